Source: an optimization exercise on an open RTL-to-GDS flow (aim: small area). Production flows keep margins and buffers that such runs may drop.
At most, simulation tests tie the RTL to the original design; equivalence was not proved.
The runs stand in the order in which they began. Some may have run side by side, so a run need not build on the results above it, and the first need not be the original design.
Some runs may be left out. An edit can pass the tests and still lose a function that they never use.
No functional check of the RTL was part of runs 5 to 13, 17, 18, 29, 31 and 44.
No activity file was given, so power comes from the tool's default toggle rates.

### design/flow/design.v
`default_nettype none
package corr_pkg;
  localparam int N_ANT     = 4;
  localparam int N_BASE    = 6;   
  localparam int ANT_BITS  = 2;
  localparam int BASE_BITS = 3;
  localparam int ACCUM     = 32;
  localparam int WORD_BITS = 2 * ACCUM;   
  localparam logic [N_BASE*ANT_BITS-1:0] BASE_A = {
    2'd2, 2'd1, 2'd1, 2'd0, 2'd0, 2'd0
  };
  localparam logic [N_BASE*ANT_BITS-1:0] BASE_B = {
    2'd3, 2'd3, 2'd2, 2'd3, 2'd2, 2'd1
  };
  typedef enum logic {
    FILL,
    REPLAY
  } buf_state_e;
endpackage
`default_nettype wire
`timescale 1ns/1ps
`default_nettype none
module sample_buffer #(
  parameter int COUNT = 8
) (
  input  logic                       vis_clock,
  input  logic                       vis_reset,
  input  logic                       sig_valid_i,
  input  logic [corr_pkg::N_ANT-1:0] sig_idata_i,
  input  logic [corr_pkg::N_ANT-1:0] sig_qdata_i,
  output logic                       start_o,
  output logic                       frame_o,
  output logic                           feed_valid_o,
  output logic                           feed_first_o,   
  output logic                           feed_last_o,    
  output logic [corr_pkg::BASE_BITS-1:0] feed_baseline_o,
  output logic                           feed_a_i_o,
  output logic                           feed_a_q_o,
  output logic                           feed_b_i_o,
  output logic                           feed_b_q_o
);
  localparam int ADDR_W = (COUNT > 1) ? $clog2(COUNT) : 1;
  logic [corr_pkg::N_ANT-1:0] mem_i [2][COUNT];
  logic [corr_pkg::N_ANT-1:0] mem_q [2][COUNT];
  corr_pkg::buf_state_e           state;
  logic                           wr_bank;
  logic [ADDR_W-1:0]              wr_addr;
  logic                           rd_bank;
  logic [ADDR_W-1:0]              rd_addr;
  logic [corr_pkg::BASE_BITS-1:0] rd_base;
  logic                           block_done;
  logic                           pass_end;
  logic [corr_pkg::N_ANT-1:0]     rd_i;
  logic [corr_pkg::N_ANT-1:0]     rd_q;
  logic [corr_pkg::ANT_BITS-1:0]  ant_a;
  logic [corr_pkg::ANT_BITS-1:0]  ant_b;
  assign block_done = sig_valid_i && (wr_addr == ADDR_W'(COUNT - 1));
  assign pass_end   = (rd_addr == ADDR_W'(COUNT - 1));
  always_ff @(posedge vis_clock) begin
    if (sig_valid_i) begin
      mem_i[wr_bank][wr_addr] <= sig_idata_i;
      mem_q[wr_bank][wr_addr] <= sig_qdata_i;
    end
  end
  always_ff @(posedge vis_clock) begin
    if (vis_reset) begin
      state   <= corr_pkg::FILL;
      wr_bank <= 1'b0;
      wr_addr <= '0;
      rd_bank <= 1'b0;
      rd_addr <= '0;
      rd_base <= '0;
    end else begin
      if (sig_valid_i) begin
        wr_addr <= block_done ? '0 : wr_addr + 1'b1;
      end
      if (state == corr_pkg::REPLAY) begin
        if (pass_end) begin
          rd_addr <= '0;
          rd_base <= rd_base + 1'b1;   
          if (rd_base == corr_pkg::BASE_BITS'(corr_pkg::N_BASE - 1)) begin
            state <= corr_pkg::FILL;
          end
        end else begin
          rd_addr <= rd_addr + 1'b1;
        end
      end
      if (block_done) begin
        wr_bank <= ~wr_bank;
        rd_bank <= wr_bank;
        rd_addr <= '0;
        rd_base <= '0;
        state   <= corr_pkg::REPLAY;
      end
    end
  end
  always_ff @(posedge vis_clock) begin
    if (vis_reset) begin
      start_o <= 1'b0;
      frame_o <= 1'b0;
    end else begin
      start_o <= block_done && !frame_o;
      if (block_done) begin
        frame_o <= 1'b1;
      end
    end
  end
  assign rd_i  = mem_i[rd_bank][rd_addr];
  assign rd_q  = mem_q[rd_bank][rd_addr];
  assign ant_a = corr_pkg::BASE_A[rd_base*corr_pkg::ANT_BITS +: corr_pkg::ANT_BITS];
  assign ant_b = corr_pkg::BASE_B[rd_base*corr_pkg::ANT_BITS +: corr_pkg::ANT_BITS];
  assign feed_valid_o    = (state == corr_pkg::REPLAY);
  assign feed_first_o    = (rd_addr == '0);
  assign feed_last_o     = pass_end;
  assign feed_baseline_o = rd_base;
  assign feed_a_i_o      = rd_i[ant_a];
  assign feed_a_q_o      = rd_q[ant_a];
  assign feed_b_i_o      = rd_i[ant_b];
  assign feed_b_q_o      = rd_q[ant_b];
endmodule
`default_nettype wire
`timescale 1ns/1ps
`default_nettype none
module baseline_correlator #(
  parameter int COUNT      = 8,
  parameter int ACC_BLOCKS = 4
) (
  input  logic         vis_clock,
  input  logic                           vis_reset,
  input  logic                           feed_valid,
  input  logic                           feed_first,
  input  logic                           feed_last,
  input  logic [corr_pkg::BASE_BITS-1:0] feed_baseline,
  input  logic                           feed_a_i,
  input  logic                           feed_a_q,
  input  logic                           feed_b_i,
  input  logic                           feed_b_q,
  output logic                           vis_valid,
  output logic [corr_pkg::BASE_BITS-1:0] vis_baseline,
  output logic                           vis_block_first,   
  output logic                           vis_block_last,    
  output logic signed [$clog2(COUNT)+2:0] vis_re,
  output logic signed [$clog2(COUNT)+2:0] vis_im
);
  localparam int PSUM_W = $clog2(COUNT) + 3;   
  localparam int BLK_W  = (ACC_BLOCKS > 1) ? $clog2(ACC_BLOCKS) : 1;
  logic signed [1:0]        p_ii;
  logic signed [1:0]        p_qq;
  logic signed [1:0]        p_qi;
  logic signed [1:0]        p_iq;
  logic signed [PSUM_W-1:0] c_re;
  logic signed [PSUM_W-1:0] c_im;
  logic signed [PSUM_W-1:0] sum_re;
  logic signed [PSUM_W-1:0] sum_im;
  logic signed [PSUM_W-1:0] nxt_re;
  logic signed [PSUM_W-1:0] nxt_im;
  logic [BLK_W-1:0]         blk_cnt;
  logic                     emit;
  function automatic logic signed [1:0] sign_mul(input logic x, input logic y);
    sign_mul = (x == y) ? 2'sb01 : 2'sb11;
  endfunction
  assign p_ii = sign_mul(feed_a_i, feed_b_i);
  assign p_qq = sign_mul(feed_a_q, feed_b_q);
  assign p_qi = sign_mul(feed_a_q, feed_b_i);
  assign p_iq = sign_mul(feed_a_i, feed_b_q);
  assign c_re = p_ii + p_qq;
  assign c_im = p_qi - p_iq;
  assign nxt_re = feed_first ? c_re : sum_re + c_re;   
  assign nxt_im = feed_first ? c_im : sum_im + c_im;
  assign emit   = feed_valid && feed_last;
  always_ff @(posedge vis_clock) begin
    if (feed_valid) begin
      sum_re <= nxt_re;
      sum_im <= nxt_im;
    end
  end
  always_ff @(posedge vis_clock) begin
    if (vis_reset) begin
      vis_valid <= 1'b0;
      blk_cnt   <= '0;
    end else begin
      vis_valid <= emit;
      if (emit && feed_baseline == corr_pkg::BASE_BITS'(corr_pkg::N_BASE - 1)) begin
        blk_cnt <= (blk_cnt == BLK_W'(ACC_BLOCKS - 1)) ? '0 : blk_cnt + 1'b1;
      end
    end
  end
  always_ff @(posedge vis_clock) begin
    if (emit) begin
      vis_re          <= nxt_re;
      vis_im          <= nxt_im;
      vis_baseline    <= feed_baseline;
      vis_block_first <= (blk_cnt == '0);
      vis_block_last  <= (blk_cnt == BLK_W'(ACC_BLOCKS - 1));
    end
  end
endmodule
`default_nettype wire
`timescale 1ns/1ps
`default_nettype none
module vis_accumulator #(
  parameter int COUNT = 8
) (
  input  logic                           vis_clock,
  input  logic                           vis_reset,
  input  logic                           vis_valid,
  input  logic [corr_pkg::BASE_BITS-1:0] vis_baseline,
  input  logic                           vis_block_first,
  input  logic                           vis_block_last,
  input  logic signed [$clog2(COUNT)+2:0] vis_re,
  input  logic signed [$clog2(COUNT)+2:0] vis_im,
  output logic                           wr_o,
  output logic [corr_pkg::WORD_BITS-1:0] word_o,
  output logic                           last_o
);
  localparam int PSUM_W = $clog2(COUNT) + 3;
  localparam int EXT_W  = corr_pkg::ACCUM - PSUM_W;
  logic signed [corr_pkg::ACCUM-1:0] acc_re [corr_pkg::N_BASE];
  logic signed [corr_pkg::ACCUM-1:0] acc_im [corr_pkg::N_BASE];
  logic signed [corr_pkg::ACCUM-1:0] ext_re;
  logic signed [corr_pkg::ACCUM-1:0] ext_im;
  logic signed [corr_pkg::ACCUM-1:0] nxt_re;
  logic signed [corr_pkg::ACCUM-1:0] nxt_im;
  logic                              done;
  assign ext_re = {{EXT_W{vis_re[PSUM_W-1]}}, vis_re};
  assign ext_im = {{EXT_W{vis_im[PSUM_W-1]}}, vis_im};
  assign nxt_re = vis_block_first ? ext_re : acc_re[vis_baseline] + ext_re;
  assign nxt_im = vis_block_first ? ext_im : acc_im[vis_baseline] + ext_im;
  assign done   = vis_valid && vis_block_last;
  always_ff @(posedge vis_clock) begin
    if (vis_valid) begin
      acc_re[vis_baseline] <= nxt_re;
      acc_im[vis_baseline] <= nxt_im;
    end
  end
  always_ff @(posedge vis_clock) begin
    if (vis_reset) begin
      wr_o <= 1'b0;
    end else begin
      wr_o <= done;
    end
  end
  always_ff @(posedge vis_clock) begin
    if (done) begin
      word_o <= {nxt_re, nxt_im};   
      last_o <= (vis_baseline == corr_pkg::BASE_BITS'(corr_pkg::N_BASE - 1));
    end
  end
endmodule
`default_nettype wire
`timescale 1ns/1ps
`default_nettype none
module vis_fifo #(
  parameter int FIFO_DEPTH = 8
) (
  input  logic                           vis_clock,
  input  logic                           vis_reset,
  input  logic                           wr_i,
  input  logic [corr_pkg::WORD_BITS-1:0] word_i,
  input  logic                           last_i,
  input  logic                           ready_i,
  output logic                           valid_o,
  output logic [corr_pkg::WORD_BITS-1:0] word_o,
  output logic                           last_o,
  output logic                           overflow_o
);
  localparam int PTR_W = (FIFO_DEPTH > 1) ? $clog2(FIFO_DEPTH) : 1;
  localparam int CNT_W = $clog2(FIFO_DEPTH + 1);
  logic [corr_pkg::WORD_BITS-1:0] mem_word [FIFO_DEPTH];
  logic                           mem_last [FIFO_DEPTH];
  logic [PTR_W-1:0] wr_ptr;
  logic [PTR_W-1:0] rd_ptr;
  logic [CNT_W-1:0] count;
  logic             full;
  logic             push;
  logic             pop;
  function automatic logic [PTR_W-1:0] ptr_next(input logic [PTR_W-1:0] p);
    ptr_next = (p == PTR_W'(FIFO_DEPTH - 1)) ? '0 : p + 1'b1;
  endfunction
  assign full    = (count == CNT_W'(FIFO_DEPTH));
  assign push    = wr_i && !full;   
  assign pop     = valid_o && ready_i;
  assign valid_o = (count != '0);
  assign word_o  = mem_word[rd_ptr];
  assign last_o  = mem_last[rd_ptr];
  always_ff @(posedge vis_clock) begin
    if (push) begin
      mem_word[wr_ptr] <= word_i;
      mem_last[wr_ptr] <= last_i;
    end
  end
  always_ff @(posedge vis_clock) begin
    if (vis_reset) begin
      wr_ptr     <= '0;
      rd_ptr     <= '0;
      count      <= '0;
      overflow_o <= 1'b0;
    end else begin
      if (push) begin
        wr_ptr <= ptr_next(wr_ptr);
      end
      if (pop) begin
        rd_ptr <= ptr_next(rd_ptr);
      end
      count <= count + CNT_W'(push) - CNT_W'(pop);
      if (wr_i && full) begin
        overflow_o <= 1'b1;   
      end
    end
  end
endmodule
`default_nettype wire
`timescale 1ns/1ps
`default_nettype none
module byte_serializer (
  input  logic                           vis_clock,
  input  logic                           vis_reset,
  input  logic                           valid_i,
  input  logic [corr_pkg::WORD_BITS-1:0] word_i,
  input  logic                           last_i,
  input  logic                           m_tready_i,
  output logic                           ready_o,
  output logic                           m_tvalid_o,
  output logic [7:0]                     m_tdata_o,
  output logic                           m_tlast_o
);
  localparam int N_BYTES = corr_pkg::WORD_BITS / 8;
  localparam int IDX_W   = $clog2(N_BYTES);
  logic                           busy;
  logic [IDX_W-1:0]               byte_idx;
  logic [corr_pkg::WORD_BITS-1:0] shreg;
  logic                           word_last;
  logic                           final_byte;
  logic                           fire;
  assign ready_o    = !busy;   
  assign fire       = busy && m_tready_i;
  assign final_byte = (byte_idx == IDX_W'(N_BYTES - 1));
  assign m_tvalid_o = busy;
  assign m_tdata_o  = shreg[7:0];   
  assign m_tlast_o  = busy && word_last && final_byte;
  always_ff @(posedge vis_clock) begin
    if (vis_reset) begin
      busy     <= 1'b0;
      byte_idx <= '0;
    end else begin
      if (valid_i && ready_o) begin
        busy     <= 1'b1;
        byte_idx <= '0;
      end else if (fire) begin
        byte_idx <= byte_idx + 1'b1;
        if (final_byte) begin
          busy <= 1'b0;
        end
      end
    end
  end
  always_ff @(posedge vis_clock) begin
    if (valid_i && ready_o) begin
      shreg     <= word_i;
      word_last <= last_i;
    end else if (fire) begin
      shreg <= shreg >> 8;
    end
  end
endmodule
`default_nettype wire
`timescale 1ns/1ps
`default_nettype none
module toy_correlator #(
  parameter int COUNT      = 8,   
  parameter int ACC_BLOCKS = 4,   
  parameter int FIFO_DEPTH = 8
) (
  input  logic                       vis_clock,
  input  logic                       vis_reset,
  input  logic                       sig_valid_i,
  input  logic [corr_pkg::N_ANT-1:0] sig_idata_i,
  input  logic [corr_pkg::N_ANT-1:0] sig_qdata_i,
  input  logic                       m_tready_i,
  output logic                       vis_start_o,
  output logic                       vis_frame_o,
  output logic                       m_tvalid_o,
  output logic [7:0]                 m_tdata_o,
  output logic                       m_tlast_o,
  output logic                       vis_overflow_o
);
  localparam int PSUM_W = $clog2(COUNT) + 3;
  logic                           acc_wr;
  logic [corr_pkg::WORD_BITS-1:0] acc_word;
  logic                           acc_last;
  logic                           q_valid;
  logic                           q_ready;
  logic [corr_pkg::WORD_BITS-1:0] q_word;
  logic                           q_last;
  logic                           feed_valid;
  logic                           feed_first;
  logic                           feed_last;
  logic [corr_pkg::BASE_BITS-1:0] feed_baseline;
  logic                           feed_a_i;
  logic                           feed_a_q;
  logic                           feed_b_i;
  logic                           feed_b_q;
  logic                           vis_valid;
  logic [corr_pkg::BASE_BITS-1:0] vis_baseline;
  logic                           vis_block_first;
  logic                           vis_block_last;
  logic signed [PSUM_W-1:0]       vis_re;
  logic signed [PSUM_W-1:0]       vis_im;
  sample_buffer #(.COUNT(COUNT)) u_buffer (
    .vis_clock   (vis_clock),
    .vis_reset   (vis_reset),
    .sig_valid_i (sig_valid_i),
    .sig_idata_i (sig_idata_i),
    .sig_qdata_i (sig_qdata_i),
    .start_o     (vis_start_o),
    .frame_o     (vis_frame_o),
    .feed_valid_o    (feed_valid),
    .feed_first_o    (feed_first),
    .feed_last_o     (feed_last),
    .feed_baseline_o (feed_baseline),
    .feed_a_i_o      (feed_a_i),
    .feed_a_q_o      (feed_a_q),
    .feed_b_i_o      (feed_b_i),
    .feed_b_q_o      (feed_b_q)
  );
  baseline_correlator #(
    .COUNT      (COUNT),
    .ACC_BLOCKS (ACC_BLOCKS)
  ) u_correlator (
    .vis_clock (vis_clock),
    .vis_reset (vis_reset),
    .feed_valid (feed_valid),
    .feed_first (feed_first),
    .feed_last (feed_last),
    .feed_baseline (feed_baseline),
    .feed_a_i (feed_a_i),
    .feed_a_q (feed_a_q),
    .feed_b_i (feed_b_i),
    .feed_b_q (feed_b_q),
    .vis_valid (vis_valid),
    .vis_baseline (vis_baseline),
    .vis_block_first (vis_block_first),
    .vis_block_last (vis_block_last),
    .vis_re (vis_re),
    .vis_im (vis_im)
  );
  vis_accumulator #(.COUNT(COUNT)) u_accum (
    .vis_clock (vis_clock),
    .vis_reset (vis_reset),
    .vis_valid (vis_valid),
    .vis_baseline (vis_baseline),
    .vis_block_first (vis_block_first),
    .vis_block_last (vis_block_last),
    .vis_re (vis_re),
    .vis_im (vis_im),
    .wr_o      (acc_wr),
    .word_o    (acc_word),
    .last_o    (acc_last)
  );
  vis_fifo #(.FIFO_DEPTH(FIFO_DEPTH)) u_fifo (
    .vis_clock  (vis_clock),
    .vis_reset  (vis_reset),
    .wr_i       (acc_wr),
    .word_i     (acc_word),
    .last_i     (acc_last),
    .ready_i    (q_ready),
    .valid_o    (q_valid),
    .word_o     (q_word),
    .last_o     (q_last),
    .overflow_o (vis_overflow_o)
  );
  byte_serializer u_serializer (
    .vis_clock  (vis_clock),
    .vis_reset  (vis_reset),
    .valid_i    (q_valid),
    .word_i     (q_word),
    .last_i     (q_last),
    .m_tready_i (m_tready_i),
    .ready_o    (q_ready),
    .m_tvalid_o (m_tvalid_o),
    .m_tdata_o  (m_tdata_o),
    .m_tlast_o  (m_tlast_o)
  );
endmodule
`default_nettype wire
### design/flow/run.sh
#!/bin/bash
# synth_recipe.tcl (not shown) runs the flow's synth.tcl, then flattens the netlist and writes it again
# the make line also repeats each setting of config.mk as NAME=value (left out here)
make -C /OpenROAD-flow-scripts/flow DESIGN_CONFIG=/design/flow/config.mk WORK_HOME=/design/flow/orfs CLKGATE_MAP_FILE= SYNTH_SCRIPT=/design/flow/synth_recipe.tcl finish
### design/flow/config.mk
export PLATFORM = sky130hd
export DESIGN_NAME = toy_correlator
export DESIGN_NICKNAME = toy_correlator
export VERILOG_FILES = /design/flow/design.v
export SDC_FILE = /design/flow/constraint.sdc
export NUM_CORES = 4
export LEC_CHECK = 0
export CAP_MARGIN = 20
export CORE_MARGIN = 2
export CORE_UTILIZATION = 40
export SLEW_MARGIN = 20
### design/flow/constraint.sdc
create_clock -name core_clock -period 6.0 [get_ports {vis_clock}]
set_input_delay 1.2000 -clock core_clock [delete_from_list [all_inputs] [get_ports {vis_clock}]]
set_output_delay 1.2000 -clock core_clock [all_outputs]
set_load 0.01 [all_outputs]
==> flow_summary.ini, run 1 <==
[cts]
post_cts_buffers = 0
cts_buffers = 121
clock-sinks = 1230
cts_buffer_depth = 3
cts_tree = done
clock_latency_ns = 0.72
root_buffer = clkbuf_16
post_cts_resized = 0
postCtsHoldBufs = 0
htree_levels = 3
clkTransAtPathRegs_ns = 0.06

[pwr]
vdd_ir_drop_max_mv = 0.251
p_switching_mw = 4.65
pwr-share-comb = 0.113
leakage_nw = 18.1
p_sw_frac = 0.233
power_frac_seq = 0.501
internal_power_mw = 15.3
clockPowerShare = 0.386
p_total_mw = 19.9
power_density_mw_per_mm2 = 354

[outcome]
status = no timing/DRC/antenna violations

[yosys]
ys_ff_latch = 1230
yosys_warnings = 5
syn_nets = 2847
synthCells = 2730
yosysUniqueCellTypes = 61
syn-cell-area_sq_mm = 0.0500
synth_edf_count = 1191
synth-async-reset-ratio = 0
seq_area_frac_synth = 0.732
synth-main-ff-cell = edfxtp_1
avgSynthCellArea_sq_um = 18.3

[setup_path]
worst-path-max-fanout = 33
r2r_end = u_accum.acc_im[3][16]$_DFFE_PP_
start_kind = register
crit_type = reg2reg
cp.arrival_ns = 5.08
cp.required_ns = 6.37
ff2ff_setup_slack_ns = 1.29
rr_worst_depth = 13
end_kind = register

[finish]
area_delta_synth_final_pct = 12.9
utilization = 0.456
final_common_cell = edfxtp_1
drive_gt1_frac = 0.170
fin_nets = 2919
fillers = 10312
final_cell_mix = edfxtp_1 (1,191), mux4_2 (227), a21oi_1 (197)

[die]
dieArea_sq_mm = 0.128
die_y_um = 357
die_width_um = 357
fp-row-count = 129
initial_core_util = 0.403
coreArea_sq_mm = 0.124
ioPinCount = 25

[placement]
routabilityCongestion = 0.848
dp_hpwl_um = 59700
port_buffers = 24

[grt]
grt_pass1_wl_um = 158000
grt_pass1_vias = 26019
grt_max_degree = 85
grt_util_all_layers = 0.163
grt.overflow.total = 0
grt_antenna_before_repair = 2

[timing]
setup_viol = 0
rsz0062_at_grt = false
final.period_utilization = 0.785
fin_setup_tns_ns = 0
hold_viol_final = 0
relSlewSlack = 0.167
drv_slew = 0
min_period_ns = 4.71
max_freq_mhz = 212
worst_slew_pin_slew_ns = 1.24
fin_skew_ns = 0.0367

[routing]
drc = 0
dr.pass1.iters = 5
vias = 24558
antenna_left = 0
wl_per_cell_um = 22.7
drt_iter0_drc = 1987
vias_per_cell = 5.40
routed_wl_um = 103000

[min_path]
worstHoldPathCells = 1
whs_endpoint = u_buffer.start_o$_SDFF_PP0_
hp-start = u_buffer.frame_o$_SDFFE_PP0P_
min_path_type = reg2reg

[flow_run]
cap_viol_max_count = 0
[cells by family after synthesis]
group | synth area share
XOR/XNOR | 0.0135
flip-flops | 0.732
multiplexers | 0.136
AND/OR/NAND/NOR | 0.0326
adder cells (fa/ha/maj) | 0.0271
AO/OA/AOI/OAI | 0.0459
buffers and inverters | 0.0134
[layout make-up]
type                    instances  area, sq um  share of cell area
clock inverters                81          952              0.0169
multi-input cells            1341        12900               0.228
repair buffers                 77          713              0.0126
flip-flops and latches       1230        36600               0.648
diodes                          1         2.50           0.0000444
inverters                      31          119             0.00211
well taps                    1637         2050              0.0363
clock buffers                 148         3150              0.0558
[synthesized netlist by cell type (all sizes together), types with 6 or more instances]
| cell | n | area share |
|---|---|---|
| a211oi | 9 | 0.0014 |
| mux2i | 136 | 0.027 |
| clkbuf | 85 | 0.0064 |
| nand3 | 17 | 0.0017 |
| edfxtp | 1191 | 0.72 |
| nor2b | 8 | 0.0010 |
| o21ai | 91 | 0.0091 |
| nand2 | 88 | 0.0066 |
| nor3 | 26 | 0.0026 |
| dfxtp | 39 | 0.016 |
| xnor2 | 41 | 0.0072 |
| o21bai | 9 | 0.0014 |
| nand2b | 14 | 0.0018 |
| a21oi | 198 | 0.020 |
| a31oi | 11 | 0.0014 |
| ha | 100 | 0.025 |
| nor2 | 196 | 0.015 |
| nand4 | 9 | 0.0011 |
| o21a | 12 | 0.0018 |
| mux2 | 7 | 0.0016 |
| mux4 | 236 | 0.11 |
| buf | 43 | 0.0047 |
| a21o | 35 | 0.0053 |
| inv | 31 | 0.0023 |
| xor2 | 36 | 0.0063 |
| o211ai | 6 | 0.00090 |
[registers in the layout, summed over array words and instances, names as in the netlist, 2 cells and up, named ones only]
name                       cells
u_correlator.blk_cnt           2
u_buffer.rd_base               3
u_buffer.wr_addr               3
u_accum.acc_re               192
u_correlator.vis_baseline      3
u_accum.acc_im               192
u_accum.word_o                64
u_fifo.count                   4
u_fifo.rd_ptr                  3
u_correlator.vis_im            6
u_correlator.vis_re            6
u_fifo.wr_ptr                  3
u_serializer.shreg            64
u_fifo.mem_word              512
u_serializer.byte_idx          3
u_buffer.rd_addr               3
u_fifo.mem_last                8
u_correlator.sum_re            6
u_buffer.mem_q                64
u_correlator.sum_im            6
u_buffer.mem_i                64
[worst max path at each step]
stage,slack (ns),from,end
2_1_floorplan,0.02,u_fifo.count[2]$_SDFF_PP0_,u_fifo.mem_last[1]$_DFFE_PP_
3_3_place_gp,1.33,register,u_accum.word_o[16]$_DFFE_PP_
3_5_place_dp,1.29,register,u_accum.word_o[16]$_DFFE_PP_
4_1_cts,1.25,register,u_accum.acc_im[3][31]$_DFFE_PP_
5_1_grt,0.86,register,u_accum.acc_im[0][31]$_DFFE_PP_
6_report,1.29,register,u_accum.acc_im[3][16]$_DFFE_PP_
[worst max-delay path: stages (launching register included)]
cell	delay [ns]
dfxtp_4	0.71
buf_12	0.34
buf_4	0.40
mux4_2	0.54
nor2_1	0.10
a21oi_1	0.06
ha_1	0.42
o21a_1	0.16
o31ai_1	0.11
a21oi_1	0.29
nand3_1	0.12
o21a_1	0.20
xor2_1	0.14
o21ai_0	0.70
[routing by layer]
metal,track usage,vias to the layer above,routed length [um]
li1,-,11080,-
met4,0.0435,0,2090
met2,0.278,516,51200
met1,0.221,12815,45700
met3,0.0204,147,4010
met5,0,-,0
[power by group through the flow]
stage / registers, mW / logic (mW) / clock network, mW
final: 9.99 / 2.26 / 7.70
after global routing: 10.0 / 2.49 / 8.17
after CTS: 10.0 / 2.32 / 7.86
after detailed placement: 10.2 / 2.31 / 0
after global placement: 10.2 / 2.27 / 0
after floorplan: 10.0 / 1.82 / 0
[per-stage QoR]
step / area, sq um / cells / setup WS [ns] / hold WS (ns)
floorplan: 50000 / 2730 / 0.0159 / 0.406
global placement: 52300 / 4316 / 1.33 / 0.451
detailed placement: 52300 / 4316 / 1.29 / 0.467
CTS: 56400 / 4545 / 1.25 / 0.480
global route: 56400 / 4545 / 0.864 / 0.494
finish: 56400 / 4546 / 1.29 / 0.470
==> inputs of run 2 (changes only) <==
==> design/flow/design.v (replaced) <==
`timescale 1ns/1ps
`default_nettype none
module toy_correlator (
  input  logic       vis_clock,
  input  logic       vis_reset,
  input  logic       sig_valid_i,
  input  logic [3:0] sig_idata_i,
  input  logic [3:0] sig_qdata_i,
  input  logic       m_tready_i,
  output logic       vis_start_o,
  output logic       vis_frame_o,
  output logic       m_tvalid_o,
  output logic [7:0] m_tdata_o,
  output logic       m_tlast_o,
  output logic       vis_overflow_o
);
  localparam logic [11:0] BASE_A = {2'd2, 2'd1, 2'd1, 2'd0, 2'd0, 2'd0};
  localparam logic [11:0] BASE_B = {2'd3, 2'd3, 2'd2, 2'd3, 2'd2, 2'd1};
  logic [2:0] wcnt;      
  logic [1:0] blk;       
  logic       rst_d;     
  logic       block_done;
  logic       frame_end;
  assign block_done = sig_valid_i && (wcnt == 3'd7);
  assign frame_end  = block_done && (blk == 2'd3) && !vis_reset;
  always_ff @(posedge vis_clock) begin
    rst_d <= vis_reset;
    if (vis_reset) begin
      wcnt        <= '0;
      blk         <= '0;
      vis_start_o <= 1'b0;
      vis_frame_o <= 1'b0;
    end else begin
      if (sig_valid_i) wcnt <= wcnt + 1'b1;
      if (block_done) blk <= blk + 1'b1;
      vis_start_o <= block_done && !vis_frame_o;
      if (block_done) vis_frame_o <= 1'b1;
    end
  end
  logic [6:0] pend;
  logic [2:0] ph;
  logic       strobe;
  logic [5:0] sel;
  logic       wr;
  logic       wr_last;
  assign strobe  = pend[6] && (ph == 3'd1);
  assign wr      = strobe && !pend[0];
  assign wr_last = strobe && !pend[5];
  always_comb begin
    for (int k = 0; k < 6; k++) sel[k] = strobe && pend[k+1] && !pend[k];
  end
  always_ff @(posedge vis_clock) begin
    ph <= frame_end ? 3'd0 : ph + 1'b1;
    if (vis_reset) begin
      pend <= '0;
    end else if (frame_end) begin
      pend <= '1;
    end else if (strobe) begin
      pend <= {pend[5:0], 1'b0};
    end
  end
  logic [5:0] inc_f;
  logic [5:0] inc_g;
  logic [5:0] cnt_f [6];
  logic [5:0] cnt_g [6];
  always_comb begin
    for (int k = 0; k < 6; k++) begin
      logic ai, aq, bi, bq, e;
      ai = sig_idata_i[BASE_A[2*k +: 2]];
      aq = sig_qdata_i[BASE_A[2*k +: 2]];
      bi = sig_idata_i[BASE_B[2*k +: 2]];
      bq = sig_qdata_i[BASE_B[2*k +: 2]];
      e  = bi ^ bq;
      inc_f[k] = sig_valid_i && (bi ^ (e ? ai : aq));
      inc_g[k] = sig_valid_i && (e ? (aq ^ bq) : (ai ^ bi));
    end
  end
  genvar gk;
  generate
    for (gk = 0; gk < 6; gk++) begin : g_base
      localparam int PW = (gk == 5) ? 4 : 3;
      logic [PW-1:0] pnd_f;
      logic [PW-1:0] pnd_g;
      logic          take;
      logic          hold;
      assign take = sel[gk] || rst_d;
      assign hold = pend[gk+1] && !sel[gk];   
      always_ff @(posedge vis_clock) begin
        cnt_f[gk] <= (take ? 6'(pnd_f) : cnt_f[gk]) + 6'(inc_f[gk] && !hold);
        cnt_g[gk] <= (take ? 6'(pnd_g) : cnt_g[gk]) + 6'(inc_g[gk] && !hold);
        if (vis_reset || frame_end) begin
          pnd_f <= '0;
          pnd_g <= '0;
        end else begin
          pnd_f <= pnd_f + PW'(inc_f[gk] && pend[gk+1]);
          pnd_g <= pnd_g + PW'(inc_g[gk] && pend[gk+1]);
        end
      end
    end
  endgenerate
  logic [12:0] wr_word;
  always_comb begin
    wr_word = '0;
    for (int k = 0; k < 6; k++) begin
      if (sel[k]) wr_word[12:1] = wr_word[12:1] | {cnt_f[k], cnt_g[k]};
    end
    wr_word[0] = wr_last;
  end
  logic [12:0] mem [8];
  logic [2:0]  wp;
  logic [2:0]  rp;
  logic        full;
  logic        q_valid;
  logic        push;
  logic        pop;
  logic        busy;
  assign q_valid = full || (wp != rp);
  assign push    = wr && !full;
  assign pop     = q_valid && !busy;
  always_ff @(posedge vis_clock) begin
    if (push) mem[wp] <= wr_word;
  end
  always_ff @(posedge vis_clock) begin
    if (vis_reset) begin
      wp             <= '0;
      rp             <= '0;
      full           <= 1'b0;
      vis_overflow_o <= 1'b0;
    end else begin
      if (push) wp <= wp + 1'b1;
      if (pop) rp <= rp + 1'b1;
      full <= full ? !pop : (push && !pop && (3'(wp + 1'b1) == rp));
      if (wr && full) vis_overflow_o <= 1'b1;
    end
  end
  logic [2:0]  idx;
  logic [11:0] sw;
  logic        slast;
  logic [6:0]  dv;
  always_ff @(posedge vis_clock) begin
    if (vis_reset) begin
      busy <= 1'b0;
      idx  <= '0;
    end else if (pop) begin
      busy <= 1'b1;
      idx  <= '0;
    end else if (busy && m_tready_i) begin
      idx <= idx + 1'b1;
      if (idx == 3'd7) busy <= 1'b0;
    end
  end
  always_ff @(posedge vis_clock) begin
    if (pop) {sw, slast} <= mem[rp];
  end
  assign dv = idx[2] ? (7'd32 - 7'(sw[11:6]) - 7'(sw[5:0]))
                     : (7'(sw[5:0]) - 7'(sw[11:6]));
  assign m_tvalid_o = busy;
  assign m_tdata_o  = (idx[1:0] == 2'd0) ? {dv, 1'b0} : {8{dv[6]}};
  assign m_tlast_o  = busy && slast && (idx == 3'd7);
endmodule
`default_nettype wire
==> flow_summary.ini, run 2 <==
[outcome]
status = no timing/DRC/antenna violations

[routing]
wl_met2_um = 12000
vias = 7550
wl_met1_um = 10900
met3_length_um = 800
antenna_left = 0
highest_layer = met4
vias_per_cell = 5.11
drc = 0
wl_per_cell_um = 16.4
drt_iter0_drc = 446
routed_wl_um = 24300
dr.pass1.iters = 5

[die]
ioPinCount = 25
coreArea_sq_mm = 0.0295
die_y_um = 177
die_width_um = 177
fp-row-count = 63
dieArea_sq_mm = 0.0312
initial_core_util = 0.405

[finish]
drive_gt1_frac = 0.112
largest_register_ff_count = 104
top_regs = mem (104), cnt_f (36), cnt_g (36)
fin_nets = 1155
insertedDiodeCount = 0
final_common_cell = dfxtp_1
final_cell_mix = dfxtp_1 (139), nand2_1 (122), edfxtp_1 (117)
top_register = mem
area_delta_synth_final_pct = 13.1
final_cells = 1478

[yosys]
yosys_warnings = 3
yosysTopAreaCell = edfxtp_1
post-synth-top-count-cell = dfxtp_1
syn_nets = 1130
synthCells = 1041
synth_edf_count = 117
avgSynthCellArea_sq_um = 11.5
synth_common_cells = dfxtp_1 (140), nand2_1 (122), edfxtp_1 (117), nor2_1 (89), ha_1 (75)
synth-async-reset-ratio = 0
seq_area_frac_synth = 0.529
syn-cell-area_sq_mm = 0.0119
yosysUniqueCellTypes = 54
synth.area.top_cells = edfxtp_1 (29%), dfxtp_1 (23%), ha_1 (7.9%), mux4_2 (4.9%), nand2_1 (3.8%)
synth-main-ff-cell = dfxtp_1
yosysTopAreaCellShare = 0.294
ys_ff_latch = 257

[setup_path]
start_kind = register
cp.arrival_ns = 3.28
end_kind = output pin
crit_type = reg2out
cp.required_ns = 4.80
worst-path-max-fanout = 5

[timing]
final.period_utilization = 0.746
relSlewSlack = 0.254
fin_skew_ns = 0.0173
setup_viol = 0
rsz0062_at_grt = false
hold_viol_final = 0
fin_setup_tns_ns = 0
max_freq_mhz = 223
min_period_ns = 4.48
drv_slew = 0
worst_slew_pin_slew_ns = 1.12

[grt]
grt_pass1_wl_um = 39200
grt_pass1_vias = 7380
grt_antenna_before_repair = 0
grt_max_degree = 31
grt.overflow.total = 0
grt_util_all_layers = 0.158

[cts]
clock-sinks = 257
root_buffer = clkbuf_16
clock_latency_ns = 0.54
clkTransAtPathRegs_ns = 0.06
post_cts_buffers = 0
cts_tree = done
htree_levels = 1
postCtsHoldBufs = 0
cts_buffers = 29
post_cts_resized = 0
cts_buffer_depth = 3

[pwr]
leakage_nw = 5.13
vdd_ir_drop_max_mv = 0.162
power_density_mw_per_mm2 = 325

[placement]
routabilityCongestion = 0.778
dp_hpwl_um = 16800
port_buffers = 24
dp.cells = 1424

[flow_run]
cap_viol_max_count = 0

[min_path]
min_path_type = reg2reg
[run 2: cell types whose count changed after synthesis, moves of 36 or more]
| cell | delta |
|---|---|
| o21ai_1 | -36 |
| nor2_1 | -107 |
| edfxtp_1 | -1074 |
| a21oi_1 | -170 |
| mux4_2 | -201 |
| clkbuf_1 | -62 |
| dfxtp_1 | +101 |
| mux2i_1 | -98 |
[run 2: routing by layer]
| layer | vias up | track usage |
|---|---|---|
| met1 | 3626 | 0.203 |
| li1 | 3771 | - |
| met3 | 43 | 0.0180 |
| met5 | - | 0 |
| met4 | 0 | 0.0420 |
| met2 | 110 | 0.281 |
[run 2: cell type report]
type	count	area, sq um
inverters	32	120
clock inverters	19	168
repair buffers	38	349
well taps	390	488
multi-input cells	708	5300
flip-flops and latches	257	6320
fillers	2772	16000
clock buffers	34	744
[run 2: logic make-up after synthesis]
logic type | count (synthesis) | share of synthesized area
AOI/OAI and AO/OA | 127 | 0.0703
xor gates and xnor gates | 75 | 0.0551
adders and majority gates | 77 | 0.0820
buffers and inverters | 76 | 0.0277
DFF | 257 | 0.529
muxes | 84 | 0.0998
and+or+nand+nor | 345 | 0.136
[run 2: power breakdown]
| group | switching (mW) | internal, mW | total [mW] |
|---|---|---|---|
| clock | 0.688 | 1.01 | 1.70 |
| combinational | 0.368 | 0.389 | 0.756 |
| sequential | 0.0391 | 1.89 | 1.93 |
[run 2: critical path, stage by stage (launching register included)]
cell and delay [ns]:
edfxtp_1 0.36, inv_1 0.05, ha_1 0.33, ha_1 0.35, a21o_1 0.21, a21o_1 0.20, nor2_1 0.13, mux2i_1 0.39
o32a_1 0.20, clkdlybuf4s50_1 0.53
[run 2: stage by stage]
step | setup slack (ns) | utilization | power [mW] | hold slack (ns) | instance area, sq um
after global placement | 2.14 | 0.426 | 2.72 | 0.438 | 12600
after detailed placement | 2.13 | 0.426 | 2.73 | 0.448 | 12600
after global routing | 1.32 | 0.458 | 4.60 | 0.470 | 13500
final | 1.52 | 0.458 | 4.39 | 0.449 | 13500
after floorplan | 2.67 | - | 2.51 | 0.421 | 11900
after CTS | 1.52 | 0.457 | 4.43 | 0.462 | 13500
[run 2: path summary, 6_finish.rpt]
check	end	startpoint	cells after the start	slack, ns
max	m_tdata_o[6]	sw[4]$_DFFE_PP_	9	1.52
min	ph[0]$_SDFF_PP0_	ph[0]$_SDFF_PP0_	1	0.45
max reg2reg	cnt_g[5][4]$_DFF_P_	ph[0]$_SDFF_PP0_	12	2.92
min reg2reg	ph[0]$_SDFF_PP0_	ph[0]$_SDFF_PP0_	1	0.45
==> inputs of run 3 (changes only) <==
--- a/design/flow/config.mk
+++ b/design/flow/config.mk
@@ -7,5 +7,6 @@
 export LEC_CHECK = 0
 export CAP_MARGIN = 20
 export CORE_MARGIN = 2
-export CORE_UTILIZATION = 40
+export CORE_UTILIZATION = 60
+export CTS_BUF_LIST = sky130_fd_sc_hd__clkbuf_4 sky130_fd_sc_hd__clkbuf_8
 export SLEW_MARGIN = 20
==> flow_summary.ini, run 3 <==
[outcome]
status = no timing/DRC/antenna violations

[finish]
top_register = mem
largest_register_ff_count = 104
fillers = 1467
fin_nets = 1167
final_cell_mix = dfxtp_1 (139), nand2_1 (122), edfxtp_1 (117)
area_delta_synth_final_pct = 11.4
top_regs = mem (104), cnt_f (36), cnt_g (36)
drive_gt1_frac = 0.136
insertedDiodeCount = 0
final_common_cell = dfxtp_1

[grt]
grt_pass1_vias = 7335
grt_max_degree = 30
grt_antenna_before_repair = 0
grt.overflow.total = 0
grt_util_all_layers = 0.235
grt_pass1_wl_um = 39000

[placement]
routabilityCongestion = 0.791
dp_hpwl_um = 16800
port_buffers = 24

[pwr]
clockPowerShare = 0.369
power_density_mw_per_mm2 = 321
internal_power_mw = 3.17
pwr-share-comb = 0.166
leakage_nw = 5.15
vdd_ir_drop_max_mv = 0.188
p_switching_mw = 1.10
p_total_mw = 4.26
power_frac_seq = 0.466
p_sw_frac = 0.257

[die]
initial_core_util = 0.613
die_y_um = 145
fp-row-count = 51
dieArea_sq_mm = 0.0210
die_width_um = 145
coreArea_sq_mm = 0.0195
ioPinCount = 25

[timing]
rsz0062_at_grt = false
min_period_ns = 4.45
relSlewSlack = 0.289
drv_slew = 0
fin_setup_tns_ns = 0
max_freq_mhz = 225
final.period_utilization = 0.742
hold_viol_final = 0
fin_skew_ns = 0.0130
setup_viol = 0
worst_slew_pin_slew_ns = 1.07

[yosys]
synth_comb_area_leader = simple AND/OR/NAND/NOR gates
synth-async-reset-ratio = 0
synth_common_cells = dfxtp_1 (140), nand2_1 (122), edfxtp_1 (117), nor2_1 (89), ha_1 (75)
synthMuxAreaShare = 0.0998
syn-cell-area_sq_mm = 0.0119
yosysTopAreaCellShare = 0.294
post-synth-top-count-cell = dfxtp_1
synthSimpleGateAreaFrac = 0.136
syn_nets = 1130
synth-main-ff-cell = dfxtp_1
synth.area.top_cells = edfxtp_1 (29%), dfxtp_1 (23%), ha_1 (7.9%), mux4_2 (4.9%), nand2_1 (3.8%)
synthXorXnorAreaFrac = 0.0551
ys_ff_latch = 257
yosysUniqueCellTypes = 54
yosys_warnings = 3
synth_edf_count = 117
seq_area_frac_synth = 0.529
synthCells = 1041
avgSynthCellArea_sq_um = 11.5
synth_compound_area_frac = 0.0703
yosysTopAreaCell = edfxtp_1
yosys.area_share.adder = 0.0820

[min_path]
min_path_type = reg2reg
hp-start = vis_frame_o$_SDFFE_PP0P_

[cts]
post_cts_buffers = 0
postCtsHoldBufs = 0
root_buffer = clkbuf_8
clkTransAtPathRegs_ns = 0.06
cts_buffer_depth = 3
cts_tree = done
post_cts_resized = 0
cts_buffers = 43
clock_latency_ns = 0.55
htree_levels = 2
clock-sinks = 257

[routing]
drt_iter0_drc = 323
vias = 7626
drc = 0
vias_per_cell = 5.55
wl_per_cell_um = 17.5
routed_wl_um = 24100
dr.pass1.iters = 5
antenna_left = 0

[setup_path]
cp-startpoint = sw[4]$_DFFE_PP_
start_kind = register
end_kind = output pin
crit-reg2reg-launch = ph[0]$_SDFF_PP0_
worst-path-max-fanout = 5
crit_type = reg2out
crit_buf_inv = 2
path_delay_family = adder cells
cp.required_ns = 4.80
path_cells = inv_1, ha_1, ha_1, a21o_1, a21o_1, nor2_1, mux2i_1, o32a_1, clkdlybuf4s50_1
cp.arrival_ns = 3.25
slowest_delay_ns = 0.53
ff2ff_setup_slack_ns = 2.64
cp_slowest_cell = clkdlybuf4s50_1

[flow_run]
cap_viol_max_count = 0
## run 3: cell counts after synthesis
Identical to the previous run, type by type.
## run 3: worst paths after layout
| path | endpoint | cells after the start |
|---|---|---|
| max | m_tdata_o[6] | 9 |
| min | vis_start_o$_SDFF_PP0_ | 1 |
| max reg2reg | cnt_f[1][4]$_DFF_P_ | 11 |
| min reg2reg | vis_start_o$_SDFF_PP0_ | 1 |
## run 3: worst reg2reg max path, stage by stage, from the launching register on
cell	delay (ns)
dfxtp_1	0.36
ha_1	0.23
nand3b_4	0.22
nor3_2	0.75
or2_0	0.72
nand2_1	0.11
nand2_1	0.09
ha_1	0.22
ha_1	0.21
nand3_1	0.11
xor2_1	0.14
nor2_1	0.05
## run 3: power groups by stage
| stage | logic [mW] | registers, mW | clock network [mW] |
|---|---|---|---|
| finish | 0.705 | 1.98 | 1.57 |
| global route | 0.776 | 2.00 | 1.69 |
| CTS | 0.719 | 1.99 | 1.61 |
| detailed placement | 0.714 | 2.02 | 0 |
| global placement | 0.709 | 2.02 | 0 |
| floorplan | 0.553 | 1.96 | 0 |
## run 3: layout make-up
class	count	area [sq um]	share of cell area
Multi-Input combinational cell	708	5310	0.399
Clock buffer	62	785	0.0590
Inverter	32	120	0.00903
Sequential cell	257	6320	0.475
Timing Repair Buffer	36	330	0.0248
Clock inverter	14	101	0.00762
Tap cell	265	332	0.0249
## run 3: routing by layer
| layer | track usage | vias up | routed length [um] |
|---|---|---|---|
| met5 | 0 | - | 0 |
| met3 | 0.0390 | 41 | 880 |
| met1 | 0.305 | 3659 | 10600 |
| li1 | - | 3804 | - |
| met2 | 0.408 | 122 | 12100 |
| met4 | 0.0663 | 0 | 495 |
## run 3: logic make-up after synthesis
family / Yosys count
adders and majority gates: 77
xor gates and xnor gates: 75
AOI/OAI and AO/OA: 127
DFF: 257
muxes: 84
and+or+nand+nor: 345
buffers and inverters: 76
## run 3: metrics by stage
step           worst slack (ns)  instance area (sq um)  hold WS [ns]  instances  utilization
2_1_floorplan              2.67                  11900         0.421       1041            -
5_1_grt                    1.41                  13300         0.493       1374        0.683
4_1_cts                    1.50                  13300         0.460       1374        0.683
3_3_place_gp               2.16                  12400         0.439       1298        0.637
3_5_place_dp               2.09                  12400         0.446       1298        0.637
6_report                   1.55                  13300         0.455       1374        0.683
==> inputs of run 4 (changes only) <==
--- a/design/flow/config.mk
+++ b/design/flow/config.mk
@@ -8,5 +8,6 @@
 export CAP_MARGIN = 20
 export CORE_MARGIN = 2
 export CORE_UTILIZATION = 60
-export CTS_BUF_LIST = sky130_fd_sc_hd__clkbuf_4 sky130_fd_sc_hd__clkbuf_8
+export CTS_BUF_LIST = sky130_fd_sc_hd__clkbuf_2 sky130_fd_sc_hd__clkbuf_4
+export CTS_CLUSTER_SIZE = 30
 export SLEW_MARGIN = 20
==> flow_summary.ini, run 4 <==
[yosys]
seq_area_frac_synth = 0.529
post-synth-top-count-cell = dfxtp_1
ys_ff_latch = 257
synth_edf_count = 117
yosysTopAreaCell = edfxtp_1
syn-cell-area_sq_mm = 0.0119
synth-async-reset-ratio = 0
syn_nets = 1130
yosys_warnings = 3
avgSynthCellArea_sq_um = 11.5
synth_common_cells = dfxtp_1 (140), nand2_1 (122), edfxtp_1 (117), nor2_1 (89), ha_1 (75)
yosysUniqueCellTypes = 54
synth.area.top_cells = edfxtp_1 (29%), dfxtp_1 (23%), ha_1 (7.9%), mux4_2 (4.9%), nand2_1 (3.8%)
synth-main-ff-cell = dfxtp_1
yosysTopAreaCellShare = 0.294
synthCells = 1041

[die]
die_y_um = 145
coreArea_sq_mm = 0.0195
die_width_um = 145
fp-row-count = 51
ioPinCount = 25
initial_core_util = 0.613
dieArea_sq_mm = 0.0210

[routing]
wl_per_cell_um = 17.2
routed_wl_um = 24300
drc = 0
vias_per_cell = 5.55
antenna_left = 0
vias = 7855
drt_iter0_drc = 329
dr.pass1.iters = 5

[setup_path]
crit-reg2reg-launch = ph[0]$_SDFF_PP0_
rr_worst_depth = 11
cp-startpoint = sw[4]$_DFFE_PP_
worst-path-max-fanout = 5
end_kind = output pin
cp.arrival_ns = 3.37
crit_type = reg2out
start_kind = register
cp.required_ns = 4.80

[cts]
cts_tree = done
clock_latency_ns = 0.68
post_cts_buffers = 0
htree_levels = 3
clkTransAtPathRegs_ns = 0.06
cts_buffer_depth = 3
post_cts_resized = 0
root_buffer = clkbuf_4
postCtsHoldBufs = 0
clock-sinks = 257
cts_buffers = 68

[finish]
fillers = 1528
largest_register_ff_count = 104
fin_nets = 1192
final_cell_mix = dfxtp_1 (139), nand2_1 (122), edfxtp_1 (117)
area_delta_synth_final_pct = 11.1
top_regs = mem (104), cnt_f (36), cnt_g (36)
drive_gt1_frac = 0.164
final_common_cell = dfxtp_1
utilization = 0.681
top_register = mem

[timing]
setup_viol = 0
hold_viol_final = 0
fin_skew_ns = 0.0324
max_freq_mhz = 219
relSlewSlack = 0.298
final.period_utilization = 0.761
min_period_ns = 4.57
worst_slew_pin_slew_ns = 1.05
rsz0062_at_grt = false
fin_setup_tns_ns = 0
drv_slew = 0

[grt]
grt_antenna_before_repair = 2
grt_util_all_layers = 0.238
grt.overflow.total = 0
grt_max_degree = 30
grt_pass1_vias = 7517
grt_pass1_wl_um = 39300

[outcome]
status = no timing/DRC/antenna violations

[placement]
routabilityCongestion = 0.791
dp_hpwl_um = 16800
port_buffers = 24

[min_path]
worstHoldPathCells = 1
hp-start = ph[0]$_SDFF_PP0_
min_path_type = reg2reg

[pwr]
vdd_ir_drop_max_mv = 0.224
power_density_mw_per_mm2 = 315
leakage_nw = 5.18

[flow_run]
cap_viol_max_count = 0
## run 4: metal layers
layer  wire (um)  up-vias  track usage
met2       12400      180        0.407
met5           0        -            0
li1            -     3885            -
met1       10600     3759        0.301
met3         954       31       0.0525
met4         418        0       0.0792
## run 4: final cells by class
class                      count  area [sq um]  share of cell area
antenna                        2          5.00            0.000378
tap                          265           332              0.0250
clock inverter                17           104             0.00784
sequential                   257          6320               0.477
clock buffer                  98           736              0.0555
multi-input combinational    708          5310               0.400
inverter                      32           120             0.00906
timing repair buffer          36           330              0.0249
## run 4: critical path, stage by stage (launching register included)
cell and delay (ns):
edfxtp_1 0.36, inv_1 0.05, ha_1 0.32, ha_1 0.34, a21o_1 0.21, a21o_1 0.20, nor2_1 0.13, mux2i_1 0.39
o32a_1 0.19, clkdlybuf4s50_1 0.53
## run 4: where the power goes
group / total [mW] / switching [mW] / internal [mW]
logic: 0.704 / 0.324 / 0.381
clock network: 1.48 / 0.692 / 0.793
registers: 1.98 / 0.0867 / 1.90
## run 4: per-stage QoR
stage	instance area (sq um)	hold slack [ns]	power (mW)	setup slack, ns	instances
floorplan	11900	0.421	2.51	2.67	1041
global placement	12400	0.439	2.73	2.16	1298
detailed placement	12400	0.446	2.74	2.09	1298
CTS	13200	0.462	4.22	1.37	1413
global route	13300	0.493	4.39	1.26	1415
finish	13300	0.460	4.17	1.43	1415
## run 4: logic make-up after synthesis
group                    synth area share
AO/OA/AOI/OAI                      0.0703
XOR/XNOR                           0.0551
multiplexers                       0.0998
AND/OR/NAND/NOR                     0.136
flip-flops                          0.529
adder cells (fa/ha/maj)            0.0820
buffers and inverters              0.0277
## run 4: final timing paths
check / end / slack (ns)
worst min-delay path: ph[0]$_SDFF_PP0_ / 0.46
worst min register to register: ph[0]$_SDFF_PP0_ / 0.46
worst max register to register: cnt_f[1][4]$_DFF_P_ / 2.63
worst max-delay path: m_tdata_o[6] / 1.43
==> inputs of run 5 (changes only) <==
==> design/flow/design.v (replaced) <==
`timescale 1ns/1ps
`default_nettype none
module vis_accumulator (
  input  logic        vis_clock,
  input  logic        vis_reset,
  input  logic        rst_d,       
  input  logic        frame_end,   
  input  logic        sig_valid_i,
  input  logic [3:0]  sig_idata_i,
  input  logic [3:0]  sig_qdata_i,
  input  logic [5:0]  pend,        
  input  logic [5:0]  sel,         
  output logic [11:0] word_o       
);
  localparam logic [11:0] BASE_A = {2'd2, 2'd1, 2'd1, 2'd0, 2'd0, 2'd0};
  localparam logic [11:0] BASE_B = {2'd3, 2'd3, 2'd2, 2'd3, 2'd2, 2'd1};
  logic [5:0] inc_f;
  logic [5:0] inc_g;
  logic [5:0] cnt_f [6];
  logic [5:0] cnt_g [6];
  always_comb begin
    for (int k = 0; k < 6; k++) begin
      logic ai, aq, bi, bq, e;
      ai = sig_idata_i[BASE_A[2*k +: 2]];
      aq = sig_qdata_i[BASE_A[2*k +: 2]];
      bi = sig_idata_i[BASE_B[2*k +: 2]];
      bq = sig_qdata_i[BASE_B[2*k +: 2]];
      e  = bi ^ bq;
      inc_f[k] = sig_valid_i && (bi ^ (e ? ai : aq));
      inc_g[k] = sig_valid_i && (e ? (aq ^ bq) : (ai ^ bi));
    end
  end
  genvar gk;
  generate
    for (gk = 0; gk < 6; gk++) begin : g_base
      localparam int PW = (gk == 5) ? 4 : 3;
      logic [PW-1:0] pnd_f;
      logic [PW-1:0] pnd_g;
      logic          take;
      logic          hold;
      assign take = sel[gk] || rst_d;
      assign hold = pend[gk] && !sel[gk];
      always_ff @(posedge vis_clock) begin
        cnt_f[gk] <= (take ? 6'(pnd_f) : cnt_f[gk]) + 6'(inc_f[gk] && !hold);
        cnt_g[gk] <= (take ? 6'(pnd_g) : cnt_g[gk]) + 6'(inc_g[gk] && !hold);
        if (vis_reset || frame_end) begin
          pnd_f <= '0;
          pnd_g <= '0;
        end else begin
          pnd_f <= pnd_f + PW'(inc_f[gk] && pend[gk]);
          pnd_g <= pnd_g + PW'(inc_g[gk] && pend[gk]);
        end
      end
    end
  endgenerate
  always_comb begin
    word_o = '0;
    for (int k = 0; k < 6; k++) begin
      word_o = word_o | ({cnt_f[k], cnt_g[k]} & {12{sel[k]}});
    end
  end
endmodule
`default_nettype wire
`timescale 1ns/1ps
`default_nettype none
module vis_fifo (
  input  logic        vis_clock,
  input  logic        vis_reset,
  input  logic        wr_i,
  input  logic [12:0] word_i,
  input  logic        ready_i,
  output logic        valid_o,
  output logic [12:0] word_o,
  output logic        overflow_o
);
  logic [12:0] mem [8];
  logic [2:0]  wp;
  logic [2:0]  rp;
  logic        full;
  logic        push;
  logic        pop;
  assign valid_o = full || (wp != rp);
  assign push    = wr_i && !full;
  assign pop     = valid_o && ready_i;
  assign word_o  = mem[rp];
  always_ff @(posedge vis_clock) begin
    if (push) mem[wp] <= word_i;
  end
  always_ff @(posedge vis_clock) begin
    if (vis_reset) begin
      wp         <= '0;
      rp         <= '0;
      full       <= 1'b0;
      overflow_o <= 1'b0;
    end else begin
      if (push) wp <= wp + 1'b1;
      if (pop) rp <= rp + 1'b1;
      full <= full ? !pop : (push && !pop && (3'(wp + 1'b1) == rp));
      if (wr_i && full) overflow_o <= 1'b1;
    end
  end
endmodule
`default_nettype wire
`timescale 1ns/1ps
`default_nettype none
module byte_serializer (
  input  logic        vis_clock,
  input  logic        vis_reset,
  input  logic        valid_i,
  input  logic [12:0] word_i,
  input  logic        m_tready_i,
  output logic        ready_o,
  output logic        m_tvalid_o,
  output logic [7:0]  m_tdata_o,
  output logic        m_tlast_o
);
  logic        busy;
  logic [2:0]  idx;
  logic [11:0] sw;
  logic        slast;
  logic [6:0]  dv;
  assign ready_o = !busy;
  always_ff @(posedge vis_clock) begin
    if (vis_reset) begin
      busy <= 1'b0;
      idx  <= '0;
    end else if (valid_i && !busy) begin
      busy <= 1'b1;
      idx  <= '0;
    end else if (busy && m_tready_i) begin
      idx <= idx + 1'b1;
      if (idx == 3'd7) busy <= 1'b0;
    end
  end
  always_ff @(posedge vis_clock) begin
    if (valid_i && !busy) {sw, slast} <= word_i;
  end
  assign dv = idx[2] ? (7'd32 - 7'(sw[11:6]) - 7'(sw[5:0]))
                     : (7'(sw[5:0]) - 7'(sw[11:6]));
  assign m_tvalid_o = busy;
  assign m_tdata_o  = (idx[1:0] == 2'd0) ? {dv, 1'b0} : {8{dv[6]}};
  assign m_tlast_o  = busy && slast && (idx == 3'd7);
endmodule
`default_nettype wire
`timescale 1ns/1ps
`default_nettype none
module toy_correlator (
  input  logic       vis_clock,
  input  logic       vis_reset,
  input  logic       sig_valid_i,
  input  logic [3:0] sig_idata_i,
  input  logic [3:0] sig_qdata_i,
  input  logic       m_tready_i,
  output logic       vis_start_o,
  output logic       vis_frame_o,
  output logic       m_tvalid_o,
  output logic [7:0] m_tdata_o,
  output logic       m_tlast_o,
  output logic       vis_overflow_o
);
  logic [2:0] wcnt;      
  logic [1:0] blk;       
  logic       rst_d;     
  logic       block_done;
  logic       frame_end;
  assign block_done = sig_valid_i && (wcnt == 3'd7);
  assign frame_end  = block_done && (blk == 2'd3) && !vis_reset;
  always_ff @(posedge vis_clock) begin
    rst_d <= vis_reset;
    if (vis_reset) begin
      wcnt        <= '0;
      blk         <= '0;
      vis_start_o <= 1'b0;
      vis_frame_o <= 1'b0;
    end else begin
      if (sig_valid_i) wcnt <= wcnt + 1'b1;
      if (block_done) blk <= blk + 1'b1;
      vis_start_o <= block_done && !vis_frame_o;
      if (block_done) vis_frame_o <= 1'b1;
    end
  end
  logic [6:0] pend;
  logic [2:0] ph;
  logic       strobe;
  logic [5:0] sel;
  logic       wr;
  assign strobe = pend[6] && (ph == 3'd1);
  assign wr     = strobe && !pend[0];
  always_comb begin
    for (int k = 0; k < 6; k++) sel[k] = strobe && pend[k+1] && !pend[k];
  end
  always_ff @(posedge vis_clock) begin
    ph <= frame_end ? 3'd0 : ph + 1'b1;
    if (vis_reset) begin
      pend <= '0;
    end else if (frame_end) begin
      pend <= '1;
    end else if (strobe) begin
      pend <= {pend[5:0], 1'b0};
    end
  end
  logic [11:0] acc_word;
  logic        q_valid;
  logic        q_ready;
  logic [12:0] q_word;
  vis_accumulator u_accum (
    .vis_clock   (vis_clock),
    .vis_reset   (vis_reset),
    .rst_d       (rst_d),
    .frame_end   (frame_end),
    .sig_valid_i (sig_valid_i),
    .sig_idata_i (sig_idata_i),
    .sig_qdata_i (sig_qdata_i),
    .pend        (pend[6:1]),
    .sel         (sel),
    .word_o      (acc_word)
  );
  vis_fifo u_fifo (
    .vis_clock  (vis_clock),
    .vis_reset  (vis_reset),
    .wr_i       (wr),
    .word_i     ({acc_word, sel[5]}),
    .ready_i    (q_ready),
    .valid_o    (q_valid),
    .word_o     (q_word),
    .overflow_o (vis_overflow_o)
  );
  byte_serializer u_serializer (
    .vis_clock  (vis_clock),
    .vis_reset  (vis_reset),
    .valid_i    (q_valid),
    .word_i     (q_word),
    .m_tready_i (m_tready_i),
    .ready_o    (q_ready),
    .m_tvalid_o (m_tvalid_o),
    .m_tdata_o  (m_tdata_o),
    .m_tlast_o  (m_tlast_o)
  );
endmodule
`default_nettype wire
--- a/design/flow/config.mk
+++ b/design/flow/config.mk
@@ -8,6 +8,7 @@
 export CAP_MARGIN = 20
 export CORE_MARGIN = 2
 export CORE_UTILIZATION = 60
-export CTS_BUF_LIST = sky130_fd_sc_hd__clkbuf_2 sky130_fd_sc_hd__clkbuf_4
-export CTS_CLUSTER_SIZE = 30
+export CTS_BUF_LIST = sky130_fd_sc_hd__clkbuf_16
+export CTS_CLUSTER_DIAMETER = 80
+export CTS_CLUSTER_SIZE = 25
 export SLEW_MARGIN = 20
==> flow_summary.ini, run 5 <==
[outcome]
status = no timing/DRC/antenna violations

[flow_run]
cap_viol_max_count = 0

[pwr]
p_switching_mw = 1.00
power_density_mw_per_mm2 = 293
power_frac_seq = 0.530
p_sw_frac = 0.267
internal_power_mw = 2.75
pwr-share-comb = 0.196
vdd_ir_drop_max_mv = 0.237
clockPowerShare = 0.274
leakage_nw = 4.85

[yosys]
yosysTopAreaCellShare = 0.296
synth_common_cells = dfxtp_1 (140), nand2_1 (119), edfxtp_1 (117), nor2_1 (86), ha_1 (75)
syn_nets = 1124
synth-async-reset-ratio = 0
yosysUniqueCellTypes = 54
synthCells = 1035
synth-main-ff-cell = dfxtp_1
yosys_warnings = 6
avgSynthCellArea_sq_um = 11.5
synth_edf_count = 117
post-synth-top-count-cell = dfxtp_1
syn-cell-area_sq_mm = 0.0119
ys_ff_latch = 257
yosysTopAreaCell = edfxtp_1
synth.area.top_cells = edfxtp_1 (30%), dfxtp_1 (24%), ha_1 (7.9%), mux4_2 (4.9%), nand2_1 (3.8%)
seq_area_frac_synth = 0.532

[cts]
clock_latency_ns = 0.49
root_buffer = clkbuf_16
htree_levels = 1
cts_buffers = 14
cts_tree = done
clock-sinks = 257
postCtsHoldBufs = 0
cts_buffer_depth = 3
post_cts_resized = 0
clkTransAtPathRegs_ns = 0.09
post_cts_buffers = 0

[placement]
dp_hpwl_um = 17000
port_buffers = 24
routabilityCongestion = 0.802

[setup_path]
worst-path-max-fanout = 8
cp_common_cell = ha_1
slowest_delay_ns = 0.54
cp.arrival_ns = 3.31
path_cells = inv_1, ha_1, ha_1, and3_1, a221oi_1, xor2_1, a21o_1, mux2_2, clkdlybuf4s50_1
crit_type = reg2out
r2r_end = u_accum.cnt_g[5][4]$_DFF_P_
cp_slowest_cell = clkdlybuf4s50_1
start_kind = register
end_kind = output pin
crit-reg2reg-launch = ph[0]$_SDFF_PP0_
cp.required_ns = 4.80
rr_worst_depth = 11
ff2ff_setup_slack_ns = 2.72

[timing]
relSlewSlack = 0.316
setup_viol = 0
whs_ns = 0.465
min_period_ns = 4.51
worst_slew_pin_slew_ns = 1.03
hold_viol_final = 0
max_freq_mhz = 222
rsz0062_at_grt = false
fin_skew_ns = 0.0131
drv_slew = 0
final.period_utilization = 0.752
fin_setup_tns_ns = 0

[routing]
vias_per_cell = 5.68
drc = 0
routed_wl_um = 24300
wl_per_cell_um = 18.5
antenna_left = 0
drt_iter0_drc = 503
dr.pass1.iters = 8
vias = 7480

[die]
die_width_um = 145
coreArea_sq_mm = 0.0195
initial_core_util = 0.611
ioPinCount = 25
die_y_um = 145
dieArea_sq_mm = 0.0209
fp-row-count = 51

[grt]
grt_pass1_vias = 7266
grt_antenna_before_repair = 0
grt_pass1_wl_um = 39200
grt_max_degree = 31
grt_util_all_layers = 0.243
grt.overflow.total = 0

[finish]
top_regs = u_fifo.mem (104), u_accum.cnt_f (36), u_accum.cnt_g (36)
area_delta_synth_final_pct = 7.89
insertedDiodeCount = 0
top_register = u_fifo.mem
final_common_cell = dfxtp_1
fin_nets = 1133
final_cell_mix = dfxtp_1 (139), nand2_1 (119), edfxtp_1 (117)
largest_register_ff_count = 104
drive_gt1_frac = 0.0856

[min_path]
worstHoldPathCells = 1
hp-start = ph[0]$_SDFF_PP0_
min_path_type = reg2reg
whs_endpoint = ph[0]$_SDFF_PP0_
==> run 5: cell types whose count changed in the layout (fill, tap and decap cells not counted), moves of 6 or more <==
cell / previous run / this run
a222oi_1: 0 / 12
clkinv_1: 8 / 0
a22oi_1: 36 / 15
clkbuf_16: 0 / 15
clkbuf_4: 98 / 0
nor3_1: 7 / 13
nor3_2: 8 / 2
==> run 5: power groups by stage <==
stage | Clock (mW) | Sequential (mW) | Combinational, mW
6_report | 1.03 | 1.99 | 0.735
5_1_grt | 1.11 | 2.01 | 0.809
4_1_cts | 1.05 | 1.99 | 0.748
3_5_place_dp | 0 | 2.03 | 0.743
3_3_place_gp | 0 | 2.03 | 0.735
2_1_floorplan | 0 | 1.96 | 0.568
==> run 5: logic make-up after synthesis <==
family | after synthesis | synth area share
simple gates | 340 | 0.131
fa+ha+maj | 77 | 0.0823
xor+xnor | 78 | 0.0575
flops | 257 | 0.532
mux | 85 | 0.101
buf+inv | 74 | 0.0255
compound gates | 124 | 0.0714
==> run 5: how the worst max path moves through the flow <==
stage | startpoint | end | slack [ns]
floorplan | u_serializer.sw[5]$_DFFE_PP_ | m_tdata_o[1] | 2.61
global placement | u_serializer.sw[5]$_DFFE_PP_ | m_tdata_o[1] | 2.10
detailed placement | u_serializer.sw[3]$_DFFE_PP_ | m_tdata_o[5] | 2.02
CTS | u_serializer.sw[3]$_DFFE_PP_ | m_tdata_o[5] | 1.48
global route | u_serializer.sw[10]$_DFFE_PP_ | m_tdata_o[5] | 1.27
finish | u_serializer.sw[3]$_DFFE_PP_ | m_tdata_o[5] | 1.49
==> run 5: final cells by class <==
type	count	area, sq um
repair buffers	38	345
clock inverters	8	45.0
well taps	265	332
inverters	29	109
clock buffers	15	375
multi-input cells	704	5290
flip-flops and latches	257	6320
fillers	1521	6640
==> run 5: critical path: cells and delay by family, from the launching register on <==
| kind | cells | cell delay (ns) |
|---|---|---|
| AOI/OAI and AO/OA | 2 | 0.60 |
| xor gates and xnor gates | 1 | 0.18 |
| adders and majority gates | 2 | 0.73 |
| buffers and inverters | 2 | 0.59 |
| DFF | 1 | 0.37 |
| muxes | 1 | 0.19 |
| and+or+nand+nor | 1 | 0.19 |
==> run 5: per-layer routing <==
layer | wire length (um) | track usage
met5 | 0 | 0
met4 | 497 | 0.0588
met3 | 726 | 0.0214
met2 | 12300 | 0.436
met1 | 10800 | 0.322
==> run 5: stage by stage <==
stage               power [mW]  cells   util  worst slack (ns)  area (sq um)
floorplan                 2.53   1035      -              2.61         11900
global placement          2.77   1293  0.637              2.10         12400
detailed placement        2.77   1293  0.637              2.02         12400
CTS                       3.79   1316  0.658              1.48         12800
global route              3.92   1316  0.659              1.27         12800
finish                    3.75   1316  0.659              1.49         12800
==> inputs of run 6 (changes only) <==
--- a/design/flow/config.mk
+++ b/design/flow/config.mk
@@ -8,7 +8,7 @@
 export CAP_MARGIN = 20
 export CORE_MARGIN = 2
 export CORE_UTILIZATION = 60
-export CTS_BUF_LIST = sky130_fd_sc_hd__clkbuf_16
-export CTS_CLUSTER_DIAMETER = 80
-export CTS_CLUSTER_SIZE = 25
+export CTS_BUF_LIST = sky130_fd_sc_hd__clkbuf_8
+export CTS_CLUSTER_DIAMETER = 60
+export CTS_CLUSTER_SIZE = 16
 export SLEW_MARGIN = 20
==> flow_summary.ini, run 6 <==
[cts]
clock-sinks = 257
clkTransAtPathRegs_ns = 0.10
root_buffer = clkbuf_8
postCtsHoldBufs = 0
clock_latency_ns = 0.55
htree_levels = 1
cts_buffers = 22
cts_buffer_depth = 3
post_cts_resized = 0
cts_tree = done
post_cts_buffers = 0

[finish]
drive_gt1_frac = 0.0975
fin_nets = 1141
final_cell_mix = dfxtp_1 (139), nand2_1 (119), edfxtp_1 (117)
fillers = 1541
seq_area_sq_mm = 0.00632
top_regs = u_fifo.mem (104), u_accum.cnt_f (36), u_accum.cnt_g (36)
area_delta_synth_final_pct = 7.98
final_common_cell = dfxtp_1
insertedDiodeCount = 0
multiInputGateArea_sq_mm = 0.00529
largest_register_ff_count = 104
top_register = u_fifo.mem

[pwr]
p_total_mw = 3.73
power_density_mw_per_mm2 = 291
vdd_ir_drop_max_mv = 0.168
leakage_nw = 4.87

[yosys]
synth-main-ff-cell = dfxtp_1
synthCells = 1035
syn_nets = 1124
syn-cell-area_sq_mm = 0.0119
synth_common_cells = dfxtp_1 (140), nand2_1 (119), edfxtp_1 (117), nor2_1 (86), ha_1 (75)
yosys_warnings = 6
seq_area_frac_synth = 0.532
synth-async-reset-ratio = 0
ys_ff_latch = 257
avgSynthCellArea_sq_um = 11.5
yosysTopAreaCellShare = 0.296
synth_edf_count = 117
post-synth-top-count-cell = dfxtp_1
synth.area.top_cells = edfxtp_1 (30%), dfxtp_1 (24%), ha_1 (7.9%), mux4_2 (4.9%), nand2_1 (3.8%)
yosysTopAreaCell = edfxtp_1
yosysUniqueCellTypes = 54

[timing]
final.period_utilization = 0.767
worst_slew_pin_slew_ns = 1.02
drv_slew = 0
setup_viol = 0
rsz0062_at_grt = false
fin_setup_tns_ns = 0
max_freq_mhz = 217
fin_skew_ns = 0.0255
relSlewSlack = 0.317
hold_viol_final = 0
min_period_ns = 4.60

[setup_path]
rr_worst_depth = 11
r2r_end = u_accum.cnt_g[5][4]$_DFF_P_
end_kind = output pin
cp-startpoint = u_serializer.sw[3]$_DFFE_PP_
crit-reg2reg-launch = ph[0]$_SDFF_PP0_
ff2ff_setup_slack_ns = 2.71
crit_type = reg2out
worst-path-max-fanout = 8
cp.arrival_ns = 3.40
start_kind = register
cp.required_ns = 4.80

[grt]
busiest_layer = met2
grt_use_met2 = 0.432
grt_use_met3 = 0.0276
grt_pass1_wl_um = 39200
grt_antenna_before_repair = 0
grt_max_degree = 31
grt_util_all_layers = 0.244
met1_usage = 0.323
grt_pass1_vias = 7243
grt.overflow.total = 0

[die]
dieArea_sq_mm = 0.0209
die_width_um = 145
ioPinCount = 25
initial_core_util = 0.611
fp-row-count = 51
coreArea_sq_mm = 0.0195
die_y_um = 145

[min_path]
worstHoldPathCells = 1
min_path_type = reg2reg
hp-start = ph[0]$_SDFF_PP0_
whs_endpoint = ph[0]$_SDFF_PP0_

[routing]
drc = 0
routed_wl_um = 24400
dr.pass1.iters = 5
antenna_left = 0
vias = 7483
wl_per_cell_um = 18.3
drt_iter0_drc = 490
vias_per_cell = 5.62

[flow_run]
cap_viol_max_count = 0

[placement]
routabilityCongestion = 0.802
dp_hpwl_um = 17000
port_buffers = 24

[outcome]
status = no timing/DRC/antenna violations
-- run 6: changes by cell type in the layout (fill, tap and decap cells not counted) --
cell	delta
clkbuf_8	+25
clkbuf_16	-15
clkinvlp_4	+2
inv_1	+2
inv_6	+2
inv_8	-2
clkinv_4	+1
inv_12	+1
-- run 6: report_power, final --
part / internal [mW] / switching (mW)
logic: 0.389 / 0.346
clock network: 0.399 / 0.605
registers: 1.90 / 0.0917
total: 2.69 / 1.04
-- run 6: kinds of logic after synthesis --
logic type	after synthesis	share of synthesized area
compound gates	124	0.0714
flops	257	0.532
simple gates	340	0.131
xor+xnor	78	0.0575
buf+inv	74	0.0255
fa+ha+maj	77	0.0823
mux	85	0.101
-- run 6: worst max path at each step --
stage / end / slack, ns / cells past startpoint
after detailed placement: m_tdata_o[5] / 2.02 / 9
final: m_tdata_o[5] / 1.40 / 9
after CTS: m_tdata_o[5] / 1.39 / 9
after global placement: m_tdata_o[1] / 2.10 / 8
after global routing: m_tdata_o[5] / 1.19 / 9
after floorplan: m_tdata_o[1] / 2.61 / 7
-- run 6: routing by layer --
| layer | vias to the layer above | wire (um) |
|---|---|---|
| li1 | 3748 | - |
| met1 | 3614 | 10900 |
| met2 | 89 | 12300 |
| met3 | 32 | 734 |
| met4 | 0 | 516 |
| met5 | - | 0 |
-- run 6: cell type report --
| type | count | area share |
|---|---|---|
| clock buffers | 25 | 0.0268 |
| clock inverters | 14 | 0.00683 |
| inverters | 29 | 0.00848 |
| multi-input cells | 704 | 0.413 |
| flip-flops and latches | 257 | 0.493 |
| well taps | 265 | 0.0258 |
| repair buffers | 38 | 0.0269 |
-- run 6: per-stage QoR --
stage | setup slack (ns) | util | hold slack, ns | instances | cell area [sq um]
2_1_floorplan | 2.61 | - | 0.421 | 1035 | 11900
3_3_place_gp | 2.10 | 0.637 | 0.437 | 1293 | 12400
3_5_place_dp | 2.02 | 0.637 | 0.447 | 1293 | 12400
4_1_cts | 1.39 | 0.659 | 0.464 | 1332 | 12800
5_1_grt | 1.19 | 0.659 | 0.493 | 1332 | 12800
6_report | 1.40 | 0.659 | 0.466 | 1332 | 12800
-- run 6: critical path, cell delays in order, from the launching register on --
cell and delay [ns]:
edfxtp_1 0.37, inv_1 0.05, ha_1 0.35, ha_1 0.38
and3_1 0.19, a221oi_1 0.35, xor2_1 0.18, a21o_1 0.26
mux2_2 0.19, clkdlybuf4s50_1 0.53
==> inputs of run 7 (changes only) <==
--- a/design/flow/design.v
+++ b/design/flow/design.v
@@ -26,7 +26,7 @@
       bi = sig_idata_i[BASE_B[2*k +: 2]];
       bq = sig_qdata_i[BASE_B[2*k +: 2]];
       e  = bi ^ bq;
-      inc_f[k] = sig_valid_i && (bi ^ (e ? ai : aq));
+      inc_f[k] = sig_valid_i && !(bi ^ (e ? ai : aq));
       inc_g[k] = sig_valid_i && (e ? (aq ^ bq) : (ai ^ bi));
     end
   end
@@ -70,32 +70,31 @@
   input  logic [12:0] word_i,
   input  logic        ready_i,
   output logic        valid_o,
-  output logic [12:0] word_o,
+  output logic [12:0] word_o,     
   output logic        overflow_o
 );
-  logic [12:0] mem [8];
-  logic [2:0]  wp;
-  logic [2:0]  rp;
+  logic [12:0] sh [9];
+  logic [3:0]  count;
   logic        full;
   logic        push;
   logic        pop;
-  assign valid_o = full || (wp != rp);
+  assign full    = count[3];   
+  assign valid_o = (count != 4'd0);
   assign push    = wr_i && !full;
   assign pop     = valid_o && ready_i;
-  assign word_o  = mem[rp];
-  always_ff @(posedge vis_clock) begin
-    if (push) mem[wp] <= word_i;
-  end
-  always_ff @(posedge vis_clock) begin
-    if (vis_reset) begin
-      wp         <= '0;
-      rp         <= '0;
-      full       <= 1'b0;
+  assign word_o  = sh[count];
+  always_ff @(posedge vis_clock) begin
+    if (push) begin
+      sh[0] <= word_i;
+      for (int i = 1; i < 9; i++) sh[i] <= sh[i-1];
+    end
+  end
+  always_ff @(posedge vis_clock) begin
+    if (vis_reset) begin
+      count      <= '0;
       overflow_o <= 1'b0;
     end else begin
-      if (push) wp <= wp + 1'b1;
-      if (pop) rp <= rp + 1'b1;
-      full <= full ? !pop : (push && !pop && (3'(wp + 1'b1) == rp));
+      count <= count + 4'(push) - 4'(pop);
       if (wr_i && full) overflow_o <= 1'b1;
     end
   end
@@ -132,11 +131,10 @@
       if (idx == 3'd7) busy <= 1'b0;
     end
   end
-  always_ff @(posedge vis_clock) begin
-    if (valid_i && !busy) {sw, slast} <= word_i;
-  end
-  assign dv = idx[2] ? (7'd32 - 7'(sw[11:6]) - 7'(sw[5:0]))
-                     : (7'(sw[5:0]) - 7'(sw[11:6]));
+  assign {sw, slast} = word_i;
+  logic [6:0] sum;
+  assign sum = {1'b0, sw[11:6]} + ({1'b0, sw[5:0]} ^ {7{idx[2]}}) + 7'(idx[2]);
+  assign dv  = idx[2] ? sum : {sum[6:5] - 2'd1, sum[4:0]};
   assign m_tvalid_o = busy;
   assign m_tdata_o  = (idx[1:0] == 2'd0) ? {dv, 1'b0} : {8{dv[6]}};
   assign m_tlast_o  = busy && slast && (idx == 3'd7);
==> design/flow/config.mk (replaced) <==
export PLATFORM = sky130hd
export DESIGN_NAME = toy_correlator
export DESIGN_NICKNAME = toy_correlator
export VERILOG_FILES = /design/flow/design.v
export SDC_FILE = /design/flow/constraint.sdc
export NUM_CORES = 4
export LEC_CHECK = 0
export ABC_AREA = 1
export CAP_MARGIN = 20
export CORE_MARGIN = 2
export CORE_UTILIZATION = 60
export CTS_BUF_LIST = sky130_fd_sc_hd__clkbuf_16
export CTS_CLUSTER_DIAMETER = 80
export CTS_CLUSTER_SIZE = 28
export SLEW_MARGIN = 20
==> flow_summary.ini, run 7 <==
[outcome]
status = no timing/DRC/antenna violations

[grt]
grt_pass1_vias = 7287
grt_pass1_wl_um = 37100
grt_max_degree = 61
grt_antenna_before_repair = 0
grt_util_all_layers = 0.231
grt.overflow.total = 0

[timing]
relSlewSlack = 0.376
final.period_utilization = 0.939
rsz0062_at_grt = false
setup_viol = 0
hold_viol_final = 0
min_period_ns = 5.63
setup_ws_ns = 0.365
fin_skew_ns = 0.0189
fin_setup_tns_ns = 0
drv_slew = 0
worst_slew_pin_slew_ns = 0.933
max_freq_mhz = 177

[die]
ioPinCount = 25
die_width_um = 142
die_y_um = 142
coreArea_sq_mm = 0.0187
fp-row-count = 50
initial_core_util = 0.611
dieArea_sq_mm = 0.0202

[yosys]
seq_area_frac_synth = 0.547
yosys.area_share.adder = 0.0779
synthCells = 1156
synth_compound_area_frac = 0.0952
synthSimpleGateAreaFrac = 0.166
yosysTopAreaCell = edfxtp_1
yosysUniqueCellTypes = 49
synth.area.top_cells = edfxtp_1 (31%), dfxtp_1 (24%), ha_1 (7.4%), nand2_1 (4.8%), inv_1 (4.2%)
avgSynthCellArea_sq_um = 9.89
syn-cell-area_sq_mm = 0.0114
synthMuxAreaShare = 0.00558
synthXorXnorAreaFrac = 0.0498
yosys_warnings = 7
ys_ff_latch = 254
synth_edf_count = 117
synth-async-reset-ratio = 0
yosysTopAreaCellShare = 0.307
synth_comb_area_leader = simple AND/OR/NAND/NOR gates
post-synth-top-count-cell = nand2_1
synth-main-ff-cell = dfxtp_1
synth_common_cells = nand2_1 (146), dfxtp_1 (137), inv_1 (127), edfxtp_1 (117), nor2_1 (114)
syn_nets = 1238

[finish]
drive_gt1_frac = 0.0562
area_delta_synth_final_pct = 7.84
largest_register_ff_count = 117
fin_nets = 1249
top_regs = u_fifo.sh (117), u_accum.cnt_f (36), u_accum.cnt_g (36)
final_cell_mix = nand2_1 (146), dfxtp_1 (135), inv_1 (130)
utilization = 0.659
seq_area_sq_mm = 0.00626
final_common_cell = nand2_1
insertedDiodeCount = 0
multiInputGateArea_sq_mm = 0.00453
fillers = 1572
top_register = u_fifo.sh

[cts]
clock-sinks = 254
post_cts_buffers = 0
clock_latency_ns = 0.49
cts_tree = done
htree_levels = 1
clkTransAtPathRegs_ns = 0.11
root_buffer = clkbuf_16
cts_buffer_depth = 3
cts_buffers = 14
postCtsHoldBufs = 0
post_cts_resized = 0

[placement]
port_buffers = 24
dp_hpwl_um = 16900
preCtsSetupSlack_ns = 0.669
routabilityCongestion = 0.827

[routing]
antenna_left = 0
routed_wl_um = 23000
vias_per_cell = 5.49
vias = 7734
drt_iter0_drc = 539
wl_per_cell_um = 16.3
drc = 0
dr.pass1.iters = 4

[setup_path]
cp_common_cell = nand2_1
start_kind = register
end_kind = output pin
cp_slowest_cell = ha_1
crit_type = reg2out
worst-path-max-fanout = 15
path_cells = ha_1, nand2_1, nand2_2, or2_1, nand2_1, nand2_1, nand2_1, fa_1, o21ai_0, a21oi_1, o21bai_1, nand4_1, nand2_2, nand2_4, nand2_1, clkdlybuf4s50_1
cp.arrival_ns = 4.43
cp.required_ns = 4.80
slowest_delay_ns = 0.57

[pwr]
power_density_mw_per_mm2 = 376
vdd_ir_drop_max_mv = 0.335
leakage_nw = 4.89

[flow_run]
cap_viol_max_count = 0

[min_path]
min_path_type = reg2reg
-- run 7: worst max-delay path, delay by kind of cell, from the launching register on --
kind / cells / cell delay [ns]
flops: 1 / 0.41
fa+ha+maj: 2 / 0.97
simple gates: 10 / 1.43
buf+inv: 1 / 0.52
compound gates: 3 / 0.61
-- run 7: final timing paths --
kind,start,end,slack [ns],cells after the start
min,u_fifo.sh[3][8]$_DFFE_PP_,u_fifo.sh[4][8]$_DFFE_PP_,0.45,0
max,u_fifo.count[3]$_SDFF_PP0_,m_tdata_o[5],0.37,16
max reg2reg,ph[0]$_SDFF_PP0_,u_accum.cnt_f[2][4]$_DFF_P_,2.86,14
min reg2reg,u_fifo.sh[3][8]$_DFFE_PP_,u_fifo.sh[4][8]$_DFFE_PP_,0.45,0
-- run 7: logic make-up (layout without fill, tap and decap cells) --
group                      after synthesis  in the layout
and+or+nand+nor                        418            419
DFF                                    254            254
buffers and inverters                  172            189
AOI/OAI and AO/OA                      171            171
adders and majority gates               70             70
xor gates and xnor gates                65             65
muxes                                    6              6
-- run 7: cell type report --
cell class                 instances  share of cell area
tap                              234              0.0237
timing repair buffer              30              0.0231
inverter                         136              0.0416
clock buffer                      15              0.0304
clock inverter                     8             0.00629
sequential                       254               0.508
multi-input combinational        731               0.367
-- run 7: per-layer routing --
| layer | share of wire | global-route usage | up-vias | routed length, um |
|---|---|---|---|---|
| met5 | 0 | 0 | - | 0 |
| met4 | 0.018 | 0.0584 | 0 | 405 |
| met3 | 0.034 | 0.0252 | 22 | 792 |
| met2 | 0.49 | 0.405 | 129 | 11200 |
| met1 | 0.46 | 0.309 | 3576 | 10500 |
| li1 | - | - | 4007 | - |
-- run 7: per-stage QoR --
step	std cells	hold WS, ns	total power [mW]	instance area, sq um
2_1_floorplan	1156	0.418	3.05	11400
3_3_place_gp	1384	0.429	3.58	11900
3_5_place_dp	1384	0.433	3.61	11900
4_1_cts	1407	0.449	4.66	12300
5_1_grt	1408	0.457	4.95	12300
6_report	1408	0.453	4.63	12300
-- run 7: where the power goes --
part           switching, mW  total, mW  internal (mW)  leakage [nW]
Clock                  0.572       1.05          0.478         0.233
Sequential            0.0576       1.90           1.84          2.12
Combinational          0.922       1.68          0.763          2.53
Total                   1.55       4.63           3.08          4.89
==> inputs of run 8 (changes only) <==
--- a/design/flow/config.mk
+++ b/design/flow/config.mk
@@ -5,7 +5,6 @@
 export SDC_FILE = /design/flow/constraint.sdc
 export NUM_CORES = 4
 export LEC_CHECK = 0
-export ABC_AREA = 1
 export CAP_MARGIN = 20
 export CORE_MARGIN = 2
 export CORE_UTILIZATION = 60
==> flow_summary.ini, run 8 <==
[outcome]
status = no timing/DRC/antenna violations

[die]
fp-row-count = 51
die_width_um = 143
initial_core_util = 0.606
coreArea_sq_mm = 0.0193
ioPinCount = 25
die_y_um = 143
dieArea_sq_mm = 0.0206

[cts]
clkTransAtPathRegs_ns = 0.10
clock-sinks = 254
htree_levels = 1
cts_tree = done
cts_buffer_depth = 3
clock_latency_ns = 0.49
cts_buffers = 14
postCtsHoldBufs = 0
root_buffer = clkbuf_16

[timing]
min_period_ns = 5.73
max_freq_mhz = 175
final.period_utilization = 0.955
setup_viol = 0
fin_setup_tns_ns = 0
whs_ns = 0.458
hold_viol_final = 0
fin_skew_ns = 0.0157
setup_ws_ns = 0.271
rsz0062_at_grt = false
relSlewSlack = 0.337
worst_slew_pin_slew_ns = 0.989
drv_slew = 0

[pwr]
p_total_mw = 4.73
vdd_ir_drop_max_mv = 0.247
power_density_mw_per_mm2 = 372
leakage_nw = 4.96

[yosys]
synth-async-reset-ratio = 0
synth-main-ff-cell = dfxtp_1
seq_area_frac_synth = 0.536
post-synth-top-count-cell = nand2_1
syn_nets = 1168
yosysTopAreaCell = edfxtp_1
avgSynthCellArea_sq_um = 10.7
synth_edf_count = 117
yosysUniqueCellTypes = 63
synth_common_cells = nand2_1 (141), dfxtp_1 (137), edfxtp_1 (117), nor2_1 (83), ha_1 (68)
yosys_warnings = 7
synthCells = 1086
synth.area.top_cells = edfxtp_1 (30%), dfxtp_1 (23%), ha_1 (7.3%), nand2_1 (4.5%), mux2i_1 (3.2%)
syn-cell-area_sq_mm = 0.0117
yosysTopAreaCellShare = 0.301
ys_ff_latch = 254

[grt]
grt_util_all_layers = 0.247
grt_max_degree = 83
grt_antenna_before_repair = 0
grt_pass1_wl_um = 39700
grt.overflow.total = 0
grt_pass1_vias = 7554

[finish]
insertedDiodeCount = 0
final_common_cell = nand2_1
utilization = 0.660
seq_area_sq_mm = 0.00626
drive_gt1_frac = 0.0777
top_register = u_fifo.sh
multiInputGateArea_sq_mm = 0.00514
final_area_sq_mm = 0.0127
final_cell_mix = nand2_1 (141), dfxtp_1 (134), edfxtp_1 (117)
largest_register_ff_count = 117
fillers = 1621
top_regs = u_fifo.sh (117), u_accum.cnt_f (36), u_accum.cnt_g (36)
area_delta_synth_final_pct = 8.97
final_cells = 1372
fin_nets = 1181

[setup_path]
cp-startpoint = u_fifo.count[3]$_SDFF_PP0_
cp.required_ns = 4.80
start_kind = register
critical_path_cell_count = 19
slowest_delay_ns = 0.38
crit_type = reg2out
cp_slowest_cell = dfxtp_4
crit_buf_inv = 4
r2r_end = u_accum.cnt_g[2][4]$_DFF_P_
crit-reg2reg-launch = ph[0]$_SDFF_PP0_
path_cells = inv_1, ha_1, buf_4, and3_1, a311oi_2, a21oi_1, or3_1, o21ai_0, xnor2_1, ha_1, a21oi_1, nor2b_1, a211o_1, a311oi_4, mux2i_2, o31ai_4, buf_4, o21ai_2, dlygate4sd2_1
worstSetupEndpoint = m_tdata_o[2]
cp.arrival_ns = 4.53
end_kind = output pin
rr_worst_depth = 10
worst-path-max-fanout = 15
path_delay_family = compound AO/OA/AOI/OAI gates
ff2ff_setup_slack_ns = 2.47

[min_path]
hp-start = u_fifo.sh[7][4]$_DFFE_PP_
min_path_type = reg2reg

[placement]
port_buffers = 24
dp_hpwl_um = 18200
preCtsSetupSlack_ns = 0.407
post_dp_cell_area_sq_mm = 0.0122
routabilityCongestion = 0.889
dp.cells = 1342

[routing]
wl_per_cell_um = 18.3
routed_wl_um = 25000
dr.pass1.iters = 5
antenna_left = 0
vias_per_cell = 5.81
drt_iter0_drc = 419
drc = 0
vias = 7972

[flow_run]
cap_viol_max_count = 0
run 8: cell types whose count changed after synthesis, moves of 15 or more:
cell      before  now
a22o_1         1   16
a22oi_1        0   18
and2_1         0   24
clkbuf_1      24   41
inv_1        127   23
mux2i_1        3   37
nand3_1       90   57
nor2_1       114   83
nor3_1         3   23
o21ai_0       62   28
run 8: final cells by class:
class | count | area share
Multi-Input combinational cell | 753 | 0.404
Clock inverter | 9 | 0.00600
Inverter | 25 | 0.00738
Sequential cell | 254 | 0.492
Tap cell | 265 | 0.0261
Timing Repair Buffer | 51 | 0.0345
Clock buffer | 15 | 0.0295
run 8: where the power goes:
part           leakage, nW  switching, mW  internal [mW]
registers             2.18         0.0467           1.84
logic                 2.54          0.962          0.819
clock network        0.234          0.582          0.478
total                 4.96           1.59           3.14
run 8: how the worst min path moves through the flow:
stage / to / slack (ns) / cells past startpoint
2_1_floorplan: u_fifo.sh[2][4]$_DFFE_PP_ / 0.42 / 0
6_report: u_fifo.sh[8][4]$_DFFE_PP_ / 0.46 / 0
3_5_place_dp: u_fifo.sh[8][4]$_DFFE_PP_ / 0.43 / 0
5_1_grt: u_fifo.sh[2][1]$_DFFE_PP_ / 0.47 / 0
4_1_cts: u_fifo.sh[8][4]$_DFFE_PP_ / 0.46 / 0
3_3_place_gp: u_fifo.sh[8][4]$_DFFE_PP_ / 0.43 / 0
run 8: metal layers:
metal	track usage	routed length, um	share of wire	vias to the layer above
met5	0	0	0	-
met2	0.439	12500	0.50	146
met4	0.0609	552	0.022	0
met3	0.0280	802	0.032	38
li1	-	-	-	3918
met1	0.322	11200	0.45	3870
run 8: timing repair:
item / CTS / global route
pin swaps: 4 / 3
gates resized for setup: 10 / 13
setup buffers: 4 / 1
endpoints found under the setup margin: 8 / 8
run 8: worst register-to-register path, delay by kind of cell (launching register included):
| kind | cells | cell delay (ns) |
|---|---|---|
| and+or+nand+nor | 5 | 1.84 |
| xor gates and xnor gates | 1 | 0.16 |
| muxes | 1 | 0.39 |
| adders and majority gates | 3 | 0.63 |
| DFF | 1 | 0.37 |
run 8: logic make-up (layout without fill, tap and decap cells):
group	after synthesis	after routing	share of synthesized area
xor+xnor	77	77	0.0578
buf+inv	79	100	0.0276
fa+ha+maj	70	70	0.0763
simple gates	377	377	0.149
flops	254	254	0.536
mux	51	51	0.0481
compound gates	178	178	0.105
==> inputs of run 9 (changes only) <==
--- a/design/flow/design.v
+++ b/design/flow/design.v
@@ -70,31 +70,32 @@
   input  logic [12:0] word_i,
   input  logic        ready_i,
   output logic        valid_o,
-  output logic [12:0] word_o,     
+  output logic [12:0] word_o,
   output logic        overflow_o
 );
-  logic [12:0] sh [9];
-  logic [3:0]  count;
+  logic [12:0] mem [8];
+  logic [2:0]  wp;
+  logic [2:0]  rp;
   logic        full;
   logic        push;
   logic        pop;
-  assign full    = count[3];   
-  assign valid_o = (count != 4'd0);
+  assign valid_o = full || (wp != rp);
   assign push    = wr_i && !full;
   assign pop     = valid_o && ready_i;
-  assign word_o  = sh[count];
-  always_ff @(posedge vis_clock) begin
-    if (push) begin
-      sh[0] <= word_i;
-      for (int i = 1; i < 9; i++) sh[i] <= sh[i-1];
-    end
-  end
-  always_ff @(posedge vis_clock) begin
-    if (vis_reset) begin
-      count      <= '0;
+  assign word_o  = mem[rp];
+  always_ff @(posedge vis_clock) begin
+    if (push) mem[wp] <= word_i;
+  end
+  always_ff @(posedge vis_clock) begin
+    if (vis_reset) begin
+      wp         <= '0;
+      rp         <= '0;
+      full       <= 1'b0;
       overflow_o <= 1'b0;
     end else begin
-      count <= count + 4'(push) - 4'(pop);
+      if (push) wp <= wp + 1'b1;
+      if (pop) rp <= rp + 1'b1;
+      full <= full ? !pop : (push && !pop && (3'(wp + 1'b1) == rp));
       if (wr_i && full) overflow_o <= 1'b1;
     end
   end
@@ -131,7 +132,9 @@
       if (idx == 3'd7) busy <= 1'b0;
     end
   end
-  assign {sw, slast} = word_i;
+  always_ff @(posedge vis_clock) begin
+    if (valid_i && !busy) {sw, slast} <= word_i;
+  end
   logic [6:0] sum;
   assign sum = {1'b0, sw[11:6]} + ({1'b0, sw[5:0]} ^ {7{idx[2]}}) + 7'(idx[2]);
   assign dv  = idx[2] ? sum : {sum[6:5] - 2'd1, sum[4:0]};
--- a/design/flow/config.mk
+++ b/design/flow/config.mk
@@ -5,6 +5,7 @@
 export SDC_FILE = /design/flow/constraint.sdc
 export NUM_CORES = 4
 export LEC_CHECK = 0
+export ABC_AREA = 1
 export CAP_MARGIN = 20
 export CORE_MARGIN = 2
 export CORE_UTILIZATION = 60
==> flow_summary.ini, run 9 <==
[outcome]
status = no timing/DRC/antenna violations

[yosys]
seq_area_frac_synth = 0.516
synth-main-ff-cell = dfxtp_1
yosys_warnings = 6
syn-cell-area_sq_mm = 0.0122
avgSynthCellArea_sq_um = 8.66
synth-async-reset-ratio = 0
yosysUniqueCellTypes = 42
post-synth-top-count-cell = nand2_1
synth.area.top_cells = edfxtp_1 (29%), dfxtp_1 (23%), nand2_1 (9.0%), ha_1 (6.5%), nor2_1 (6.4%)
syn_nets = 1491
synthCells = 1414
synth_edf_count = 117
yosysTopAreaCellShare = 0.287
synth_common_cells = nand2_1 (294), nor2_1 (209), inv_1 (175), dfxtp_1 (140), edfxtp_1 (117)
ys_ff_latch = 257
yosysTopAreaCell = edfxtp_1

[timing]
max_freq_mhz = 238
worst_slew_pin_slew_ns = 1.01
drv_slew = 0
setup_ws_ns = 1.80
setup_viol = 0
rsz0062_at_grt = false
min_period_ns = 4.20
relSlewSlack = 0.321
hold_viol_final = 0
fin_skew_ns = 0.0185
final.period_utilization = 0.700
fin_setup_tns_ns = 0

[pwr]
power_density_mw_per_mm2 = 293
vdd_ir_drop_max_mv = 0.210
p_total_mw = 3.88
leakage_nw = 5.22

[cts]
clock-sinks = 257
root_buffer = clkbuf_16
clock_latency_ns = 0.49
cts_tree = done
postCtsHoldBufs = 0
cts_buffers = 14
clkTransAtPathRegs_ns = 0.10
htree_levels = 1
post_cts_resized = 0
cts_buffer_depth = 3
post_cts_buffers = 0

[routing]
vias_per_cell = 5.26
vias = 8955
drt_iter0_drc = 581
routed_wl_um = 25700
antenna_left = 0
drc = 0
wl_per_cell_um = 15.1
dr.pass1.iters = 7

[grt]
grt_max_degree = 58
grt_pass1_vias = 8272
grt_pass1_wl_um = 41200
grt_util_all_layers = 0.240
grt_antenna_before_repair = 0
grt.overflow.total = 0

[setup_path]
cp.arrival_ns = 3.00
cp.required_ns = 4.80
cp_common_cell = nand2_1
path_cells = xor2_1, ha_1, nand2_1, nand2_1, nand2_1, nand3_1, nand2_1, nand2_1, nand3_1, nand2_1, nand2_1, nand2_1, clkdlybuf4s50_1
end_kind = output pin
cp_slowest_cell = dfxtp_1
slowest_delay_ns = 0.60
crit_type = reg2out
worst-path-max-fanout = 10
start_kind = register

[finish]
final_common_cell = nand2_1
final_area_sq_mm = 0.0132
largest_register_ff_count = 104
insertedDiodeCount = 0
fillers = 1718
final_cell_mix = nand2_1 (294), nor2_1 (207), inv_1 (177)
drive_gt1_frac = 0.0488
top_register = u_fifo.mem
fin_nets = 1502
utilization = 0.657
area_delta_synth_final_pct = 7.85
top_regs = u_fifo.mem (104), u_accum.cnt_f (36), u_accum.cnt_g (36)

[die]
die_width_um = 147
die_y_um = 147
ioPinCount = 25
initial_core_util = 0.609
coreArea_sq_mm = 0.0201
dieArea_sq_mm = 0.0216
fp-row-count = 52

[placement]
post_dp_cell_area_sq_mm = 0.0127
preCtsSetupSlack_ns = 2.32
port_buffers = 24
dp_hpwl_um = 18000
routabilityCongestion = 0.864

[flow_run]
cap_viol_max_count = 0

[min_path]
min_path_type = reg2reg
## run 9: area by class of cell
cell class                      instances  area, sq um  share of cell area
Clock inverter                          8         87.6             0.00663
Inverter                              183          687              0.0520
Tap cell                              270          338              0.0256
Clock buffer                           16          400              0.0303
Sequential cell                       257         6320               0.478
Multi-Input combinational cell        935         5060               0.383
Timing Repair Buffer                   34          315              0.0239
## run 9: metrics by stage
step | hold slack, ns | cells
after floorplan | 0.421 | 1414
after global placement | 0.435 | 1679
after detailed placement | 0.445 | 1679
after CTS | 0.459 | 1703
after global routing | 0.503 | 1703
final | 0.458 | 1703
## run 9: power breakdown
group | total (mW) | internal [mW] | switching [mW]
Clock | 1.13 | 0.543 | 0.584
Combinational | 0.799 | 0.306 | 0.493
Sequential | 1.95 | 1.91 | 0.0409
## run 9: worst paths after layout
path | startpoint | to | slack (ns) | depth (start not counted)
setup / recovery | u_serializer.idx[2]$_SDFFE_PP0P_ | m_tdata_o[4] | 1.80 | 13
hold / removal | vis_frame_o$_SDFFE_PP0P_ | vis_start_o$_SDFF_PP0_ | 0.46 | 1
setup reg to reg | ph[0]$_SDFF_PP0_ | u_fifo.mem[5][6]$_DFFE_PP_ | 3.20 | 10
hold reg to reg | vis_frame_o$_SDFFE_PP0P_ | vis_start_o$_SDFF_PP0_ | 0.46 | 1
## run 9: metal layers
layer | vias up | wire length (um) | GRT usage
met5 | - | 0 | 0
met4 | 0 | 892 | 0.0825
met3 | 40 | 932 | 0.0248
met2 | 170 | 12400 | 0.417
met1 | 4102 | 11500 | 0.314
li1 | 4643 | - | -
## run 9: cell families after synthesis
group                      share of synthesized area
buffers and inverters                         0.0716
and+or+nand+nor                                0.214
adders and majority gates                     0.0670
xor gates and xnor gates                      0.0358
DFF                                            0.516
AOI/OAI and AO/OA                             0.0963
## run 9: worst max-delay path: cells and delay by family (launching register included)
kind / cells / cell delay [ns]
xor+xnor: 1 / 0.13
fa+ha+maj: 1 / 0.40
buf+inv: 1 / 0.53
flops: 1 / 0.60
simple gates: 10 / 0.84
==> inputs of run 10 (changes only) <==
--- a/design/flow/design.v
+++ b/design/flow/design.v
@@ -63,39 +63,40 @@
 `default_nettype wire
 `timescale 1ns/1ps
 `default_nettype none
-module vis_fifo (
+module vis_fifo #(
+  parameter int W = 13
+) (
   input  logic        vis_clock,
   input  logic        vis_reset,
   input  logic        wr_i,
-  input  logic [12:0] word_i,
+  input  logic [W-1:0] word_i,
   input  logic        ready_i,
   output logic        valid_o,
-  output logic [12:0] word_o,
+  output logic [W-1:0] word_o,     
   output logic        overflow_o
 );
-  logic [12:0] mem [8];
-  logic [2:0]  wp;
-  logic [2:0]  rp;
+  logic [W-1:0] sh [9];
+  logic [3:0]  count;
   logic        full;
   logic        push;
   logic        pop;
-  assign valid_o = full || (wp != rp);
+  assign full    = count[3];   
+  assign valid_o = (count != 4'd0);
   assign push    = wr_i && !full;
   assign pop     = valid_o && ready_i;
-  assign word_o  = mem[rp];
-  always_ff @(posedge vis_clock) begin
-    if (push) mem[wp] <= word_i;
-  end
-  always_ff @(posedge vis_clock) begin
-    if (vis_reset) begin
-      wp         <= '0;
-      rp         <= '0;
-      full       <= 1'b0;
+  assign word_o  = sh[count];
+  always_ff @(posedge vis_clock) begin
+    if (push) begin
+      sh[0] <= word_i;
+      for (int i = 1; i < 9; i++) sh[i] <= sh[i-1];
+    end
+  end
+  always_ff @(posedge vis_clock) begin
+    if (vis_reset) begin
+      count      <= '0;
       overflow_o <= 1'b0;
     end else begin
-      if (push) wp <= wp + 1'b1;
-      if (pop) rp <= rp + 1'b1;
-      full <= full ? !pop : (push && !pop && (3'(wp + 1'b1) == rp));
+      count <= count + 4'(push) - 4'(pop);
       if (wr_i && full) overflow_o <= 1'b1;
     end
   end
@@ -132,9 +133,7 @@
       if (idx == 3'd7) busy <= 1'b0;
     end
   end
-  always_ff @(posedge vis_clock) begin
-    if (valid_i && !busy) {sw, slast} <= word_i;
-  end
+  assign {sw, slast} = word_i;
   logic [6:0] sum;
   assign sum = {1'b0, sw[11:6]} + ({1'b0, sw[5:0]} ^ {7{idx[2]}}) + 7'(idx[2]);
   assign dv  = idx[2] ? sum : {sum[6:5] - 2'd1, sum[4:0]};
@@ -201,9 +200,20 @@
     end
   end
   logic [11:0] acc_word;
+  logic [10:0] acc_code;
   logic        q_valid;
   logic        q_ready;
+  logic [11:0] q_code;
   logic [12:0] q_word;
+  logic        x5, y5;
+  logic [4:0]  ca, cb;
+  assign x5       = acc_word[11];
+  assign y5       = acc_word[5];
+  assign acc_code = (x5 || y5) ? {1'b1, x5, y5, 3'b000, (y5 && !x5) ? acc_word[10:6] : acc_word[4:0]}
+                               : {1'b0, acc_word[10:6], acc_word[4:0]};
+  assign {ca, cb} = q_code[10:1];
+  assign q_word   = q_code[11] ? {ca[4], ca[4] ? 5'd0 : cb, ca[3], ca[3] ? 5'd0 : cb, q_code[0]}
+                               : {1'b0, ca, 1'b0, cb, q_code[0]};
   vis_accumulator u_accum (
     .vis_clock   (vis_clock),
     .vis_reset   (vis_reset),
@@ -216,14 +226,14 @@
     .sel         (sel),
     .word_o      (acc_word)
   );
-  vis_fifo u_fifo (
+  vis_fifo #(.W(12)) u_fifo (
     .vis_clock  (vis_clock),
     .vis_reset  (vis_reset),
     .wr_i       (wr),
-    .word_i     ({acc_word, sel[5]}),
+    .word_i     ({acc_code, sel[5]}),
     .ready_i    (q_ready),
     .valid_o    (q_valid),
-    .word_o     (q_word),
+    .word_o     (q_code),
     .overflow_o (vis_overflow_o)
   );
   byte_serializer u_serializer (
==> flow_summary.ini, run 10 <==
[outcome]
status = no timing/DRC/antenna violations

[finish]
final_cell_mix = nand2_1 (170), inv_1 (143), nor2_1 (140)
drive_gt1_frac = 0.0854
insertedDiodeCount = 0
largest_register_ff_count = 108
fillers = 1547
top_regs = u_fifo.sh (108), u_accum.cnt_f (36), u_accum.cnt_g (36)
utilization = 0.663
area_delta_synth_final_pct = 8.39
fin_nets = 1315
top_register = u_fifo.sh
final_common_cell = nand2_1

[min_path]
min_path_type = reg2reg
hp-start = u_fifo.sh[2][10]$_DFFE_PP_
worstHoldPathCells = 0
whs_endpoint = u_fifo.sh[3][10]$_DFFE_PP_

[grt]
grt.overflow.total = 0
grt_antenna_before_repair = 0
grt_pass1_wl_um = 38400
grt_max_degree = 88
grt_pass1_vias = 7662
grt_util_all_layers = 0.239

[timing]
final.period_utilization = 0.945
fin_setup_tns_ns = 0
setup_viol = 0
hold_viol_final = 0
max_freq_mhz = 176
drv_slew = 0
relSlewSlack = 0.314
worst_slew_pin_slew_ns = 1.03
min_period_ns = 5.67
fin_skew_ns = 0.0265

[yosys]
yosysTopAreaCell = edfxtp_1
synth_common_cells = nand2_1 (171), inv_1 (142), nor2_1 (140), dfxtp_1 (137), edfxtp_1 (108)
yosys_warnings = 7
post-synth-top-count-cell = nand2_1
synth_edf_count = 108
synth-main-ff-cell = dfxtp_1
syn-cell-area_sq_mm = 0.0115
yosysTopAreaCellShare = 0.282
seq_area_frac_synth = 0.521
ys_ff_latch = 245
synth-async-reset-ratio = 0
avgSynthCellArea_sq_um = 9.48
synthCells = 1212
yosysUniqueCellTypes = 55
syn_nets = 1294
synth.area.top_cells = edfxtp_1 (28%), dfxtp_1 (24%), ha_1 (7.4%), nand2_1 (5.6%), inv_1 (4.6%)

[routing]
drt_iter0_drc = 525
vias_per_cell = 5.44
wl_per_cell_um = 15.9
drc = 0
vias = 8024
dr.pass1.iters = 5
routed_wl_um = 23400
antenna_left = 0

[cts]
root_buffer = clkbuf_16
cts_buffers = 14
postCtsHoldBufs = 0
clkTransAtPathRegs_ns = 0.11
cts_buffer_depth = 3
htree_levels = 1
clock_latency_ns = 0.50
cts_tree = done
clock-sinks = 245

[pwr]
leakage_nw = 4.96
power_density_mw_per_mm2 = 412
vdd_ir_drop_max_mv = 0.392

[setup_path]
worst-path-max-fanout = 22
start_kind = register
r2r_end = u_accum.cnt_f[2][5]$_DFF_P_
cp.arrival_ns = 4.47
cp_common_cell = inv_1
crit-reg2reg-launch = ph[0]$_SDFF_PP0_
crit_type = reg2out
path_cells = inv_1, ha_1, inv_1, nand3_4, or2_1, nand3_2, xor2_1, inv_1, o21ai_0, ha_1, a21oi_1, nor2_1, a211oi_2, nand3_1, nand4_2, nand3_4, nand2_1, clkdlybuf4s50_1
cp_slowest_cell = clkdlybuf4s50_1
rr_worst_depth = 13
cp.required_ns = 4.80
end_kind = output pin
slowest_delay_ns = 0.52
ff2ff_setup_slack_ns = 3.12

[placement]
port_buffers = 24
routabilityCongestion = 0.914
dp_hpwl_um = 17300

[die]
fp-row-count = 50
coreArea_sq_mm = 0.0188
dieArea_sq_mm = 0.0203
die_width_um = 142
ioPinCount = 25
die_y_um = 142
initial_core_util = 0.612

[flow_run]
cap_viol_max_count = 0
==> run 10: routing by layer <==
layer  global-route usage  vias to the layer above  share of wire
met5                    0                        -              0
met4               0.0771                        0          0.035
met3               0.0310                       51          0.038
met2                0.403                      168           0.47
met1                0.322                     3682           0.46
li1                     -                     4123              -
==> run 10: layout make-up <==
cell class | instances | area (sq um) | area share
Sequential cell | 245 | 5990 | 0.481
Tap cell | 234 | 293 | 0.0235
Multi-Input combinational cell | 782 | 4780 | 0.384
Inverter | 156 | 598 | 0.0480
Timing Repair inverter | 1 | 7.51 | 0.000603
Timing Repair Buffer | 33 | 320 | 0.0257
Clock buffer | 15 | 375 | 0.0302
Clock inverter | 9 | 85.1 | 0.00683
==> run 10: repair_timing <==
item,CTS,global route
setup buffers,0,3
gates cloned,0,1
endpoints found under the setup margin,6,8
resized for setup,1,11
pin swaps,0,1
==> run 10: through the flow <==
stage | hold WS [ns] | setup WS, ns | area (sq um) | cells | total power [mW]
final | 0.453 | 0.330 | 12400 | 1475 | 5.13
after global routing | 0.469 | -0.0325 | 12400 | 1475 | 5.49
after CTS | 0.455 | 0.0424 | 12400 | 1471 | 5.10
after global placement | 0.429 | 0.607 | 11900 | 1447 | 4.02
after floorplan | 0.418 | 1.37 | 11500 | 1212 | 3.39
after detailed placement | 0.435 | 0.510 | 11900 | 1447 | 4.06
==> run 10: power breakdown <==
group / leakage, nW / switching (mW) / total, mW / internal (mW)
sequential: 2.04 / 0.0568 / 1.83 / 1.78
combinational: 2.69 / 1.25 / 2.25 / 0.996
clock: 0.229 / 0.569 / 1.05 / 0.480
==> run 10: cell families after synthesis <==
| family | after synthesis | share of synthesized area |
|---|---|---|
| muxes | 5 | 0.00436 |
| DFF | 245 | 0.521 |
| adders and majority gates | 70 | 0.0776 |
| xor gates and xnor gates | 64 | 0.0488 |
| and+or+nand+nor | 460 | 0.185 |
| buffers and inverters | 185 | 0.0669 |
| AOI/OAI and AO/OA | 183 | 0.0962 |
==> run 10: worst max-delay path by stage <==
| stage | from | end | slack, ns | cells past startpoint |
|---|---|---|---|---|
| floorplan | ph[0]$_SDFF_PP0_ | u_fifo.count[2]$_SDFF_PP0_ | 1.37 | 10 |
| global placement | u_fifo.count[0]$_SDFF_PP0_ | m_tdata_o[6] | 0.61 | 17 |
| detailed placement | u_fifo.count[0]$_SDFF_PP0_ | m_tdata_o[2] | 0.51 | 17 |
| CTS | u_fifo.count[3]$_SDFF_PP0_ | m_tdata_o[2] | 0.04 | 18 |
| global route | u_fifo.count[3]$_SDFF_PP0_ | m_tdata_o[5] | -0.03 | 20 |
| finish | u_fifo.count[3]$_SDFF_PP0_ | m_tdata_o[2] | 0.33 | 18 |
==> run 10: worst max-delay path, delay by kind of cell, from the launching register on <==
| kind | cells | cell delay (ns) |
|---|---|---|
| AND/OR/NAND/NOR | 8 | 1.30 |
| buffers and inverters | 4 | 0.91 |
| AO/OA/AOI/OAI | 3 | 0.65 |
| adder cells (fa/ha/maj) | 2 | 0.58 |
| flip-flops | 1 | 0.40 |
| XOR/XNOR | 1 | 0.15 |
==> inputs of run 11 (changes only) <==
--- a/design/flow/design.v
+++ b/design/flow/design.v
@@ -63,19 +63,17 @@
 `default_nettype wire
 `timescale 1ns/1ps
 `default_nettype none
-module vis_fifo #(
-  parameter int W = 13
-) (
+module vis_fifo (
   input  logic        vis_clock,
   input  logic        vis_reset,
   input  logic        wr_i,
-  input  logic [W-1:0] word_i,
+  input  logic [12:0] word_i,
   input  logic        ready_i,
   output logic        valid_o,
-  output logic [W-1:0] word_o,     
+  output logic [12:0] word_o,     
   output logic        overflow_o
 );
-  logic [W-1:0] sh [9];
+  logic [12:0] sh [9];
   logic [3:0]  count;
   logic        full;
   logic        push;
@@ -200,20 +198,9 @@
     end
   end
   logic [11:0] acc_word;
-  logic [10:0] acc_code;
   logic        q_valid;
   logic        q_ready;
-  logic [11:0] q_code;
   logic [12:0] q_word;
-  logic        x5, y5;
-  logic [4:0]  ca, cb;
-  assign x5       = acc_word[11];
-  assign y5       = acc_word[5];
-  assign acc_code = (x5 || y5) ? {1'b1, x5, y5, 3'b000, (y5 && !x5) ? acc_word[10:6] : acc_word[4:0]}
-                               : {1'b0, acc_word[10:6], acc_word[4:0]};
-  assign {ca, cb} = q_code[10:1];
-  assign q_word   = q_code[11] ? {ca[4], ca[4] ? 5'd0 : cb, ca[3], ca[3] ? 5'd0 : cb, q_code[0]}
-                               : {1'b0, ca, 1'b0, cb, q_code[0]};
   vis_accumulator u_accum (
     .vis_clock   (vis_clock),
     .vis_reset   (vis_reset),
@@ -226,14 +213,14 @@
     .sel         (sel),
     .word_o      (acc_word)
   );
-  vis_fifo #(.W(12)) u_fifo (
+  vis_fifo u_fifo (
     .vis_clock  (vis_clock),
     .vis_reset  (vis_reset),
     .wr_i       (wr),
-    .word_i     ({acc_code, sel[5]}),
+    .word_i     ({acc_word, sel[5]}),
     .ready_i    (q_ready),
     .valid_o    (q_valid),
-    .word_o     (q_code),
+    .word_o     (q_word),
     .overflow_o (vis_overflow_o)
   );
   byte_serializer u_serializer (
--- a/design/flow/config.mk
+++ b/design/flow/config.mk
@@ -8,8 +8,9 @@
 export ABC_AREA = 1
 export CAP_MARGIN = 20
 export CORE_MARGIN = 2
-export CORE_UTILIZATION = 60
+export CORE_UTILIZATION = 80
 export CTS_BUF_LIST = sky130_fd_sc_hd__clkbuf_16
 export CTS_CLUSTER_DIAMETER = 80
 export CTS_CLUSTER_SIZE = 28
+export PLACE_DENSITY = 0.8
 export SLEW_MARGIN = 20
==> flow_summary.ini, run 11 <==
[routing]
drc = 0
routed_wl_um = 25100
dr.pass1.iters = 6
wl_per_cell_um = 18.6
vias_per_cell = 6.28
drt_iter0_drc = 927
antenna_left = 0
vias = 8481

[grt]
grt_use_met2 = 0.597
grt_pass1_wl_um = 39800
grt_util_all_layers = 0.335
grt_use_met3 = 0.0420
grt_antenna_before_repair = 0
grt.overflow.total = 0
busiest_layer = met2
met1_usage = 0.412
grt_pass1_vias = 8017
grt_max_degree = 87

[cts]
clkTransAtPathRegs_ns = 0.11
cts_buffer_depth = 3
root_buffer = clkbuf_16
htree_levels = 1
clock-sinks = 254
postCtsHoldBufs = 0
cts_tree = done
post_cts_buffers = 0
clock_latency_ns = 0.48
cts_buffers = 13

[flow_run]
cap_viol_max_count = 0

[timing]
drv_slew = 0
final.period_utilization = 0.938
rsz0062_at_grt = false
min_period_ns = 5.63
fin_setup_tns_ns = 0
relSlewSlack = 0.328
hold_viol_final = 0
max_freq_mhz = 178
setup_viol = 0
worst_slew_pin_slew_ns = 1.01
fin_skew_ns = 0.0294
whs_ns = 0.450

[yosys]
ys_ff_latch = 254
yosys.area_share.adder = 0.0779
synthCells = 1156
yosysTopAreaCell = edfxtp_1
synthMuxAreaShare = 0.00558
yosysTopAreaCellShare = 0.307
synth_comb_area_leader = simple AND/OR/NAND/NOR gates
synthSimpleGateAreaFrac = 0.166
synth_edf_count = 117
synthXorXnorAreaFrac = 0.0498
synth_common_cells = nand2_1 (146), dfxtp_1 (137), inv_1 (127), edfxtp_1 (117), nor2_1 (114)
avgSynthCellArea_sq_um = 9.89
synth-main-ff-cell = dfxtp_1
yosys_warnings = 7
syn-cell-area_sq_mm = 0.0114
post-synth-top-count-cell = nand2_1
seq_area_frac_synth = 0.547
synth-async-reset-ratio = 0
synth_compound_area_frac = 0.0952
synth.area.top_cells = edfxtp_1 (31%), dfxtp_1 (24%), ha_1 (7.4%), nand2_1 (4.8%), inv_1 (4.2%)
yosysUniqueCellTypes = 49
syn_nets = 1238

[placement]
routabilityCongestion = 0.896
dp_hpwl_um = 16900
port_buffers = 24

[die]
fp-row-count = 43
die_y_um = 124
dieArea_sq_mm = 0.0153
die_width_um = 124
initial_core_util = 0.820
ioPinCount = 25
coreArea_sq_mm = 0.0139

[setup_path]
cp.required_ns = 4.80
crit_type = reg2out
end_kind = output pin
cp.arrival_ns = 4.43
worst-path-max-fanout = 11
start_kind = register

[min_path]
min_path_type = reg2reg

[pwr]
p_total_mw = 4.66
vdd_ir_drop_max_mv = 0.373
leakage_nw = 4.86
power_density_mw_per_mm2 = 382

[finish]
final_cell_mix = nand2_1 (146), dfxtp_1 (135), inv_1 (130)
drive_gt1_frac = 0.0564
top_regs = u_fifo.sh (117), u_accum.cnt_f (36), u_accum.cnt_g (36)
area_delta_synth_final_pct = 6.81
insertedDiodeCount = 0
fin_nets = 1247
final_common_cell = nand2_1
top_register = u_fifo.sh
largest_register_ff_count = 117

[outcome]
status = no timing/DRC/antenna violations
run 11: changes by cell type in the layout (fill, tap and decap cells not counted), moves of 9 or more:
cell	previous run	this run
edfxtp_1	108	117
inv_1	143	130
nand3_1	65	90
nand2_1	170	146
nor2_1	140	113
nand4_1	17	26
o21ai_0	85	61
run 11: worst max-delay path, cell delays in order, from the launching register on:
cell and delay [ns]:
dfxtp_1 0.42, inv_1 0.11, ha_1 0.26, nand3_1 0.33
o21ai_0 0.17, a221oi_1 0.31, nand3_1 0.14, o21ai_0 0.11
inv_1 0.08, ha_1 0.36, a21oi_1 0.20, nor2_1 0.06
a211oi_1 0.23, nand3_1 0.17, nand3_1 0.14, nand2_1 0.08
nand2_2 0.09, nand2_4 0.08, nand2_1 0.07, clkdlybuf4s50_1 0.53
run 11: logic make-up after synthesis:
| group | after synthesis |
|---|---|
| compound gates | 171 |
| flops | 254 |
| buf+inv | 172 |
| xor+xnor | 65 |
| mux | 6 |
| simple gates | 418 |
| fa+ha+maj | 70 |
run 11: metrics by stage:
stage / setup slack [ns] / util / std cells / cell area [sq um]
after floorplan: 0.769 / - / 1156 / 11400
after global placement: 0.968 / 0.846 / 1329 / 11800
after detailed placement: 0.730 / 0.846 / 1329 / 11800
after CTS: 0.123 / 0.874 / 1350 / 12200
after global routing: 0.0501 / 0.876 / 1351 / 12200
final: 0.372 / 0.876 / 1351 / 12200
run 11: power by group:
group	switching, mW	internal [mW]
clock	0.543	0.434
combinational	1.00	0.778
sequential	0.0616	1.84
total	1.61	3.05
run 11: area by class of cell:
type / instances / area (sq um)
inverters: 136 / 513
repair buffers: 29 / 278
clock buffers: 13 / 325
well taps: 180 / 225
multi-input cells: 731 / 4540
clock inverters: 8 / 67.6
fillers: 679 / 1720
flip-flops and latches: 254 / 6260
run 11: path summary, 6_finish.rpt:
path | startpoint | end | slack (ns) | cells after the start
setup reg to reg | ph[0]$_SDFF_PP0_ | u_accum.cnt_f[2][4]$_DFF_P_ | 2.63 | 14
hold / removal | u_fifo.sh[4][3]$_DFFE_PP_ | u_fifo.sh[5][3]$_DFFE_PP_ | 0.45 | 0
hold reg to reg | u_fifo.sh[4][3]$_DFFE_PP_ | u_fifo.sh[5][3]$_DFFE_PP_ | 0.45 | 0
setup / recovery | u_fifo.count[3]$_SDFF_PP0_ | m_tdata_o[6] | 0.37 | 19
run 11: repair_timing:
action	CTS	global route
hold endpoints to repair	0	0
resized for setup	0	7
endpoints found under the setup margin	0	8
run 11: layer usage:
metal  wire length, um  up-vias
met3              1630       81
met4              1060        0
met1              9730     3973
met5                 0        -
li1                  -     4005
met2             12600      422
==> inputs of run 12 (changes only) <==
--- a/design/flow/config.mk
+++ b/design/flow/config.mk
@@ -8,9 +8,8 @@
 export ABC_AREA = 1
 export CAP_MARGIN = 20
 export CORE_MARGIN = 2
-export CORE_UTILIZATION = 80
+export CORE_UTILIZATION = 70
 export CTS_BUF_LIST = sky130_fd_sc_hd__clkbuf_16
-export CTS_CLUSTER_DIAMETER = 80
-export CTS_CLUSTER_SIZE = 28
-export PLACE_DENSITY = 0.8
+export CTS_CLUSTER_DIAMETER = 100
+export CTS_CLUSTER_SIZE = 32
 export SLEW_MARGIN = 20
==> flow_summary.ini, run 12 <==
[yosys]
yosysTopAreaCell = edfxtp_1
ys_ff_latch = 254
syn-cell-area_sq_mm = 0.0114
avgSynthCellArea_sq_um = 9.89
post-synth-top-count-cell = nand2_1
synthCells = 1156
synth_common_cells = nand2_1 (146), dfxtp_1 (137), inv_1 (127), edfxtp_1 (117), nor2_1 (114)
synth_edf_count = 117
yosysTopAreaCellShare = 0.307
synth-main-ff-cell = dfxtp_1
yosys_warnings = 7
syn_nets = 1238
yosysUniqueCellTypes = 49
synth-async-reset-ratio = 0
synth.area.top_cells = edfxtp_1 (31%), dfxtp_1 (24%), ha_1 (7.4%), nand2_1 (4.8%), inv_1 (4.2%)
seq_area_frac_synth = 0.547

[placement]
port_buffers = 24
routabilityCongestion = 0.874
post_dp_cell_area_sq_mm = 0.0118
dp_hpwl_um = 16900

[timing]
fin_setup_tns_ns = 0
drv_slew = 0
fin_skew_ns = 0.0253
relSlewSlack = 0.312
worst_slew_pin_slew_ns = 1.03
setup_viol = 0
min_period_ns = 5.74
hold_viol_final = 0
rsz0062_at_grt = false
final.period_utilization = 0.956
max_freq_mhz = 174

[routing]
routed_wl_um = 23300
antenna_left = 0
vias = 8045
dr.pass1.iters = 5
drt_iter0_drc = 868
vias_per_cell = 5.81
wl_per_cell_um = 16.8
drc = 0

[finish]
fillers = 1155
area_delta_synth_final_pct = 6.56
drive_gt1_frac = 0.0539
top_regs = u_fifo.sh (117), u_accum.cnt_f (36), u_accum.cnt_g (36)
largest_register_ff_count = 117
final_cell_mix = nand2_1 (146), dfxtp_1 (135), inv_1 (131)
fin_nets = 1247
top_register = u_fifo.sh
insertedDiodeCount = 0
final_common_cell = nand2_1
final_area_sq_mm = 0.0122

[setup_path]
worst-path-max-fanout = 9
cp-startpoint = u_fifo.count[3]$_SDFF_PP0_
worstSetupEndpoint = m_tdata_o[6]
cp.required_ns = 4.80
start_kind = register
r2r_end = u_fifo.sh[5][8]$_DFFE_PP_
ff2ff_setup_slack_ns = 2.77
crit_type = reg2out
crit-reg2reg-launch = ph[0]$_SDFF_PP0_
cp.arrival_ns = 4.54
rr_worst_depth = 8
end_kind = output pin

[grt]
grt_antenna_before_repair = 0
grt.overflow.total = 0
grt_max_degree = 86
grt_util_all_layers = 0.265
grt_pass1_vias = 7500
grt_pass1_wl_um = 37400

[pwr]
leakage_nw = 4.81
power_density_mw_per_mm2 = 368
vdd_ir_drop_max_mv = 0.555

[die]
coreArea_sq_mm = 0.0159
die_y_um = 132
dieArea_sq_mm = 0.0174
initial_core_util = 0.717
die_width_um = 132
fp-row-count = 46
ioPinCount = 25

[outcome]
status = no timing/DRC/antenna violations

[cts]
root_buffer = clkbuf_16
post_cts_resized = 0
clock-sinks = 254
cts_tree = done
postCtsHoldBufs = 0
cts_buffers = 11
clock_latency_ns = 0.48
post_cts_buffers = 0
clkTransAtPathRegs_ns = 0.12
htree_levels = 1
cts_buffer_depth = 3

[flow_run]
cap_viol_max_count = 0

[min_path]
min_path_type = reg2reg
[run 12: worst min path at each step]
stage	from	to	slack [ns]	cells past startpoint
after floorplan	u_fifo.sh[0][1]$_DFFE_PP_	u_fifo.sh[1][1]$_DFFE_PP_	0.42	0
after global placement	u_fifo.sh[3][6]$_DFFE_PP_	u_fifo.sh[4][6]$_DFFE_PP_	0.43	0
after detailed placement	u_fifo.sh[0][7]$_DFFE_PP_	u_fifo.sh[1][7]$_DFFE_PP_	0.43	0
after CTS	u_fifo.sh[7][9]$_DFFE_PP_	u_fifo.sh[8][9]$_DFFE_PP_	0.46	0
after global routing	u_fifo.sh[4][2]$_DFFE_PP_	u_fifo.sh[5][2]$_DFFE_PP_	0.47	0
final	u_fifo.sh[7][9]$_DFFE_PP_	u_fifo.sh[8][9]$_DFFE_PP_	0.46	0
[run 12: cell families after synthesis]
logic type / Yosys count / share of synthesized area
compound gates: 171 / 0.0952
fa+ha+maj: 70 / 0.0779
flops: 254 / 0.547
mux: 6 / 0.00558
simple gates: 418 / 0.166
buf+inv: 172 / 0.0581
xor+xnor: 65 / 0.0498
[run 12: cell type report]
type / instances / area [sq um] / share of cell area
clock buffers: 11 / 275 / 0.0226
clock inverters: 6 / 22.5 / 0.00185
inverters: 136 / 517 / 0.0424
multi-input cells: 731 / 4540 / 0.373
flip-flops and latches: 254 / 6260 / 0.514
well taps: 216 / 270 / 0.0222
repair buffers: 30 / 293 / 0.0240
repair inverters: 1 / 5.00 / 0.000411
[run 12: stage by stage]
stage	total power, mW	setup WS (ns)	utilization	cells	hold slack (ns)
global placement	3.58	0.885	0.742	1365	0.429
floorplan	3.05	0.769	-	1156	0.418
CTS	4.46	0.161	0.761	1382	0.456
detailed placement	3.64	0.687	0.742	1365	0.432
finish	4.48	0.261	0.764	1385	0.457
global route	4.76	0.00634	0.764	1385	0.474
[run 12: report_power, final]
group | leakage [nW] | internal (mW) | switching (mW) | total (mW)
combinational | 2.52 | 0.772 | 0.967 | 1.74
clock | 0.164 | 0.340 | 0.499 | 0.839
sequential | 2.12 | 1.84 | 0.0585 | 1.90
total | 4.81 | 2.95 | 1.52 | 4.48
[run 12: critical path, stage by stage, from the launching register on]
cell and delay (ns):
dfxtp_1 0.42, inv_1 0.11, ha_2 0.26, nand3_2 0.16, clkinvlp_4 0.20, a32o_1 0.25
a221oi_1 0.28, nand3_1 0.11, o21ai_0 0.09, inv_1 0.08, ha_1 0.35, a21oi_1 0.24
nor2_1 0.07, a211oi_1 0.27, nand3_1 0.18, nand3_1 0.13, nand2_1 0.08, nand2_2 0.09
nand2_4 0.09, nand2_1 0.08, clkdlybuf4s50_1 0.54
[run 12: routing by layer]
metal,share of wire,track usage,up-vias
met5,0,0,-
met4,0.030,0.0779,0
met3,0.044,0.0254,47
met2,0.49,0.461,251
met1,0.43,0.356,3755
li1,-,-,3992
==> inputs of run 13 (changes only) <==
--- a/design/flow/design.v
+++ b/design/flow/design.v
@@ -18,16 +18,18 @@
   logic [5:0] inc_g;
   logic [5:0] cnt_f [6];
   logic [5:0] cnt_g [6];
+  logic [3:0] x;
+  assign x = sig_idata_i ^ sig_qdata_i;
   always_comb begin
     for (int k = 0; k < 6; k++) begin
-      logic ai, aq, bi, bq, e;
+      logic ai, aq, bi, bq, bw;
       ai = sig_idata_i[BASE_A[2*k +: 2]];
       aq = sig_qdata_i[BASE_A[2*k +: 2]];
       bi = sig_idata_i[BASE_B[2*k +: 2]];
       bq = sig_qdata_i[BASE_B[2*k +: 2]];
-      e  = bi ^ bq;
-      inc_f[k] = sig_valid_i && !(bi ^ (e ? ai : aq));
-      inc_g[k] = sig_valid_i && (e ? (aq ^ bq) : (ai ^ bi));
+      bw = !x[BASE_A[2*k +: 2]] && x[BASE_B[2*k +: 2]];   
+      inc_f[k] = sig_valid_i && !(aq ^ bq ^ bw);
+      inc_g[k] = sig_valid_i && (ai ^ bi ^ bw);
     end
   end
   genvar gk;
@@ -63,17 +65,19 @@
 `default_nettype wire
 `timescale 1ns/1ps
 `default_nettype none
-module vis_fifo (
+module vis_fifo #(
+  parameter int W = 13
+) (
   input  logic        vis_clock,
   input  logic        vis_reset,
   input  logic        wr_i,
-  input  logic [12:0] word_i,
+  input  logic [W-1:0] word_i,
   input  logic        ready_i,
   output logic        valid_o,
-  output logic [12:0] word_o,     
+  output logic [W-1:0] word_o,     
   output logic        overflow_o
 );
-  logic [12:0] sh [9];
+  logic [W-1:0] sh [9];
   logic [3:0]  count;
   logic        full;
   logic        push;
@@ -198,9 +202,20 @@
     end
   end
   logic [11:0] acc_word;
+  logic [10:0] acc_code;
   logic        q_valid;
   logic        q_ready;
+  logic [11:0] q_code;
   logic [12:0] q_word;
+  logic        x5, y5;
+  logic [4:0]  ca, cb;
+  assign x5       = acc_word[11];
+  assign y5       = acc_word[5];
+  assign acc_code = (x5 || y5) ? {1'b1, x5, y5, 3'b000, (y5 && !x5) ? acc_word[10:6] : acc_word[4:0]}
+                               : {1'b0, acc_word[10:6], acc_word[4:0]};
+  assign {ca, cb} = q_code[10:1];
+  assign q_word   = q_code[11] ? {ca[4], ca[4] ? 5'd0 : cb, ca[3], ca[3] ? 5'd0 : cb, q_code[0]}
+                               : {1'b0, ca, 1'b0, cb, q_code[0]};
   vis_accumulator u_accum (
     .vis_clock   (vis_clock),
     .vis_reset   (vis_reset),
@@ -213,14 +228,14 @@
     .sel         (sel),
     .word_o      (acc_word)
   );
-  vis_fifo u_fifo (
+  vis_fifo #(.W(12)) u_fifo (
     .vis_clock  (vis_clock),
     .vis_reset  (vis_reset),
     .wr_i       (wr),
-    .word_i     ({acc_word, sel[5]}),
+    .word_i     ({acc_code, sel[5]}),
     .ready_i    (q_ready),
     .valid_o    (q_valid),
-    .word_o     (q_word),
+    .word_o     (q_code),
     .overflow_o (vis_overflow_o)
   );
   byte_serializer u_serializer (
--- a/design/flow/config.mk
+++ b/design/flow/config.mk
@@ -11,5 +11,5 @@
 export CORE_UTILIZATION = 70
 export CTS_BUF_LIST = sky130_fd_sc_hd__clkbuf_16
 export CTS_CLUSTER_DIAMETER = 100
-export CTS_CLUSTER_SIZE = 32
+export CTS_CLUSTER_SIZE = 30
 export SLEW_MARGIN = 20
==> flow_summary.ini, run 13 <==
[setup_path]
end_kind = output pin
cp.arrival_ns = 4.54
cp.required_ns = 4.80
crit-reg2reg-launch = ph[0]$_SDFF_PP0_
worst-path-max-fanout = 12
crit_type = reg2out
cp-startpoint = u_fifo.count[3]$_SDFF_PP0_
start_kind = register

[die]
initial_core_util = 0.720
ioPinCount = 25
dieArea_sq_mm = 0.0174
die_y_um = 132
coreArea_sq_mm = 0.0159
fp-row-count = 46
die_width_um = 132

[yosys]
syn_nets = 1282
synth.area.top_cells = edfxtp_1 (28%), dfxtp_1 (24%), ha_1 (7.4%), nand2_1 (5.3%), inv_1 (4.9%)
synth-async-reset-ratio = 0
synthCells = 1200
yosys_warnings = 7
yosysTopAreaCellShare = 0.282
seq_area_frac_synth = 0.521
ys_ff_latch = 245
yosysTopAreaCell = edfxtp_1
synth_common_cells = nand2_1 (161), inv_1 (149), dfxtp_1 (137), nor2_1 (134), edfxtp_1 (108)
synth_edf_count = 108
yosysUniqueCellTypes = 59
synth-main-ff-cell = dfxtp_1
post-synth-top-count-cell = nand2_1
syn-cell-area_sq_mm = 0.0115
avgSynthCellArea_sq_um = 9.57

[routing]
antenna_left = 0
dr.pass1.iters = 6
routed_wl_um = 24100
met3_length_um = 1110
vias_per_cell = 5.69
drt_iter0_drc = 779
highest_layer = met4
drc = 0
vias = 8214
wl_per_cell_um = 16.7
wl_met1_um = 10100
wl_met2_um = 11600

[cts]
cts_buffer_depth = 3
root_buffer = clkbuf_16
clock_latency_ns = 0.49
clock-sinks = 245
clkTransAtPathRegs_ns = 0.12
htree_levels = 1
cts_tree = done
cts_buffers = 12

[grt]
grt.overflow.total = 0
grt_util_all_layers = 0.273
grt_pass1_wl_um = 38400
grt_antenna_before_repair = 0
grt_max_degree = 78
grt_pass1_vias = 7879

[pwr]
power_frac_seq = 0.355
clockPowerShare = 0.180
leakage_nw = 4.91
p_sw_frac = 0.372
internal_power_mw = 3.23
power_density_mw_per_mm2 = 415
p_switching_mw = 1.91
vdd_ir_drop_max_mv = 0.849
pwr-share-comb = 0.465

[finish]
fin_nets = 1304
final_cell_mix = nand2_1 (161), inv_1 (153), dfxtp_1 (136)
area_delta_synth_final_pct = 7.78
drive_gt1_frac = 0.0815
top_regs = u_fifo.sh (108), u_accum.cnt_f (36), u_accum.cnt_g (36)
top_register = u_fifo.sh
largest_register_ff_count = 108
final_common_cell = nand2_1
insertedDiodeCount = 0
utilization = 0.776

[timing]
worst_slew_pin_slew_ns = 0.924
relSlewSlack = 0.384
fin_skew_ns = 0.0408
min_period_ns = 5.74
whs_ns = 0.454
final.period_utilization = 0.956
hold_viol_final = 0
drv_slew = 0
max_freq_mhz = 174
setup_viol = 0

[outcome]
status = no timing/DRC/antenna violations

[placement]
routabilityCongestion = 0.919
dp_hpwl_um = 17400
port_buffers = 24

[flow_run]
cap_viol_max_count = 0

[min_path]
hp-start = u_fifo.sh[3][10]$_DFFE_PP_
min_path_type = reg2reg
[run 13: layer usage]
layer | vias to the layer above | global-route usage
met2 | 231 | 0.470
met5 | - | 0
met3 | 68 | 0.0342
li1 | 4067 | -
met4 | 0 | 0.122
met1 | 3848 | 0.347
[run 13: stage by stage]
stage / TNS (ns) / cells / power [mW] / setup slack, ns / instance area, sq um
floorplan: 0 / 1200 / 3.39 / 1.41 / 11500
global placement: 0 / 1415 / 4.01 / 0.543 / 11900
detailed placement: 0 / 1415 / 4.10 / 0.375 / 11900
CTS: 0 / 1434 / 5.01 / 0.129 / 12300
global route: -0.452 / 1443 / 5.47 / -0.0907 / 12400
finish: 0 / 1443 / 5.13 / 0.264 / 12400
[run 13: cell families (layout without fill, tap and decap cells)]
group	count (synthesis)	in the layout	synth area share
adder cells (fa/ha/maj)	70	70	0.0776
AO/OA/AOI/OAI	174	174	0.0922
XOR/XNOR	75	75	0.0572
AND/OR/NAND/NOR	440	441	0.179
multiplexers	6	6	0.00534
flip-flops	245	245	0.521
buffers and inverters	190	216	0.0679
[run 13: layout make-up]
class / count / area (sq um)
clock inverters: 6 / 48.8
multi-input cells: 766 / 4790
fillers: 1079 / 3570
repair buffers: 39 / 350
well taps: 216 / 270
clock buffers: 13 / 325
inverters: 158 / 603
flip-flops and latches: 245 / 5990
[run 13: final timing paths]
path | endpoint | slack (ns) | cells past startpoint
worst max-delay path | m_tdata_o[3] | 0.26 | 22
worst min-delay path | u_fifo.sh[4][10]$_DFFE_PP_ | 0.45 | 0
worst max register to register | u_accum.cnt_g[1][4]$_DFF_P_ | 2.70 | 15
worst min register to register | u_fifo.sh[4][10]$_DFFE_PP_ | 0.45 | 0
[run 13: critical path, cell delays in order (launching register included)]
cell	delay, ns
dfxtp_4	0.41
inv_1	0.07
ha_2	0.27
nand3_1	0.15
clkinvlp_4	0.19
buf_4	0.18
buf_4	0.12
a22o_1	0.20
a221oi_1	0.27
nand3_1	0.11
o21ai_0	0.14
o22ai_1	0.16
ha_1	0.24
a21oi_2	0.17
nor2_1	0.08
a211oi_2	0.20
nand2_1	0.10
nand2_2	0.09
nand3_2	0.09
nand2_2	0.10
nand3_4	0.10
nand2_1	0.09
clkdlybuf4s50_1	0.54
[run 13: what timing repair did]
action | in CTS | in global routing
gates cloned | 0 | 1
setup buffers | 0 | 8
setup endpoints to repair | 8 | 8
hold buffers | 0 | 0
gates resized for setup | 3 | 13
pin swaps | 0 | 3
[run 13: power groups by stage]
| stage | clock [mW] | sequential [mW] | combinational [mW] |
|---|---|---|---|
| 2_1_floorplan | 0 | 1.85 | 1.54 |
| 4_1_cts | 0.930 | 1.82 | 2.26 |
| 6_report | 0.923 | 1.82 | 2.39 |
| 5_1_grt | 0.986 | 1.83 | 2.66 |
| 3_3_place_gp | 0 | 1.86 | 2.15 |
| 3_5_place_dp | 0 | 1.86 | 2.24 |
==> inputs of run 14 (changes only) <==
--- a/design/flow/design.v
+++ b/design/flow/design.v
@@ -65,19 +65,17 @@
 `default_nettype wire
 `timescale 1ns/1ps
 `default_nettype none
-module vis_fifo #(
-  parameter int W = 13
-) (
+module vis_fifo (
   input  logic        vis_clock,
   input  logic        vis_reset,
   input  logic        wr_i,
-  input  logic [W-1:0] word_i,
+  input  logic [12:0] word_i,
   input  logic        ready_i,
   output logic        valid_o,
-  output logic [W-1:0] word_o,     
+  output logic [12:0] word_o,     
   output logic        overflow_o
 );
-  logic [W-1:0] sh [9];
+  logic [12:0] sh [9];
   logic [3:0]  count;
   logic        full;
   logic        push;
@@ -202,20 +200,9 @@
     end
   end
   logic [11:0] acc_word;
-  logic [10:0] acc_code;
   logic        q_valid;
   logic        q_ready;
-  logic [11:0] q_code;
   logic [12:0] q_word;
-  logic        x5, y5;
-  logic [4:0]  ca, cb;
-  assign x5       = acc_word[11];
-  assign y5       = acc_word[5];
-  assign acc_code = (x5 || y5) ? {1'b1, x5, y5, 3'b000, (y5 && !x5) ? acc_word[10:6] : acc_word[4:0]}
-                               : {1'b0, acc_word[10:6], acc_word[4:0]};
-  assign {ca, cb} = q_code[10:1];
-  assign q_word   = q_code[11] ? {ca[4], ca[4] ? 5'd0 : cb, ca[3], ca[3] ? 5'd0 : cb, q_code[0]}
-                               : {1'b0, ca, 1'b0, cb, q_code[0]};
   vis_accumulator u_accum (
     .vis_clock   (vis_clock),
     .vis_reset   (vis_reset),
@@ -228,14 +215,14 @@
     .sel         (sel),
     .word_o      (acc_word)
   );
-  vis_fifo #(.W(12)) u_fifo (
+  vis_fifo u_fifo (
     .vis_clock  (vis_clock),
     .vis_reset  (vis_reset),
     .wr_i       (wr),
-    .word_i     ({acc_code, sel[5]}),
+    .word_i     ({acc_word, sel[5]}),
     .ready_i    (q_ready),
     .valid_o    (q_valid),
-    .word_o     (q_code),
+    .word_o     (q_word),
     .overflow_o (vis_overflow_o)
   );
   byte_serializer u_serializer (
==> flow_summary.ini, run 14 <==
[outcome]
status = no timing/DRC/antenna violations

[grt]
grt_use_met2 = 0.454
grt_pass1_vias = 7466
grt.overflow.total = 0
grt_antenna_before_repair = 0
busiest_layer = met2
met1_usage = 0.348
grt_pass1_wl_um = 36800
grt_use_met3 = 0.0285
grt_max_degree = 67
grt_util_all_layers = 0.261

[finish]
seq_area_sq_mm = 0.00626
top_register = u_fifo.sh
utilization = 0.769
final_cells = 1379
drive_gt1_frac = 0.0619
final_common_cell = nand2_1
fin_nets = 1240
area_delta_synth_final_pct = 7.36
top_regs = u_fifo.sh (117), u_accum.cnt_f (36), u_accum.cnt_g (36)
final_cell_mix = nand2_1 (137), dfxtp_1 (136), inv_1 (133)
largest_register_ff_count = 117
fillers = 1130
multiInputGateArea_sq_mm = 0.00453
insertedDiodeCount = 0

[cts]
cts_buffers = 12
cts_tree = done
postCtsHoldBufs = 0
htree_levels = 1
clkTransAtPathRegs_ns = 0.10
clock-sinks = 254
root_buffer = clkbuf_16
clock_latency_ns = 0.49
cts_buffer_depth = 3

[placement]
dp_hpwl_um = 16300
dp.cells = 1358
port_buffers = 24
routabilityCongestion = 0.881

[yosys]
synth_edf_count = 117
yosysTopAreaCell = edfxtp_1
yosysUniqueCellTypes = 50
synth_common_cells = dfxtp_1 (137), nand2_1 (137), inv_1 (130), edfxtp_1 (117), nor2_1 (110)
yosysTopAreaCellShare = 0.307
syn-cell-area_sq_mm = 0.0114
yosys_warnings = 7
seq_area_frac_synth = 0.548
synth-async-reset-ratio = 0
synthCells = 1141
syn_nets = 1223
synth-main-ff-cell = dfxtp_1
ys_ff_latch = 254
avgSynthCellArea_sq_um = 10.0
synth.area.top_cells = edfxtp_1 (31%), dfxtp_1 (24%), ha_1 (7.4%), nand2_1 (4.5%), inv_1 (4.3%)

[routing]
vias = 7800
vias_per_cell = 5.66
dr.pass1.iters = 5
drc = 0
drt_iter0_drc = 563
routed_wl_um = 22500
wl_per_cell_um = 16.3
antenna_left = 0

[die]
fp-row-count = 46
dieArea_sq_mm = 0.0174
initial_core_util = 0.717
die_width_um = 132
ioPinCount = 25
die_y_um = 132
coreArea_sq_mm = 0.0159

[pwr]
leakage_nw = 4.86
internal_power_mw = 3.01
p_sw_frac = 0.335
power_frac_seq = 0.419
power_density_mw_per_mm2 = 369
p_total_mw = 4.53
pwr-share-comb = 0.378
clockPowerShare = 0.203
p_switching_mw = 1.52
vdd_ir_drop_max_mv = 0.684

[timing]
final.period_utilization = 0.941
hold_viol_final = 0
min_period_ns = 5.65
worst_slew_pin_slew_ns = 0.879
relSlewSlack = 0.412
max_freq_mhz = 177
fin_setup_tns_ns = 0
rsz0062_at_grt = false
setup_viol = 0
fin_skew_ns = 0.0173
drv_slew = 0

[setup_path]
cp_slowest_cell = clkdlybuf4s50_1
cp.required_ns = 4.80
slowest_delay_ns = 0.54
worst-path-max-fanout = 9
path_cells = inv_1, ha_1, nand3_2, clkinvlp_4, a22o_1, a221oi_1, nand3_1, xor2_1, fa_1, o21ai_0, a21oi_1, o21bai_1, nand4_1, nand2_2, nand2_4, nand2_1, clkdlybuf4s50_1
crit_buf_inv = 3
cp.arrival_ns = 4.45
start_kind = register
end_kind = output pin
path_delay_family = compound AO/OA/AOI/OAI gates
crit_type = reg2out

[flow_run]
cap_viol_max_count = 0

[min_path]
min_path_type = reg2reg
-- run 14: changes by cell type in the layout (fill, tap and decap cells not counted), moves of 6 or more --
| cell | previous run | this run |
|---|---|---|
| a21oi_1 | 35 | 45 |
| a221oi_1 | 14 | 24 |
| edfxtp_1 | 108 | 117 |
| inv_1 | 153 | 133 |
| nand2_1 | 161 | 137 |
| nand3_1 | 56 | 75 |
| nor2_1 | 134 | 109 |
| o2111ai_1 | 1 | 7 |
| o21ai_0 | 67 | 54 |
| or2_2 | 16 | 8 |
-- run 14: timing repair --
action,CTS,global route
gates resized for setup,0,5
hold endpoints to repair,0,0
endpoints found under the setup margin,0,8
setup buffers,0,1
-- run 14: per-stage QoR --
stage          hold WS [ns]  area (sq um)  setup WS [ns]
2_1_floorplan         0.418         11400          0.776
5_1_grt               0.473         12300         0.0209
3_5_place_dp          0.435         11900          0.723
3_3_place_gp          0.430         11900          0.972
6_report              0.462         12300          0.353
4_1_cts               0.463         12200          0.199
-- run 14: area by class of cell --
| type | count | share of cell area |
|---|---|---|
| flip-flops and latches | 254 | 0.510 |
| multi-input cells | 717 | 0.370 |
| inverters | 137 | 0.0422 |
| clock buffers | 13 | 0.0265 |
| repair buffers | 35 | 0.0263 |
| well taps | 216 | 0.0220 |
| clock inverters | 6 | 0.00275 |
| repair inverters | 1 | 0.000408 |
-- run 14: final timing paths --
check	from	to	slack, ns	cells after the start
setup / recovery	u_fifo.count[3]$_SDFF_PP0_	m_tdata_o[6]	0.35	17
hold / removal	u_fifo.sh[3][0]$_DFFE_PP_	u_fifo.sh[4][0]$_DFFE_PP_	0.46	0
setup reg to reg	ph[0]$_SDFF_PP0_	u_accum.cnt_f[3][4]$_DFF_P_	2.42	13
hold reg to reg	u_fifo.sh[3][0]$_DFFE_PP_	u_fifo.sh[4][0]$_DFFE_PP_	0.46	0
-- run 14: layer usage --
| layer | part of all wire | up-vias |
|---|---|---|
| met5 | 0 | - |
| met2 | 0.49 | 217 |
| met1 | 0.44 | 3616 |
| li1 | - | 3926 |
| met4 | 0.029 | 0 |
| met3 | 0.039 | 41 |
-- run 14: logic make-up after synthesis --
kind of cell,Yosys count,synth area share
AOI/OAI and AO/OA,168,0.0924
xor gates and xnor gates,75,0.0575
adders and majority gates,70,0.0780
buffers and inverters,170,0.0574
DFF,254,0.548
muxes,7,0.00657
and+or+nand+nor,397,0.161
-- run 14: power by group through the flow --
stage,clock (mW),sequential [mW],combinational [mW]
finish,0.920,1.90,1.71
global placement,0,1.93,1.63
global route,0.992,1.90,1.90
CTS,0.941,1.89,1.68
floorplan,0,1.91,1.12
detailed placement,0,1.93,1.68
==> inputs of run 15 (changes only) <==
==> design/flow/flow/run.sh (new file) <==
#!/bin/bash
# Standard layout, with the smallest buffer on each port
set -euo pipefail
export BUFFER_PORTS_ARGS="-buffer_cell sky130_fd_sc_hd__buf_1"
bash standard.sh > standard.log 2>&1
==> design/flow/standard.sh (new file) <==
#!/bin/bash
# synth_recipe.tcl (not shown) runs the flow's synth.tcl, then flattens the netlist and writes it again
# the make line also repeats each setting of config.mk as NAME=value (left out here)
make -C /OpenROAD-flow-scripts/flow DESIGN_CONFIG=/design/flow/config.mk WORK_HOME=/design/flow/orfs CLKGATE_MAP_FILE= SYNTH_SCRIPT=/design/flow/synth_recipe.tcl "${@:-finish}"
removed: design/flow/run.sh
==> flow_summary.ini, run 15 <==
[cts]
htree_levels = 1
root_buffer = clkbuf_16
postCtsHoldBufs = 0
clock_latency_ns = 0.49
cts_buffers = 12
clkTransAtPathRegs_ns = 0.12
cts_buffer_depth = 3
clock-sinks = 254
post_cts_buffers = 0
cts_tree = done
post_cts_resized = 0

[routing]
routed_wl_um = 22200
dr.pass1.iters = 5
wl_per_cell_um = 16.1
antenna_left = 0
vias = 7847
drt_iter0_drc = 716
vias_per_cell = 5.69
drc = 0

[grt]
grt.overflow.total = 0
grt_pass1_wl_um = 36400
grt_pass1_vias = 7367
grt_util_all_layers = 0.258
grt_antenna_before_repair = 0
grt_max_degree = 64

[yosys]
ys_ff_latch = 254
synth_edf_count = 117
synth-async-reset-ratio = 0
yosysUniqueCellTypes = 50
synth-main-ff-cell = dfxtp_1
yosysTopAreaCell = edfxtp_1
yosysTopAreaCellShare = 0.307
seq_area_frac_synth = 0.548
yosys_warnings = 7
synthCells = 1141
avgSynthCellArea_sq_um = 10.0
syn-cell-area_sq_mm = 0.0114
syn_nets = 1223
synth.area.top_cells = edfxtp_1 (31%), dfxtp_1 (24%), ha_1 (7.4%), nand2_1 (4.5%), inv_1 (4.3%)
synth_common_cells = dfxtp_1 (137), nand2_1 (137), inv_1 (130), edfxtp_1 (117), nor2_1 (110)

[placement]
dp_hpwl_um = 16300
port_buffers = 24
routabilityCongestion = 0.871
post_dp_cell_area_sq_mm = 0.0117

[die]
die_width_um = 132
initial_core_util = 0.717
coreArea_sq_mm = 0.0159
ioPinCount = 25
fp-row-count = 46
die_y_um = 132
dieArea_sq_mm = 0.0174

[setup_path]
start_kind = register
worst-path-max-fanout = 19
end_kind = output pin
crit_type = reg2out
crit-reg2reg-launch = ph[0]$_SDFF_PP0_
cp-startpoint = u_fifo.count[1]$_SDFF_PP0_
cp.required_ns = 4.80
cp.arrival_ns = 4.44

[min_path]
hp-start = u_fifo.sh[4][0]$_DFFE_PP_
min_path_type = reg2reg

[timing]
drv_slew = 0
relSlewSlack = 0.453
min_period_ns = 5.64
fin_setup_tns_ns = 0
max_freq_mhz = 177
worst_slew_pin_slew_ns = 0.820
fin_skew_ns = 0.0290
hold_viol_final = 0
setup_viol = 0
final.period_utilization = 0.940
rsz0062_at_grt = false
whs_ns = 0.456

[finish]
largest_register_ff_count = 117
final_cell_mix = nand2_1 (137), dfxtp_1 (137), inv_1 (136)
top_regs = u_fifo.sh (117), u_accum.cnt_f (36), u_accum.cnt_g (36)
insertedDiodeCount = 0
final_area_sq_mm = 0.0121
drive_gt1_frac = 0.0542
top_register = u_fifo.sh
fin_nets = 1238
area_delta_synth_final_pct = 5.83

[pwr]
p_total_mw = 4.30
leakage_nw = 4.80
vdd_ir_drop_max_mv = 0.581
power_density_mw_per_mm2 = 356

[outcome]
status = no timing/DRC/antenna violations

[flow_run]
cap_viol_max_count = 0
## run 15: cell counts after synthesis
Identical to the previous run, type by type.
## run 15: path summary, 6_finish.rpt
path,to,slack [ns],cells past startpoint
setup / recovery,m_tdata_o[4],0.36,16
hold / removal,u_fifo.sh[5][0]$_DFFE_PP_,0.46,0
setup reg to reg,u_accum.cnt_f[1][4]$_DFF_P_,2.98,13
hold reg to reg,u_fifo.sh[5][0]$_DFFE_PP_,0.46,0
## run 15: logic make-up after synthesis
kind of cell / count (synthesis) / share of synthesized area
adders and majority gates: 70 / 0.0780
and+or+nand+nor: 397 / 0.161
DFF: 254 / 0.548
muxes: 7 / 0.00657
xor gates and xnor gates: 75 / 0.0575
buffers and inverters: 170 / 0.0574
AOI/OAI and AO/OA: 168 / 0.0924
## run 15: power breakdown
part | switching, mW | internal, mW
clock | 0.521 | 0.404
sequential | 0.0500 | 1.85
combinational | 0.930 | 0.552
total | 1.50 | 2.80
## run 15: metrics by stage
stage / instances / setup slack (ns) / util
2_1_floorplan: 1141 / 0.776 / -
3_3_place_gp: 1358 / 1.05 / 0.736
3_5_place_dp: 1358 / 0.902 / 0.736
4_1_cts: 1378 / 0.391 / 0.758
5_1_grt: 1378 / 0.0563 / 0.758
6_report: 1378 / 0.359 / 0.758
## run 15: cell type report
cell class	count	area (sq um)
clock buffers	13	325
fillers	1163	3850
clock inverters	7	38.8
well taps	216	270
flip-flops and latches	254	6260
repair buffers	34	165
multi-input cells	717	4520
inverters	137	514
## run 15: critical path: stages, from the launching register on
cell and delay (ns):
dfxtp_1 0.53, nor2_4 0.51, inv_1 0.12, nor2_1 0.64
a22o_1 0.24, a221oi_1 0.05, nand3_1 0.07, o21ai_0 0.17
fa_1 0.50, o21ai_0 0.29, a21oi_1 0.12, o21bai_1 0.18
nand4_1 0.13, nand2_2 0.12, nand2_4 0.07, nand2_1 0.07
buf_1 0.15
## run 15: layer usage
layer | GRT usage | routed length [um]
met1 | 0.345 | 9790
met2 | 0.454 | 10900
met3 | 0.0261 | 985
met4 | 0.0707 | 517
met5 | 0 | 0
==> inputs of run 16 (changes only) <==
--- a/design/flow/config.mk
+++ b/design/flow/config.mk
@@ -9,7 +9,7 @@
 export CAP_MARGIN = 20
 export CORE_MARGIN = 2
 export CORE_UTILIZATION = 70
-export CTS_BUF_LIST = sky130_fd_sc_hd__clkbuf_16
-export CTS_CLUSTER_DIAMETER = 100
-export CTS_CLUSTER_SIZE = 30
+export CTS_BUF_LIST = sky130_fd_sc_hd__clkbuf_8
+export CTS_CLUSTER_DIAMETER = 60
+export CTS_CLUSTER_SIZE = 16
 export SLEW_MARGIN = 20
==> flow_summary.ini, run 16 <==
[routing]
routed_wl_um = 22300
antenna_left = 0
wl_per_cell_um = 16.1
dr.pass1.iters = 5
drc = 0
drt_iter0_drc = 552
vias_per_cell = 5.69
vias = 7887

[min_path]
min_path_type = reg2reg

[outcome]
status = no timing/DRC/antenna violations

[die]
dieArea_sq_mm = 0.0174
die_width_um = 132
coreArea_sq_mm = 0.0159
fp-row-count = 46
die_y_um = 132
initial_core_util = 0.717
ioPinCount = 25

[yosys]
ys_ff_latch = 254
synth-main-ff-cell = dfxtp_1
synthCells = 1141
syn_nets = 1223
avgSynthCellArea_sq_um = 10.0
synth_edf_count = 117
synth.area.top_cells = edfxtp_1 (31%), dfxtp_1 (24%), ha_1 (7.4%), nand2_1 (4.5%), inv_1 (4.3%)
yosysTopAreaCellShare = 0.307
synth-async-reset-ratio = 0
yosysTopAreaCell = edfxtp_1
syn-cell-area_sq_mm = 0.0114
yosys_warnings = 7
synth_common_cells = dfxtp_1 (137), nand2_1 (137), inv_1 (130), edfxtp_1 (117), nor2_1 (110)
seq_area_frac_synth = 0.548
yosysUniqueCellTypes = 50

[grt]
grt.overflow.total = 0
grt_pass1_vias = 7419
grt_util_all_layers = 0.259
grt_max_degree = 64
grt_antenna_before_repair = 0
grt_pass1_wl_um = 36400

[setup_path]
cp.arrival_ns = 4.45
cp.required_ns = 4.80
worst-path-max-fanout = 19
crit_type = reg2out
end_kind = output pin
start_kind = register

[finish]
final_cell_mix = inv_1 (139), nand2_1 (137), dfxtp_1 (137)
area_delta_synth_final_pct = 5.34
largest_register_ff_count = 117
top_register = u_fifo.sh
drive_gt1_frac = 0.0589
insertedDiodeCount = 0
top_regs = u_fifo.sh (117), u_accum.cnt_f (36), u_accum.cnt_g (36)
final_common_cell = inv_1
fin_nets = 1245

[cts]
cts_buffer_depth = 3
clock_latency_ns = 0.52
cts_buffers = 19
clkTransAtPathRegs_ns = 0.11
root_buffer = clkbuf_8
htree_levels = 1
clock-sinks = 254
postCtsHoldBufs = 0
post_cts_buffers = 0
post_cts_resized = 0
cts_tree = done

[timing]
relSlewSlack = 0.447
rsz0062_at_grt = false
hold_viol_final = 0
max_freq_mhz = 177
worst_slew_pin_slew_ns = 0.828
final.period_utilization = 0.942
fin_skew_ns = 0.0152
drv_slew = 0
setup_viol = 0
fin_setup_tns_ns = 0
min_period_ns = 5.65
setup_ws_ns = 0.349

[pwr]
power_density_mw_per_mm2 = 349
vdd_ir_drop_max_mv = 0.580
leakage_nw = 4.80

[placement]
preCtsSetupSlack_ns = 0.902
routabilityCongestion = 0.871
dp_hpwl_um = 16300
port_buffers = 24

[flow_run]
cap_viol_max_count = 0
run 16: cell count changes in the layout (fill, tap and decap cells not counted), sizes merged:
cell    previous run  this run
clkbuf            13        20
inv              142       144
run 16: cells by family (layout without fill, tap and decap cells):
| family | after synthesis | in the layout | synth area share |
|---|---|---|---|
| XOR/XNOR | 75 | 75 | 0.0575 |
| multiplexers | 7 | 7 | 0.00657 |
| AO/OA/AOI/OAI | 168 | 168 | 0.0924 |
| flip-flops | 254 | 254 | 0.548 |
| buffers and inverters | 170 | 200 | 0.0574 |
| AND/OR/NAND/NOR | 397 | 397 | 0.161 |
| adder cells (fa/ha/maj) | 70 | 70 | 0.0780 |
run 16: report_power, final:
group	switching (mW)	internal (mW)
clock	0.523	0.308
combinational	0.928	0.553
sequential	0.0495	1.85
total	1.50	2.71
run 16: stage by stage:
step,hold WS (ns),utilization,cells,instance area [sq um],power [mW]
4_1_cts,0.456,0.755,1387,12000,4.23
3_5_place_dp,0.434,0.736,1358,11700,3.41
3_3_place_gp,0.429,0.736,1358,11700,3.38
5_1_grt,0.459,0.755,1387,12000,4.48
6_report,0.457,0.755,1387,12000,4.21
2_1_floorplan,0.418,-,1141,11400,3.03
run 16: metal layers:
layer / global-route usage / vias up / share of wire
met1: 0.344 / 3690 / 0.44
met4: 0.0713 / 0 / 0.023
met3: 0.0308 / 35 / 0.052
li1: - / 3934 / -
met2: 0.452 / 228 / 0.49
met5: 0 / - / 0
run 16: final timing paths:
kind         slack [ns]                          end                        from  cells past startpoint
min                0.46    u_fifo.sh[8][2]$_DFFE_PP_   u_fifo.sh[7][2]$_DFFE_PP_                      0
min reg2reg        0.46    u_fifo.sh[8][2]$_DFFE_PP_   u_fifo.sh[7][2]$_DFFE_PP_                      0
max reg2reg        2.97  u_accum.cnt_f[1][4]$_DFF_P_            ph[0]$_SDFF_PP0_                     13
max                0.35                 m_tdata_o[4]  u_fifo.count[1]$_SDFF_PP0_                     16
run 16: layout make-up:
class,count,area (sq um)
clock buffer,20,275
clock inverter,9,33.8
fill,1179,3910
inverter,137,514
multi-input combinational,717,4520
sequential,254,6260
tap,216,270
timing repair buffer,34,165
run 16: worst max-delay path, cell delays in order (launching register included):
cell and delay, ns:
dfxtp_1 0.53, nor2_4 0.51, inv_1 0.12, nor2_1 0.64, a22o_1 0.23, a221oi_1 0.05, nand3_1 0.07, o21ai_0 0.16
fa_1 0.50, o21ai_0 0.28, a21oi_1 0.12, o21bai_1 0.18, nand4_1 0.13, nand2_2 0.12, nand2_4 0.07, nand2_1 0.07
buf_1 0.15
==> inputs of run 17 (changes only) <==
--- a/design/flow/design.v
+++ b/design/flow/design.v
@@ -65,17 +65,19 @@
 `default_nettype wire
 `timescale 1ns/1ps
 `default_nettype none
-module vis_fifo (
+module vis_fifo #(
+  parameter int W = 13
+) (
   input  logic        vis_clock,
   input  logic        vis_reset,
   input  logic        wr_i,
-  input  logic [12:0] word_i,
+  input  logic [W-1:0] word_i,
   input  logic        ready_i,
   output logic        valid_o,
-  output logic [12:0] word_o,     
+  output logic [W-1:0] word_o,     
   output logic        overflow_o
 );
-  logic [12:0] sh [9];
+  logic [W-1:0] sh [9];
   logic [3:0]  count;
   logic        full;
   logic        push;
@@ -200,9 +202,20 @@
     end
   end
   logic [11:0] acc_word;
+  logic [10:0] acc_code;
   logic        q_valid;
   logic        q_ready;
+  logic [11:0] q_code;
   logic [12:0] q_word;
+  logic        x5, y5;
+  logic [4:0]  ca, cb;
+  assign x5       = acc_word[11];
+  assign y5       = acc_word[5];
+  assign acc_code = (x5 || y5) ? {1'b1, x5, y5, 3'b000, (y5 && !x5) ? acc_word[10:6] : acc_word[4:0]}
+                               : {1'b0, acc_word[10:6], acc_word[4:0]};
+  assign {ca, cb} = q_code[10:1];
+  assign q_word   = q_code[11] ? {ca[4], ca[4] ? 5'd0 : cb, ca[3], ca[3] ? 5'd0 : cb, q_code[0]}
+                               : {1'b0, ca, 1'b0, cb, q_code[0]};
   vis_accumulator u_accum (
     .vis_clock   (vis_clock),
     .vis_reset   (vis_reset),
@@ -215,14 +228,14 @@
     .sel         (sel),
     .word_o      (acc_word)
   );
-  vis_fifo u_fifo (
+  vis_fifo #(.W(12)) u_fifo (
     .vis_clock  (vis_clock),
     .vis_reset  (vis_reset),
     .wr_i       (wr),
-    .word_i     ({acc_word, sel[5]}),
+    .word_i     ({acc_code, sel[5]}),
     .ready_i    (q_ready),
     .valid_o    (q_valid),
-    .word_o     (q_word),
+    .word_o     (q_code),
     .overflow_o (vis_overflow_o)
   );
   byte_serializer u_serializer (
--- a/design/flow/config.mk
+++ b/design/flow/config.mk
@@ -9,7 +9,7 @@
 export CAP_MARGIN = 20
 export CORE_MARGIN = 2
 export CORE_UTILIZATION = 70
-export CTS_BUF_LIST = sky130_fd_sc_hd__clkbuf_8
-export CTS_CLUSTER_DIAMETER = 60
-export CTS_CLUSTER_SIZE = 16
+export CTS_BUF_LIST = sky130_fd_sc_hd__clkbuf_16
+export CTS_CLUSTER_DIAMETER = 100
+export CTS_CLUSTER_SIZE = 30
 export SLEW_MARGIN = 20
==> flow_summary.ini, run 17 <==
[outcome]
status = no timing/DRC/antenna violations

[yosys]
avgSynthCellArea_sq_um = 9.57
ys_ff_latch = 245
yosysUniqueCellTypes = 59
yosys_warnings = 7
seq_area_frac_synth = 0.521
syn-cell-area_sq_mm = 0.0115
synthCells = 1200
syn_nets = 1282
post-synth-top-count-cell = nand2_1
synth_common_cells = nand2_1 (161), inv_1 (149), dfxtp_1 (137), nor2_1 (134), edfxtp_1 (108)
synth_edf_count = 108
synth-async-reset-ratio = 0
synth.area.top_cells = edfxtp_1 (28%), dfxtp_1 (24%), ha_1 (7.4%), nand2_1 (5.3%), inv_1 (4.9%)
synth-main-ff-cell = dfxtp_1
yosysTopAreaCellShare = 0.282
yosysTopAreaCell = edfxtp_1

[finish]
fin_nets = 1295
multiInputGateArea_sq_mm = 0.00474
utilization = 0.760
insertedDiodeCount = 0
area_delta_synth_final_pct = 5.48
seq_area_sq_mm = 0.00599
drive_gt1_frac = 0.0681
fillers = 1165
top_register = u_fifo.sh
final_cell_mix = nand2_1 (161), inv_1 (154), dfxtp_1 (137)
top_regs = u_fifo.sh (108), u_accum.cnt_f (36), u_accum.cnt_g (36)
largest_register_ff_count = 108
final_common_cell = nand2_1

[routing]
antenna_left = 0
vias_per_cell = 5.67
wl_per_cell_um = 16.2
vias = 8142
routed_wl_um = 23200
dr.pass1.iters = 6
drc = 0
drt_iter0_drc = 725

[setup_path]
cp-startpoint = u_fifo.count[3]$_SDFF_PP0_
path_cells = inv_1, ha_1, nand3_1, inv_1, nand2_1, nand2_1, nor2_1, nand3_2, nand3_2, xor2_1, inv_1, o21ai_0, ha_1, a21oi_1, nor2_1, a211oi_1, nand3_1, nand4_2, nand3_4, nand2_1, buf_1
path_delay_family = simple AND/OR/NAND/NOR gates
cp_slowest_cell = ha_1
crit_type = reg2out
start_kind = register
worst-path-max-fanout = 12
crit_buf_inv = 4
critical_path_cell_count = 21
slowest_delay_ns = 0.43
cp.arrival_ns = 4.33
cp.required_ns = 4.80
worstSetupEndpoint = m_tdata_o[4]
r2r_end = u_accum.cnt_f[1][5]$_DFF_P_
crit-reg2reg-launch = ph[0]$_SDFF_PP0_
rr_worst_depth = 14
ff2ff_setup_slack_ns = 2.82
end_kind = output pin

[cts]
root_buffer = clkbuf_16
cts_buffers = 12
clock_latency_ns = 0.49
cts_buffer_depth = 3
htree_levels = 1
clkTransAtPathRegs_ns = 0.11
clock-sinks = 245
cts_tree = done
postCtsHoldBufs = 0

[placement]
routabilityCongestion = 0.889
port_buffers = 24
dp_hpwl_um = 17300

[grt]
grt.overflow.total = 0
grt_antenna_before_repair = 0
grt_pass1_vias = 7915
grt_max_degree = 75
grt_pass1_wl_um = 38500
met1_usage = 0.349
grt_use_met3 = 0.0338
grt_use_met2 = 0.459
grt_util_all_layers = 0.271
busiest_layer = met2

[die]
dieArea_sq_mm = 0.0174
coreArea_sq_mm = 0.0159
fp-row-count = 46
initial_core_util = 0.720
ioPinCount = 25
die_width_um = 132
die_y_um = 132

[timing]
min_period_ns = 5.53
setup_viol = 0
fin_setup_tns_ns = 0
fin_skew_ns = 0.0289
worst_slew_pin_slew_ns = 0.882
relSlewSlack = 0.412
final.period_utilization = 0.921
hold_viol_final = 0
rsz0062_at_grt = false
max_freq_mhz = 181
drv_slew = 0

[pwr]
power_density_mw_per_mm2 = 391
leakage_nw = 4.80
vdd_ir_drop_max_mv = 0.655

[flow_run]
cap_viol_max_count = 0

[min_path]
min_path_type = reg2reg
run 17: changes by cell type in the layout (fill, tap and decap cells not counted), sizes merged, moves of 5 or more:
cell     before  now
o21ai        59   77
a21oi        45   36
a221oi       24   15
or2          12   19
nand2       144  166
edfxtp      117  108
clkbuf       20   13
nand3        79   67
xor2         43   38
xnor2        32   37
nor2        119  146
o2111ai       7    1
inv         144  164
run 17: area by class of cell:
class                   count  share of cell area
flip-flops and latches    245               0.494
multi-input cells         765               0.391
inverters                 158              0.0495
clock buffers              13              0.0269
well taps                 216              0.0223
repair buffers             31              0.0118
clock inverters             7             0.00393
run 17: per-layer routing:
layer  part of all wire  wire length [um]  up-vias
met5                  0                 0        -
met3              0.048              1110       60
met2               0.48             11100      247
met4              0.046              1070        0
met1               0.43              9910     3783
li1                   -                 -     4052
run 17: cells by family after synthesis:
| family | share of synthesized area |
|---|---|
| flops | 0.521 |
| xor+xnor | 0.0572 |
| mux | 0.00534 |
| simple gates | 0.179 |
| fa+ha+maj | 0.0776 |
| buf+inv | 0.0679 |
| compound gates | 0.0922 |
run 17: repair_timing:
item                       CTS  global route
setup endpoints to repair    0             8
setup buffers                0             0
gates resized for setup      0             3
run 17: how the worst min path moves through the flow:
stage,slack (ns),startpoint,cells past startpoint,endpoint
after floorplan,0.42,u_fifo.sh[0][11]$_DFFE_PP_,0,u_fifo.sh[1][11]$_DFFE_PP_
after global placement,0.43,u_fifo.sh[7][9]$_DFFE_PP_,0,u_fifo.sh[8][9]$_DFFE_PP_
after detailed placement,0.43,u_fifo.sh[2][9]$_DFFE_PP_,0,u_fifo.sh[3][9]$_DFFE_PP_
after CTS,0.44,u_fifo.sh[7][4]$_DFFE_PP_,0,u_fifo.sh[8][4]$_DFFE_PP_
after global routing,0.45,u_fifo.sh[7][4]$_DFFE_PP_,0,u_fifo.sh[8][4]$_DFFE_PP_
final,0.44,u_fifo.sh[7][4]$_DFFE_PP_,0,u_fifo.sh[8][4]$_DFFE_PP_
run 17: per-stage QoR:
step	instances	instance area (sq um)	setup WS [ns]	hold WS, ns	power, mW
2_1_floorplan	1200	11500	1.41	0.418	3.39
3_3_place_gp	1415	11700	0.938	0.428	3.75
3_5_place_dp	1415	11700	0.782	0.433	3.82
4_1_cts	1435	12100	0.238	0.442	4.74
5_1_grt	1435	12100	0.0231	0.448	5.09
6_report	1435	12100	0.472	0.442	4.73
run 17: worst register-to-register path, stage by stage, from the launching register on:
cell and delay [ns]:
dfxtp_1 0.39, ha_1 0.17, nand2_1 0.08, nor2_4 0.20
inv_4 0.12, nor2_1 0.10, nand2_1 0.29, inv_1 0.19
or2_0 0.68, nand2_1 0.09, o21ai_0 0.11, ha_1 0.20
and3_1 0.22, nand3_1 0.10, xnor2_1 0.13
run 17: power breakdown:
group	leakage, nW	switching, mW	internal [mW]
logic	2.56	1.26	0.722
clock network	0.201	0.522	0.408
registers	2.04	0.0402	1.78
==> inputs of run 18 (changes only) <==
--- a/design/flow/config.mk
+++ b/design/flow/config.mk
@@ -5,7 +5,6 @@
 export SDC_FILE = /design/flow/constraint.sdc
 export NUM_CORES = 4
 export LEC_CHECK = 0
-export ABC_AREA = 1
 export CAP_MARGIN = 20
 export CORE_MARGIN = 2
 export CORE_UTILIZATION = 70
==> flow_summary.ini, run 18 <==
[yosys]
post-synth-top-count-cell = nand2_1
syn-cell-area_sq_mm = 0.0114
synth.area.top_cells = edfxtp_1 (28%), dfxtp_1 (24%), ha_1 (7.4%), nand2_1 (4.7%), mux2i_1 (3.3%)
avgSynthCellArea_sq_um = 10.6
synth-async-reset-ratio = 0
seq_area_frac_synth = 0.523
yosys_warnings = 7
yosysUniqueCellTypes = 68
synth_edf_count = 108
ys_ff_latch = 245
yosysTopAreaCellShare = 0.284
synthCells = 1075
syn_nets = 1157
synth-main-ff-cell = dfxtp_1
yosysTopAreaCell = edfxtp_1
synth_common_cells = nand2_1 (143), dfxtp_1 (137), edfxtp_1 (108), nor2_1 (101), ha_1 (68)

[placement]
routabilityCongestion = 0.910
dp.cells = 1279
dp_hpwl_um = 18000
port_buffers = 24

[timing]
whs_ns = 0.457
relSlewSlack = 0.355
max_freq_mhz = 175
setup_viol = 0
final.period_utilization = 0.953
drv_slew = 0
worst_slew_pin_slew_ns = 0.968
hold_viol_final = 0
fin_skew_ns = 0.0377
min_period_ns = 5.72

[routing]
dr.pass1.iters = 5
wl_met2_um = 11600
drc = 0
routed_wl_um = 24700
highest_layer = met4
vias = 7965
vias_per_cell = 6.10
met3_length_um = 1320
wl_per_cell_um = 18.9
antenna_left = 0
drt_iter0_drc = 756
wl_met1_um = 11100

[pwr]
internal_power_mw = 3.02
pwr-share-comb = 0.419
p_switching_mw = 1.73
power_frac_seq = 0.386
clockPowerShare = 0.195
leakage_nw = 4.91
p_sw_frac = 0.363
p_total_mw = 4.75
power_density_mw_per_mm2 = 387
vdd_ir_drop_max_mv = 0.390

[setup_path]
start_kind = register
rr_worst_depth = 12
path_delay_family = simple AND/OR/NAND/NOR gates
path_cells = inv_2, ha_4, nor3b_4, a211oi_4, buf_4, nor4b_4, o21bai_4, nand2_1, o22ai_2, inv_1, fa_1, nor2b_1, o21ai_0, a21oi_1, o21ai_0, nand2b_1, nor3b_1, o21ai_1, nand3_2, a2bb2oi_1, buf_1
crit_buf_inv = 4
critical_path_cell_count = 21
cp_slowest_cell = fa_1
cp.arrival_ns = 4.52
end_kind = output pin
cp_common_cell = o21ai_0
crit_type = reg2out
worst-path-max-fanout = 7
slowest_delay_ns = 0.45
cp.required_ns = 4.80

[cts]
clock_latency_ns = 0.49
root_buffer = clkbuf_16
postCtsHoldBufs = 0
clock-sinks = 245
cts_buffer_depth = 3
clkTransAtPathRegs_ns = 0.11
cts_buffers = 12
cts_tree = done
htree_levels = 1

[grt]
grt_max_degree = 81
grt_util_all_layers = 0.285
grt_pass1_vias = 7370
grt.overflow.total = 0
grt_pass1_wl_um = 39400
grt_antenna_before_repair = 0

[finish]
fin_nets = 1165
final_common_cell = nand2_1
seq_area_sq_mm = 0.00599
top_register = u_fifo.sh
area_delta_synth_final_pct = 7.23
final_cell_mix = nand2_1 (143), dfxtp_1 (134), edfxtp_1 (108)
fillers = 1095
top_regs = u_fifo.sh (108), u_accum.cnt_f (36), u_accum.cnt_g (36)
drive_gt1_frac = 0.0716
multiInputGateArea_sq_mm = 0.00526
final_cells = 1305
largest_register_ff_count = 108
insertedDiodeCount = 0

[min_path]
worstHoldPathCells = 2
min_path_type = reg2reg

[die]
coreArea_sq_mm = 0.0159
dieArea_sq_mm = 0.0174
initial_core_util = 0.717
fp-row-count = 46
die_y_um = 132
die_width_um = 132
ioPinCount = 25

[outcome]
status = no timing/DRC/antenna violations

[flow_run]
cap_viol_max_count = 0
-- run 18: timing repair --
| action | in CTS | in global routing |
|---|---|---|
| setup endpoints to repair | 0 | 8 |
| endpoints found under the hold margin | 0 | 0 |
| setup buffers | 0 | 6 |
| resized for setup | 0 | 22 |
-- run 18: cells by family after synthesis --
group                    synth area share
AO/OA/AOI/OAI                       0.115
XOR/XNOR                           0.0604
adder cells (fa/ha/maj)            0.0779
buffers and inverters              0.0268
flip-flops                          0.523
multiplexers                       0.0431
AND/OR/NAND/NOR                     0.153
-- run 18: final timing paths --
kind,start,end,slack [ns]
worst max-delay path,u_fifo.count[2]$_SDFF_PP0_,m_tdata_o[1],0.28
worst min-delay path,pend[0]$_SDFFE_PP0P_,pend[0]$_SDFFE_PP0P_,0.46
worst max register to register,ph[0]$_SDFF_PP0_,u_accum.cnt_f[0][4]$_DFF_P_,2.22
worst min register to register,pend[0]$_SDFFE_PP0P_,pend[0]$_SDFFE_PP0P_,0.46
-- run 18: cell type report --
type | instances | area share
repair buffers | 44 | 0.0209
well taps | 216 | 0.0220
inverters | 27 | 0.00827
flip-flops and latches | 245 | 0.489
clock inverters | 7 | 0.00429
multi-input cells | 753 | 0.429
clock buffers | 13 | 0.0265
-- run 18: layer usage --
layer	global-route usage	vias up
met3	0.0281	38
met1	0.408	3814
met5	0	-
met4	0.0731	0
met2	0.472	273
li1	-	3840
-- run 18: per-stage QoR --
stage	TNS (ns)	setup WS (ns)	instance area, sq um	util
after floorplan	0	0.892	11400	-
after global placement	0	0.703	11700	0.735
after detailed placement	0	0.578	11700	0.735
after CTS	0	0.0287	12100	0.759
after global routing	-0.471	-0.0971	12300	0.769
final	0	0.283	12300	0.769
-- run 18: power groups by stage --
stage	clock [mW]	sequential [mW]	combinational (mW)
final	0.927	1.83	1.99
after global routing	0.996	1.84	2.17
after floorplan	0	1.83	1.42
after CTS	0.938	1.82	1.81
after global placement	0	1.86	1.76
after detailed placement	0	1.86	1.79
-- run 18: worst min-delay path: stages, from the launching register on --
cell and delay [ns]:
dfxtp_1 0.32, nand2_1 0.05, a21oi_1 0.05
==> inputs of run 19 (changes only) <==
--- a/design/flow/design.v
+++ b/design/flow/design.v
@@ -65,19 +65,17 @@
 `default_nettype wire
 `timescale 1ns/1ps
 `default_nettype none
-module vis_fifo #(
-  parameter int W = 13
-) (
+module vis_fifo (
   input  logic        vis_clock,
   input  logic        vis_reset,
   input  logic        wr_i,
-  input  logic [W-1:0] word_i,
+  input  logic [12:0] word_i,
   input  logic        ready_i,
   output logic        valid_o,
-  output logic [W-1:0] word_o,     
+  output logic [12:0] word_o,     
   output logic        overflow_o
 );
-  logic [W-1:0] sh [9];
+  logic [12:0] sh [9];
   logic [3:0]  count;
   logic        full;
   logic        push;
@@ -202,20 +200,9 @@
     end
   end
   logic [11:0] acc_word;
-  logic [10:0] acc_code;
   logic        q_valid;
   logic        q_ready;
-  logic [11:0] q_code;
   logic [12:0] q_word;
-  logic        x5, y5;
-  logic [4:0]  ca, cb;
-  assign x5       = acc_word[11];
-  assign y5       = acc_word[5];
-  assign acc_code = (x5 || y5) ? {1'b1, x5, y5, 3'b000, (y5 && !x5) ? acc_word[10:6] : acc_word[4:0]}
-                               : {1'b0, acc_word[10:6], acc_word[4:0]};
-  assign {ca, cb} = q_code[10:1];
-  assign q_word   = q_code[11] ? {ca[4], ca[4] ? 5'd0 : cb, ca[3], ca[3] ? 5'd0 : cb, q_code[0]}
-                               : {1'b0, ca, 1'b0, cb, q_code[0]};
   vis_accumulator u_accum (
     .vis_clock   (vis_clock),
     .vis_reset   (vis_reset),
@@ -228,14 +215,14 @@
     .sel         (sel),
     .word_o      (acc_word)
   );
-  vis_fifo #(.W(12)) u_fifo (
+  vis_fifo u_fifo (
     .vis_clock  (vis_clock),
     .vis_reset  (vis_reset),
     .wr_i       (wr),
-    .word_i     ({acc_code, sel[5]}),
+    .word_i     ({acc_word, sel[5]}),
     .ready_i    (q_ready),
     .valid_o    (q_valid),
-    .word_o     (q_code),
+    .word_o     (q_word),
     .overflow_o (vis_overflow_o)
   );
   byte_serializer u_serializer (
==> flow_summary.ini, run 19 <==
[placement]
dp_hpwl_um = 16700
port_buffers = 24
dp.cells = 1260
post_dp_cell_area_sq_mm = 0.0119
routabilityCongestion = 0.883
preCtsSetupSlack_ns = 0.626

[die]
ioPinCount = 25
initial_core_util = 0.709
fp-row-count = 47
die_width_um = 133
coreArea_sq_mm = 0.0164
die_y_um = 133
dieArea_sq_mm = 0.0177

[grt]
grt_max_degree = 92
grt.overflow.total = 0
grt_antenna_before_repair = 0
grt_util_all_layers = 0.267
grt_pass1_wl_um = 37800
grt_pass1_vias = 7487

[cts]
htree_levels = 1
cts_buffer_depth = 3
clock_latency_ns = 0.48
cts_buffers = 12
post_cts_resized = 0
clock-sinks = 254
cts_tree = done
post_cts_buffers = 0
postCtsHoldBufs = 0
clkTransAtPathRegs_ns = 0.12
root_buffer = clkbuf_16

[yosys]
synth_compound_area_frac = 0.121
post-synth-top-count-cell = dfxtp_1
ys_ff_latch = 254
syn_nets = 1134
synth-async-reset-ratio = 0
synthSimpleGateAreaFrac = 0.134
seq_area_frac_synth = 0.538
synth_edf_count = 117
yosys.area_share.adder = 0.0766
synth.area.top_cells = edfxtp_1 (30%), dfxtp_1 (24%), ha_1 (7.3%), nand2_1 (3.7%), xnor2_1 (3.5%)
synthMuxAreaShare = 0.0452
synth_comb_area_leader = simple AND/OR/NAND/NOR gates
yosysTopAreaCell = edfxtp_1
synthCells = 1052
avgSynthCellArea_sq_um = 11.1
yosysUniqueCellTypes = 70
syn-cell-area_sq_mm = 0.0116
synth-main-ff-cell = dfxtp_1
synthXorXnorAreaFrac = 0.0580
yosysTopAreaCellShare = 0.302
yosys_warnings = 7
synth_common_cells = dfxtp_1 (137), edfxtp_1 (117), nand2_1 (115), nor2_1 (81), ha_1 (68)

[timing]
drv_slew = 0
final.period_utilization = 0.966
max_freq_mhz = 173
setup_viol = 0
fin_skew_ns = 0.0258
min_period_ns = 5.80
worst_slew_pin_slew_ns = 0.894
fin_setup_tns_ns = 0
hold_viol_final = 0
relSlewSlack = 0.404
setup_ws_ns = 0.203

[setup_path]
worst-path-max-fanout = 15
start_kind = register
crit-reg2reg-launch = ph[0]$_SDFF_PP0_
end_kind = output pin
crit_type = reg2out
cp.required_ns = 4.80
ff2ff_setup_slack_ns = 2.73
r2r_end = u_fifo.sh[5][5]$_DFFE_PP_
cp.arrival_ns = 4.60
rr_worst_depth = 6

[routing]
wl_per_cell_um = 18.3
drt_iter0_drc = 606
antenna_left = 0
routed_wl_um = 23400
drc = 0
dr.pass1.iters = 5
vias = 7793
vias_per_cell = 6.09

[finish]
top_regs = u_fifo.sh (117), u_accum.cnt_f (36), u_accum.cnt_g (36)
final_common_cell = dfxtp_1
fillers = 1139
final_area_sq_mm = 0.0123
insertedDiodeCount = 0
multiInputGateArea_sq_mm = 0.00510
final_cell_mix = dfxtp_1 (137), edfxtp_1 (117), nand2_1 (114)
final_cells = 1280
drive_gt1_frac = 0.0613
largest_register_ff_count = 117
top_register = u_fifo.sh
seq_area_sq_mm = 0.00626
fin_nets = 1137
area_delta_synth_final_pct = 5.98

[flow_run]
cap_viol_max_count = 0

[pwr]
power_density_mw_per_mm2 = 350
p_total_mw = 4.31
leakage_nw = 4.72
vdd_ir_drop_max_mv = 0.467

[min_path]
min_path_type = reg2reg
whs_endpoint = u_fifo.sh[4][11]$_DFFE_PP_
hp-start = u_fifo.sh[3][11]$_DFFE_PP_
worstHoldPathCells = 0

[outcome]
status = no timing/DRC/antenna violations
run 19: changes by cell type after synthesis, sizes merged, moves of 9 or more:
cell | before | now
o21ai | 34 | 20
nor2 | 101 | 83
edfxtp | 108 | 117
nand2 | 143 | 115
a22oi | 33 | 49
nand3 | 36 | 47
run 19: final cells by class:
type,instances,area share
Sequential cell,254,0.508
Tap cell,220,0.0223
Inverter,27,0.00822
Multi-Input combinational cell,720,0.414
Clock inverter,6,0.00284
Clock buffer,13,0.0264
Timing Repair Buffer,40,0.0187
run 19: worst max path at each step:
| stage | startpoint | endpoint | slack [ns] | depth (start not counted) |
|---|---|---|---|---|
| finish | u_fifo.count[3]$_SDFF_PP0_ | m_tdata_o[1] | 0.20 | 15 |
| global route | u_fifo.count[3]$_SDFF_PP0_ | m_tdata_o[3] | -0.03 | 15 |
| CTS | u_fifo.count[3]$_SDFF_PP0_ | m_tdata_o[3] | 0.11 | 16 |
| detailed placement | u_fifo.count[3]$_SDFF_PP0_ | m_tdata_o[3] | 0.63 | 16 |
| global placement | u_fifo.count[3]$_SDFF_PP0_ | m_tdata_o[3] | 0.83 | 12 |
| floorplan | ph[0]$_SDFF_PP0_ | u_fifo.count[2]$_SDFF_PP0_ | 0.67 | 10 |
run 19: critical path, stage by stage (launching register included):
cell and delay [ns]:
dfxtp_1 0.43, inv_1 0.11, ha_1 0.33, buf_4 0.24, a221oi_1 0.26, a21oi_1 0.07
a221oi_1 0.47, xnor2_1 0.13, ha_1 0.34, o21ai_0 0.14, o21bai_1 0.49, o41ai_2 0.16
a311oi_2 0.29, a21oi_1 0.16, o32a_1 0.37, buf_1 0.13
run 19: logic make-up (layout without fill, tap and decap cells):
kind of cell | Yosys count | count (layout)
flops | 254 | 254
compound gates | 191 | 191
fa+ha+maj | 70 | 70
mux | 49 | 49
simple gates | 333 | 333
buf+inv | 78 | 86
xor+xnor | 77 | 77
run 19: per-stage QoR:
stage                     hold slack (ns)   util
after floorplan                     0.418      -
after global placement              0.429  0.726
after detailed placement            0.434  0.726
after CTS                           0.449  0.748
after global routing                0.464  0.751
final                               0.447  0.751
run 19: per-layer routing:
layer  GRT usage  vias up  share of wire
met5           0        -              0
met4      0.0878        0          0.027
met3      0.0284       39          0.035
met2       0.458      174           0.48
met1       0.358     3766           0.45
li1            -     3814              -
run 19: power breakdown:
group / switching [mW] / internal, mW / total (mW)
Combinational: 0.909 / 0.607 / 1.52
Sequential: 0.0354 / 1.84 / 1.87
Clock: 0.525 / 0.403 / 0.928
Total: 1.47 / 2.84 / 4.31
==> inputs of run 20 (changes only) <==
==> design/flow/flow/run.sh (replaced) <==
#!/bin/bash
# Standard layout, with the smallest buffer on each port and a leaner clock tree
set -euo pipefail
export BUFFER_PORTS_ARGS="-buffer_cell sky130_fd_sc_hd__buf_1"
export CTS_ARGS="-sink_clustering_enable -repair_clock_nets -sink_clustering_size 30 -sink_clustering_max_diameter 100 -buf_list sky130_fd_sc_hd__clkbuf_16 -dont_use_dummy_load"
bash standard.sh > standard.log 2>&1
==> design/flow/config.mk (replaced) <==
export PLATFORM = sky130hd
export DESIGN_NAME = toy_correlator
export DESIGN_NICKNAME = toy_correlator
export VERILOG_FILES = /design/flow/design.v
export SDC_FILE = /design/flow/constraint.sdc
export NUM_CORES = 4
export LEC_CHECK = 0
export ABC_AREA = 1
export CAP_MARGIN = 20
export CORE_MARGIN = 2
export CORE_UTILIZATION = 70
export SLEW_MARGIN = 20
==> flow_summary.ini, run 20 <==
[routing]
dr.pass1.iters = 6
wl_per_cell_um = 16.2
antenna_left = 0
drt_iter0_drc = 669
routed_wl_um = 22200
drc = 0
vias = 7817
vias_per_cell = 5.71

[pwr]
power_density_mw_per_mm2 = 352
leakage_nw = 4.75
vdd_ir_drop_max_mv = 0.577

[setup_path]
cp-startpoint = u_fifo.count[1]$_SDFF_PP0_
crit_type = reg2out
cp.required_ns = 4.80
crit_buf_inv = 2
ff2ff_setup_slack_ns = 2.98
rr_worst_depth = 13
path_cells = nor2_4, inv_1, nor2_1, a22o_1, a221oi_1, nand3_1, o21ai_0, fa_1, o21ai_0, a21oi_1, o21bai_1, nand4_1, nand2_2, nand2_4, nand2_1, buf_1
worst-path-max-fanout = 19
cp_slowest_cell = nor2_1
slowest_delay_ns = 0.65
path_delay_family = simple AND/OR/NAND/NOR gates
crit-reg2reg-launch = ph[0]$_SDFF_PP0_
start_kind = register
cp_common_cell = o21ai_0
worstSetupEndpoint = m_tdata_o[4]
r2r_end = u_accum.cnt_f[1][4]$_DFF_P_
end_kind = output pin
cp.arrival_ns = 4.42
critical_path_cell_count = 16

[yosys]
synth-async-reset-ratio = 0
yosys_warnings = 7
yosysTopAreaCellShare = 0.307
yosys.area_share.adder = 0.0780
synthCells = 1141
syn_nets = 1223
synth-main-ff-cell = dfxtp_1
synthXorXnorAreaFrac = 0.0575
synth_comb_area_leader = simple AND/OR/NAND/NOR gates
yosysTopAreaCell = edfxtp_1
synthMuxAreaShare = 0.00657
synthSimpleGateAreaFrac = 0.161
synth_edf_count = 117
seq_area_frac_synth = 0.548
yosysUniqueCellTypes = 50
avgSynthCellArea_sq_um = 10.0
syn-cell-area_sq_mm = 0.0114
synth_common_cells = dfxtp_1 (137), nand2_1 (137), inv_1 (130), edfxtp_1 (117), nor2_1 (110)
ys_ff_latch = 254
synth_compound_area_frac = 0.0924
synth.area.top_cells = edfxtp_1 (31%), dfxtp_1 (24%), ha_1 (7.4%), nand2_1 (4.5%), inv_1 (4.3%)

[placement]
preCtsSetupSlack_ns = 0.902
dp.cells = 1358
routabilityCongestion = 0.871
dp_hpwl_um = 16300
port_buffers = 24

[finish]
drive_gt1_frac = 0.0529
utilization = 0.754
top_regs = u_fifo.sh (117), u_accum.cnt_f (36), u_accum.cnt_g (36)
insertedDiodeCount = 0
largest_register_ff_count = 117
top_register = u_fifo.sh
area_delta_synth_final_pct = 5.27
fin_nets = 1238
seq_area_sq_mm = 0.00626
final_cell_mix = nand2_1 (137), dfxtp_1 (137), inv_1 (130)
fillers = 1168
final_cells = 1370
multiInputGateArea_sq_mm = 0.00452

[cts]
post_cts_buffers = 0
post_cts_resized = 0
clock-sinks = 254
cts_tree = done
root_buffer = clkbuf_16
postCtsHoldBufs = 0
cts_buffers = 12
clock_latency_ns = 0.47
cts_buffer_depth = 3
htree_levels = 1
clkTransAtPathRegs_ns = 0.11

[timing]
setup_ws_ns = 0.384
fin_setup_tns_ns = 0
fin_skew_ns = 0.0379
min_period_ns = 5.62
max_freq_mhz = 178
setup_viol = 0
worst_slew_pin_slew_ns = 0.833
rsz0062_at_grt = false
relSlewSlack = 0.444
hold_viol_final = 0
final.period_utilization = 0.936
drv_slew = 0

[grt]
grt_util_all_layers = 0.257
grt_max_degree = 64
grt_pass1_vias = 7336
grt.overflow.total = 0
grt_antenna_before_repair = 0
grt_pass1_wl_um = 36200

[die]
dieArea_sq_mm = 0.0174
die_y_um = 132
coreArea_sq_mm = 0.0159
fp-row-count = 46
ioPinCount = 25
die_width_um = 132
initial_core_util = 0.717

[min_path]
min_path_type = reg2reg

[outcome]
status = no timing/DRC/antenna violations

[flow_run]
cap_viol_max_count = 0
## run 20: area by class of cell
cell class	instances	share of cell area
sequential	254	0.520
multi-input combinational	717	0.376
clock buffer	12	0.0250
timing repair buffer	34	0.0137
tap	216	0.0225
inverter	137	0.0428
## run 20: logic make-up (layout without fill, tap and decap cells)
family	after synthesis	count (layout)
mux	7	7
buf+inv	170	183
xor+xnor	75	75
simple gates	397	397
flops	254	254
compound gates	168	168
fa+ha+maj	70	70
## run 20: how the worst min path moves through the flow
| stage | start | to | slack (ns) | depth (start not counted) |
|---|---|---|---|---|
| detailed placement | u_fifo.sh[3][6]$_DFFE_PP_ | u_fifo.sh[4][6]$_DFFE_PP_ | 0.43 | 0 |
| global route | u_fifo.sh[3][6]$_DFFE_PP_ | u_fifo.sh[4][6]$_DFFE_PP_ | 0.47 | 0 |
| floorplan | u_fifo.sh[0][1]$_DFFE_PP_ | u_fifo.sh[1][1]$_DFFE_PP_ | 0.42 | 0 |
| global placement | u_fifo.sh[3][10]$_DFFE_PP_ | u_fifo.sh[4][10]$_DFFE_PP_ | 0.43 | 0 |
| CTS | u_fifo.sh[4][3]$_DFFE_PP_ | u_fifo.sh[5][3]$_DFFE_PP_ | 0.46 | 0 |
| finish | u_fifo.sh[4][3]$_DFFE_PP_ | u_fifo.sh[5][3]$_DFFE_PP_ | 0.45 | 0 |
## run 20: routing by layer
| metal | wire length [um] | vias to the layer above | GRT usage |
|---|---|---|---|
| li1 | - | 3913 | - |
| met1 | 9860 | 3677 | 0.346 |
| met2 | 11000 | 199 | 0.453 |
| met3 | 885 | 28 | 0.0242 |
| met4 | 493 | 0 | 0.0664 |
| met5 | 0 | - | 0 |
## run 20: report_power, final
group	switching (mW)	total [mW]	internal, mW
logic	0.928	1.48	0.552
clock network	0.495	0.857	0.363
registers	0.0500	1.90	1.85
total	1.47	4.23	2.76
## run 20: per-stage QoR
step	power, mW	hold slack [ns]	cell area [sq um]
3_3_place_gp	3.38	0.429	11700
3_5_place_dp	3.41	0.434	11700
4_1_cts	4.25	0.456	12000
5_1_grt	4.51	0.470	12000
2_1_floorplan	3.03	0.418	11400
6_report	4.23	0.455	12000
==> inputs of run 21 (changes only) <==
--- a/design/flow/design.v
+++ b/design/flow/design.v
@@ -75,7 +75,7 @@
   output logic [12:0] word_o,     
   output logic        overflow_o
 );
-  logic [12:0] sh [9];
+  logic [12:0] sh [8];
   logic [3:0]  count;
   logic        full;
   logic        push;
@@ -84,11 +84,11 @@
   assign valid_o = (count != 4'd0);
   assign push    = wr_i && !full;
   assign pop     = valid_o && ready_i;
-  assign word_o  = sh[count];
+  assign word_o  = sh[3'(count - 1'b1)];
   always_ff @(posedge vis_clock) begin
     if (push) begin
       sh[0] <= word_i;
-      for (int i = 1; i < 9; i++) sh[i] <= sh[i-1];
+      for (int i = 1; i < 8; i++) sh[i] <= sh[i-1];
     end
   end
   always_ff @(posedge vis_clock) begin
@@ -133,7 +133,9 @@
       if (idx == 3'd7) busy <= 1'b0;
     end
   end
-  assign {sw, slast} = word_i;
+  always_ff @(posedge vis_clock) begin
+    if (valid_i && !busy) {sw, slast} <= word_i;
+  end
   logic [6:0] sum;
   assign sum = {1'b0, sw[11:6]} + ({1'b0, sw[5:0]} ^ {7{idx[2]}}) + 7'(idx[2]);
   assign dv  = idx[2] ? sum : {sum[6:5] - 2'd1, sum[4:0]};
==> design/flow/flow/run.sh (replaced) <==
#!/bin/bash
# Standard layout, with the smallest buffer on each port and a leaner clock tree
set -euo pipefail
export BUFFER_PORTS_ARGS="-buffer_cell sky130_fd_sc_hd__buf_1"
export CTS_ARGS="-sink_clustering_enable -repair_clock_nets -sink_clustering_size 16 -sink_clustering_max_diameter 60 -buf_list sky130_fd_sc_hd__clkbuf_8 -dont_use_dummy_load"
bash standard.sh > standard.log 2>&1
--- a/design/flow/config.mk
+++ b/design/flow/config.mk
@@ -5,7 +5,6 @@
 export SDC_FILE = /design/flow/constraint.sdc
 export NUM_CORES = 4
 export LEC_CHECK = 0
-export ABC_AREA = 1
 export CAP_MARGIN = 20
 export CORE_MARGIN = 2
 export CORE_UTILIZATION = 70
==> flow_summary.ini, run 21 <==
[outcome]
status = no timing/DRC/antenna violations

[cts]
root_buffer = clkbuf_8
cts_buffers = 20
clock_latency_ns = 0.55
cts_tree = done
htree_levels = 1
postCtsHoldBufs = 0
clock-sinks = 254
post_cts_resized = 0
clkTransAtPathRegs_ns = 0.10
cts_buffer_depth = 3
post_cts_buffers = 0

[finish]
final_common_cell = nand2_1
largest_register_ff_count = 104
fin_nets = 1144
top_regs = u_fifo.sh (104), u_accum.cnt_f (36), u_accum.cnt_g (36)
utilization = 0.742
insertedDiodeCount = 0
top_register = u_fifo.sh
final_cell_mix = nand2_1 (152), dfxtp_1 (137), edfxtp_1 (117)
area_delta_synth_final_pct = 4.55
final_area_sq_mm = 0.0122
drive_gt1_frac = 0.0679
final_cells = 1281
fillers = 1178

[routing]
antenna_left = 0
drc = 0
vias = 7857
wl_per_cell_um = 19.2
routed_wl_um = 24500
vias_per_cell = 6.13
drt_iter0_drc = 665
dr.pass1.iters = 5

[die]
initial_core_util = 0.710
die_width_um = 133
coreArea_sq_mm = 0.0165
dieArea_sq_mm = 0.0177
ioPinCount = 25
fp-row-count = 47
die_y_um = 133

[timing]
final.period_utilization = 0.743
setup_viol = 0
min_period_ns = 4.46
fin_skew_ns = 0.0605
drv_slew = 0
worst_slew_pin_slew_ns = 1.03
max_freq_mhz = 224
whs_ns = 0.445
relSlewSlack = 0.313
fin_setup_tns_ns = 0
hold_viol_final = 0
rsz0062_at_grt = false
setup_ws_ns = 1.54

[grt]
grt_use_met2 = 0.484
grt.overflow.total = 0
busiest_layer = met2
grt_pass1_wl_um = 39300
grt_use_met3 = 0.0339
grt_util_all_layers = 0.280
grt_max_degree = 86
met1_usage = 0.370
grt_antenna_before_repair = 0
grt_pass1_vias = 7532

[placement]
routabilityCongestion = 0.929
port_buffers = 24
dp_hpwl_um = 17600
dp.cells = 1261
preCtsSetupSlack_ns = 2.12
post_dp_cell_area_sq_mm = 0.0119

[setup_path]
cp.required_ns = 4.80
worst-path-max-fanout = 10
start_kind = register
crit_type = reg2out
end_kind = output pin
crit-reg2reg-launch = ph[0]$_SDFF_PP0_
cp-startpoint = u_serializer.idx[2]$_SDFFE_PP0P_
cp.arrival_ns = 3.26

[pwr]
p_sw_frac = 0.328
power_density_mw_per_mm2 = 329
vdd_ir_drop_max_mv = 0.386
clockPowerShare = 0.202
p_switching_mw = 1.32
internal_power_mw = 2.70
pwr-share-comb = 0.300
leakage_nw = 4.70
p_total_mw = 4.02
power_frac_seq = 0.498

[yosys]
synth_common_cells = nand2_1 (152), dfxtp_1 (137), edfxtp_1 (117), nor2_1 (77), ha_1 (67)
post-synth-top-count-cell = nand2_1
synth-main-ff-cell = dfxtp_1
synth-async-reset-ratio = 0
ys_ff_latch = 254
synth_edf_count = 117
seq_area_frac_synth = 0.535
yosysTopAreaCellShare = 0.301
yosys_warnings = 7
syn_nets = 1133
yosysTopAreaCell = edfxtp_1
synth.area.top_cells = edfxtp_1 (30%), dfxtp_1 (23%), ha_1 (7.2%), nand2_1 (4.9%), mux2i_1 (3.7%)
synthCells = 1052
avgSynthCellArea_sq_um = 11.1
syn-cell-area_sq_mm = 0.0117
yosysUniqueCellTypes = 64

[min_path]
hp-start = u_fifo.sh[0][9]$_DFFE_PN_
min_path_type = reg2reg

[flow_run]
cap_viol_max_count = 0
## run 21: cell types whose count changed in the layout (fill, tap and decap cells not counted), sizes merged, moves of 10 or more
cell	previous run	this run
a221oi	24	9
a22oi	0	37
and2	0	26
inv	135	18
mux2	4	16
mux2i	3	43
mux4	0	12
nand3	79	41
nand4	25	4
nor2	119	78
o211ai	3	27
o21ai	59	28
or2	12	2
## run 21: power by group through the flow
stage               logic (mW)  clock network, mW  registers [mW]
global placement          1.15                  0            2.04
CTS                       1.20              0.835            2.00
global route              1.32              0.888            2.01
floorplan                0.897                  0            2.00
detailed placement        1.20                  0            2.04
finish                    1.21              0.814            2.00
## run 21: cells by family after synthesis
family / after synthesis / share of synthesized area
flip-flops: 254 / 0.535
AO/OA/AOI/OAI: 171 / 0.101
AND/OR/NAND/NOR: 353 / 0.138
XOR/XNOR: 69 / 0.0524
multiplexers: 71 / 0.0757
adder cells (fa/ha/maj): 69 / 0.0752
buffers and inverters: 65 / 0.0232
## run 21: area by class of cell
class | instances | area (sq um) | share of cell area
well taps | 220 | 275 | 0.0225
multi-input cells | 733 | 5170 | 0.423
clock buffers | 20 | 275 | 0.0225
inverters | 20 | 75.1 | 0.00614
repair buffers | 34 | 165 | 0.0135
flip-flops and latches | 254 | 6260 | 0.512
## run 21: layer usage
| layer | up-vias | routed length (um) |
|---|---|---|
| met3 | 55 | 1050 |
| met2 | 206 | 12200 |
| met5 | - | 0 |
| li1 | 3810 | - |
| met1 | 3786 | 10500 |
| met4 | 0 | 771 |
## run 21: critical path, cell delays in order (launching register included)
cell       delay, ns
dfxtp_1         0.66
xor2_1          0.14
ha_1            0.39
a21oi_1         0.32
o2bb2ai_1       0.21
a2111oi_4       0.42
xnor2_2         0.19
a21oi_1         0.21
buf_1           0.17
## run 21: worst paths after layout
kind / slack, ns / end / cells past startpoint
worst min-delay path: 0.45 / u_fifo.sh[1][9]$_DFFE_PN_ / 0
worst max register to register: 2.60 / u_fifo.sh[2][3]$_DFFE_PN_ / 5
worst max-delay path: 1.54 / m_tdata_o[1] / 8
worst min register to register: 0.45 / u_fifo.sh[1][9]$_DFFE_PN_ / 0
==> inputs of run 22 (changes only) <==
--- a/design/flow/config.mk
+++ b/design/flow/config.mk
@@ -5,6 +5,7 @@
 export SDC_FILE = /design/flow/constraint.sdc
 export NUM_CORES = 4
 export LEC_CHECK = 0
+export ABC_AREA = 1
 export CAP_MARGIN = 20
 export CORE_MARGIN = 2
 export CORE_UTILIZATION = 70
==> flow_summary.ini, run 22 <==
[finish]
final_cell_mix = nand2_1 (260), inv_1 (179), dfxtp_1 (137)
final_cells = 1543
largest_register_ff_count = 104
area_delta_synth_final_pct = 4.13
top_regs = u_fifo.sh (104), u_accum.cnt_f (36), u_accum.cnt_g (36)
top_register = u_fifo.sh
insertedDiodeCount = 0
final_common_cell = nand2_1
fin_nets = 1406
drive_gt1_frac = 0.0522

[yosys]
yosysTopAreaCell = edfxtp_1
synth_comb_area_leader = simple AND/OR/NAND/NOR gates
synth.area.top_cells = edfxtp_1 (29%), dfxtp_1 (23%), nand2_1 (8.2%), ha_1 (7.0%), inv_1 (5.6%)
synth-async-reset-ratio = 0
seq_area_frac_synth = 0.524
synthCells = 1309
yosys.area_share.adder = 0.0736
ys_ff_latch = 254
synth_edf_count = 117
avgSynthCellArea_sq_um = 9.12
syn_nets = 1390
yosysUniqueCellTypes = 48
synth-main-ff-cell = dfxtp_1
synthSimpleGateAreaFrac = 0.192
synthMuxAreaShare = 0
synthXorXnorAreaFrac = 0.0448
yosys_warnings = 7
yosysTopAreaCellShare = 0.294
post-synth-top-count-cell = nand2_1
synth_compound_area_frac = 0.0908
synth_common_cells = nand2_1 (260), inv_1 (179), dfxtp_1 (137), nor2_1 (125), edfxtp_1 (117)
syn-cell-area_sq_mm = 0.0119

[timing]
hold_viol_final = 0
fin_skew_ns = 0.0275
final.period_utilization = 0.661
min_period_ns = 3.97
worst_slew_pin_slew_ns = 1.07
setup_viol = 0
rsz0062_at_grt = false
fin_setup_tns_ns = 0
drv_slew = 0
relSlewSlack = 0.280
max_freq_mhz = 252

[placement]
dp.cells = 1524
routabilityCongestion = 0.889
dp_hpwl_um = 17200
port_buffers = 24

[cts]
root_buffer = clkbuf_8
clkTransAtPathRegs_ns = 0.10
htree_levels = 1
clock-sinks = 254
cts_buffer_depth = 3
clock_latency_ns = 0.53
postCtsHoldBufs = 0
post_cts_buffers = 0
cts_buffers = 19
post_cts_resized = 0
cts_tree = done

[setup_path]
cp_slowest_cell = dfxtp_1
path_cells = xor2_1, ha_1, nand2_1, inv_1, nand2_1, nand3_1, nand2_1, nand3_1, nand2_1, nand2_1, nand2_1, nand2_1, buf_1
path_delay_family = simple AND/OR/NAND/NOR gates
crit_buf_inv = 2
cp_common_cell = nand2_1
end_kind = output pin
start_kind = register
crit_type = reg2out
slowest_delay_ns = 0.63
cp.arrival_ns = 2.77
ff2ff_setup_slack_ns = 2.83
worst-path-max-fanout = 10
cp.required_ns = 4.80

[pwr]
vdd_ir_drop_max_mv = 0.319
p_sw_frac = 0.327
leakage_nw = 5.05
clockPowerShare = 0.202
pwr-share-comb = 0.279
internal_power_mw = 2.63
power_frac_seq = 0.519
power_density_mw_per_mm2 = 315
p_switching_mw = 1.28

[min_path]
min_path_type = reg2reg

[routing]
vias = 8444
antenna_left = 0
routed_wl_um = 23600
drc = 0
drt_iter0_drc = 563
dr.pass1.iters = 5
wl_per_cell_um = 15.3
vias_per_cell = 5.47

[grt]
grt_antenna_before_repair = 0
grt.overflow.total = 0
grt_pass1_vias = 7880
grt_pass1_wl_um = 38500
grt_max_degree = 69
grt_util_all_layers = 0.267

[die]
fp-row-count = 47
coreArea_sq_mm = 0.0166
initial_core_util = 0.717
die_y_um = 135
die_width_um = 135
dieArea_sq_mm = 0.0181
ioPinCount = 25

[flow_run]
cap_viol_max_count = 0

[outcome]
status = no timing/DRC/antenna violations
==> run 22: path summary, 6_finish.rpt <==
kind                                     from                           to  depth (start not counted)
min               u_accum.cnt_f[3][4]$_DFF_P_  u_accum.cnt_f[3][4]$_DFF_P_                          1
max          u_serializer.idx[2]$_SDFFE_PP0P_                 m_tdata_o[6]                         13
max reg2reg                  ph[0]$_SDFF_PP0_    u_fifo.sh[7][9]$_DFFE_PN_                          6
min reg2reg       u_accum.cnt_f[3][4]$_DFF_P_  u_accum.cnt_f[3][4]$_DFF_P_                          1
==> run 22: cell type report <==
class                   count  area [sq um]
inverters                 186           698
clock buffers              19           262
repair buffers             28           120
multi-input cells         836          4820
well taps                 220           275
flip-flops and latches    254          6260
fillers                  1248          4210
==> run 22: routing by layer <==
metal	track usage	share of wire	vias up
met5	0	0	-
met4	0.0784	0.021	0
met3	0.0282	0.041	33
met2	0.468	0.49	194
met1	0.353	0.45	3910
li1	-	-	4307
==> run 22: power by group through the flow <==
stage / clock, mW / combinational (mW) / sequential, mW
finish: 0.790 / 1.09 / 2.03
global route: 0.863 / 1.25 / 2.04
CTS: 0.809 / 1.09 / 2.03
detailed placement: 0 / 1.09 / 2.07
global placement: 0 / 1.04 / 2.06
floorplan: 0 / 0.808 / 2.03
==> run 22: cells by family after synthesis <==
logic type      count (synthesis)
flops                         254
fa+ha+maj                      69
buf+inv                       219
simple gates                  524
compound gates                182
xor+xnor                       61
==> run 22: per-stage QoR <==
| stage | total power [mW] | instance area, sq um | worst slack [ns] | hold WS [ns] | util |
|---|---|---|---|---|---|
| after floorplan | 2.84 | 11900 | 1.17 | 0.413 | - |
| after global placement | 3.11 | 12200 | 2.74 | 0.425 | 0.731 |
| after detailed placement | 3.16 | 12200 | 2.61 | 0.429 | 0.731 |
| after CTS | 3.93 | 12400 | 2.03 | 0.446 | 0.746 |
| after global routing | 4.15 | 12400 | 1.79 | 0.456 | 0.747 |
| final | 3.91 | 12400 | 2.03 | 0.442 | 0.747 |
==> inputs of run 23 (changes only) <==
--- a/design/flow/design.v
+++ b/design/flow/design.v
@@ -75,7 +75,7 @@
   output logic [12:0] word_o,     
   output logic        overflow_o
 );
-  logic [12:0] sh [8];
+  logic [12:0] sh [9];
   logic [3:0]  count;
   logic        full;
   logic        push;
@@ -84,11 +84,11 @@
   assign valid_o = (count != 4'd0);
   assign push    = wr_i && !full;
   assign pop     = valid_o && ready_i;
-  assign word_o  = sh[3'(count - 1'b1)];
+  assign word_o  = sh[count];
   always_ff @(posedge vis_clock) begin
     if (push) begin
       sh[0] <= word_i;
-      for (int i = 1; i < 8; i++) sh[i] <= sh[i-1];
+      for (int i = 1; i < 9; i++) sh[i] <= sh[i-1];
     end
   end
   always_ff @(posedge vis_clock) begin
@@ -133,9 +133,7 @@
       if (idx == 3'd7) busy <= 1'b0;
     end
   end
-  always_ff @(posedge vis_clock) begin
-    if (valid_i && !busy) {sw, slast} <= word_i;
-  end
+  assign {sw, slast} = word_i;
   logic [6:0] sum;
   assign sum = {1'b0, sw[11:6]} + ({1'b0, sw[5:0]} ^ {7{idx[2]}}) + 7'(idx[2]);
   assign dv  = idx[2] ? sum : {sum[6:5] - 2'd1, sum[4:0]};
==> flow_summary.ini, run 23 <==
[outcome]
status = no timing/DRC/antenna violations

[min_path]
min_path_type = reg2reg
worstHoldPathCells = 0

[cts]
clkTransAtPathRegs_ns = 0.09
post_cts_buffers = 0
post_cts_resized = 0
cts_tree = done
htree_levels = 1
cts_buffer_depth = 3
clock-sinks = 254
cts_buffers = 19
root_buffer = clkbuf_8
clock_latency_ns = 0.52
postCtsHoldBufs = 0

[yosys]
yosysTopAreaCellShare = 0.307
synth-async-reset-ratio = 0
seq_area_frac_synth = 0.548
synth.area.top_cells = edfxtp_1 (31%), dfxtp_1 (24%), ha_1 (7.4%), nand2_1 (4.5%), inv_1 (4.3%)
avgSynthCellArea_sq_um = 10.0
syn-cell-area_sq_mm = 0.0114
synth_edf_count = 117
syn_nets = 1223
yosysTopAreaCell = edfxtp_1
synthCells = 1141
yosysUniqueCellTypes = 50
ys_ff_latch = 254
synth_common_cells = dfxtp_1 (137), nand2_1 (137), inv_1 (130), edfxtp_1 (117), nor2_1 (110)
yosys_warnings = 7
synth-main-ff-cell = dfxtp_1

[grt]
grt_pass1_vias = 7415
grt_util_all_layers = 0.258
grt_antenna_before_repair = 0
grt_pass1_wl_um = 36300
grt.overflow.total = 0
grt_max_degree = 64

[setup_path]
end_kind = output pin
rr_worst_depth = 13
ff2ff_setup_slack_ns = 2.99
path_cells = nor2_4, inv_1, nor2_1, a22o_1, a221oi_1, nand3_1, o21ai_0, fa_1, o21ai_0, a21oi_1, o21bai_1, nand4_1, nand2_2, nand2_4, nand2_1, buf_1
crit_buf_inv = 2
r2r_end = u_accum.cnt_f[1][4]$_DFF_P_
start_kind = register
worstSetupEndpoint = m_tdata_o[4]
slowest_delay_ns = 0.63
worst-path-max-fanout = 19
crit-reg2reg-launch = ph[0]$_SDFF_PP0_
path_delay_family = simple AND/OR/NAND/NOR gates
cp.required_ns = 4.80
cp-startpoint = u_fifo.count[1]$_SDFF_PP0_
cp_slowest_cell = nor2_1
cp_common_cell = o21ai_0
cp.arrival_ns = 4.45
crit_type = reg2out
critical_path_cell_count = 16

[routing]
vias_per_cell = 5.73
routed_wl_um = 22400
dr.pass1.iters = 5
drt_iter0_drc = 553
wl_per_cell_um = 16.2
drc = 0
antenna_left = 0
vias = 7891

[timing]
setup_ws_ns = 0.347
fin_skew_ns = 0.0140
rsz0062_at_grt = false
hold_viol_final = 0
setup_viol = 0
relSlewSlack = 0.440
fin_setup_tns_ns = 0
min_period_ns = 5.65
drv_slew = 0
worst_slew_pin_slew_ns = 0.839
max_freq_mhz = 177
final.period_utilization = 0.942

[die]
fp-row-count = 46
die_y_um = 132
die_width_um = 132
ioPinCount = 25
dieArea_sq_mm = 0.0174
initial_core_util = 0.717
coreArea_sq_mm = 0.0159

[finish]
fillers = 1195
fin_nets = 1245
top_register = u_fifo.sh
top_regs = u_fifo.sh (117), u_accum.cnt_f (36), u_accum.cnt_g (36)
drive_gt1_frac = 0.0586
insertedDiodeCount = 0
final_cell_mix = nand2_1 (137), dfxtp_1 (137), inv_1 (130)
area_delta_synth_final_pct = 4.93
final_area_sq_mm = 0.0120
largest_register_ff_count = 117

[pwr]
power_density_mw_per_mm2 = 348
vdd_ir_drop_max_mv = 0.577
leakage_nw = 4.74
p_total_mw = 4.17

[placement]
dp_hpwl_um = 16300
routabilityCongestion = 0.871
preCtsSetupSlack_ns = 0.902
port_buffers = 24
post_dp_cell_area_sq_mm = 0.0117

[flow_run]
cap_viol_max_count = 0
run 23: cell count changes after synthesis, moves of 9 or more:
cell / change
nand2_1: -123
inv_1: -49
a21oi_1: -17
nand4_1: +16
nor2_1: -15
a221oi_1: +11
nand3_1: -10
xor2_1: +10
and3_1: +9
run 23: worst reg2reg max path, delay by kind of cell, from the launching register on:
family | cells | cell delay, ns
flops | 1 | 0.37
compound gates | 1 | 0.10
simple gates | 7 | 1.33
fa+ha+maj | 3 | 0.62
buf+inv | 1 | 0.13
mux | 1 | 0.39
run 23: final cells by class:
cell class,instances,area (sq um),area share
multi-input cells,717,4520,0.377
repair buffers,34,165,0.0138
clock buffers,19,262,0.0218
flip-flops and latches,254,6260,0.522
well taps,216,270,0.0225
inverters,137,514,0.0429
run 23: kinds of logic after synthesis:
group,share of synthesized area
AO/OA/AOI/OAI,0.0924
buffers and inverters,0.0574
flip-flops,0.548
AND/OR/NAND/NOR,0.161
adder cells (fa/ha/maj),0.0780
XOR/XNOR,0.0575
multiplexers,0.00657
run 23: worst min path at each step:
stage	from	endpoint	slack (ns)
2_1_floorplan	u_fifo.sh[0][1]$_DFFE_PP_	u_fifo.sh[1][1]$_DFFE_PP_	0.42
3_3_place_gp	u_fifo.sh[3][10]$_DFFE_PP_	u_fifo.sh[4][10]$_DFFE_PP_	0.43
3_5_place_dp	u_fifo.sh[3][6]$_DFFE_PP_	u_fifo.sh[4][6]$_DFFE_PP_	0.43
4_1_cts	u_fifo.sh[4][5]$_DFFE_PP_	u_fifo.sh[5][5]$_DFFE_PP_	0.46
5_1_grt	u_fifo.sh[7][2]$_DFFE_PP_	u_fifo.sh[8][2]$_DFFE_PP_	0.46
6_report	u_fifo.sh[6][3]$_DFFE_PP_	u_fifo.sh[7][3]$_DFFE_PP_	0.46
run 23: report_power, final:
group | total [mW] | internal [mW] | switching [mW]
registers | 1.89 | 1.85 | 0.0495
logic | 1.48 | 0.553 | 0.930
clock network | 0.795 | 0.286 | 0.508
total | 4.17 | 2.68 | 1.49
run 23: per-stage QoR:
stage / std cells / util / hold slack [ns]
2_1_floorplan: 1141 / - / 0.418
3_3_place_gp: 1358 / 0.736 / 0.429
3_5_place_dp: 1358 / 0.736 / 0.434
4_1_cts: 1377 / 0.752 / 0.459
5_1_grt: 1377 / 0.752 / 0.461
6_report: 1377 / 0.752 / 0.460
run 23: layer usage:
layer | track usage | vias to the layer above | wire length, um
li1 | - | 3922 | -
met1 | 0.342 | 3725 | 9880
met2 | 0.452 | 206 | 10800
met3 | 0.0308 | 38 | 1060
met4 | 0.0713 | 0 | 592
met5 | 0 | - | 0
==> inputs of run 24 (changes only) <==
==> design/flow/flow/run.sh (replaced) <==
#!/bin/bash
# Own synthesis (flow/synth.tcl: the standard one with an area-oriented ABC
# mapping), then the standard layout from the synthesized netlist, with the
# smallest buffer on each port and a clock tree without dummy loads.
set -euo pipefail
W=$(pwd)
export OWN_ABC_SCRIPT="$W/flow/area.abc"
export BUFFER_PORTS_ARGS="-buffer_cell sky130_fd_sc_hd__buf_1"
export CTS_ARGS="-sink_clustering_enable -repair_clock_nets -sink_clustering_size 16 -sink_clustering_max_diameter 60 -buf_list sky130_fd_sc_hd__clkbuf_8 -dont_use_dummy_load"
sed -e "s#SYNTH_SCRIPT=[^ ]*#SYNTH_SCRIPT=$W/flow/synth.tcl#" standard.sh > own_synth.sh
bash own_synth.sh synth > synth.log 2>&1
bash standard.sh > standard.log 2>&1
==> design/flow/flow/area.abc (new file) <==
&get -n
&st
&dch
&nf -R 1000 -p -F 8 -A 4
&put
mfs2
&get -n
&st
&dch
&nf -R 1000 -p -F 8 -A 4
&put
mfs2
&get -n
&st
&dch
&nf -R 1000 -p -F 8 -A 4
&put
==> design/flow/flow/synth.tcl (new file) <==
# synth_recipe.tcl (the standard synthesis), with the final ABC mapping run for
# area and the arithmetic left to ABC instead of fixed half/full-adder cells.
# Flip-flops are mapped before ABC runs, so the registers, their names and
# cell types are those of the standard synthesis.
proc synth {args} { yosys synth -nofsm -noshare {*}$args }
proc extract_fa {args} { }
proc abc {args} {
  foreach o {-script -D} {
    set i [lsearch -exact $args $o]
    if { $i >= 0 } { set args [lreplace $args $i [expr {$i + 1}]] }
  }
  yosys abc {*}$args -script $::env(OWN_ABC_SCRIPT)
}
source $::env(SCRIPTS_DIR)/synth.tcl
# left out here: clear keep_hierarchy, flatten, clean up, hide names made inside functions, write 1_2_yosys.v
--- a/design/flow/config.mk
+++ b/design/flow/config.mk
@@ -5,7 +5,6 @@
 export SDC_FILE = /design/flow/constraint.sdc
 export NUM_CORES = 4
 export LEC_CHECK = 0
-export ABC_AREA = 1
 export CAP_MARGIN = 20
 export CORE_MARGIN = 2
 export CORE_UTILIZATION = 70
==> flow_summary.ini, run 24 <==
[finish]
area_delta_synth_final_pct = 8.76
fin_nets = 979
final_cells = 1149
final_common_cell = dfxtp_1
largest_register_ff_count = 117
fillers = 927
final_cell_mix = dfxtp_1 (133), edfxtp_1 (117), nor2_1 (90)
drive_gt1_frac = 0.0684
insertedDiodeCount = 0
top_regs = u_fifo.sh (117), u_accum.cnt_f (36), u_accum.cnt_g (36)
utilization = 0.773
final_area_sq_mm = 0.0111
top_register = u_fifo.sh

[yosys]
yosysUniqueCellTypes = 34
ys_ff_latch = 254
yosys_warnings = 7
avgSynthCellArea_sq_um = 11.4
synth_comb_area_leader = simple AND/OR/NAND/NOR gates
synth-async-reset-ratio = 0
yosysTopAreaCell = edfxtp_1
seq_area_frac_synth = 0.613
synthMuxAreaShare = 0.0382
synth_common_cells = dfxtp_1 (137), edfxtp_1 (117), nor2_1 (91), nand2_1 (68), xor2_1 (54)
synth_edf_count = 117
post-synth-top-count-cell = dfxtp_1
synth.area.top_cells = edfxtp_1 (34%), dfxtp_1 (27%), xor2_1 (4.6%), mux2i_1 (3.8%), nor2_1 (3.3%)
synth-main-ff-cell = dfxtp_1
yosys.area_share.adder = 0.00294
syn-cell-area_sq_mm = 0.0102
synth_compound_area_frac = 0.113
synthSimpleGateAreaFrac = 0.158
syn_nets = 905
yosysTopAreaCellShare = 0.344
synthXorXnorAreaFrac = 0.0729
synthCells = 893

[cts]
clkTransAtPathRegs_ns = 0.10
clock_latency_ns = 0.55
cts_buffer_depth = 3
htree_levels = 1
cts_buffers = 20
cts_tree = done
root_buffer = clkbuf_8
clock-sinks = 254

[grt]
grt_pass1_vias = 7262
grt_util_all_layers = 0.297
grt_antenna_before_repair = 0
grt_pass1_wl_um = 37200
grt.overflow.total = 0
grt_max_degree = 92

[routing]
wl_per_cell_um = 20.5
antenna_left = 0
dr.pass1.iters = 12
vias_per_cell = 6.59
vias = 7573
drc = 0
routed_wl_um = 23500
drt_iter0_drc = 989

[timing]
relSlewSlack = 0.297
drv_slew = 0
fin_skew_ns = 0.0485
worst_slew_pin_slew_ns = 1.05
min_period_ns = 5.75
final.period_utilization = 0.958
setup_viol = 0
max_freq_mhz = 174
setup_ws_ns = 0.254
hold_viol_final = 0

[setup_path]
cp.arrival_ns = 4.55
path_delay_family = simple AND/OR/NAND/NOR gates
cp_slowest_cell = dfxtp_4
start_kind = register
crit_buf_inv = 4
ff2ff_setup_slack_ns = 2.29
crit_type = reg2out
worst-path-max-fanout = 11
end_kind = output pin
path_cells = nor3_4, and2_1, buf_6, nor2_1, buf_4, a222oi_1, nand3_1, a21oi_1, xnor2_1, maj3_1, clkinv_1, maj3_1, a21oi_2, xnor2_1, nor2_1, xnor2_2, nand2_2, o21ai_1, clkbuf_2
cp.required_ns = 4.80
slowest_delay_ns = 0.41

[die]
die_y_um = 125
dieArea_sq_mm = 0.0156
ioPinCount = 25
coreArea_sq_mm = 0.0144
initial_core_util = 0.711
die_width_um = 125
fp-row-count = 44

[placement]
dp.cells = 1125
port_buffers = 24
post_dp_cell_area_sq_mm = 0.0107
preCtsSetupSlack_ns = 0.425
dp_hpwl_um = 16700
routabilityCongestion = 0.890

[pwr]
p_total_mw = 3.83
power_density_mw_per_mm2 = 345
vdd_ir_drop_max_mv = 0.210
leakage_nw = 3.87

[min_path]
min_path_type = reg2reg

[flow_run]
cap_viol_max_count = 0

[outcome]
status = no timing/DRC/antenna violations
==> run 24: cell count changes in the layout (fill, tap and decap cells not counted), moves of 23 or more <==
cell | before | now
inv_1 | 130 | 0
nand2_1 | 137 | 67
ha_1 | 68 | 0
mux2i_1 | 3 | 39
a22oi_1 | 0 | 33
a222oi_1 | 0 | 30
nor3_1 | 8 | 35
nand3_1 | 76 | 53
o21ai_0 | 54 | 31
==> run 24: worst paths after layout <==
kind,endpoint,cells after the start,start
worst max-delay path,m_tdata_o[6],19,u_fifo.count[2]$_SDFF_PP0_
worst max register to register,u_accum.cnt_f[2][4]$_DFF_P_,12,ph[1]$_SDFF_PP0_
worst min register to register,vis_start_o$_SDFF_PP0_,1,vis_frame_o$_SDFFE_PP0P_
worst min-delay path,vis_start_o$_SDFF_PP0_,1,vis_frame_o$_SDFFE_PP0P_
==> run 24: report_power, final <==
| part | switching (mW) | leakage [nW] | internal, mW | total (mW) |
|---|---|---|---|---|
| logic | 0.653 | 1.51 | 0.446 | 1.10 |
| registers | 0.0720 | 2.22 | 1.85 | 1.92 |
| clock network | 0.504 | 0.144 | 0.300 | 0.804 |
| total | 1.23 | 3.87 | 2.60 | 3.83 |
==> run 24: layer usage <==
metal	wire [um]	vias up	global-route usage
met4	1160	0	0.133
met3	1640	89	0.0447
li1	-	3493	-
met2	11700	365	0.510
met5	0	-	0
met1	9000	3626	0.374
==> run 24: cell families after synthesis <==
| group | count (synthesis) |
|---|---|
| xor+xnor | 85 |
| compound gates | 170 |
| mux | 39 |
| flops | 254 |
| simple gates | 336 |
| fa+ha+maj | 3 |
| buf+inv | 6 |
==> run 24: what timing repair did <==
| item | CTS | global route |
|---|---|---|
| endpoints found under the setup margin | 7 | 8 |
| pin swaps | 0 | 6 |
| gates resized for setup | 4 | 21 |
| setup buffers | 0 | 4 |
| hold buffers | 0 | 0 |
| hold endpoints to repair | 0 | 0 |
==> run 24: cell type report <==
class	instances	area, sq um	area share
Sequential cell	254	6270	0.564
Tap cell	184	230	0.0207
Multi-Input combinational cell	633	3990	0.360
Inverter	6	26.3	0.00237
Clock buffer	20	275	0.0248
Timing Repair Buffer	52	312	0.0281
==> run 24: per-stage QoR <==
step / hold slack (ns) / setup TNS, ns
2_1_floorplan: 0.425 / 0
3_3_place_gp: 0.427 / 0
3_5_place_dp: 0.437 / 0
4_1_cts: 0.450 / 0
5_1_grt: 0.469 / -0.0806
6_report: 0.454 / 0
==> inputs of run 25 (changes only) <==
==> design/flow/flow/area.abc (replaced) <==
&get -n
&st
&dch
&nf -R 1000 -p -F 8 -A 4
&put
&get -n
&st
&dch
&nf -R 1000 -p -F 8 -A 4
&put
&get -n
&st
&dch
&nf -R 1000 -p -F 8 -A 4
&put
--- a/design/flow/config.mk
+++ b/design/flow/config.mk
@@ -5,7 +5,7 @@
 export SDC_FILE = /design/flow/constraint.sdc
 export NUM_CORES = 4
 export LEC_CHECK = 0
-export CAP_MARGIN = 20
+export CAP_MARGIN = 0
 export CORE_MARGIN = 2
 export CORE_UTILIZATION = 70
-export SLEW_MARGIN = 20
+export SLEW_MARGIN = 0
==> flow_summary.ini, run 25 <==
[outcome]
status = no timing/DRC/antenna violations

[timing]
worst_slew_pin_slew_ns = 1.24
fin_skew_ns = 0.0515
whs_ns = 0.448
max_freq_mhz = 173
setup_viol = 0
drv_slew = 0
hold_viol_final = 0
final.period_utilization = 0.961
relSlewSlack = 0.172
min_period_ns = 5.77

[yosys]
synth-main-ff-cell = dfxtp_1
synth_common_cells = dfxtp_1 (137), edfxtp_1 (117), a21oi_1 (75), nand2_1 (66), nor2_1 (59)
yosysUniqueCellTypes = 33
post-synth-top-count-cell = dfxtp_1
yosysTopAreaCell = edfxtp_1
syn_nets = 878
yosys_warnings = 7
syn-cell-area_sq_mm = 0.0101
yosysTopAreaCellShare = 0.347
ys_ff_latch = 254
synth.area.top_cells = edfxtp_1 (35%), dfxtp_1 (27%), mux2i_1 (3.9%), xor2_1 (3.8%), a21oi_1 (3.7%)
seq_area_frac_synth = 0.617
synthCells = 866
synth_edf_count = 117
synth-async-reset-ratio = 0
avgSynthCellArea_sq_um = 11.7

[routing]
drt_iter0_drc = 1023
antenna_left = 0
vias = 7465
drc = 0
routed_wl_um = 23300
wl_per_cell_um = 20.8
dr.pass1.iters = 9
vias_per_cell = 6.69

[setup_path]
rr_worst_depth = 9
end_kind = output pin
worst-path-max-fanout = 13
crit_type = reg2out
crit-reg2reg-launch = pend[6]$_SDFFE_PP0P_
start_kind = register
ff2ff_setup_slack_ns = 2.47
cp.required_ns = 4.80
cp.arrival_ns = 4.57
r2r_end = u_accum.cnt_g[5][5]$_DFF_P_

[cts]
cts_buffers = 20
clkTransAtPathRegs_ns = 0.10
cts_buffer_depth = 3
htree_levels = 1
cts_tree = done
clock_latency_ns = 0.53
clock-sinks = 254
root_buffer = clkbuf_8

[grt]
grt_pass1_wl_um = 36500
grt_pass1_vias = 7218
grt_max_degree = 89
grt.overflow.total = 0
grt_antenna_before_repair = 0
grt_util_all_layers = 0.292

[placement]
routabilityCongestion = 0.984
port_buffers = 24
dp_hpwl_um = 16500

[finish]
fillers = 890
area_delta_synth_final_pct = 8.22
insertedDiodeCount = 0
largest_register_ff_count = 117
top_regs = u_fifo.sh (117), u_accum.cnt_f (36), u_accum.cnt_g (36)
final_common_cell = dfxtp_1
seq_area_sq_mm = 0.00626
top_register = u_fifo.sh
fin_nets = 950
drive_gt1_frac = 0.0609
multiInputGateArea_sq_mm = 0.00391
final_cell_mix = dfxtp_1 (134), edfxtp_1 (117), a21oi_1 (74)
utilization = 0.784

[die]
coreArea_sq_mm = 0.0140
initial_core_util = 0.725
die_width_um = 124
fp-row-count = 43
ioPinCount = 25
dieArea_sq_mm = 0.0155
die_y_um = 124

[min_path]
hp-start = u_fifo.sh[7][9]$_DFFE_PP_
whs_endpoint = u_fifo.sh[8][9]$_DFFE_PP_
worstHoldPathCells = 0
min_path_type = reg2reg

[pwr]
vdd_ir_drop_max_mv = 0.186
power_density_mw_per_mm2 = 335
leakage_nw = 3.79

[flow_run]
cap_viol_max_count = 0
==> run 25: changes by cell type after synthesis, moves of 4 or more <==
cell      before  now
nor2_1        91   59
a21boi_0       0    9
a222oi_1      30   36
a311oi_1       0    9
a31oi_1        5    9
nand3_1       53   36
xor2_1        54   44
nor3b_1       15    3
a21oi_1       47   75
a22oi_1       33   23
==> run 25: timing repair <==
item                                   in CTS  in global routing
endpoints found under the hold margin       0                  0
hold buffers                                0                  0
setup buffers                               0                  1
resized for setup                           0                 10
setup endpoints to repair                   0                  7
==> run 25: where the power goes <==
group | switching [mW] | total, mW | internal (mW)
sequential | 0.0550 | 1.90 | 1.84
combinational | 0.569 | 0.971 | 0.403
clock | 0.506 | 0.806 | 0.300
total | 1.13 | 3.68 | 2.55
==> run 25: layer usage <==
layer | GRT usage | vias to the layer above | wire length (um)
met4 | 0.134 | 0 | 1110
met3 | 0.0442 | 88 | 1640
met2 | 0.498 | 380 | 11600
met1 | 0.370 | 3537 | 8860
li1 | - | 3460 | -
met5 | 0 | - | 0
==> run 25: final cells by class <==
class                   count  share of cell area
flip-flops and latches    254               0.571
multi-input cells         609               0.357
repair buffers             50              0.0260
clock buffers              20              0.0251
well taps                 180              0.0205
inverters                   3             0.00103
==> run 25: worst max-delay path by stage <==
stage | from | to | slack, ns | cells past startpoint
2_1_floorplan | u_fifo.count[2]$_SDFF_PP0_ | m_tdata_o[1] | 0.56 | 15
3_3_place_gp | u_fifo.count[0]$_SDFF_PP0_ | m_tdata_o[1] | 0.91 | 16
3_5_place_dp | u_fifo.count[0]$_SDFF_PP0_ | m_tdata_o[6] | 0.59 | 17
4_1_cts | u_fifo.count[0]$_SDFF_PP0_ | m_tdata_o[6] | 0.02 | 17
5_1_grt | u_fifo.count[3]$_SDFF_PP0_ | m_tdata_o[6] | -0.02 | 15
6_report | u_fifo.count[1]$_SDFF_PP0_ | m_tdata_o[6] | 0.23 | 16
==> run 25: through the flow <==
stage	setup slack [ns]	power (mW)	TNS [ns]	instance area (sq um)	cells
finish	0.233	3.68	0	11000	1116
global route	-0.0170	3.84	-0.0170	11000	1116
CTS	0.0153	3.61	0	10900	1115
detailed placement	0.589	2.83	0	10700	1095
global placement	0.910	2.77	0	10700	1095
floorplan	0.563	2.56	0	10100	866
==> run 25: logic make-up (layout without fill, tap and decap cells) <==
family / Yosys count / count (layout) / share of synthesized area
buf+inv: 3 / 73 / 0.00111
simple gates: 269 / 269 / 0.127
fa+ha+maj: 3 / 3 / 0.00296
flops: 254 / 254 / 0.617
mux: 39 / 39 / 0.0385
xor+xnor: 77 / 77 / 0.0665
compound gates: 221 / 221 / 0.147
==> run 25: critical path: stages, from the launching register on <==
cell and delay, ns:
dfxtp_2 0.44, nand2b_1 0.16, nor3_1 0.05, buf_4 0.20
a222oi_1 0.30, nand3_1 0.11, a221o_1 0.33, mux2i_1 0.19
maj3_1 0.43, maj3_1 0.42, a21oi_2 0.20, o21ai_0 0.17
maj3_1 0.43, xnor2_2 0.18, nand2_2 0.12, o21ai_0 0.13
buf_1 0.18
==> inputs of run 26 (changes only) <==
--- a/design/flow/design.v
+++ b/design/flow/design.v
@@ -65,17 +65,19 @@
 `default_nettype wire
 `timescale 1ns/1ps
 `default_nettype none
-module vis_fifo (
+module vis_fifo #(
+  parameter int W = 13
+) (
   input  logic        vis_clock,
   input  logic        vis_reset,
   input  logic        wr_i,
-  input  logic [12:0] word_i,
+  input  logic [W-1:0] word_i,
   input  logic        ready_i,
   output logic        valid_o,
-  output logic [12:0] word_o,     
+  output logic [W-1:0] word_o,     
   output logic        overflow_o
 );
-  logic [12:0] sh [9];
+  logic [W-1:0] sh [8];
   logic [3:0]  count;
   logic        full;
   logic        push;
@@ -84,11 +86,11 @@
   assign valid_o = (count != 4'd0);
   assign push    = wr_i && !full;
   assign pop     = valid_o && ready_i;
-  assign word_o  = sh[count];
+  assign word_o  = sh[3'(count - 1'b1)];
   always_ff @(posedge vis_clock) begin
     if (push) begin
       sh[0] <= word_i;
-      for (int i = 1; i < 9; i++) sh[i] <= sh[i-1];
+      for (int i = 1; i < 8; i++) sh[i] <= sh[i-1];
     end
   end
   always_ff @(posedge vis_clock) begin
@@ -108,7 +110,7 @@
   input  logic        vis_clock,
   input  logic        vis_reset,
   input  logic        valid_i,
-  input  logic [12:0] word_i,
+  input  logic [11:0] word_i,      
   input  logic        m_tready_i,
   output logic        ready_o,
   output logic        m_tvalid_o,
@@ -117,6 +119,7 @@
 );
   logic        busy;
   logic [2:0]  idx;
+  logic [10:0] sc;
   logic [11:0] sw;
   logic        slast;
   logic [6:0]  dv;
@@ -133,7 +136,11 @@
       if (idx == 3'd7) busy <= 1'b0;
     end
   end
-  assign {sw, slast} = word_i;
+  always_ff @(posedge vis_clock) begin
+    if (valid_i && !busy) {sc, slast} <= word_i;
+  end
+  assign sw = sc[10] ? {sc[9], sc[9] ? 5'd0 : sc[4:0], sc[8], sc[8] ? 5'd0 : sc[4:0]}
+                     : {1'b0, sc[9:5], 1'b0, sc[4:0]};
   logic [6:0] sum;
   assign sum = {1'b0, sw[11:6]} + ({1'b0, sw[5:0]} ^ {7{idx[2]}}) + 7'(idx[2]);
   assign dv  = idx[2] ? sum : {sum[6:5] - 2'd1, sum[4:0]};
@@ -200,9 +207,15 @@
     end
   end
   logic [11:0] acc_word;
+  logic [10:0] acc_code;
+  logic        x5, y5;
   logic        q_valid;
   logic        q_ready;
-  logic [12:0] q_word;
+  logic [11:0] q_code;
+  assign x5       = acc_word[11];
+  assign y5       = acc_word[5];
+  assign acc_code = (x5 || y5) ? {1'b1, x5, y5, 3'b000, (y5 && !x5) ? acc_word[10:6] : acc_word[4:0]}
+                               : {1'b0, acc_word[10:6], acc_word[4:0]};
   vis_accumulator u_accum (
     .vis_clock   (vis_clock),
     .vis_reset   (vis_reset),
@@ -215,21 +228,21 @@
     .sel         (sel),
     .word_o      (acc_word)
   );
-  vis_fifo u_fifo (
+  vis_fifo #(.W(12)) u_fifo (
     .vis_clock  (vis_clock),
     .vis_reset  (vis_reset),
     .wr_i       (wr),
-    .word_i     ({acc_word, sel[5]}),
+    .word_i     ({acc_code, sel[5]}),
     .ready_i    (q_ready),
     .valid_o    (q_valid),
-    .word_o     (q_word),
+    .word_o     (q_code),
     .overflow_o (vis_overflow_o)
   );
   byte_serializer u_serializer (
     .vis_clock  (vis_clock),
     .vis_reset  (vis_reset),
     .valid_i    (q_valid),
-    .word_i     (q_word),
+    .word_i     (q_code),
     .m_tready_i (m_tready_i),
     .ready_o    (q_ready),
     .m_tvalid_o (m_tvalid_o),
==> flow_summary.ini, run 26 <==
[timing]
drv_slew = 0
fin_setup_tns_ns = 0
hold_viol_final = 0
worst_slew_pin_slew_ns = 1.17
fin_skew_ns = 0.0438
relSlewSlack = 0.216
rsz0062_at_grt = false
min_period_ns = 5.15
final.period_utilization = 0.858
setup_viol = 0
whs_ns = 0.449
max_freq_mhz = 194

[finish]
fin_nets = 962
utilization = 0.767
final_common_cell = dfxtp_1
final_cell_mix = dfxtp_1 (137), edfxtp_1 (108), a21oi_1 (86)
top_register = u_fifo.sh
final_cells = 1128
largest_register_ff_count = 96
insertedDiodeCount = 0
area_delta_synth_final_pct = 7.19
top_regs = u_fifo.sh (96), u_accum.cnt_f (36), u_accum.cnt_g (36)
drive_gt1_frac = 0.0401

[yosys]
synthCells = 889
syn_nets = 901
seq_area_frac_synth = 0.603
synth_edf_count = 108
synth.area.top_cells = edfxtp_1 (33%), dfxtp_1 (28%), a21oi_1 (4.3%), mux2i_1 (4.3%), nand2_1 (3.1%)
yosysTopAreaCell = edfxtp_1
yosysUniqueCellTypes = 30
post-synth-top-count-cell = dfxtp_1
ys_ff_latch = 245
synth-main-ff-cell = dfxtp_1
yosys_warnings = 7
synth_common_cells = dfxtp_1 (137), edfxtp_1 (108), a21oi_1 (86), nand2_1 (83), nor2_1 (68)
synth-async-reset-ratio = 0
syn-cell-area_sq_mm = 0.00993
avgSynthCellArea_sq_um = 11.2
yosysTopAreaCellShare = 0.326

[cts]
post_cts_resized = 0
cts_tree = done
clock-sinks = 245
cts_buffer_depth = 3
cts_buffers = 19
clock_latency_ns = 0.53
clkTransAtPathRegs_ns = 0.10
postCtsHoldBufs = 0
root_buffer = clkbuf_8
htree_levels = 1
post_cts_buffers = 0

[min_path]
whs_endpoint = u_fifo.sh[2][8]$_DFFE_PP_
min_path_type = reg2reg
worstHoldPathCells = 0
hp-start = u_fifo.sh[1][8]$_DFFE_PP_

[setup_path]
crit_type = reg2out
rr_worst_depth = 10
ff2ff_setup_slack_ns = 2.39
cp.required_ns = 4.80
r2r_end = u_accum.cnt_f[1][5]$_DFF_P_
cp.arrival_ns = 3.95
slowest_delay_ns = 0.44
worst-path-max-fanout = 7
cp_slowest_cell = edfxtp_1
crit-reg2reg-launch = pend[6]$_SDFFE_PP0P_
cp_common_cell = nand2_1
path_cells = clkinv_1, nor2_1, a22oi_1, o21ai_0, nand2_1, nand2_1, o21ai_0, o21a_1, o21ai_0, nand2_1, nand2_1, xnor2_1, nor2_1, nor3_1, nand2_1, o21ai_0, buf_1
start_kind = register
end_kind = output pin

[pwr]
p_switching_mw = 1.10
leakage_nw = 3.65
p_sw_frac = 0.309
power_frac_seq = 0.544
clockPowerShare = 0.218
pwr-share-comb = 0.238
internal_power_mw = 2.45
power_density_mw_per_mm2 = 333
p_total_mw = 3.55
vdd_ir_drop_max_mv = 0.223

[placement]
port_buffers = 24
dp.cells = 1109
dp_hpwl_um = 15600
routabilityCongestion = 0.881

[die]
coreArea_sq_mm = 0.0139
die_y_um = 123
ioPinCount = 25
die_width_um = 123
fp-row-count = 43
initial_core_util = 0.716
dieArea_sq_mm = 0.0152

[routing]
routed_wl_um = 21900
vias_per_cell = 6.49
antenna_left = 0
drt_iter0_drc = 713
vias = 7318
dr.pass1.iters = 10
drc = 0
wl_per_cell_um = 19.4

[grt]
grt_max_degree = 98
grt_pass1_vias = 6984
grt_antenna_before_repair = 0
grt_pass1_wl_um = 34200
grt.overflow.total = 0
grt_util_all_layers = 0.289

[flow_run]
cap_viol_max_count = 0

[outcome]
status = no timing/DRC/antenna violations
-- run 26: cell types whose count changed in the layout (fill, tap and decap cells not counted), moves of 10 or more --
cell      delta
a21oi_1     +12
buf_4       -10
nand2_1     +18
and3_1      +13
a222oi_1    -19
a22o_1      +10
nand3_1     -12
a22oi_1     +14
-- run 26: per-layer routing --
metal  track usage  wire (um)
met3        0.0466       1220
met2         0.514      11100
met1         0.358       8780
met5             0          0
met4         0.100        736
-- run 26: critical path: cells and delay by family (launching register included) --
family,cells,cell delay [ns]
flops,1,0.44
xor+xnor,1,0.16
buf+inv,2,0.33
compound gates,6,1.25
simple gates,8,1.24
-- run 26: cells by family (layout without fill, tap and decap cells) --
logic type                count (synthesis)  in the layout  share of synthesized area
AOI/OAI and AO/OA                       227            227                      0.147
xor gates and xnor gates                 66             66                     0.0582
buffers and inverters                     3             62                    0.00113
DFF                                     245            245                      0.603
muxes                                    43             43                     0.0433
and+or+nand+nor                         305            305                      0.147
-- run 26: cell type report --
type / count / area [sq um]
inverter: 3 / 11.3
sequential: 245 / 5990
multi-input combinational: 641 / 3960
fill: 939 / 3230
clock buffer: 19 / 262
tap: 180 / 225
timing repair buffer: 40 / 210
-- run 26: through the flow --
stage | instance area [sq um] | setup WS (ns)
4_1_cts | 10600 | 0.947
3_3_place_gp | 10400 | 1.87
5_1_grt | 10600 | 0.440
6_report | 10600 | 0.852
2_1_floorplan | 9930 | 0.638
3_5_place_dp | 10400 | 1.49
-- run 26: how the worst max path moves through the flow --
stage	start	endpoint	slack (ns)
2_1_floorplan	ph[1]$_SDFF_PP0_	u_fifo.sh[0][0]$_DFFE_PP_	0.64
3_3_place_gp	u_serializer.sc[10]$_DFFE_PP_	m_tdata_o[6]	1.87
3_5_place_dp	u_serializer.sc[10]$_DFFE_PP_	m_tdata_o[2]	1.49
4_1_cts	u_serializer.sc[10]$_DFFE_PP_	m_tdata_o[2]	0.95
5_1_grt	u_serializer.sc[10]$_DFFE_PP_	m_tdata_o[6]	0.44
6_report	u_serializer.sc[10]$_DFFE_PP_	m_tdata_o[2]	0.85
-- run 26: power by group through the flow --
stage / Combinational (mW) / Clock, mW / Sequential [mW]
floorplan: 0.591 / 0 / 1.94
finish: 0.845 / 0.773 / 1.93
global route: 0.937 / 0.842 / 1.94
CTS: 0.841 / 0.784 / 1.93
detailed placement: 0.838 / 0 / 1.97
global placement: 0.779 / 0 / 1.96
==> inputs of run 27 (changes only) <==
==> design/flow/design.v: back to that of run 21 <==
==> flow_summary.ini, run 27 <==
[outcome]
status = no timing/DRC/antenna violations

[yosys]
synth-main-ff-cell = dfxtp_1
synth_compound_area_frac = 0.141
syn_nets = 868
yosys_warnings = 7
synth_comb_area_leader = compound AO/OA/AOI/OAI gates
synthMuxAreaShare = 0.0388
yosys.area_share.adder = 0.00398
yosysTopAreaCell = edfxtp_1
synth.area.top_cells = edfxtp_1 (35%), dfxtp_1 (27%), a21oi_1 (3.9%), xor2_1 (3.9%), mux2i_1 (3.9%)
seq_area_frac_synth = 0.622
yosysUniqueCellTypes = 35
synth_edf_count = 117
synthXorXnorAreaFrac = 0.0635
synth_common_cells = dfxtp_1 (137), edfxtp_1 (117), a21oi_1 (79), nand2_1 (72), nor2_1 (51)
synthCells = 856
ys_ff_latch = 254
yosysTopAreaCellShare = 0.349
post-synth-top-count-cell = dfxtp_1
synthSimpleGateAreaFrac = 0.130
avgSynthCellArea_sq_um = 11.8
syn-cell-area_sq_mm = 0.0101
synth-async-reset-ratio = 0

[finish]
top_regs = u_fifo.sh (104), u_accum.cnt_f (36), u_accum.cnt_g (36)
final_common_cell = dfxtp_1
fin_nets = 925
top_register = u_fifo.sh
largest_register_ff_count = 104
final_cells = 1091
seq_area_sq_mm = 0.00626
insertedDiodeCount = 0
area_delta_synth_final_pct = 6.75
multiInputGateArea_sq_mm = 0.00381
fillers = 910
final_cell_mix = dfxtp_1 (137), edfxtp_1 (117), a21oi_1 (79)
drive_gt1_frac = 0.0362
final_area_sq_mm = 0.0107

[min_path]
whs_endpoint = vis_start_o$_SDFF_PP0_
hp-start = vis_frame_o$_SDFFE_PP0P_
min_path_type = reg2reg
worstHoldPathCells = 1

[pwr]
clockPowerShare = 0.219
p_switching_mw = 1.04
power_frac_seq = 0.565
p_sw_frac = 0.292
vdd_ir_drop_max_mv = 0.199
internal_power_mw = 2.52
leakage_nw = 3.73
pwr-share-comb = 0.217
p_total_mw = 3.56
power_density_mw_per_mm2 = 331

[grt]
grt_max_degree = 75
grt_antenna_before_repair = 0
grt_util_all_layers = 0.289
grt.overflow.total = 0
grt_pass1_vias = 7000
grt_pass1_wl_um = 34400

[die]
die_width_um = 124
initial_core_util = 0.722
dieArea_sq_mm = 0.0154
die_y_um = 124
coreArea_sq_mm = 0.0139
ioPinCount = 25
fp-row-count = 43

[setup_path]
cp.required_ns = 4.80
rr_worst_depth = 10
end_kind = output pin
cp.arrival_ns = 4.10
crit-reg2reg-launch = ph[1]$_SDFF_PP0_
ff2ff_setup_slack_ns = 2.28
start_kind = register
cp_common_cell = maj3_1
r2r_end = u_accum.cnt_f[0][5]$_DFF_P_
crit_type = reg2out
path_cells = xor2_1, xnor2_1, or2_0, nand2_1, maj3_1, maj3_1, maj3_1, maj3_1, xnor2_1, nand2_1, o21ai_0, buf_1
slowest_delay_ns = 0.62
cp_slowest_cell = dfxtp_1
worst-path-max-fanout = 11

[cts]
clock-sinks = 254
cts_buffer_depth = 3
root_buffer = clkbuf_8
clock_latency_ns = 0.52
postCtsHoldBufs = 0
post_cts_resized = 0
cts_tree = done
post_cts_buffers = 0
cts_buffers = 19
clkTransAtPathRegs_ns = 0.09
htree_levels = 1

[routing]
drt_iter0_drc = 902
antenna_left = 0
routed_wl_um = 21600
wl_per_cell_um = 19.8
vias_per_cell = 6.62
dr.pass1.iters = 8
drc = 0
vias = 7224

[timing]
min_period_ns = 5.30
setup_viol = 0
relSlewSlack = 0.0922
final.period_utilization = 0.883
max_freq_mhz = 189
whs_ns = 0.451
fin_setup_tns_ns = 0
worst_slew_pin_slew_ns = 1.36
rsz0062_at_grt = false
hold_viol_final = 0
fin_skew_ns = 0.0217
drv_slew = 0

[placement]
dp.cells = 1072
routabilityCongestion = 0.879
port_buffers = 24
dp_hpwl_um = 15300
post_dp_cell_area_sq_mm = 0.0105

[flow_run]
cap_viol_max_count = 0
run 27: kinds of logic (layout without fill, tap and decap cells):
family / after synthesis / in the layout
and+or+nand+nor: 271 / 271
adders and majority gates: 4 / 4
xor gates and xnor gates: 73 / 73
AOI/OAI and AO/OA: 214 / 214
buffers and inverters: 1 / 56
muxes: 39 / 39
DFF: 254 / 254
run 27: cell type report:
class	count	area share
timing repair buffer	36	0.0168
tap	180	0.0210
multi-input combinational	601	0.355
inverter	1	0.000349
clock buffer	19	0.0243
sequential	254	0.582
run 27: power groups by stage:
stage | clock [mW] | combinational, mW | sequential (mW)
floorplan | 0 | 0.549 | 2.02
global placement | 0 | 0.736 | 2.04
detailed placement | 0 | 0.774 | 2.05
CTS | 0.791 | 0.777 | 2.01
global route | 0.851 | 0.871 | 2.02
finish | 0.777 | 0.771 | 2.01
run 27: stage by stage:
stage | utilization | setup slack (ns)
finish | 0.771 | 0.703
global route | 0.771 | 0.343
CTS | 0.771 | 0.662
detailed placement | 0.752 | 1.22
global placement | 0.752 | 1.45
floorplan | - | 0.293
run 27: how the worst max path moves through the flow:
| stage | slack, ns | cells past startpoint | startpoint | end |
|---|---|---|---|---|
| after global routing | 0.34 | 12 | u_serializer.idx[2]$_SDFFE_PP0P_ | m_tdata_o[5] |
| after global placement | 1.45 | 12 | u_serializer.idx[2]$_SDFFE_PP0P_ | m_tdata_o[6] |
| after floorplan | 0.29 | 4 | ph[1]$_SDFF_PP0_ | u_fifo.sh[0][0]$_DFFE_PN_ |
| after CTS | 0.66 | 12 | u_serializer.idx[2]$_SDFFE_PP0P_ | m_tdata_o[4] |
| after detailed placement | 1.22 | 12 | u_serializer.idx[2]$_SDFFE_PP0P_ | m_tdata_o[4] |
| final | 0.70 | 12 | u_serializer.idx[2]$_SDFFE_PP0P_ | m_tdata_o[4] |
run 27: per-layer routing:
metal,GRT usage,vias up,share of wire
met1,0.351,3525,0.40
met4,0.101,0,0.028
met2,0.525,271,0.52
met5,0,-,0
met3,0.0403,53,0.056
li1,-,3375,-
run 27: worst max-delay path, delay by kind of cell, from the launching register on:
family                     cells  cell delay [ns]
AOI/OAI and AO/OA              1             0.13
xor gates and xnor gates       3             0.64
adders and majority gates      4             1.59
buffers and inverters          1             0.18
DFF                            1             0.62
and+or+nand+nor                3             0.42
==> inputs of run 28 (changes only) <==
==> design/flow/design.v: back to that of run 26 <==
==> design/flow/flow/run.sh (replaced) <==
#!/bin/bash
# Own synthesis (flow/synth.tcl: the standard one with an area-oriented ABC
# mapping), then the standard layout from the synthesized netlist, with the
# smallest buffer on each port and a clock tree without dummy loads.
set -euo pipefail
W=$(pwd)
export OWN_ABC_SCRIPT="$W/flow/area.abc"
export BUFFER_PORTS_ARGS="-buffer_cell sky130_fd_sc_hd__buf_1"
export CTS_ARGS="-sink_clustering_enable -repair_clock_nets -sink_clustering_size 30 -sink_clustering_max_diameter 100 -buf_list sky130_fd_sc_hd__clkbuf_16 -dont_use_dummy_load"
sed -e "s#SYNTH_SCRIPT=[^ ]*#SYNTH_SCRIPT=$W/flow/synth.tcl#" standard.sh > own_synth.sh
bash own_synth.sh synth > synth.log 2>&1
bash standard.sh > standard.log 2>&1
==> flow_summary.ini, run 28 <==
[cts]
post_cts_buffers = 0
cts_buffer_depth = 3
post_cts_resized = 0
postCtsHoldBufs = 0
clock_latency_ns = 0.47
cts_tree = done
root_buffer = clkbuf_16
cts_buffers = 12
clkTransAtPathRegs_ns = 0.10
htree_levels = 1
clock-sinks = 245

[die]
dieArea_sq_mm = 0.0152
coreArea_sq_mm = 0.0139
die_width_um = 123
die_y_um = 123
initial_core_util = 0.716
fp-row-count = 43
ioPinCount = 25

[outcome]
status = no timing/DRC/antenna violations

[placement]
dp_hpwl_um = 15600
port_buffers = 24
routabilityCongestion = 0.881
dp.cells = 1109
preCtsSetupSlack_ns = 1.49

[grt]
grt_max_degree = 98
grt.overflow.total = 0
grt_util_all_layers = 0.291
grt_antenna_before_repair = 0
grt_pass1_vias = 6970
grt_pass1_wl_um = 34600

[routing]
vias_per_cell = 6.56
dr.pass1.iters = 5
vias = 7356
antenna_left = 0
drt_iter0_drc = 735
wl_per_cell_um = 19.6
routed_wl_um = 22000
drc = 0

[finish]
top_register = u_fifo.sh
final_common_cell = dfxtp_1
final_cell_mix = dfxtp_1 (137), edfxtp_1 (108), a21oi_1 (86)
utilization = 0.770
final_cells = 1121
fin_nets = 955
largest_register_ff_count = 96
top_regs = u_fifo.sh (96), u_accum.cnt_f (36), u_accum.cnt_g (36)
insertedDiodeCount = 0
area_delta_synth_final_pct = 7.58
drive_gt1_frac = 0.0329

[timing]
setup_viol = 0
drv_slew = 0
fin_setup_tns_ns = 0
setup_ws_ns = 0.805
min_period_ns = 5.19
relSlewSlack = 0.199
worst_slew_pin_slew_ns = 1.20
hold_viol_final = 0
max_freq_mhz = 193
fin_skew_ns = 0.0726
rsz0062_at_grt = false
final.period_utilization = 0.866

[yosys]
yosysTopAreaCellShare = 0.326
ys_ff_latch = 245
synth.area.top_cells = edfxtp_1 (33%), dfxtp_1 (28%), a21oi_1 (4.3%), mux2i_1 (4.3%), nand2_1 (3.1%)
syn-cell-area_sq_mm = 0.00993
post-synth-top-count-cell = dfxtp_1
synthCells = 889
synth-async-reset-ratio = 0
synth_edf_count = 108
synth_common_cells = dfxtp_1 (137), edfxtp_1 (108), a21oi_1 (86), nand2_1 (83), nor2_1 (68)
yosys_warnings = 7
synth-main-ff-cell = dfxtp_1
seq_area_frac_synth = 0.603
avgSynthCellArea_sq_um = 11.2
yosysTopAreaCell = edfxtp_1
syn_nets = 901
yosysUniqueCellTypes = 30

[setup_path]
ff2ff_setup_slack_ns = 2.46
cp.arrival_ns = 3.99
worst-path-max-fanout = 7
crit_type = reg2out
start_kind = register
crit-reg2reg-launch = ph[2]$_SDFF_PP0_
r2r_end = u_accum.cnt_f[1][5]$_DFF_P_
end_kind = output pin
cp.required_ns = 4.80
rr_worst_depth = 11

[flow_run]
cap_viol_max_count = 0

[min_path]
worstHoldPathCells = 0
hp-start = u_fifo.sh[6][4]$_DFFE_PP_
min_path_type = reg2reg
whs_endpoint = u_fifo.sh[7][4]$_DFFE_PP_

[pwr]
leakage_nw = 3.66
vdd_ir_drop_max_mv = 0.213
power_density_mw_per_mm2 = 339
run 28: cell families (layout without fill, tap and decap cells):
group / count (synthesis) / after routing / synth area share
AND/OR/NAND/NOR: 305 / 305 / 0.147
flip-flops: 245 / 245 / 0.603
AO/OA/AOI/OAI: 227 / 227 / 0.147
XOR/XNOR: 66 / 66 / 0.0582
multiplexers: 43 / 43 / 0.0433
buffers and inverters: 3 / 55 / 0.00113
run 28: layout make-up:
| cell class | count | area [sq um] |
|---|---|---|
| fillers | 936 | 3190 |
| inverters | 3 | 11.3 |
| flip-flops and latches | 245 | 5990 |
| multi-input cells | 641 | 3960 |
| clock buffers | 12 | 300 |
| well taps | 180 | 225 |
| repair buffers | 40 | 210 |
run 28: metal layers:
layer / part of all wire / GRT usage / routed length, um / up-vias
met5: 0 / 0 / 0 / -
met4: 0.027 / 0.0817 / 592 / 0
met3: 0.051 / 0.0360 / 1120 / 43
met2: 0.52 / 0.528 / 11400 / 274
met1: 0.40 / 0.365 / 8890 / 3573
li1: - / - / - / 3466
run 28: worst max-delay path by stage:
stage	slack, ns	to	depth (start not counted)	from
CTS	0.96	m_tdata_o[4]	17	u_serializer.sc[10]$_DFFE_PP_
global placement	1.87	m_tdata_o[6]	17	u_serializer.sc[10]$_DFFE_PP_
floorplan	0.64	u_fifo.sh[0][0]$_DFFE_PP_	4	ph[1]$_SDFF_PP0_
global route	0.48	m_tdata_o[6]	17	u_serializer.sc[10]$_DFFE_PP_
detailed placement	1.49	m_tdata_o[2]	17	u_serializer.sc[10]$_DFFE_PP_
finish	0.81	m_tdata_o[4]	17	u_serializer.sc[10]$_DFFE_PP_
run 28: through the flow:
step	hold WS (ns)	total power [mW]	cell area (sq um)
2_1_floorplan	0.422	2.53	9930
3_3_place_gp	0.430	2.74	10400
3_5_place_dp	0.436	2.80	10400
4_1_cts	0.457	3.62	10700
5_1_grt	0.477	3.78	10700
6_report	0.457	3.62	10700
run 28: critical path, stage by stage, from the launching register on:
cell,delay [ns]
edfxtp_1,0.44
clkinv_1,0.17
nor2_1,0.25
a22oi_1,0.14
o21ai_0,0.39
nand2_1,0.11
nand2_1,0.08
o21ai_0,0.13
o21a_1,0.25
o21ai_0,0.29
nand2_1,0.16
nand2_1,0.12
xnor2_1,0.17
nor2_1,0.09
nor3_1,0.27
nand2_1,0.19
o21ai_0,0.12
buf_1,0.16
run 28: where the power goes:
group | total (mW) | leakage (nW) | switching, mW | internal, mW
logic | 0.854 | 1.37 | 0.536 | 0.318
registers | 1.93 | 2.14 | 0.0867 | 1.85
clock network | 0.830 | 0.148 | 0.469 | 0.361
==> inputs of run 29 (changes only) <==
--- a/design/flow/design.v
+++ b/design/flow/design.v
@@ -49,8 +49,8 @@
           pnd_f <= '0;
           pnd_g <= '0;
         end else begin
-          pnd_f <= pnd_f + PW'(inc_f[gk] && pend[gk]);
-          pnd_g <= pnd_g + PW'(inc_g[gk] && pend[gk]);
+          pnd_f <= pnd_f + PW'(inc_f[gk]);
+          pnd_g <= pnd_g + PW'(inc_g[gk]);
         end
       end
     end
==> design/flow/flow/run.sh (replaced) <==
#!/bin/bash
# Own synthesis (flow/synth.tcl: the standard one with an area-oriented ABC
# mapping), then the standard layout from the synthesized netlist, with the
# smallest buffer on each port and a clock tree without dummy loads.
set -euo pipefail
W=$(pwd)
export OWN_ABC_SCRIPT="$W/flow/area.abc"
export BUFFER_PORTS_ARGS="-buffer_cell sky130_fd_sc_hd__buf_1"
export CTS_ARGS="-sink_clustering_enable -repair_clock_nets -sink_clustering_size 16 -sink_clustering_max_diameter 60 -buf_list sky130_fd_sc_hd__clkbuf_8 -dont_use_dummy_load"
sed -e "s#SYNTH_SCRIPT=[^ ]*#SYNTH_SCRIPT=$W/flow/synth.tcl#" standard.sh > own_synth.sh
bash own_synth.sh synth > synth.log 2>&1
bash standard.sh > standard.log 2>&1
==> flow_summary.ini, run 29 <==
[cts]
clkTransAtPathRegs_ns = 0.10
clock_latency_ns = 0.52
cts_buffers = 19
cts_buffer_depth = 3
post_cts_buffers = 0
post_cts_resized = 0
cts_tree = done
clock-sinks = 245
htree_levels = 1
postCtsHoldBufs = 0
root_buffer = clkbuf_8

[setup_path]
cp.arrival_ns = 3.96
crit_type = reg2out
start_kind = register
slowest_delay_ns = 0.46
path_delay_family = simple AND/OR/NAND/NOR gates
path_cells = clkinv_1, nor2_1, a22oi_1, o21ai_0, nand2_1, nand2_1, nand2_1, or2_0, nand2_1, nand2_1, o21ai_0, maj3_1, xor2_1, nor2_1, nor2_1, nand2_1, o21ai_0, buf_1
worst-path-max-fanout = 7
end_kind = output pin
cp_slowest_cell = edfxtp_1
rr_worst_depth = 11
cp_common_cell = nand2_1
cp.required_ns = 4.80
crit_buf_inv = 2
critical_path_cell_count = 18

[grt]
grt_max_degree = 81
grt_util_all_layers = 0.304
grt_antenna_before_repair = 0
grt_pass1_vias = 7406
grt_pass1_wl_um = 36000
grt.overflow.total = 0

[routing]
antenna_left = 0
drt_iter0_drc = 740
dr.pass1.iters = 7
vias_per_cell = 6.46
vias = 7336
routed_wl_um = 22500
wl_per_cell_um = 19.8
drc = 0

[finish]
fillers = 936
drive_gt1_frac = 0.0418
top_register = u_fifo.sh
area_delta_synth_final_pct = 7.25
largest_register_ff_count = 96
insertedDiodeCount = 0
fin_nets = 970
final_cell_mix = dfxtp_1 (137), edfxtp_1 (108), nand2_1 (91)
final_common_cell = dfxtp_1
top_regs = u_fifo.sh (96), u_accum.cnt_f (36), u_accum.cnt_g (36)
final_area_sq_mm = 0.0107

[timing]
drv_slew = 0
fin_setup_tns_ns = 0
max_freq_mhz = 194
whs_ns = 0.458
setup_viol = 0
min_period_ns = 5.16
hold_viol_final = 0
relSlewSlack = 0.213
final.period_utilization = 0.860
rsz0062_at_grt = false
fin_skew_ns = 0.0236
worst_slew_pin_slew_ns = 1.18

[min_path]
min_path_type = reg2reg
worstHoldPathCells = 0

[pwr]
vdd_ir_drop_max_mv = 0.229
leakage_nw = 3.76
power_density_mw_per_mm2 = 339

[die]
initial_core_util = 0.718
ioPinCount = 25
fp-row-count = 43
coreArea_sq_mm = 0.0139
die_width_um = 123
dieArea_sq_mm = 0.0152
die_y_um = 123

[yosys]
synth_edf_count = 108
post-synth-top-count-cell = dfxtp_1
synthCells = 897
seq_area_frac_synth = 0.600
synth.area.top_cells = edfxtp_1 (33%), dfxtp_1 (28%), mux2i_1 (3.8%), xor2_1 (3.8%), nand2_1 (3.4%)
synth-main-ff-cell = dfxtp_1
avgSynthCellArea_sq_um = 11.1
yosysUniqueCellTypes = 33
synth_common_cells = dfxtp_1 (137), edfxtp_1 (108), nand2_1 (91), nor2_1 (74), a21oi_1 (64)
yosysTopAreaCell = edfxtp_1
syn_nets = 909
ys_ff_latch = 245
yosysTopAreaCellShare = 0.325
synth-async-reset-ratio = 0
syn-cell-area_sq_mm = 0.00997
yosys_warnings = 7

[outcome]
status = no timing/DRC/antenna violations

[placement]
post_dp_cell_area_sq_mm = 0.0104
dp_hpwl_um = 15900
routabilityCongestion = 0.888
port_buffers = 24

[flow_run]
cap_viol_max_count = 0
==> run 29: changes by cell type in the layout (fill, tap and decap cells not counted), sizes merged, moves of 4 or more <==
| cell | before | now |
|---|---|---|
| nor2 | 68 | 74 |
| xor2 | 35 | 43 |
| and2 | 5 | 14 |
| o21ai | 39 | 54 |
| a222oi | 17 | 22 |
| nor3 | 34 | 23 |
| or2 | 8 | 14 |
| xnor2 | 31 | 23 |
| and3 | 30 | 25 |
| nand3 | 24 | 28 |
| nand2 | 83 | 91 |
| clkbuf | 12 | 19 |
| a21oi | 86 | 64 |
| mux2i | 43 | 38 |
==> run 29: area by class of cell <==
cell class                 count  area (sq um)  area share
inverter                       2          7.51    0.000702
multi-input combinational    650          4000       0.374
clock buffer                  19           262      0.0245
sequential                   245          5990       0.560
tap                          180           225      0.0211
timing repair buffer          40           210      0.0197
==> run 29: final timing paths <==
| check | from | endpoint | slack, ns |
|---|---|---|---|
| worst max-delay path | u_serializer.sc[10]$_DFFE_PP_ | m_tdata_o[5] | 0.84 |
| worst min-delay path | u_fifo.sh[0][7]$_SDFFCE_PN0P_ | u_fifo.sh[1][7]$_DFFE_PP_ | 0.46 |
| worst max register to register | ph[1]$_SDFF_PP0_ | u_accum.cnt_f[4][5]$_DFF_P_ | 2.68 |
| worst min register to register | u_fifo.sh[0][7]$_SDFFCE_PN0P_ | u_fifo.sh[1][7]$_DFFE_PP_ | 0.46 |
==> run 29: per-layer routing <==
metal	track usage	routed length (um)
met1	0.360	9040
met2	0.534	11200
met3	0.0484	1290
met4	0.156	988
met5	0	0
==> run 29: cells by family after synthesis <==
family / count (synthesis) / synth area share
simple gates: 318 / 0.153
fa+ha+maj: 1 / 0.00100
xor+xnor: 66 / 0.0580
buf+inv: 2 / 0.000753
mux: 38 / 0.0381
compound gates: 227 / 0.149
flops: 245 / 0.600
==> run 29: power breakdown <==
part | total (mW) | switching, mW | internal (mW)
Clock | 0.779 | 0.493 | 0.286
Combinational | 0.861 | 0.533 | 0.328
Sequential | 1.99 | 0.109 | 1.88
Total | 3.63 | 1.14 | 2.49
==> run 29: worst register-to-register path, stage by stage (launching register included) <==
cell and delay [ns]:
dfxtp_1 0.36, nor2_1 0.07, nand3_1 0.25, nor3b_1 0.09, buf_4 0.22, nor2_1 0.68, buf_4 0.32, mux2i_1 0.12
or2_0 0.27, nor3_1 0.43, nand4_1 0.21, xor2_1 0.18
==> run 29: through the flow <==
step,utilization,total power [mW],setup WS (ns),instances
global route,0.770,3.81,0.452,1136
finish,0.770,3.63,0.839,1136
floorplan,-,2.60,0.638,897
detailed placement,0.752,2.88,1.45,1117
CTS,0.770,3.63,0.883,1136
global placement,0.752,2.82,1.80,1117
==> inputs of run 30 (changes only) <==
--- a/design/flow/design.v
+++ b/design/flow/design.v
@@ -49,8 +49,8 @@
           pnd_f <= '0;
           pnd_g <= '0;
         end else begin
-          pnd_f <= pnd_f + PW'(inc_f[gk]);
-          pnd_g <= pnd_g + PW'(inc_g[gk]);
+          pnd_f <= pnd_f + PW'(inc_f[gk] && pend[gk]);
+          pnd_g <= pnd_g + PW'(inc_g[gk] && pend[gk]);
         end
       end
     end
==> design/flow/flow/run.sh (replaced) <==
#!/bin/bash
# Own synthesis (flow/synth.tcl: the standard one with an area-oriented ABC
# mapping), then the standard layout from the synthesized netlist, with the
# smallest buffer on each port and a clock tree without dummy loads.
set -euo pipefail
W=$(pwd)
export OWN_ABC_SCRIPT="$W/flow/area.abc"
export BUFFER_PORTS_ARGS="-buffer_cell sky130_fd_sc_hd__buf_1"
export CTS_ARGS="-sink_clustering_enable -repair_clock_nets -sink_clustering_size 20 -sink_clustering_max_diameter 70 -buf_list sky130_fd_sc_hd__clkbuf_8 -dont_use_dummy_load"
sed -e "s#SYNTH_SCRIPT=[^ ]*#SYNTH_SCRIPT=$W/flow/synth.tcl#" standard.sh > own_synth.sh
bash own_synth.sh synth > synth.log 2>&1
bash standard.sh > standard.log 2>&1
==> flow_summary.ini, run 30 <==
[timing]
setup_viol = 0
rsz0062_at_grt = false
final.period_utilization = 0.852
fin_setup_tns_ns = 0
max_freq_mhz = 196
fin_skew_ns = 0.0506
drv_slew = 0
worst_slew_pin_slew_ns = 1.20
relSlewSlack = 0.201
hold_viol_final = 0
min_period_ns = 5.11
whs_ns = 0.460

[yosys]
yosysTopAreaCellShare = 0.326
avgSynthCellArea_sq_um = 11.2
synthCells = 889
synth-async-reset-ratio = 0
seq_area_frac_synth = 0.603
syn-cell-area_sq_mm = 0.00993
ys_ff_latch = 245
yosysUniqueCellTypes = 30
post-synth-top-count-cell = dfxtp_1
yosysTopAreaCell = edfxtp_1
synth_edf_count = 108
synth_common_cells = dfxtp_1 (137), edfxtp_1 (108), a21oi_1 (86), nand2_1 (83), nor2_1 (68)
yosys_warnings = 7
synth-main-ff-cell = dfxtp_1
synth.area.top_cells = edfxtp_1 (33%), dfxtp_1 (28%), a21oi_1 (4.3%), mux2i_1 (4.3%), nand2_1 (3.1%)
syn_nets = 901

[cts]
htree_levels = 1
cts_tree = done
cts_buffers = 16
cts_buffer_depth = 3
root_buffer = clkbuf_8
clock_latency_ns = 0.52
clkTransAtPathRegs_ns = 0.10
post_cts_resized = 0
postCtsHoldBufs = 0
clock-sinks = 245
post_cts_buffers = 0

[finish]
area_delta_synth_final_pct = 6.78
fin_nets = 959
top_register = u_fifo.sh
drive_gt1_frac = 0.0370
top_regs = u_fifo.sh (96), u_accum.cnt_f (36), u_accum.cnt_g (36)
final_cells = 1125
largest_register_ff_count = 96
final_area_sq_mm = 0.0106
insertedDiodeCount = 0
final_common_cell = dfxtp_1
final_cell_mix = dfxtp_1 (137), edfxtp_1 (108), a21oi_1 (86)

[flow_run]
cap_viol_max_count = 0

[min_path]
min_path_type = reg2reg
worstHoldPathCells = 1

[grt]
grt_max_degree = 98
grt_util_all_layers = 0.287
grt_pass1_vias = 6924
grt.overflow.total = 0
grt_antenna_before_repair = 0
grt_pass1_wl_um = 33900

[pwr]
power_density_mw_per_mm2 = 329
internal_power_mw = 2.41
vdd_ir_drop_max_mv = 0.226
pwr-share-comb = 0.242
p_switching_mw = 1.08
clockPowerShare = 0.204
power_frac_seq = 0.554
leakage_nw = 3.63
p_sw_frac = 0.309

[setup_path]
worstSetupEndpoint = m_tdata_o[2]
end_kind = output pin
start_kind = register
crit_buf_inv = 2
ff2ff_setup_slack_ns = 2.44
worst-path-max-fanout = 7
r2r_end = u_accum.cnt_f[1][5]$_DFF_P_
cp-startpoint = u_serializer.sc[10]$_DFFE_PP_
cp.arrival_ns = 3.91
cp_common_cell = nand2_1
critical_path_cell_count = 17
rr_worst_depth = 10
path_cells = clkinv_1, nor2_1, a22oi_1, o21ai_0, nand2_1, nand2_1, o21ai_0, o21a_1, o21ai_0, nand2_1, nand2_1, xnor2_1, nor2_1, nor3_1, nand2_1, o21ai_0, buf_1
slowest_delay_ns = 0.44
crit-reg2reg-launch = pend[6]$_SDFFE_PP0P_
crit_type = reg2out
cp.required_ns = 4.80
path_delay_family = compound AO/OA/AOI/OAI gates
cp_slowest_cell = edfxtp_1

[placement]
routabilityCongestion = 0.881
port_buffers = 24
dp.cells = 1109
dp_hpwl_um = 15600
post_dp_cell_area_sq_mm = 0.0104

[routing]
drc = 0
drt_iter0_drc = 786
wl_per_cell_um = 19.3
dr.pass1.iters = 6
vias_per_cell = 6.49
vias = 7304
routed_wl_um = 21700
antenna_left = 0

[die]
fp-row-count = 43
die_width_um = 123
initial_core_util = 0.716
die_y_um = 123
ioPinCount = 25
coreArea_sq_mm = 0.0139
dieArea_sq_mm = 0.0152

[outcome]
status = no timing/DRC/antenna violations
-- run 30: layout make-up --
class / count / area (sq um)
Clock buffer: 16 / 220
Fill cell: 943 / 3270
Inverter: 3 / 11.3
Multi-Input combinational cell: 641 / 3960
Timing Repair Buffer: 40 / 210
Sequential cell: 245 / 5990
Tap cell: 180 / 225
-- run 30: cell families (layout without fill, tap and decap cells) --
| family | after synthesis | after routing | synth area share |
|---|---|---|---|
| buffers and inverters | 3 | 59 | 0.00113 |
| multiplexers | 43 | 43 | 0.0433 |
| flip-flops | 245 | 245 | 0.603 |
| AND/OR/NAND/NOR | 305 | 305 | 0.147 |
| XOR/XNOR | 66 | 66 | 0.0582 |
| AO/OA/AOI/OAI | 227 | 227 | 0.147 |
-- run 30: worst min path at each step --
stage | slack (ns) | to | from
2_1_floorplan | 0.42 | u_accum.g_base[2].pnd_g[2]$_SDFF_PP0_ | u_accum.g_base[2].pnd_g[2]$_SDFF_PP0_
3_3_place_gp | 0.43 | u_fifo.sh[4][8]$_DFFE_PP_ | u_fifo.sh[3][8]$_DFFE_PP_
3_5_place_dp | 0.44 | u_fifo.sh[1][8]$_DFFE_PP_ | u_fifo.sh[0][8]$_SDFFCE_PN0P_
4_1_cts | 0.46 | vis_start_o$_SDFF_PP0_ | vis_frame_o$_SDFFE_PP0P_
5_1_grt | 0.48 | u_fifo.sh[4][3]$_DFFE_PP_ | u_fifo.sh[3][3]$_DFFE_PP_
6_report | 0.46 | vis_start_o$_SDFF_PP0_ | vis_frame_o$_SDFFE_PP0P_
-- run 30: per-stage QoR --
stage               power (mW)  worst slack, ns   util
floorplan                 2.53            0.638      -
global placement          2.74             1.87  0.748
detailed placement        2.80             1.49  0.748
CTS                       3.49            0.934  0.764
global route              3.66            0.426  0.764
finish                    3.49            0.888  0.764
-- run 30: worst register-to-register path: stages, from the launching register on --
cell	delay, ns
dfxtp_1	0.42
and3_1	0.27
nand2_1	0.12
nor2_1	0.04
buf_4	0.19
nor2_1	0.90
mux2i_1	0.34
nor4_1	0.61
nand3_1	0.20
nor2b_1	0.25
xnor2_1	0.14
-- run 30: power groups by stage --
stage	Sequential, mW	Combinational [mW]	Clock [mW]
detailed placement	1.97	0.838	0
global placement	1.96	0.779	0
floorplan	1.94	0.591	0
finish	1.93	0.843	0.712
global route	1.94	0.938	0.780
CTS	1.93	0.841	0.721
-- run 30: metal layers --
layer / global-route usage / share of wire
met5: 0 / 0
met2: 0.515 / 0.51
met3: 0.0406 / 0.059
met1: 0.359 / 0.40
met4: 0.0930 / 0.027
==> inputs of run 31 (changes only) <==
--- a/design/flow/design.v
+++ b/design/flow/design.v
@@ -49,8 +49,8 @@
           pnd_f <= '0;
           pnd_g <= '0;
         end else begin
-          pnd_f <= pnd_f + PW'(inc_f[gk] && pend[gk]);
-          pnd_g <= pnd_g + PW'(inc_g[gk] && pend[gk]);
+          pnd_f <= pnd_f + PW'(inc_f[gk]);
+          pnd_g <= pnd_g + PW'(inc_g[gk]);
         end
       end
     end
==> flow_summary.ini, run 31 <==
[outcome]
status = no timing/DRC/antenna violations

[finish]
insertedDiodeCount = 0
drive_gt1_frac = 0.0388
fin_nets = 967
seq_area_sq_mm = 0.00599
final_area_sq_mm = 0.0107
final_cells = 1133
top_register = u_fifo.sh
top_regs = u_fifo.sh (96), u_accum.cnt_f (36), u_accum.cnt_g (36)
final_cell_mix = dfxtp_1 (137), edfxtp_1 (108), nand2_1 (91)
area_delta_synth_final_pct = 6.84
multiInputGateArea_sq_mm = 0.00400
fillers = 942
largest_register_ff_count = 96
final_common_cell = dfxtp_1

[cts]
clkTransAtPathRegs_ns = 0.12
root_buffer = clkbuf_8
postCtsHoldBufs = 0
clock_latency_ns = 0.52
clock-sinks = 245
post_cts_resized = 0
cts_buffers = 16
htree_levels = 1
post_cts_buffers = 0
cts_buffer_depth = 3
cts_tree = done

[setup_path]
cp.required_ns = 4.80
start_kind = register
end_kind = output pin
crit-reg2reg-launch = ph[1]$_SDFF_PP0_
cp_common_cell = nand2_1
cp.arrival_ns = 3.96
cp_slowest_cell = edfxtp_1
path_cells = clkinv_1, nor2_1, a22oi_1, o21ai_0, nand2_1, nand2_1, nand2_1, or2_0, nand2_1, nand2_1, o21ai_0, maj3_1, xor2_1, nor2_1, nor2_1, nand2_1, o21ai_0, buf_1
crit_type = reg2out
worst-path-max-fanout = 7
cp-startpoint = u_serializer.sc[10]$_DFFE_PP_
slowest_delay_ns = 0.46

[yosys]
syn-cell-area_sq_mm = 0.00997
synthXorXnorAreaFrac = 0.0580
synthMuxAreaShare = 0.0381
yosys.area_share.adder = 0.00100
synth_comb_area_leader = simple AND/OR/NAND/NOR gates
synth-async-reset-ratio = 0
yosysTopAreaCellShare = 0.325
yosysTopAreaCell = edfxtp_1
seq_area_frac_synth = 0.600
avgSynthCellArea_sq_um = 11.1
synth-main-ff-cell = dfxtp_1
synth.area.top_cells = edfxtp_1 (33%), dfxtp_1 (28%), mux2i_1 (3.8%), xor2_1 (3.8%), nand2_1 (3.4%)
syn_nets = 909
synth_common_cells = dfxtp_1 (137), edfxtp_1 (108), nand2_1 (91), nor2_1 (74), a21oi_1 (64)
synth_compound_area_frac = 0.149
post-synth-top-count-cell = dfxtp_1
synthSimpleGateAreaFrac = 0.153
ys_ff_latch = 245
synth_edf_count = 108
yosys_warnings = 7
synthCells = 897
yosysUniqueCellTypes = 33

[die]
initial_core_util = 0.718
die_y_um = 123
fp-row-count = 43
coreArea_sq_mm = 0.0139
ioPinCount = 25
die_width_um = 123
dieArea_sq_mm = 0.0152

[pwr]
p_total_mw = 3.58
leakage_nw = 3.73
vdd_ir_drop_max_mv = 0.253
power_density_mw_per_mm2 = 336

[placement]
routabilityCongestion = 0.888
dp.cells = 1117
dp_hpwl_um = 15900
port_buffers = 24
post_dp_cell_area_sq_mm = 0.0104
preCtsSetupSlack_ns = 1.45

[routing]
drc = 0
dr.pass1.iters = 8
routed_wl_um = 22600
vias_per_cell = 6.48
antenna_left = 0
wl_per_cell_um = 20.0
drt_iter0_drc = 699
vias = 7342

[min_path]
hp-start = u_fifo.sh[1][7]$_DFFE_PP_
min_path_type = reg2reg

[timing]
max_freq_mhz = 194
min_period_ns = 5.16
rsz0062_at_grt = false
worst_slew_pin_slew_ns = 1.16
setup_ws_ns = 0.836
hold_viol_final = 0
drv_slew = 0
relSlewSlack = 0.226
fin_skew_ns = 0.0603
final.period_utilization = 0.861
setup_viol = 0
fin_setup_tns_ns = 0

[grt]
grt_max_degree = 81
grt.overflow.total = 0
grt_antenna_before_repair = 0
grt_util_all_layers = 0.305
grt_pass1_vias = 7374
grt_pass1_wl_um = 36000

[flow_run]
cap_viol_max_count = 0
==> run 31: metrics by stage <==
step / hold WS [ns] / utilization
3_5_place_dp: 0.435 / 0.752
4_1_cts: 0.446 / 0.767
6_report: 0.448 / 0.767
5_1_grt: 0.477 / 0.767
2_1_floorplan: 0.423 / -
3_3_place_gp: 0.429 / 0.752
==> run 31: critical path: cells and delay by family (launching register included) <==
| kind | cells | cell delay [ns] |
|---|---|---|
| fa+ha+maj | 1 | 0.30 |
| buf+inv | 2 | 0.35 |
| compound gates | 4 | 0.80 |
| simple gates | 10 | 1.31 |
| xor+xnor | 1 | 0.23 |
| flops | 1 | 0.46 |
==> run 31: where the power goes <==
group | switching [mW] | internal, mW | total [mW]
Clock | 0.484 | 0.243 | 0.727
Combinational | 0.533 | 0.328 | 0.861
Sequential | 0.108 | 1.88 | 1.99
==> run 31: path summary, 6_finish.rpt <==
kind	cells past startpoint	slack, ns	end
worst max-delay path	18	0.84	m_tdata_o[5]
worst min-delay path	0	0.45	u_fifo.sh[2][7]$_DFFE_PP_
worst max register to register	11	2.68	u_accum.cnt_f[4][5]$_DFF_P_
worst min register to register	0	0.45	u_fifo.sh[2][7]$_DFFE_PP_
==> run 31: layout make-up <==
cell class                      instances  area share
Clock buffer                           16      0.0207
Sequential cell                       245       0.562
Timing Repair Buffer                   40      0.0197
Multi-Input combinational cell        650       0.376
Tap cell                              180      0.0211
Inverter                                2    0.000705
==> run 31: per-layer routing <==
metal	part of all wire	track usage
met3	0.053	0.0480
met2	0.50	0.536
met1	0.41	0.369
met4	0.039	0.137
met5	0	0
==> run 31: kinds of logic (layout without fill, tap and decap cells) <==
group	count (synthesis)	after routing
multiplexers	38	38
buffers and inverters	2	58
AO/OA/AOI/OAI	227	227
adder cells (fa/ha/maj)	1	1
AND/OR/NAND/NOR	318	318
XOR/XNOR	66	66
flip-flops	245	245
==> inputs of run 32 (changes only) <==
--- a/design/flow/design.v
+++ b/design/flow/design.v
@@ -49,8 +49,8 @@
           pnd_f <= '0;
           pnd_g <= '0;
         end else begin
-          pnd_f <= pnd_f + PW'(inc_f[gk]);
-          pnd_g <= pnd_g + PW'(inc_g[gk]);
+          pnd_f <= pnd_f + PW'(inc_f[gk] && pend[gk]);
+          pnd_g <= pnd_g + PW'(inc_g[gk] && pend[gk]);
         end
       end
     end
--- a/design/flow/config.mk
+++ b/design/flow/config.mk
@@ -7,5 +7,5 @@
 export LEC_CHECK = 0
 export CAP_MARGIN = 0
 export CORE_MARGIN = 2
-export CORE_UTILIZATION = 70
+export CORE_UTILIZATION = 60
 export SLEW_MARGIN = 0
==> flow_summary.ini, run 32 <==
[finish]
final_cell_mix = dfxtp_1 (137), edfxtp_1 (108), a21oi_1 (86)
top_register = u_fifo.sh
area_delta_synth_final_pct = 7.28
final_cells = 1165
utilization = 0.650
largest_register_ff_count = 96
final_common_cell = dfxtp_1
final_area_sq_mm = 0.0107
top_regs = u_fifo.sh (96), u_accum.cnt_f (36), u_accum.cnt_g (36)
multiInputGateArea_sq_mm = 0.00396
insertedDiodeCount = 0
seq_area_sq_mm = 0.00599
fillers = 1301
fin_nets = 959
drive_gt1_frac = 0.0370

[setup_path]
crit-reg2reg-launch = ph[1]$_SDFF_PP0_
path_delay_family = compound AO/OA/AOI/OAI gates
worst-path-max-fanout = 7
crit_type = reg2out
crit_buf_inv = 2
path_cells = clkinv_1, nor2_1, a22oi_1, o21ai_0, nand2_1, nand2_1, o21ai_0, o21a_1, o21ai_0, nand2_1, nand2_1, xnor2_1, nor2_1, nor3_1, nand2_1, o21ai_0, buf_1
cp_common_cell = nand2_1
cp.arrival_ns = 3.89
rr_worst_depth = 11
slowest_delay_ns = 0.45
start_kind = register
cp-startpoint = u_serializer.sc[10]$_DFFE_PP_
critical_path_cell_count = 17
end_kind = output pin
cp.required_ns = 4.80
cp_slowest_cell = edfxtp_1

[placement]
preCtsSetupSlack_ns = 1.58
dp.cells = 1149
port_buffers = 24
dp_hpwl_um = 15800
routabilityCongestion = 0.850
post_dp_cell_area_sq_mm = 0.0104

[die]
dieArea_sq_mm = 0.0176
initial_core_util = 0.606
die_y_um = 133
die_width_um = 133
coreArea_sq_mm = 0.0164
ioPinCount = 25
fp-row-count = 47

[timing]
min_period_ns = 5.09
fin_setup_tns_ns = 0
setup_viol = 0
whs_ns = 0.459
setup_ws_ns = 0.912
rsz0062_at_grt = false
drv_slew = 0
worst_slew_pin_slew_ns = 1.26
fin_skew_ns = 0.0614
relSlewSlack = 0.159
final.period_utilization = 0.848
max_freq_mhz = 197
hold_viol_final = 0

[pwr]
power_frac_seq = 0.555
power_density_mw_per_mm2 = 326
p_total_mw = 3.48
pwr-share-comb = 0.238
leakage_nw = 3.63
internal_power_mw = 2.41
p_sw_frac = 0.307
p_switching_mw = 1.07
clockPowerShare = 0.207
vdd_ir_drop_max_mv = 0.308

[grt]
grt_max_degree = 80
grt_antenna_before_repair = 0
grt_pass1_wl_um = 34900
grt.overflow.total = 0
grt_pass1_vias = 6862
grt_util_all_layers = 0.247

[yosys]
yosysTopAreaCellShare = 0.326
synth_common_cells = dfxtp_1 (137), edfxtp_1 (108), a21oi_1 (86), nand2_1 (83), nor2_1 (68)
syn-cell-area_sq_mm = 0.00993
yosysUniqueCellTypes = 30
synth-async-reset-ratio = 0
avgSynthCellArea_sq_um = 11.2
yosysTopAreaCell = edfxtp_1
yosys_warnings = 7
synth.area.top_cells = edfxtp_1 (33%), dfxtp_1 (28%), a21oi_1 (4.3%), mux2i_1 (4.3%), nand2_1 (3.1%)
seq_area_frac_synth = 0.603
syn_nets = 901
synth_edf_count = 108
synth-main-ff-cell = dfxtp_1
post-synth-top-count-cell = dfxtp_1
synthCells = 889
ys_ff_latch = 245

[routing]
dr.pass1.iters = 5
vias_per_cell = 6.20
antenna_left = 0
drc = 0
wl_per_cell_um = 19.0
routed_wl_um = 22100
drt_iter0_drc = 627
vias = 7222

[cts]
clock-sinks = 245
post_cts_buffers = 0
postCtsHoldBufs = 0
clock_latency_ns = 0.52
cts_buffers = 16
post_cts_resized = 0
root_buffer = clkbuf_8
cts_tree = done
clkTransAtPathRegs_ns = 0.11
htree_levels = 1
cts_buffer_depth = 3

[min_path]
min_path_type = reg2reg
hp-start = vis_frame_o$_SDFFE_PP0P_
worstHoldPathCells = 1

[flow_run]
cap_viol_max_count = 0

[outcome]
status = no timing/DRC/antenna violations
## run 32: cells by family (layout without fill, tap and decap cells)
family	after synthesis	count (layout)	synth area share
AO/OA/AOI/OAI	227	227	0.147
XOR/XNOR	66	66	0.0582
buffers and inverters	3	59	0.00113
flip-flops	245	245	0.603
multiplexers	43	43	0.0433
AND/OR/NAND/NOR	305	305	0.147
## run 32: area by class of cell
type / instances / area share
sequential: 245 / 0.562
multi-input combinational: 641 / 0.371
tap: 220 / 0.0258
clock buffer: 16 / 0.0207
timing repair buffer: 40 / 0.0197
inverter: 3 / 0.00106
## run 32: layer usage
layer / global-route usage / wire length, um / vias up
li1: - / - / 3463
met1: 0.310 / 9420 / 3525
met2: 0.443 / 11200 / 189
met3: 0.0291 / 886 / 45
met4: 0.0872 / 640 / 0
met5: 0 / 0 / -
## run 32: final timing paths
check	slack, ns	endpoint
setup reg to reg	2.33	u_accum.cnt_g[1][5]$_DFF_P_
hold reg to reg	0.46	vis_start_o$_SDFF_PP0_
setup / recovery	0.91	m_tdata_o[2]
hold / removal	0.46	vis_start_o$_SDFF_PP0_
## run 32: power groups by stage
stage / Combinational (mW) / Clock, mW / Sequential, mW
2_1_floorplan: 0.591 / 0 / 1.94
3_3_place_gp: 0.791 / 0 / 1.96
3_5_place_dp: 0.825 / 0 / 1.97
4_1_cts: 0.828 / 0.740 / 1.93
5_1_grt: 0.917 / 0.789 / 1.94
6_report: 0.827 / 0.720 / 1.93
==> inputs of run 33 (changes only) <==
--- a/design/flow/config.mk
+++ b/design/flow/config.mk
@@ -7,5 +7,5 @@
 export LEC_CHECK = 0
 export CAP_MARGIN = 0
 export CORE_MARGIN = 2
-export CORE_UTILIZATION = 60
+export CORE_UTILIZATION = 80
 export SLEW_MARGIN = 0
==> flow_summary.ini, run 33 <==
[setup_path]
crit_type = reg2out
cp.required_ns = 4.80
start_kind = register
worst-path-max-fanout = 7
end_kind = output pin
cp.arrival_ns = 3.97

[yosys]
yosys.area_share.adder = 0
syn_nets = 901
synthCells = 889
yosysTopAreaCell = edfxtp_1
synth_compound_area_frac = 0.147
ys_ff_latch = 245
syn-cell-area_sq_mm = 0.00993
synthMuxAreaShare = 0.0433
synth_common_cells = dfxtp_1 (137), edfxtp_1 (108), a21oi_1 (86), nand2_1 (83), nor2_1 (68)
yosysTopAreaCellShare = 0.326
yosysUniqueCellTypes = 30
post-synth-top-count-cell = dfxtp_1
yosys_warnings = 7
synth-main-ff-cell = dfxtp_1
synthSimpleGateAreaFrac = 0.147
avgSynthCellArea_sq_um = 11.2
synthXorXnorAreaFrac = 0.0582
synth.area.top_cells = edfxtp_1 (33%), dfxtp_1 (28%), a21oi_1 (4.3%), mux2i_1 (4.3%), nand2_1 (3.1%)
seq_area_frac_synth = 0.603
synth_comb_area_leader = simple AND/OR/NAND/NOR gates
synth_edf_count = 108
synth-async-reset-ratio = 0

[finish]
drive_gt1_frac = 0.0381
fillers = 592
final_cell_mix = dfxtp_1 (137), edfxtp_1 (108), a21oi_1 (86)
top_regs = u_fifo.sh (96), u_accum.cnt_f (36), u_accum.cnt_g (36)
final_common_cell = dfxtp_1
largest_register_ff_count = 96
top_register = u_fifo.sh
fin_nets = 960
insertedDiodeCount = 0
area_delta_synth_final_pct = 6.70

[cts]
cts_tree = done
clkTransAtPathRegs_ns = 0.11
htree_levels = 1
post_cts_buffers = 0
postCtsHoldBufs = 0
clock_latency_ns = 0.52
post_cts_resized = 0
cts_buffers = 16
clock-sinks = 245
cts_buffer_depth = 3
root_buffer = clkbuf_8

[pwr]
vdd_ir_drop_max_mv = 0.277
power_density_mw_per_mm2 = 330
leakage_nw = 3.64

[grt]
grt_pass1_wl_um = 36700
grt_max_degree = 98
grt_antenna_before_repair = 0
grt.overflow.total = 0
grt_util_all_layers = 0.353
grt_pass1_vias = 7368

[routing]
routed_wl_um = 22800
antenna_left = 0
vias = 7574
dr.pass1.iters = 9
wl_per_cell_um = 20.5
drt_iter0_drc = 987
vias_per_cell = 6.80
drc = 0

[timing]
hold_viol_final = 0
whs_ns = 0.461
final.period_utilization = 0.862
min_period_ns = 5.17
rsz0062_at_grt = false
setup_viol = 0
drv_slew = 0
fin_skew_ns = 0.0475
max_freq_mhz = 193
fin_setup_tns_ns = 0
relSlewSlack = 0.164
worst_slew_pin_slew_ns = 1.25

[die]
dieArea_sq_mm = 0.0133
fp-row-count = 40
initial_core_util = 0.824
ioPinCount = 25
die_width_um = 115
die_y_um = 115
coreArea_sq_mm = 0.0121

[placement]
port_buffers = 24
dp_hpwl_um = 16100
routabilityCongestion = 0.937

[outcome]
status = no timing/DRC/antenna violations

[min_path]
min_path_type = reg2reg

[flow_run]
cap_viol_max_count = 0
run 33: cell counts after synthesis:
Identical to the previous run, type by type.
run 33: path summary, 6_finish.rpt:
check             cells past startpoint                     startpoint                          end  slack (ns)
hold / removal                        0      u_fifo.sh[6][4]$_DFFE_PP_    u_fifo.sh[7][4]$_DFFE_PP_        0.46
setup / recovery                     17  u_serializer.sc[10]$_DFFE_PP_                 m_tdata_o[6]        0.83
setup reg to reg                      9           pend[6]$_SDFFE_PP0P_  u_accum.cnt_f[4][4]$_DFF_P_        2.41
hold reg to reg                       0      u_fifo.sh[6][4]$_DFFE_PP_    u_fifo.sh[7][4]$_DFFE_PP_        0.46
run 33: logic make-up after synthesis:
logic type	after synthesis
compound gates	227
xor+xnor	66
buf+inv	3
flops	245
mux	43
simple gates	305
run 33: through the flow:
stage	cell area (sq um)	worst slack [ns]	total power [mW]	instances	utilization
final	10600	0.829	3.50	1114	0.879
after global routing	10600	0.341	3.65	1114	0.879
after CTS	10600	0.878	3.48	1114	0.879
after detailed placement	10400	1.43	2.80	1098	0.861
after global placement	10400	1.88	2.73	1098	0.861
after floorplan	9930	0.638	2.53	889	-
run 33: layout make-up:
type                            count  area, sq um  share of cell area
Clock buffer                       16          220              0.0208
Multi-Input combinational cell    641         3960               0.373
Tap cell                          168          210              0.0198
Sequential cell                   245         5990               0.565
Inverter                            3         11.3             0.00106
Timing Repair Buffer               41          218              0.0205
run 33: critical path: stages (launching register included):
cell and delay [ns]:
edfxtp_1 0.47, clkinv_1 0.20, nor2_1 0.31, a22oi_1 0.17, o21ai_0 0.36, nand2_1 0.09, nand2_1 0.08, o21ai_0 0.13
o21a_1 0.24, o21ai_0 0.25, nand2_1 0.14, nand2_1 0.11, xnor2_1 0.17, nor2_1 0.08, nor3_1 0.24, nand2_1 0.18
o21ai_0 0.12, buf_1 0.17
run 33: metal layers:
metal,vias up,global-route usage,part of all wire
met4,0,0.141,0.038
met5,-,0,0
li1,3481,-,-
met3,75,0.0455,0.074
met1,3597,0.434,0.37
met2,421,0.634,0.52
run 33: where the power goes:
| part | switching (mW) | internal, mW | total, mW |
|---|---|---|---|
| Combinational | 0.529 | 0.319 | 0.848 |
| Sequential | 0.0870 | 1.85 | 1.93 |
| Clock | 0.470 | 0.243 | 0.714 |
| Total | 1.09 | 2.41 | 3.50 |
==> inputs of run 34 (changes only) <==
--- a/design/flow/design.v
+++ b/design/flow/design.v
@@ -214,8 +214,9 @@
   logic [11:0] q_code;
   assign x5       = acc_word[11];
   assign y5       = acc_word[5];
-  assign acc_code = (x5 || y5) ? {1'b1, x5, y5, 3'b000, (y5 && !x5) ? acc_word[10:6] : acc_word[4:0]}
-                               : {1'b0, acc_word[10:6], acc_word[4:0]};
+  assign acc_code = {x5 || y5,
+                     x5 || (acc_word[10] && !y5), y5 || acc_word[9], acc_word[8:6] & {3{!y5}},
+                     y5 ? acc_word[10:6] : acc_word[4:0]};
   vis_accumulator u_accum (
     .vis_clock   (vis_clock),
     .vis_reset   (vis_reset),
--- a/design/flow/config.mk
+++ b/design/flow/config.mk
@@ -7,5 +7,5 @@
 export LEC_CHECK = 0
 export CAP_MARGIN = 0
 export CORE_MARGIN = 2
-export CORE_UTILIZATION = 80
+export CORE_UTILIZATION = 70
 export SLEW_MARGIN = 0
==> flow_summary.ini, run 34 <==
[pwr]
power_frac_seq = 0.559
vdd_ir_drop_max_mv = 0.236
clockPowerShare = 0.207
internal_power_mw = 2.40
p_switching_mw = 1.07
p_sw_frac = 0.308
power_density_mw_per_mm2 = 328
pwr-share-comb = 0.233
leakage_nw = 3.66

[min_path]
whs_endpoint = vis_start_o$_SDFF_PP0_
worstHoldPathCells = 1
min_path_type = reg2reg
hp-start = vis_frame_o$_SDFFE_PP0P_

[yosys]
yosysUniqueCellTypes = 33
syn-cell-area_sq_mm = 0.00990
yosysTopAreaCellShare = 0.328
synth-main-ff-cell = dfxtp_1
synth_common_cells = dfxtp_1 (137), edfxtp_1 (108), a21oi_1 (88), nand2_1 (78), nor2_1 (62)
synth.area.top_cells = edfxtp_1 (33%), dfxtp_1 (28%), a21oi_1 (4.4%), mux2i_1 (3.8%), xor2_1 (3.3%)
post-synth-top-count-cell = dfxtp_1
syn_nets = 896
synthCells = 884
synth-async-reset-ratio = 0
avgSynthCellArea_sq_um = 11.2
ys_ff_latch = 245
synth_edf_count = 108
yosys_warnings = 7
yosysTopAreaCell = edfxtp_1
seq_area_frac_synth = 0.604

[timing]
final.period_utilization = 0.833
fin_skew_ns = 0.0374
worst_slew_pin_slew_ns = 1.20
hold_viol_final = 0
min_period_ns = 5.00
fin_setup_tns_ns = 0
rsz0062_at_grt = false
setup_viol = 0
relSlewSlack = 0.197
max_freq_mhz = 200
drv_slew = 0

[setup_path]
r2r_end = u_accum.cnt_f[4][5]$_DFF_P_
cp.required_ns = 4.80
slowest_delay_ns = 0.51
crit_type = reg2out
cp_common_cell = nand2_1
path_delay_family = compound AO/OA/AOI/OAI gates
rr_worst_depth = 12
crit-reg2reg-launch = ph[1]$_SDFF_PP0_
start_kind = register
ff2ff_setup_slack_ns = 2.55
cp.arrival_ns = 3.80
end_kind = output pin
worst-path-max-fanout = 10
crit_buf_inv = 1
path_cells = nand2_1, xnor2_1, a21oi_1, and2_0, nor2_1, nand2_1, o21ai_0, a21oi_1, a21boi_0, xnor2_1, or2_0, o211a_1, nand2_1, o21ai_0, buf_1
cp_slowest_cell = edfxtp_1

[finish]
top_regs = u_fifo.sh (96), u_accum.cnt_f (36), u_accum.cnt_g (36)
largest_register_ff_count = 96
top_register = u_fifo.sh
final_area_sq_mm = 0.0106
final_cell_mix = dfxtp_1 (137), edfxtp_1 (108), a21oi_1 (88)
fin_nets = 954
insertedDiodeCount = 0
area_delta_synth_final_pct = 6.89
drive_gt1_frac = 0.0383
utilization = 0.765
final_common_cell = dfxtp_1

[cts]
clock_latency_ns = 0.51
cts_tree = done
clkTransAtPathRegs_ns = 0.11
htree_levels = 1
post_cts_buffers = 0
postCtsHoldBufs = 0
cts_buffers = 16
root_buffer = clkbuf_8
post_cts_resized = 0
cts_buffer_depth = 3
clock-sinks = 245

[die]
initial_core_util = 0.716
fp-row-count = 43
ioPinCount = 25
dieArea_sq_mm = 0.0151
die_width_um = 123
die_y_um = 123
coreArea_sq_mm = 0.0138

[outcome]
status = no timing/DRC/antenna violations

[routing]
wl_per_cell_um = 19.8
highest_layer = met4
wl_met2_um = 11200
antenna_left = 0
vias = 7291
drt_iter0_drc = 829
vias_per_cell = 6.51
met3_length_um = 1200
routed_wl_um = 22100
drc = 0
dr.pass1.iters = 6
wl_met1_um = 9030

[grt]
grt_max_degree = 83
grt_util_all_layers = 0.301
grt.overflow.total = 0
grt_pass1_vias = 7191
grt_pass1_wl_um = 35500
grt_antenna_before_repair = 0

[placement]
post_dp_cell_area_sq_mm = 0.0104
dp_hpwl_um = 15800
port_buffers = 24
routabilityCongestion = 0.856

[flow_run]
cap_viol_max_count = 0
[run 34: cell types whose count changed after synthesis, moves of 5 or more]
cell,before,now
nor2_1,68,62
nand3_1,24,34
nand2_1,83,78
and3_1,30,24
a22o_1,10,2
nand4_1,13,6
mux2i_1,43,38
a222oi_1,17,26
[run 34: how the worst max path moves through the flow]
stage | end | cells past startpoint | from | slack, ns
global placement | m_tdata_o[3] | 15 | u_serializer.sc[10]$_DFFE_PP_ | 1.91
finish | m_tdata_o[2] | 15 | u_serializer.sc[10]$_DFFE_PP_ | 1.00
detailed placement | m_tdata_o[2] | 15 | u_serializer.sc[10]$_DFFE_PP_ | 1.61
CTS | m_tdata_o[2] | 15 | u_serializer.sc[10]$_DFFE_PP_ | 1.05
floorplan | u_fifo.count[2]$_SDFF_PP0_ | 8 | ph[1]$_SDFF_PP0_ | 0.59
global route | m_tdata_o[4] | 15 | u_serializer.sc[10]$_DFFE_PP_ | 0.61
[run 34: power by group through the flow]
stage,Combinational [mW],Clock [mW],Sequential [mW]
5_1_grt,0.905,0.783,1.96
6_report,0.810,0.719,1.94
3_3_place_gp,0.758,0,1.97
3_5_place_dp,0.803,0,1.98
4_1_cts,0.805,0.726,1.94
2_1_floorplan,0.580,0,1.94
[run 34: layout make-up]
| type | count | area (sq um) |
|---|---|---|
| flip-flops and latches | 245 | 5990 |
| multi-input cells | 635 | 3930 |
| fillers | 951 | 3240 |
| well taps | 180 | 225 |
| clock buffers | 16 | 220 |
| repair buffers | 40 | 210 |
| inverters | 4 | 15.0 |
[run 34: through the flow]
stage                     hold WS (ns)  setup slack [ns]  std cells  power (mW)
after floorplan                  0.422             0.589        884        2.52
after global placement           0.429              1.91       1104        2.73
after detailed placement         0.436              1.61       1104        2.78
after CTS                        0.453              1.05       1120        3.47
after global routing             0.461             0.612       1120        3.64
final                            0.451              1.00       1120        3.47
[run 34: cells by family (layout without fill, tap and decap cells)]
| group | count (synthesis) | count (layout) | synth area share |
|---|---|---|---|
| AOI/OAI and AO/OA | 230 | 230 | 0.149 |
| xor gates and xnor gates | 66 | 66 | 0.0584 |
| buffers and inverters | 4 | 60 | 0.00152 |
| DFF | 245 | 245 | 0.604 |
| muxes | 38 | 38 | 0.0384 |
| and+or+nand+nor | 301 | 301 | 0.148 |
[run 34: routing by layer]
metal  up-vias  global-route usage
li1       3456                   -
met1      3526               0.373
met2       262               0.531
met3        47              0.0452
met4         0               0.119
met5         -                   0
==> inputs of run 35 (changes only) <==
==> design/flow/flow/run.sh (replaced) <==
#!/bin/bash
# Own synthesis (flow/synth.tcl: the standard one with an area-oriented ABC
# mapping), then the standard layout from the synthesized netlist, with the
# smallest buffer on each port and a clock tree without dummy loads.
set -euo pipefail
W=$(pwd)
export OWN_ABC_SCRIPT="$W/flow/area.abc"
export BUFFER_PORTS_ARGS="-buffer_cell sky130_fd_sc_hd__buf_1"
export CTS_ARGS="-sink_clustering_enable -repair_clock_nets -sink_clustering_size 16 -sink_clustering_max_diameter 60 -buf_list sky130_fd_sc_hd__clkbuf_8 -dont_use_dummy_load"
sed -e "s#SYNTH_SCRIPT=[^ ]*#SYNTH_SCRIPT=$W/flow/synth.tcl#" standard.sh > own_synth.sh
bash own_synth.sh synth > synth.log 2>&1
bash standard.sh > standard.log 2>&1
==> flow_summary.ini, run 35 <==
[grt]
grt_util_all_layers = 0.301
grt.overflow.total = 0
grt_pass1_vias = 7251
grt_antenna_before_repair = 0
grt_max_degree = 83
grt_pass1_wl_um = 35500

[routing]
vias = 7366
routed_wl_um = 22100
wl_per_cell_um = 19.7
antenna_left = 0
vias_per_cell = 6.56
drt_iter0_drc = 769
dr.pass1.iters = 5
drc = 0

[timing]
drv_slew = 0
relSlewSlack = 0.217
final.period_utilization = 0.831
min_period_ns = 4.98
fin_setup_tns_ns = 0
rsz0062_at_grt = false
worst_slew_pin_slew_ns = 1.17
max_freq_mhz = 201
setup_viol = 0
hold_viol_final = 0
fin_skew_ns = 0.0315

[die]
ioPinCount = 25
dieArea_sq_mm = 0.0151
coreArea_sq_mm = 0.0138
fp-row-count = 43
initial_core_util = 0.716
die_width_um = 123
die_y_um = 123

[finish]
fin_nets = 957
area_delta_synth_final_pct = 7.30
multiInputGateArea_sq_mm = 0.00393
insertedDiodeCount = 0
top_register = u_fifo.sh
utilization = 0.768
fillers = 946
final_common_cell = dfxtp_1
seq_area_sq_mm = 0.00599
final_cells = 1123
drive_gt1_frac = 0.0414
final_cell_mix = dfxtp_1 (137), edfxtp_1 (108), a21oi_1 (88)
top_regs = u_fifo.sh (96), u_accum.cnt_f (36), u_accum.cnt_g (36)
largest_register_ff_count = 96

[min_path]
min_path_type = reg2reg
hp-start = u_fifo.sh[4][8]$_DFFE_PN_
worstHoldPathCells = 0
whs_endpoint = u_fifo.sh[5][8]$_DFFE_PN_

[setup_path]
crit-reg2reg-launch = ph[1]$_SDFF_PP0_
rr_worst_depth = 12
start_kind = register
r2r_end = u_accum.cnt_f[4][5]$_DFF_P_
worst-path-max-fanout = 10
end_kind = output pin
cp.arrival_ns = 3.78
cp.required_ns = 4.80
crit_type = reg2out
ff2ff_setup_slack_ns = 2.57

[cts]
htree_levels = 1
cts_buffers = 19
root_buffer = clkbuf_8
clock_latency_ns = 0.52
clock-sinks = 245
cts_tree = done
postCtsHoldBufs = 0
cts_buffer_depth = 3
post_cts_resized = 0
clkTransAtPathRegs_ns = 0.10
post_cts_buffers = 0

[pwr]
clockPowerShare = 0.219
vdd_ir_drop_max_mv = 0.197
leakage_nw = 3.68
p_sw_frac = 0.305
power_frac_seq = 0.551
internal_power_mw = 2.44
pwr-share-comb = 0.229
p_switching_mw = 1.07
power_density_mw_per_mm2 = 331

[yosys]
syn-cell-area_sq_mm = 0.00990
seq_area_frac_synth = 0.604
yosysTopAreaCellShare = 0.328
syn_nets = 896
synthCells = 884
synth-async-reset-ratio = 0
yosys_warnings = 7
ys_ff_latch = 245
yosysUniqueCellTypes = 33
post-synth-top-count-cell = dfxtp_1
synth_common_cells = dfxtp_1 (137), edfxtp_1 (108), a21oi_1 (88), nand2_1 (78), nor2_1 (62)
synth-main-ff-cell = dfxtp_1
synth.area.top_cells = edfxtp_1 (33%), dfxtp_1 (28%), a21oi_1 (4.4%), mux2i_1 (3.8%), xor2_1 (3.3%)
yosysTopAreaCell = edfxtp_1
avgSynthCellArea_sq_um = 11.2
synth_edf_count = 108

[placement]
port_buffers = 24
dp.cells = 1104
dp_hpwl_um = 15800
routabilityCongestion = 0.856

[flow_run]
cap_viol_max_count = 0

[outcome]
status = no timing/DRC/antenna violations
run 35: changes by cell type in the layout (fill, tap and decap cells not counted):
| cell | before | now |
|---|---|---|
| clkbuf_8 | 16 | 19 |
run 35: cell families after synthesis:
kind of cell              share of synthesized area
buffers and inverters                       0.00152
AOI/OAI and AO/OA                             0.149
muxes                                        0.0384
xor gates and xnor gates                     0.0584
and+or+nand+nor                               0.148
DFF                                           0.604
run 35: worst max-delay path, cell delays in order (launching register included):
cell and delay [ns]:
edfxtp_1 0.50, nand2_1 0.13, xnor2_1 0.43, a21oi_1 0.17, and2_0 0.20, nor2_1 0.17
nand2_1 0.08, o21ai_0 0.14, a21oi_1 0.16, a21boi_0 0.32, xnor2_1 0.19, or2_0 0.18
o211a_1 0.19, nand2_1 0.14, o21ai_0 0.12, buf_1 0.17
run 35: worst max path at each step:
stage                                 endpoint  cells after the start  slack (ns)                          start
finish                            m_tdata_o[2]                     15        1.02  u_serializer.sc[10]$_DFFE_PP_
global route                      m_tdata_o[4]                     15        0.63  u_serializer.sc[10]$_DFFE_PP_
CTS                               m_tdata_o[2]                     15        1.06  u_serializer.sc[10]$_DFFE_PP_
detailed placement                m_tdata_o[2]                     15        1.61  u_serializer.sc[10]$_DFFE_PP_
global placement                  m_tdata_o[3]                     15        1.91  u_serializer.sc[10]$_DFFE_PP_
floorplan           u_fifo.count[2]$_SDFF_PP0_                      8        0.59               ph[1]$_SDFF_PP0_
run 35: cell type report:
type                    instances  share of cell area
clock buffers                  19              0.0246
inverters                       4             0.00141
multi-input cells             635               0.370
flip-flops and latches        245               0.563
well taps                     180              0.0212
repair buffers                 40              0.0198
run 35: through the flow:
stage	hold WS (ns)	setup slack, ns	power, mW	cell area, sq um
5_1_grt	0.469	0.630	3.70	10600
6_report	0.444	1.02	3.52	10600
3_3_place_gp	0.429	1.91	2.73	10400
2_1_floorplan	0.422	0.589	2.52	9910
4_1_cts	0.450	1.06	3.52	10600
3_5_place_dp	0.436	1.61	2.78	10400
run 35: power groups by stage:
stage / clock, mW / sequential (mW) / combinational [mW]
after detailed placement: 0 / 1.98 / 0.803
after CTS: 0.783 / 1.94 / 0.804
after floorplan: 0 / 1.94 / 0.580
after global routing: 0.838 / 1.96 / 0.904
after global placement: 0 / 1.97 / 0.758
final: 0.772 / 1.94 / 0.807
run 35: metal layers:
metal  vias up  global-route usage  part of all wire
li1       3462                   -                 -
met1      3563               0.366              0.40
met2       269               0.521              0.50
met3        72              0.0530             0.056
met4         0               0.139             0.042
met5         -                   0                 0
==> inputs of run 36 (changes only) <==
==> design/flow/flow/run.sh (replaced) <==
#!/bin/bash
# Own synthesis (flow/synth.tcl: the standard one with an area-oriented ABC
# mapping), then the standard layout from the synthesized netlist, with the
# smallest buffer on each port and a clock tree without dummy loads.
set -euo pipefail
W=$(pwd)
export OWN_ABC_SCRIPT="$W/flow/area.abc"
export BUFFER_PORTS_ARGS="-buffer_cell sky130_fd_sc_hd__buf_1"
export CTS_ARGS="-sink_clustering_enable -repair_clock_nets -sink_clustering_size 18 -sink_clustering_max_diameter 60 -buf_list sky130_fd_sc_hd__clkbuf_8 -dont_use_dummy_load"
sed -e "s#SYNTH_SCRIPT=[^ ]*#SYNTH_SCRIPT=$W/flow/synth.tcl#" standard.sh > own_synth.sh
bash own_synth.sh synth > synth.log 2>&1
bash standard.sh > standard.log 2>&1
==> flow_summary.ini, run 36 <==
[timing]
hold_viol_final = 0
fin_setup_tns_ns = 0
rsz0062_at_grt = false
min_period_ns = 5.00
relSlewSlack = 0.226
max_freq_mhz = 200
drv_slew = 0
final.period_utilization = 0.833
worst_slew_pin_slew_ns = 1.16
fin_skew_ns = 0.0525
setup_viol = 0

[cts]
clock_latency_ns = 0.52
postCtsHoldBufs = 0
htree_levels = 1
cts_buffer_depth = 3
cts_tree = done
clkTransAtPathRegs_ns = 0.10
clock-sinks = 245
cts_buffers = 17
root_buffer = clkbuf_8
post_cts_buffers = 0
post_cts_resized = 0

[pwr]
p_total_mw = 3.48
vdd_ir_drop_max_mv = 0.220
pwr-share-comb = 0.232
leakage_nw = 3.67
p_sw_frac = 0.306
power_density_mw_per_mm2 = 328
power_frac_seq = 0.558
internal_power_mw = 2.42
clockPowerShare = 0.210
p_switching_mw = 1.06

[setup_path]
cp.required_ns = 4.80
cp_common_cell = nand2_1
slowest_delay_ns = 0.50
start_kind = register
end_kind = output pin
cp_slowest_cell = edfxtp_1
path_cells = nand2_1, xnor2_1, a21oi_1, and2_0, nor2_1, nand2_1, o21ai_0, a21oi_1, a21boi_0, xnor2_1, or2_0, o211a_1, nand2_1, o21ai_0, buf_1
worst-path-max-fanout = 10
crit_type = reg2out
cp.arrival_ns = 3.80

[yosys]
syn-cell-area_sq_mm = 0.00990
synth.area.top_cells = edfxtp_1 (33%), dfxtp_1 (28%), a21oi_1 (4.4%), mux2i_1 (3.8%), xor2_1 (3.3%)
yosysTopAreaCellShare = 0.328
syn_nets = 896
yosys_warnings = 7
synth_comb_area_leader = compound AO/OA/AOI/OAI gates
synthXorXnorAreaFrac = 0.0584
yosysTopAreaCell = edfxtp_1
synth_compound_area_frac = 0.149
synth-main-ff-cell = dfxtp_1
post-synth-top-count-cell = dfxtp_1
synthCells = 884
synth-async-reset-ratio = 0
synthMuxAreaShare = 0.0384
yosysUniqueCellTypes = 33
synth_edf_count = 108
avgSynthCellArea_sq_um = 11.2
seq_area_frac_synth = 0.604
ys_ff_latch = 245
yosys.area_share.adder = 0
synthSimpleGateAreaFrac = 0.148
synth_common_cells = dfxtp_1 (137), edfxtp_1 (108), a21oi_1 (88), nand2_1 (78), nor2_1 (62)

[finish]
utilization = 0.766
largest_register_ff_count = 96
drive_gt1_frac = 0.0393
top_register = u_fifo.sh
fin_nets = 955
final_cell_mix = dfxtp_1 (137), edfxtp_1 (108), a21oi_1 (88)
final_cells = 1121
top_regs = u_fifo.sh (96), u_accum.cnt_f (36), u_accum.cnt_g (36)
area_delta_synth_final_pct = 7.03
final_common_cell = dfxtp_1
insertedDiodeCount = 0
fillers = 949

[placement]
routabilityCongestion = 0.856
port_buffers = 24
dp_hpwl_um = 15800
dp.cells = 1104

[die]
fp-row-count = 43
coreArea_sq_mm = 0.0138
dieArea_sq_mm = 0.0151
ioPinCount = 25
die_y_um = 123
initial_core_util = 0.716
die_width_um = 123

[flow_run]
cap_viol_max_count = 0

[grt]
grt_antenna_before_repair = 0
grt_max_degree = 83
grt_util_all_layers = 0.302
grt.overflow.total = 0
grt_pass1_vias = 7207
grt_pass1_wl_um = 35600

[routing]
dr.pass1.iters = 8
drt_iter0_drc = 818
routed_wl_um = 22100
vias = 7352
drc = 0
wl_per_cell_um = 19.7
antenna_left = 0
vias_per_cell = 6.56

[outcome]
status = no timing/DRC/antenna violations

[min_path]
min_path_type = reg2reg
[run 36: cell counts after synthesis]
No cell type changed its count.
[run 36: cells by family after synthesis]
group / Yosys count
AND/OR/NAND/NOR: 301
flip-flops: 245
AO/OA/AOI/OAI: 230
XOR/XNOR: 66
multiplexers: 38
buffers and inverters: 4
[run 36: path summary, 6_finish.rpt]
| check | depth (start not counted) | to | slack, ns | startpoint |
|---|---|---|---|---|
| min | 0 | u_fifo.sh[7][1]$_DFFE_PN_ | 0.44 | u_fifo.sh[6][1]$_DFFE_PN_ |
| max reg2reg | 12 | u_accum.cnt_f[4][5]$_DFF_P_ | 2.65 | ph[1]$_SDFF_PP0_ |
| min reg2reg | 0 | u_fifo.sh[7][1]$_DFFE_PN_ | 0.44 | u_fifo.sh[6][1]$_DFFE_PN_ |
| max | 15 | m_tdata_o[2] | 1.00 | u_serializer.sc[10]$_DFFE_PP_ |
[run 36: metrics by stage]
stage,setup slack (ns),hold WS (ns),area [sq um]
final,1.00,0.443,10600
after global routing,0.613,0.454,10600
after CTS,1.05,0.440,10600
after detailed placement,1.61,0.436,10400
after global placement,1.91,0.429,10400
after floorplan,0.589,0.422,9910
[run 36: worst max-delay path, delay by kind of cell, from the launching register on]
family	cells	cell delay, ns
AO/OA/AOI/OAI	6	1.09
XOR/XNOR	2	0.62
buffers and inverters	1	0.17
flip-flops	1	0.50
AND/OR/NAND/NOR	6	0.91
[run 36: final cells by class]
cell class | instances | area (sq um) | share of cell area
sequential | 245 | 5990 | 0.565
clock buffer | 17 | 234 | 0.0221
tap | 180 | 225 | 0.0213
timing repair buffer | 40 | 210 | 0.0198
multi-input combinational | 635 | 3930 | 0.371
inverter | 4 | 15.0 | 0.00142
[run 36: per-layer routing]
metal / up-vias / track usage / part of all wire
li1: 3466 / - / -
met1: 3532 / 0.373 / 0.39
met2: 296 / 0.526 / 0.51
met3: 58 / 0.0457 / 0.064
met4: 0 / 0.131 / 0.035
met5: - / 0 / 0
[run 36: power groups by stage]
stage | registers, mW | logic [mW] | clock network, mW
final | 1.94 | 0.807 | 0.732
after global routing | 1.96 | 0.904 | 0.806
after CTS | 1.94 | 0.805 | 0.740
after detailed placement | 1.98 | 0.803 | 0
after global placement | 1.97 | 0.758 | 0
after floorplan | 1.94 | 0.580 | 0
==> inputs of run 37 (changes only) <==
==> design/flow/flow/area.abc (replaced) <==
strash
dch
amap
mfs2
strash
dch
amap
==> flow_summary.ini, run 37 <==
[yosys]
syn-cell-area_sq_mm = 0.00988
synth-main-ff-cell = dfxtp_1
yosysUniqueCellTypes = 38
synth.area.top_cells = edfxtp_1 (33%), dfxtp_1 (28%), nor2_1 (6.7%), clkinv_1 (3.0%), nand2_1 (3.0%)
synth_common_cells = nor2_1 (175), dfxtp_1 (137), edfxtp_1 (108), clkinv_1 (79), nand2_1 (79)
yosysTopAreaCellShare = 0.328
avgSynthCellArea_sq_um = 10.1
synth_edf_count = 108
yosysTopAreaCell = edfxtp_1
syn_nets = 989
synthCells = 977
post-synth-top-count-cell = nor2_1
ys_ff_latch = 245
yosys_warnings = 7
seq_area_frac_synth = 0.606
synth-async-reset-ratio = 0

[timing]
setup_viol = 0
min_period_ns = 5.10
relSlewSlack = 0.307
rsz0062_at_grt = false
final.period_utilization = 0.850
fin_skew_ns = 0.0250
fin_setup_tns_ns = 0
max_freq_mhz = 196
drv_slew = 0
hold_viol_final = 0
worst_slew_pin_slew_ns = 1.03

[pwr]
clockPowerShare = 0.211
vdd_ir_drop_max_mv = 0.230
p_switching_mw = 1.08
power_frac_seq = 0.543
pwr-share-comb = 0.246
internal_power_mw = 2.46
power_density_mw_per_mm2 = 336
leakage_nw = 3.40
p_sw_frac = 0.306

[grt]
grt_use_met2 = 0.502
busiest_layer = met2
grt_pass1_wl_um = 34900
grt_pass1_vias = 7151
grt_max_degree = 73
grt_use_met3 = 0.0414
met1_usage = 0.389
grt_util_all_layers = 0.296
grt.overflow.total = 0
grt_antenna_before_repair = 0

[cts]
clock_latency_ns = 0.52
root_buffer = clkbuf_8
clkTransAtPathRegs_ns = 0.10
cts_tree = done
htree_levels = 1
post_cts_resized = 0
cts_buffers = 18
cts_buffer_depth = 3
clock-sinks = 245
postCtsHoldBufs = 0
post_cts_buffers = 0

[die]
coreArea_sq_mm = 0.0138
fp-row-count = 43
die_width_um = 123
dieArea_sq_mm = 0.0151
die_y_um = 123
initial_core_util = 0.714
ioPinCount = 25

[finish]
final_area_sq_mm = 0.0106
area_delta_synth_final_pct = 6.99
final_common_cell = nor2_1
insertedDiodeCount = 0
drive_gt1_frac = 0.0348
fin_nets = 1047
top_register = u_fifo.sh
fillers = 954
top_regs = u_fifo.sh (96), u_accum.cnt_f (36), u_accum.cnt_g (36)
largest_register_ff_count = 96
final_cell_mix = nor2_1 (174), dfxtp_1 (137), edfxtp_1 (108)

[routing]
antenna_left = 0
drt_iter0_drc = 798
vias_per_cell = 6.25
wl_per_cell_um = 17.9
vias = 7587
routed_wl_um = 21700
drc = 0
dr.pass1.iters = 7

[setup_path]
crit_type = reg2out
start_kind = register
worst-path-max-fanout = 6
cp.arrival_ns = 3.90
end_kind = output pin
cp.required_ns = 4.80

[min_path]
min_path_type = reg2reg

[flow_run]
cap_viol_max_count = 0

[placement]
routabilityCongestion = 0.959
post_dp_cell_area_sq_mm = 0.0103
port_buffers = 24
dp_hpwl_um = 15800

[outcome]
status = no timing/DRC/antenna violations
[run 37: cell count changes in the layout (fill, tap and decap cells not counted), moves of 37 or more]
cell,previous run,this run
mux2i_1,38,0
nor2_1,62,174
xor2_1,37,0
o22ai_1,0,41
clkinv_1,4,79
[run 37: layout make-up]
type | instances | area, sq um | area share
sequential | 245 | 5990 | 0.566
multi-input combinational | 653 | 3620 | 0.342
inverter | 79 | 297 | 0.0281
clock buffer | 18 | 248 | 0.0234
tap | 180 | 225 | 0.0213
timing repair buffer | 38 | 195 | 0.0185
[run 37: worst paths after layout]
check | to | cells after the start | start | slack [ns]
worst max register to register | u_accum.cnt_f[0][5]$_DFF_P_ | 16 | ph[0]$_SDFF_PP0_ | 2.22
worst min register to register | u_fifo.sh[3][4]$_DFFE_PN_ | 0 | u_fifo.sh[2][4]$_DFFE_PN_ | 0.46
worst max-delay path | m_tdata_o[1] | 16 | u_serializer.sc[10]$_DFFE_PP_ | 0.90
worst min-delay path | u_fifo.sh[3][4]$_DFFE_PN_ | 0 | u_fifo.sh[2][4]$_DFFE_PN_ | 0.46
[run 37: metal layers]
layer,vias to the layer above,share of wire
li1,3754,-
met5,-,0
met1,3496,0.43
met2,269,0.48
met3,68,0.055
met4,0,0.035
[run 37: through the flow]
stage	worst slack (ns)	instances	hold WS (ns)	util	total power [mW]
final	0.900	1213	0.457	0.764	3.55
after global routing	0.531	1213	0.466	0.764	3.72
after CTS	0.918	1213	0.458	0.764	3.55
after detailed placement	1.50	1195	0.434	0.746	2.82
after global placement	1.71	1195	0.429	0.746	2.80
after floorplan	1.46	977	0.418	-	2.56
[run 37: kinds of logic after synthesis]
| logic type | Yosys count | synth area share |
|---|---|---|
| buffers and inverters | 79 | 0.0300 |
| DFF | 245 | 0.606 |
| and+or+nand+nor | 356 | 0.156 |
| AOI/OAI and AO/OA | 297 | 0.208 |
[run 37: critical path: stages (launching register included)]
cell	delay (ns)
edfxtp_1	0.41
clkinv_1	0.16
nor2_1	0.29
nor2_1	0.09
a21oi_1	0.27
o22ai_1	0.14
nand2_1	0.12
o21a_1	0.14
nand2_1	0.08
a21o_1	0.22
a21o_1	0.21
a21o_1	0.19
nand2_1	0.09
a21oi_1	0.10
nor3_1	0.54
a31o_1	0.19
buf_1	0.15
[run 37: power by group through the flow]
stage / combinational (mW) / clock [mW] / sequential [mW]
after floorplan: 0.618 / 0 / 1.94
after global placement: 0.837 / 0 / 1.96
after detailed placement: 0.862 / 0 / 1.96
after CTS: 0.867 / 0.761 / 1.92
after global routing: 0.965 / 0.819 / 1.94
final: 0.871 / 0.748 / 1.93
==> inputs of run 38 (changes only) <==
==> design/flow/flow/area.abc (replaced) <==
strash
dch
amap
mfs2
strash
dch
amap
mfs2
strash
dch
amap
==> flow_summary.ini, run 38 <==
[min_path]
worstHoldPathCells = 1
hp-start = ph[2]$_SDFF_PP0_
min_path_type = reg2reg
whs_endpoint = ph[2]$_SDFF_PP0_

[die]
die_y_um = 123
ioPinCount = 25
dieArea_sq_mm = 0.0150
initial_core_util = 0.713
coreArea_sq_mm = 0.0138
die_width_um = 123
fp-row-count = 43

[pwr]
p_total_mw = 3.52
vdd_ir_drop_max_mv = 0.187
leakage_nw = 3.37
power_density_mw_per_mm2 = 334

[timing]
fin_setup_tns_ns = 0
fin_skew_ns = 0.0294
setup_ws_ns = 0.580
worst_slew_pin_slew_ns = 1.11
whs_ns = 0.454
min_period_ns = 5.42
setup_viol = 0
final.period_utilization = 0.903
relSlewSlack = 0.255
drv_slew = 0
max_freq_mhz = 185
hold_viol_final = 0
rsz0062_at_grt = false

[yosys]
synthXorXnorAreaFrac = 0
synth-async-reset-ratio = 0
avgSynthCellArea_sq_um = 9.99
yosys_warnings = 7
synth.area.top_cells = edfxtp_1 (33%), dfxtp_1 (28%), nor2_1 (7.1%), clkinv_1 (3.7%), o22ai_1 (3.4%)
synth-main-ff-cell = dfxtp_1
yosys.area_share.adder = 0
synthCells = 986
synthMuxAreaShare = 0
synth_compound_area_frac = 0.202
yosysTopAreaCell = edfxtp_1
seq_area_frac_synth = 0.607
synth_comb_area_leader = compound AO/OA/AOI/OAI gates
syn_nets = 998
post-synth-top-count-cell = nor2_1
synth_edf_count = 108
yosysUniqueCellTypes = 32
yosysTopAreaCellShare = 0.329
synth_common_cells = nor2_1 (187), dfxtp_1 (137), edfxtp_1 (108), clkinv_1 (96), nand2_1 (86)
synthSimpleGateAreaFrac = 0.154
ys_ff_latch = 245
syn-cell-area_sq_mm = 0.00985

[cts]
htree_levels = 1
clock_latency_ns = 0.52
cts_buffer_depth = 3
clock-sinks = 245
root_buffer = clkbuf_8
cts_buffers = 17
clkTransAtPathRegs_ns = 0.11
postCtsHoldBufs = 0
cts_tree = done
post_cts_buffers = 0
post_cts_resized = 0

[finish]
largest_register_ff_count = 96
fin_nets = 1054
multiInputGateArea_sq_mm = 0.00352
drive_gt1_frac = 0.0308
utilization = 0.760
top_regs = u_fifo.sh (96), u_accum.cnt_f (36), u_accum.cnt_g (36)
fillers = 972
final_cell_mix = nor2_1 (186), dfxtp_1 (137), edfxtp_1 (108)
insertedDiodeCount = 0
top_register = u_fifo.sh
final_common_cell = nor2_1
area_delta_synth_final_pct = 6.69
seq_area_sq_mm = 0.00599

[grt]
grt_use_met3 = 0.0418
grt_use_met2 = 0.500
grt_max_degree = 38
grt_util_all_layers = 0.301
grt_antenna_before_repair = 0
grt_pass1_wl_um = 35000
grt_pass1_vias = 6983
grt.overflow.total = 0
busiest_layer = met2
met1_usage = 0.391

[setup_path]
ff2ff_setup_slack_ns = 2.36
path_delay_family = compound AO/OA/AOI/OAI gates
worst-path-max-fanout = 6
end_kind = output pin
cp.arrival_ns = 4.22
cp_slowest_cell = nor3_1
cp-startpoint = u_serializer.sc[10]$_DFFE_PP_
cp.required_ns = 4.80
crit-reg2reg-launch = ph[0]$_SDFF_PP0_
path_cells = clkinv_1, nor2_1, clkinv_1, o22ai_1, nor2_1, a21oi_1, nor2_1, a21oi_1, nand2_1, o21ai_0, nand2_1, a21o_1, a21o_1, nand2_1, a21oi_1, nor3_1, a31o_1, buf_1
start_kind = register
crit_buf_inv = 3
crit_type = reg2out
rr_worst_depth = 15
r2r_end = u_accum.cnt_f[3][5]$_DFF_P_
slowest_delay_ns = 0.57

[routing]
dr.pass1.iters = 6
drc = 0
vias = 7617
antenna_left = 0
routed_wl_um = 22100
drt_iter0_drc = 781
wl_per_cell_um = 18.1
vias_per_cell = 6.24

[placement]
dp_hpwl_um = 16000
port_buffers = 24
routabilityCongestion = 0.850
preCtsSetupSlack_ns = 1.21

[flow_run]
cap_viol_max_count = 0

[outcome]
status = no timing/DRC/antenna violations
## run 38: per-layer routing
layer	wire length, um	up-vias	part of all wire
li1	-	3756	-
met3	1540	73	0.070
met2	10500	322	0.48
met4	1080	0	0.049
met5	0	-	0
met1	8950	3466	0.41
## run 38: worst reg2reg max path, cell delays in order, from the launching register on
cell	delay (ns)
dfxtp_1	0.38
and2_0	0.20
nor2_1	0.07
nand3_1	0.21
nor2_1	0.10
nand2_1	0.20
clkinv_1	0.42
nor2_1	0.27
clkinv_1	0.41
o22ai_1	0.38
nand2_1	0.14
nor2_1	0.29
nand2_1	0.14
nor2_1	0.18
nor2_1	0.08
a21oi_1	0.11
## run 38: cells by family after synthesis
logic type / count (synthesis)
and+or+nand+nor: 360
buffers and inverters: 96
DFF: 245
AOI/OAI and AO/OA: 285
## run 38: report_power, final
part | total (mW) | switching, mW | leakage [nW] | internal (mW)
logic | 0.867 | 0.552 | 1.21 | 0.315
clock network | 0.733 | 0.476 | 0.122 | 0.257
registers | 1.92 | 0.0616 | 2.03 | 1.85
## run 38: cell type report
type                            count  area share
Multi-Input combinational cell    645       0.335
Tap cell                          180      0.0214
Sequential cell                   245       0.569
Inverter                           96      0.0343
Timing Repair Buffer               37      0.0179
Clock buffer                       17      0.0223
## run 38: worst max-delay path by stage
| stage | endpoint | slack, ns | cells after the start |
|---|---|---|---|
| 2_1_floorplan | u_fifo.count[3]$_SDFF_PP0_ | 1.46 | 9 |
| 3_3_place_gp | m_tdata_o[2] | 1.49 | 18 |
| 3_5_place_dp | m_tdata_o[2] | 1.21 | 18 |
| 4_1_cts | m_tdata_o[2] | 0.64 | 18 |
| 5_1_grt | m_tdata_o[2] | 0.18 | 18 |
| 6_report | m_tdata_o[2] | 0.58 | 18 |
## run 38: stage by stage
stage          instance area (sq um)  instances
2_1_floorplan                   9860        986
3_3_place_gp                   10300       1203
3_5_place_dp                   10300       1203
4_1_cts                        10500       1220
5_1_grt                        10500       1220
6_report                       10500       1220
==> inputs of run 39 (changes only) <==
==> design/flow/flow/run.sh (replaced) <==
#!/bin/bash
# Own synthesis (flow/synth.tcl: the standard one with an area-oriented ABC
# mapping), then the standard layout from the synthesized netlist, with the
# smallest buffer on each port and a clock tree without dummy loads.
set -euo pipefail
W=$(pwd)
export OWN_ABC_SCRIPT="$W/flow/area.abc"
export BUFFER_PORTS_ARGS="-buffer_cell sky130_fd_sc_hd__buf_1"
export CTS_ARGS="-sink_clustering_enable -repair_clock_nets -sink_clustering_size 10 -sink_clustering_max_diameter 45 -buf_list sky130_fd_sc_hd__clkbuf_4 -dont_use_dummy_load"
sed -e "s#SYNTH_SCRIPT=[^ ]*#SYNTH_SCRIPT=$W/flow/synth.tcl#" standard.sh > own_synth.sh
bash own_synth.sh synth > synth.log 2>&1
bash standard.sh > standard.log 2>&1
==> flow_summary.ini, run 39 <==
[cts]
root_buffer = clkbuf_4
clkTransAtPathRegs_ns = 0.11
cts_buffers = 30
cts_tree = done
htree_levels = 1
cts_buffer_depth = 3
clock-sinks = 245
clock_latency_ns = 0.70
post_cts_buffers = 0

[timing]
min_period_ns = 5.40
rsz0062_at_grt = false
drv_slew = 0
max_freq_mhz = 185
relSlewSlack = 0.251
hold_viol_final = 0
worst_slew_pin_slew_ns = 1.12
setup_ws_ns = 0.597
fin_setup_tns_ns = 0
final.period_utilization = 0.901
fin_skew_ns = 0.0969
setup_viol = 0

[pwr]
power_density_mw_per_mm2 = 335
leakage_nw = 3.39
vdd_ir_drop_max_mv = 0.186

[setup_path]
start_kind = register
cp-startpoint = u_serializer.sc[10]$_DFFE_PP_
cp.required_ns = 4.80
crit-reg2reg-launch = ph[0]$_SDFF_PP0_
cp.arrival_ns = 4.20
crit_type = reg2out
end_kind = output pin
worst-path-max-fanout = 6

[yosys]
synth_compound_area_frac = 0.202
post-synth-top-count-cell = nor2_1
synth-async-reset-ratio = 0
synthCells = 986
seq_area_frac_synth = 0.607
synthMuxAreaShare = 0
yosysUniqueCellTypes = 32
synth_common_cells = nor2_1 (187), dfxtp_1 (137), edfxtp_1 (108), clkinv_1 (96), nand2_1 (86)
synth-main-ff-cell = dfxtp_1
syn_nets = 998
synthXorXnorAreaFrac = 0
synthSimpleGateAreaFrac = 0.154
synth.area.top_cells = edfxtp_1 (33%), dfxtp_1 (28%), nor2_1 (7.1%), clkinv_1 (3.7%), o22ai_1 (3.4%)
syn-cell-area_sq_mm = 0.00985
synth_comb_area_leader = compound AO/OA/AOI/OAI gates
yosys_warnings = 7
yosysTopAreaCellShare = 0.329
ys_ff_latch = 245
yosys.area_share.adder = 0
avgSynthCellArea_sq_um = 9.99
synth_edf_count = 108
yosysTopAreaCell = edfxtp_1

[die]
ioPinCount = 25
die_width_um = 123
fp-row-count = 43
die_y_um = 123
initial_core_util = 0.713
dieArea_sq_mm = 0.0150
coreArea_sq_mm = 0.0138

[placement]
port_buffers = 24
dp.cells = 1203
routabilityCongestion = 0.850
post_dp_cell_area_sq_mm = 0.0103
preCtsSetupSlack_ns = 1.21
dp_hpwl_um = 16000

[grt]
grt_antenna_before_repair = 1
grt_pass1_wl_um = 35500
grt_max_degree = 38
grt_util_all_layers = 0.305
grt_pass1_vias = 7110
grt.overflow.total = 0

[outcome]
status = no timing/DRC/antenna violations

[flow_run]
cap_viol_max_count = 0

[routing]
antenna_left = 0
routed_wl_um = 22300
dr.pass1.iters = 7
drt_iter0_drc = 951
drc = 0
wl_per_cell_um = 18.1
vias = 7713
vias_per_cell = 6.25

[finish]
final_area_sq_mm = 0.0105
drive_gt1_frac = 0.0437
fin_nets = 1067
area_delta_synth_final_pct = 6.68
final_cells = 1234
largest_register_ff_count = 96
top_regs = u_fifo.sh (96), u_accum.cnt_f (36), u_accum.cnt_g (36)
top_register = u_fifo.sh
final_cell_mix = nor2_1 (186), dfxtp_1 (137), edfxtp_1 (108)
final_common_cell = nor2_1

[min_path]
min_path_type = reg2reg
hp-start = u_fifo.sh[6][11]$_DFFE_PN_
[run 39: cell counts after synthesis]
No cell type changed its count.
[run 39: cell type report]
type	count	area [sq um]
Inverter	96	360
Tap cell	180	225
Sequential cell	245	5990
Multi-Input combinational cell	645	3520
Clock buffer	30	225
Fill cell	1000	3320
Timing Repair Buffer	37	188
Antenna cell	1	2.50
[run 39: cells by family (layout without fill, tap and decap cells)]
group / Yosys count / count (layout)
buffers and inverters: 96 / 163
and+or+nand+nor: 360 / 360
DFF: 245 / 245
AOI/OAI and AO/OA: 285 / 285
other: 0 / 1
[run 39: per-layer routing]
layer  GRT usage  vias up  wire length (um)
met5           0        -                 0
met4       0.138        0               946
met3      0.0479       68              1700
met2       0.503      342             10600
met1       0.398     3512              9030
li1            -     3791                 -
[run 39: path summary, 6_finish.rpt]
path / endpoint / slack [ns] / cells past startpoint
setup / recovery: m_tdata_o[2] / 0.60 / 18
hold / removal: u_fifo.sh[7][11]$_DFFE_PN_ / 0.44 / 0
setup reg to reg: u_accum.cnt_f[3][5]$_DFF_P_ / 2.37 / 15
hold reg to reg: u_fifo.sh[7][11]$_DFFE_PN_ / 0.44 / 0
[run 39: through the flow]
step / power [mW] / hold slack [ns] / util
after floorplan: 2.54 / 0.418 / -
after global placement: 2.77 / 0.430 / 0.743
after detailed placement: 2.81 / 0.432 / 0.743
after CTS: 3.52 / 0.446 / 0.760
after global routing: 3.69 / 0.460 / 0.760
final: 3.52 / 0.435 / 0.760
[run 39: timing repair]
action	in CTS	in global routing
resized for setup	0	1
endpoints found under the setup margin	0	1
hold buffers	0	0
[run 39: worst max-delay path, cell delays in order, from the launching register on]
cell and delay (ns):
edfxtp_1 0.42, clkinv_1 0.16, nor2_1 0.30, clkinv_1 0.15, o22ai_1 0.30, nor2_1 0.07, a21oi_1 0.20, nor2_1 0.06
a21oi_1 0.15, nand2_1 0.11, o21ai_0 0.13, nand2_1 0.13, a21o_1 0.22, a21o_1 0.20, nand2_1 0.08, a21oi_1 0.10
nor3_2 0.38, a31o_1 0.18, buf_1 0.15
[run 39: power by group]
| group | internal, mW | total, mW | switching (mW) |
|---|---|---|---|
| sequential | 1.85 | 1.91 | 0.0612 |
| clock | 0.229 | 0.737 | 0.508 |
| combinational | 0.316 | 0.869 | 0.553 |
==> inputs of run 40 (changes only) <==
--- a/design/flow/design.v
+++ b/design/flow/design.v
@@ -4,7 +4,6 @@
   input  logic        vis_clock,
   input  logic        vis_reset,
   input  logic        rst_d,       
-  input  logic        frame_end,   
   input  logic        sig_valid_i,
   input  logic [3:0]  sig_idata_i,
   input  logic [3:0]  sig_qdata_i,
@@ -45,12 +44,12 @@
       always_ff @(posedge vis_clock) begin
         cnt_f[gk] <= (take ? 6'(pnd_f) : cnt_f[gk]) + 6'(inc_f[gk] && !hold);
         cnt_g[gk] <= (take ? 6'(pnd_g) : cnt_g[gk]) + 6'(inc_g[gk] && !hold);
-        if (vis_reset || frame_end) begin
+        if (vis_reset || !pend[gk]) begin
           pnd_f <= '0;
           pnd_g <= '0;
         end else begin
-          pnd_f <= pnd_f + PW'(inc_f[gk] && pend[gk]);
-          pnd_g <= pnd_g + PW'(inc_g[gk] && pend[gk]);
+          pnd_f <= pnd_f + PW'(inc_f[gk]);
+          pnd_g <= pnd_g + PW'(inc_g[gk]);
         end
       end
     end
@@ -129,8 +128,7 @@
       busy <= 1'b0;
       idx  <= '0;
     end else if (valid_i && !busy) begin
-      busy <= 1'b1;
-      idx  <= '0;
+      busy <= 1'b1;   
     end else if (busy && m_tready_i) begin
       idx <= idx + 1'b1;
       if (idx == 3'd7) busy <= 1'b0;
@@ -221,7 +219,6 @@
     .vis_clock   (vis_clock),
     .vis_reset   (vis_reset),
     .rst_d       (rst_d),
-    .frame_end   (frame_end),
     .sig_valid_i (sig_valid_i),
     .sig_idata_i (sig_idata_i),
     .sig_qdata_i (sig_qdata_i),
==> design/flow/flow/run.sh (replaced) <==
#!/bin/bash
# Own synthesis (flow/synth.tcl: the standard one with an area-oriented ABC
# mapping), then the standard layout from the synthesized netlist, with the
# smallest buffer on each port and a clock tree without dummy loads.
set -euo pipefail
W=$(pwd)
export OWN_ABC_SCRIPT="$W/flow/area.abc"
export BUFFER_PORTS_ARGS="-buffer_cell sky130_fd_sc_hd__buf_1"
export CTS_ARGS="-sink_clustering_enable -repair_clock_nets -sink_clustering_size 18 -sink_clustering_max_diameter 60 -buf_list sky130_fd_sc_hd__clkbuf_8 -dont_use_dummy_load"
sed -e "s#SYNTH_SCRIPT=[^ ]*#SYNTH_SCRIPT=$W/flow/synth.tcl#" standard.sh > own_synth.sh
bash own_synth.sh synth > synth.log 2>&1
bash standard.sh > standard.log 2>&1
==> flow_summary.ini, run 40 <==
[yosys]
post-synth-top-count-cell = nor2_1
yosysUniqueCellTypes = 32
synth_edf_count = 108
yosys_warnings = 7
synth-main-ff-cell = dfxtp_1
avgSynthCellArea_sq_um = 10.0
synthCells = 974
synth.area.top_cells = edfxtp_1 (33%), dfxtp_1 (28%), nor2_1 (6.2%), clkinv_1 (3.8%), nand2_1 (3.4%)
ys_ff_latch = 245
seq_area_frac_synth = 0.612
syn-cell-area_sq_mm = 0.00978
syn_nets = 986
yosysTopAreaCell = edfxtp_1
yosysTopAreaCellShare = 0.332
synth_common_cells = nor2_1 (161), dfxtp_1 (137), edfxtp_1 (108), clkinv_1 (98), nand2_1 (89)
synth-async-reset-ratio = 0

[grt]
grt_util_all_layers = 0.315
grt_max_degree = 100
grt_pass1_vias = 7471
grt_antenna_before_repair = 0
grt.overflow.total = 0
grt_pass1_wl_um = 36800

[cts]
clkTransAtPathRegs_ns = 0.10
clock-sinks = 245
post_cts_resized = 0
cts_buffers = 17
clock_latency_ns = 0.53
cts_tree = done
htree_levels = 1
cts_buffer_depth = 3
post_cts_buffers = 0
postCtsHoldBufs = 0
root_buffer = clkbuf_8

[finish]
final_cell_mix = nor2_1 (160), dfxtp_1 (137), edfxtp_1 (108)
utilization = 0.758
drive_gt1_frac = 0.0322
top_register = u_fifo.sh
top_regs = u_fifo.sh (96), u_accum.cnt_f (36), u_accum.cnt_g (36)
insertedDiodeCount = 0
fin_nets = 1039
final_common_cell = nor2_1
final_area_sq_mm = 0.0104
fillers = 943
area_delta_synth_final_pct = 6.73
largest_register_ff_count = 96

[placement]
port_buffers = 24
dp_hpwl_um = 16700
post_dp_cell_area_sq_mm = 0.0102
routabilityCongestion = 0.869

[outcome]
status = no timing/DRC/antenna violations

[setup_path]
cp.arrival_ns = 4.02
path_cells = clkinv_1, nor2_1, clkinv_1, o22ai_1, nor2_1, a21oi_1, nor2_1, a21oi_1, nand2_1, o21ai_0, o21ai_0, or2_0, a21o_1, nand2_1, nor2_1, a21oi_1, nor2_1, nand2_1, o21ai_0, buf_1
path_delay_family = compound AO/OA/AOI/OAI gates
end_kind = output pin
critical_path_cell_count = 20
crit_type = reg2out
start_kind = register
cp_slowest_cell = edfxtp_1
slowest_delay_ns = 0.42
cp.required_ns = 4.80
crit_buf_inv = 3
rr_worst_depth = 16
cp_common_cell = nor2_1
crit-reg2reg-launch = ph[0]$_SDFF_PP0_
cp-startpoint = u_serializer.sc[10]$_DFFE_PN_
worst-path-max-fanout = 6

[routing]
drt_iter0_drc = 1121
dr.pass1.iters = 8
wl_met2_um = 11700
wl_met1_um = 9270
met3_length_um = 1310
antenna_left = 0
wl_per_cell_um = 19.2
highest_layer = met4
routed_wl_um = 23100
drc = 0
vias = 7723
vias_per_cell = 6.41

[die]
die_y_um = 122
fp-row-count = 43
die_width_um = 122
coreArea_sq_mm = 0.0138
dieArea_sq_mm = 0.0149
initial_core_util = 0.710
ioPinCount = 25

[timing]
drv_slew = 0
final.period_utilization = 0.870
setup_viol = 0
relSlewSlack = 0.210
fin_setup_tns_ns = 0
fin_skew_ns = 0.0319
max_freq_mhz = 192
hold_viol_final = 0
rsz0062_at_grt = false
min_period_ns = 5.22
worst_slew_pin_slew_ns = 1.19

[min_path]
min_path_type = reg2reg
worstHoldPathCells = 0
hp-start = u_fifo.sh[1][11]$_DFFE_PP_

[pwr]
power_density_mw_per_mm2 = 345
leakage_nw = 3.34
vdd_ir_drop_max_mv = 0.238
p_total_mw = 3.60

[flow_run]
cap_viol_max_count = 0
## run 40: cell types whose count changed after synthesis, sizes merged, moves of 4 or more
cell | previous run | this run
o22ai | 54 | 46
a222oi | 29 | 25
o211ai | 10 | 1
o21ai | 29 | 51
and2 | 19 | 14
a211oi | 20 | 26
a22o | 16 | 10
nor2 | 187 | 161
nand3 | 18 | 11
a21oi | 50 | 63
a31o | 5 | 0
o2111a | 0 | 4
## run 40: per-stage QoR
| step | std cells | setup slack, ns | hold slack [ns] |
|---|---|---|---|
| after floorplan | 974 | 1.46 | 0.418 |
| after global placement | 1188 | 1.80 | 0.427 |
| after detailed placement | 1188 | 1.42 | 0.433 |
| after CTS | 1205 | 0.829 | 0.463 |
| after global routing | 1205 | 0.214 | 0.466 |
| final | 1205 | 0.781 | 0.461 |
## run 40: layout make-up
| type | count | area (sq um) | share of cell area |
|---|---|---|---|
| sequential | 245 | 5990 | 0.573 |
| tap | 180 | 225 | 0.0216 |
| inverter | 98 | 368 | 0.0352 |
| timing repair buffer | 34 | 165 | 0.0158 |
| multi-input combinational | 631 | 3460 | 0.332 |
| clock buffer | 17 | 234 | 0.0224 |
## run 40: routing by layer
| metal | track usage | vias to the layer above |
|---|---|---|
| met5 | 0 | - |
| met4 | 0.123 | 0 |
| met3 | 0.0437 | 67 |
| met2 | 0.565 | 299 |
| met1 | 0.386 | 3660 |
| li1 | - | 3697 |
## run 40: cells by family after synthesis
| group | synth area share |
|---|---|
| AO/OA/AOI/OAI | 0.208 |
| AND/OR/NAND/NOR | 0.142 |
| flip-flops | 0.612 |
| buffers and inverters | 0.0376 |
## run 40: worst paths after layout
kind	endpoint	slack (ns)
max	m_tdata_o[4]	0.78
min reg2reg	u_fifo.sh[2][11]$_DFFE_PP_	0.46
min	u_fifo.sh[2][11]$_DFFE_PP_	0.46
max reg2reg	u_accum.cnt_f[0][5]$_DFF_P_	1.82
## run 40: report_power, final
group / total (mW) / internal [mW] / switching (mW)
Clock: 0.745 / 0.258 / 0.487
Sequential: 1.93 / 1.86 / 0.0719
Combinational: 0.924 / 0.319 / 0.605
Total: 3.60 / 2.44 / 1.16
==> inputs of run 41 (changes only) <==
==> design/flow/flow/area.abc (replaced) <==
strash
dch
amap -F 20 -A 40
mfs2
strash
dch
amap -F 20 -A 40
mfs2
strash
dch
amap -F 20 -A 40
==> flow_summary.ini, run 41 <==
[finish]
final_common_cell = dfxtp_1
top_regs = u_fifo.sh (96), u_accum.cnt_f (36), u_accum.cnt_g (36)
insertedDiodeCount = 0
top_register = u_fifo.sh
area_delta_synth_final_pct = 6.64
drive_gt1_frac = 0.0317
largest_register_ff_count = 96
fin_nets = 991
final_cell_mix = dfxtp_1 (137), edfxtp_1 (108), nor2_1 (101)

[die]
ioPinCount = 25
initial_core_util = 0.708
fp-row-count = 43
dieArea_sq_mm = 0.0148
die_y_um = 122
die_width_um = 122
coreArea_sq_mm = 0.0137

[yosys]
synth-async-reset-ratio = 0
synth_edf_count = 108
synth-main-ff-cell = dfxtp_1
seq_area_frac_synth = 0.616
avgSynthCellArea_sq_um = 10.5
yosysTopAreaCellShare = 0.334
yosys_warnings = 7
yosysUniqueCellTypes = 29
synth.area.top_cells = edfxtp_1 (33%), dfxtp_1 (28%), a222oi_1 (4.1%), o21ai_0 (4.1%), nor2_1 (3.9%)
yosysTopAreaCell = edfxtp_1
ys_ff_latch = 245
post-synth-top-count-cell = dfxtp_1
synthCells = 927
synth_common_cells = dfxtp_1 (137), edfxtp_1 (108), nor2_1 (102), nand2_1 (79), o21ai_0 (79)
syn_nets = 939
syn-cell-area_sq_mm = 0.00971

[placement]
port_buffers = 24
routabilityCongestion = 0.984
dp_hpwl_um = 17200

[timing]
max_freq_mhz = 213
rsz0062_at_grt = false
min_period_ns = 4.69
whs_ns = 0.421
worst_slew_pin_slew_ns = 1.17
drv_slew = 0
final.period_utilization = 0.782
hold_viol_final = 0
fin_skew_ns = 0.0512
relSlewSlack = 0.218
setup_viol = 0
fin_setup_tns_ns = 0

[routing]
antenna_left = 0
dr.pass1.iters = 10
routed_wl_um = 24100
drt_iter0_drc = 1098
vias = 7864
vias_per_cell = 6.80
drc = 0
wl_per_cell_um = 20.8

[pwr]
vdd_ir_drop_max_mv = 0.260
power_density_mw_per_mm2 = 334
leakage_nw = 3.44

[setup_path]
start_kind = register
cp_slowest_cell = edfxtp_1
crit_type = reg2out
crit-reg2reg-launch = ph[0]$_SDFF_PP0_
rr_worst_depth = 14
slowest_delay_ns = 0.37
worst-path-max-fanout = 7
path_delay_family = compound AO/OA/AOI/OAI gates
cp-startpoint = u_serializer.sc[10]$_DFFE_PN_
crit_buf_inv = 2
end_kind = output pin
path_cells = clkinv_1, nor2_1, nor2b_1, o21ai_0, nand2_1, o21ai_0, o22ai_1, o22ai_1, o22ai_1, o21ai_0, nor2_1, a21oi_1, nor2_1, nand2_1, o21ai_0, buf_1
cp.required_ns = 4.80
cp_common_cell = o21ai_0
critical_path_cell_count = 16
cp.arrival_ns = 3.49

[min_path]
hp-start = u_fifo.sh[1][3]$_DFFE_PP_
worstHoldPathCells = 0
min_path_type = reg2reg

[grt]
grt.overflow.total = 0
grt_pass1_wl_um = 36900
grt_util_all_layers = 0.321
grt_pass1_vias = 7365
grt_antenna_before_repair = 0
grt_max_degree = 67

[cts]
postCtsHoldBufs = 0
cts_buffer_depth = 3
clkTransAtPathRegs_ns = 0.11
cts_buffers = 17
htree_levels = 1
root_buffer = clkbuf_8
clock_latency_ns = 0.53
post_cts_resized = 0
post_cts_buffers = 0
clock-sinks = 245
cts_tree = done

[outcome]
status = no timing/DRC/antenna violations

[flow_run]
cap_viol_max_count = 0
-- run 41: changes by cell type in the layout (fill, tap and decap cells not counted), moves of 8 or more --
cell,before,now
o22ai_1,46,58
nor2_1,160,101
o21ai_0,51,79
a221oi_1,10,2
a21oi_1,63,71
a222oi_1,25,40
a211oi_1,26,3
nor3_1,23,14
or3_1,0,11
clkinv_1,98,56
a21boi_0,0,28
nand2_1,89,79
or2_0,1,18
-- run 41: layer usage --
| metal | share of wire | routed length, um | GRT usage | vias to the layer above |
|---|---|---|---|---|
| met5 | 0 | 0 | 0 | - |
| met4 | 0.063 | 1510 | 0.210 | 0 |
| met3 | 0.071 | 1710 | 0.0407 | 88 |
| met2 | 0.49 | 11800 | 0.541 | 419 |
| met1 | 0.38 | 9070 | 0.389 | 3735 |
| li1 | - | - | - | 3622 |
-- run 41: final timing paths --
kind | endpoint | slack [ns]
worst max-delay path | m_tdata_o[1] | 1.31
worst min-delay path | u_fifo.sh[2][3]$_DFFE_PP_ | 0.42
worst max register to register | u_accum.cnt_f[2][5]$_DFF_P_ | 2.32
worst min register to register | u_fifo.sh[2][3]$_DFFE_PP_ | 0.42
-- run 41: per-stage QoR --
step / total power, mW / setup slack (ns) / utilization / instances / cell area (sq um)
global route: 3.60 / 0.958 / 0.755 / 1157 / 10400
CTS: 3.45 / 1.33 / 0.755 / 1157 / 10400
finish: 3.46 / 1.31 / 0.755 / 1157 / 10400
floorplan: 2.47 / 1.55 / - / 927 / 9710
global placement: 2.69 / 2.19 / 0.738 / 1140 / 10100
detailed placement: 2.74 / 1.92 / 0.738 / 1140 / 10100
-- run 41: cell type report --
| type | count | area [sq um] |
|---|---|---|
| Fill cell | 933 | 3370 |
| Inverter | 56 | 210 |
| Timing Repair Buffer | 33 | 158 |
| Multi-Input combinational cell | 626 | 3540 |
| Tap cell | 180 | 225 |
| Sequential cell | 245 | 5990 |
| Clock buffer | 17 | 234 |
-- run 41: logic make-up after synthesis --
logic type / count (synthesis) / share of synthesized area
flops: 245 / 0.616
simple gates: 289 / 0.136
buf+inv: 56 / 0.0216
compound gates: 337 / 0.226
-- run 41: report_power, final --
group          internal, mW  switching [mW]  leakage (nW)
Sequential             1.86          0.0806          2.13
Combinational         0.255           0.531          1.18
Clock                 0.258           0.482         0.122
==> inputs of run 42 (changes only) <==
==> design/flow/flow/area.abc (replaced) <==
strash
dch
amap -F 50 -A 100 -C 2000
mfs2
strash
dch
amap -F 50 -A 100 -C 2000
mfs2
strash
dch
amap -F 50 -A 100 -C 2000
==> flow_summary.ini, run 42 <==
[outcome]
status = no timing/DRC/antenna violations

[setup_path]
crit-reg2reg-launch = ph[0]$_SDFF_PP0_
path_delay_family = compound AO/OA/AOI/OAI gates
cp.required_ns = 4.80
worst-path-max-fanout = 8
crit_buf_inv = 2
path_cells = clkinv_1, nor2_1, nor2_1, a21oi_1, a21oi_1, o21ai_0, o22a_1, nand2_1, o21ai_0, o22ai_1, o21ai_0, nor2_1, a21oi_1, nor2_1, nand2_1, o21ai_0, buf_1
crit_type = reg2out
r2r_end = u_accum.cnt_g[0][5]$_DFF_P_
rr_worst_depth = 16
slowest_delay_ns = 0.36
start_kind = register
ff2ff_setup_slack_ns = 1.91
critical_path_cell_count = 17
cp-startpoint = u_serializer.sc[10]$_DFFE_PN_
cp_slowest_cell = edfxtp_1
cp.arrival_ns = 3.56
worstSetupEndpoint = m_tdata_o[3]
end_kind = output pin

[cts]
post_cts_resized = 0
htree_levels = 1
cts_tree = done
cts_buffer_depth = 3
postCtsHoldBufs = 0
cts_buffers = 17
clock_latency_ns = 0.51
post_cts_buffers = 0
clock-sinks = 245
root_buffer = clkbuf_8
clkTransAtPathRegs_ns = 0.10

[timing]
fin_skew_ns = 0.0467
rsz0062_at_grt = false
setup_viol = 0
worst_slew_pin_slew_ns = 1.26
relSlewSlack = 0.161
hold_viol_final = 0
min_period_ns = 4.76
drv_slew = 0
fin_setup_tns_ns = 0
final.period_utilization = 0.794
max_freq_mhz = 210

[routing]
dr.pass1.iters = 7
vias_per_cell = 6.53
vias = 7545
drt_iter0_drc = 1023
antenna_left = 0
wl_per_cell_um = 19.6
drc = 0
routed_wl_um = 22600

[die]
ioPinCount = 25
dieArea_sq_mm = 0.0148
fp-row-count = 43
coreArea_sq_mm = 0.0137
initial_core_util = 0.707
die_y_um = 122
die_width_um = 122

[pwr]
p_sw_frac = 0.309
pwr-share-comb = 0.220
leakage_nw = 3.49
p_switching_mw = 1.05
power_frac_seq = 0.566
vdd_ir_drop_max_mv = 0.206
internal_power_mw = 2.36
clockPowerShare = 0.214
power_density_mw_per_mm2 = 329

[yosys]
yosysTopAreaCell = edfxtp_1
yosys_warnings = 7
synth_common_cells = dfxtp_1 (137), edfxtp_1 (108), nor2_1 (100), o21ai_0 (81), nand2_1 (75)
ys_ff_latch = 245
yosysUniqueCellTypes = 31
synth.area.top_cells = edfxtp_1 (33%), dfxtp_1 (28%), a222oi_1 (4.2%), o21ai_0 (4.2%), nor2_1 (3.9%)
syn_nets = 935
yosysTopAreaCellShare = 0.334
synth-main-ff-cell = dfxtp_1
synth_edf_count = 108
synth-async-reset-ratio = 0
post-synth-top-count-cell = dfxtp_1
avgSynthCellArea_sq_um = 10.5
synthCells = 923
syn-cell-area_sq_mm = 0.00970
seq_area_frac_synth = 0.617

[placement]
dp_hpwl_um = 16200
routabilityCongestion = 0.932
port_buffers = 24
post_dp_cell_area_sq_mm = 0.0101

[grt]
grt_pass1_vias = 7096
grt_pass1_wl_um = 35700
grt_antenna_before_repair = 0
grt_util_all_layers = 0.308
grt_max_degree = 84
grt.overflow.total = 0

[finish]
largest_register_ff_count = 96
fin_nets = 989
area_delta_synth_final_pct = 6.80
drive_gt1_frac = 0.0338
final_cell_mix = dfxtp_1 (137), edfxtp_1 (108), nor2_1 (99)
top_register = u_fifo.sh
top_regs = u_fifo.sh (96), u_accum.cnt_f (36), u_accum.cnt_g (36)
final_area_sq_mm = 0.0104
insertedDiodeCount = 0
final_common_cell = dfxtp_1

[min_path]
min_path_type = reg2reg

[flow_run]
cap_viol_max_count = 0
==> run 42: changes by cell type after synthesis, moves of 2 or more <==
cell / before / now
nor2_1: 102 / 100
o22ai_1: 58 / 56
nand4_1: 11 / 8
nand2_1: 79 / 75
nor2b_1: 17 / 15
o21ai_0: 79 / 81
nand3_1: 7 / 10
==> run 42: layout make-up <==
cell class,count,area [sq um]
clock buffers,17,234
well taps,180,225
repair buffers,35,173
inverters,57,214
flip-flops and latches,245,5990
fillers,951,3360
multi-input cells,621,3530
==> run 42: per-layer routing <==
layer | GRT usage | up-vias | wire length [um]
met5 | 0 | - | 0
met4 | 0.0955 | 0 | 522
met3 | 0.0431 | 39 | 1510
met2 | 0.553 | 333 | 11500
met1 | 0.388 | 3554 | 9040
li1 | - | 3619 | -
==> run 42: cells by family after synthesis <==
logic type | count (synthesis) | share of synthesized area
flip-flops | 245 | 0.617
AND/OR/NAND/NOR | 280 | 0.132
buffers and inverters | 57 | 0.0221
AO/OA/AOI/OAI | 341 | 0.229
==> run 42: power groups by stage <==
stage               registers [mW]  clock network [mW]  logic, mW
floorplan                     1.94                   0      0.511
global placement              1.96                   0      0.705
detailed placement            1.97                   0      0.739
CTS                           1.93               0.740      0.742
global route                  1.94               0.796      0.833
finish                        1.93               0.729      0.749
==> run 42: worst min path at each step <==
stage,start,endpoint,cells past startpoint
final,u_fifo.sh[3][6]$_DFFE_PP_,u_fifo.sh[4][6]$_DFFE_PP_,0
after global routing,u_fifo.sh[3][6]$_DFFE_PP_,u_fifo.sh[4][6]$_DFFE_PP_,0
after CTS,u_accum.g_base[4].pnd_f[2]$_SDFF_PP0_,u_accum.g_base[4].pnd_f[2]$_SDFF_PP0_,2
after detailed placement,u_fifo.sh[6][6]$_DFFE_PP_,u_fifo.sh[7][6]$_DFFE_PP_,0
after global placement,u_fifo.sh[6][2]$_DFFE_PP_,u_fifo.sh[7][2]$_DFFE_PP_,0
after floorplan,ph[0]$_SDFF_PP0_,ph[0]$_SDFF_PP0_,1
==> run 42: worst register-to-register path, delay by kind of cell (launching register included) <==
family                 cells  cell delay [ns]
buffers and inverters      4             0.90
AO/OA/AOI/OAI              3             0.25
flip-flops                 1             0.35
AND/OR/NAND/NOR            9             2.51
==> run 42: through the flow <==
| step | std cells | hold WS [ns] | util | worst slack (ns) | total power, mW |
|---|---|---|---|---|---|
| global route | 1155 | 0.468 | 0.755 | 0.781 | 3.57 |
| global placement | 1138 | 0.428 | 0.738 | 2.13 | 2.67 |
| detailed placement | 1138 | 0.434 | 0.738 | 1.85 | 2.70 |
| CTS | 1155 | 0.460 | 0.755 | 1.28 | 3.41 |
| floorplan | 923 | 0.417 | - | 1.09 | 2.45 |
| finish | 1155 | 0.457 | 0.755 | 1.24 | 3.41 |
==> inputs of run 43 (changes only) <==
==> design/flow/flow/run.sh (replaced) <==
#!/bin/bash
# Own synthesis (flow/synth.tcl: the standard one with an area-oriented ABC
# mapping), then the standard layout from the synthesized netlist, with the
# smallest buffer on each port and a clock tree without dummy loads.
set -euo pipefail
W=$(pwd)
export OWN_ABC_SCRIPT="$W/flow/area.abc"
export BUFFER_PORTS_ARGS="-buffer_cell sky130_fd_sc_hd__buf_1"
export CTS_ARGS="-sink_clustering_enable -repair_clock_nets -sink_clustering_size 20 -sink_clustering_max_diameter 70 -buf_list sky130_fd_sc_hd__clkbuf_8 -dont_use_dummy_load"
sed -e "s#SYNTH_SCRIPT=[^ ]*#SYNTH_SCRIPT=$W/flow/synth.tcl#" standard.sh > own_synth.sh
bash own_synth.sh synth > synth.log 2>&1
bash standard.sh > standard.log 2>&1
==> design/flow/flow/area.abc (replaced) <==
strash
dch
amap -F 20 -A 40
mfs2
strash
dch
amap -F 20 -A 40
mfs2
strash
dch
amap -F 20 -A 40
==> flow_summary.ini, run 43 <==
[cts]
cts_buffer_depth = 3
clkTransAtPathRegs_ns = 0.12
clock_latency_ns = 0.53
postCtsHoldBufs = 0
clock-sinks = 245
cts_buffers = 16
cts_tree = done
htree_levels = 1
root_buffer = clkbuf_8
post_cts_buffers = 0
post_cts_resized = 0

[yosys]
yosysTopAreaCellShare = 0.334
syn-cell-area_sq_mm = 0.00971
synth-async-reset-ratio = 0
synth_edf_count = 108
seq_area_frac_synth = 0.616
synth.area.top_cells = edfxtp_1 (33%), dfxtp_1 (28%), a222oi_1 (4.1%), o21ai_0 (4.1%), nor2_1 (3.9%)
yosysUniqueCellTypes = 29
synthCells = 927
ys_ff_latch = 245
yosysTopAreaCell = edfxtp_1
post-synth-top-count-cell = dfxtp_1
syn_nets = 939
synth_common_cells = dfxtp_1 (137), edfxtp_1 (108), nor2_1 (102), nand2_1 (79), o21ai_0 (79)
yosys_warnings = 7
synth-main-ff-cell = dfxtp_1
avgSynthCellArea_sq_um = 10.5

[setup_path]
end_kind = output pin
ff2ff_setup_slack_ns = 2.31
worst-path-max-fanout = 7
path_cells = clkinv_1, nor2_1, nor2b_1, o21ai_0, nand2_1, o21ai_0, o22ai_1, o22ai_1, o22ai_1, o21ai_0, nor2_1, a21oi_1, nor2_1, nand2_1, o21ai_0, buf_1
cp_common_cell = o21ai_0
path_delay_family = compound AO/OA/AOI/OAI gates
crit_type = reg2out
rr_worst_depth = 14
start_kind = register
slowest_delay_ns = 0.37
cp_slowest_cell = edfxtp_1
cp-startpoint = u_serializer.sc[10]$_DFFE_PN_
cp.required_ns = 4.80
crit_buf_inv = 2
r2r_end = u_accum.cnt_f[2][5]$_DFF_P_
cp.arrival_ns = 3.51
crit-reg2reg-launch = ph[0]$_SDFF_PP0_

[routing]
drt_iter0_drc = 1147
wl_per_cell_um = 20.5
antenna_left = 0
vias = 7791
routed_wl_um = 23700
dr.pass1.iters = 8
drc = 0
vias_per_cell = 6.74

[grt]
grt_pass1_wl_um = 36700
grt_antenna_before_repair = 0
grt_util_all_layers = 0.318
busiest_layer = met2
met1_usage = 0.392
grt_max_degree = 67
grt_use_met3 = 0.0478
grt_pass1_vias = 7284
grt.overflow.total = 0
grt_use_met2 = 0.538

[finish]
final_cell_mix = dfxtp_1 (137), edfxtp_1 (108), nor2_1 (101)
largest_register_ff_count = 96
final_common_cell = dfxtp_1
fin_nets = 990
fillers = 937
insertedDiodeCount = 0
drive_gt1_frac = 0.0307
area_delta_synth_final_pct = 6.49
top_regs = u_fifo.sh (96), u_accum.cnt_f (36), u_accum.cnt_g (36)
top_register = u_fifo.sh

[min_path]
worstHoldPathCells = 0
min_path_type = reg2reg
hp-start = u_fifo.sh[6][4]$_DFFE_PP_
whs_endpoint = u_fifo.sh[7][4]$_DFFE_PP_

[die]
die_width_um = 122
ioPinCount = 25
fp-row-count = 43
initial_core_util = 0.708
die_y_um = 122
dieArea_sq_mm = 0.0148
coreArea_sq_mm = 0.0137

[timing]
final.period_utilization = 0.785
fin_setup_tns_ns = 0
max_freq_mhz = 212
worst_slew_pin_slew_ns = 1.20
fin_skew_ns = 0.0669
relSlewSlack = 0.195
setup_ws_ns = 1.29
hold_viol_final = 0
setup_viol = 0
min_period_ns = 4.71
rsz0062_at_grt = false
drv_slew = 0

[pwr]
power_density_mw_per_mm2 = 332
leakage_nw = 3.43
vdd_ir_drop_max_mv = 0.224

[placement]
preCtsSetupSlack_ns = 1.92
dp_hpwl_um = 17200
routabilityCongestion = 0.984
port_buffers = 24

[outcome]
status = no timing/DRC/antenna violations

[flow_run]
cap_viol_max_count = 0
==> run 43: cell count changes in the layout (fill, tap and decap cells not counted), moves of 2 or more <==
cell     delta
buf_4       -2
nor2b_1     +2
o22ai_1     +2
o21ai_0     -2
nand2_1     +4
nor2_1      +2
nand4_1     +3
nand3_1     -3
==> run 43: report_power, final <==
part           leakage [nW]  switching [mW]  internal, mW
Clock                 0.115           0.478         0.243
Sequential             2.13          0.0799          1.86
Combinational          1.18           0.521         0.255
==> run 43: how the worst max path moves through the flow <==
stage	depth (start not counted)	slack, ns	to
after floorplan	8	1.55	u_fifo.count[3]$_SDFF_PP0_
after global placement	13	2.19	u_accum.cnt_g[1][5]$_DFF_P_
after detailed placement	15	1.92	m_tdata_o[1]
after CTS	16	1.32	m_tdata_o[1]
after global routing	16	0.93	m_tdata_o[1]
final	16	1.29	m_tdata_o[1]
==> run 43: through the flow <==
step,cells,power (mW),util,area [sq um],hold slack [ns]
3_3_place_gp,1140,2.69,0.738,10100,0.427
6_report,1156,3.43,0.754,10300,0.436
2_1_floorplan,927,2.47,-,9710,0.422
5_1_grt,1156,3.59,0.754,10300,0.454
4_1_cts,1156,3.43,0.754,10300,0.436
3_5_place_dp,1140,2.74,0.738,10100,0.434
==> run 43: final cells by class <==
type,instances,area [sq um],area share
timing repair buffer,33,158,0.0152
tap,180,225,0.0218
sequential,245,5990,0.579
clock buffer,16,220,0.0213
multi-input combinational,626,3540,0.342
inverter,56,210,0.0203
==> run 43: cells by family (layout without fill, tap and decap cells) <==
logic type,after synthesis,after routing,synth area share
buffers and inverters,56,105,0.0216
flip-flops,245,245,0.616
AO/OA/AOI/OAI,337,337,0.226
AND/OR/NAND/NOR,289,289,0.136
==> run 43: metal layers <==
layer  share of wire  up-vias
li1                -     3621
met1            0.38     3648
met2            0.48      430
met3           0.080       92
met4           0.060        0
met5               0        -
==> inputs of run 44 (changes only) <==
--- a/design/flow/design.v
+++ b/design/flow/design.v
@@ -3,7 +3,7 @@
 module vis_accumulator (
   input  logic        vis_clock,
   input  logic        vis_reset,
-  input  logic        rst_d,       
+  input  logic        restart,     
   input  logic        sig_valid_i,
   input  logic [3:0]  sig_idata_i,
   input  logic [3:0]  sig_qdata_i,
@@ -39,7 +39,7 @@
       logic [PW-1:0] pnd_g;
       logic          take;
       logic          hold;
-      assign take = sel[gk] || rst_d;
+      assign take = sel[gk] || restart;
       assign hold = pend[gk] && !sel[gk];
       always_ff @(posedge vis_clock) begin
         cnt_f[gk] <= (take ? 6'(pnd_f) : cnt_f[gk]) + 6'(inc_f[gk] && !hold);
@@ -165,13 +165,13 @@
 );
   logic [2:0] wcnt;      
   logic [1:0] blk;       
-  logic       rst_d;     
+  logic       restart;   
   logic       block_done;
   logic       frame_end;
   assign block_done = sig_valid_i && (wcnt == 3'd7);
   assign frame_end  = block_done && (blk == 2'd3) && !vis_reset;
-  always_ff @(posedge vis_clock) begin
-    rst_d <= vis_reset;
+  assign restart = !vis_frame_o && (wcnt == 3'd0);
+  always_ff @(posedge vis_clock) begin
     if (vis_reset) begin
       wcnt        <= '0;
       blk         <= '0;
@@ -218,7 +218,7 @@
   vis_accumulator u_accum (
     .vis_clock   (vis_clock),
     .vis_reset   (vis_reset),
-    .rst_d       (rst_d),
+    .restart     (restart),
     .sig_valid_i (sig_valid_i),
     .sig_idata_i (sig_idata_i),
     .sig_qdata_i (sig_qdata_i),
==> design/flow/flow/run.sh (replaced) <==
#!/bin/bash
# Own synthesis (flow/synth.tcl: the standard one with an area-oriented ABC
# mapping), then the standard layout from the synthesized netlist, with the
# smallest buffer on each port and a clock tree without dummy loads.
set -euo pipefail
W=$(pwd)
export OWN_ABC_SCRIPT="$W/flow/area.abc"
export BUFFER_PORTS_ARGS="-buffer_cell sky130_fd_sc_hd__buf_1"
export CTS_ARGS="-sink_clustering_enable -repair_clock_nets -sink_clustering_size 10 -sink_clustering_max_diameter 45 -buf_list sky130_fd_sc_hd__clkbuf_4 -dont_use_dummy_load"
sed -e "s#SYNTH_SCRIPT=[^ ]*#SYNTH_SCRIPT=$W/flow/synth.tcl#" standard.sh > own_synth.sh
bash own_synth.sh synth > synth.log 2>&1
bash standard.sh > standard.log 2>&1
==> flow_summary.ini, run 44 <==
[outcome]
status = no timing/DRC/antenna violations

[placement]
post_dp_cell_area_sq_mm = 0.0102
routabilityCongestion = 0.905
port_buffers = 24
dp_hpwl_um = 16600

[routing]
drc = 0
dr.pass1.iters = 9
drt_iter0_drc = 1204
routed_wl_um = 23500
vias_per_cell = 6.55
antenna_left = 0
vias = 7938
wl_per_cell_um = 19.4

[setup_path]
start_kind = register
worst-path-max-fanout = 6
cp.arrival_ns = 3.82
end_kind = output pin
cp.required_ns = 4.80
crit_type = reg2out

[finish]
multiInputGateArea_sq_mm = 0.00353
largest_register_ff_count = 96
fin_nets = 1044
final_cell_mix = dfxtp_1 (136), nor2_1 (131), edfxtp_1 (108)
drive_gt1_frac = 0.0437
top_register = u_fifo.sh
area_delta_synth_final_pct = 6.62
seq_area_sq_mm = 0.00597
final_area_sq_mm = 0.0104
final_common_cell = dfxtp_1
fillers = 934
top_regs = u_fifo.sh (96), u_accum.cnt_f (36), u_accum.cnt_g (36)

[yosys]
synthMuxAreaShare = 0
yosys.area_share.adder = 0
seq_area_frac_synth = 0.612
syn-cell-area_sq_mm = 0.00975
synth.area.top_cells = edfxtp_1 (33%), dfxtp_1 (28%), nor2_1 (5.1%), a21oi_1 (4.2%), o21ai_0 (4.2%)
synth_common_cells = dfxtp_1 (136), nor2_1 (132), edfxtp_1 (108), nand2_1 (87)
yosysUniqueCellTypes = 28
yosysTopAreaCell = edfxtp_1
post-synth-top-count-cell = dfxtp_1
synth_edf_count = 108
ys_ff_latch = 244
avgSynthCellArea_sq_um = 10.1
yosysTopAreaCellShare = 0.333
syn_nets = 978
synth-async-reset-ratio = 0
synthSimpleGateAreaFrac = 0.142
synthCells = 966
yosys_warnings = 7
synth_compound_area_frac = 0.217
synth-main-ff-cell = dfxtp_1
synth_comb_area_leader = compound AO/OA/AOI/OAI gates
synthXorXnorAreaFrac = 0

[min_path]
min_path_type = reg2reg

[timing]
fin_setup_tns_ns = 0
worst_slew_pin_slew_ns = 1.15
drv_slew = 0
min_period_ns = 5.02
setup_viol = 0
hold_viol_final = 0
fin_skew_ns = 0.0536
max_freq_mhz = 199
rsz0062_at_grt = false
relSlewSlack = 0.231
final.period_utilization = 0.837

[grt]
grt_antenna_before_repair = 0
grt_max_degree = 76
grt.overflow.total = 0
grt_pass1_wl_um = 37200
grt_pass1_vias = 7545
grt_util_all_layers = 0.321

[pwr]
vdd_ir_drop_max_mv = 0.184
power_density_mw_per_mm2 = 342
leakage_nw = 3.53

[cts]
postCtsHoldBufs = 0
clock_latency_ns = 0.66
cts_buffer_depth = 3
cts_tree = done
cts_buffers = 29
htree_levels = 1
post_cts_buffers = 0
clock-sinks = 244
post_cts_resized = 0
root_buffer = clkbuf_4
clkTransAtPathRegs_ns = 0.11

[die]
die_y_um = 122
ioPinCount = 25
die_width_um = 122
fp-row-count = 43
initial_core_util = 0.711
dieArea_sq_mm = 0.0149
coreArea_sq_mm = 0.0137

[flow_run]
cap_viol_max_count = 0
run 44: metal layers:
layer	routed length (um)	share of wire	track usage	vias to the layer above
li1	-	-	-	3739
met2	11600	0.49	0.555	388
met5	0	0	0	-
met1	9280	0.39	0.401	3718
met3	1620	0.069	0.0454	93
met4	1030	0.044	0.144	0
run 44: final timing paths:
path,startpoint,end,slack [ns],cells after the start
setup reg to reg,ph[0]$_SDFF_PP0_,u_accum.cnt_g[0][5]$_DFF_P_,1.98,16
setup / recovery,u_serializer.sc[8]$_DFFE_PN_,m_tdata_o[5],0.98,18
hold reg to reg,u_fifo.sh[2][3]$_DFFE_PN_,u_fifo.sh[3][3]$_DFFE_PN_,0.43,0
hold / removal,u_fifo.sh[2][3]$_DFFE_PN_,u_fifo.sh[3][3]$_DFFE_PN_,0.43,0
run 44: report_power, final:
part	switching (mW)	internal (mW)	leakage [nW]	total [mW]
Clock	0.490	0.222	0.133	0.711
Sequential	0.0877	1.86	2.13	1.95
Combinational	0.602	0.287	1.26	0.889
run 44: cells by family (layout without fill, tap and decap cells):
kind of cell,count (synthesis),in the layout
DFF,244,244
AOI/OAI and AO/OA,333,333
buffers and inverters,74,138
and+or+nand+nor,315,315
other,0,1
run 44: layout make-up:
class,instances,share of cell area
inverter,74,0.0267
sequential,244,0.574
antenna,1,0.000241
tap,180,0.0217
timing repair buffer,35,0.0166
multi-input combinational,648,0.340
clock buffer,29,0.0209
run 44: critical path, stage by stage, from the launching register on:
cell      delay, ns
edfxtp_1       0.44
nand2_1        0.16
clkinv_1       0.10
o22ai_1        0.30
nor2_1         0.07
a21oi_1        0.17
nor2_1         0.08
a21oi_1        0.21
clkinv_1       0.12
o31ai_1        0.38
nand2_1        0.10
o21ai_0        0.12
nand2_1        0.10
o21ai_0        0.12
nand2_1        0.12
nor2_1         0.15
clkinv_1       0.14
o21ai_0        0.10
buf_1          0.17
run 44: stage by stage:
stage	hold slack (ns)	instances	total power [mW]	setup WS, ns	util
6_report	0.426	1211	3.55	0.978	0.758
5_1_grt	0.419	1210	3.73	0.456	0.757
4_1_cts	0.415	1210	3.55	0.965	0.757
3_5_place_dp	0.436	1181	2.86	1.70	0.742
3_3_place_gp	0.430	1181	2.82	1.99	0.742
2_1_floorplan	0.422	966	2.55	1.44	-
==> inputs of run 45 (changes only) <==
--- a/design/flow/design.v
+++ b/design/flow/design.v
@@ -3,7 +3,7 @@
 module vis_accumulator (
   input  logic        vis_clock,
   input  logic        vis_reset,
-  input  logic        restart,     
+  input  logic        rst_d,       
   input  logic        sig_valid_i,
   input  logic [3:0]  sig_idata_i,
   input  logic [3:0]  sig_qdata_i,
@@ -39,7 +39,7 @@
       logic [PW-1:0] pnd_g;
       logic          take;
       logic          hold;
-      assign take = sel[gk] || restart;
+      assign take = sel[gk] || rst_d;
       assign hold = pend[gk] && !sel[gk];
       always_ff @(posedge vis_clock) begin
         cnt_f[gk] <= (take ? 6'(pnd_f) : cnt_f[gk]) + 6'(inc_f[gk] && !hold);
@@ -165,13 +165,13 @@
 );
   logic [2:0] wcnt;      
   logic [1:0] blk;       
-  logic       restart;   
+  logic       rst_d;     
   logic       block_done;
   logic       frame_end;
   assign block_done = sig_valid_i && (wcnt == 3'd7);
   assign frame_end  = block_done && (blk == 2'd3) && !vis_reset;
-  assign restart = !vis_frame_o && (wcnt == 3'd0);
-  always_ff @(posedge vis_clock) begin
+  always_ff @(posedge vis_clock) begin
+    rst_d <= vis_reset;
     if (vis_reset) begin
       wcnt        <= '0;
       blk         <= '0;
@@ -218,7 +218,7 @@
   vis_accumulator u_accum (
     .vis_clock   (vis_clock),
     .vis_reset   (vis_reset),
-    .restart     (restart),
+    .rst_d       (rst_d),
     .sig_valid_i (sig_valid_i),
     .sig_idata_i (sig_idata_i),
     .sig_qdata_i (sig_qdata_i),
==> flow_summary.ini, run 45 <==
[outcome]
status = no timing/DRC/antenna violations

[timing]
drv_slew = 0
relSlewSlack = 0.172
final.period_utilization = 0.811
setup_viol = 0
max_freq_mhz = 205
fin_skew_ns = 0.0661
whs_ns = 0.443
worst_slew_pin_slew_ns = 1.24
rsz0062_at_grt = false
min_period_ns = 4.87
hold_viol_final = 0
fin_setup_tns_ns = 0

[pwr]
leakage_nw = 3.45
vdd_ir_drop_max_mv = 0.181
power_density_mw_per_mm2 = 332

[yosys]
synth.area.top_cells = edfxtp_1 (33%), dfxtp_1 (28%), a222oi_1 (4.1%), o21ai_0 (4.1%), nor2_1 (3.9%)
post-synth-top-count-cell = dfxtp_1
synth_common_cells = dfxtp_1 (137), edfxtp_1 (108), nor2_1 (102), nand2_1 (79), o21ai_0 (79)
syn-cell-area_sq_mm = 0.00971
yosysUniqueCellTypes = 29
yosysTopAreaCell = edfxtp_1
synth_edf_count = 108
synth_comb_area_leader = compound AO/OA/AOI/OAI gates
synth_compound_area_frac = 0.226
synthXorXnorAreaFrac = 0
yosysTopAreaCellShare = 0.334
synthSimpleGateAreaFrac = 0.136
synth-async-reset-ratio = 0
yosys_warnings = 7
syn_nets = 939
ys_ff_latch = 245
yosys.area_share.adder = 0
seq_area_frac_synth = 0.616
avgSynthCellArea_sq_um = 10.5
synthMuxAreaShare = 0
synth-main-ff-cell = dfxtp_1
synthCells = 927

[setup_path]
cp_common_cell = o21ai_0
cp.arrival_ns = 3.67
worst-path-max-fanout = 7
crit_buf_inv = 2
crit-reg2reg-launch = ph[0]$_SDFF_PP0_
path_delay_family = compound AO/OA/AOI/OAI gates
cp-startpoint = u_serializer.sc[10]$_DFFE_PN_
crit_type = reg2out
slowest_delay_ns = 0.37
end_kind = output pin
start_kind = register
cp.required_ns = 4.80
cp_slowest_cell = edfxtp_1
path_cells = clkinv_1, nor2_1, nor2b_1, o21ai_0, nand2_1, o21ai_0, o22ai_1, o22ai_1, o22ai_1, o21ai_0, nor2_1, a21oi_1, nor2_1, nand2_1, o21ai_0, buf_1

[placement]
dp_hpwl_um = 17200
port_buffers = 24
routabilityCongestion = 0.984

[cts]
cts_buffer_depth = 3
clock_latency_ns = 0.67
cts_tree = done
htree_levels = 1
cts_buffers = 30
post_cts_buffers = 0
clkTransAtPathRegs_ns = 0.11
clock-sinks = 245
root_buffer = clkbuf_4
postCtsHoldBufs = 0
post_cts_resized = 0

[routing]
antenna_left = 0
drc = 0
vias_per_cell = 6.69
vias = 7829
dr.pass1.iters = 6
routed_wl_um = 23900
wl_per_cell_um = 20.4
drt_iter0_drc = 1143

[grt]
grt.overflow.total = 0
grt_pass1_wl_um = 37300
grt_antenna_before_repair = 0
grt_max_degree = 67
grt_util_all_layers = 0.323
grt_pass1_vias = 7457

[min_path]
hp-start = u_fifo.sh[5][3]$_DFFE_PP_
min_path_type = reg2reg

[die]
initial_core_util = 0.708
die_y_um = 122
fp-row-count = 43
dieArea_sq_mm = 0.0148
ioPinCount = 25
die_width_um = 122
coreArea_sq_mm = 0.0137

[finish]
insertedDiodeCount = 0
area_delta_synth_final_pct = 6.55
top_regs = u_fifo.sh (96), u_accum.cnt_f (36), u_accum.cnt_g (36)
top_register = u_fifo.sh
drive_gt1_frac = 0.0444
final_cell_mix = dfxtp_1 (137), edfxtp_1 (108), nor2_1 (101)
final_common_cell = dfxtp_1
fillers = 946
fin_nets = 1004
largest_register_ff_count = 96

[flow_run]
cap_viol_max_count = 0
==> run 45: kinds of logic after synthesis <==
| logic type | after synthesis |
|---|---|
| AOI/OAI and AO/OA | 337 |
| and+or+nand+nor | 289 |
| DFF | 245 |
| buffers and inverters | 56 |
==> run 45: final timing paths <==
path,to,slack [ns],cells after the start
worst max-delay path,m_tdata_o[1],1.13,16
worst min-delay path,u_fifo.sh[6][3]$_DFFE_PP_,0.44,0
worst min register to register,u_fifo.sh[6][3]$_DFFE_PP_,0.44,0
worst max register to register,u_accum.cnt_f[0][5]$_DFF_P_,2.31,14
==> run 45: power by group <==
part	leakage (nW)	switching [mW]	internal, mW
logic	1.18	0.523	0.255
clock network	0.138	0.492	0.229
registers	2.13	0.0816	1.86
==> run 45: through the flow <==
stage          area (sq um)  setup slack (ns)  power (mW)   util  instances
2_1_floorplan          9710              1.55        2.47      -        927
3_3_place_gp          10100              2.19        2.69  0.738       1140
3_5_place_dp          10100              1.92        2.74  0.738       1140
4_1_cts               10300              1.17        3.44  0.754       1170
5_1_grt               10300             0.798        3.60  0.754       1170
6_report              10300              1.13        3.44  0.754       1170
==> run 45: layout make-up <==
type | instances | area, sq um | area share
Sequential cell | 245 | 5990 | 0.579
Multi-Input combinational cell | 626 | 3540 | 0.342
Clock buffer | 30 | 225 | 0.0218
Tap cell | 180 | 225 | 0.0218
Inverter | 56 | 210 | 0.0203
Timing Repair Buffer | 33 | 158 | 0.0152
==> run 45: per-layer routing <==
layer  track usage  routed length (um)
met1         0.393                9060
met2         0.542               11700
met3        0.0487                1710
met4         0.198                1440
met5             0                   0

## separate check: timing with driven ports
Ports are ideal in the flow. The routed layouts listed here were re-timed in OpenROAD. Step 1 (the two cells are an assumption about what drives the block):
set clk [get_ports {vis_clock}]
set_driving_cell -lib_cell sky130_fd_sc_hd__clkbuf_16 $clk
set_driving_cell -lib_cell sky130_fd_sc_hd__buf_2 [delete_from_list [all_inputs] $clk]
Step 2 moves the port delays by t, midway between the first and last clock arrival at a register: inputs arrive t later, outputs are due t later. That takes back most of the time a late clock gives input paths. a / b / c = ideal ports / drivers / drivers and shift; a / b = the first two.
run | t (ns) | setup slack, ns | worst hold slack (ns) | worst setup path at the end | slew at the worst register clock pin (ns)
run 1 | 0.772 | 1.291 / 1.291 / 1.291 | 0.470 / 0.470 / 0.470 | register to register | 0.07 / 0.07
run 2 | 0.583 | 1.524 / 1.476 / 2.059 | 0.449 / 0.449 / 0.449 | register to output | 0.06 / 0.06
run 3 | 0.585 | 1.550 / 1.507 / 2.092 | 0.455 / 0.455 / 0.455 | register to output | 0.06 / 0.06
run 4 | 0.704 | 1.432 / 1.390 / 2.094 | 0.460 / 0.460 / 0.460 | register to output | 0.07 / 0.07
run 5 | 0.526 | 1.486 / 1.439 / 1.965 | 0.465 / 0.465 / 0.465 | register to output | 0.10 / 0.10
run 6 | 0.587 | 1.400 / 1.357 / 1.943 | 0.466 / 0.466 / 0.466 | register to output | 0.10 / 0.10
run 7 | 0.530 | 0.365 / 0.318 / 0.848 | 0.453 / 0.453 / 0.453 | register to output | 0.11 / 0.11
run 8 | 0.534 | 0.271 / 0.220 / 0.754 | 0.458 / 0.458 / 0.458 | register to output | 0.10 / 0.10
run 9 | 0.530 | 1.799 / 1.753 / 2.283 | 0.458 / 0.458 / 0.458 | register to output | 0.10 / 0.10
run 10 | 0.534 | 0.330 / 0.283 / 0.818 | 0.453 / 0.453 / 0.453 | register to output | 0.11 / 0.11
run 11 | 0.514 | 0.372 / 0.328 / 0.842 | 0.450 / 0.450 / 0.450 | register to output | 0.11 / 0.11
run 12 | 0.516 | 0.261 / 0.214 / 0.731 | 0.457 / 0.457 / 0.457 | register to output | 0.12 / 0.12
run 13 | 0.510 | 0.264 / 0.222 / 0.732 | 0.454 / 0.454 / 0.454 | register to output | 0.12 / 0.12
run 14 | 0.526 | 0.353 / 0.306 / 0.832 | 0.462 / 0.462 / 0.462 | register to output | 0.11 / 0.11
run 15 | 0.518 | 0.359 / 0.311 / 0.830 | 0.456 / 0.456 / 0.456 | register to output | 0.12 / 0.12
run 16 | 0.561 | 0.349 / 0.304 / 0.865 | 0.457 / 0.457 / 0.457 | register to output | 0.11 / 0.11
run 17 | 0.523 | 0.472 / 0.427 / 0.950 | 0.442 / 0.442 / 0.442 | register to output | 0.12 / 0.12
run 18 | 0.514 | 0.283 / 0.243 / 0.756 | 0.457 / 0.457 / 0.457 | register to output | 0.12 / 0.12
run 19 | 0.511 | 0.203 / 0.161 / 0.672 | 0.447 / 0.447 / 0.447 | register to output | 0.12 / 0.12
run 20 | 0.500 | 0.384 / 0.335 / 0.835 | 0.455 / 0.455 / 0.455 | register to output | 0.11 / 0.11
run 21 | 0.557 | 1.542 / 1.500 / 2.058 | 0.445 / 0.445 / 0.445 | register to output | 0.10 / 0.10
run 22 | 0.558 | 2.033 / 1.988 / 2.546 | 0.442 / 0.442 / 0.442 | register to output | 0.11 / 0.11
run 23 | 0.563 | 0.347 / 0.302 / 0.865 | 0.460 / 0.460 / 0.460 | register to output | 0.11 / 0.11
run 24 | 0.558 | 0.254 / 0.216 / 0.775 | 0.454 / 0.454 / 0.454 | register to output | 0.10 / 0.10
run 25 | 0.543 | 0.233 / 0.196 / 0.739 | 0.448 / 0.448 / 0.448 | register to output | 0.11 / 0.11
run 26 | 0.545 | 0.852 / 0.812 / 1.358 | 0.449 / 0.449 / 0.449 | register to output | 0.10 / 0.10
run 27 | 0.550 | 0.703 / 0.659 / 1.209 | 0.451 / 0.451 / 0.451 | register to output | 0.10 / 0.10
run 28 | 0.480 | 0.805 / 0.764 / 1.243 | 0.457 / 0.457 / 0.457 | register to output | 0.11 / 0.11
run 29 | 0.551 | 0.839 / 0.800 / 1.351 | 0.458 / 0.458 / 0.458 | register to output | 0.10 / 0.10
run 30 | 0.530 | 0.888 / 0.850 / 1.381 | 0.460 / 0.460 / 0.460 | register to output | 0.12 / 0.12
run 31 | 0.533 | 0.836 / 0.792 / 1.326 | 0.448 / 0.448 / 0.448 | register to output | 0.12 / 0.12
run 32 | 0.526 | 0.912 / 0.873 / 1.399 | 0.459 / 0.459 / 0.459 | register to output | 0.12 / 0.12
run 33 | 0.531 | 0.829 / 0.789 / 1.320 | 0.461 / 0.461 / 0.461 | register to output | 0.12 / 0.12
run 34 | 0.532 | 1.004 / 0.964 / 1.496 | 0.451 / 0.451 / 0.451 | register to output | 0.12 / 0.12
run 35 | 0.545 | 1.016 / 0.977 / 1.523 | 0.444 / 0.444 / 0.444 | register to output | 0.10 / 0.10
run 36 | 0.534 | 1.001 / 0.962 / 1.495 | 0.443 / 0.443 / 0.443 | register to output | 0.11 / 0.11
run 37 | 0.544 | 0.900 / 0.862 / 1.407 | 0.457 / 0.457 / 0.457 | register to output | 0.10 / 0.10
run 38 | 0.538 | 0.580 / 0.542 / 1.081 | 0.454 / 0.454 / 0.454 | register to output | 0.11 / 0.11
run 39 | 0.694 | 0.597 / 0.557 / 1.250 | 0.435 / 0.435 / 0.435 | register to output | 0.11 / 0.11
run 40 | 0.552 | 0.781 / 0.739 / 1.291 | 0.461 / 0.461 / 0.461 | register to output | 0.12 / 0.12
run 41 | 0.542 | 1.308 / 1.271 / 1.813 | 0.421 / 0.421 / 0.421 | register to output | 0.12 / 0.12
run 42 | 0.524 | 1.235 / 1.198 / 1.722 | 0.457 / 0.457 / 0.457 | register to output | 0.11 / 0.11
run 43 | 0.543 | 1.289 / 1.249 / 1.792 | 0.436 / 0.436 / 0.436 | register to output | 0.12 / 0.12
run 44 | 0.674 | 0.978 / 0.940 / 1.614 | 0.426 / 0.426 / 0.426 | register to output | 0.11 / 0.11
run 45 | 0.677 | 1.133 / 1.096 / 1.773 | 0.443 / 0.443 / 0.443 | register to output | 0.11 / 0.11
After both steps every run listed still meets setup and hold.
